Background: an optimization exercise with open tools, aiming at small area, a short achievable clock period and few clock cycles. Do not read the settings as production practice. At most, simulation tests tie the RTL to the original design; equivalence was not proved. Runs are listed by start time; runs that overlapped did not see each other's results, and the first one shown may already differ from the original design. Not every run is shown, and edits may drop behaviour that the tests do not exercise. No functional check of the RTL was part of runs 1, 3 to 9, 11, 15 to 18, 21 to 25, 30 and 31. Power is estimated from default activity; no workload was simulated.

File: flow/design.v
package csrp_pkg;
	localparam int CLK_W  = 2;
	localparam int FREQ_W = 28;
	localparam int XTAL_W = 26;
	localparam int DIV_W  = 11;
	localparam int MULT_W = 7;
	localparam int NUM_W  = 19;
	localparam int VCO_W  = 31;
	localparam int TGT_W  = 30;
	localparam int P1_W   = 18;
	localparam int P2_W   = 20;
	localparam int P3_W   = 20;
	localparam int CNT_W  = 5;
	localparam logic [TGT_W-1:0]  VCO_TARGET = TGT_W'(650000000);
	localparam logic [FREQ_W-1:0] FREQ_MIN   = FREQ_W'(320000);
	localparam logic [FREQ_W-1:0] FREQ_MAX   = FREQ_W'(225000000);
	localparam logic [XTAL_W-1:0] XTAL_MIN   = XTAL_W'(10000000);
	localparam logic [XTAL_W-1:0] XTAL_MAX   = XTAL_W'(40000000);
	localparam logic [XTAL_W-1:0] XTAL_RESET = XTAL_W'(25000000);
	localparam logic [CLK_W-1:0] CLK_OUT0 = 2'd0;
	localparam logic [CLK_W-1:0] CLK_OUT1 = 2'd1;
	localparam logic [7:0] PLL_A_BASE = 8'd26;
	localparam logic [7:0] PLL_B_BASE = 8'd34;
	localparam logic [7:0] MS0_BASE   = 8'd42;
	localparam logic [7:0] MS1_BASE   = 8'd50;
	localparam logic [7:0] MS2_BASE   = 8'd58;
	localparam logic [7:0] CTL0_ADDR  = 8'd16;
	localparam logic [7:0] CTL1_ADDR  = 8'd17;
	localparam logic [7:0] CTL2_ADDR  = 8'd18;
	localparam logic [7:0] CTL_INT_MODE  = 8'h40;
	localparam logic [7:0] CTL_SRC_MS    = 8'h0C;
	localparam logic [7:0] CTL_PLL_B     = 8'h20;
	localparam logic [7:0] CTL_DRIVE_8MA = 8'h03;
	localparam logic [7:0] MS_DIVBY4     = 8'h0C;
	localparam logic [P3_W-1:0] FRAC_DENOM = P3_W'(20'h80000);
	localparam logic [P1_W-1:0] P1_OFFSET  = P1_W'(512);
	localparam logic [CNT_W-1:0] LAST_WRITE = CNT_W'(16);
	typedef struct packed {
		logic [CLK_W-1:0]  clk;
		logic [FREQ_W-1:0] f;
		logic [XTAL_W-1:0] xt;
		logic [TGT_W-1:0]  r;
		logic [DIV_W-1:0]  q;
	} csrp_a_t;
	typedef struct packed {
		logic [CLK_W-1:0]  clk;
		logic [XTAL_W-1:0] xt;
		logic [DIV_W-1:0]  div;
		logic [VCO_W-1:0]  r;
		logic [MULT_W-1:0] q;
	} csrp_b_t;
	typedef struct packed {
		logic [CLK_W-1:0]  clk;
		logic [XTAL_W-1:0] xt;
		logic [DIV_W-1:0]  div;
		logic [MULT_W-1:0] mult;
		logic [XTAL_W-1:0] r;
		logic [NUM_W-1:0]  q;
	} csrp_c_t;
	typedef struct packed {
		logic [CLK_W-1:0]  clk;
		logic [DIV_W-1:0]  div;
		logic [MULT_W-1:0] mult;
		logic [NUM_W-1:0]  num;
	} csrp_plan_t;
endpackage
import csrp_pkg::*;
module csrp_divpipe (
	input  logic                        clk,
	input  logic                        arst_n,
	input  logic                        en,
	input  logic                        in_valid,
	input  logic [csrp_pkg::CLK_W-1:0]  in_clk,
	input  logic [csrp_pkg::FREQ_W-1:0] in_f,
	input  logic [csrp_pkg::XTAL_W-1:0] in_xt,
	output logic                        out_valid,
	output csrp_pkg::csrp_plan_t        out_plan
);
	localparam int A_DW = FREQ_W + DIV_W;
	localparam int B_DW = VCO_W + 2;
	localparam int C_DW = XTAL_W + 2;
	logic [DIV_W:0][CLK_W-1:0]   a_clk;
	logic [DIV_W:0][FREQ_W-1:0]  a_f;
	logic [DIV_W:0][XTAL_W-1:0]  a_xt;
	logic [DIV_W:0][TGT_W-1:0]   a_r;
	logic [DIV_W:0][DIV_W-1:0]   a_q;
	logic [DIV_W:0]              a_v_s;
	logic [MULT_W:0][CLK_W-1:0]  b_clk;
	logic [MULT_W:0][XTAL_W-1:0] b_xt;
	logic [MULT_W:0][DIV_W-1:0]  b_div;
	logic [MULT_W:0][VCO_W-1:0]  b_r;
	logic [MULT_W:0][MULT_W-1:0] b_q;
	logic [MULT_W:0]             b_v_s;
	logic [NUM_W:0][CLK_W-1:0]   c_clk;
	logic [NUM_W:0][XTAL_W-1:0]  c_xt;
	logic [NUM_W:0][DIV_W-1:0]   c_div;
	logic [NUM_W:0][MULT_W-1:0]  c_mult;
	logic [NUM_W:0][XTAL_W-1:0]  c_r;
	logic [NUM_W:0][NUM_W-1:0]   c_q;
	logic [NUM_W:0]              c_v_s;
	logic [CLK_W-1:0]  rd_clk_s;
	logic [FREQ_W-1:0] rd_f_s;
	logic [XTAL_W-1:0] rd_xt_s;
	logic [DIV_W-1:0]  rd_div_s;
	logic              rd_v_s;
	logic [FREQ_W-1:0] f_cl;
	logic [XTAL_W-1:0] xt_cl;
	logic [DIV_W-1:0]  d_ceil;
	logic [DIV_W-1:0]  d_even;
	logic [A_DW-1:0]   vco_prod;
	always_comb begin
		f_cl = in_f;
		if (in_f < FREQ_MIN) f_cl = FREQ_MIN;
		if (in_f > FREQ_MAX) f_cl = FREQ_MAX;
		xt_cl = in_xt;
		if (in_xt < XTAL_MIN) xt_cl = XTAL_MIN;
		if (in_xt > XTAL_MAX) xt_cl = XTAL_MAX;
	end
	always_ff @(posedge clk or negedge arst_n) begin
		if (!arst_n) a_v_s[0] <= 1'b0;
		else if (en) a_v_s[0] <= in_valid;
	end
	always_ff @(posedge clk) begin
		if (en) begin
			a_clk[0] <= in_clk;
			a_f[0]   <= f_cl;
			a_xt[0]  <= xt_cl;
			a_r[0]   <= VCO_TARGET;
			a_q[0]   <= '0;
		end
	end
	for (genvar j = 1; j <= DIV_W; j++) begin : g_a
		localparam int SH = DIV_W - j;
		logic [A_DW-1:0] diff;
		assign diff = A_DW'(a_r[j-1]) - (A_DW'(a_f[j-1]) << SH);
		always_ff @(posedge clk or negedge arst_n) begin
			if (!arst_n) a_v_s[j] <= 1'b0;
			else if (en) a_v_s[j] <= a_v_s[j-1];
		end
		always_ff @(posedge clk) begin
			if (en) begin
				a_clk[j] <= a_clk[j-1];
				a_f[j]   <= a_f[j-1];
				a_xt[j]  <= a_xt[j-1];
				if (!diff[A_DW-1]) begin
					a_r[j] <= diff[TGT_W-1:0];
					a_q[j] <= a_q[j-1] | (DIV_W'(1) << SH);
				end else begin
					a_r[j] <= a_r[j-1];
					a_q[j] <= a_q[j-1];
				end
			end
		end
	end
	assign d_ceil = a_q[DIV_W] + DIV_W'(a_r[DIV_W] != '0);
	assign d_even = d_ceil + DIV_W'(d_ceil[0]);
	always_ff @(posedge clk or negedge arst_n) begin
		if (!arst_n) rd_v_s <= 1'b0;
		else if (en) rd_v_s <= a_v_s[DIV_W];
	end
	always_ff @(posedge clk) begin
		if (en) begin
			rd_clk_s <= a_clk[DIV_W];
			rd_f_s   <= a_f[DIV_W];
			rd_xt_s  <= a_xt[DIV_W];
			rd_div_s <= d_even;
		end
	end
	assign vco_prod = A_DW'(rd_f_s) * A_DW'(rd_div_s);
	always_ff @(posedge clk or negedge arst_n) begin
		if (!arst_n) b_v_s[0] <= 1'b0;
		else if (en) b_v_s[0] <= rd_v_s;
	end
	always_ff @(posedge clk) begin
		if (en) begin
			b_clk[0] <= rd_clk_s;
			b_xt[0]  <= rd_xt_s;
			b_div[0] <= rd_div_s;
			b_r[0]   <= vco_prod[VCO_W-1:0];
			b_q[0]   <= '0;
		end
	end
	for (genvar j = 1; j <= MULT_W; j++) begin : g_b
		localparam int SH = MULT_W - j;
		logic [B_DW-1:0] diff;
		assign diff = B_DW'(b_r[j-1]) - (B_DW'(b_xt[j-1]) << SH);
		always_ff @(posedge clk or negedge arst_n) begin
			if (!arst_n) b_v_s[j] <= 1'b0;
			else if (en) b_v_s[j] <= b_v_s[j-1];
		end
		always_ff @(posedge clk) begin
			if (en) begin
				b_clk[j] <= b_clk[j-1];
				b_xt[j]  <= b_xt[j-1];
				b_div[j] <= b_div[j-1];
				if (!diff[B_DW-1]) begin
					b_r[j] <= diff[VCO_W-1:0];
					b_q[j] <= b_q[j-1] | (MULT_W'(1) << SH);
				end else begin
					b_r[j] <= b_r[j-1];
					b_q[j] <= b_q[j-1];
				end
			end
		end
	end
	always_ff @(posedge clk or negedge arst_n) begin
		if (!arst_n) c_v_s[0] <= 1'b0;
		else if (en) c_v_s[0] <= b_v_s[MULT_W];
	end
	always_ff @(posedge clk) begin
		if (en) begin
			c_clk[0]  <= b_clk[MULT_W];
			c_xt[0]   <= b_xt[MULT_W];
			c_div[0]  <= b_div[MULT_W];
			c_mult[0] <= b_q[MULT_W];
			c_r[0]    <= b_r[MULT_W][XTAL_W-1:0];
			c_q[0]    <= '0;
		end
	end
	for (genvar j = 1; j <= NUM_W; j++) begin : g_c
		logic [XTAL_W:0]   rs;
		logic [C_DW-1:0]   diff;
		assign rs   = {c_r[j-1], 1'b0};
		assign diff = C_DW'(rs) - C_DW'(c_xt[j-1]);
		always_ff @(posedge clk or negedge arst_n) begin
			if (!arst_n) c_v_s[j] <= 1'b0;
			else if (en) c_v_s[j] <= c_v_s[j-1];
		end
		always_ff @(posedge clk) begin
			if (en) begin
				c_clk[j]  <= c_clk[j-1];
				c_xt[j]   <= c_xt[j-1];
				c_div[j]  <= c_div[j-1];
				c_mult[j] <= c_mult[j-1];
				c_r[j]    <= diff[C_DW-1] ? rs[XTAL_W-1:0] : diff[XTAL_W-1:0];
				c_q[j]    <= {c_q[j-1][NUM_W-2:0], ~diff[C_DW-1]};
			end
		end
	end
	assign out_valid     = c_v_s[NUM_W];
	assign out_plan.clk  = c_clk[NUM_W];
	assign out_plan.div  = c_div[NUM_W];
	assign out_plan.mult = c_mult[NUM_W];
	assign out_plan.num  = c_q[NUM_W];
endmodule
import csrp_pkg::*;
module csrp_serializer (
	input  logic                 clk,
	input  logic                 arst_n,
	input  logic                 in_valid,
	output logic                 in_ready,
	input  csrp_pkg::csrp_plan_t in_plan,
	output logic                 wr_valid,
	input  logic                 wr_ready,
	output logic [7:0]           wr_reg_address,
	output logic [7:0]           wr_reg_value,
	output logic                 wr_final_write
);
	logic              busy_q;
	logic [CNT_W-1:0]  cnt_q;
	logic [CLK_W-1:0]  clk_q;
	logic [P1_W-1:0]   pll_p1_q;
	logic [P2_W-1:0]   pll_p2_q;
	logic [P3_W-1:0]   pll_p3_q;
	logic [P1_W-1:0]   ms_p1_q;
	logic [7:0]        ms_extra_q;
	logic              out_v_q;
	logic [7:0]        out_addr_q;
	logic [7:0]        out_val_q;
	logic              out_final_q;
	logic              take;
	logic              load;
	logic [7:0]        pll_byte;
	logic [7:0]        ms_byte;
	logic [7:0]        pll_base;
	logic [7:0]        ms_base;
	logic [7:0]        ctl_addr;
	logic [7:0]        ctl_val;
	logic [7:0]        nxt_addr;
	logic [7:0]        nxt_val;
	function automatic logic [7:0] param_byte(input logic [2:0] k, input logic [P1_W-1:0] p1,
			input logic [P2_W-1:0] p2, input logic [P3_W-1:0] p3, input logic [7:0] extra);
		logic [7:0] b;
		case (k)
			3'd0:    b = p3[15:8];
			3'd1:    b = p3[7:0];
			3'd2:    b = {6'b0, p1[17:16]} | extra;
			3'd3:    b = p1[15:8];
			3'd4:    b = p1[7:0];
			3'd5:    b = {p3[19:16], p2[19:16]};
			3'd6:    b = p2[15:8];
			default: b = p2[7:0];
		endcase
		param_byte = b;
	endfunction
	assign take     = !out_v_q || wr_ready;
	assign in_ready = !busy_q || (take && cnt_q == LAST_WRITE);
	assign load     = in_valid && in_ready;
	always_comb begin
		pll_base = (clk_q == CLK_OUT1) ? PLL_B_BASE : PLL_A_BASE;
		case (clk_q)
			CLK_OUT0: begin ms_base = MS0_BASE; ctl_addr = CTL0_ADDR; end
			CLK_OUT1: begin ms_base = MS1_BASE; ctl_addr = CTL1_ADDR; end
			default:  begin ms_base = MS2_BASE; ctl_addr = CTL2_ADDR; end
		endcase
		ctl_val = CTL_DRIVE_8MA | CTL_SRC_MS | CTL_INT_MODE;
		if (clk_q == CLK_OUT1) ctl_val = ctl_val | CTL_PLL_B;
		pll_byte = param_byte(cnt_q[2:0], pll_p1_q, pll_p2_q, pll_p3_q, 8'h00);
		ms_byte  = param_byte(cnt_q[2:0], ms_p1_q, '0, P3_W'(1), ms_extra_q);
		if (cnt_q == LAST_WRITE) begin
			nxt_addr = ctl_addr;
			nxt_val  = ctl_val;
		end else if (!cnt_q[3]) begin
			nxt_addr = pll_base + {5'b0, cnt_q[2:0]};
			nxt_val  = pll_byte;
		end else begin
			nxt_addr = ms_base + {5'b0, cnt_q[2:0]};
			nxt_val  = ms_byte;
		end
	end
	always_ff @(posedge clk or negedge arst_n) begin
		if (!arst_n) begin
			busy_q  <= 1'b0;
			cnt_q   <= '0;
			out_v_q <= 1'b0;
		end else begin
			if (take) out_v_q <= busy_q;
			if (load) begin
				busy_q <= 1'b1;
				cnt_q  <= '0;
			end else if (take && busy_q) begin
				cnt_q <= cnt_q + CNT_W'(1);
				if (cnt_q == LAST_WRITE) busy_q <= 1'b0;
			end
		end
	end
	always_ff @(posedge clk) begin
		if (take && busy_q) begin
			out_addr_q  <= nxt_addr;
			out_val_q   <= nxt_val;
			out_final_q <= (cnt_q == LAST_WRITE);
		end
		if (load) begin
			clk_q    <= in_plan.clk;
			pll_p1_q <= (P1_W'(in_plan.mult) << 7) + P1_W'(in_plan.num[NUM_W-1:12]) - P1_OFFSET;
			pll_p2_q <= {1'b0, in_plan.num[11:0], 7'b0};
			pll_p3_q <= (in_plan.num == '0) ? P3_W'(1) : FRAC_DENOM;
			if (in_plan.div == DIV_W'(4)) begin
				ms_p1_q    <= '0;
				ms_extra_q <= MS_DIVBY4;
			end else begin
				ms_p1_q    <= (P1_W'(in_plan.div) << 7) - P1_OFFSET;
				ms_extra_q <= 8'h00;
			end
		end
	end
	assign wr_valid       = out_v_q;
	assign wr_reg_address = out_addr_q;
	assign wr_reg_value   = out_val_q;
	assign wr_final_write = out_final_q;
endmodule
import csrp_pkg::*;
module clock_synth_register_planner_top (
	input  logic                        clk,
	input  logic                        arst_n,
	input  logic                        req_valid,
	output logic                        req_ready,
	input  logic [csrp_pkg::CLK_W-1:0]  req_clock_index,
	input  logic [csrp_pkg::FREQ_W-1:0] req_out_frequency,
	output logic                        wr_valid,
	input  logic                        wr_ready,
	output logic [7:0]                  wr_reg_address,
	output logic [7:0]                  wr_reg_value,
	output logic                        wr_final_write,
	input  logic                        xtal_we,
	input  logic [csrp_pkg::XTAL_W-1:0] xtal_data
);
	logic [XTAL_W-1:0] xtal_q;
	logic              pipe_en;
	logic              plan_valid;
	logic              plan_ready;
	csrp_pkg::csrp_plan_t        plan;
	always_ff @(posedge clk or negedge arst_n) begin
		if (!arst_n) begin
			xtal_q <= XTAL_RESET;
		end else if (xtal_we) begin
			xtal_q <= xtal_data;
		end
	end
	assign pipe_en   = !plan_valid || plan_ready;
	assign req_ready = pipe_en;
	csrp_divpipe u_divpipe (
		.clk       (clk),
		.arst_n    (arst_n),
		.en        (pipe_en),
		.in_valid  (req_valid),
		.in_clk    (req_clock_index),
		.in_f      (req_out_frequency),
		.in_xt     (xtal_q),
		.out_valid (plan_valid),
		.out_plan  (plan)
	);
	csrp_serializer u_serializer (
		.clk            (clk),
		.arst_n         (arst_n),
		.in_valid       (plan_valid),
		.in_ready       (plan_ready),
		.in_plan        (plan),
		.wr_valid       (wr_valid),
		.wr_ready       (wr_ready),
		.wr_reg_address (wr_reg_address),
		.wr_reg_value   (wr_reg_value),
		.wr_final_write (wr_final_write)
	);
endmodule
File: flow/run.sh
#!/bin/bash
# synth_recipe.tcl (not shown) runs the flow's synth.tcl, then flattens the netlist and writes it again
# the make line also repeats each setting of config.mk as NAME=value (left out here)
make -C /OpenROAD-flow-scripts/flow DESIGN_CONFIG=/design/flow/config.mk WORK_HOME=/design/flow/orfs CLKGATE_MAP_FILE= SYNTH_SCRIPT=/design/flow/synth_recipe.tcl finish
File: flow/config.mk
export PLATFORM = sky130hd
export DESIGN_NAME = clock_synth_register_planner_top
export DESIGN_NICKNAME = clock_synth_register_planner_top
export VERILOG_FILES = /design/flow/design.v
export SDC_FILE = /design/flow/constraint.sdc
export NUM_CORES = 4
export LEC_CHECK = 0
export CAP_MARGIN = 20
export CORE_MARGIN = 2
export CORE_UTILIZATION = 40
export SLEW_MARGIN = 20
File: flow/constraint.sdc
create_clock -name core_clock -period 7.0 [get_ports {clk}]
set_input_delay 1.4000 -clock core_clock [delete_from_list [all_inputs] [get_ports {clk}]]
set_output_delay 1.4000 -clock core_clock [all_outputs]
set_load 0.01 [all_outputs]
==> impl_metrics.ini, run 1 <==
[cts]
cts.repair_timing.setup_buffer_count = 0
clockBufferDepth = 4
tritoncts = done
ctsHoldBuffers = 0
numCtsBuffers = 368
clk_lat_worst_skew_ps = 960
htree_levels = 5
cts.clk_slew.worst_paths_ps = 70
post_cts.resized_instances = 0
tritoncts_num_sinks = 3340
clockRootBuffer = sky130_fd_sc_hd__clkbuf_16

[yosys]
ys_seq_area_share_pct = 60.64
syn_avg_cell_area_um2 = 12.87
synth-edff-count = 3266
async_sr_flop_fraction_pct = 2.216
syn_std_cell_area_mm2 = 0.1648
post_syn_instances = 12807
main_flop_type_after_synthesis = sky130_fd_sc_hd__edfxtp_1
syn_nets = 14066
postSynthRegisterBits = 3340
post-synth-top-area-cell = sky130_fd_sc_hd__edfxtp_1
yosys.cell_types.count = 103
yosys.area.top_type_share_pct = 59.51
synthTopCellsByArea = sky130_fd_sc_hd__edfxtp_1 60%, sky130_fd_sc_hd__ha_1 7.4%, sky130_fd_sc_hd__inv_1 3.1%, sky130_fd_sc_hd__mux2_2 2.9%, sky130_fd_sc_hd__fa_1 2.6%
ys.warnings.count = 3

[power]
power_per_cell_area_mw_per_mm2 = 265.4
power.ir.vdd_worst_mv = 0.2255
power.static_leakage_nw = 69.77

[outcome]
outcome = timing/DRC/antenna clean

[cells_and_area]
area.sequential_mm2 = 0.09994
synthToLayoutAreaGrowth_pct = 12.39
final_area_mm2 = 0.1852
layout.filler_cells = 36863
area_of_combinational_cells_with_multiple_inputs_mm2 = 0.05901
final_nets = 14400
final_layout_size_suffix_gt1_share_pct = 9.018

[setup_path]
cp.required_ps = 7630
worst-path-max-fanout = 15
setup.worst_path.class = reg -> reg
timing.reg2reg.worst_path_depth = 21
worst-endpoint-arrival_ps = 7140
crit_path_start_kind = flip-flop
end_kind = flip-flop

[timing]
timing.final.crit_period_ps = 6508
setup_tns_ps = 0
worst_slew_margin_rel_pct = 27.16
fin_crit_sh_pct = 92.98
max_freq_ghz = 0.1536
tightest_slew_ps = 1077
rsz_0062_raised_after_global_routing = false
finalMaxSlewViolations = 0
hold_viol_final = 0
setup-violations-final = 0
post-route-worst-setup-slack_ps = 491.6
final.setup_skew_ps = 92.45

[floorplan]
io_pins = 80
design.core.area_mm2 = 0.4099
initial_utilization_pct = 40.21
die-width_um = 645.9
rows = 235
die_area_mm2 = 0.4172
die_y_um = 645.9

[detailed_routing]
wl_per_cell_um = 15.79
via_count = 94383
drt_iter0_drc = 5317
drt_pre_antenna_iters = 7
totalWireLength_mm = 298.4
drcViolationCount = 0
vias_per_cell = 4.995
ant_nets = 0

[global_routing]
grt-ovfl-total = 0
grt_use_total_pct = 14.13
grt_start_max_net_pins = 193
first_pass_grt_wire_length_mm = 483.8
first_global_vias = 93462
grt_antenna_before_repair = 10

[flow_run]
cap_violations = 0

[placement]
place_worst_setup_slack_ps = 508.3
dpl-instance-area_mm2 = 0.1727
place.port_buffers = 78
replace_congestion = 0.8506
dpl.hpwl_mm = 213.0

[min_path]
min_delay_path_depth = 0
min_path_type = reg -> reg
-- layout make-up --
class,count,area share [%]
timing repair buffer,186,0.9842
clock inverter,239,1.546
tap,5451,3.682
antenna,4,0.005404
clock buffer,430,5.182
inverter,1375,2.786
multi-input combinational,7870,31.86
sequential,3340,53.96
-- where the power goes --
group / internal, mW / leakage (nW) / switching, mW
Sequential: 23.1 / 30.1 / 0.423
Combinational: 2.54 / 33.7 / 3.40
Clock: 11.7 / 6.00 / 7.99
-- path summary, 6_finish.rpt --
path	slack [ps]	start	to
max	490	u_divpipe.rd_div_s[5]$_DFFE_PP_	u_divpipe.b_r[29]$_DFFE_PP_
max in group asynchronous	5320	arst_n	u_divpipe.a_v_s[11]$_DFFE_PN0P_
min in group asynchronous	520	arst_n	xtal_q[17]$_DFFE_PN0P_
min reg2reg	340	u_divpipe.c_div[157]$_DFFE_PP_	u_divpipe.c_div[168]$_DFFE_PP_
min	340	u_divpipe.c_div[157]$_DFFE_PP_	u_divpipe.c_div[168]$_DFFE_PP_
max reg2reg	490	u_divpipe.rd_div_s[5]$_DFFE_PP_	u_divpipe.b_r[29]$_DFFE_PP_
-- sequential cells by signal (all words and copies together) (netlist names), 28 cells and up --
name	cells
u_divpipe.c_div	200
u_divpipe.b_xt	208
u_divpipe.b_q	28
u_divpipe.a_r	275
u_divpipe.a_q	66
u_divpipe.rd_f_s	28
u_divpipe.b_r	236
u_divpipe.c_mult	140
u_divpipe.a_f	336
u_divpipe.a_xt	312
u_divpipe.c_clk	40
u_divpipe.b_div	80
u_divpipe.c_q	190
u_divpipe.c_r	494
u_divpipe.c_xt	494
-- routing by layer --
| layer | track usage (%) | vias to the layer above | routed length [µm] |
|---|---|---|---|
| li1 | - | 47380 | - |
| met1 | 17.11 | 45096 | 128000 |
| met2 | 25.72 | 1250 | 150800 |
| met3 | 1.680 | 657 | 8709 |
| met4 | 5.151 | 0 | 10820 |
| met5 | 0 | - | 0 |
-- metrics by stage --
step,utilization [%],total power [mW],instances,hold slack (ps)
floorplan,-,28.64,12807,400.3
global placement,42.12,29.87,18214,400.1
detailed placement,42.12,29.93,18215,404.5
CTS,45.16,49.89,18884,321.9
global route,45.19,51.46,18894,335.3
finish,45.19,49.15,18895,343.2
-- synthesized netlist by cell type, types with 16 or more instances --
master,instances
sky130_fd_sc_hd__o31a_1,36
sky130_fd_sc_hd__nor4_1,40
sky130_fd_sc_hd__o211ai_1,60
sky130_fd_sc_hd__a2111oi_0,21
sky130_fd_sc_hd__fa_1,217
sky130_fd_sc_hd__or3_1,66
sky130_fd_sc_hd__mux2i_1,32
sky130_fd_sc_hd__a211o_1,32
sky130_fd_sc_hd__buf_2,26
sky130_fd_sc_hd__xor2_1,291
sky130_fd_sc_hd__clkbuf_1,176
sky130_fd_sc_hd__inv_1,1372
sky130_fd_sc_hd__mux2_2,427
sky130_fd_sc_hd__nor2_1,618
sky130_fd_sc_hd__a21o_1,284
sky130_fd_sc_hd__a21oi_1,693
sky130_fd_sc_hd__nor2b_1,160
sky130_fd_sc_hd__nand2_1,896
sky130_fd_sc_hd__a41oi_1,18
sky130_fd_sc_hd__o31ai_1,105
sky130_fd_sc_hd__o41ai_1,20
sky130_fd_sc_hd__nand3_1,140
sky130_fd_sc_hd__a211oi_1,88
sky130_fd_sc_hd__o21a_1,195
sky130_fd_sc_hd__o2111ai_1,20
sky130_fd_sc_hd__and4_1,20
sky130_fd_sc_hd__nand4_1,45
sky130_fd_sc_hd__and3_1,92
sky130_fd_sc_hd__nor3_1,210
sky130_fd_sc_hd__nand2b_1,150
sky130_fd_sc_hd__or2_2,42
sky130_fd_sc_hd__nor3b_1,17
sky130_fd_sc_hd__and2_1,200
sky130_fd_sc_hd__o21ai_0,733
sky130_fd_sc_hd__o21bai_1,71
sky130_fd_sc_hd__a31o_2,16
sky130_fd_sc_hd__edfxtp_1,3266
sky130_fd_sc_hd__a21boi_0,49
sky130_fd_sc_hd__xnor2_1,470
sky130_fd_sc_hd__ha_1,981
sky130_fd_sc_hd__dfrtp_1,62
sky130_fd_sc_hd__a31oi_1,84
-- kinds of logic after synthesis --
| family | Yosys count | share of synthesized area [%] |
|---|---|---|
| muxes | 465 | 3.167 |
| other | 1 | 0.002275 |
| and+or+nand+nor | 2742 | 7.951 |
| DFF | 3340 | 60.64 |
| adders and majority gates | 1198 | 10.08 |
| AOI/OAI and AO/OA | 2703 | 10.43 |
| xor gates and xnor gates | 761 | 4.044 |
| buffers and inverters | 1597 | 3.683 |
-- worst max-delay path, cell delays in order, from the launching register on --
cell and delay [ps]:
sky130_fd_sc_hd__edfxtp_1 760, sky130_fd_sc_hd__buf_4 280, sky130_fd_sc_hd__nand2_1 80, sky130_fd_sc_hd__fa_1 480, sky130_fd_sc_hd__fa_1 490, sky130_fd_sc_hd__inv_1 50, sky130_fd_sc_hd__fa_1 490, sky130_fd_sc_hd__fa_1 500
sky130_fd_sc_hd__inv_1 50, sky130_fd_sc_hd__fa_1 470, sky130_fd_sc_hd__inv_1 40, sky130_fd_sc_hd__ha_1 330, sky130_fd_sc_hd__a21o_1 200, sky130_fd_sc_hd__a21o_1 160, sky130_fd_sc_hd__a21oi_1 170, sky130_fd_sc_hd__a21boi_0 150
sky130_fd_sc_hd__o22a_1 260, sky130_fd_sc_hd__a31o_2 290, sky130_fd_sc_hd__a21oi_1 270, sky130_fd_sc_hd__o31ai_1 150, sky130_fd_sc_hd__o41ai_1 350, sky130_fd_sc_hd__xnor2_1 120
-- layout by cell type (no fill, tap or decap), types with 71 or more instances in the layout --
master,Yosys,final
sky130_fd_sc_hd__a211oi_1,88,88
sky130_fd_sc_hd__a21o_1,284,284
sky130_fd_sc_hd__a21oi_1,693,691
sky130_fd_sc_hd__a31oi_1,84,81
sky130_fd_sc_hd__and2_1,200,199
sky130_fd_sc_hd__and3_1,92,92
sky130_fd_sc_hd__buf_4,3,89
sky130_fd_sc_hd__clkbuf_16,0,373
sky130_fd_sc_hd__clkdlybuf4s50_1,0,76
sky130_fd_sc_hd__clkinv_1,1,71
sky130_fd_sc_hd__edfxtp_1,3266,3266
sky130_fd_sc_hd__fa_1,217,217
sky130_fd_sc_hd__ha_1,981,981
sky130_fd_sc_hd__inv_1,1372,1372
sky130_fd_sc_hd__mux2_2,427,427
sky130_fd_sc_hd__nand2_1,896,895
sky130_fd_sc_hd__nand2b_1,150,149
sky130_fd_sc_hd__nand3_1,140,139
sky130_fd_sc_hd__nor2_1,618,618
sky130_fd_sc_hd__nor2b_1,160,160
sky130_fd_sc_hd__nor3_1,210,209
sky130_fd_sc_hd__o21a_1,195,195
sky130_fd_sc_hd__o21ai_0,733,730
sky130_fd_sc_hd__o21bai_1,71,71
sky130_fd_sc_hd__o31ai_1,105,105
sky130_fd_sc_hd__xnor2_1,470,470
sky130_fd_sc_hd__xor2_1,291,291
==> inputs of run 2 (changes only) <==
==> flow/design.v (replaced) <==
package csrp_pkg;
	localparam int CLK_W  = 2;
	localparam int FREQ_W = 28;
	localparam int XTAL_W = 26;
	localparam logic [FREQ_W-1:0] FREQ_MIN   = FREQ_W'(320000);
	localparam logic [FREQ_W-1:0] FREQ_MAX   = FREQ_W'(225000000);
	localparam logic [XTAL_W-1:0] XTAL_MIN   = XTAL_W'(10000000);
	localparam logic [XTAL_W-1:0] XTAL_MAX   = XTAL_W'(40000000);
	localparam logic [XTAL_W-1:0] XTAL_RESET = XTAL_W'(25000000);
	localparam logic [28:0] HALF_VCO_M1 = 29'd324999999;
endpackage
import csrp_pkg::*;
module csrp_divpipe (
	input  logic        clk,
	input  logic        arst_n,
	input  logic        in_valid,
	output logic        in_ready,
	input  logic [1:0]  in_clk,
	input  logic [27:0] in_f,
	input  logic [25:0] xt,
	output logic        out_valid,
	input  logic        out_ready,
	output logic [25:0] out_q,
	output logic [9:0]  out_m,
	output logic [1:0]  out_c
);
	logic        a_busy;
	logic [3:0]  a_cnt;
	logic [27:0] a_f;
	logic [27:0] a_r;
	logic [9:0]  a_q;
	logic [1:0]  a_c;
	logic        a_done;
	logic        a_hand;
	logic [28:0] a_t;
	logic [29:0] a_d;
	logic [27:0] a_fcl;
	logic [28:0] a_w;
	logic        a_nbit;
	logic        b1_busy;
	logic [3:0]  b1_cnt;
	logic [25:0] b1_r;
	logic [12:0] b1_s;
	logic [9:0]  b1_m;
	logic [1:0]  b1_c;
	logic        b1_done;
	logic        b1_hand;
	logic [26:0] b1_t;
	logic [27:0] b1_d;
	logic        b2_busy;
	logic [3:0]  b2_cnt;
	logic [25:0] b2_r;
	logic [12:0] b2_qh;
	logic [12:0] b2_ql;
	logic [9:0]  b2_m;
	logic [1:0]  b2_c;
	logic        b2_done;
	logic        b2_hand;
	logic [26:0] b2_t;
	logic [27:0] b2_d;
	assign in_ready = !a_busy;
	assign a_done   = a_busy && (a_cnt == 4'd11);
	assign a_hand   = a_done && !b1_busy;
	always_comb begin
		a_fcl = a_f;
		if (a_f < FREQ_MIN) a_fcl = FREQ_MIN;
		if (a_f > FREQ_MAX) a_fcl = FREQ_MAX;
	end
	always_comb begin
		case (a_cnt)
			4'd1:    a_nbit = HALF_VCO_M1[9];
			4'd2:    a_nbit = HALF_VCO_M1[8];
			4'd3:    a_nbit = HALF_VCO_M1[7];
			4'd4:    a_nbit = HALF_VCO_M1[6];
			4'd5:    a_nbit = HALF_VCO_M1[5];
			4'd6:    a_nbit = HALF_VCO_M1[4];
			4'd7:    a_nbit = HALF_VCO_M1[3];
			4'd8:    a_nbit = HALF_VCO_M1[2];
			4'd9:    a_nbit = HALF_VCO_M1[1];
			default: a_nbit = HALF_VCO_M1[0];
		endcase
	end
	assign a_t = {a_r, a_nbit};
	assign a_d = {1'b0, a_t} - {2'b0, a_f};
	assign a_w = HALF_VCO_M1 + {1'b0, a_f} - {1'b0, a_r};
	always_ff @(posedge clk or negedge arst_n) begin
		if (!arst_n) begin
			a_busy <= 1'b0;
			a_cnt  <= '0;
		end else begin
			if (!a_busy) begin
				a_busy <= in_valid;
				a_cnt  <= '0;
			end else begin
				if (a_hand) begin
					a_busy <= 1'b0;
					a_cnt  <= '0;
				end else if (!a_done) begin
					a_cnt <= a_cnt + 4'd1;
				end
			end
		end
	end
	always_ff @(posedge clk) begin
		if (!a_busy) begin
			a_f <= in_f;
			a_c <= (in_clk == 2'd3) ? 2'd2 : in_clk;
		end else if (a_cnt == 4'd0) begin
			a_f <= a_fcl;
		end
		if (a_cnt == 4'd0) begin
			a_r <= HALF_VCO_M1[28:10];
		end else if (!a_done) begin
			a_r <= a_d[29] ? a_t[27:0] : a_d[27:0];
			a_q <= {a_q[8:0], !a_d[29]};
		end
	end
	assign b1_done = b1_busy && (b1_cnt == 4'd13);
	assign b1_hand = b1_done && !b2_busy;
	assign b1_t    = {b1_r, b1_s[12]};
	assign b1_d    = {1'b0, b1_t} - {2'b0, xt};
	always_ff @(posedge clk or negedge arst_n) begin
		if (!arst_n) begin
			b1_busy <= 1'b0;
			b1_cnt  <= '0;
		end else begin
			if (a_hand) begin
				b1_busy <= 1'b1;
				b1_cnt  <= '0;
			end else if (b1_hand) begin
				b1_busy <= 1'b0;
			end else if (b1_busy && !b1_done) begin
				b1_cnt <= b1_cnt + 4'd1;
			end
		end
	end
	always_ff @(posedge clk) begin
		if (a_hand) begin
			b1_r <= {3'b0, a_w[28:6]};
			b1_s <= {a_w[5:0], 7'b0};
			b1_m <= a_q - 10'd1;
			b1_c <= a_c;
		end else if (b1_busy && !b1_done) begin
			b1_r <= b1_d[27] ? b1_t[25:0] : b1_d[25:0];
			b1_s <= {b1_s[11:0], !b1_d[27]};
		end
	end
	assign b2_done = b2_busy && (b2_cnt == 4'd13);
	assign b2_hand = b2_done && out_ready;
	assign b2_t    = {b2_r, 1'b0};
	assign b2_d    = {1'b0, b2_t} - {2'b0, xt};
	always_ff @(posedge clk or negedge arst_n) begin
		if (!arst_n) begin
			b2_busy <= 1'b0;
			b2_cnt  <= '0;
		end else begin
			if (b1_hand) begin
				b2_busy <= 1'b1;
				b2_cnt  <= '0;
			end else if (b2_hand) begin
				b2_busy <= 1'b0;
			end else if (b2_busy && !b2_done) begin
				b2_cnt <= b2_cnt + 4'd1;
			end
		end
	end
	always_ff @(posedge clk) begin
		if (b1_hand) begin
			b2_r  <= b1_r;
			b2_qh <= b1_s;
			b2_m  <= b1_m;
			b2_c  <= b1_c;
		end else if (b2_busy && !b2_done) begin
			b2_r  <= b2_d[27] ? b2_t[25:0] : b2_d[25:0];
			b2_ql <= {b2_ql[11:0], !b2_d[27]};
		end
	end
	assign out_valid = b2_done;
	assign out_q     = {b2_qh, b2_ql};
	assign out_m     = b2_m;
	assign out_c     = b2_c;
endmodule
import csrp_pkg::*;
module csrp_serializer (
	input  logic        clk,
	input  logic        arst_n,
	input  logic        in_valid,
	output logic        in_ready,
	input  logic [25:0] in_q,
	input  logic [9:0]  in_m,
	input  logic [1:0]  in_c,
	output logic        wr_valid,
	input  logic        wr_ready,
	output logic [7:0]  wr_reg_address,
	output logic [7:0]  wr_reg_value,
	output logic        wr_final_write
);
	logic        busy_q;
	logic [4:0]  cnt_q;
	logic [25:0] q_q;
	logic [9:0]  m_q;
	logic [1:0]  c_q;
	logic        out_v_q;
	logic [6:0]  out_addr_q;
	logic [7:0]  out_val_q;
	logic        out_final_q;
	logic        take;
	logic        last;
	logic        load;
	logic        nz;
	logic [13:0] p1;
	logic [6:0]  nxt_addr;
	logic [7:0]  nxt_val;
	assign take     = !out_v_q || wr_ready;
	assign last     = cnt_q[4];
	assign in_ready = !busy_q || (take && last);
	assign load     = in_valid && in_ready;
	assign nz = |q_q[18:0];
	assign p1 = q_q[25:12] - 14'd512;
	always_comb begin
		nxt_addr = '0;
		nxt_val  = '0;
		if (last) begin
			nxt_addr = 7'd16 + {5'b0, c_q};
			nxt_val  = (c_q == 2'd1) ? 8'h6F : 8'h4F;
		end else if (!cnt_q[3]) begin
			nxt_addr = ((c_q == 2'd1) ? 7'd34 : 7'd26) + {4'b0, cnt_q[2:0]};
			case (cnt_q[2:0])
				3'd0: nxt_val = 8'h00;
				3'd1: nxt_val = {7'b0, !nz};
				3'd2: nxt_val = 8'h00;
				3'd3: nxt_val = {2'b0, p1[13:8]};
				3'd4: nxt_val = p1[7:0];
				3'd5: nxt_val = {nz, 4'b0, q_q[11:9]};
				3'd6: nxt_val = q_q[8:1];
				default: nxt_val = {q_q[0], 7'b0};
			endcase
		end else begin
			nxt_addr = 7'd42 + {2'b0, c_q, 3'b0} + {4'b0, cnt_q[2:0]};
			case (cnt_q[2:0])
				3'd1: nxt_val = 8'h01;
				3'd2: nxt_val = {4'b0, (m_q == 10'd0) ? 2'b11 : 2'b00, m_q[9:8]};
				3'd3: nxt_val = m_q[7:0];
				default: nxt_val = 8'h00;
			endcase
		end
	end
	always_ff @(posedge clk or negedge arst_n) begin
		if (!arst_n) begin
			busy_q  <= 1'b0;
			cnt_q   <= '0;
			out_v_q <= 1'b0;
		end else begin
			if (take) out_v_q <= busy_q;
			if (load) begin
				busy_q <= 1'b1;
				cnt_q  <= '0;
			end else if (take && busy_q) begin
				cnt_q <= cnt_q + 5'd1;
				if (last) busy_q <= 1'b0;
			end
		end
	end
	always_ff @(posedge clk) begin
		if (take && busy_q) begin
			out_addr_q  <= nxt_addr;
			out_val_q   <= nxt_val;
			out_final_q <= last;
		end
		if (load) begin
			q_q <= in_q;
			m_q <= in_m;
			c_q <= in_c;
		end
	end
	assign wr_valid       = out_v_q;
	assign wr_reg_address = {1'b0, out_addr_q};
	assign wr_reg_value   = out_val_q;
	assign wr_final_write = out_final_q;
endmodule
import csrp_pkg::*;
module clock_synth_register_planner_top (
	input  logic                        clk,
	input  logic                        arst_n,
	input  logic                        req_valid,
	output logic                        req_ready,
	input  logic [csrp_pkg::CLK_W-1:0]  req_clock_index,
	input  logic [csrp_pkg::FREQ_W-1:0] req_out_frequency,
	output logic                        wr_valid,
	input  logic                        wr_ready,
	output logic [7:0]                  wr_reg_address,
	output logic [7:0]                  wr_reg_value,
	output logic                        wr_final_write,
	input  logic                        xtal_we,
	input  logic [csrp_pkg::XTAL_W-1:0] xtal_data
);
	logic [XTAL_W-1:0] xtal_q;
	logic [XTAL_W-1:0] xtal_cl;
	logic              plan_valid;
	logic              plan_ready;
	logic [25:0]       plan_q;
	logic [9:0]        plan_m;
	logic [1:0]        plan_c;
	always_comb begin
		xtal_cl = xtal_q;
		if (xtal_q < XTAL_MIN) xtal_cl = XTAL_MIN;
		if (xtal_q > XTAL_MAX) xtal_cl = XTAL_MAX;
	end
	always_ff @(posedge clk or negedge arst_n) begin
		if (!arst_n) begin
			xtal_q <= XTAL_RESET;
		end else if (xtal_we) begin
			xtal_q <= xtal_data;
		end else begin
			xtal_q <= xtal_cl;
		end
	end
	csrp_divpipe u_divpipe (
		.clk       (clk),
		.arst_n    (arst_n),
		.in_valid  (req_valid),
		.in_ready  (req_ready),
		.in_clk    (req_clock_index),
		.in_f      (req_out_frequency),
		.xt        (xtal_q),
		.out_valid (plan_valid),
		.out_ready (plan_ready),
		.out_q     (plan_q),
		.out_m     (plan_m),
		.out_c     (plan_c)
	);
	csrp_serializer u_serializer (
		.clk            (clk),
		.arst_n         (arst_n),
		.in_valid       (plan_valid),
		.in_ready       (plan_ready),
		.in_q           (plan_q),
		.in_m           (plan_m),
		.in_c           (plan_c),
		.wr_valid       (wr_valid),
		.wr_ready       (wr_ready),
		.wr_reg_address (wr_reg_address),
		.wr_reg_value   (wr_reg_value),
		.wr_final_write (wr_final_write)
	);
endmodule
==> impl_metrics.ini, run 2 <==
[outcome]
outcome = timing/DRC/antenna clean

[cells_and_area]
final_nets = 2125
reg.largest.list = u_divpipe.a_f: 28 flops, u_divpipe.a_r: 28 flops
n_antenna_cell = 0
final_design_utilization_pct = 46.33
layout_common_cells = 199 x sky130_fd_sc_hd__edfxtp_1, 170 x sky130_fd_sc_hd__a21oi_1, 164 x sky130_fd_sc_hd__nand2_1
final_layout_size_suffix_gt1_share_pct = 6.663
leading_cell_type_in_the_layout_fill_and_taps_excluded = sky130_fd_sc_hd__edfxtp_1
synthToLayoutAreaGrowth_pct = 14.36
fin_cells = 2528
layout.filler_cells = 4185

[yosys]
yosys.area.top_type_share_pct = 33.43
syn_std_cell_area_mm2 = 0.01787
syn_avg_cell_area_um2 = 9.699
synth.most_common_cell = sky130_fd_sc_hd__edfxtp_1
yosys.cell_types.count = 89
synthTopCellsByArea = sky130_fd_sc_hd__edfxtp_1 33%, sky130_fd_sc_hd__ha_1 11%, sky130_fd_sc_hd__dfrtp_1 5.0%, sky130_fd_sc_hd__a21oi_1 4.8%, sky130_fd_sc_hd__dfxtp_1 4.3%
post_syn_instances = 1843
syn_nets = 2059
post-synth-top-area-cell = sky130_fd_sc_hd__edfxtp_1
async_sr_flop_fraction_pct = 16.84
ys.warnings.count = 3
synth-edff-count = 199
main_flop_type_after_synthesis = sky130_fd_sc_hd__edfxtp_1
postSynthRegisterBits = 285
ys_seq_area_share_pct = 44.49
ys_top_cells_by_count = 199 x sky130_fd_sc_hd__edfxtp_1, 171 x sky130_fd_sc_hd__a21oi_1, 165 x sky130_fd_sc_hd__nand2_1, 157 x sky130_fd_sc_hd__inv_1, 151 x sky130_fd_sc_hd__ha_1

[detailed_routing]
totalWireLength_mm = 43.15
drcViolationCount = 0
wl_per_cell_um = 17.07
vias_per_cell = 5.416
via_count = 13691
drt_pre_antenna_iters = 6
drt_iter0_drc = 981
ant_nets = 0

[setup_path]
critical-path-max-stage-delay_ps = 760
cp.required_ps = 7270
crit_path_start_kind = flip-flop
worst_path_max_delay_cell = sky130_fd_sc_hd__and2_1
timing.critical_path.cells = inv_1 -> ha_1 -> a21o_1 -> a21o_1 -> a21oi_1 -> nand3b_1 -> o211ai_2 -> a311o_1 -> and2_1 -> inv_2 -> mux2i_1 -> a21oi_1
setup.worst_path.class = reg -> reg
worst-endpoint-arrival_ps = 4320
end_kind = flip-flop
worst-path-max-fanout = 25

[cts]
tritoncts = done
tritoncts_num_sinks = 285
ctsHoldBuffers = 0
post_cts.resized_instances = 0
numCtsBuffers = 35
cts.repair_timing.setup_buffer_count = 0
cts.clk_slew.worst_paths_ps = 60
clockBufferDepth = 3
clk_lat_worst_skew_ps = 540
htree_levels = 2
clockRootBuffer = sky130_fd_sc_hd__clkbuf_16

[placement]
place.port_buffers = 78
placed_cells = 2464
dpl.hpwl_mm = 32.36
replace_congestion = 0.8678

[global_routing]
grt-ovfl-total = 0
grt_use_total_pct = 18.56
grt_antenna_before_repair = 0
first_global_vias = 13402
first_pass_grt_wire_length_mm = 70.41
grt_start_max_net_pins = 53

[timing]
fin_crit_sh_pct = 57.90
hold_viol_final = 0
worst_slew_margin_rel_pct = 37.21
finalMaxSlewViolations = 0
timing.final.crit_period_ps = 4053
final.setup_skew_ps = 12.12
setup_tns_ps = 0
tightest_slew_ps = 941.8
setup-violations-final = 0
max_freq_ghz = 0.2467
rsz_0062_raised_after_global_routing = false
whs_ps = 408.5

[floorplan]
die_area_mm2 = 0.04639
die_y_um = 215.4
initial_utilization_pct = 40.51
io_pins = 80
die-width_um = 215.4
rows = 77
design.core.area_mm2 = 0.04412

[min_path]
min_path_type = reg -> reg

[flow_run]
cap_violations = 0
-- run 2: cells by family after synthesis --
| kind of cell | share of synthesized area, % |
|---|---|
| DFF | 44.49 |
| and+or+nand+nor | 13.49 |
| AOI/OAI and AO/OA | 19.57 |
| xor gates and xnor gates | 4.655 |
| other | 0.02098 |
| muxes | 1.708 |
| adders and majority gates | 11.02 |
| buffers and inverters | 5.047 |
-- run 2: layout make-up --
| cell class | count | area, µm² | area share (%) |
|---|---|---|---|
| multi-input combinational | 1334 | 9051 | 44.28 |
| timing repair buffer | 94 | 895.9 | 4.382 |
| clock inverter | 16 | 205.2 | 1.004 |
| sequential | 285 | 7953 | 38.90 |
| clock buffer | 48 | 997.2 | 4.878 |
| inverter | 159 | 599.3 | 2.932 |
| tap | 592 | 740.7 | 3.623 |
-- run 2: final timing paths --
path,end,startpoint,depth (start not counted),slack (ps)
hold reg to reg,u_serializer.c_q[0]$_DFFE_PP_,u_divpipe.b2_c[0]$_DFFE_PP_,0,410
setup reg to reg,u_divpipe.b2_r[20]$_DFFE_PP_,xtal_q[14]$_DFFE_PN1P_,12,2950
max in group asynchronous,xtal_q[10]$_DFFE_PN0P_,arst_n,2,5450
min in group asynchronous,u_serializer.cnt_q[2]$_DFFE_PN0P_,arst_n,2,990
setup / recovery,u_divpipe.b2_r[20]$_DFFE_PP_,xtal_q[14]$_DFFE_PN1P_,12,2950
hold / removal,u_serializer.c_q[0]$_DFFE_PP_,u_divpipe.b2_c[0]$_DFFE_PP_,0,410
-- run 2: metrics by stage --
step / worst slack [ps] / area (µm²)
6_report: 2947 / 20440
5_1_grt: 2654 / 20440
4_1_cts: 2999 / 20440
3_5_place_dp: 2999 / 19230
3_3_place_gp: 3105 / 19230
2_1_floorplan: 2844 / 17870
-- run 2: worst max-delay path: cells and delay by family, from the launching register on --
family / cells / cell delay [ps]
AOI/OAI and AO/OA: 6 / 1170
adders and majority gates: 1 / 350
buffers and inverters: 2 / 490
DFF: 1 / 550
muxes: 1 / 300
and+or+nand+nor: 2 / 900
-- run 2: metal layers --
metal  vias up  global-route usage [%]  wire length, µm
met4         0                   5.517             1092
li1       6882                       -                -
met1      6423                   27.21            21600
met3        70                   3.129             1971
met2       316                   28.09            18490
met5         -                       0                0
Testbench counts for the RTL of run 2, summed over its fixed seeds: cycles 9,040.
Power of run 2 is not shown: the default activity estimate is doubtful for this run.
==> inputs of run 3 (changes only) <==
--- a/flow/design.v
+++ b/flow/design.v
@@ -20,7 +20,8 @@
 	input  logic [25:0] xt,
 	output logic        out_valid,
 	input  logic        out_ready,
-	output logic [25:0] out_q,
+	output logic [25:0] out_r,
+	output logic [12:0] out_s,
 	output logic [9:0]  out_m,
 	output logic [1:0]  out_c
 );
@@ -47,17 +48,6 @@
 	logic        b1_hand;
 	logic [26:0] b1_t;
 	logic [27:0] b1_d;
-	logic        b2_busy;
-	logic [3:0]  b2_cnt;
-	logic [25:0] b2_r;
-	logic [12:0] b2_qh;
-	logic [12:0] b2_ql;
-	logic [9:0]  b2_m;
-	logic [1:0]  b2_c;
-	logic        b2_done;
-	logic        b2_hand;
-	logic [26:0] b2_t;
-	logic [27:0] b2_d;
 	assign in_ready = !a_busy;
 	assign a_done   = a_busy && (a_cnt == 4'd11);
 	assign a_hand   = a_done && !b1_busy;
@@ -116,7 +106,7 @@
 		end
 	end
 	assign b1_done = b1_busy && (b1_cnt == 4'd13);
-	assign b1_hand = b1_done && !b2_busy;
+	assign b1_hand = b1_done && out_ready;
 	assign b1_t    = {b1_r, b1_s[12]};
 	assign b1_d    = {1'b0, b1_t} - {2'b0, xt};
 	always_ff @(posedge clk or negedge arst_n) begin
@@ -145,48 +135,21 @@
 			b1_s <= {b1_s[11:0], !b1_d[27]};
 		end
 	end
-	assign b2_done = b2_busy && (b2_cnt == 4'd13);
-	assign b2_hand = b2_done && out_ready;
-	assign b2_t    = {b2_r, 1'b0};
-	assign b2_d    = {1'b0, b2_t} - {2'b0, xt};
-	always_ff @(posedge clk or negedge arst_n) begin
-		if (!arst_n) begin
-			b2_busy <= 1'b0;
-			b2_cnt  <= '0;
-		end else begin
-			if (b1_hand) begin
-				b2_busy <= 1'b1;
-				b2_cnt  <= '0;
-			end else if (b2_hand) begin
-				b2_busy <= 1'b0;
-			end else if (b2_busy && !b2_done) begin
-				b2_cnt <= b2_cnt + 4'd1;
-			end
-		end
-	end
-	always_ff @(posedge clk) begin
-		if (b1_hand) begin
-			b2_r  <= b1_r;
-			b2_qh <= b1_s;
-			b2_m  <= b1_m;
-			b2_c  <= b1_c;
-		end else if (b2_busy && !b2_done) begin
-			b2_r  <= b2_d[27] ? b2_t[25:0] : b2_d[25:0];
-			b2_ql <= {b2_ql[11:0], !b2_d[27]};
-		end
-	end
-	assign out_valid = b2_done;
-	assign out_q     = {b2_qh, b2_ql};
-	assign out_m     = b2_m;
-	assign out_c     = b2_c;
+	assign out_valid = b1_done;
+	assign out_r     = b1_r;
+	assign out_s     = b1_s;
+	assign out_m     = b1_m;
+	assign out_c     = b1_c;
 endmodule
 import csrp_pkg::*;
 module csrp_serializer (
 	input  logic        clk,
 	input  logic        arst_n,
+	input  logic [25:0] xt,
 	input  logic        in_valid,
 	output logic        in_ready,
-	input  logic [25:0] in_q,
+	input  logic [25:0] in_r,
+	input  logic [12:0] in_s,
 	input  logic [9:0]  in_m,
 	input  logic [1:0]  in_c,
 	output logic        wr_valid,
@@ -195,9 +158,20 @@
 	output logic [7:0]  wr_reg_value,
 	output logic        wr_final_write
 );
+	logic        qfull_q;
+	logic        pend_q;
+	logic [3:0]  b2_cnt;
+	logic [25:0] b2_r;
+	logic [9:0]  b2_m;
+	logic [1:0]  b2_c;
+	logic [12:0] qh_q;
+	logic [12:0] ql_q;
+	logic        nz_q;
+	logic [26:0] b2_t;
+	logic [27:0] b2_d;
+	logic        hand;
 	logic        busy_q;
 	logic [4:0]  cnt_q;
-	logic [25:0] q_q;
 	logic [9:0]  m_q;
 	logic [1:0]  c_q;
 	logic        out_v_q;
@@ -206,17 +180,59 @@
 	logic        out_final_q;
 	logic        take;
 	logic        last;
-	logic        load;
-	logic        nz;
+	logic        rdy;
+	logic        emit;
+	logic        start;
 	logic [13:0] p1;
 	logic [6:0]  nxt_addr;
 	logic [7:0]  nxt_val;
-	assign take     = !out_v_q || wr_ready;
-	assign last     = cnt_q[4];
-	assign in_ready = !busy_q || (take && last);
-	assign load     = in_valid && in_ready;
-	assign nz = |q_q[18:0];
-	assign p1 = q_q[25:12] - 14'd512;
+	assign in_ready = !qfull_q;
+	assign hand     = in_valid && !qfull_q;
+	assign b2_t     = {b2_r, 1'b0};
+	assign b2_d     = {1'b0, b2_t} - {2'b0, xt};
+	always_ff @(posedge clk or negedge arst_n) begin
+		if (!arst_n) begin
+			qfull_q <= 1'b0;
+			pend_q  <= 1'b0;
+			b2_cnt  <= '0;
+		end else begin
+			if (hand) begin
+				qfull_q <= 1'b1;
+				b2_cnt  <= '0;
+			end else begin
+				if (emit && cnt_q == 5'd7) qfull_q <= 1'b0;
+				if (b2_cnt != 4'd13) b2_cnt <= b2_cnt + 4'd1;
+			end
+			if (hand) pend_q <= 1'b1;
+			else if (start) pend_q <= 1'b0;
+		end
+	end
+	always_ff @(posedge clk) begin
+		if (hand) begin
+			b2_r <= in_r;
+			b2_m <= in_m;
+			b2_c <= in_c;
+			qh_q <= in_s;
+			nz_q <= (in_s[5:0] != 6'd0) || ({in_r, 13'b0} >= {13'b0, xt});
+		end else if (b2_cnt != 4'd13) begin
+			b2_r <= b2_d[27] ? b2_t[25:0] : b2_d[25:0];
+			ql_q[4'd12 - b2_cnt] <= !b2_d[27];
+		end
+	end
+	assign take  = !out_v_q || wr_ready;
+	assign last  = cnt_q[4];
+	always_comb begin
+		case (cnt_q)
+			5'd4:    rdy = (b2_cnt >= 4'd1);
+			5'd5:    rdy = (b2_cnt >= 4'd4);
+			5'd6:    rdy = (b2_cnt >= 4'd12);
+			5'd7:    rdy = (b2_cnt == 4'd13);
+			default: rdy = 1'b1;
+		endcase
+	end
+	assign emit  = busy_q && take && rdy;
+	assign start = pend_q && (!busy_q || (emit && last));
+	assign p1 = {qh_q, ql_q[12]} - 14'd512;
 	always_comb begin
 		nxt_addr = '0;
 		nxt_val  = '0;
@@ -227,13 +243,13 @@
 			nxt_addr = ((c_q == 2'd1) ? 7'd34 : 7'd26) + {4'b0, cnt_q[2:0]};
 			case (cnt_q[2:0])
 				3'd0: nxt_val = 8'h00;
-				3'd1: nxt_val = {7'b0, !nz};
+				3'd1: nxt_val = {7'b0, !nz_q};
 				3'd2: nxt_val = 8'h00;
 				3'd3: nxt_val = {2'b0, p1[13:8]};
 				3'd4: nxt_val = p1[7:0];
-				3'd5: nxt_val = {nz, 4'b0, q_q[11:9]};
-				3'd6: nxt_val = q_q[8:1];
-				default: nxt_val = {q_q[0], 7'b0};
+				3'd5: nxt_val = {nz_q, 4'b0, ql_q[11:9]};
+				3'd6: nxt_val = ql_q[8:1];
+				default: nxt_val = {ql_q[0], 7'b0};
 			endcase
 		end else begin
 			nxt_addr = 7'd42 + {2'b0, c_q, 3'b0} + {4'b0, cnt_q[2:0]};
@@ -251,26 +267,25 @@
 			cnt_q   <= '0;
 			out_v_q <= 1'b0;
 		end else begin
-			if (take) out_v_q <= busy_q;
-			if (load) begin
+			if (take) out_v_q <= busy_q && rdy;
+			if (start) begin
 				busy_q <= 1'b1;
 				cnt_q  <= '0;
-			end else if (take && busy_q) begin
+			end else if (emit) begin
 				cnt_q <= cnt_q + 5'd1;
 				if (last) busy_q <= 1'b0;
 			end
 		end
 	end
 	always_ff @(posedge clk) begin
-		if (take && busy_q) begin
+		if (emit) begin
 			out_addr_q  <= nxt_addr;
 			out_val_q   <= nxt_val;
 			out_final_q <= last;
 		end
-		if (load) begin
-			q_q <= in_q;
-			m_q <= in_m;
-			c_q <= in_c;
+		if (start) begin
+			m_q <= b2_m;
+			c_q <= b2_c;
 		end
 	end
 	assign wr_valid       = out_v_q;
@@ -298,7 +313,8 @@
 	logic [XTAL_W-1:0] xtal_cl;
 	logic              plan_valid;
 	logic              plan_ready;
-	logic [25:0]       plan_q;
+	logic [25:0]       plan_r;
+	logic [12:0]       plan_s;
 	logic [9:0]        plan_m;
 	logic [1:0]        plan_c;
 	always_comb begin
@@ -325,7 +341,8 @@
 		.xt        (xtal_q),
 		.out_valid (plan_valid),
 		.out_ready (plan_ready),
-		.out_q     (plan_q),
+		.out_r     (plan_r),
+		.out_s     (plan_s),
 		.out_m     (plan_m),
 		.out_c     (plan_c)
 	);
@@ -334,7 +351,9 @@
 		.arst_n         (arst_n),
 		.in_valid       (plan_valid),
 		.in_ready       (plan_ready),
-		.in_q           (plan_q),
+		.xt             (xtal_q),
+		.in_r           (plan_r),
+		.in_s           (plan_s),
 		.in_m           (plan_m),
 		.in_c           (plan_c),
 		.wr_valid       (wr_valid),
--- a/flow/config.mk
+++ b/flow/config.mk
@@ -5,7 +5,9 @@
 export SDC_FILE = /design/flow/constraint.sdc
 export NUM_CORES = 4
 export LEC_CHECK = 0
+export ABC_CLOCK_PERIOD_IN_PS = 2800
 export CAP_MARGIN = 20
 export CORE_MARGIN = 2
 export CORE_UTILIZATION = 40
+export SETUP_SLACK_MARGIN = 4.2
 export SLEW_MARGIN = 20
==> impl_metrics.ini, run 3 <==
[detailed_routing]
totalWireLength_mm = 52.46
via_count = 15215
drcViolationCount = 0
wl_per_cell_um = 19.35
ant_nets = 0
vias_per_cell = 5.612
drt_pre_antenna_iters = 5
drt_iter0_drc = 1376

[yosys]
post-synth-top-area-cell = sky130_fd_sc_hd__edfxtp_1
main_flop_type_after_synthesis = sky130_fd_sc_hd__edfxtp_1
async_sr_flop_fraction_pct = 18.77
syn_avg_cell_area_um2 = 9.323
postSynthRegisterBits = 261
synth-edff-count = 174
synthTopCellsByArea = sky130_fd_sc_hd__edfxtp_1 30%, sky130_fd_sc_hd__ha_1 12%, sky130_fd_sc_hd__dfrtp_1 5.3%, sky130_fd_sc_hd__a21oi_1 5.2%, sky130_fd_sc_hd__dfxtp_1 4.3%
syn_std_cell_area_mm2 = 0.01753
ys.warnings.count = 3
post_syn_instances = 1880
syn_nets = 2113
ys_top_cells_by_count = 181 x sky130_fd_sc_hd__a21oi_1, 174 x sky130_fd_sc_hd__edfxtp_1, 168 x sky130_fd_sc_hd__ha_1, 167 x sky130_fd_sc_hd__nand2_1, 152 x sky130_fd_sc_hd__inv_1
ys_seq_area_share_pct = 41.23
yosys.cell_types.count = 80
synth.most_common_cell = sky130_fd_sc_hd__a21oi_1
yosys.area.top_type_share_pct = 29.81

[cts]
tritoncts_num_sinks = 261
numCtsBuffers = 30
clockBufferDepth = 3
cts.clk_slew.worst_paths_ps = 60
clk_lat_worst_skew_ps = 590
htree_levels = 1
clockRootBuffer = sky130_fd_sc_hd__clkbuf_16
tritoncts = done

[global_routing]
first_pass_grt_wire_length_mm = 80.14
first_global_vias = 14566
grt_use_total_pct = 22.27
grt_antenna_before_repair = 0
grt_start_max_net_pins = 57
grt-ovfl-total = 0

[timing]
setup-violations-final = 0
worst_slew_margin_rel_pct = 36.23
fin_crit_sh_pct = 48.92
finalMaxSlewViolations = 0
final.setup_skew_ps = 13.19
setup_tns_ps = 0
max_freq_ghz = 0.2920
timing.final.crit_period_ps = 3425
tightest_slew_ps = 956.6
hold_viol_final = 0
rsz_0062_raised_after_global_routing = true

[setup_path]
timing.reg2reg.worst_path_depth = 12
setup.worst_path.class = reg -> reg
r2r_slack_ps = 3580
reg2reg_to = u_divpipe.b1_r[22]$_DFFE_PP_
worst-path-max-fanout = 5
crit_path_start_kind = flip-flop
cp.required_ps = 7310
end_kind = flip-flop
worst-endpoint-arrival_ps = 3740
critical_path.reg2reg.startpoint = u_divpipe.a_f[11]$_DFFE_PP_

[floorplan]
design.core.area_mm2 = 0.04317
rows = 76
io_pins = 80
die-width_um = 213.3
initial_utilization_pct = 40.60
die_area_mm2 = 0.04551
die_y_um = 213.3

[cells_and_area]
final_nets = 2335
final_layout_size_suffix_gt1_share_pct = 24.74
synthToLayoutAreaGrowth_pct = 33.76
n_antenna_cell = 0
area.sequential_mm2 = 0.007241
reg.largest.list = u_divpipe.a_f: 28 flops, u_divpipe.a_r: 28 flops
area_of_combinational_cells_with_multiple_inputs_mm2 = 0.01097
layout.filler_cells = 3780
layout_common_cells = 174 x sky130_fd_sc_hd__edfxtp_1, 147 x sky130_fd_sc_hd__nand2_1, 137 x sky130_fd_sc_hd__a21oi_1
leading_cell_type_in_the_layout_fill_and_taps_excluded = sky130_fd_sc_hd__edfxtp_1

[placement]
replace_congestion = 0.9154
dpl.hpwl_mm = 33.22
place.port_buffers = 78

[min_path]
min_delay_path_depth = 0
min_path_type = reg -> reg
timing.hold.worst.start = u_divpipe.b1_m[4]$_DFFE_PP_
min_delay_worst_endpoint = u_serializer.b2_m[4]$_DFFE_PP_

[flow_run]
cap_violations = 0

[outcome]
outcome = timing/DRC/antenna clean
[run 3: cell types whose count changed after synthesis, moves of 10 or more]
| cell | change |
|---|---|
| sky130_fd_sc_hd__a21o_1 | +24 |
| sky130_fd_sc_hd__a21oi_1 | +10 |
| sky130_fd_sc_hd__a22o_1 | +10 |
| sky130_fd_sc_hd__edfxtp_1 | -25 |
| sky130_fd_sc_hd__ha_1 | +17 |
| sky130_fd_sc_hd__mux2i_1 | -13 |
| sky130_fd_sc_hd__nor2b_1 | +13 |
| sky130_fd_sc_hd__o21a_1 | +11 |
| sky130_fd_sc_hd__o21ai_0 | -17 |
| sky130_fd_sc_hd__o21ai_1 | +34 |
| sky130_fd_sc_hd__xor2_1 | +16 |
[run 3: cells by family after synthesis]
kind of cell,Yosys count,share of synthesized area (%)
compound gates,580,21.27
simple gates,519,13.79
flops,261,41.23
buf+inv,224,4.968
fa+ha+maj,172,12.45
xor+xnor,108,5.397
mux,15,0.8708
other cells,1,0.02139
[run 3: layout make-up]
cell class              instances  area share, %
clock buffers                  41          3.906
clock inverters                15         0.7792
inverters                     156          2.690
multi-input cells            1397          46.81
flip-flops and latches        261          30.88
well taps                     585          3.122
repair buffers                255          11.78
repair inverters                1        0.03202
[run 3: critical path: stages (launching register included)]
cell and delay [ps]:
sky130_fd_sc_hd__edfxtp_1 490, sky130_fd_sc_hd__inv_2 90, sky130_fd_sc_hd__ha_4 270, sky130_fd_sc_hd__inv_2 40, sky130_fd_sc_hd__ha_4 250, sky130_fd_sc_hd__and4_4 170
sky130_fd_sc_hd__a221o_1 370, sky130_fd_sc_hd__a32o_2 310, sky130_fd_sc_hd__nor4_4 250, sky130_fd_sc_hd__o31ai_2 140, sky130_fd_sc_hd__o41ai_2 260, sky130_fd_sc_hd__xor2_1 380
sky130_fd_sc_hd__a21oi_1 120
[run 3: repair_timing]
item,CTS,global route
pin swaps,133,89
cloned,19,4
setup endpoints to repair,246,209
setup buffers,102,41
resized for setup,254,136
hold buffers,0,0
[run 3: per-layer routing]
layer  up-vias  global-route usage (%)  wire length, µm
li1       7309                       -                -
met1      7331                   30.49            23310
met2       470                   36.86            24620
met3       105                   2.578             2706
met4         0                   7.208             1822
met5         -                       0                0
[run 3: worst max-delay path by stage]
stage | from | slack [ps] | cells past startpoint | to
finish | u_divpipe.a_f[11]$_DFFE_PP_ | 3580 | 12 | u_divpipe.b1_r[22]$_DFFE_PP_
global route | u_divpipe.a_cnt[0]$_DFFE_PN0P_ | 3460 | 18 | u_divpipe.a_r[10]$_SDFFE_PN1N_
CTS | u_divpipe.a_cnt[0]$_DFFE_PN0P_ | 3650 | 15 | u_divpipe.a_r[26]$_SDFFE_PN0N_
detailed placement | xtal_we | 2850 | 4 | xtal_q[9]$_DFFE_PN0P_
global placement | xtal_we | 2980 | 4 | xtal_q[9]$_DFFE_PN0P_
floorplan | u_divpipe.a_f[1]$_SDFFCE_PP0P_ | 3830 | 14 | u_divpipe.b1_r[21]$_DFFE_PP_
[run 3: through the flow]
stage / instance area (µm²) / hold WS [ps] / setup WS (ps) / cells / util (%)
3_5_place_dp: 19070 / 404.5 / 2847 / 2489 / 44.16
5_1_grt: 23450 / 427.7 / 3458 / 2711 / 54.31
4_1_cts: 22410 / 417.0 / 3653 / 2666 / 51.90
2_1_floorplan: 17770 / 400.3 / 3825 / 1880 / -
6_report: 23450 / 413.9 / 3575 / 2711 / 54.31
3_3_place_gp: 19070 / 405.6 / 2983 / 2489 / 44.16
Power of run 3 is not shown: the default activity estimate is doubtful for this run.
==> inputs of run 4 (changes only) <==
--- a/flow/design.v
+++ b/flow/design.v
@@ -9,6 +9,37 @@
 	localparam logic [XTAL_W-1:0] XTAL_RESET = XTAL_W'(25000000);
 	localparam logic [28:0] HALF_VCO_M1 = 29'd324999999;
 endpackage
+module csrp_add #(
+	parameter int W = 8
+) (
+	input  logic [W-1:0] a,
+	input  logic [W-1:0] b,
+	input  logic         ci,
+	output logic [W-1:0] s,
+	output logic         co
+);
+	localparam int L = $clog2(W + 1);
+	logic [W-1:0] p;
+	logic [W:0]   gg [0:L];
+	logic [W:0]   pp [0:L];
+	assign p = a ^ b;
+	assign gg[0] = {a & b, ci};
+	assign pp[0] = {p, 1'b0};
+	for (genvar l = 0; l < L; l++) begin : g_lvl
+		for (genvar i = 0; i <= W; i++) begin : g_bit
+			if (((i >> l) & 1) == 1) begin : g_op
+				localparam int J = ((i >> l) << l) - 1;
+				assign gg[l+1][i] = gg[l][i] | (pp[l][i] & gg[l][J]);
+				assign pp[l+1][i] = pp[l][i] & pp[l][J];
+			end else begin : g_pass
+				assign gg[l+1][i] = gg[l][i];
+				assign pp[l+1][i] = pp[l][i];
+			end
+		end
+	end
+	assign s  = p ^ gg[L][W-1:0];
+	assign co = gg[L][W];
+endmodule
 import csrp_pkg::*;
 module csrp_divpipe (
 	input  logic        clk,
@@ -38,6 +69,11 @@
 	logic [27:0] a_fcl;
 	logic [28:0] a_w;
 	logic        a_nbit;
+	logic        a_nbit_q;
+	logic        a_ge;
+	logic [28:0] a_dd;
+	logic [28:0] a_ws;
+	logic [28:0] a_wc;
 	logic        b1_busy;
 	logic [3:0]  b1_cnt;
 	logic [25:0] b1_r;
@@ -58,21 +94,27 @@
 	end
 	always_comb begin
 		case (a_cnt)
-			4'd1:    a_nbit = HALF_VCO_M1[9];
-			4'd2:    a_nbit = HALF_VCO_M1[8];
-			4'd3:    a_nbit = HALF_VCO_M1[7];
-			4'd4:    a_nbit = HALF_VCO_M1[6];
-			4'd5:    a_nbit = HALF_VCO_M1[5];
-			4'd6:    a_nbit = HALF_VCO_M1[4];
-			4'd7:    a_nbit = HALF_VCO_M1[3];
-			4'd8:    a_nbit = HALF_VCO_M1[2];
-			4'd9:    a_nbit = HALF_VCO_M1[1];
+			4'd0:    a_nbit = HALF_VCO_M1[9];
+			4'd1:    a_nbit = HALF_VCO_M1[8];
+			4'd2:    a_nbit = HALF_VCO_M1[7];
+			4'd3:    a_nbit = HALF_VCO_M1[6];
+			4'd4:    a_nbit = HALF_VCO_M1[5];
+			4'd5:    a_nbit = HALF_VCO_M1[4];
+			4'd6:    a_nbit = HALF_VCO_M1[3];
+			4'd7:    a_nbit = HALF_VCO_M1[2];
+			4'd8:    a_nbit = HALF_VCO_M1[1];
 			default: a_nbit = HALF_VCO_M1[0];
 		endcase
 	end
-	assign a_t = {a_r, a_nbit};
-	assign a_d = {1'b0, a_t} - {2'b0, a_f};
-	assign a_w = HALF_VCO_M1 + {1'b0, a_f} - {1'b0, a_r};
+	always_ff @(posedge clk) begin
+		a_nbit_q <= a_nbit;
+	end
+	assign a_t = {a_r, a_nbit_q};
+	csrp_add #(.W(29)) u_a_sub (.a(a_t), .b(~{1'b0, a_f}), .ci(1'b1), .s(a_dd), .co(a_ge));
+	assign a_d = {!a_ge, a_dd};
+	assign a_ws = HALF_VCO_M1 ^ {1'b0, a_f} ^ ~{1'b0, a_r};
+	assign a_wc = {(HALF_VCO_M1[27:0] & a_f) | (HALF_VCO_M1[27:0] & ~a_r) | (a_f & ~a_r), 1'b1};
+	csrp_add #(.W(29)) u_a_w (.a(a_ws), .b(a_wc), .ci(1'b0), .s(a_w), .co());
 	always_ff @(posedge clk or negedge arst_n) begin
 		if (!arst_n) begin
 			a_busy <= 1'b0;
@@ -108,7 +150,10 @@
 	assign b1_done = b1_busy && (b1_cnt == 4'd13);
 	assign b1_hand = b1_done && out_ready;
 	assign b1_t    = {b1_r, b1_s[12]};
-	assign b1_d    = {1'b0, b1_t} - {2'b0, xt};
+	logic        b1_ge;
+	logic [26:0] b1_dd;
+	csrp_add #(.W(27)) u_b1_sub (.a(b1_t), .b(~{1'b0, xt}), .ci(1'b1), .s(b1_dd), .co(b1_ge));
+	assign b1_d    = {!b1_ge, b1_dd};
 	always_ff @(posedge clk or negedge arst_n) begin
 		if (!arst_n) begin
 			b1_busy <= 1'b0;
@@ -189,7 +234,10 @@
 	assign in_ready = !qfull_q;
 	assign hand     = in_valid && !qfull_q;
 	assign b2_t     = {b2_r, 1'b0};
-	assign b2_d     = {1'b0, b2_t} - {2'b0, xt};
+	logic        b2_ge;
+	logic [26:0] b2_dd;
+	csrp_add #(.W(27)) u_b2_sub (.a(b2_t), .b(~{1'b0, xt}), .ci(1'b1), .s(b2_dd), .co(b2_ge));
+	assign b2_d     = {!b2_ge, b2_dd};
 	always_ff @(posedge clk or negedge arst_n) begin
 		if (!arst_n) begin
 			qfull_q <= 1'b0;
--- a/flow/config.mk
+++ b/flow/config.mk
@@ -5,9 +5,8 @@
 export SDC_FILE = /design/flow/constraint.sdc
 export NUM_CORES = 4
 export LEC_CHECK = 0
-export ABC_CLOCK_PERIOD_IN_PS = 2800
 export CAP_MARGIN = 20
 export CORE_MARGIN = 2
 export CORE_UTILIZATION = 40
-export SETUP_SLACK_MARGIN = 4.2
+export SETUP_SLACK_MARGIN = 4.4
 export SLEW_MARGIN = 20
==> impl_metrics.ini, run 4 <==
[floorplan]
io_pins = 80
design.core.area_mm2 = 0.04204
rows = 75
die-width_um = 210.4
die_y_um = 210.4
initial_utilization_pct = 40.55
die_area_mm2 = 0.04428

[setup_path]
crit_path_start_kind = flip-flop
cp.required_ps = 7320
setup.worst_path.class = reg -> reg
worst-path-max-fanout = 5
end_kind = flip-flop
worst-endpoint-arrival_ps = 3590

[outcome]
outcome = timing/DRC/antenna clean

[yosys]
syn_nets = 1984
syn_avg_cell_area_um2 = 9.797
post_syn_instances = 1740
synth.most_common_cell = sky130_fd_sc_hd__edfxtp_1
ys_top_cells_by_count = 174 x sky130_fd_sc_hd__edfxtp_1, 167 x sky130_fd_sc_hd__ha_1, 161 x sky130_fd_sc_hd__inv_1, 145 x sky130_fd_sc_hd__nand2_1, 138 x sky130_fd_sc_hd__a21oi_1
main_flop_type_after_synthesis = sky130_fd_sc_hd__edfxtp_1
synthTopCellsByArea = sky130_fd_sc_hd__edfxtp_1 31%, sky130_fd_sc_hd__ha_1 12%, sky130_fd_sc_hd__dfrtp_1 5.4%, sky130_fd_sc_hd__dfxtp_1 4.6%, sky130_fd_sc_hd__a21oi_1 4.1%
syn_std_cell_area_mm2 = 0.01705
postSynthRegisterBits = 262
ys.warnings.count = 9
ys_seq_area_share_pct = 42.51
yosys.area.top_type_share_pct = 30.65
post-synth-top-area-cell = sky130_fd_sc_hd__edfxtp_1
synth-edff-count = 174
async_sr_flop_fraction_pct = 18.70
yosys.cell_types.count = 78

[cts]
tritoncts = done
clockBufferDepth = 3
cts.clk_slew.worst_paths_ps = 60
tritoncts_num_sinks = 262
clk_lat_worst_skew_ps = 580
htree_levels = 1
numCtsBuffers = 30
clockRootBuffer = sky130_fd_sc_hd__clkbuf_16

[detailed_routing]
wl_per_cell_um = 19.12
drt_pre_antenna_iters = 6
ant_nets = 0
via_count = 14136
drcViolationCount = 0
vias_per_cell = 5.585
drt_iter0_drc = 882
totalWireLength_mm = 48.40

[cells_and_area]
layout.filler_cells = 3595
final_nets = 2212
n_antenna_cell = 0
layout_common_cells = 174 x sky130_fd_sc_hd__edfxtp_1, 125 x sky130_fd_sc_hd__inv_1, 121 x sky130_fd_sc_hd__nand2_1
synthToLayoutAreaGrowth_pct = 33.90
reg.largest.list = u_divpipe.a_f: 28 flops, u_divpipe.a_r: 28 flops
leading_cell_type_in_the_layout_fill_and_taps_excluded = sky130_fd_sc_hd__edfxtp_1
final_design_utilization_pct = 54.29
area_of_combinational_cells_with_multiple_inputs_mm2 = 0.01057
area.sequential_mm2 = 0.007274
final_layout_size_suffix_gt1_share_pct = 27.51

[min_path]
min_path_type = reg -> reg

[timing]
setup_tns_ps = 0
post-route-worst-setup-slack_ps = 3735
hold_viol_final = 0
max_freq_ghz = 0.3062
fin_crit_sh_pct = 46.65
timing.final.crit_period_ps = 3265
finalMaxSlewViolations = 0
final.setup_skew_ps = 14.84
rsz_0062_raised_after_global_routing = true
worst_slew_margin_rel_pct = 48.08
setup-violations-final = 0
tightest_slew_ps = 778.8

[global_routing]
grt_use_total_pct = 20.77
grt_start_max_net_pins = 56
top_usage_layer = met2
grt.met2_usage_pct = 34.86
grt_antenna_before_repair = 0
first_pass_grt_wire_length_mm = 73.73
first_global_vias = 13754
globalRouteMet1Util_pct = 28.25
grt-ovfl-total = 0
met3_usage_pct = 2.503

[placement]
replace_congestion = 0.8630
place_worst_setup_slack_ps = 3207
place.port_buffers = 78
dpl.hpwl_mm = 29.66

[flow_run]
cap_violations = 0
[run 4: final cells by class]
type                       instances  share of cell area [%]
timing repair inverter             1                 0.03289
multi-input combinational       1256                   46.30
tap                              539                   2.955
clock buffer                      43                   3.777
timing repair buffer             254                   11.52
clock inverter                    13                  0.7016
sequential                       262                   31.87
inverter                         163                   2.845
[run 4: logic make-up after synthesis]
family                     Yosys count  share of synthesized area [%]
other                                1                        0.02200
DFF                                262                          42.51
adders and majority gates          183                          14.14
AOI/OAI and AO/OA                  468                          18.10
and+or+nand+nor                    473                          13.17
muxes                               31                          1.850
xor gates and xnor gates            96                          4.932
buffers and inverters              226                          5.277
[run 4: stage by stage]
stage / cell area [µm²] / hold slack [ps] / instances
2_1_floorplan: 17380 / 399.8 / 1740
3_3_place_gp: 18630 / 405.2 / 2308
3_5_place_dp: 18630 / 404.5 / 2308
4_1_cts: 21660 / 419.4 / 2470
5_1_grt: 22830 / 425.5 / 2531
6_report: 22830 / 417.3 / 2531
[run 4: layer usage]
layer,routed length (µm),share of wire (%)
met1,21310,44
met2,23450,48
met3,2343,4.8
met4,1288,2.7
met5,0,0
[run 4: worst paths after layout]
path	slack, ps	depth (start not counted)	startpoint	to
max in group asynchronous	5470	2	arst_n	u_serializer.b2_cnt[0]$_DFFE_PN0P_
min reg2reg	420	0	u_divpipe.b1_m[5]$_DFFE_PP_	u_serializer.b2_m[5]$_DFFE_PP_
min	420	0	u_divpipe.b1_m[5]$_DFFE_PP_	u_serializer.b2_m[5]$_DFFE_PP_
min in group asynchronous	950	2	arst_n	xtal_q[8]$_DFFE_PN0P_
max	3730	15	xtal_q[8]$_DFFE_PN0P_	u_divpipe.b1_r[8]$_DFFE_PP_
max reg2reg	3730	15	xtal_q[8]$_DFFE_PN0P_	u_divpipe.b1_r[8]$_DFFE_PP_
[run 4: worst max-delay path, cell delays in order, from the launching register on]
cell and delay (ps):
sky130_fd_sc_hd__dfrtp_1 380, sky130_fd_sc_hd__inv_1 160, sky130_fd_sc_hd__ha_4 250, sky130_fd_sc_hd__a21oi_2 200, sky130_fd_sc_hd__o22ai_2 120, sky130_fd_sc_hd__or3_4 350
sky130_fd_sc_hd__o21ai_4 210, sky130_fd_sc_hd__o22ai_4 110, sky130_fd_sc_hd__a2111oi_4 430, sky130_fd_sc_hd__buf_6 200, sky130_fd_sc_hd__buf_6 110, sky130_fd_sc_hd__buf_12 110
sky130_fd_sc_hd__buf_12 100, sky130_fd_sc_hd__nor2_2 30, sky130_fd_sc_hd__a21oi_2 140, sky130_fd_sc_hd__mux2i_1 90
[run 4: repair_timing]
item                                    CTS  global route
endpoints found under the setup margin  278           285
pin swaps                               104           102
gates cloned                             16             4
hold buffers                              0             0
gates resized for setup                 264           171
endpoints found under the hold margin     0             0
setup buffers                            90            57
Power of run 4 is not shown: the default activity estimate is doubtful for this run.
==> inputs of run 5 (changes only) <==
--- a/flow/config.mk
+++ b/flow/config.mk
@@ -8,5 +8,5 @@
 export CAP_MARGIN = 20
 export CORE_MARGIN = 2
 export CORE_UTILIZATION = 40
-export SETUP_SLACK_MARGIN = 4.4
+export SETUP_SLACK_MARGIN = 3.8
 export SLEW_MARGIN = 20
==> impl_metrics.ini, run 5 <==
[placement]
replace_congestion = 0.8821
placed_cells = 2308
dpl-instance-area_mm2 = 0.01835
place.port_buffers = 78
dpl.hpwl_mm = 29.70

[min_path]
min_delay_path_depth = 0
min_path_type = reg -> reg

[setup_path]
timing.critical_path.cells = inv_1 -> ha_1 -> or4_4 -> o21ai_2 -> a21boi_4 -> a41oi_4 -> o311ai_4 -> buf_4 -> a41o_2 -> a41o_1
crit_cells = 10
critical_path.n_buffers_inverters = 2
worst_path_max_delay_cell = sky130_fd_sc_hd__or4_4
worst-endpoint-arrival_ps = 3590
timing.reg2reg.worst_path_depth = 10
end_kind = flip-flop
worst-path-max-fanout = 11
critPathTopFamily = compound AO/OA/AOI/OAI gates
setup.worst_path.class = reg -> reg
critical-path-max-stage-delay_ps = 560
cp.required_ps = 7340
crit_path_start_kind = flip-flop

[timing]
setup_tns_ps = 0
worst_slew_margin_rel_pct = 44.37
setup-violations-final = 0
rsz_0062_raised_after_global_routing = true
timing.final.crit_period_ps = 3245
fin_crit_sh_pct = 46.36
tightest_slew_ps = 833.5
finalMaxSlewViolations = 0
whs_ps = 412.4
max_freq_ghz = 0.3082
final.setup_skew_ps = 33.51
hold_viol_final = 0

[yosys]
synth.most_common_cell = sky130_fd_sc_hd__edfxtp_1
synth-edff-count = 174
ys_seq_area_share_pct = 42.51
ys.warnings.count = 9
syn_nets = 1984
post_syn_instances = 1740
yosys.cell_types.count = 78
syn_avg_cell_area_um2 = 9.797
syn_std_cell_area_mm2 = 0.01705
postSynthRegisterBits = 262
yosys.area.top_type_share_pct = 30.65
ys_top_cells_by_count = 174 x sky130_fd_sc_hd__edfxtp_1, 167 x sky130_fd_sc_hd__ha_1, 161 x sky130_fd_sc_hd__inv_1, 145 x sky130_fd_sc_hd__nand2_1, 138 x sky130_fd_sc_hd__a21oi_1
synthTopCellsByArea = sky130_fd_sc_hd__edfxtp_1 31%, sky130_fd_sc_hd__ha_1 12%, sky130_fd_sc_hd__dfrtp_1 5.4%, sky130_fd_sc_hd__dfxtp_1 4.6%, sky130_fd_sc_hd__a21oi_1 4.1%
post-synth-top-area-cell = sky130_fd_sc_hd__edfxtp_1
async_sr_flop_fraction_pct = 18.70
main_flop_type_after_synthesis = sky130_fd_sc_hd__edfxtp_1

[cells_and_area]
n_antenna_cell = 0
final_nets = 2116
layout.filler_cells = 3827
leading_cell_type_in_the_layout_fill_and_taps_excluded = sky130_fd_sc_hd__edfxtp_1
fin_cells = 2435
final_area_mm2 = 0.02065
layout_common_cells = 174 x sky130_fd_sc_hd__edfxtp_1, 149 x sky130_fd_sc_hd__inv_1, 147 x sky130_fd_sc_hd__ha_1
final_layout_size_suffix_gt1_share_pct = 13.92
reg.largest.list = u_divpipe.a_f: 28 flops, u_divpipe.a_r: 28 flops
synthToLayoutAreaGrowth_pct = 21.15

[global_routing]
grt_antenna_before_repair = 0
grt-ovfl-total = 0
first_global_vias = 12813
grt_start_max_net_pins = 51
first_pass_grt_wire_length_mm = 68.15
grt_use_total_pct = 19.04

[cts]
tritoncts_num_sinks = 262
clk_lat_worst_skew_ps = 590
cts.clk_slew.worst_paths_ps = 60
ctsHoldBuffers = 0
tritoncts = done
clockRootBuffer = sky130_fd_sc_hd__clkbuf_16
htree_levels = 1
clockBufferDepth = 3
numCtsBuffers = 31

[flow_run]
cap_violations = 0

[detailed_routing]
drcViolationCount = 0
wl_per_cell_um = 17.90
via_count = 13336
vias_per_cell = 5.477
ant_nets = 0
totalWireLength_mm = 43.59
drt_iter0_drc = 902
drt_pre_antenna_iters = 7

[floorplan]
design.core.area_mm2 = 0.04204
die_area_mm2 = 0.04428
initial_utilization_pct = 40.55
io_pins = 80
die-width_um = 210.4
die_y_um = 210.4
rows = 75

[outcome]
outcome = timing/DRC/antenna clean
[run 5: cell counts after synthesis]
No cell type changed its count.
[run 5: logic make-up after synthesis]
family          synth area share (%)
xor+xnor                       4.932
fa+ha+maj                      14.14
buf+inv                        5.277
flops                          42.51
compound gates                 18.10
simple gates                   13.17
mux                            1.850
other cells                  0.02200
[run 5: layout make-up]
type	count	area, µm²	area share (%)
clock buffers	41	864.6	4.186
well taps	539	674.4	3.265
clock inverters	16	138.9	0.6725
flip-flops and latches	262	7257	35.14
multi-input cells	1254	9503	46.01
repair buffers	160	1590	7.700
inverters	163	624.3	3.023
[run 5: stage by stage]
step	util, %	setup WS [ps]
after global placement	43.65	3165
after floorplan	-	3862
after global routing	49.13	3651
final	49.13	3755
after CTS	47.34	3798
after detailed placement	43.66	2990
[run 5: repair_timing]
action,4_1_cts,5_1_grt
gates resized for setup,45,87
pin swaps,18,38
gates cloned,4,5
setup buffers,22,39
hold endpoints to repair,0,0
setup endpoints to repair,131,97
[run 5: path summary, 6_finish.rpt]
check / startpoint / end / slack, ps
setup / recovery: xtal_q[3]$_DFFE_PN0P_ / u_serializer.ql_q[11]$_DFFE_PP_ / 3760
hold / removal: u_serializer.b2_m[4]$_DFFE_PP_ / u_serializer.m_q[4]$_DFFE_PP_ / 410
setup reg to reg: xtal_q[3]$_DFFE_PN0P_ / u_serializer.ql_q[11]$_DFFE_PP_ / 3760
hold reg to reg: u_serializer.b2_m[4]$_DFFE_PP_ / u_serializer.m_q[4]$_DFFE_PP_ / 410
max in group asynchronous: arst_n / u_serializer.b2_cnt[0]$_DFFE_PN0P_ / 5540
min in group asynchronous: arst_n / xtal_q[8]$_DFFE_PN0P_ / 930
[run 5: metal layers]
layer,GRT usage (%),share of wire [%],vias to the layer above
li1,-,-,6580
met1,27.16,47,6379
met2,30.93,46,305
met3,2.235,4.4,72
met4,4.662,2.6,0
met5,0,0,-
Power of run 5 is not shown: the default activity estimate is doubtful for this run.
==> inputs of run 6 (changes only) <==
--- a/flow/design.v
+++ b/flow/design.v
@@ -48,7 +48,7 @@
 	output logic        in_ready,
 	input  logic [1:0]  in_clk,
 	input  logic [27:0] in_f,
-	input  logic [25:0] xt,
+	input  logic [25:0] xtn,
 	output logic        out_valid,
 	input  logic        out_ready,
 	output logic [25:0] out_r,
@@ -152,7 +152,7 @@
 	assign b1_t    = {b1_r, b1_s[12]};
 	logic        b1_ge;
 	logic [26:0] b1_dd;
-	csrp_add #(.W(27)) u_b1_sub (.a(b1_t), .b(~{1'b0, xt}), .ci(1'b1), .s(b1_dd), .co(b1_ge));
+	csrp_add #(.W(27)) u_b1_sub (.a(b1_t), .b({1'b1, xtn}), .ci(1'b1), .s(b1_dd), .co(b1_ge));
 	assign b1_d    = {!b1_ge, b1_dd};
 	always_ff @(posedge clk or negedge arst_n) begin
 		if (!arst_n) begin
@@ -190,7 +190,7 @@
 module csrp_serializer (
 	input  logic        clk,
 	input  logic        arst_n,
-	input  logic [25:0] xt,
+	input  logic [25:0] xtn,
 	input  logic        in_valid,
 	output logic        in_ready,
 	input  logic [25:0] in_r,
@@ -236,7 +236,7 @@
 	assign b2_t     = {b2_r, 1'b0};
 	logic        b2_ge;
 	logic [26:0] b2_dd;
-	csrp_add #(.W(27)) u_b2_sub (.a(b2_t), .b(~{1'b0, xt}), .ci(1'b1), .s(b2_dd), .co(b2_ge));
+	csrp_add #(.W(27)) u_b2_sub (.a(b2_t), .b({1'b1, xtn}), .ci(1'b1), .s(b2_dd), .co(b2_ge));
 	assign b2_d     = {!b2_ge, b2_dd};
 	always_ff @(posedge clk or negedge arst_n) begin
 		if (!arst_n) begin
@@ -261,7 +261,7 @@
 			b2_m <= in_m;
 			b2_c <= in_c;
 			qh_q <= in_s;
-			nz_q <= (in_s[5:0] != 6'd0) || ({in_r, 13'b0} >= {13'b0, xt});
+			nz_q <= (in_s[5:0] != 6'd0) || ({in_r, 13'b0} >= {13'b0, ~xtn});
 		end else if (b2_cnt != 4'd13) begin
 			b2_r <= b2_d[27] ? b2_t[25:0] : b2_d[25:0];
 			ql_q[4'd12 - b2_cnt] <= !b2_d[27];
@@ -359,6 +359,7 @@
 );
 	logic [XTAL_W-1:0] xtal_q;
 	logic [XTAL_W-1:0] xtal_cl;
+	logic [XTAL_W-1:0] xtal_n;
 	logic              plan_valid;
 	logic              plan_ready;
 	logic [25:0]       plan_r;
@@ -379,6 +380,9 @@
 			xtal_q <= xtal_cl;
 		end
 	end
+	always_ff @(posedge clk) begin
+		xtal_n <= ~xtal_q;
+	end
 	csrp_divpipe u_divpipe (
 		.clk       (clk),
 		.arst_n    (arst_n),
@@ -386,7 +390,7 @@
 		.in_ready  (req_ready),
 		.in_clk    (req_clock_index),
 		.in_f      (req_out_frequency),
-		.xt        (xtal_q),
+		.xtn       (xtal_n),
 		.out_valid (plan_valid),
 		.out_ready (plan_ready),
 		.out_r     (plan_r),
@@ -399,7 +403,7 @@
 		.arst_n         (arst_n),
 		.in_valid       (plan_valid),
 		.in_ready       (plan_ready),
-		.xt             (xtal_q),
+		.xtn            (xtal_n),
 		.in_r           (plan_r),
 		.in_s           (plan_s),
 		.in_m           (plan_m),
--- a/flow/config.mk
+++ b/flow/config.mk
@@ -8,5 +8,5 @@
 export CAP_MARGIN = 20
 export CORE_MARGIN = 2
 export CORE_UTILIZATION = 40
-export SETUP_SLACK_MARGIN = 3.8
+export SETUP_SLACK_MARGIN = 4.4
 export SLEW_MARGIN = 20
==> impl_metrics.ini, run 6 <==
[cts]
clockBufferDepth = 3
htree_levels = 2
numCtsBuffers = 35
tritoncts = done
ctsHoldBuffers = 0
tritoncts_num_sinks = 288
cts.clk_slew.worst_paths_ps = 60
clk_lat_worst_skew_ps = 560
clockRootBuffer = sky130_fd_sc_hd__clkbuf_16

[detailed_routing]
via_count = 14781
ant_nets = 0
drt_iter0_drc = 1106
drt_pre_antenna_iters = 5
drcViolationCount = 0
totalWireLength_mm = 51.16
wl_per_cell_um = 19.49
vias_per_cell = 5.631

[floorplan]
die_area_mm2 = 0.04597
die_y_um = 214.4
die-width_um = 214.4
design.core.area_mm2 = 0.04393
rows = 77
initial_utilization_pct = 40.31
io_pins = 80

[global_routing]
grt_antenna_before_repair = 0
first_global_vias = 14677
first_pass_grt_wire_length_mm = 78.47
grt_use_total_pct = 21.33
grt_start_max_net_pins = 50
grt-ovfl-total = 0

[setup_path]
critical-path-max-stage-delay_ps = 500
setup.worst_path.class = reg -> reg
worst_path_most_repeated_cell = sky130_fd_sc_hd__buf_4
end_kind = flip-flop
critPathTopFamily = simple AND/OR/NAND/NOR gates
worst-endpoint-arrival_ps = 3450
worst-path-max-fanout = 4
critical_path.n_buffers_inverters = 4
cp.required_ps = 7280
crit_path_start_kind = flip-flop
worst_path_max_delay_cell = sky130_fd_sc_hd__dfxtp_1
timing.critical_path.cells = ha_1 -> inv_1 -> ha_4 -> a21oi_4 -> o21ai_2 -> or3_4 -> o211ai_1 -> buf_4 -> buf_6 -> buf_4 -> a31oi_4 -> o21a_1 -> or3_1 -> nand2_2 -> a22oi_1

[timing]
max_freq_ghz = 0.3158
hold_viol_final = 0
rsz_0062_raised_after_global_routing = true
worst_slew_margin_rel_pct = 33.79
setup-violations-final = 0
setup_tns_ps = 0
final.setup_skew_ps = 16.53
finalMaxSlewViolations = 0
timing.final.crit_period_ps = 3167
tightest_slew_ps = 993.2
fin_crit_sh_pct = 45.24

[cells_and_area]
leading_cell_type_in_the_layout_fill_and_taps_excluded = sky130_fd_sc_hd__edfxtp_1
synthToLayoutAreaGrowth_pct = 33.42
final_nets = 2250
n_antenna_cell = 0
reg.largest.list = u_divpipe.a_f: 28 flops, u_divpipe.a_r: 28 flops
layout_common_cells = 174 x sky130_fd_sc_hd__edfxtp_1, 148 x sky130_fd_sc_hd__inv_1, 115 x sky130_fd_sc_hd__ha_1
final_layout_size_suffix_gt1_share_pct = 28.23

[yosys]
yosys.cell_types.count = 95
syn_nets = 2024
synth.most_common_cell = sky130_fd_sc_hd__edfxtp_1
yosys.area.top_type_share_pct = 29.51
ys_seq_area_share_pct = 43.87
post_syn_instances = 1780
syn_std_cell_area_mm2 = 0.01771
async_sr_flop_fraction_pct = 17.01
ys.warnings.count = 9
syn_avg_cell_area_um2 = 9.948
synthTopCellsByArea = sky130_fd_sc_hd__edfxtp_1 30%, sky130_fd_sc_hd__ha_1 12%, sky130_fd_sc_hd__dfxtp_1 7.3%, sky130_fd_sc_hd__dfrtp_1 5.2%, sky130_fd_sc_hd__inv_1 3.6%
ys_top_cells_by_count = 174 x sky130_fd_sc_hd__edfxtp_1, 170 x sky130_fd_sc_hd__inv_1, 167 x sky130_fd_sc_hd__ha_1, 140 x sky130_fd_sc_hd__nand2_1, 124 x sky130_fd_sc_hd__nor2_1
synth-edff-count = 174
main_flop_type_after_synthesis = sky130_fd_sc_hd__edfxtp_1
postSynthRegisterBits = 288
post-synth-top-area-cell = sky130_fd_sc_hd__edfxtp_1

[placement]
place.port_buffers = 78
dpl.hpwl_mm = 32.54
replace_congestion = 0.8520

[min_path]
min_path_type = reg -> reg

[outcome]
outcome = timing/DRC/antenna clean

[flow_run]
cap_violations = 0
[run 6: cell count changes after synthesis, moves of 9 or more]
cell | before | now
sky130_fd_sc_hd__a21oi_1 | 138 | 104
sky130_fd_sc_hd__a21o_1 | 29 | 39
sky130_fd_sc_hd__dfxtp_1 | 39 | 65
sky130_fd_sc_hd__nand3_1 | 29 | 39
sky130_fd_sc_hd__nand2b_1 | 28 | 11
sky130_fd_sc_hd__inv_1 | 161 | 170
sky130_fd_sc_hd__nor3_1 | 27 | 40
sky130_fd_sc_hd__o21ai_1 | 0 | 10
[run 6: layer usage]
metal	global-route usage, %	up-vias	wire [µm]
li1	-	6963	-
met3	3.035	140	2876
met5	0	-	0
met4	8.611	0	1740
met2	36.15	458	24700
met1	27.45	7220	21840
[run 6: per-stage QoR]
step | hold slack, ps | utilization [%] | instances | setup slack, ps | area, µm²
floorplan | 400.3 | - | 1780 | 4161 | 18170
global route | 423.3 | 53.77 | 2625 | 3727 | 23620
finish | 415.0 | 53.77 | 2625 | 3833 | 23620
global placement | 404.9 | 44.13 | 2395 | 2700 | 19390
CTS | 419.2 | 51.13 | 2582 | 3782 | 22460
detailed placement | 404.5 | 44.14 | 2395 | 2597 | 19390
[run 6: logic make-up (layout without fill, tap and decap cells)]
kind of cell    count (synthesis)  in the layout  share of synthesized area, %
mux                            20             20                         1.138
buf+inv                       237            479                         5.632
simple gates                  489            490                         13.27
other cells                     1              1                       0.02118
flops                         288            288                         43.87
xor+xnor                       83             83                         4.105
fa+ha+maj                     183            183                         13.61
compound gates                479            489                         18.36
[run 6: repair_timing]
| item | in CTS | in global routing |
|---|---|---|
| pin swaps | 128 | 95 |
| gates resized for setup | 240 | 173 |
| endpoints found under the setup margin | 283 | 271 |
| cloned | 16 | 1 |
| endpoints found under the hold margin | 0 | 0 |
| setup buffers | 107 | 42 |
[run 6: layout make-up]
class,instances,area [µm²]
Fill cell,3882,20310
Multi-Input combinational cell,1266,10860
Sequential cell,288,7792
Timing Repair Buffer,239,2315
Clock buffer,41,928.4
Tap cell,592,740.7
Inverter,172,686.9
Clock inverter,23,244.0
Timing Repair inverter,4,56.30
[run 6: final timing paths]
path | slack (ps) | cells after the start | end | startpoint
setup / recovery | 3830 | 15 | u_divpipe.b1_r[14]$_DFFE_PP_ | u_divpipe.a_r[5]$_SDFFE_PN0N_
hold / removal | 410 | 0 | u_serializer.m_q[1]$_DFFE_PP_ | u_serializer.b2_m[1]$_DFFE_PP_
setup reg to reg | 3830 | 15 | u_divpipe.b1_r[14]$_DFFE_PP_ | u_divpipe.a_r[5]$_SDFFE_PN0N_
hold reg to reg | 410 | 0 | u_serializer.m_q[1]$_DFFE_PP_ | u_serializer.b2_m[1]$_DFFE_PP_
max in group asynchronous | 5490 | 2 | u_serializer.b2_cnt[0]$_DFFE_PN0P_ | arst_n
min in group asynchronous | 1000 | 2 | u_serializer.b2_cnt[1]$_DFFE_PN0P_ | arst_n
Power of run 6 is not shown: the default activity estimate is doubtful for this run.
==> inputs of run 7 (changes only) <==
--- a/flow/design.v
+++ b/flow/design.v
@@ -58,22 +58,22 @@
 );
 	logic        a_busy;
 	logic [3:0]  a_cnt;
+	logic [3:0]  a_cnt_n;
 	logic [27:0] a_f;
-	logic [27:0] a_r;
+	logic [27:0] a_e;
 	logic [9:0]  a_q;
 	logic [1:0]  a_c;
 	logic        a_done;
 	logic        a_hand;
-	logic [28:0] a_t;
-	logic [29:0] a_d;
 	logic [27:0] a_fcl;
-	logic [28:0] a_w;
-	logic        a_nbit;
-	logic        a_nbit_q;
+	logic        a_nb;
+	logic        a_nb_q;
+	logic        a_init_q;
+	logic        a_vco_q;
+	logic [29:0] a_a;
+	logic [29:0] a_b;
+	logic [29:0] a_s;
 	logic        a_ge;
-	logic [28:0] a_dd;
-	logic [28:0] a_ws;
-	logic [28:0] a_wc;
 	logic        b1_busy;
 	logic [3:0]  b1_cnt;
 	logic [25:0] b1_r;
@@ -85,7 +85,7 @@
 	logic [26:0] b1_t;
 	logic [27:0] b1_d;
 	assign in_ready = !a_busy;
-	assign a_done   = a_busy && (a_cnt == 4'd11);
+	assign a_done   = a_busy && (a_cnt == 4'd12);
 	assign a_hand   = a_done && !b1_busy;
 	always_comb begin
 		a_fcl = a_f;
@@ -93,44 +93,41 @@
 		if (a_f > FREQ_MAX) a_fcl = FREQ_MAX;
 	end
 	always_comb begin
-		case (a_cnt)
-			4'd0:    a_nbit = HALF_VCO_M1[9];
-			4'd1:    a_nbit = HALF_VCO_M1[8];
-			4'd2:    a_nbit = HALF_VCO_M1[7];
-			4'd3:    a_nbit = HALF_VCO_M1[6];
-			4'd4:    a_nbit = HALF_VCO_M1[5];
-			4'd5:    a_nbit = HALF_VCO_M1[4];
-			4'd6:    a_nbit = HALF_VCO_M1[3];
-			4'd7:    a_nbit = HALF_VCO_M1[2];
-			4'd8:    a_nbit = HALF_VCO_M1[1];
-			default: a_nbit = HALF_VCO_M1[0];
+		if (!a_busy || a_hand) a_cnt_n = 4'd0;
+		else if (!a_done)      a_cnt_n = a_cnt + 4'd1;
+		else                   a_cnt_n = a_cnt;
+	end
+	always_comb begin
+		case (a_cnt_n)
+			4'd2:    a_nb = !HALF_VCO_M1[9];
+			4'd3:    a_nb = !HALF_VCO_M1[8];
+			4'd4:    a_nb = !HALF_VCO_M1[7];
+			4'd5:    a_nb = !HALF_VCO_M1[6];
+			4'd6:    a_nb = !HALF_VCO_M1[5];
+			4'd7:    a_nb = !HALF_VCO_M1[4];
+			4'd8:    a_nb = !HALF_VCO_M1[3];
+			4'd9:    a_nb = !HALF_VCO_M1[2];
+			4'd10:   a_nb = !HALF_VCO_M1[1];
+			4'd11:   a_nb = !HALF_VCO_M1[0];
+			default: a_nb = 1'b0;
 		endcase
 	end
 	always_ff @(posedge clk) begin
-		a_nbit_q <= a_nbit;
-	end
-	assign a_t = {a_r, a_nbit_q};
-	csrp_add #(.W(29)) u_a_sub (.a(a_t), .b(~{1'b0, a_f}), .ci(1'b1), .s(a_dd), .co(a_ge));
-	assign a_d = {!a_ge, a_dd};
-	assign a_ws = HALF_VCO_M1 ^ {1'b0, a_f} ^ ~{1'b0, a_r};
-	assign a_wc = {(HALF_VCO_M1[27:0] & a_f) | (HALF_VCO_M1[27:0] & ~a_r) | (a_f & ~a_r), 1'b1};
-	csrp_add #(.W(29)) u_a_w (.a(a_ws), .b(a_wc), .ci(1'b0), .s(a_w), .co());
+		a_nb_q   <= a_nb;
+		a_init_q <= (a_cnt_n == 4'd1);
+		a_vco_q  <= (a_cnt_n == 4'd12);
+	end
+	assign a_a = a_init_q ? 30'({HALF_VCO_M1[28:10]}) : {1'b0, a_e, a_nb_q};
+	assign a_b = a_vco_q ? 30'(2 * 325000000 - 1) : ~{2'b0, a_f};
+	csrp_add #(.W(30)) u_a_add (.a(a_a), .b(a_b), .ci(1'b1), .s(a_s), .co(a_ge));
 	always_ff @(posedge clk or negedge arst_n) begin
 		if (!arst_n) begin
 			a_busy <= 1'b0;
 			a_cnt  <= '0;
 		end else begin
-			if (!a_busy) begin
-				a_busy <= in_valid;
-				a_cnt  <= '0;
-			end else begin
-				if (a_hand) begin
-					a_busy <= 1'b0;
-					a_cnt  <= '0;
-				end else if (!a_done) begin
-					a_cnt <= a_cnt + 4'd1;
-				end
-			end
+			if (!a_busy) a_busy <= in_valid;
+			else if (a_hand) a_busy <= 1'b0;
+			a_cnt <= a_cnt_n;
 		end
 	end
 	always_ff @(posedge clk) begin
@@ -140,11 +137,11 @@
 		end else if (a_cnt == 4'd0) begin
 			a_f <= a_fcl;
 		end
-		if (a_cnt == 4'd0) begin
-			a_r <= HALF_VCO_M1[28:10];
-		end else if (!a_done) begin
-			a_r <= a_d[29] ? a_t[27:0] : a_d[27:0];
-			a_q <= {a_q[8:0], !a_d[29]};
+		if (a_init_q) begin
+			a_e <= ~a_s[27:0];
+		end else if (a_busy && !a_done && a_cnt != 4'd0) begin
+			a_e <= a_ge ? a_s[27:0] : a_a[27:0];
+			a_q <= {a_q[8:0], !a_ge};
 		end
 	end
 	assign b1_done = b1_busy && (b1_cnt == 4'd13);
@@ -171,8 +168,8 @@
 	end
 	always_ff @(posedge clk) begin
 		if (a_hand) begin
-			b1_r <= {3'b0, a_w[28:6]};
-			b1_s <= {a_w[5:0], 7'b0};
+			b1_r <= {3'b0, a_s[29:7]};
+			b1_s <= {a_s[6:1], 7'b0};
 			b1_m <= a_q - 10'd1;
 			b1_c <= a_c;
 		end else if (b1_busy && !b1_done) begin
--- a/flow/config.mk
+++ b/flow/config.mk
@@ -7,6 +7,7 @@
 export LEC_CHECK = 0
 export CAP_MARGIN = 20
 export CORE_MARGIN = 2
-export CORE_UTILIZATION = 40
+export CORE_UTILIZATION = 60
+export PLACE_DENSITY = 0.72
 export SETUP_SLACK_MARGIN = 4.4
 export SLEW_MARGIN = 20
==> impl_metrics.ini, run 7 <==
[cells_and_area]
final_layout_size_suffix_gt1_share_pct = 28.82
final_nets = 1947
fin_cells = 2128
leading_cell_type_in_the_layout_fill_and_taps_excluded = sky130_fd_sc_hd__edfxtp_1
layout.filler_cells = 1503
synthToLayoutAreaGrowth_pct = 33.49
layout_common_cells = 202 x sky130_fd_sc_hd__edfxtp_1, 116 x sky130_fd_sc_hd__nand2_1, 108 x sky130_fd_sc_hd__nor2_1
final_area_mm2 = 0.02204
reg.largest.list = u_divpipe.a_e: 28 flops, u_divpipe.a_f: 28 flops
n_antenna_cell = 0

[detailed_routing]
wl_per_cell_um = 22.50
drcViolationCount = 0
vias_per_cell = 6.388
via_count = 13593
ant_nets = 0
totalWireLength_mm = 47.88
drt_pre_antenna_iters = 6
drt_iter0_drc = 1529

[setup_path]
critical_path.reg2reg.startpoint = u_divpipe.a_init_q$_DFF_P_
worst-endpoint-arrival_ps = 3650
setup.worst_path.class = reg -> reg
timing.reg2reg.worst_path_depth = 14
crit_cells = 14
reg2reg_to = u_divpipe.a_e[5]$_DFFE_PP_
cp.required_ps = 7320
r2r_slack_ps = 3660
end_kind = flip-flop
worst_path_max_delay_cell = sky130_fd_sc_hd__dfxtp_4
critical_path.n_buffers_inverters = 3
worst-path-max-fanout = 13
crit_path_start_kind = flip-flop
critPathTopFamily = compound AO/OA/AOI/OAI gates
timing.critical_path.cells = buf_16 -> or2_4 -> ha_4 -> a21oi_2 -> o21ai_2 -> a22oi_2 -> nand2b_1 -> a2111oi_4 -> o21bai_2 -> a21o_4 -> buf_12 -> inv_12 -> nor3_1 -> a221o_1
critical-path-max-stage-delay_ps = 410

[global_routing]
grt_use_total_pct = 31.06
grt_start_max_net_pins = 50
first_pass_grt_wire_length_mm = 70.55
grt-ovfl-total = 0
grt_antenna_before_repair = 0
first_global_vias = 13254

[floorplan]
io_pins = 80
initial_utilization_pct = 61.26
die-width_um = 169.9
die_area_mm2 = 0.02886
rows = 60
design.core.area_mm2 = 0.02695
die_y_um = 169.9

[timing]
timing.final.crit_period_ps = 3337
worst_slew_margin_rel_pct = 40.02
fin_crit_sh_pct = 47.67
hold_viol_final = 0
setup_tns_ps = 0
final.setup_skew_ps = 11.17
finalMaxSlewViolations = 0
tightest_slew_ps = 896.4
max_freq_ghz = 0.2997
setup-violations-final = 0
rsz_0062_raised_after_global_routing = true

[placement]
dpl.hpwl_mm = 25.88
place.port_buffers = 78
dpl-instance-area_mm2 = 0.01792
placed_cells = 1918
replace_congestion = 0.8906

[cts]
clk_lat_worst_skew_ps = 570
tritoncts_num_sinks = 290
cts.clk_slew.worst_paths_ps = 60
tritoncts = done
ctsHoldBuffers = 0
clockRootBuffer = sky130_fd_sc_hd__clkbuf_16
htree_levels = 1
clockBufferDepth = 3
numCtsBuffers = 31

[yosys]
synth.most_common_cell = sky130_fd_sc_hd__edfxtp_1
syn_nets = 1743
syn_avg_cell_area_um2 = 10.60
ys.warnings.count = 9
synth-edff-count = 202
yosys.area.top_type_share_pct = 36.74
yosys.cell_types.count = 85
post_syn_instances = 1558
synthTopCellsByArea = sky130_fd_sc_hd__edfxtp_1 37%, sky130_fd_sc_hd__ha_1 8.5%, sky130_fd_sc_hd__dfrtp_1 5.6%, sky130_fd_sc_hd__dfxtp_1 4.7%, sky130_fd_sc_hd__a21oi_1 2.9%
async_sr_flop_fraction_pct = 16.90
post-synth-top-area-cell = sky130_fd_sc_hd__edfxtp_1
postSynthRegisterBits = 290
syn_std_cell_area_mm2 = 0.01651
ys_top_cells_by_count = 202 x sky130_fd_sc_hd__edfxtp_1, 127 x sky130_fd_sc_hd__nand2_1, 127 x sky130_fd_sc_hd__nor2_1, 112 x sky130_fd_sc_hd__ha_1, 96 x sky130_fd_sc_hd__a21oi_1
main_flop_type_after_synthesis = sky130_fd_sc_hd__edfxtp_1
ys_seq_area_share_pct = 48.98

[min_path]
min_path_type = reg -> reg
min_delay_worst_endpoint = u_serializer.m_q[2]$_DFFE_PP_
min_delay_path_depth = 0
timing.hold.worst.start = u_serializer.b2_m[2]$_DFFE_PP_

[flow_run]
cap_violations = 0

[outcome]
outcome = timing/DRC/antenna clean
run 7: cell count changes after synthesis, moves of 26 or more:
cell,change
sky130_fd_sc_hd__dfxtp_1,-26
sky130_fd_sc_hd__edfxtp_1,+28
sky130_fd_sc_hd__ha_1,-55
sky130_fd_sc_hd__inv_1,-80
sky130_fd_sc_hd__mux2i_1,+26
sky130_fd_sc_hd__o21ai_0,-53
run 7: stage by stage:
step	worst slack, ps	hold slack [ps]	util, %
final	3663	415.6	81.78
after global routing	3587	421.7	81.78
after CTS	3738	415.6	79.24
after detailed placement	2742	404.5	66.48
after global placement	2870	404.5	66.48
after floorplan	3948	400.3	-
run 7: timing repair:
action	CTS	global route
setup endpoints to repair	277	224
pin swaps	67	60
gates resized for setup	257	121
cloned	25	1
setup buffers	101	25
run 7: cell type report:
class	count	area (µm²)	area share [%]
inverters	93	412.9	1.873
clock buffers	35	833.3	3.781
clock inverters	23	291.5	1.323
flip-flops and latches	290	8118	36.83
repair buffers	233	2535	11.50
repair inverters	3	25.02	0.1135
well taps	341	426.7	1.936
multi-input cells	1110	9399	42.64
run 7: kinds of logic after synthesis:
| group | after synthesis | share of synthesized area (%) |
|---|---|---|
| flops | 290 | 48.98 |
| fa+ha+maj | 124 | 9.942 |
| mux | 46 | 2.796 |
| other cells | 1 | 0.02271 |
| buf+inv | 163 | 4.047 |
| xor+xnor | 76 | 4.032 |
| compound gates | 380 | 16.24 |
| simple gates | 478 | 13.94 |
run 7: how the worst max path moves through the flow:
stage | slack, ps | endpoint | startpoint
finish | 3660 | u_divpipe.a_e[5]$_DFFE_PP_ | u_divpipe.a_init_q$_DFF_P_
global route | 3590 | u_divpipe.a_e[22]$_DFFE_PP_ | u_divpipe.a_init_q$_DFF_P_
CTS | 3740 | u_divpipe.a_e[5]$_DFFE_PP_ | u_divpipe.a_init_q$_DFF_P_
detailed placement | 2740 | u_divpipe.a_e[3]$_DFFE_PP_ | u_divpipe.a_init_q$_DFF_P_
global placement | 2870 | u_divpipe.a_e[16]$_DFFE_PP_ | u_divpipe.a_init_q$_DFF_P_
floorplan | 3950 | u_divpipe.a_e[13]$_DFFE_PP_ | u_divpipe.a_init_q$_DFF_P_
run 7: per-layer routing:
layer | vias to the layer above | wire, µm | track usage (%)
met3 | 158 | 3564 | 4.977
met1 | 6619 | 19180 | 40.84
li1 | 6188 | - | -
met5 | - | 0 | 0
met4 | 0 | 2207 | 13.90
met2 | 628 | 22930 | 51.14
Power of run 7 is not shown: the default activity estimate is doubtful for this run.
==> inputs of run 8 (changes only) <==
--- a/flow/design.v
+++ b/flow/design.v
@@ -59,7 +59,7 @@
 	logic        a_busy;
 	logic [3:0]  a_cnt;
 	logic [3:0]  a_cnt_n;
-	logic [27:0] a_f;
+	logic [28:0] a_f;
 	logic [27:0] a_e;
 	logic [9:0]  a_q;
 	logic [1:0]  a_c;
@@ -69,7 +69,6 @@
 	logic        a_nb;
 	logic        a_nb_q;
 	logic        a_init_q;
-	logic        a_vco_q;
 	logic [29:0] a_a;
 	logic [29:0] a_b;
 	logic [29:0] a_s;
@@ -88,9 +87,9 @@
 	assign a_done   = a_busy && (a_cnt == 4'd12);
 	assign a_hand   = a_done && !b1_busy;
 	always_comb begin
-		a_fcl = a_f;
-		if (a_f < FREQ_MIN) a_fcl = FREQ_MIN;
-		if (a_f > FREQ_MAX) a_fcl = FREQ_MAX;
+		a_fcl = a_f[27:0];
+		if (a_f[27:0] < FREQ_MIN) a_fcl = FREQ_MIN;
+		if (a_f[27:0] > FREQ_MAX) a_fcl = FREQ_MAX;
 	end
 	always_comb begin
 		if (!a_busy || a_hand) a_cnt_n = 4'd0;
@@ -109,16 +108,15 @@
 			4'd9:    a_nb = !HALF_VCO_M1[2];
 			4'd10:   a_nb = !HALF_VCO_M1[1];
 			4'd11:   a_nb = !HALF_VCO_M1[0];
-			default: a_nb = 1'b0;
+			default: a_nb = HALF_VCO_M1[10];
 		endcase
 	end
 	always_ff @(posedge clk) begin
 		a_nb_q   <= a_nb;
 		a_init_q <= (a_cnt_n == 4'd1);
-		a_vco_q  <= (a_cnt_n == 4'd12);
 	end
-	assign a_a = a_init_q ? 30'({HALF_VCO_M1[28:10]}) : {1'b0, a_e, a_nb_q};
-	assign a_b = a_vco_q ? 30'(2 * 325000000 - 1) : ~{2'b0, a_f};
+	assign a_a = {1'b0, a_e, a_nb_q};
+	assign a_b = ~{1'b0, a_f};
 	csrp_add #(.W(30)) u_a_add (.a(a_a), .b(a_b), .ci(1'b1), .s(a_s), .co(a_ge));
 	always_ff @(posedge clk or negedge arst_n) begin
 		if (!arst_n) begin
@@ -132,14 +130,18 @@
 	end
 	always_ff @(posedge clk) begin
 		if (!a_busy) begin
-			a_f <= in_f;
+			a_f <= {1'b0, in_f};
 			a_c <= (in_clk == 2'd3) ? 2'd2 : in_clk;
 		end else if (a_cnt == 4'd0) begin
-			a_f <= a_fcl;
-		end
-		if (a_init_q) begin
+			a_f <= {1'b0, a_fcl};
+		end else if (a_cnt == 4'd11) begin
+			a_f <= ~29'(2 * 325000000 - 1);
+		end
+		if (a_cnt == 4'd0) begin
+			a_e <= HALF_VCO_M1[28:11];
+		end else if (a_init_q) begin
 			a_e <= ~a_s[27:0];
-		end else if (a_busy && !a_done && a_cnt != 4'd0) begin
+		end else if (!a_done) begin
 			a_e <= a_ge ? a_s[27:0] : a_a[27:0];
 			a_q <= {a_q[8:0], !a_ge};
 		end
@@ -259,9 +261,9 @@
 			b2_c <= in_c;
 			qh_q <= in_s;
 			nz_q <= (in_s[5:0] != 6'd0) || ({in_r, 13'b0} >= {13'b0, ~xtn});
-		end else if (b2_cnt != 4'd13) begin
+		end else begin
 			b2_r <= b2_d[27] ? b2_t[25:0] : b2_d[25:0];
-			ql_q[4'd12 - b2_cnt] <= !b2_d[27];
+			if (b2_cnt != 4'd13) ql_q[4'd12 - b2_cnt] <= !b2_d[27];
 		end
 	end
 	assign take  = !out_v_q || wr_ready;
==> impl_metrics.ini, run 8 <==
[yosys]
yosys.area.top_type_share_pct = 27.60
async_sr_flop_fraction_pct = 16.96
syn_nets = 1830
synth.most_common_cell = sky130_fd_sc_hd__nor2_1
post-synth-top-area-cell = sky130_fd_sc_hd__edfxtp_1
ys.warnings.count = 9
ys_seq_area_share_pct = 46.75
post_syn_instances = 1646
syn_avg_cell_area_um2 = 9.782
syn_std_cell_area_mm2 = 0.01610
synth-edff-count = 148
synthTopCellsByArea = sky130_fd_sc_hd__edfxtp_1 28%, sky130_fd_sc_hd__dfxtp_1 11%, sky130_fd_sc_hd__ha_1 8.6%, sky130_fd_sc_hd__dfrtp_1 5.8%, sky130_fd_sc_hd__a21oi_1 4.6%
main_flop_type_after_synthesis = sky130_fd_sc_hd__edfxtp_1
ys_top_cells_by_count = 184 x sky130_fd_sc_hd__nor2_1, 148 x sky130_fd_sc_hd__a21oi_1, 148 x sky130_fd_sc_hd__edfxtp_1, 116 x sky130_fd_sc_hd__nand2_1, 111 x sky130_fd_sc_hd__ha_1
yosys.cell_types.count = 78
postSynthRegisterBits = 289

[global_routing]
grt_use_total_pct = 29.71
grt_antenna_before_repair = 0
grt_start_max_net_pins = 50
first_global_vias = 13105
grt-ovfl-total = 0
first_pass_grt_wire_length_mm = 67.50

[cells_and_area]
final_layout_size_suffix_gt1_share_pct = 21.89
synthToLayoutAreaGrowth_pct = 27.63
fin_cells = 2167
reg.largest.list = u_divpipe.a_e: 28 flops, u_divpipe.a_f: 28 flops
final_design_utilization_pct = 78.42
final_nets = 1993
n_antenna_cell = 0
leading_cell_type_in_the_layout_fill_and_taps_excluded = sky130_fd_sc_hd__nor2_1
layout_common_cells = 166 x sky130_fd_sc_hd__nor2_1, 148 x sky130_fd_sc_hd__edfxtp_1, 116 x sky130_fd_sc_hd__a21oi_1

[timing]
finalMaxSlewViolations = 0
setup-violations-final = 0
whs_ps = 413.2
max_freq_ghz = 0.3185
rsz_0062_raised_after_global_routing = true
tightest_slew_ps = 931.0
final.setup_skew_ps = 14.94
setup_tns_ps = 0
fin_crit_sh_pct = 44.85
timing.final.crit_period_ps = 3140
hold_viol_final = 0
worst_slew_margin_rel_pct = 37.28

[cts]
clockRootBuffer = sky130_fd_sc_hd__clkbuf_16
clockBufferDepth = 3
numCtsBuffers = 30
tritoncts = done
clk_lat_worst_skew_ps = 570
htree_levels = 1
tritoncts_num_sinks = 289
cts.clk_slew.worst_paths_ps = 60

[floorplan]
rows = 59
die_area_mm2 = 0.02816
initial_utilization_pct = 61.44
die_y_um = 167.8
design.core.area_mm2 = 0.02621
die-width_um = 167.8
io_pins = 80

[setup_path]
r2r_slack_ps = 3860
worst-endpoint-arrival_ps = 3440
crit_path_start_kind = flip-flop
setup.worst_path.class = reg -> reg
end_kind = flip-flop
cp.required_ps = 7300
worst-path-max-fanout = 4

[detailed_routing]
drt_pre_antenna_iters = 6
ant_nets = 0
drcViolationCount = 0
totalWireLength_mm = 44.17
drt_iter0_drc = 1318
via_count = 13563
wl_per_cell_um = 20.38
vias_per_cell = 6.259

[placement]
replace_congestion = 0.9326
dpl.hpwl_mm = 27.59
placed_cells = 1996
place.port_buffers = 78

[flow_run]
cap_violations = 0

[outcome]
outcome = timing/DRC/antenna clean

[min_path]
min_path_type = reg -> reg
==> run 8: kinds of logic (layout without fill, tap and decap cells) <==
| group | Yosys count | in the layout | share of synthesized area (%) |
|---|---|---|---|
| other | 1 | 1 | 0.02329 |
| AOI/OAI and AO/OA | 467 | 475 | 19.03 |
| buffers and inverters | 184 | 362 | 4.569 |
| muxes | 26 | 26 | 1.632 |
| DFF | 289 | 289 | 46.75 |
| xor gates and xnor gates | 78 | 78 | 4.243 |
| adders and majority gates | 123 | 123 | 10.12 |
| and+or+nand+nor | 478 | 478 | 13.64 |
==> run 8: worst paths after layout <==
check	cells after the start	start	endpoint
setup / recovery	10	u_divpipe.b1_r[2]$_DFFE_PP_	u_divpipe.b1_r[20]$_DFFE_PP_
hold / removal	0	u_serializer.b2_m[0]$_DFFE_PP_	u_serializer.m_q[0]$_DFFE_PP_
hold reg to reg	0	u_serializer.b2_m[0]$_DFFE_PP_	u_serializer.m_q[0]$_DFFE_PP_
max in group asynchronous	2	arst_n	u_divpipe.a_busy$_DFF_PN0_
setup reg to reg	10	u_divpipe.b1_r[2]$_DFFE_PP_	u_divpipe.b1_r[20]$_DFFE_PP_
min in group asynchronous	2	arst_n	u_serializer.b2_cnt[2]$_DFFE_PN0P_
==> run 8: timing repair <==
item	CTS	global route
pin swaps	66	50
hold buffers	0	0
setup buffers	67	32
resized for setup	193	126
setup endpoints to repair	248	278
gates cloned	13	4
==> run 8: layer usage <==
layer	global-route usage [%]	part of all wire [%]
met1	37.51	40
met2	52.82	50
met3	4.325	6.8
met4	9.414	3.1
met5	0	0
==> run 8: metrics by stage <==
stage / worst slack (ps) / area, µm²
6_report: 3860 / 20550
5_1_grt: 3750 / 20550
4_1_cts: 3957 / 19720
3_5_place_dp: 3272 / 17280
3_3_place_gp: 3322 / 17280
2_1_floorplan: 4108 / 16370
==> run 8: critical path, cell delays in order, from the launching register on <==
cell and delay, ps:
sky130_fd_sc_hd__edfxtp_1 450, sky130_fd_sc_hd__ha_4 250, sky130_fd_sc_hd__a21o_1 190, sky130_fd_sc_hd__a2111oi_4 410
sky130_fd_sc_hd__a211oi_4 110, sky130_fd_sc_hd__o31a_1 340, sky130_fd_sc_hd__o311a_4 360, sky130_fd_sc_hd__or2_4 250
sky130_fd_sc_hd__a21oi_2 150, sky130_fd_sc_hd__xor2_1 230, sky130_fd_sc_hd__o221ai_1 130
==> run 8: layout make-up <==
| cell class | count | area (µm²) |
|---|---|---|
| Inverter | 110 | 449.2 |
| Multi-Input combinational cell | 1181 | 9126 |
| Tap cell | 335 | 419.2 |
| Fill cell | 1645 | 5655 |
| Timing Repair inverter | 2 | 23.77 |
| Clock buffer | 38 | 833.3 |
| Clock inverter | 17 | 180.2 |
| Timing Repair Buffer | 195 | 1957 |
| Sequential cell | 289 | 7562 |
Power of run 8 is not shown: the default activity estimate is doubtful for this run.
==> inputs of run 9 (changes only) <==
--- a/flow/config.mk
+++ b/flow/config.mk
@@ -9,5 +9,5 @@
 export CORE_MARGIN = 2
 export CORE_UTILIZATION = 60
 export PLACE_DENSITY = 0.72
-export SETUP_SLACK_MARGIN = 4.4
+export SETUP_SLACK_MARGIN = 4.0
 export SLEW_MARGIN = 20
==> impl_metrics.ini, run 9 <==
[outcome]
outcome = timing/DRC/antenna clean

[detailed_routing]
drt_iter0_drc = 1259
totalWireLength_mm = 42.33
drcViolationCount = 0
drt_pre_antenna_iters = 6
wl_per_cell_um = 19.88
vias_per_cell = 6.132
ant_nets = 0
via_count = 13055

[yosys]
syn_nets = 1830
main_flop_type_after_synthesis = sky130_fd_sc_hd__edfxtp_1
syn_avg_cell_area_um2 = 9.782
yosys.area.top_type_share_pct = 27.60
syn_std_cell_area_mm2 = 0.01610
synth-edff-count = 148
async_sr_flop_fraction_pct = 16.96
post-synth-top-area-cell = sky130_fd_sc_hd__edfxtp_1
ys.warnings.count = 9
postSynthRegisterBits = 289
post_syn_instances = 1646
synthTopCellsByArea = sky130_fd_sc_hd__edfxtp_1 28%, sky130_fd_sc_hd__dfxtp_1 11%, sky130_fd_sc_hd__ha_1 8.6%, sky130_fd_sc_hd__dfrtp_1 5.8%, sky130_fd_sc_hd__a21oi_1 4.6%
ys_top_cells_by_count = 184 x sky130_fd_sc_hd__nor2_1, 148 x sky130_fd_sc_hd__a21oi_1, 148 x sky130_fd_sc_hd__edfxtp_1, 116 x sky130_fd_sc_hd__nand2_1, 111 x sky130_fd_sc_hd__ha_1
yosys.cell_types.count = 78
ys_seq_area_share_pct = 46.75
synth.most_common_cell = sky130_fd_sc_hd__nor2_1

[global_routing]
globalRouteMet1Util_pct = 39.70
first_global_vias = 12430
first_pass_grt_wire_length_mm = 65.46
top_usage_layer = met2
met3_usage_pct = 3.832
grt.met2_usage_pct = 47.97
grt-ovfl-total = 0
grt_use_total_pct = 28.96
grt_start_max_net_pins = 50
grt_antenna_before_repair = 0

[timing]
worst_slew_margin_rel_pct = 11.79
setup-violations-final = 0
final.setup_skew_ps = 14.57
rsz_0062_raised_after_global_routing = true
fin_crit_sh_pct = 44.45
setup_tns_ps = 0
tightest_slew_ps = 1318
timing.final.crit_period_ps = 3112
finalMaxSlewViolations = 0
max_freq_ghz = 0.3214
post-route-worst-setup-slack_ps = 3888
hold_viol_final = 0
whs_ps = 415.2

[cells_and_area]
final_nets = 1954
final_area_mm2 = 0.01926
reg.largest.list = u_divpipe.a_e: 28 flops, u_divpipe.a_f: 28 flops
layout_common_cells = 180 x sky130_fd_sc_hd__nor2_1, 148 x sky130_fd_sc_hd__edfxtp_1, 137 x sky130_fd_sc_hd__a21oi_1
final_layout_size_suffix_gt1_share_pct = 13.88
synthToLayoutAreaGrowth_pct = 19.59
n_antenna_cell = 0
leading_cell_type_in_the_layout_fill_and_taps_excluded = sky130_fd_sc_hd__nor2_1

[cts]
ctsHoldBuffers = 0
htree_levels = 1
tritoncts = done
tritoncts_num_sinks = 289
clockBufferDepth = 3
clockRootBuffer = sky130_fd_sc_hd__clkbuf_16
numCtsBuffers = 30
cts.clk_slew.worst_paths_ps = 60
clk_lat_worst_skew_ps = 570

[floorplan]
io_pins = 80
initial_utilization_pct = 61.44
design.core.area_mm2 = 0.02621
die_area_mm2 = 0.02816
die-width_um = 167.8
rows = 59
die_y_um = 167.8

[setup_path]
crit_path_start_kind = flip-flop
worst-endpoint-arrival_ps = 3410
setup.worst_path.class = reg -> reg
worst-path-max-fanout = 9
cp.required_ps = 7290
end_kind = flip-flop

[placement]
place.port_buffers = 78
dpl.hpwl_mm = 28.32
replace_congestion = 0.9298
place_worst_setup_slack_ps = 3303
dpl-instance-area_mm2 = 0.01711

[flow_run]
cap_violations = 0

[min_path]
min_path_type = reg -> reg
run 9: changes by cell type in the layout (fill, tap and decap cells not counted), moves of 15 or more:
cell                              previous run  this run
sky130_fd_sc_hd__ha_1                       80        95
sky130_fd_sc_hd__a21oi_2                    27         9
sky130_fd_sc_hd__clkdlybuf4s50_1            59        76
sky130_fd_sc_hd__a21oi_1                   116       137
sky130_fd_sc_hd__buf_4                      86        71
run 9: worst paths after layout:
| check | from | endpoint | slack, ps | cells past startpoint |
|---|---|---|---|---|
| max reg2reg | xtal_n[21]$_DFF_P_ | u_divpipe.b1_r[19]$_DFFE_PP_ | 3890 | 10 |
| min in group asynchronous | arst_n | xtal_q[8]$_DFFE_PN0P_ | 960 | 2 |
| max | xtal_n[21]$_DFF_P_ | u_divpipe.b1_r[19]$_DFFE_PP_ | 3890 | 10 |
| min reg2reg | u_divpipe.b1_m[5]$_DFFE_PP_ | u_serializer.b2_m[5]$_DFFE_PP_ | 420 | 0 |
| max in group asynchronous | arst_n | u_divpipe.a_busy$_DFF_PN0_ | 5500 | 2 |
| min | u_divpipe.b1_m[5]$_DFFE_PP_ | u_serializer.b2_m[5]$_DFFE_PP_ | 420 | 0 |
run 9: timing repair:
action,4_1_cts,5_1_grt
pin swaps,11,39
endpoints found under the setup margin,170,126
gates resized for setup,47,66
setup buffers,28,41
cloned,4,2
run 9: final cells by class:
type / count / area [µm²]
fillers: 1929 / 6950
well taps: 335 / 419.2
repair buffers: 163 / 1558
multi-input cells: 1176 / 8313
flip-flops and latches: 289 / 7538
clock inverters: 19 / 156.4
clock buffers: 37 / 828.3
inverters: 110 / 442.9
run 9: cells by family (layout without fill, tap and decap cells):
group | Yosys count | in the layout | synth area share, %
adder cells (fa/ha/maj) | 123 | 123 | 10.12
other | 1 | 1 | 0.02329
AO/OA/AOI/OAI | 467 | 470 | 19.03
multiplexers | 26 | 26 | 1.632
buffers and inverters | 184 | 329 | 4.569
XOR/XNOR | 78 | 78 | 4.243
flip-flops | 289 | 289 | 46.75
AND/OR/NAND/NOR | 478 | 478 | 13.64
run 9: critical path: stages (launching register included):
cell	delay, ps
sky130_fd_sc_hd__dfxtp_1	470
sky130_fd_sc_hd__ha_4	260
sky130_fd_sc_hd__and3_1	220
sky130_fd_sc_hd__and2_0	190
sky130_fd_sc_hd__a221o_1	390
sky130_fd_sc_hd__a2111o_1	380
sky130_fd_sc_hd__a21oi_2	110
sky130_fd_sc_hd__o21a_2	220
sky130_fd_sc_hd__bufbuf_16	300
sky130_fd_sc_hd__mux2i_1	210
sky130_fd_sc_hd__a21oi_1	90
run 9: metal layers:
| layer | share of wire (%) | vias up |
|---|---|---|
| li1 | - | 6249 |
| met1 | 43 | 6209 |
| met2 | 47 | 500 |
| met3 | 6.3 | 97 |
| met4 | 3.5 | 0 |
| met5 | 0 | - |
run 9: per-stage QoR:
step / cells / util [%]
global route: 2129 / 73.48
detailed placement: 1998 / 65.29
finish: 2129 / 73.48
global placement: 1997 / 65.23
floorplan: 1646 / -
CTS: 2086 / 71.09
Power of run 9 is not shown: the default activity estimate is doubtful for this run.
==> inputs of run 10 (changes only) <==
--- a/flow/design.v
+++ b/flow/design.v
@@ -8,6 +8,7 @@
 	localparam logic [XTAL_W-1:0] XTAL_MAX   = XTAL_W'(40000000);
 	localparam logic [XTAL_W-1:0] XTAL_RESET = XTAL_W'(25000000);
 	localparam logic [28:0] HALF_VCO_M1 = 29'd324999999;
+	localparam logic [28:0] VCO_OFS_N   = 29'h1941C980;
 endpackage
 module csrp_add #(
 	parameter int W = 8
@@ -18,10 +19,14 @@
 	output logic [W-1:0] s,
 	output logic         co
 );
-	localparam int L = $clog2(W + 1);
+	localparam int L = (W + 1 <= 2)  ? 1 :
+	                   (W + 1 <= 4)  ? 2 :
+	                   (W + 1 <= 8)  ? 3 :
+	                   (W + 1 <= 16) ? 4 :
+	                   (W + 1 <= 32) ? 5 : 6;
 	logic [W-1:0] p;
-	logic [W:0]   gg [0:L];
-	logic [W:0]   pp [0:L];
+	logic [L:0][W:0] gg;
+	logic [L:0][W:0] pp;
 	assign p = a ^ b;
 	assign gg[0] = {a & b, ci};
 	assign pp[0] = {p, 1'b0};
@@ -135,7 +140,7 @@
 		end else if (a_cnt == 4'd0) begin
 			a_f <= {1'b0, a_fcl};
 		end else if (a_cnt == 4'd11) begin
-			a_f <= ~29'(2 * 325000000 - 1);
+			a_f <= VCO_OFS_N;
 		end
 		if (a_cnt == 4'd0) begin
 			a_e <= HALF_VCO_M1[28:11];
==> impl_metrics.ini, run 10 <==
[yosys]
yosys.cell_types.count = 84
async_sr_flop_fraction_pct = 16.90
synth-edff-count = 148
synthTopCellsByArea = sky130_fd_sc_hd__edfxtp_1 27%, sky130_fd_sc_hd__dfxtp_1 11%, sky130_fd_sc_hd__ha_1 8.7%, sky130_fd_sc_hd__dfrtp_1 5.7%, sky130_fd_sc_hd__a21oi_1 3.5%
post_syn_instances = 1640
ys_seq_area_share_pct = 46.26
post-synth-top-area-cell = sky130_fd_sc_hd__edfxtp_1
main_flop_type_after_synthesis = sky130_fd_sc_hd__edfxtp_1
ys.warnings.count = 3
ys_top_cells_by_count = 148 x sky130_fd_sc_hd__edfxtp_1, 135 x sky130_fd_sc_hd__nand2_1, 122 x sky130_fd_sc_hd__inv_1, 114 x sky130_fd_sc_hd__a21oi_1, 113 x sky130_fd_sc_hd__ha_1
postSynthRegisterBits = 290
syn_nets = 1826
yosys.area.top_type_share_pct = 27.24
syn_std_cell_area_mm2 = 0.01631
synth.most_common_cell = sky130_fd_sc_hd__edfxtp_1
syn_avg_cell_area_um2 = 9.948

[detailed_routing]
drt_pre_antenna_iters = 6
ant_nets = 0
totalWireLength_mm = 42.70
wl_per_cell_um = 20.21
vias_per_cell = 6.352
via_count = 13422
drcViolationCount = 0
drt_iter0_drc = 1194

[cts]
ctsHoldBuffers = 0
tritoncts_num_sinks = 290
numCtsBuffers = 30
tritoncts = done
clockBufferDepth = 3
clk_lat_worst_skew_ps = 560
cts.clk_slew.worst_paths_ps = 70
clockRootBuffer = sky130_fd_sc_hd__clkbuf_16
htree_levels = 1

[cells_and_area]
reg.largest.list = u_divpipe.a_f: 29 flops, u_divpipe.a_e: 28 flops
final_nets = 1934
largest-register = u_divpipe.a_f
layout_common_cells = 148 x sky130_fd_sc_hd__edfxtp_1, 134 x sky130_fd_sc_hd__nand2_1, 114 x sky130_fd_sc_hd__inv_1
synthToLayoutAreaGrowth_pct = 19.68
fin_cells = 2113
largest_register_ff_count = 29
n_antenna_cell = 0
final_layout_size_suffix_gt1_share_pct = 14.00
layout.filler_cells = 1929
leading_cell_type_in_the_layout_fill_and_taps_excluded = sky130_fd_sc_hd__edfxtp_1

[setup_path]
worst_path_max_delay_cell = sky130_fd_sc_hd__edfxtp_1
setup.worst_path.class = reg -> reg
cp.required_ps = 7410
end_kind = flip-flop
worst-endpoint-arrival_ps = 3410
worst-path-max-fanout = 7
crit_path_start_kind = flip-flop
critical-path-max-stage-delay_ps = 370
timing.critical_path.cells = inv_2 -> ha_4 -> nand4_1 -> nor4_4 -> o21ai_2 -> a311oi_2 -> o21a_2 -> o2111ai_4 -> nand2_4 -> clkinv_8 -> buf_2 -> nor4_1 -> o31ai_1

[timing]
whs_ps = 417.1
setup_tns_ps = 0
fin_crit_sh_pct = 42.94
hold_viol_final = 0
setup-violations-final = 0
rsz_0062_raised_after_global_routing = true
max_freq_ghz = 0.3327
timing.final.crit_period_ps = 3006
finalMaxSlewViolations = 0
worst_slew_margin_rel_pct = 26.43
final.setup_skew_ps = 13.85
tightest_slew_ps = 1102

[placement]
replace_congestion = 0.9655
placed_cells = 1993
place.port_buffers = 78
dpl.hpwl_mm = 28.35

[global_routing]
grt_antenna_before_repair = 0
grt_start_max_net_pins = 50
grt-ovfl-total = 0
first_global_vias = 12620
grt_use_total_pct = 28.53
first_pass_grt_wire_length_mm = 65.30

[floorplan]
io_pins = 80
die-width_um = 168.9
design.core.area_mm2 = 0.02680
die_area_mm2 = 0.02853
die_y_um = 168.9
rows = 60
initial_utilization_pct = 60.87

[flow_run]
cap_violations = 0

[outcome]
outcome = timing/DRC/antenna clean

[min_path]
min_path_type = reg -> reg
==> run 10: path summary, 6_finish.rpt <==
path / cells after the start / start / slack (ps) / to
setup / recovery: 13 / u_divpipe.a_f[13]$_DFFE_PP_ / 3990 / u_divpipe.a_e[8]$_SDFFE_PP1P_
hold / removal: 0 / u_divpipe.b1_m[6]$_DFFE_PP_ / 420 / u_serializer.b2_m[6]$_DFFE_PP_
setup reg to reg: 13 / u_divpipe.a_f[13]$_DFFE_PP_ / 3990 / u_divpipe.a_e[8]$_SDFFE_PP1P_
hold reg to reg: 0 / u_divpipe.b1_m[6]$_DFFE_PP_ / 420 / u_serializer.b2_m[6]$_DFFE_PP_
max in group asynchronous: 2 / arst_n / 5510 / u_divpipe.a_busy$_DFF_PN0_
min in group asynchronous: 2 / arst_n / 970 / u_serializer.b2_cnt[0]$_DFFE_PN0P_
==> run 10: cell families after synthesis <==
family | share of synthesized area (%)
compound gates | 20.17
mux | 1.388
buf+inv | 4.916
simple gates | 13.13
flops | 46.26
fa+ha+maj | 10.14
other cells | 0.02299
xor+xnor | 3.973
==> run 10: final cells by class <==
type                            instances  area [µm²]  area share, %
Sequential cell                       290        7572          38.78
Clock buffer                           37       818.3          4.191
Clock inverter                         19       296.5          1.519
Timing Repair inverter                  2       16.27        0.08331
Timing Repair Buffer                  148        1446          7.408
Multi-Input combinational cell       1151        8456          43.31
Tap cell                              341       426.7          2.185
Inverter                              125       493.0          2.525
==> run 10: worst max-delay path: cells and delay by family, from the launching register on <==
kind                     cells  cell delay [ps]
flip-flops                   1              370
adder cells (fa/ha/maj)      1              270
buffers and inverters        3              330
AND/OR/NAND/NOR              4              890
AO/OA/AOI/OAI                5              980
==> run 10: what timing repair did <==
action                     CTS  global route
gates cloned                 6             3
setup buffers               25            30
pin swaps                   12            29
gates resized for setup     37            83
setup endpoints to repair  169           148
==> run 10: metal layers <==
metal | GRT usage (%) | vias up | part of all wire, %
met5 | 0 | - | 0
met4 | 10.34 | 0 | 3.8
met3 | 3.460 | 130 | 7.4
met2 | 49.70 | 622 | 49
met1 | 36.75 | 6388 | 40
li1 | - | 6282 | -
==> run 10: metrics by stage <==
step,cell area (µm²),util (%),worst slack (ps)
2_1_floorplan,16340,-,3771
3_3_place_gp,17300,64.55,3010
3_5_place_dp,17300,64.55,2969
4_1_cts,18820,70.23,3965
5_1_grt,19530,72.85,3911
6_report,19530,72.85,3994
Testbench counts for the RTL of run 10, summed over its fixed seeds: cycles 8,984.
Power of run 10 is not shown: the default activity estimate is doubtful for this run.
==> inputs of run 11 (changes only) <==
--- a/flow/design.v
+++ b/flow/design.v
@@ -32,10 +32,9 @@
 	assign pp[0] = {p, 1'b0};
 	for (genvar l = 0; l < L; l++) begin : g_lvl
 		for (genvar i = 0; i <= W; i++) begin : g_bit
-			if (((i >> l) & 1) == 1) begin : g_op
-				localparam int J = ((i >> l) << l) - 1;
-				assign gg[l+1][i] = gg[l][i] | (pp[l][i] & gg[l][J]);
-				assign pp[l+1][i] = pp[l][i] & pp[l][J];
+			if (i >= (1 << l)) begin : g_op
+				assign gg[l+1][i] = gg[l][i] | (pp[l][i] & gg[l][i - (1 << l)]);
+				assign pp[l+1][i] = pp[l][i] & pp[l][i - (1 << l)];
 			end else begin : g_pass
 				assign gg[l+1][i] = gg[l][i];
 				assign pp[l+1][i] = pp[l][i];
==> impl_metrics.ini, run 11 <==
[floorplan]
rows = 61
design.core.area_mm2 = 0.02778
die-width_um = 171.8
io_pins = 80
initial_utilization_pct = 60.77
die_area_mm2 = 0.02950
die_y_um = 171.8

[detailed_routing]
drcViolationCount = 0
ant_nets = 0
totalWireLength_mm = 45.58
drt_iter0_drc = 1435
drt_pre_antenna_iters = 5
vias_per_cell = 6.295
wl_per_cell_um = 19.99
via_count = 14352

[setup_path]
r2r_slack_ps = 3820
critical_path.reg2reg.startpoint = u_divpipe.a_f[0]$_SDFFCE_PP0P_
crit_path_start_kind = flip-flop
worst_path_max_delay_cell = sky130_fd_sc_hd__or4_4
worst-path-max-fanout = 7
end_kind = flip-flop
cp.required_ps = 7470
critical-path-max-stage-delay_ps = 560
worst-endpoint-arrival_ps = 3650
timing.critical_path.cells = ha_4 -> o21ai_4 -> a211oi_4 -> a2111oi_4 -> or4_4 -> a211o_4 -> a21oi_4 -> buf_12 -> mux2i_1 -> o22ai_1 -> a211o_1
setup.worst_path.class = reg -> reg
reg2reg_to = u_divpipe.a_e[6]$_SDFFE_PP1P_
timing.reg2reg.worst_path_depth = 11

[global_routing]
grt-ovfl-total = 0
grt_use_total_pct = 29.69
first_global_vias = 13489
first_pass_grt_wire_length_mm = 69.78
grt_antenna_before_repair = 0
grt_start_max_net_pins = 50

[timing]
final.setup_skew_ps = 9.844
setup-violations-final = 0
tightest_slew_ps = 1127
hold_viol_final = 0
setup_tns_ps = 0
worst_slew_margin_rel_pct = 24.76
rsz_0062_raised_after_global_routing = true
max_freq_ghz = 0.3144
finalMaxSlewViolations = 0
timing.final.crit_period_ps = 3181
fin_crit_sh_pct = 45.44

[flow_run]
cap_violations = 0

[outcome]
outcome = timing/DRC/antenna clean

[yosys]
ys_seq_area_share_pct = 44.70
synth.most_common_cell = sky130_fd_sc_hd__nand2_1
syn_nets = 1945
synth-edff-count = 148
syn_std_cell_area_mm2 = 0.01688
ys_top_cells_by_count = 150 x sky130_fd_sc_hd__nand2_1, 149 x sky130_fd_sc_hd__nor2_1, 148 x sky130_fd_sc_hd__edfxtp_1, 131 x sky130_fd_sc_hd__a21oi_1, 115 x sky130_fd_sc_hd__ha_1
main_flop_type_after_synthesis = sky130_fd_sc_hd__edfxtp_1
yosys.area.top_type_share_pct = 26.32
yosys.cell_types.count = 83
post-synth-top-area-cell = sky130_fd_sc_hd__edfxtp_1
post_syn_instances = 1768
postSynthRegisterBits = 290
syn_avg_cell_area_um2 = 9.550
async_sr_flop_fraction_pct = 16.90
synthTopCellsByArea = sky130_fd_sc_hd__edfxtp_1 26%, sky130_fd_sc_hd__dfxtp_1 11%, sky130_fd_sc_hd__ha_1 8.5%, sky130_fd_sc_hd__dfrtp_1 5.5%, sky130_fd_sc_hd__a21oi_1 3.9%
ys.warnings.count = 3

[min_path]
min_delay_path_depth = 0
min_path_type = reg -> reg
min_delay_worst_endpoint = u_serializer.c_q[1]$_DFFE_PP_
timing.hold.worst.start = u_serializer.b2_c[1]$_DFFE_PP_

[cells_and_area]
final_layout_size_suffix_gt1_share_pct = 14.46
reg.largest.list = u_divpipe.a_f: 29 flops, u_divpipe.a_e: 28 flops
leading_cell_type_in_the_layout_fill_and_taps_excluded = sky130_fd_sc_hd__edfxtp_1
largest_register_ff_count = 29
final_nets = 2054
largest-register = u_divpipe.a_f
layout_common_cells = 148 x sky130_fd_sc_hd__edfxtp_1, 145 x sky130_fd_sc_hd__nor2_1, 144 x sky130_fd_sc_hd__nand2_1
n_antenna_cell = 0
synthToLayoutAreaGrowth_pct = 21.19
layout.filler_cells = 2000

[cts]
ctsHoldBuffers = 0
clockRootBuffer = sky130_fd_sc_hd__clkbuf_16
clk_lat_worst_skew_ps = 580
numCtsBuffers = 31
cts.clk_slew.worst_paths_ps = 60
clockBufferDepth = 3
tritoncts = done
htree_levels = 1
tritoncts_num_sinks = 290

[placement]
dpl.hpwl_mm = 29.76
place.port_buffers = 78
replace_congestion = 0.8827
[run 11: changes by cell type in the layout (fill, tap and decap cells not counted), sizes merged, moves of 8 or more]
| cell | previous run | this run |
|---|---|---|
| o21ai | 81 | 113 |
| o221ai | 12 | 3 |
| a21oi | 115 | 134 |
| nand2 | 138 | 150 |
| and3 | 9 | 19 |
| fa | 12 | 1 |
| o21a | 23 | 32 |
| a31oi | 45 | 30 |
| nand3 | 42 | 29 |
| xor2 | 24 | 32 |
| mux2i | 17 | 37 |
| nor2 | 105 | 149 |
[run 11: worst max-delay path: cells and delay by family (launching register included)]
kind | cells | cell delay, ps
flip-flops | 1 | 460
buffers and inverters | 1 | 150
AND/OR/NAND/NOR | 1 | 560
multiplexers | 1 | 190
AO/OA/AOI/OAI | 7 | 1390
adder cells (fa/ha/maj) | 1 | 320
[run 11: worst max-delay path by stage]
stage | from | depth (start not counted) | endpoint | slack [ps]
finish | u_divpipe.a_f[0]$_SDFFCE_PP0P_ | 11 | u_divpipe.a_e[6]$_SDFFE_PP1P_ | 3820
global route | u_divpipe.a_f[5]$_SDFFCE_PP0P_ | 12 | u_divpipe.a_e[7]$_SDFFE_PP1P_ | 3750
CTS | u_divpipe.a_f[0]$_SDFFCE_PP0P_ | 11 | u_divpipe.a_e[6]$_SDFFE_PP1P_ | 3880
detailed placement | u_divpipe.a_f[0]$_SDFFCE_PP0P_ | 10 | u_divpipe.a_e[6]$_SDFFE_PP1P_ | 3090
global placement | u_divpipe.a_f[0]$_SDFFCE_PP0P_ | 10 | u_divpipe.a_e[6]$_SDFFE_PP1P_ | 3180
floorplan | u_divpipe.a_f[18]$_DFFE_PP_ | 8 | u_divpipe.a_f[0]$_SDFFCE_PP0P_ | 3790
[run 11: layout make-up]
type	instances	area (µm²)	area share [%]
clock buffers	33	783.3	3.828
clock inverters	25	292.8	1.431
repair buffers	149	1563	7.638
multi-input cells	1287	9330	45.60
well taps	378	473.0	2.312
inverters	116	451.7	2.208
repair inverters	2	12.51	0.06115
flip-flops and latches	290	7555	36.92
[run 11: repair_timing]
item                                    in CTS  in global routing
cloned                                       6                  6
pin swaps                                   36                 39
gates resized for setup                     72                102
endpoints found under the setup margin     157                145
setup buffers                               35                 19
[run 11: layer usage]
layer	vias up	GRT usage, %	part of all wire [%]
met5	-	0	0
met4	0	10.78	3.8
met3	136	3.912	6.7
met2	548	47.62	46
met1	6924	41.45	43
li1	6744	-	-
[run 11: stage by stage]
stage	utilization [%]	worst slack, ps	hold slack, ps	instances	cell area (µm²)
floorplan	-	3794	400.3	1768	16970
global placement	64.65	3183	403.7	2156	17960
detailed placement	64.65	3085	404.5	2156	17960
CTS	71.08	3877	419.2	2255	19750
global route	73.65	3753	423.4	2280	20460
finish	73.65	3819	415.8	2280	20460
[run 11: logic make-up after synthesis]
group	share of synthesized area [%]
AO/OA/AOI/OAI	20.95
other	0.02221
XOR/XNOR	4.358
multiplexers	2.460
adder cells (fa/ha/maj)	8.641
AND/OR/NAND/NOR	14.40
flip-flops	44.70
buffers and inverters	4.469
Power of run 11 is not shown: the default activity estimate is doubtful for this run.
==> inputs of run 12 (changes only) <==
--- a/flow/design.v
+++ b/flow/design.v
@@ -32,9 +32,10 @@
 	assign pp[0] = {p, 1'b0};
 	for (genvar l = 0; l < L; l++) begin : g_lvl
 		for (genvar i = 0; i <= W; i++) begin : g_bit
-			if (i >= (1 << l)) begin : g_op
-				assign gg[l+1][i] = gg[l][i] | (pp[l][i] & gg[l][i - (1 << l)]);
-				assign pp[l+1][i] = pp[l][i] & pp[l][i - (1 << l)];
+			if (((i >> l) & 1) == 1) begin : g_op
+				localparam int J = ((i >> l) << l) - 1;
+				assign gg[l+1][i] = gg[l][i] | (pp[l][i] & gg[l][J]);
+				assign pp[l+1][i] = pp[l][i] & pp[l][J];
 			end else begin : g_pass
 				assign gg[l+1][i] = gg[l][i];
 				assign pp[l+1][i] = pp[l][i];
--- a/flow/config.mk
+++ b/flow/config.mk
@@ -8,6 +8,7 @@
 export CAP_MARGIN = 20
 export CORE_MARGIN = 2
 export CORE_UTILIZATION = 60
+export CTS_BUF_LIST = sky130_fd_sc_hd__clkbuf_4 sky130_fd_sc_hd__clkbuf_8
 export PLACE_DENSITY = 0.72
 export SETUP_SLACK_MARGIN = 4.0
 export SLEW_MARGIN = 20
==> impl_metrics.ini, run 12 <==
[outcome]
outcome = timing/DRC/antenna clean

[floorplan]
io_pins = 80
die-width_um = 168.9
die_y_um = 168.9
initial_utilization_pct = 60.87
design.core.area_mm2 = 0.02680
rows = 60
die_area_mm2 = 0.02853

[cells_and_area]
largest_register_ff_count = 29
final_nets = 1956
layout_common_cells = 148 x sky130_fd_sc_hd__edfxtp_1, 133 x sky130_fd_sc_hd__nand2_1, 115 x sky130_fd_sc_hd__inv_1
n_antenna_cell = 0
leading_cell_type_in_the_layout_fill_and_taps_excluded = sky130_fd_sc_hd__edfxtp_1
final_layout_size_suffix_gt1_share_pct = 15.57
synthToLayoutAreaGrowth_pct = 19.42
largest-register = u_divpipe.a_f
final_area_mm2 = 0.01948
reg.largest.list = u_divpipe.a_f: 29 flops, u_divpipe.a_e: 28 flops

[yosys]
syn_std_cell_area_mm2 = 0.01631
syn_nets = 1826
postSynthRegisterBits = 290
ys_top_cells_by_count = 148 x sky130_fd_sc_hd__edfxtp_1, 135 x sky130_fd_sc_hd__nand2_1, 122 x sky130_fd_sc_hd__inv_1, 114 x sky130_fd_sc_hd__a21oi_1, 113 x sky130_fd_sc_hd__ha_1
synthTopCellsByArea = sky130_fd_sc_hd__edfxtp_1 27%, sky130_fd_sc_hd__dfxtp_1 11%, sky130_fd_sc_hd__ha_1 8.7%, sky130_fd_sc_hd__dfrtp_1 5.7%, sky130_fd_sc_hd__a21oi_1 3.5%
post_syn_instances = 1640
synth-edff-count = 148
ys.warnings.count = 3
yosys.cell_types.count = 84
synth.most_common_cell = sky130_fd_sc_hd__edfxtp_1
yosys.area.top_type_share_pct = 27.24
post-synth-top-area-cell = sky130_fd_sc_hd__edfxtp_1
ys_seq_area_share_pct = 46.26
async_sr_flop_fraction_pct = 16.90
syn_avg_cell_area_um2 = 9.948
main_flop_type_after_synthesis = sky130_fd_sc_hd__edfxtp_1

[setup_path]
cp.required_ps = 7480
crit_path_start_kind = flip-flop
critical_path.n_buffers_inverters = 4
worst_path_most_repeated_cell = sky130_fd_sc_hd__a21oi_1
critical-path-max-stage-delay_ps = 430
r2r_slack_ps = 3850
critPathTopFamily = compound AO/OA/AOI/OAI gates
critical_path.reg2reg.startpoint = u_divpipe.a_f[14]$_DFFE_PP_
reg2reg_to = u_divpipe.a_e[11]$_SDFFE_PP1P_
end_kind = flip-flop
timing.reg2reg.worst_path_depth = 14
worst_path_max_delay_cell = sky130_fd_sc_hd__nor4_2
worst-path-max-fanout = 7
worst-endpoint-arrival_ps = 3620
setup.worst_path.class = reg -> reg
timing.critical_path.cells = inv_2 -> ha_4 -> nand4_1 -> nor4_2 -> o21ai_2 -> a311oi_2 -> o21a_2 -> o2111ai_4 -> buf_6 -> buf_12 -> buf_4 -> a21oi_1 -> a21oi_1 -> o211ai_1

[timing]
finalMaxSlewViolations = 0
tightest_slew_ps = 1091
rsz_0062_raised_after_global_routing = true
timing.final.crit_period_ps = 3147
max_freq_ghz = 0.3178
setup_tns_ps = 0
post-route-worst-setup-slack_ps = 3853
fin_crit_sh_pct = 44.96
hold_viol_final = 0
setup-violations-final = 0
final.setup_skew_ps = 27.20
worst_slew_margin_rel_pct = 27.06

[global_routing]
first_global_vias = 12687
grt_antenna_before_repair = 0
first_pass_grt_wire_length_mm = 65.00
grt_start_max_net_pins = 50
grt_use_total_pct = 28.57
grt-ovfl-total = 0

[min_path]
min_path_type = reg -> reg
timing.hold.worst.start = u_divpipe.a_c[0]$_SDFFCE_PN0N_
min_delay_path_depth = 0
min_delay_worst_endpoint = u_divpipe.b1_c[0]$_DFFE_PP_

[placement]
place_worst_setup_slack_ps = 2969
replace_congestion = 0.9655
dpl-instance-area_mm2 = 0.01730
dpl.hpwl_mm = 28.35
place.port_buffers = 78

[cts]
clk_lat_worst_skew_ps = 580
clockRootBuffer = sky130_fd_sc_hd__clkbuf_8
htree_levels = 2
cts.clk_slew.worst_paths_ps = 60
numCtsBuffers = 49
clockBufferDepth = 3
tritoncts = done
tritoncts_num_sinks = 290

[detailed_routing]
drt_iter0_drc = 1224
vias_per_cell = 6.243
totalWireLength_mm = 42.20
wl_per_cell_um = 19.61
via_count = 13434
drt_pre_antenna_iters = 6
drcViolationCount = 0
ant_nets = 0

[flow_run]
cap_violations = 0
==> run 12: cell types whose count changed after synthesis, moves of 13 or more <==
| cell | before | now |
|---|---|---|
| sky130_fd_sc_hd__nor2_1 | 149 | 105 |
| sky130_fd_sc_hd__o21ai_1 | 25 | 2 |
| sky130_fd_sc_hd__mux2i_1 | 37 | 17 |
| sky130_fd_sc_hd__a21oi_1 | 131 | 114 |
| sky130_fd_sc_hd__a31oi_1 | 30 | 45 |
| sky130_fd_sc_hd__nand2_1 | 150 | 135 |
| sky130_fd_sc_hd__nand3_1 | 29 | 42 |
==> run 12: kinds of logic after synthesis <==
| kind of cell | count (synthesis) | share of synthesized area (%) |
|---|---|---|
| simple gates | 446 | 13.13 |
| fa+ha+maj | 125 | 10.14 |
| compound gates | 479 | 20.17 |
| buf+inv | 203 | 4.916 |
| mux | 22 | 1.388 |
| other cells | 1 | 0.02299 |
| xor+xnor | 74 | 3.973 |
| flops | 290 | 46.26 |
==> run 12: how the worst max path moves through the flow <==
stage | start | to | slack [ps] | depth (start not counted)
4_1_cts | u_divpipe.a_f[24]$_DFFE_PP_ | u_divpipe.a_e[27]$_SDFFE_PP0P_ | 3850 | 12
3_3_place_gp | u_divpipe.a_cnt[0]$_DFF_PN0_ | u_divpipe.b1_r[8]$_DFFE_PP_ | 3010 | 7
5_1_grt | u_divpipe.a_f[14]$_DFFE_PP_ | u_divpipe.a_e[11]$_SDFFE_PP1P_ | 3750 | 14
2_1_floorplan | u_divpipe.a_f[15]$_DFFE_PP_ | u_divpipe.a_f[0]$_SDFFCE_PP0P_ | 3770 | 8
3_5_place_dp | u_divpipe.a_cnt[0]$_DFF_PN0_ | u_divpipe.b1_r[4]$_DFFE_PP_ | 2970 | 7
6_report | u_divpipe.a_f[14]$_DFFE_PP_ | u_divpipe.a_e[11]$_SDFFE_PP1P_ | 3850 | 14
==> run 12: stage by stage <==
| step | instances | hold WS, ps | util (%) |
|---|---|---|---|
| 5_1_grt | 2152 | 419.6 | 72.69 |
| 6_report | 2152 | 414.4 | 72.69 |
| 3_5_place_dp | 1993 | 404.5 | 64.55 |
| 2_1_floorplan | 1640 | 400.3 | - |
| 4_1_cts | 2117 | 417.3 | 70.13 |
| 3_3_place_gp | 1993 | 400.6 | 64.55 |
==> run 12: layer usage <==
layer | GRT usage, % | vias to the layer above | wire length, µm
li1 | - | 6325 | -
met1 | 36.85 | 6423 | 17210
met2 | 49.07 | 569 | 20530
met3 | 4.115 | 117 | 2982
met4 | 10.68 | 0 | 1479
met5 | 0 | - | 0
==> run 12: timing repair <==
action                                 CTS  global route
resized for setup                       40            77
setup endpoints to repair              169           144
pin swaps                               13            19
endpoints found under the hold margin    0             0
hold buffers                             0             0
cloned                                   7             2
setup buffers                           25            33
==> run 12: cell type report <==
type	count	area (µm²)
multi-input cells	1152	8463
flip-flops and latches	290	7566
fillers	1982	7318
repair buffers	151	1488
clock buffers	70	850.8
inverters	125	496.7
well taps	341	426.7
clock inverters	22	183.9
repair inverters	1	7.507
Testbench counts for the RTL of run 12, summed over its fixed seeds: cycles 8,984.
Power of run 12 is not shown: the default activity estimate is doubtful for this run.
==> inputs of run 13 (changes only) <==
==> flow/flow/run.sh (new file) <==
#!/bin/bash
# The standard layout, with the port buffers placed as buf_2 cells (the
# default pick is the larger, slower clkdlybuf4s50_1). Each tool's output
# goes to standard.log in the run folder (ORFS keeps per-step logs too).
set -euo pipefail
export BUFFER_PORTS_ARGS="-buffer_cell sky130_fd_sc_hd__buf_2"
bash standard.sh > standard.log 2>&1
==> flow/standard.sh (new file) <==
#!/bin/bash
# synth_recipe.tcl (not shown) runs the flow's synth.tcl, then flattens the netlist and writes it again
# the make line also repeats each setting of config.mk as NAME=value (left out here)
make -C /OpenROAD-flow-scripts/flow DESIGN_CONFIG=/design/flow/config.mk WORK_HOME=/design/flow/orfs CLKGATE_MAP_FILE= SYNTH_SCRIPT=/design/flow/synth_recipe.tcl "${@:-finish}"
removed: flow/run.sh
==> impl_metrics.ini, run 13 <==
[outcome]
outcome = timing/DRC/antenna clean

[yosys]
syn_nets = 1826
synthesized_area_fraction_occupied_by_ao_oa_aoi_and_oai_cells_pct = 20.17
synthSimpleGateAreaFrac_pct = 13.13
dominant_combinational_cell_family_by_area_after_synthesis = compound AO/OA/AOI/OAI gates
synth.most_common_cell = sky130_fd_sc_hd__edfxtp_1
yosys.area.top_type_share_pct = 27.24
postSynthRegisterBits = 290
syn_std_cell_area_mm2 = 0.01631
ys_top_cells_by_count = 148 x sky130_fd_sc_hd__edfxtp_1, 135 x sky130_fd_sc_hd__nand2_1, 122 x sky130_fd_sc_hd__inv_1, 114 x sky130_fd_sc_hd__a21oi_1, 113 x sky130_fd_sc_hd__ha_1
async_sr_flop_fraction_pct = 16.90
synth-edff-count = 148
synth_xor_xnor_area_share_pct = 3.973
post-synth-top-area-cell = sky130_fd_sc_hd__edfxtp_1
synthTopCellsByArea = sky130_fd_sc_hd__edfxtp_1 27%, sky130_fd_sc_hd__dfxtp_1 11%, sky130_fd_sc_hd__ha_1 8.7%, sky130_fd_sc_hd__dfrtp_1 5.7%, sky130_fd_sc_hd__a21oi_1 3.5%
post_syn_instances = 1640
main_flop_type_after_synthesis = sky130_fd_sc_hd__edfxtp_1
yosys-mux-area-fraction_pct = 1.388
syn_avg_cell_area_um2 = 9.948
yosys.cell_types.count = 84
ys_seq_area_share_pct = 46.26
adder_and_majority_gate_portion_of_the_synthesized_area_pct = 10.14
ys.warnings.count = 3

[cells_and_area]
n_antenna_cell = 0
final_nets = 1973
leading_cell_type_in_the_layout_fill_and_taps_excluded = sky130_fd_sc_hd__edfxtp_1
layout_common_cells = 148 x sky130_fd_sc_hd__edfxtp_1, 134 x sky130_fd_sc_hd__nand2_1, 116 x sky130_fd_sc_hd__inv_1
area.sequential_mm2 = 0.007564
area_of_combinational_cells_with_multiple_inputs_mm2 = 0.008549
synthToLayoutAreaGrowth_pct = 18.13
largest_register_ff_count = 29
reg.largest.list = u_divpipe.a_f: 29 flops, u_divpipe.a_e: 28 flops
final_layout_size_suffix_gt1_share_pct = 20.81
largest-register = u_divpipe.a_f
layout.filler_cells = 1939

[global_routing]
grt-ovfl-total = 0
first_pass_grt_wire_length_mm = 64.38
first_global_vias = 12705
grt_antenna_before_repair = 0
grt_use_total_pct = 28.13
grt_start_max_net_pins = 50

[timing]
timing.final.crit_period_ps = 3086
setup_tns_ps = 0
finalMaxSlewViolations = 0
fin_crit_sh_pct = 44.09
setup-violations-final = 0
final.setup_skew_ps = 27.87
worst_slew_margin_rel_pct = 34.96
hold_viol_final = 0
max_freq_ghz = 0.3240
tightest_slew_ps = 974.6
rsz_0062_raised_after_global_routing = true

[placement]
place.port_buffers = 78
dpl.hpwl_mm = 27.59
replace_congestion = 0.9496

[cts]
numCtsBuffers = 47
clockBufferDepth = 3
cts.clk_slew.worst_paths_ps = 60
htree_levels = 2
tritoncts_num_sinks = 290
tritoncts = done
ctsHoldBuffers = 0
clockRootBuffer = sky130_fd_sc_hd__clkbuf_8
clk_lat_worst_skew_ps = 590

[detailed_routing]
drt_iter0_drc = 1408
via_count = 13444
wl_per_cell_um = 19.40
ant_nets = 0
totalWireLength_mm = 42.04
drt_pre_antenna_iters = 5
drcViolationCount = 0
vias_per_cell = 6.204

[floorplan]
rows = 60
io_pins = 80
die_y_um = 168.9
die_area_mm2 = 0.02853
die-width_um = 168.9
initial_utilization_pct = 60.87
design.core.area_mm2 = 0.02680

[setup_path]
critical-path-max-stage-delay_ps = 440
end_kind = flip-flop
crit_path_start_kind = flip-flop
worst_path_max_delay_cell = sky130_fd_sc_hd__or4_4
timing.critical_path.cells = inv_2 -> ha_4 -> nand4_1 -> nor4_4 -> o21ai_4 -> a311oi_2 -> o21a_2 -> o2111ai_4 -> nand2_4 -> clkinv_8 -> or4_4 -> a31oi_4
worst-endpoint-arrival_ps = 3590
cp.required_ps = 7510
r2r_slack_ps = 3910
setup.worst_path.class = reg -> reg
critical_path.reg2reg.startpoint = u_divpipe.a_f[13]$_DFFE_PP_
startpoint = u_divpipe.a_f[13]$_DFFE_PP_
worst-path-max-fanout = 7

[min_path]
timing.hold.worst.start = u_divpipe.b1_m[0]$_DFFE_PP_
min_path_type = reg -> reg

[flow_run]
cap_violations = 0
[run 13: logic make-up after synthesis]
kind of cell,after synthesis
compound gates,479
xor+xnor,74
fa+ha+maj,125
buf+inv,203
flops,290
mux,22
other cells,1
simple gates,446
[run 13: per-stage QoR]
step | setup WS, ps | area [µm²] | utilization, % | instances | hold WS [ps]
2_1_floorplan | 3771 | 16340 | - | 1640 | 400.3
3_3_place_gp | 2263 | 16920 | 63.11 | 1993 | 400.7
3_5_place_dp | 2049 | 16920 | 63.11 | 1993 | 404.5
4_1_cts | 3960 | 18370 | 68.53 | 2114 | 397.2
5_1_grt | 3872 | 19270 | 71.91 | 2167 | 421.2
6_report | 3914 | 19270 | 71.91 | 2167 | 413.9
[run 13: timing repair]
item	CTS	global route
setup endpoints to repair	178	138
pin swaps	10	35
hold endpoints to repair	0	0
setup buffers	28	48
cloned	5	5
gates resized for setup	43	89
[run 13: worst paths after layout]
kind,endpoint,cells after the start
max reg2reg,u_divpipe.a_e[16]$_SDFFE_PP0P_,12
min in group asynchronous,u_serializer.out_v_q$_DFFE_PN0N_,2
min reg2reg,u_serializer.b2_m[0]$_DFFE_PP_,0
min,u_serializer.b2_m[0]$_DFFE_PP_,0
max,u_divpipe.a_e[16]$_SDFFE_PP0P_,12
max in group asynchronous,u_serializer.b2_cnt[1]$_DFFE_PN0P_,2
[run 13: worst max-delay path: cells and delay by family (launching register included)]
family          cells  cell delay, ps
flops               1             370
compound gates      5            1070
fa+ha+maj           1             280
simple gates        4            1130
buf+inv             2             150
[run 13: final cells by class]
cell class              count  share of cell area [%]
clock buffers              59                   3.954
clock inverters            29                   1.039
inverters                 125                   2.545
multi-input cells        1152                   44.36
flip-flops and latches    290                   39.25
well taps                 341                   2.214
repair buffers            169                   6.557
repair inverters            2                 0.08440
[run 13: per-layer routing]
layer	share of wire (%)	up-vias	wire, µm	track usage (%)
li1	-	6370	-	-
met1	42	6436	17550	35.90
met2	49	534	20450	48.65
met3	6.4	104	2707	4.372
met4	3.2	0	1331	10.23
met5	0	-	0	0
Power of run 13 is not shown: the default activity estimate is doubtful for this run.
==> inputs of run 14 (changes only) <==
--- a/flow/config.mk
+++ b/flow/config.mk
@@ -8,7 +8,6 @@
 export CAP_MARGIN = 20
 export CORE_MARGIN = 2
 export CORE_UTILIZATION = 60
-export CTS_BUF_LIST = sky130_fd_sc_hd__clkbuf_4 sky130_fd_sc_hd__clkbuf_8
 export PLACE_DENSITY = 0.72
 export SETUP_SLACK_MARGIN = 4.0
 export SLEW_MARGIN = 20
==> impl_metrics.ini, run 14 <==
[cells_and_area]
final_nets = 1939
largest_register_ff_count = 29
reg.largest.list = u_divpipe.a_f: 29 flops, u_divpipe.a_e: 28 flops
final_layout_size_suffix_gt1_share_pct = 18.74
layout.filler_cells = 1949
synthToLayoutAreaGrowth_pct = 17.34
layout_common_cells = 148 x sky130_fd_sc_hd__edfxtp_1, 133 x sky130_fd_sc_hd__nand2_1, 117 x sky130_fd_sc_hd__inv_1
fin_cells = 2118
n_antenna_cell = 0
leading_cell_type_in_the_layout_fill_and_taps_excluded = sky130_fd_sc_hd__edfxtp_1
largest-register = u_divpipe.a_f

[cts]
numCtsBuffers = 30
tritoncts_num_sinks = 290
clockBufferDepth = 3
htree_levels = 1
tritoncts = done
clockRootBuffer = sky130_fd_sc_hd__clkbuf_16
clk_lat_worst_skew_ps = 560
ctsHoldBuffers = 0
cts.clk_slew.worst_paths_ps = 60

[placement]
dpl.hpwl_mm = 27.59
replace_congestion = 0.9496
placed_cells = 1993
place.port_buffers = 78

[detailed_routing]
wl_per_cell_um = 19.85
totalWireLength_mm = 42.04
vias_per_cell = 6.301
ant_nets = 0
drcViolationCount = 0
drt_iter0_drc = 1327
drt_pre_antenna_iters = 6
via_count = 13346

[setup_path]
cp.required_ps = 7490
worst-path-max-fanout = 23
timing.critical_path.cells = inv_1 -> ha_4 -> nand4_1 -> nor4_4 -> o21ai_2 -> a311oi_2 -> o21a_2 -> o2111ai_4 -> nand2_8 -> inv_12 -> or4_4 -> a31oi_4
critical_path.reg2reg.startpoint = u_divpipe.a_f[12]$_DFFE_PP_
crit_cells = 12
worst-endpoint-arrival_ps = 3600
worst_path_max_delay_cell = sky130_fd_sc_hd__or4_4
reg2reg_to = u_divpipe.a_e[16]$_SDFFE_PP0P_
critical_path.n_buffers_inverters = 2
r2r_slack_ps = 3880
end_kind = flip-flop
critPathTopFamily = simple AND/OR/NAND/NOR gates
critical-path-max-stage-delay_ps = 440
crit_path_start_kind = flip-flop
setup.worst_path.class = reg -> reg
timing.reg2reg.worst_path_depth = 12

[global_routing]
first_pass_grt_wire_length_mm = 64.56
grt_use_total_pct = 28.16
grt_start_max_net_pins = 50
first_global_vias = 12692
grt-ovfl-total = 0
grt_antenna_before_repair = 0

[timing]
rsz_0062_raised_after_global_routing = true
setup-violations-final = 0
finalMaxSlewViolations = 0
worst_slew_margin_rel_pct = 34.32
timing.final.crit_period_ps = 3115
hold_viol_final = 0
whs_ps = 418.1
fin_crit_sh_pct = 44.51
tightest_slew_ps = 976.4
final.setup_skew_ps = 14.87
setup_tns_ps = 0
max_freq_ghz = 0.3210

[min_path]
min_delay_path_depth = 0
min_path_type = reg -> reg
min_delay_worst_endpoint = u_serializer.b2_m[3]$_DFFE_PP_
timing.hold.worst.start = u_divpipe.b1_m[3]$_DFFE_PP_

[floorplan]
die_y_um = 168.9
die_area_mm2 = 0.02853
design.core.area_mm2 = 0.02680
io_pins = 80
initial_utilization_pct = 60.87
die-width_um = 168.9
rows = 60

[yosys]
synthTopCellsByArea = sky130_fd_sc_hd__edfxtp_1 27%, sky130_fd_sc_hd__dfxtp_1 11%, sky130_fd_sc_hd__ha_1 8.7%, sky130_fd_sc_hd__dfrtp_1 5.7%, sky130_fd_sc_hd__a21oi_1 3.5%
post-synth-top-area-cell = sky130_fd_sc_hd__edfxtp_1
syn_std_cell_area_mm2 = 0.01631
yosys.cell_types.count = 84
syn_avg_cell_area_um2 = 9.948
synth.most_common_cell = sky130_fd_sc_hd__edfxtp_1
synth-edff-count = 148
postSynthRegisterBits = 290
main_flop_type_after_synthesis = sky130_fd_sc_hd__edfxtp_1
yosys.area.top_type_share_pct = 27.24
async_sr_flop_fraction_pct = 16.90
ys.warnings.count = 3
post_syn_instances = 1640
syn_nets = 1826
ys_top_cells_by_count = 148 x sky130_fd_sc_hd__edfxtp_1, 135 x sky130_fd_sc_hd__nand2_1, 122 x sky130_fd_sc_hd__inv_1, 114 x sky130_fd_sc_hd__a21oi_1, 113 x sky130_fd_sc_hd__ha_1
ys_seq_area_share_pct = 46.26

[outcome]
outcome = timing/DRC/antenna clean

[flow_run]
cap_violations = 0
-- run 14: logic make-up (layout without fill, tap and decap cells) --
logic type,after synthesis,count (layout),share of synthesized area [%]
XOR/XNOR,74,74,3.973
adder cells (fa/ha/maj),125,125,10.14
flip-flops,290,290,46.26
AND/OR/NAND/NOR,446,451,13.13
multiplexers,22,22,1.388
buffers and inverters,203,334,4.916
AO/OA/AOI/OAI,479,480,20.17
other,1,1,0.02299
-- run 14: repair_timing --
item	in CTS	in global routing
setup buffers	26	33
gates cloned	6	4
setup endpoints to repair	178	140
gates resized for setup	44	87
pin swaps	11	34
-- run 14: how the worst max path moves through the flow --
stage                                       from                        endpoint
floorplan            u_divpipe.a_f[15]$_DFFE_PP_  u_divpipe.a_f[0]$_SDFFCE_PP0P_
CTS                            xtal_n[1]$_DFF_P_  u_serializer.ql_q[8]$_DFFE_PP_
finish               u_divpipe.a_f[12]$_DFFE_PP_  u_divpipe.a_e[16]$_SDFFE_PP0P_
detailed placement  u_divpipe.a_cnt[0]$_DFF_PN0_     u_divpipe.b1_r[0]$_DFFE_PP_
global placement    u_divpipe.a_cnt[0]$_DFF_PN0_     u_divpipe.b1_r[0]$_DFFE_PP_
global route         u_divpipe.a_f[24]$_DFFE_PP_  u_divpipe.a_e[27]$_SDFFE_PP0P_
-- run 14: worst register-to-register path, delay by kind of cell (launching register included) --
family	cells	cell delay [ps]
and+or+nand+nor	4	1150
AOI/OAI and AO/OA	5	1100
DFF	1	360
buffers and inverters	2	140
adders and majority gates	1	290
-- run 14: metal layers --
layer	vias to the layer above	global-route usage, %	part of all wire (%)
met4	0	10.94	4.0
met5	-	0	0
li1	6292	-	-
met3	123	3.718	6.0
met2	535	48.77	49
met1	6396	36.02	41
-- run 14: layout make-up --
cell class	instances	area [µm²]	share of cell area, %
inverter	125	494.2	2.582
clock inverter	14	156.4	0.8170
multi-input combinational	1153	8528	44.55
sequential	290	7565	39.52
timing repair buffer	152	1094	5.712
timing repair inverter	1	7.507	0.03922
clock buffer	42	872.1	4.556
tap	341	426.7	2.229
-- run 14: metrics by stage --
stage | utilization, % | cell area [µm²] | worst slack (ps)
finish | 71.43 | 19140 | 3885
global route | 71.43 | 19140 | 3767
CTS | 68.63 | 18390 | 3994
detailed placement | 63.11 | 16920 | 2049
global placement | 63.11 | 16920 | 2263
floorplan | - | 16340 | 3771
Power of run 14 is not shown: the default activity estimate is doubtful for this run.
==> inputs of run 15 (changes only) <==
--- a/flow/design.v
+++ b/flow/design.v
@@ -74,9 +74,9 @@
 	logic        a_nb;
 	logic        a_nb_q;
 	logic        a_init_q;
-	logic [29:0] a_a;
-	logic [29:0] a_b;
-	logic [29:0] a_s;
+	logic [28:0] a_a;
+	logic [28:0] a_b;
+	logic [28:0] a_s;
 	logic        a_ge;
 	logic        b1_busy;
 	logic [3:0]  b1_cnt;
@@ -120,9 +120,9 @@
 		a_nb_q   <= a_nb;
 		a_init_q <= (a_cnt_n == 4'd1);
 	end
-	assign a_a = {1'b0, a_e, a_nb_q};
-	assign a_b = ~{1'b0, a_f};
-	csrp_add #(.W(30)) u_a_add (.a(a_a), .b(a_b), .ci(1'b1), .s(a_s), .co(a_ge));
+	assign a_a = {a_e, a_nb_q};
+	assign a_b = ~a_f;
+	csrp_add #(.W(29)) u_a_add (.a(a_a), .b(a_b), .ci(1'b1), .s(a_s), .co(a_ge));
 	always_ff @(posedge clk or negedge arst_n) begin
 		if (!arst_n) begin
 			a_busy <= 1'b0;
@@ -175,7 +175,7 @@
 	end
 	always_ff @(posedge clk) begin
 		if (a_hand) begin
-			b1_r <= {3'b0, a_s[29:7]};
+			b1_r <= {3'b0, !a_ge, a_s[28:7]};
 			b1_s <= {a_s[6:1], 7'b0};
 			b1_m <= a_q - 10'd1;
 			b1_c <= a_c;
@@ -215,6 +215,7 @@
 	logic [1:0]  b2_c;
 	logic [12:0] qh_q;
 	logic [12:0] ql_q;
+	logic        b2_qb;
 	logic        nz_q;
 	logic [26:0] b2_t;
 	logic [27:0] b2_d;
@@ -253,7 +254,7 @@
 				b2_cnt  <= '0;
 			end else begin
 				if (emit && cnt_q == 5'd7) qfull_q <= 1'b0;
-				if (b2_cnt != 4'd13) b2_cnt <= b2_cnt + 4'd1;
+				if (b2_cnt != 4'd14) b2_cnt <= b2_cnt + 4'd1;
 			end
 			if (hand) pend_q <= 1'b1;
 			else if (start) pend_q <= 1'b0;
@@ -268,17 +269,18 @@
 			nz_q <= (in_s[5:0] != 6'd0) || ({in_r, 13'b0} >= {13'b0, ~xtn});
 		end else begin
 			b2_r <= b2_d[27] ? b2_t[25:0] : b2_d[25:0];
-			if (b2_cnt != 4'd13) ql_q[4'd12 - b2_cnt] <= !b2_d[27];
+			if (b2_cnt != 4'd0 && b2_cnt != 4'd14) ql_q[4'd13 - b2_cnt] <= b2_qb;
 		end
+		b2_qb <= !b2_d[27];
 	end
 	assign take  = !out_v_q || wr_ready;
 	assign last  = cnt_q[4];
 	always_comb begin
 		case (cnt_q)
-			5'd4:    rdy = (b2_cnt >= 4'd1);
-			5'd5:    rdy = (b2_cnt >= 4'd4);
-			5'd6:    rdy = (b2_cnt >= 4'd12);
-			5'd7:    rdy = (b2_cnt == 4'd13);
+			5'd4:    rdy = (b2_cnt >= 4'd2);
+			5'd5:    rdy = (b2_cnt >= 4'd5);
+			5'd6:    rdy = (b2_cnt >= 4'd13);
+			5'd7:    rdy = (b2_cnt == 4'd14);
 			default: rdy = 1'b1;
 		endcase
 	end
==> impl_metrics.ini, run 15 <==
[setup_path]
worst-path-max-fanout = 6
critPathTopFamily = compound AO/OA/AOI/OAI gates
crit_cells = 15
crit_path_start_kind = flip-flop
startpoint = u_divpipe.b1_r[1]$_DFFE_PP_
critical_path.reg2reg.startpoint = u_divpipe.b1_r[1]$_DFFE_PP_
critical-path-max-stage-delay_ps = 500
cp.required_ps = 7410
timing.reg2reg.worst_path_depth = 15
end_kind = flip-flop
timing.critical_path.cells = ha_4 -> o211ai_1 -> a211oi_2 -> o2111a_2 -> o21ai_2 -> a311oi_2 -> a211oi_2 -> o21ai_4 -> buf_12 -> buf_8 -> buf_12 -> buf_16 -> nand2_1 -> o21ai_0 -> a21oi_1
setup.worst_path.class = reg -> reg
critical_path.n_buffers_inverters = 4
worst_path_max_delay_cell = sky130_fd_sc_hd__edfxtp_1
worst-endpoint-arrival_ps = 3600

[cts]
clk_lat_worst_skew_ps = 570
clockBufferDepth = 3
clockRootBuffer = sky130_fd_sc_hd__clkbuf_16
tritoncts = done
cts.clk_slew.worst_paths_ps = 60
numCtsBuffers = 31
tritoncts_num_sinks = 291
htree_levels = 1

[global_routing]
grt_start_max_net_pins = 50
first_pass_grt_wire_length_mm = 65.78
grt_use_total_pct = 28.72
globalRouteMet1Util_pct = 37.21
met3_usage_pct = 4.255
grt.met2_usage_pct = 48.79
first_global_vias = 12751
top_usage_layer = met2
grt_antenna_before_repair = 0
grt-ovfl-total = 0

[detailed_routing]
drt_pre_antenna_iters = 6
totalWireLength_mm = 43.24
drt_iter0_drc = 1164
vias_per_cell = 6.219
wl_per_cell_um = 20.09
via_count = 13384
ant_nets = 0
drcViolationCount = 0

[timing]
post-route-worst-setup-slack_ps = 3805
worst_slew_margin_rel_pct = 25.77
setup_tns_ps = 0
timing.final.crit_period_ps = 3195
max_freq_ghz = 0.3129
rsz_0062_raised_after_global_routing = true
hold_viol_final = 0
finalMaxSlewViolations = 0
fin_crit_sh_pct = 45.65
tightest_slew_ps = 1113
setup-violations-final = 0
final.setup_skew_ps = 15.62

[yosys]
synth-edff-count = 148
yosys.cell_types.count = 81
synth.most_common_cell = sky130_fd_sc_hd__nand2_1
ys_seq_area_share_pct = 46.55
post_syn_instances = 1648
postSynthRegisterBits = 291
syn_nets = 1838
async_sr_flop_fraction_pct = 16.84
post-synth-top-area-cell = sky130_fd_sc_hd__edfxtp_1
main_flop_type_after_synthesis = sky130_fd_sc_hd__edfxtp_1
ys.warnings.count = 3
ys_top_cells_by_count = 157 x sky130_fd_sc_hd__nand2_1, 148 x sky130_fd_sc_hd__edfxtp_1, 124 x sky130_fd_sc_hd__nor2_1, 117 x sky130_fd_sc_hd__ha_1, 115 x sky130_fd_sc_hd__inv_1
syn_std_cell_area_mm2 = 0.01626
syn_avg_cell_area_um2 = 9.865
synthTopCellsByArea = sky130_fd_sc_hd__edfxtp_1 27%, sky130_fd_sc_hd__dfxtp_1 12%, sky130_fd_sc_hd__ha_1 9.0%, sky130_fd_sc_hd__dfrtp_1 5.7%, sky130_fd_sc_hd__nand2_1 3.6%
yosys.area.top_type_share_pct = 27.34

[floorplan]
io_pins = 80
die_y_um = 168.6
design.core.area_mm2 = 0.02680
die_area_mm2 = 0.02843
rows = 60
initial_utilization_pct = 60.66
die-width_um = 168.6

[cells_and_area]
layout_common_cells = 148 x sky130_fd_sc_hd__edfxtp_1, 143 x sky130_fd_sc_hd__nand2_1, 120 x sky130_fd_sc_hd__nor2_1
area.sequential_mm2 = 0.007577
largest-register = u_divpipe.a_f
leading_cell_type_in_the_layout_fill_and_taps_excluded = sky130_fd_sc_hd__edfxtp_1
largest_register_ff_count = 29
area_of_combinational_cells_with_multiple_inputs_mm2 = 0.008780
synthToLayoutAreaGrowth_pct = 20.72
n_antenna_cell = 0
final_layout_size_suffix_gt1_share_pct = 21.26
final_nets = 1977
layout.filler_cells = 1866
final_design_utilization_pct = 73.23
final_area_mm2 = 0.01963
reg.largest.list = u_divpipe.a_f: 29 flops, u_divpipe.a_e: 28 flops

[min_path]
min_path_type = reg -> reg
min_delay_path_depth = 0
timing.hold.worst.start = u_divpipe.b1_m[6]$_DFFE_PP_

[outcome]
outcome = timing/DRC/antenna clean

[placement]
replace_congestion = 0.9258
dpl-instance-area_mm2 = 0.01687
place_worst_setup_slack_ps = 3079
dpl.hpwl_mm = 27.35
place.port_buffers = 78

[flow_run]
cap_violations = 0
==> run 15: cell types whose count changed in the layout (fill, tap and decap cells not counted), moves of 9 or more <==
| cell | before | now |
|---|---|---|
| sky130_fd_sc_hd__a31oi_1 | 43 | 22 |
| sky130_fd_sc_hd__inv_1 | 117 | 106 |
| sky130_fd_sc_hd__buf_4 | 56 | 70 |
| sky130_fd_sc_hd__o31ai_1 | 6 | 15 |
| sky130_fd_sc_hd__o21ai_2 | 1 | 11 |
| sky130_fd_sc_hd__buf_6 | 10 | 1 |
| sky130_fd_sc_hd__a21o_1 | 37 | 27 |
| sky130_fd_sc_hd__a21oi_1 | 102 | 93 |
| sky130_fd_sc_hd__o221ai_1 | 12 | 2 |
| sky130_fd_sc_hd__nand2_1 | 133 | 143 |
| sky130_fd_sc_hd__nor2_1 | 101 | 120 |
==> run 15: logic make-up after synthesis <==
group                      count (synthesis)  share of synthesized area, %
buffers and inverters                    190                         4.618
DFF                                      291                         46.55
muxes                                     30                         1.893
adders and majority gates                129                         10.48
AOI/OAI and AO/OA                        442                         18.13
xor gates and xnor gates                  80                         4.310
and+or+nand+nor                          485                         13.99
other                                      1                       0.02307
==> run 15: what timing repair did <==
action                     in CTS  in global routing
resized for setup             114                 91
setup buffers                  41                 31
setup endpoints to repair     156                159
cloned                         11                  5
pin swaps                      32                 38
hold buffers                    0                  0
==> run 15: per-layer routing <==
metal / wire length (µm) / share of wire (%)
met5: 0 / 0
met4: 1852 / 4.3
met3: 2924 / 6.8
met2: 20830 / 48
met1: 17630 / 41
==> run 15: path summary, 6_finish.rpt <==
| kind | slack, ps | to |
|---|---|---|
| setup / recovery | 3800 | u_divpipe.b1_r[23]$_SDFFE_PP0P_ |
| setup reg to reg | 3800 | u_divpipe.b1_r[23]$_SDFFE_PP0P_ |
| hold / removal | 410 | u_serializer.b2_m[6]$_DFFE_PP_ |
| max in group asynchronous | 5520 | xtal_q[25]$_DFFE_PN0P_ |
| hold reg to reg | 410 | u_serializer.b2_m[6]$_DFFE_PP_ |
| min in group asynchronous | 950 | u_serializer.b2_cnt[0]$_DFFE_PN0P_ |
==> run 15: per-stage QoR <==
step                cells  hold slack, ps
global route         2152           421.4
detailed placement   2007           404.5
global placement     2007           400.3
floorplan            1648           400.3
CTS                  2116           417.5
finish               2152           411.3
==> run 15: final cells by class <==
| cell class | count | share of cell area [%] |
|---|---|---|
| clock buffers | 41 | 4.297 |
| clock inverters | 16 | 0.7714 |
| inverters | 120 | 2.410 |
| multi-input cells | 1170 | 44.74 |
| flip-flops and latches | 291 | 38.61 |
| well taps | 341 | 2.174 |
| repair buffers | 168 | 6.828 |
| repair inverters | 5 | 0.1721 |
Power of run 15 is not shown: the default activity estimate is doubtful for this run.
==> inputs of run 16 (changes only) <==
--- a/flow/design.v
+++ b/flow/design.v
@@ -9,6 +9,7 @@
 	localparam logic [XTAL_W-1:0] XTAL_RESET = XTAL_W'(25000000);
 	localparam logic [28:0] HALF_VCO_M1 = 29'd324999999;
 	localparam logic [28:0] VCO_OFS_N   = 29'h1941C980;
+	localparam logic [27:0] INIT_E      = 28'd268276764;
 endpackage
 module csrp_add #(
 	parameter int W = 8
@@ -73,7 +74,6 @@
 	logic [27:0] a_fcl;
 	logic        a_nb;
 	logic        a_nb_q;
-	logic        a_init_q;
 	logic [28:0] a_a;
 	logic [28:0] a_b;
 	logic [28:0] a_s;
@@ -117,8 +117,7 @@
 		endcase
 	end
 	always_ff @(posedge clk) begin
-		a_nb_q   <= a_nb;
-		a_init_q <= (a_cnt_n == 4'd1);
+		a_nb_q <= a_nb;
 	end
 	assign a_a = {a_e, a_nb_q};
 	assign a_b = ~a_f;
@@ -138,14 +137,14 @@
 			a_f <= {1'b0, in_f};
 			a_c <= (in_clk == 2'd3) ? 2'd2 : in_clk;
 		end else if (a_cnt == 4'd0) begin
-			a_f <= {1'b0, a_fcl};
+			a_f <= ~{1'b0, a_fcl};
+		end else if (a_cnt == 4'd1) begin
+			a_f <= ~a_f;
 		end else if (a_cnt == 4'd11) begin
 			a_f <= VCO_OFS_N;
 		end
 		if (a_cnt == 4'd0) begin
-			a_e <= HALF_VCO_M1[28:11];
-		end else if (a_init_q) begin
-			a_e <= ~a_s[27:0];
+			a_e <= INIT_E;
 		end else if (!a_done) begin
 			a_e <= a_ge ? a_s[27:0] : a_a[27:0];
 			a_q <= {a_q[8:0], !a_ge};
==> impl_metrics.ini, run 16 <==
[cells_and_area]
final_layout_size_suffix_gt1_share_pct = 19.66
leading_cell_type_in_the_layout_fill_and_taps_excluded = sky130_fd_sc_hd__edfxtp_1
largest-register = u_divpipe.a_f
n_antenna_cell = 0
reg.largest.list = u_divpipe.a_f: 29 flops, u_divpipe.a_e: 28 flops
final_nets = 1967
synthToLayoutAreaGrowth_pct = 19.68
layout_common_cells = 148 x sky130_fd_sc_hd__edfxtp_1, 145 x sky130_fd_sc_hd__nand2_1, 143 x sky130_fd_sc_hd__nor2_1
largest_register_ff_count = 29

[placement]
place_worst_setup_slack_ps = 2984
place.port_buffers = 78
replace_congestion = 0.9041
dpl.hpwl_mm = 26.64

[yosys]
post_syn_instances = 1638
yosys.cell_types.count = 80
syn_avg_cell_area_um2 = 9.843
main_flop_type_after_synthesis = sky130_fd_sc_hd__edfxtp_1
postSynthRegisterBits = 290
syn_std_cell_area_mm2 = 0.01612
yosys.area.top_type_share_pct = 27.56
synthTopCellsByArea = sky130_fd_sc_hd__edfxtp_1 28%, sky130_fd_sc_hd__dfxtp_1 12%, sky130_fd_sc_hd__ha_1 9.2%, sky130_fd_sc_hd__dfrtp_1 5.7%, sky130_fd_sc_hd__a21oi_1 4.0%
async_sr_flop_fraction_pct = 16.90
syn_nets = 1829
ys.warnings.count = 3
post-synth-top-area-cell = sky130_fd_sc_hd__edfxtp_1
ys_seq_area_share_pct = 46.81
synth-edff-count = 148
ys_top_cells_by_count = 148 x sky130_fd_sc_hd__edfxtp_1, 148 x sky130_fd_sc_hd__nand2_1, 145 x sky130_fd_sc_hd__nor2_1, 130 x sky130_fd_sc_hd__a21oi_1, 118 x sky130_fd_sc_hd__ha_1

[timing]
worst_slew_margin_rel_pct = 49.18
max_freq_ghz = 0.3074
setup-violations-final = 0
setup_tns_ps = 0
hold_viol_final = 0
tightest_slew_ps = 762.2
fin_crit_sh_pct = 46.47
post-route-worst-setup-slack_ps = 3747
rsz_0062_raised_after_global_routing = true
timing.final.crit_period_ps = 3253
final.setup_skew_ps = 14.41
finalMaxSlewViolations = 0

[detailed_routing]
drt_iter0_drc = 1228
via_count = 13338
vias_per_cell = 6.227
totalWireLength_mm = 41.77
drt_pre_antenna_iters = 6
wl_per_cell_um = 19.50
drcViolationCount = 0
ant_nets = 0

[cts]
cts.clk_slew.worst_paths_ps = 60
htree_levels = 1
clockBufferDepth = 3
clockRootBuffer = sky130_fd_sc_hd__clkbuf_16
tritoncts_num_sinks = 290
ctsHoldBuffers = 0
numCtsBuffers = 31
clk_lat_worst_skew_ps = 570
tritoncts = done

[floorplan]
die_y_um = 167.9
io_pins = 80
initial_utilization_pct = 60.50
rows = 60
die_area_mm2 = 0.02820
design.core.area_mm2 = 0.02665
die-width_um = 167.9

[outcome]
outcome = timing/DRC/antenna clean

[setup_path]
reg2reg_to = u_divpipe.a_e[4]$_SDFFE_PP1N_
cp.required_ps = 7450
setup.worst_path.class = reg -> reg
critical-path-max-stage-delay_ps = 460
worst-path-max-fanout = 24
critical_path.reg2reg.startpoint = u_divpipe.a_f[6]$_DFFE_PP_
timing.critical_path.cells = inv_2 -> ha_4 -> nand4_1 -> a211oi_2 -> o2111ai_2 -> a2111oi_4 -> buf_4 -> a21oi_4 -> o21ai_4 -> buf_12 -> buf_12 -> inv_12 -> a21o_1 -> a21oi_1 -> o21ai_0
worst_path_most_repeated_cell = sky130_fd_sc_hd__buf_12
r2r_slack_ps = 3750
worst_path_max_delay_cell = sky130_fd_sc_hd__a2111oi_4
crit_path_start_kind = flip-flop
timing.reg2reg.worst_path_depth = 15
worst-endpoint-arrival_ps = 3700
end_kind = flip-flop

[global_routing]
grt_antenna_before_repair = 0
grt_start_max_net_pins = 61
grt-ovfl-total = 0
first_global_vias = 12222
first_pass_grt_wire_length_mm = 63.27
grt_use_total_pct = 27.90

[min_path]
min_delay_path_depth = 0
timing.hold.worst.start = u_divpipe.b1_c[1]$_DFFE_PP_
min_path_type = reg -> reg
min_delay_worst_endpoint = u_serializer.b2_c[1]$_DFFE_PP_

[flow_run]
cap_violations = 0
==> run 16: cell type report <==
cell class / count / area, µm²
clock buffers: 41 / 895.9
clock inverters: 17 / 145.1
fillers: 1866 / 7355
inverters: 111 / 439.2
multi-input cells: 1174 / 8552
flip-flops and latches: 290 / 7560
well taps: 341 / 426.7
repair buffers: 168 / 1277
==> run 16: per-stage QoR <==
step,hold WS [ps],instance area (µm²),std cells,util (%)
2_1_floorplan,400.3,16140,1638,-
6_report,418.1,19300,2142,72.40
5_1_grt,426.3,19300,2142,72.40
4_1_cts,418.9,18390,2100,69.01
3_3_place_gp,404.9,16750,2004,62.87
3_5_place_dp,404.5,16750,2004,62.87
==> run 16: critical path: cells and delay by family, from the launching register on <==
| kind | cells | cell delay, ps |
|---|---|---|
| AOI/OAI and AO/OA | 8 | 1680 |
| adders and majority gates | 1 | 290 |
| DFF | 1 | 400 |
| and+or+nand+nor | 1 | 160 |
| buffers and inverters | 5 | 590 |
==> run 16: cell families after synthesis <==
group	count (synthesis)	share of synthesized area, %
AO/OA/AOI/OAI	423	17.10
multiplexers	35	2.227
other	1	0.02326
flip-flops	290	46.81
AND/OR/NAND/NOR	504	14.50
adder cells (fa/ha/maj)	130	10.65
XOR/XNOR	78	4.237
buffers and inverters	177	4.454
==> run 16: worst max path at each step <==
| stage | start | end | slack (ps) |
|---|---|---|---|
| 2_1_floorplan | u_serializer.b2_cnt[0]$_DFFE_PN0P_ | u_serializer.c_q[0]$_DFFE_PP_ | 4050 |
| 3_3_place_gp | u_divpipe.a_cnt[0]$_DFFE_PN0P_ | u_divpipe.b1_r[20]$_DFFE_PP_ | 3140 |
| 3_5_place_dp | u_divpipe.a_cnt[0]$_DFFE_PN0P_ | u_divpipe.b1_r[20]$_DFFE_PP_ | 2980 |
| 4_1_cts | u_divpipe.a_cnt[0]$_DFFE_PN0P_ | u_divpipe.a_f[13]$_DFFE_PP_ | 3960 |
| 5_1_grt | u_divpipe.a_f[6]$_DFFE_PP_ | u_divpipe.a_e[4]$_SDFFE_PP1N_ | 3710 |
| 6_report | u_divpipe.a_f[6]$_DFFE_PP_ | u_divpipe.a_e[4]$_SDFFE_PP1N_ | 3750 |
==> run 16: repair_timing <==
action,in CTS,in global routing
endpoints found under the setup margin,164,104
pin swaps,15,37
setup buffers,32,40
gates resized for setup,46,94
cloned,6,2
==> run 16: layer usage <==
layer  GRT usage, %  routed length, µm  share of wire [%]
met5              0                  0                  0
met4          8.771               1309                3.1
met3          3.385               2904                7.0
met2          46.16              19720                 47
met1          38.66              17840                 43
Power of run 16 is not shown: the default activity estimate is doubtful for this run.
==> inputs of run 17 (changes only) <==
==> flow/run.sh (new file) <==
#!/bin/bash
# synth_recipe.tcl (not shown) runs the flow's synth.tcl, then flattens the netlist and writes it again
# the make line also repeats each setting of config.mk as NAME=value (left out here)
make -C /OpenROAD-flow-scripts/flow DESIGN_CONFIG=/design/flow/config.mk WORK_HOME=/design/flow/orfs CLKGATE_MAP_FILE= SYNTH_SCRIPT=/design/flow/synth_recipe.tcl finish
removed: flow/flow/run.sh
removed: flow/standard.sh
==> impl_metrics.ini, run 17 <==
[outcome]
outcome = timing/DRC/antenna clean

[cts]
htree_levels = 1
numCtsBuffers = 31
tritoncts_num_sinks = 290
tritoncts = done
clockRootBuffer = sky130_fd_sc_hd__clkbuf_16
ctsHoldBuffers = 0
cts.clk_slew.worst_paths_ps = 60
clk_lat_worst_skew_ps = 560
clockBufferDepth = 3

[placement]
dpl.hpwl_mm = 26.78
replace_congestion = 0.9344
place_worst_setup_slack_ps = 2610
placed_cells = 2006
place.port_buffers = 78

[detailed_routing]
wl_per_cell_um = 19.38
via_count = 13143
totalWireLength_mm = 41.23
drt_pre_antenna_iters = 5
drcViolationCount = 0
drt_iter0_drc = 983
ant_nets = 0
vias_per_cell = 6.176

[timing]
setup_tns_ps = 0
setup-violations-final = 0
max_freq_ghz = 0.3229
hold_viol_final = 0
tightest_slew_ps = 974.5
rsz_0062_raised_after_global_routing = true
finalMaxSlewViolations = 0
timing.final.crit_period_ps = 3097
final.setup_skew_ps = 15.12
fin_crit_sh_pct = 44.24
post-route-worst-setup-slack_ps = 3903
worst_slew_margin_rel_pct = 35.03

[cells_and_area]
reg.largest.list = u_divpipe.a_f: 29 flops, u_divpipe.a_e: 28 flops
layout_common_cells = 148 x sky130_fd_sc_hd__edfxtp_1, 147 x sky130_fd_sc_hd__nand2_1, 143 x sky130_fd_sc_hd__nor2_1
synthToLayoutAreaGrowth_pct = 21.88
fin_cells = 2128
largest_register_ff_count = 29
final_layout_size_suffix_gt1_share_pct = 14.94
leading_cell_type_in_the_layout_fill_and_taps_excluded = sky130_fd_sc_hd__edfxtp_1
largest-register = u_divpipe.a_f
n_antenna_cell = 0
final_nets = 1954

[setup_path]
worst-path-max-fanout = 6
crit_path_start_kind = flip-flop
setup.worst_path.class = reg -> reg
timing.reg2reg.worst_path_depth = 12
worst-endpoint-arrival_ps = 3520
cp.required_ps = 7420
end_kind = flip-flop

[yosys]
syn_avg_cell_area_um2 = 9.843
ys.warnings.count = 3
main_flop_type_after_synthesis = sky130_fd_sc_hd__edfxtp_1
postSynthRegisterBits = 290
yosys.area.top_type_share_pct = 27.56
async_sr_flop_fraction_pct = 16.90
ys_seq_area_share_pct = 46.81
synthTopCellsByArea = sky130_fd_sc_hd__edfxtp_1 28%, sky130_fd_sc_hd__dfxtp_1 12%, sky130_fd_sc_hd__ha_1 9.2%, sky130_fd_sc_hd__dfrtp_1 5.7%, sky130_fd_sc_hd__a21oi_1 4.0%
post_syn_instances = 1638
synth-edff-count = 148
syn_std_cell_area_mm2 = 0.01612
syn_nets = 1829
yosys.cell_types.count = 80
ys_top_cells_by_count = 148 x sky130_fd_sc_hd__edfxtp_1, 148 x sky130_fd_sc_hd__nand2_1, 145 x sky130_fd_sc_hd__nor2_1, 130 x sky130_fd_sc_hd__a21oi_1, 118 x sky130_fd_sc_hd__ha_1
post-synth-top-area-cell = sky130_fd_sc_hd__edfxtp_1

[min_path]
min_path_type = reg -> reg
min_delay_path_depth = 0

[global_routing]
top_usage_layer = met2
globalRouteMet1Util_pct = 39.42
first_pass_grt_wire_length_mm = 63.78
grt_antenna_before_repair = 0
first_global_vias = 12535
grt_use_total_pct = 27.85
met3_usage_pct = 2.962
grt-ovfl-total = 0
grt.met2_usage_pct = 46.07
grt_start_max_net_pins = 61

[floorplan]
rows = 60
die_area_mm2 = 0.02820
design.core.area_mm2 = 0.02665
io_pins = 80
die-width_um = 167.9
die_y_um = 167.9
initial_utilization_pct = 60.50

[flow_run]
cap_violations = 0
[run 17: final cells by class]
| class | count | area (µm²) |
|---|---|---|
| Clock inverter | 15 | 191.4 |
| Multi-Input combinational cell | 1174 | 8577 |
| Sequential cell | 290 | 7560 |
| Clock buffer | 42 | 920.9 |
| Fill cell | 1871 | 7000 |
| Timing Repair Buffer | 155 | 1549 |
| Inverter | 111 | 425.4 |
| Tap cell | 341 | 426.7 |
[run 17: what timing repair did]
item                       CTS  global route
setup buffers               28            29
pin swaps                   15            44
gates cloned                 6             2
setup endpoints to repair  133           101
gates resized for setup     51            97
[run 17: logic make-up (layout without fill, tap and decap cells)]
group                    count (synthesis)  after routing  share of synthesized area, %
XOR/XNOR                                78             78                         4.237
AO/OA/AOI/OAI                          423            426                         17.10
AND/OR/NAND/NOR                        504            504                         14.50
buffers and inverters                  177            323                         4.454
multiplexers                            35             35                         2.227
flip-flops                             290            290                         46.81
adder cells (fa/ha/maj)                130            130                         10.65
other                                    1              1                       0.02326
[run 17: worst max-delay path, cell delays in order (launching register included)]
cell	delay, ps
sky130_fd_sc_hd__edfxtp_1	460
sky130_fd_sc_hd__inv_2	130
sky130_fd_sc_hd__ha_4	220
sky130_fd_sc_hd__a21o_1	150
sky130_fd_sc_hd__a21o_1	210
sky130_fd_sc_hd__a221o_1	370
sky130_fd_sc_hd__a221o_1	340
sky130_fd_sc_hd__a21oi_2	160
sky130_fd_sc_hd__o21ai_2	110
sky130_fd_sc_hd__buf_12	160
sky130_fd_sc_hd__or4_1	500
sky130_fd_sc_hd__o21ai_1	90
sky130_fd_sc_hd__a31oi_1	50
[run 17: stage by stage]
stage          util, %  cell area (µm²)  hold WS, ps
2_1_floorplan        -            16140        400.3
3_3_place_gp     64.37            17160        403.9
3_5_place_dp     64.37            17160        404.5
4_1_cts          70.70            18840        417.9
5_1_grt          73.73            19650        424.0
6_report         73.73            19650        415.0
[run 17: final timing paths]
path	end	start	slack [ps]
max	u_divpipe.a_e[26]$_SDFFE_PP1N_	u_divpipe.a_f[20]$_DFFE_PP_	3900
min	u_serializer.b2_m[0]$_DFFE_PP_	u_divpipe.b1_m[0]$_DFFE_PP_	420
max reg2reg	u_divpipe.a_e[26]$_SDFFE_PP1N_	u_divpipe.a_f[20]$_DFFE_PP_	3900
min reg2reg	u_serializer.b2_m[0]$_DFFE_PP_	u_divpipe.b1_m[0]$_DFFE_PP_	420
max in group asynchronous	u_serializer.b2_cnt[0]$_DFFE_PN0P_	arst_n	5510
min in group asynchronous	u_divpipe.b1_busy$_DFFE_PN0P_	arst_n	980
[run 17: per-layer routing]
layer / share of wire (%) / wire length, µm
met5: 0 / 0
met2: 48 / 19640
met4: 2.5 / 1043
met1: 44 / 18160
met3: 5.8 / 2386
Power of run 17 is not shown: the default activity estimate is doubtful for this run.
==> inputs of run 18 (changes only) <==
==> flow/flow/run.sh (new file) <==
#!/bin/bash
# The standard layout, with the port buffers placed as buf_2 cells (the
# default pick is the larger, slower clkdlybuf4s50_1). Each tool's output
# goes to standard.log in the run folder (ORFS keeps per-step logs too).
set -euo pipefail
export BUFFER_PORTS_ARGS="-buffer_cell sky130_fd_sc_hd__buf_2"
bash standard.sh > standard.log 2>&1
==> flow/standard.sh (new file) <==
#!/bin/bash
# synth_recipe.tcl (not shown) runs the flow's synth.tcl, then flattens the netlist and writes it again
# the make line also repeats each setting of config.mk as NAME=value (left out here)
make -C /OpenROAD-flow-scripts/flow DESIGN_CONFIG=/design/flow/config.mk WORK_HOME=/design/flow/orfs CLKGATE_MAP_FILE= SYNTH_SCRIPT=/design/flow/synth_recipe.tcl "${@:-finish}"
--- a/flow/config.mk
+++ b/flow/config.mk
@@ -8,6 +8,8 @@
 export CAP_MARGIN = 20
 export CORE_MARGIN = 2
 export CORE_UTILIZATION = 60
+export CTS_CLUSTER_DIAMETER = 90
+export CTS_CLUSTER_SIZE = 22
 export PLACE_DENSITY = 0.72
 export SETUP_SLACK_MARGIN = 4.0
 export SLEW_MARGIN = 20
removed: flow/run.sh
==> impl_metrics.ini, run 18 <==
[cts]
cts.clk_slew.worst_paths_ps = 100
numCtsBuffers = 17
clockBufferDepth = 3
clk_lat_worst_skew_ps = 520
tritoncts = done
ctsHoldBuffers = 0
htree_levels = 1
tritoncts_num_sinks = 290
clockRootBuffer = sky130_fd_sc_hd__clkbuf_16

[placement]
place.port_buffers = 78
placed_cells = 2004
replace_congestion = 0.9041
dpl.hpwl_mm = 26.64

[global_routing]
first_global_vias = 12108
grt_use_total_pct = 27.46
grt_antenna_before_repair = 0
grt_start_max_net_pins = 61
first_pass_grt_wire_length_mm = 62.38
grt-ovfl-total = 0

[detailed_routing]
ant_nets = 0
totalWireLength_mm = 40.92
met3_wire_len_mm = 2.665
drt_pre_antenna_iters = 6
detail_route.wirelength.met1_mm = 17.78
drt_iter0_drc = 1231
wl_per_cell_um = 19.20
highest_layer = met4
dr_wl_met2_mm = 19.14
via_count = 13180
drcViolationCount = 0
vias_per_cell = 6.185

[timing]
fin_crit_sh_pct = 44.78
final.setup_skew_ps = 26.59
hold_viol_final = 0
tightest_slew_ps = 758.5
setup_tns_ps = 0
worst_slew_margin_rel_pct = 49.44
setup-violations-final = 0
max_freq_ghz = 0.3190
finalMaxSlewViolations = 0
rsz_0062_raised_after_global_routing = true
timing.final.crit_period_ps = 3134

[cells_and_area]
n_antenna_cell = 0
layout_common_cells = 148 x sky130_fd_sc_hd__edfxtp_1, 146 x sky130_fd_sc_hd__nand2_1, 143 x sky130_fd_sc_hd__nor2_1
final_layout_size_suffix_gt1_share_pct = 19.22
synthToLayoutAreaGrowth_pct = 17.29
largest_register_ff_count = 29
reg.largest.list = u_divpipe.a_f: 29 flops, u_divpipe.a_e: 28 flops
final_nets = 1971
leading_cell_type_in_the_layout_fill_and_taps_excluded = sky130_fd_sc_hd__edfxtp_1
fin_cells = 2131
largest-register = u_divpipe.a_f

[min_path]
min_path_type = reg -> reg
min_delay_path_depth = 0

[yosys]
main_flop_type_after_synthesis = sky130_fd_sc_hd__edfxtp_1
post-synth-top-area-cell = sky130_fd_sc_hd__edfxtp_1
syn_avg_cell_area_um2 = 9.843
ys_top_cells_by_count = 148 x sky130_fd_sc_hd__edfxtp_1, 148 x sky130_fd_sc_hd__nand2_1, 145 x sky130_fd_sc_hd__nor2_1, 130 x sky130_fd_sc_hd__a21oi_1, 118 x sky130_fd_sc_hd__ha_1
synthTopCellsByArea = sky130_fd_sc_hd__edfxtp_1 28%, sky130_fd_sc_hd__dfxtp_1 12%, sky130_fd_sc_hd__ha_1 9.2%, sky130_fd_sc_hd__dfrtp_1 5.7%, sky130_fd_sc_hd__a21oi_1 4.0%
syn_nets = 1829
postSynthRegisterBits = 290
post_syn_instances = 1638
yosys.cell_types.count = 80
ys.warnings.count = 3
synth-edff-count = 148
ys_seq_area_share_pct = 46.81
syn_std_cell_area_mm2 = 0.01612
yosys.area.top_type_share_pct = 27.56
async_sr_flop_fraction_pct = 16.90

[floorplan]
rows = 60
design.core.area_mm2 = 0.02665
initial_utilization_pct = 60.50
die_area_mm2 = 0.02820
die_y_um = 167.9
io_pins = 80
die-width_um = 167.9

[outcome]
outcome = timing/DRC/antenna clean

[setup_path]
reg2reg_to = u_divpipe.a_e[14]$_SDFFE_PP0N_
setup.worst_path.class = reg -> reg
crit_path_start_kind = flip-flop
worst-path-max-fanout = 8
cp.required_ps = 7380
end_kind = flip-flop
critical_path.reg2reg.startpoint = u_divpipe.a_f[6]$_DFFE_PP_
crit_path_capture = u_divpipe.a_e[14]$_SDFFE_PP0N_
startpoint = u_divpipe.a_f[6]$_DFFE_PP_
worst-endpoint-arrival_ps = 3510
r2r_slack_ps = 3870
timing.reg2reg.worst_path_depth = 13

[flow_run]
cap_violations = 0
run 18: cell counts after synthesis:
No cell type changed its count.
run 18: timing repair:
| item | 4_1_cts | 5_1_grt |
|---|---|---|
| setup buffers | 42 | 46 |
| cloned | 6 | 4 |
| setup endpoints to repair | 165 | 103 |
| pin swaps | 16 | 46 |
| gates resized for setup | 41 | 116 |
run 18: worst min-delay path by stage:
| stage | start | to | slack [ps] |
|---|---|---|---|
| 2_1_floorplan | u_divpipe.a_c[0]$_SDFFCE_PN0N_ | u_divpipe.b1_c[0]$_DFFE_PP_ | 400 |
| 3_3_place_gp | u_divpipe.b1_m[9]$_DFFE_PP_ | u_serializer.b2_m[9]$_DFFE_PP_ | 400 |
| 3_5_place_dp | u_divpipe.b1_c[1]$_DFFE_PP_ | u_serializer.b2_c[1]$_DFFE_PP_ | 400 |
| 4_1_cts | u_divpipe.b1_c[1]$_DFFE_PP_ | u_serializer.b2_c[1]$_DFFE_PP_ | 420 |
| 5_1_grt | u_divpipe.b1_c[1]$_DFFE_PP_ | u_serializer.b2_c[1]$_DFFE_PP_ | 430 |
| 6_report | u_divpipe.b1_c[1]$_DFFE_PP_ | u_serializer.b2_c[1]$_DFFE_PP_ | 420 |
run 18: cells by family after synthesis:
group	count (synthesis)	synth area share [%]
xor gates and xnor gates	78	4.237
AOI/OAI and AO/OA	423	17.10
muxes	35	2.227
and+or+nand+nor	504	14.50
adders and majority gates	130	10.65
other	1	0.02326
buffers and inverters	177	4.454
DFF	290	46.81
run 18: through the flow:
step / worst slack, ps / area [µm²] / hold WS [ps] / util, %
3_3_place_gp: 3141 / 16750 / 404.9 / 62.87
2_1_floorplan: 4048 / 16140 / 400.3 / -
4_1_cts: 3979 / 17880 / 424.2 / 67.10
5_1_grt: 3848 / 18910 / 433.6 / 70.96
6_report: 3866 / 18910 / 423.8 / 70.96
3_5_place_dp: 2984 / 16750 / 404.5 / 62.87
run 18: layer usage:
layer  up-vias  global-route usage, %
li1       6263                      -
met1      6322                  38.36
met2       494                  45.44
met3       101                  3.291
met4         0                  7.902
met5         -                      0
run 18: layout make-up:
| class | instances | area [µm²] |
|---|---|---|
| Clock buffer | 27 | 462.9 |
| Clock inverter | 2 | 22.52 |
| Fill cell | 1946 | 7740 |
| Inverter | 111 | 439.2 |
| Multi-Input combinational cell | 1174 | 8598 |
| Sequential cell | 290 | 7562 |
| Tap cell | 341 | 426.7 |
| Timing Repair Buffer | 186 | 1399 |
run 18: worst max-delay path, cell delays in order, from the launching register on:
cell	delay, ps
sky130_fd_sc_hd__edfxtp_1	410
sky130_fd_sc_hd__inv_2	70
sky130_fd_sc_hd__ha_4	280
sky130_fd_sc_hd__nand4_1	160
sky130_fd_sc_hd__a211oi_2	350
sky130_fd_sc_hd__o2111ai_2	250
sky130_fd_sc_hd__a2111oi_4	430
sky130_fd_sc_hd__buf_4	190
sky130_fd_sc_hd__a21oi_4	60
sky130_fd_sc_hd__o21ai_4	190
sky130_fd_sc_hd__buf_12	160
sky130_fd_sc_hd__buf_8	130
sky130_fd_sc_hd__mux2i_1	230
sky130_fd_sc_hd__o22ai_1	90
Power of run 18 is not shown: the default activity estimate is doubtful for this run.
==> inputs of run 19 (changes only) <==
==> flow/design.v: back to that of run 10 <==
==> flow/run.sh (new file) <==
#!/bin/bash
# synth_recipe.tcl (not shown) runs the flow's synth.tcl, then flattens the netlist and writes it again
# the make line also repeats each setting of config.mk as NAME=value (left out here)
make -C /OpenROAD-flow-scripts/flow DESIGN_CONFIG=/design/flow/config.mk WORK_HOME=/design/flow/orfs CLKGATE_MAP_FILE= SYNTH_SCRIPT=/design/flow/synth_recipe.tcl finish
removed: flow/flow/run.sh
removed: flow/standard.sh
==> impl_metrics.ini, run 19 <==
[detailed_routing]
drt_iter0_drc = 1274
vias_per_cell = 6.340
totalWireLength_mm = 42.29
drt_pre_antenna_iters = 6
via_count = 13245
wl_per_cell_um = 20.24
ant_nets = 0
drcViolationCount = 0

[placement]
place_worst_setup_slack_ps = 2969
replace_congestion = 0.9655
place.port_buffers = 78
dpl.hpwl_mm = 28.35

[global_routing]
grt_antenna_before_repair = 0
first_pass_grt_wire_length_mm = 64.53
grt-ovfl-total = 0
grt_use_total_pct = 28.28
first_global_vias = 12444
grt_start_max_net_pins = 50

[yosys]
ys_seq_area_share_pct = 46.26
main_flop_type_after_synthesis = sky130_fd_sc_hd__edfxtp_1
syn_std_cell_area_mm2 = 0.01631
async_sr_flop_fraction_pct = 16.90
post-synth-top-area-cell = sky130_fd_sc_hd__edfxtp_1
yosys.area.top_type_share_pct = 27.24
postSynthRegisterBits = 290
ys.warnings.count = 3
synth-edff-count = 148
yosys.cell_types.count = 84
ys_top_cells_by_count = 148 x sky130_fd_sc_hd__edfxtp_1, 135 x sky130_fd_sc_hd__nand2_1, 122 x sky130_fd_sc_hd__inv_1, 114 x sky130_fd_sc_hd__a21oi_1, 113 x sky130_fd_sc_hd__ha_1
synth.most_common_cell = sky130_fd_sc_hd__edfxtp_1
synthTopCellsByArea = sky130_fd_sc_hd__edfxtp_1 27%, sky130_fd_sc_hd__dfxtp_1 11%, sky130_fd_sc_hd__ha_1 8.7%, sky130_fd_sc_hd__dfrtp_1 5.7%, sky130_fd_sc_hd__a21oi_1 3.5%
post_syn_instances = 1640
syn_avg_cell_area_um2 = 9.948
syn_nets = 1826

[timing]
rsz_0062_raised_after_global_routing = true
setup_tns_ps = 0
fin_crit_sh_pct = 42.17
finalMaxSlewViolations = 0
hold_viol_final = 0
timing.final.crit_period_ps = 2952
post-route-worst-setup-slack_ps = 4048
setup-violations-final = 0
final.setup_skew_ps = 12.55
worst_slew_margin_rel_pct = 26.56
tightest_slew_ps = 1100
max_freq_ghz = 0.3388

[setup_path]
cp.required_ps = 7420
critical_path.reg2reg.startpoint = u_divpipe.a_f[13]$_DFFE_PP_
worst-path-max-fanout = 10
crit_path_start_kind = flip-flop
startpoint = u_divpipe.a_f[13]$_DFFE_PP_
setup.worst_path.class = reg -> reg
critical-path-max-stage-delay_ps = 380
timing.critical_path.cells = inv_2 -> ha_4 -> nand4_1 -> nor4_2 -> o21ai_2 -> a311oi_2 -> o21a_2 -> o2111ai_4 -> nand2_4 -> buf_12 -> mux2_2 -> o211ai_1
worst-endpoint-arrival_ps = 3380
worst_path_max_delay_cell = sky130_fd_sc_hd__edfxtp_1
end_kind = flip-flop

[cells_and_area]
largest-register = u_divpipe.a_f
final_nets = 1924
largest_register_ff_count = 29
layout.filler_cells = 2012
layout_common_cells = 148 x sky130_fd_sc_hd__edfxtp_1, 134 x sky130_fd_sc_hd__nand2_1, 114 x sky130_fd_sc_hd__inv_1
n_antenna_cell = 0
reg.largest.list = u_divpipe.a_f: 29 flops, u_divpipe.a_e: 28 flops
final_layout_size_suffix_gt1_share_pct = 13.04
area_of_combinational_cells_with_multiple_inputs_mm2 = 0.008509
leading_cell_type_in_the_layout_fill_and_taps_excluded = sky130_fd_sc_hd__edfxtp_1
area.sequential_mm2 = 0.007571
synthToLayoutAreaGrowth_pct = 16.35

[floorplan]
io_pins = 80
die_y_um = 168.9
die-width_um = 168.9
initial_utilization_pct = 60.87
rows = 60
design.core.area_mm2 = 0.02680
die_area_mm2 = 0.02853

[cts]
numCtsBuffers = 17
clockBufferDepth = 3
cts.clk_slew.worst_paths_ps = 90
tritoncts = done
tritoncts_num_sinks = 290
clockRootBuffer = sky130_fd_sc_hd__clkbuf_16
clk_lat_worst_skew_ps = 510
ctsHoldBuffers = 0
htree_levels = 1

[flow_run]
cap_violations = 0

[outcome]
outcome = timing/DRC/antenna clean

[min_path]
min_path_type = reg -> reg
timing.hold.worst.start = u_divpipe.b1_m[2]$_DFFE_PP_
[run 19: kinds of logic (layout without fill, tap and decap cells)]
family                     Yosys count  count (layout)  share of synthesized area (%)
AOI/OAI and AO/OA                  479             481                          20.17
and+or+nand+nor                    446             450                          13.13
xor gates and xnor gates            74              74                          3.973
other                                1               1                        0.02299
buffers and inverters              203             305                          4.916
muxes                               22              22                          1.388
adders and majority gates          125             125                          10.14
DFF                                290             290                          46.26
[run 19: final timing paths]
kind | depth (start not counted) | endpoint | slack (ps)
min in group asynchronous | 2 | u_serializer.b2_cnt[3]$_DFFE_PN0P_ | 1000
worst max-delay path | 12 | u_divpipe.a_e[17]$_SDFFE_PP1P_ | 4050
worst min register to register | 0 | u_serializer.b2_m[2]$_DFFE_PP_ | 430
worst min-delay path | 0 | u_serializer.b2_m[2]$_DFFE_PP_ | 430
worst max register to register | 12 | u_divpipe.a_e[17]$_SDFFE_PP1P_ | 4050
max in group asynchronous | 2 | u_divpipe.a_busy$_DFF_PN0_ | 5470
[run 19: area by class of cell]
cell class	count	share of cell area, %
clock buffer	26	2.419
clock inverter	3	0.2505
inverter	125	2.597
multi-input combinational	1153	44.83
sequential	290	39.89
tap	341	2.248
timing repair buffer	149	7.673
timing repair inverter	2	0.09887
[run 19: critical path, delay by kind of cell (launching register included)]
family                     cells  cell delay (ps)
AOI/OAI and AO/OA              5             1020
and+or+nand+nor                3              640
DFF                            1              380
muxes                          1              330
adders and majority gates      1              270
buffers and inverters          2              220
[run 19: what timing repair did]
item	4_1_cts	5_1_grt
setup buffers	21	34
endpoints found under the setup margin	169	138
resized for setup	42	87
gates cloned	7	5
pin swaps	12	27
[run 19: layer usage]
metal / track usage [%] / vias up / wire length [µm]
met5: 0 / - / 0
met4: 9.595 / 0 / 1412
met3: 3.484 / 108 / 3027
met2: 49.47 / 532 / 20740
met1: 36.49 / 6366 / 17110
li1: - / 6239 / -
[run 19: per-stage QoR]
stage | utilization [%] | std cells | hold WS (ps) | cell area, µm²
finish | 70.83 | 2089 | 426.4 | 18980
global placement | 64.55 | 1993 | 400.6 | 17300
global route | 70.83 | 2089 | 432.1 | 18980
detailed placement | 64.55 | 1993 | 404.5 | 17300
CTS | 67.97 | 2050 | 426.8 | 18220
floorplan | - | 1640 | 400.3 | 16340
Testbench counts for the RTL of run 19, summed over its fixed seeds: cycles 8,984.
Power of run 19 is not shown: the default activity estimate is doubtful for this run.
==> inputs of run 20 (changes only) <==
--- a/flow/design.v
+++ b/flow/design.v
@@ -380,12 +380,10 @@
 			xtal_q <= XTAL_RESET;
 		end else if (xtal_we) begin
 			xtal_q <= xtal_data;
-		end else begin
-			xtal_q <= xtal_cl;
 		end
 	end
 	always_ff @(posedge clk) begin
-		xtal_n <= ~xtal_q;
+		xtal_n <= ~xtal_cl;
 	end
 	csrp_divpipe u_divpipe (
 		.clk       (clk),
==> impl_metrics.ini, run 20 <==
[outcome]
outcome = timing/DRC/antenna clean

[yosys]
synthTopCellsByArea = sky130_fd_sc_hd__edfxtp_1 28%, sky130_fd_sc_hd__dfxtp_1 12%, sky130_fd_sc_hd__ha_1 8.7%, sky130_fd_sc_hd__dfrtp_1 5.8%, sky130_fd_sc_hd__a21oi_1 4.0%
ys_seq_area_share_pct = 46.89
post_syn_instances = 1598
dominant_combinational_cell_family_by_area_after_synthesis = compound AO/OA/AOI/OAI gates
ys_top_cells_by_count = 148 x sky130_fd_sc_hd__edfxtp_1, 129 x sky130_fd_sc_hd__a21oi_1, 124 x sky130_fd_sc_hd__nor2_1, 119 x sky130_fd_sc_hd__nand2_1, 112 x sky130_fd_sc_hd__ha_1
adder_and_majority_gate_portion_of_the_synthesized_area_pct = 10.20
postSynthRegisterBits = 290
synth_xor_xnor_area_share_pct = 4.299
syn_avg_cell_area_um2 = 10.07
synth.most_common_cell = sky130_fd_sc_hd__edfxtp_1
synthesized_area_fraction_occupied_by_ao_oa_aoi_and_oai_cells_pct = 18.37
synthSimpleGateAreaFrac_pct = 13.60
synth-edff-count = 148
syn_std_cell_area_mm2 = 0.01610
yosys.cell_types.count = 81
post-synth-top-area-cell = sky130_fd_sc_hd__edfxtp_1
main_flop_type_after_synthesis = sky130_fd_sc_hd__edfxtp_1
syn_nets = 1783
yosys.area.top_type_share_pct = 27.61
async_sr_flop_fraction_pct = 16.90
ys.warnings.count = 3
yosys-mux-area-fraction_pct = 2.760

[detailed_routing]
totalWireLength_mm = 40.43
vias_per_cell = 6.344
drt_iter0_drc = 1157
ant_nets = 0
via_count = 12891
drt_pre_antenna_iters = 7
drcViolationCount = 0
wl_per_cell_um = 19.90

[setup_path]
critical_path.n_buffers_inverters = 2
cp.required_ps = 7430
setup.worst_path.class = reg -> reg
critPathTopFamily = compound AO/OA/AOI/OAI gates
end_kind = flip-flop
worst_path_max_delay_cell = sky130_fd_sc_hd__edfxtp_1
timing.critical_path.cells = inv_2 -> ha_4 -> a21o_1 -> or3_4 -> o2111ai_4 -> o221ai_4 -> buf_6 -> or2_4 -> a21oi_2 -> xnor2_2 -> mux2i_1 -> a221oi_2
worst-path-max-fanout = 3
critical-path-max-stage-delay_ps = 430
worst-endpoint-arrival_ps = 3420
crit_path_start_kind = flip-flop

[cts]
tritoncts_num_sinks = 290
cts.clk_slew.worst_paths_ps = 100
clockRootBuffer = sky130_fd_sc_hd__clkbuf_16
clk_lat_worst_skew_ps = 520
clockBufferDepth = 3
numCtsBuffers = 17
ctsHoldBuffers = 0
htree_levels = 1
tritoncts = done

[timing]
max_freq_ghz = 0.3351
worst_slew_margin_rel_pct = 39.34
tightest_slew_ps = 898.1
timing.final.crit_period_ps = 2984
setup-violations-final = 0
setup_tns_ps = 0
fin_crit_sh_pct = 42.63
final.setup_skew_ps = 28.06
hold_viol_final = 0
finalMaxSlewViolations = 0
rsz_0062_raised_after_global_routing = true

[cells_and_area]
layout_common_cells = 148 x sky130_fd_sc_hd__edfxtp_1, 123 x sky130_fd_sc_hd__a21oi_1, 119 x sky130_fd_sc_hd__nor2_1
synthToLayoutAreaGrowth_pct = 15.38
final_nets = 1871
reg.largest.list = u_divpipe.a_f: 29 flops, u_divpipe.a_e: 28 flops
largest-register = u_divpipe.a_f
largest_register_ff_count = 29
final_layout_size_suffix_gt1_share_pct = 12.61
leading_cell_type_in_the_layout_fill_and_taps_excluded = sky130_fd_sc_hd__edfxtp_1
n_antenna_cell = 0

[floorplan]
die-width_um = 167.8
design.core.area_mm2 = 0.02621
io_pins = 80
rows = 59
die_y_um = 167.8
die_area_mm2 = 0.02815
initial_utilization_pct = 61.42

[global_routing]
grt_antenna_before_repair = 0
grt_start_max_net_pins = 62
first_pass_grt_wire_length_mm = 63.17
grt_use_total_pct = 27.68
first_global_vias = 12435
grt-ovfl-total = 0

[flow_run]
cap_violations = 0

[placement]
place.port_buffers = 78
replace_congestion = 0.9256
dpl.hpwl_mm = 27.40

[min_path]
min_path_type = reg -> reg
## run 20: cell types whose count changed in the layout (fill, tap and decap cells not counted), moves of 9 or more
cell	before	now
sky130_fd_sc_hd__mux2_2	5	27
sky130_fd_sc_hd__buf_4	58	43
sky130_fd_sc_hd__nor3_1	24	36
sky130_fd_sc_hd__inv_1	114	81
sky130_fd_sc_hd__a31oi_1	45	24
sky130_fd_sc_hd__xor2_1	23	38
sky130_fd_sc_hd__nor2_1	101	119
sky130_fd_sc_hd__o21ai_0	72	81
sky130_fd_sc_hd__a22o_1	32	18
sky130_fd_sc_hd__a21oi_1	106	123
sky130_fd_sc_hd__xnor2_1	49	37
sky130_fd_sc_hd__nand2_1	134	117
## run 20: cell families after synthesis
group	after synthesis
compound gates	446
xor+xnor	79
fa+ha+maj	124
buf+inv	158
flops	290
mux	41
other cells	1
simple gates	459
## run 20: path summary, 6_finish.rpt
kind	start	endpoint	slack (ps)	cells past startpoint
max	u_divpipe.a_f[4]$_SDFFCE_PP0P_	u_divpipe.a_e[24]$_SDFFE_PP0P_	4020	12
max in group asynchronous	arst_n	u_serializer.out_v_q$_DFFE_PN0N_	5460	2
min in group asynchronous	arst_n	xtal_q[23]$_DFFE_PN0P_	1030	2
min	u_divpipe.b1_m[4]$_DFFE_PP_	u_serializer.b2_m[4]$_DFFE_PP_	420	0
max reg2reg	u_divpipe.a_f[4]$_SDFFCE_PP0P_	u_divpipe.a_e[24]$_SDFFE_PP0P_	4020	12
min reg2reg	u_divpipe.b1_m[4]$_DFFE_PP_	u_serializer.b2_m[4]$_DFFE_PP_	420	0
## run 20: layout make-up
| class | instances | area, µm² |
|---|---|---|
| clock inverter | 3 | 55.05 |
| multi-input combinational | 1154 | 8461 |
| timing repair inverter | 2 | 16.27 |
| fill | 1977 | 7635 |
| sequential | 290 | 7553 |
| inverter | 91 | 357.8 |
| tap | 335 | 419.2 |
| clock buffer | 27 | 462.9 |
| timing repair buffer | 130 | 1246 |
## run 20: worst register-to-register path, stage by stage (launching register included)
cell and delay [ps]:
sky130_fd_sc_hd__edfxtp_1 430, sky130_fd_sc_hd__inv_2 90, sky130_fd_sc_hd__ha_4 200, sky130_fd_sc_hd__a21o_1 190, sky130_fd_sc_hd__or3_4 430, sky130_fd_sc_hd__o2111ai_4 230, sky130_fd_sc_hd__o221ai_4 170, sky130_fd_sc_hd__buf_6 150
sky130_fd_sc_hd__or2_4 250, sky130_fd_sc_hd__a21oi_2 180, sky130_fd_sc_hd__xnor2_2 160, sky130_fd_sc_hd__mux2i_1 150, sky130_fd_sc_hd__a221oi_2 270
## run 20: what timing repair did
action / 4_1_cts / 5_1_grt
setup buffers: 14 / 27
setup endpoints to repair: 148 / 152
gates cloned: 5 / 3
pin swaps: 5 / 27
resized for setup: 24 / 94
## run 20: through the flow
stage / std cells / worst slack, ps / area (µm²) / utilization (%) / hold slack [ps]
after floorplan: 1598 / 3771 / 16120 / - / 400.3
after global placement: 1953 / 3397 / 17110 / 65.29 / 401.8
after detailed placement: 1953 / 3310 / 17110 / 65.29 / 406.1
after CTS: 2002 / 4003 / 17850 / 68.12 / 426.7
after global routing: 2032 / 3867 / 18570 / 70.87 / 430.5
final: 2032 / 4016 / 18570 / 70.87 / 424.1
## run 20: layer usage
metal | GRT usage [%] | vias to the layer above | part of all wire (%)
met1 | 36.09 | 6284 | 42
li1 | - | 6086 | -
met4 | 8.771 | 0 | 3.0
met5 | 0 | - | 0
met3 | 4.090 | 82 | 5.8
met2 | 47.86 | 439 | 49
Testbench counts for the RTL of run 20, summed over its fixed seeds: cycles 8,984.
Power of run 20 is not shown: the default activity estimate is doubtful for this run.
==> inputs of run 21 (changes only) <==
--- a/flow/design.v
+++ b/flow/design.v
@@ -62,6 +62,7 @@
 	output logic [1:0]  out_c
 );
 	logic        a_busy;
+	logic        a_rdy;
 	logic [3:0]  a_cnt;
 	logic [3:0]  a_cnt_n;
 	logic [28:0] a_f;
@@ -88,7 +89,7 @@
 	logic        b1_hand;
 	logic [26:0] b1_t;
 	logic [27:0] b1_d;
-	assign in_ready = !a_busy;
+	assign in_ready = a_rdy;
 	assign a_done   = a_busy && (a_cnt == 4'd12);
 	assign a_hand   = a_done && !b1_busy;
 	always_comb begin
@@ -126,10 +127,16 @@
 	always_ff @(posedge clk or negedge arst_n) begin
 		if (!arst_n) begin
 			a_busy <= 1'b0;
+			a_rdy  <= 1'b1;
 			a_cnt  <= '0;
 		end else begin
-			if (!a_busy) a_busy <= in_valid;
-			else if (a_hand) a_busy <= 1'b0;
+			if (!a_busy) begin
+				a_busy <= in_valid;
+				a_rdy  <= !in_valid;
+			end else if (a_hand) begin
+				a_busy <= 1'b0;
+				a_rdy  <= 1'b1;
+			end
 			a_cnt <= a_cnt_n;
 		end
 	end
@@ -215,6 +222,7 @@
 	logic [1:0]  b2_c;
 	logic [12:0] qh_q;
 	logic [12:0] ql_q;
+	logic        b2_qb;
 	logic        nz_q;
 	logic [26:0] b2_t;
 	logic [27:0] b2_d;
@@ -253,7 +261,7 @@
 				b2_cnt  <= '0;
 			end else begin
 				if (emit && cnt_q == 5'd7) qfull_q <= 1'b0;
-				if (b2_cnt != 4'd13) b2_cnt <= b2_cnt + 4'd1;
+				if (b2_cnt != 4'd14) b2_cnt <= b2_cnt + 4'd1;
 			end
 			if (hand) pend_q <= 1'b1;
 			else if (start) pend_q <= 1'b0;
@@ -268,17 +276,18 @@
 			nz_q <= (in_s[5:0] != 6'd0) || ({in_r, 13'b0} >= {13'b0, ~xtn});
 		end else begin
 			b2_r <= b2_d[27] ? b2_t[25:0] : b2_d[25:0];
-			if (b2_cnt != 4'd13) ql_q[4'd12 - b2_cnt] <= !b2_d[27];
+			if (b2_cnt != 4'd0 && b2_cnt != 4'd14) ql_q[4'd13 - b2_cnt] <= b2_qb;
 		end
+		b2_qb <= !b2_d[27];
 	end
 	assign take  = !out_v_q || wr_ready;
 	assign last  = cnt_q[4];
 	always_comb begin
 		case (cnt_q)
-			5'd4:    rdy = (b2_cnt >= 4'd1);
-			5'd5:    rdy = (b2_cnt >= 4'd4);
-			5'd6:    rdy = (b2_cnt >= 4'd12);
-			5'd7:    rdy = (b2_cnt == 4'd13);
+			5'd4:    rdy = (b2_cnt >= 4'd2);
+			5'd5:    rdy = (b2_cnt >= 4'd5);
+			5'd6:    rdy = (b2_cnt >= 4'd13);
+			5'd7:    rdy = (b2_cnt == 4'd14);
 			default: rdy = 1'b1;
 		endcase
 	end
==> impl_metrics.ini, run 21 <==
[global_routing]
grt-ovfl-total = 0
grt_antenna_before_repair = 1
grt_use_total_pct = 28.78
first_pass_grt_wire_length_mm = 66.77
first_global_vias = 12751
grt_start_max_net_pins = 55

[timing]
rsz_0062_raised_after_global_routing = true
timing.final.crit_period_ps = 3107
hold_viol_final = 0
max_freq_ghz = 0.3219
setup_tns_ps = 0
fin_crit_sh_pct = 44.39
worst_slew_margin_rel_pct = 22.02
tightest_slew_ps = 1165
final.setup_skew_ps = 18.15
finalMaxSlewViolations = 0
setup-violations-final = 0

[cells_and_area]
area_of_combinational_cells_with_multiple_inputs_mm2 = 0.009134
synthToLayoutAreaGrowth_pct = 17.40
largest-register = u_divpipe.a_f
area.sequential_mm2 = 0.007600
reg.largest.list = u_divpipe.a_f: 29 flops, u_divpipe.a_e: 28 flops
n_antenna_cell = 0
final_nets = 1956
layout.filler_cells = 2041
leading_cell_type_in_the_layout_fill_and_taps_excluded = sky130_fd_sc_hd__edfxtp_1
largest_register_ff_count = 29
layout_common_cells = 148 x sky130_fd_sc_hd__edfxtp_1, 129 x sky130_fd_sc_hd__nor2_1, 118 x sky130_fd_sc_hd__nand2_1
final_layout_size_suffix_gt1_share_pct = 15.98

[flow_run]
cap_violations = 0

[yosys]
post-synth-top-area-cell = sky130_fd_sc_hd__edfxtp_1
main_flop_type_after_synthesis = sky130_fd_sc_hd__edfxtp_1
async_sr_flop_fraction_pct = 17.12
yosys.cell_types.count = 92
syn_avg_cell_area_um2 = 10.13
synth-edff-count = 148
post_syn_instances = 1645
synthTopCellsByArea = sky130_fd_sc_hd__edfxtp_1 27%, sky130_fd_sc_hd__dfxtp_1 11%, sky130_fd_sc_hd__ha_1 8.8%, sky130_fd_sc_hd__dfrtp_1 5.6%, sky130_fd_sc_hd__a21oi_1 3.6%
ys_top_cells_by_count = 148 x sky130_fd_sc_hd__edfxtp_1, 133 x sky130_fd_sc_hd__nor2_1, 120 x sky130_fd_sc_hd__nand2_1, 119 x sky130_fd_sc_hd__a21oi_1, 117 x sky130_fd_sc_hd__ha_1
syn_nets = 1835
syn_std_cell_area_mm2 = 0.01666
ys_seq_area_share_pct = 45.57
postSynthRegisterBits = 292
yosys.area.top_type_share_pct = 26.67
ys.warnings.count = 3
synth.most_common_cell = sky130_fd_sc_hd__edfxtp_1

[detailed_routing]
totalWireLength_mm = 42.68
via_count = 13429
drcViolationCount = 0
wl_per_cell_um = 19.81
vias_per_cell = 6.232
drt_iter0_drc = 1150
ant_nets = 0
drt_pre_antenna_iters = 5

[cts]
cts.clk_slew.worst_paths_ps = 100
htree_levels = 1
clockRootBuffer = sky130_fd_sc_hd__clkbuf_16
tritoncts = done
numCtsBuffers = 17
tritoncts_num_sinks = 292
clk_lat_worst_skew_ps = 520
clockBufferDepth = 3

[setup_path]
crit_path_start_kind = flip-flop
setup.worst_path.class = reg -> reg
end_kind = flip-flop
worst-endpoint-arrival_ps = 3560
cp.required_ps = 7450
startpoint = u_divpipe.a_f[6]$_DFFE_PP_
worst-path-max-fanout = 13
critical_path.reg2reg.startpoint = u_divpipe.a_f[6]$_DFFE_PP_

[min_path]
min_path_type = reg -> reg
timing.hold.worst.start = u_serializer.b2_m[8]$_DFFE_PP_

[outcome]
outcome = timing/DRC/antenna clean

[floorplan]
initial_utilization_pct = 60.48
rows = 61
die_y_um = 170.7
io_pins = 80
die-width_um = 170.7
die_area_mm2 = 0.02912
design.core.area_mm2 = 0.02755

[placement]
replace_congestion = 0.9539
place.port_buffers = 78
dpl.hpwl_mm = 29.06
run 21: routing by layer:
layer / global-route usage, % / wire length (µm) / vias up
met5: 0 / 13 / -
met4: 6.875 / 925 / 2
met3: 3.678 / 2405 / 80
met2: 49.53 / 21000 / 427
met1: 38.78 / 18330 / 6568
li1: - / - / 6352
run 21: worst paths after layout:
check                      slack (ps)  cells past startpoint                            endpoint
hold reg to reg                   420                      0       u_serializer.m_q[8]$_DFFE_PP_
min in group asynchronous        1040                      2  u_serializer.b2_cnt[2]$_DFFE_PN0P_
hold / removal                    420                      0       u_serializer.m_q[8]$_DFFE_PP_
setup / recovery                 3890                     11      u_divpipe.a_e[27]$_SDFFE_PP0P_
max in group asynchronous        5450                      2    u_serializer.out_v_q$_DFFE_PN0N_
setup reg to reg                 3890                     11      u_divpipe.a_e[27]$_SDFFE_PP0P_
run 21: through the flow:
| step | util (%) | worst slack [ps] | area [µm²] | hold WS, ps | std cells |
|---|---|---|---|---|---|
| after floorplan | - | 3818 | 16690 | 400.3 | 1645 |
| after global placement | 64.35 | 3256 | 17730 | 400.8 | 2045 |
| after detailed placement | 64.35 | 3231 | 17730 | 404.5 | 2045 |
| after CTS | 67.90 | 4000 | 18710 | 422.7 | 2103 |
| after global routing | 71.00 | 3814 | 19560 | 429.7 | 2155 |
| final | 71.00 | 3893 | 19560 | 420.2 | 2155 |
run 21: what timing repair did:
item                       CTS  global route
resized for setup           51           101
gates cloned                 5             2
setup endpoints to repair   96           100
pin swaps                   17            34
setup buffers               23            50
hold buffers                 0             0
run 21: logic make-up after synthesis:
group                      Yosys count  share of synthesized area (%)
DFF                                292                          45.57
xor gates and xnor gates            69                          3.627
and+or+nand+nor                    447                          12.91
other                                1                        0.02250
adders and majority gates          129                          10.23
AOI/OAI and AO/OA                  477                          19.22
buffers and inverters              159                          3.882
muxes                               71                          4.535
run 21: critical path, cell delays in order, from the launching register on:
cell	delay, ps
sky130_fd_sc_hd__edfxtp_1	400
sky130_fd_sc_hd__inv_2	80
sky130_fd_sc_hd__ha_4	300
sky130_fd_sc_hd__nand4_4	100
sky130_fd_sc_hd__a211oi_4	340
sky130_fd_sc_hd__o2111ai_4	170
sky130_fd_sc_hd__a211o_1	380
sky130_fd_sc_hd__a211oi_4	340
sky130_fd_sc_hd__a21oi_4	150
sky130_fd_sc_hd__buf_12	170
sky130_fd_sc_hd__or4_4	420
sky130_fd_sc_hd__a211oi_2	180
run 21: final cells by class:
type | instances | area share [%]
tap | 378 | 2.418
timing repair buffer | 166 | 7.777
sequential | 292 | 38.85
multi-input combinational | 1197 | 46.69
clock buffer | 26 | 2.347
clock inverter | 4 | 0.1535
inverter | 92 | 1.765
Power of run 21 is not shown: the default activity estimate is doubtful for this run.
==> inputs of run 22 (changes only) <==
==> flow/flow/run.sh (new file) <==
#!/bin/bash
# The standard layout, with the port buffers placed as buf_2 cells (the
# default pick is the larger, slower clkdlybuf4s50_1). Each tool's output
# goes to standard.log in the run folder (ORFS keeps per-step logs too).
set -euo pipefail
export BUFFER_PORTS_ARGS="-buffer_cell sky130_fd_sc_hd__buf_2"
bash standard.sh > standard.log 2>&1
==> flow/standard.sh (new file) <==
#!/bin/bash
# synth_recipe.tcl (not shown) runs the flow's synth.tcl, then flattens the netlist and writes it again
# the make line also repeats each setting of config.mk as NAME=value (left out here)
make -C /OpenROAD-flow-scripts/flow DESIGN_CONFIG=/design/flow/config.mk WORK_HOME=/design/flow/orfs CLKGATE_MAP_FILE= SYNTH_SCRIPT=/design/flow/synth_recipe.tcl "${@:-finish}"
removed: flow/run.sh
==> impl_metrics.ini, run 22 <==
[cts]
clockBufferDepth = 3
tritoncts = done
cts.clk_slew.worst_paths_ps = 90
numCtsBuffers = 17
tritoncts_num_sinks = 292
clk_lat_worst_skew_ps = 520
htree_levels = 1
clockRootBuffer = sky130_fd_sc_hd__clkbuf_16

[cells_and_area]
largest_register_ff_count = 29
final_layout_size_suffix_gt1_share_pct = 19.50
synthToLayoutAreaGrowth_pct = 15.11
n_antenna_cell = 0
leading_cell_type_in_the_layout_fill_and_taps_excluded = sky130_fd_sc_hd__edfxtp_1
final_nets = 1954
layout.filler_cells = 2083
area.sequential_mm2 = 0.007602
largest-register = u_divpipe.a_f
final_design_utilization_pct = 69.62
layout_common_cells = 148 x sky130_fd_sc_hd__edfxtp_1, 130 x sky130_fd_sc_hd__nor2_1, 117 x sky130_fd_sc_hd__nand2_1
reg.largest.list = u_divpipe.a_f: 29 flops, u_divpipe.a_e: 28 flops
final_area_mm2 = 0.01918
area_of_combinational_cells_with_multiple_inputs_mm2 = 0.009135

[min_path]
min_path_type = reg -> reg

[yosys]
ys_top_cells_by_count = 148 x sky130_fd_sc_hd__edfxtp_1, 133 x sky130_fd_sc_hd__nor2_1, 120 x sky130_fd_sc_hd__nand2_1, 119 x sky130_fd_sc_hd__a21oi_1, 117 x sky130_fd_sc_hd__ha_1
synth-edff-count = 148
syn_std_cell_area_mm2 = 0.01666
ys_seq_area_share_pct = 45.57
post_syn_instances = 1645
synthTopCellsByArea = sky130_fd_sc_hd__edfxtp_1 27%, sky130_fd_sc_hd__dfxtp_1 11%, sky130_fd_sc_hd__ha_1 8.8%, sky130_fd_sc_hd__dfrtp_1 5.6%, sky130_fd_sc_hd__a21oi_1 3.6%
yosys.area.top_type_share_pct = 26.67
async_sr_flop_fraction_pct = 17.12
syn_avg_cell_area_um2 = 10.13
post-synth-top-area-cell = sky130_fd_sc_hd__edfxtp_1
postSynthRegisterBits = 292
main_flop_type_after_synthesis = sky130_fd_sc_hd__edfxtp_1
synth.most_common_cell = sky130_fd_sc_hd__edfxtp_1
yosys.cell_types.count = 92
ys.warnings.count = 3
syn_nets = 1835

[timing]
worst_slew_margin_rel_pct = 27.21
finalMaxSlewViolations = 0
rsz_0062_raised_after_global_routing = true
setup_tns_ps = 0
final.setup_skew_ps = 22.20
setup-violations-final = 0
timing.final.crit_period_ps = 3004
hold_viol_final = 0
max_freq_ghz = 0.3329
fin_crit_sh_pct = 42.92
tightest_slew_ps = 1088
post-route-worst-setup-slack_ps = 3996

[floorplan]
die_y_um = 170.7
die_area_mm2 = 0.02912
io_pins = 80
rows = 61
initial_utilization_pct = 60.48
die-width_um = 170.7
design.core.area_mm2 = 0.02755

[detailed_routing]
drcViolationCount = 0
wl_per_cell_um = 19.90
drt_iter0_drc = 1048
via_count = 13548
totalWireLength_mm = 42.83
ant_nets = 0
vias_per_cell = 6.296
drt_pre_antenna_iters = 6

[setup_path]
critical_path.n_buffers_inverters = 4
worst-endpoint-arrival_ps = 3360
critical-path-max-stage-delay_ps = 390
worst-path-max-fanout = 8
setup.worst_path.class = reg -> reg
crit_path_start_kind = flip-flop
cp.required_ps = 7360
critPathTopFamily = compound AO/OA/AOI/OAI gates
end_kind = flip-flop
timing.critical_path.cells = inv_1 -> ha_4 -> nand4_4 -> a211oi_4 -> o2111ai_4 -> a211o_1 -> a211oi_4 -> buf_4 -> a21oi_4 -> buf_12 -> buf_4 -> mux2i_1 -> a21oi_1
worst_path_max_delay_cell = sky130_fd_sc_hd__a211o_1

[global_routing]
first_pass_grt_wire_length_mm = 65.38
first_global_vias = 12684
grt_start_max_net_pins = 55
grt_antenna_before_repair = 0
grt-ovfl-total = 0
grt_use_total_pct = 27.98

[placement]
place.port_buffers = 78
dpl.hpwl_mm = 28.72
dpl-instance-area_mm2 = 0.01735
replace_congestion = 0.9250
place_worst_setup_slack_ps = 3285

[flow_run]
cap_violations = 0

[outcome]
outcome = timing/DRC/antenna clean
-- run 22: cell counts after synthesis --
Identical to the previous run, type by type.
-- run 22: metrics by stage --
| step | instances | hold slack, ps |
|---|---|---|
| 2_1_floorplan | 1645 | 400.3 |
| 3_3_place_gp | 2046 | 400.5 |
| 3_5_place_dp | 2046 | 404.5 |
| 4_1_cts | 2112 | 423.3 |
| 5_1_grt | 2152 | 433.3 |
| 6_report | 2152 | 422.4 |
-- run 22: cell type report --
class	count	share of cell area (%)
Timing Repair Buffer	162	5.864
Inverter	92	1.813
Sequential cell	292	39.63
Clock inverter	2	0.07827
Tap cell	378	2.466
Clock buffer	27	2.524
Multi-Input combinational cell	1199	47.62
-- run 22: routing by layer --
metal | part of all wire (%) | vias to the layer above | track usage, %
met5 | 0 | - | 0
met4 | 3.0 | 0 | 8.250
met3 | 6.2 | 110 | 2.568
met2 | 48 | 532 | 49.09
met1 | 42 | 6570 | 36.92
li1 | - | 6336 | -
-- run 22: cell families after synthesis --
family | Yosys count | synth area share (%)
compound gates | 477 | 19.22
buf+inv | 159 | 3.882
flops | 292 | 45.57
xor+xnor | 69 | 3.627
simple gates | 447 | 12.91
other cells | 1 | 0.02250
mux | 71 | 4.535
fa+ha+maj | 129 | 10.23
-- run 22: worst reg2reg max path, cell delays in order, from the launching register on --
cell and delay [ps]:
sky130_fd_sc_hd__edfxtp_1 380, sky130_fd_sc_hd__inv_1 80, sky130_fd_sc_hd__ha_4 310, sky130_fd_sc_hd__nand4_4 120, sky130_fd_sc_hd__a211oi_4 290, sky130_fd_sc_hd__o2111ai_4 190, sky130_fd_sc_hd__a211o_1 390, sky130_fd_sc_hd__a211oi_4 350
sky130_fd_sc_hd__buf_4 180, sky130_fd_sc_hd__a21oi_4 60, sky130_fd_sc_hd__buf_12 150, sky130_fd_sc_hd__buf_4 140, sky130_fd_sc_hd__mux2i_1 140, sky130_fd_sc_hd__a21oi_1 70
-- run 22: final timing paths --
| check | to | slack, ps | from | depth (start not counted) |
|---|---|---|---|---|
| worst min-delay path | u_serializer.b2_m[3]$_DFFE_PP_ | 420 | u_divpipe.b1_m[3]$_DFFE_PP_ | 0 |
| min in group asynchronous | u_serializer.b2_cnt[0]$_DFFE_PN0P_ | 1030 | arst_n | 2 |
| worst max-delay path | u_divpipe.a_e[12]$_SDFFE_PP0P_ | 4000 | u_divpipe.a_f[8]$_DFFE_PP_ | 13 |
| worst min register to register | u_serializer.b2_m[3]$_DFFE_PP_ | 420 | u_divpipe.b1_m[3]$_DFFE_PP_ | 0 |
| worst max register to register | u_divpipe.a_e[12]$_SDFFE_PP0P_ | 4000 | u_divpipe.a_f[8]$_DFFE_PP_ | 13 |
| max in group asynchronous | u_serializer.b2_cnt[0]$_DFFE_PN0P_ | 5460 | arst_n | 2 |
-- run 22: what timing repair did --
item / CTS / global route
gates cloned: 5 / 3
pin swaps: 18 / 35
setup buffers: 32 / 37
resized for setup: 46 / 79
hold buffers: 0 / 0
endpoints found under the setup margin: 99 / 120
Power of run 22 is not shown: the default activity estimate is doubtful for this run.
==> inputs of run 23 (changes only) <==
--- a/flow/design.v
+++ b/flow/design.v
@@ -9,6 +9,7 @@
 	localparam logic [XTAL_W-1:0] XTAL_RESET = XTAL_W'(25000000);
 	localparam logic [28:0] HALF_VCO_M1 = 29'd324999999;
 	localparam logic [28:0] VCO_OFS_N   = 29'h1941C980;
+	localparam logic [27:0] INIT_E      = 28'd268276764;
 endpackage
 module csrp_add #(
 	parameter int W = 8
@@ -74,7 +75,6 @@
 	logic [27:0] a_fcl;
 	logic        a_nb;
 	logic        a_nb_q;
-	logic        a_init_q;
 	logic [29:0] a_a;
 	logic [29:0] a_b;
 	logic [29:0] a_s;
@@ -118,8 +118,7 @@
 		endcase
 	end
 	always_ff @(posedge clk) begin
-		a_nb_q   <= a_nb;
-		a_init_q <= (a_cnt_n == 4'd1);
+		a_nb_q <= a_nb;
 	end
 	assign a_a = {1'b0, a_e, a_nb_q};
 	assign a_b = ~{1'b0, a_f};
@@ -145,14 +144,14 @@
 			a_f <= {1'b0, in_f};
 			a_c <= (in_clk == 2'd3) ? 2'd2 : in_clk;
 		end else if (a_cnt == 4'd0) begin
-			a_f <= {1'b0, a_fcl};
+			a_f <= ~{1'b0, a_fcl};
+		end else if (a_cnt == 4'd1) begin
+			a_f <= ~a_f;
 		end else if (a_cnt == 4'd11) begin
 			a_f <= VCO_OFS_N;
 		end
 		if (a_cnt == 4'd0) begin
-			a_e <= HALF_VCO_M1[28:11];
-		end else if (a_init_q) begin
-			a_e <= ~a_s[27:0];
+			a_e <= INIT_E;
 		end else if (!a_done) begin
 			a_e <= a_ge ? a_s[27:0] : a_a[27:0];
 			a_q <= {a_q[8:0], !a_ge};
==> flow/run.sh (new file) <==
#!/bin/bash
# synth_recipe.tcl (not shown) runs the flow's synth.tcl, then flattens the netlist and writes it again
# the make line also repeats each setting of config.mk as NAME=value (left out here)
make -C /OpenROAD-flow-scripts/flow DESIGN_CONFIG=/design/flow/config.mk WORK_HOME=/design/flow/orfs CLKGATE_MAP_FILE= SYNTH_SCRIPT=/design/flow/synth_recipe.tcl finish
removed: flow/flow/run.sh
removed: flow/standard.sh
==> impl_metrics.ini, run 23 <==
[outcome]
outcome = timing/DRC/antenna clean

[placement]
placed_cells = 1964
replace_congestion = 0.8960
place.port_buffers = 78
place_worst_setup_slack_ps = 3380
dpl.hpwl_mm = 27.64

[cts]
tritoncts = done
cts.clk_slew.worst_paths_ps = 90
clockBufferDepth = 3
tritoncts_num_sinks = 291
htree_levels = 1
clk_lat_worst_skew_ps = 510
numCtsBuffers = 17
ctsHoldBuffers = 0
clockRootBuffer = sky130_fd_sc_hd__clkbuf_16

[yosys]
ys_top_cells_by_count = 148 x sky130_fd_sc_hd__edfxtp_1, 133 x sky130_fd_sc_hd__nor2_1, 130 x sky130_fd_sc_hd__nand2_1, 117 x sky130_fd_sc_hd__ha_1, 106 x sky130_fd_sc_hd__a21oi_1
synth_xor_xnor_area_share_pct = 4.175
adder_and_majority_gate_portion_of_the_synthesized_area_pct = 10.41
ys.warnings.count = 3
postSynthRegisterBits = 291
synth.most_common_cell = sky130_fd_sc_hd__edfxtp_1
post_syn_instances = 1597
yosys-mux-area-fraction_pct = 5.949
syn_std_cell_area_mm2 = 0.01636
synthesized_area_fraction_occupied_by_ao_oa_aoi_and_oai_cells_pct = 15.92
async_sr_flop_fraction_pct = 17.18
syn_avg_cell_area_um2 = 10.25
post-synth-top-area-cell = sky130_fd_sc_hd__edfxtp_1
synthSimpleGateAreaFrac_pct = 13.64
yosys.area.top_type_share_pct = 27.16
ys_seq_area_share_pct = 46.28
synth-edff-count = 148
synthTopCellsByArea = sky130_fd_sc_hd__edfxtp_1 27%, sky130_fd_sc_hd__dfxtp_1 11%, sky130_fd_sc_hd__ha_1 8.9%, sky130_fd_sc_hd__dfrtp_1 5.7%, sky130_fd_sc_hd__mux2i_1 3.6%
dominant_combinational_cell_family_by_area_after_synthesis = compound AO/OA/AOI/OAI gates
syn_nets = 1787
yosys.cell_types.count = 82
main_flop_type_after_synthesis = sky130_fd_sc_hd__edfxtp_1

[timing]
tightest_slew_ps = 1183
final.setup_skew_ps = 13.66
rsz_0062_raised_after_global_routing = true
post-route-worst-setup-slack_ps = 3913
fin_crit_sh_pct = 44.09
finalMaxSlewViolations = 0
worst_slew_margin_rel_pct = 20.58
hold_viol_final = 0
timing.final.crit_period_ps = 3087
setup-violations-final = 0
setup_tns_ps = 0
max_freq_ghz = 0.3240

[cells_and_area]
area_of_combinational_cells_with_multiple_inputs_mm2 = 0.008742
layout.filler_cells = 2007
layout_common_cells = 148 x sky130_fd_sc_hd__edfxtp_1, 131 x sky130_fd_sc_hd__nor2_1, 130 x sky130_fd_sc_hd__nand2_1
synthToLayoutAreaGrowth_pct = 16.41
final_layout_size_suffix_gt1_share_pct = 14.61
largest-register = u_divpipe.a_f
fin_cells = 2059
final_nets = 1899
reg.largest.list = u_divpipe.a_f: 29 flops, u_divpipe.a_e: 28 flops
leading_cell_type_in_the_layout_fill_and_taps_excluded = sky130_fd_sc_hd__edfxtp_1
n_antenna_cell = 0
largest_register_ff_count = 29
area.sequential_mm2 = 0.007590

[setup_path]
worst-path-max-fanout = 3
setup.worst_path.class = reg -> reg
end_kind = flip-flop
worst-endpoint-arrival_ps = 3330
cp.required_ps = 7240
crit_path_start_kind = flip-flop

[global_routing]
grt_start_max_net_pins = 51
first_pass_grt_wire_length_mm = 62.64
grt-ovfl-total = 0
grt_use_total_pct = 27.28
first_global_vias = 12060
grt_antenna_before_repair = 0

[detailed_routing]
ant_nets = 0
wl_per_cell_um = 19.63
vias_per_cell = 6.218
via_count = 12802
drt_iter0_drc = 1199
totalWireLength_mm = 40.42
drt_pre_antenna_iters = 6
drcViolationCount = 0

[floorplan]
die_y_um = 169.1
die-width_um = 169.1
die_area_mm2 = 0.02861
rows = 60
initial_utilization_pct = 60.88
design.core.area_mm2 = 0.02688
io_pins = 80

[flow_run]
cap_violations = 0

[min_path]
min_path_type = reg -> reg
==> run 23: changes by cell type after synthesis, sizes merged, moves of 9 or more <==
| cell | delta |
|---|---|
| a21oi | -9 |
| nor2b | -11 |
| nor3 | +11 |
| nand2 | +11 |
| mux2i | +24 |
| nand3 | +18 |
| a31oi | -20 |
| o21ai | -32 |
| inv | -10 |
==> run 23: cells by family after synthesis <==
| family | after synthesis |
|---|---|
| multiplexers | 93 |
| other | 1 |
| AO/OA/AOI/OAI | 389 |
| XOR/XNOR | 78 |
| flip-flops | 291 |
| buffers and inverters | 145 |
| adder cells (fa/ha/maj) | 129 |
| AND/OR/NAND/NOR | 471 |
==> run 23: timing repair <==
item | 4_1_cts | 5_1_grt
setup buffers | 21 | 38
pin swaps | 14 | 26
resized for setup | 27 | 78
setup endpoints to repair | 171 | 106
gates cloned | 3 | 5
hold endpoints to repair | 0 | 0
==> run 23: final cells by class <==
type | instances | share of cell area, %
Tap cell | 341 | 2.240
Clock inverter | 2 | 0.08539
Clock buffer | 26 | 2.516
Sequential cell | 291 | 39.84
Multi-Input combinational cell | 1164 | 45.89
Inverter | 82 | 1.629
Timing Repair Buffer | 153 | 7.790
==> run 23: stage by stage <==
step | utilization [%] | hold WS (ps) | area [µm²]
2_1_floorplan | - | 400.3 | 16380
3_3_place_gp | 64.72 | 400.2 | 17390
3_5_place_dp | 64.82 | 404.5 | 17420
4_1_cts | 67.92 | 423.9 | 18260
5_1_grt | 70.88 | 427.0 | 19050
6_report | 70.88 | 421.6 | 19050
==> run 23: routing by layer <==
layer  global-route usage [%]  vias to the layer above  wire length (µm)
li1                         -                     6101                 -
met1                    36.51                     6168             17300
met5                        0                        -                 0
met2                    47.51                      451             19800
met4                    8.250                        0              1087
met3                    2.309                       82              2233
==> run 23: worst max-delay path, stage by stage, from the launching register on <==
cell                        delay, ps
sky130_fd_sc_hd__edfxtp_1         430
sky130_fd_sc_hd__inv_2            120
sky130_fd_sc_hd__ha_4             200
sky130_fd_sc_hd__nor2b_4          120
sky130_fd_sc_hd__o211ai_1         370
sky130_fd_sc_hd__a21oi_4          150
sky130_fd_sc_hd__o2111ai_4        240
sky130_fd_sc_hd__nand4b_1         150
sky130_fd_sc_hd__a2111o_1         460
sky130_fd_sc_hd__a31oi_2          190
sky130_fd_sc_hd__xor2_1           170
sky130_fd_sc_hd__buf_4            150
sky130_fd_sc_hd__mux2i_1           60
==> run 23: final timing paths <==
check / to / start / cells past startpoint / slack (ps)
max: u_divpipe.b1_r[14]$_DFFE_PP_ / u_divpipe.a_f[1]$_DFFE_PP_ / 12 / 3910
min: u_serializer.m_q[5]$_DFFE_PP_ / u_serializer.b2_m[5]$_DFFE_PP_ / 0 / 420
max reg2reg: u_divpipe.b1_r[14]$_DFFE_PP_ / u_divpipe.a_f[1]$_DFFE_PP_ / 12 / 3910
min reg2reg: u_serializer.m_q[5]$_DFFE_PP_ / u_serializer.b2_m[5]$_DFFE_PP_ / 0 / 420
max in group asynchronous: u_serializer.out_v_q$_DFFE_PN0N_ / arst_n / 2 / 5440
min in group asynchronous: u_serializer.cnt_q[2]$_DFFE_PN0P_ / arst_n / 2 / 1040
Power of run 23 is not shown: the default activity estimate is doubtful for this run.
==> inputs of run 24 (changes only) <==
--- a/flow/design.v
+++ b/flow/design.v
@@ -221,7 +221,6 @@
 	logic [1:0]  b2_c;
 	logic [12:0] qh_q;
 	logic [12:0] ql_q;
-	logic        b2_qb;
 	logic        nz_q;
 	logic [26:0] b2_t;
 	logic [27:0] b2_d;
@@ -260,7 +259,7 @@
 				b2_cnt  <= '0;
 			end else begin
 				if (emit && cnt_q == 5'd7) qfull_q <= 1'b0;
-				if (b2_cnt != 4'd14) b2_cnt <= b2_cnt + 4'd1;
+				if (b2_cnt != 4'd13) b2_cnt <= b2_cnt + 4'd1;
 			end
 			if (hand) pend_q <= 1'b1;
 			else if (start) pend_q <= 1'b0;
@@ -275,18 +274,17 @@
 			nz_q <= (in_s[5:0] != 6'd0) || ({in_r, 13'b0} >= {13'b0, ~xtn});
 		end else begin
 			b2_r <= b2_d[27] ? b2_t[25:0] : b2_d[25:0];
-			if (b2_cnt != 4'd0 && b2_cnt != 4'd14) ql_q[4'd13 - b2_cnt] <= b2_qb;
+			if (b2_cnt != 4'd13) ql_q[4'd12 - b2_cnt] <= !b2_d[27];
 		end
-		b2_qb <= !b2_d[27];
 	end
 	assign take  = !out_v_q || wr_ready;
 	assign last  = cnt_q[4];
 	always_comb begin
 		case (cnt_q)
-			5'd4:    rdy = (b2_cnt >= 4'd2);
-			5'd5:    rdy = (b2_cnt >= 4'd5);
-			5'd6:    rdy = (b2_cnt >= 4'd13);
-			5'd7:    rdy = (b2_cnt == 4'd14);
+			5'd4:    rdy = (b2_cnt >= 4'd1);
+			5'd5:    rdy = (b2_cnt >= 4'd4);
+			5'd6:    rdy = (b2_cnt >= 4'd12);
+			5'd7:    rdy = (b2_cnt == 4'd13);
 			default: rdy = 1'b1;
 		endcase
 	end
==> impl_metrics.ini, run 24 <==
[outcome]
outcome = timing/DRC/antenna clean

[timing]
whs_ps = 422.0
max_freq_ghz = 0.3354
hold_viol_final = 0
final.setup_skew_ps = 14.27
worst_slew_margin_rel_pct = 34.06
setup-violations-final = 0
setup_tns_ps = 0
finalMaxSlewViolations = 0
fin_crit_sh_pct = 42.60
rsz_0062_raised_after_global_routing = true
timing.final.crit_period_ps = 2982
tightest_slew_ps = 984.7

[setup_path]
worst_path_max_delay_cell = sky130_fd_sc_hd__edfxtp_1
worst-endpoint-arrival_ps = 3230
critical-path-max-stage-delay_ps = 450
critPathTopFamily = compound AO/OA/AOI/OAI gates
cp.required_ps = 7250
crit_path_start_kind = flip-flop
worst-path-max-fanout = 6
timing.critical_path.cells = ha_1 -> nor2b_4 -> o2111ai_4 -> a31o_4 -> buf_4 -> a21oi_2 -> a21oi_1 -> fa_1 -> xnor2_1 -> mux2i_1 -> a21oi_1
setup.worst_path.class = reg -> reg
end_kind = flip-flop
critical_path.n_buffers_inverters = 1
worst_path_most_repeated_cell = sky130_fd_sc_hd__a21oi_1
r2r_slack_ps = 4020

[placement]
dpl.hpwl_mm = 27.98
placed_cells = 1969
replace_congestion = 0.9299
place.port_buffers = 78

[yosys]
yosys.area.top_type_share_pct = 27.51
ys_seq_area_share_pct = 46.75
post_syn_instances = 1607
yosys.cell_types.count = 95
post-synth-top-area-cell = sky130_fd_sc_hd__edfxtp_1
postSynthRegisterBits = 290
synth.most_common_cell = sky130_fd_sc_hd__edfxtp_1
ys.warnings.count = 3
main_flop_type_after_synthesis = sky130_fd_sc_hd__edfxtp_1
synth-edff-count = 148
syn_avg_cell_area_um2 = 10.05
syn_std_cell_area_mm2 = 0.01616
syn_nets = 1796
async_sr_flop_fraction_pct = 17.24
ys_top_cells_by_count = 148 x sky130_fd_sc_hd__edfxtp_1, 147 x sky130_fd_sc_hd__nor2_1, 136 x sky130_fd_sc_hd__a21oi_1, 118 x sky130_fd_sc_hd__nand2_1, 116 x sky130_fd_sc_hd__ha_1
synthTopCellsByArea = sky130_fd_sc_hd__edfxtp_1 28%, sky130_fd_sc_hd__dfxtp_1 11%, sky130_fd_sc_hd__ha_1 9.0%, sky130_fd_sc_hd__dfrtp_1 5.7%, sky130_fd_sc_hd__a21oi_1 4.2%

[cells_and_area]
layout_common_cells = 148 x sky130_fd_sc_hd__edfxtp_1, 143 x sky130_fd_sc_hd__nor2_1, 125 x sky130_fd_sc_hd__a21oi_1
reg.largest.list = u_divpipe.a_f: 29 flops, u_divpipe.a_e: 28 flops
n_antenna_cell = 0
largest_register_ff_count = 29
final_layout_size_suffix_gt1_share_pct = 13.81
synthToLayoutAreaGrowth_pct = 15.20
final_design_utilization_pct = 69.65
largest-register = u_divpipe.a_f
leading_cell_type_in_the_layout_fill_and_taps_excluded = sky130_fd_sc_hd__edfxtp_1
final_nets = 1901
fin_cells = 2064

[cts]
cts.clk_slew.worst_paths_ps = 90
clk_lat_worst_skew_ps = 510
numCtsBuffers = 17
clockBufferDepth = 3
ctsHoldBuffers = 0
clockRootBuffer = sky130_fd_sc_hd__clkbuf_16
htree_levels = 1
tritoncts = done
tritoncts_num_sinks = 290

[detailed_routing]
vias_per_cell = 6.250
totalWireLength_mm = 40.39
via_count = 12901
drt_pre_antenna_iters = 5
ant_nets = 0
wl_per_cell_um = 19.57
drt_iter0_drc = 1032
drcViolationCount = 0

[global_routing]
grt-ovfl-total = 0
first_global_vias = 12119
grt_use_total_pct = 27.59
first_pass_grt_wire_length_mm = 62.40
grt_start_max_net_pins = 60
grt_antenna_before_repair = 2

[floorplan]
initial_utilization_pct = 60.46
die_y_um = 168.1
die_area_mm2 = 0.02826
design.core.area_mm2 = 0.02673
io_pins = 80
rows = 60
die-width_um = 168.1

[flow_run]
cap_violations = 0

[min_path]
min_path_type = reg -> reg
-- run 24: cell count changes after synthesis, sizes merged, moves of 12 or more --
cell | before | now
a21oi | 111 | 136
nand2 | 131 | 118
nor2 | 133 | 147
nand3 | 42 | 75
mux2i | 59 | 12
o22a | 3 | 15
-- run 24: worst reg2reg max path, cell delays in order, from the launching register on --
cell and delay, ps:
sky130_fd_sc_hd__edfxtp_1 450, sky130_fd_sc_hd__ha_1 310, sky130_fd_sc_hd__nor2b_4 170, sky130_fd_sc_hd__o2111ai_4 150
sky130_fd_sc_hd__a31o_4 260, sky130_fd_sc_hd__buf_4 140, sky130_fd_sc_hd__a21oi_2 310, sky130_fd_sc_hd__a21oi_1 170
sky130_fd_sc_hd__fa_1 400, sky130_fd_sc_hd__xnor2_1 140, sky130_fd_sc_hd__mux2i_1 140, sky130_fd_sc_hd__a21oi_1 80
-- run 24: final timing paths --
kind                                             start                            endpoint  cells after the start
max in group asynchronous                       arst_n          u_divpipe.a_busy$_DFF_PN0_                      2
min reg2reg                u_divpipe.b1_m[2]$_DFFE_PP_      u_serializer.b2_m[2]$_DFFE_PP_                      0
min in group asynchronous                       arst_n  u_serializer.b2_cnt[2]$_DFFE_PN0P_                      2
max reg2reg                u_divpipe.b1_r[0]$_DFFE_PP_        u_divpipe.b1_r[16]$_DFFE_PP_                     11
min                        u_divpipe.b1_m[2]$_DFFE_PP_      u_serializer.b2_m[2]$_DFFE_PP_                      0
max                        u_divpipe.b1_r[0]$_DFFE_PP_        u_divpipe.b1_r[16]$_DFFE_PP_                     11
-- run 24: what timing repair did --
item                                    4_1_cts  5_1_grt
resized for setup                            31       69
setup buffers                                23       37
cloned                                        3        2
pin swaps                                     6       22
endpoints found under the setup margin      147      140
-- run 24: per-stage QoR --
step                      cell area (µm²)  setup WS (ps)
final                               18610           4018
after global routing                18610           3888
after CTS                           17950           3990
after detailed placement            17130           3219
after global placement              17130           3262
after floorplan                     16180           4126
-- run 24: kinds of logic (layout without fill, tap and decap cells) --
group	after synthesis	in the layout	share of synthesized area, %
AOI/OAI and AO/OA	413	415	17.21
and+or+nand+nor	508	508	14.99
adders and majority gates	128	128	10.47
muxes	38	38	2.555
DFF	290	290	46.75
other	1	1	0.02321
buffers and inverters	156	270	4.050
xor gates and xnor gates	73	73	3.957
-- run 24: final cells by class --
class	instances	area (µm²)
inverter	89	347.8
timing repair buffer	150	1373
clock inverter	3	25.02
sequential	290	7561
timing repair inverter	1	7.507
multi-input combinational	1163	8379
fill	2068	8112
tap	341	426.7
clock buffer	27	494.2
-- run 24: layer usage --
metal  global-route usage (%)  wire (µm)  up-vias
met1                    36.52      16940     6196
met4                    11.39       1571        4
li1                         -          -     6145
met5                        0         27        -
met3                    4.208       2594      113
met2                    45.76      19260      443
Power of run 24 is not shown: the default activity estimate is doubtful for this run.
==> inputs of run 25 (changes only) <==
==> flow/flow/run.sh (new file) <==
#!/bin/bash
# The standard layout, with the port buffers placed as buf_2 cells (the
# default pick is the larger, slower clkdlybuf4s50_1). Each tool's output
# goes to standard.log in the run folder (ORFS keeps per-step logs too).
set -euo pipefail
export BUFFER_PORTS_ARGS="-buffer_cell sky130_fd_sc_hd__buf_2"
bash standard.sh > standard.log 2>&1
==> flow/standard.sh (new file) <==
#!/bin/bash
# synth_recipe.tcl (not shown) runs the flow's synth.tcl, then flattens the netlist and writes it again
# the make line also repeats each setting of config.mk as NAME=value (left out here)
make -C /OpenROAD-flow-scripts/flow DESIGN_CONFIG=/design/flow/config.mk WORK_HOME=/design/flow/orfs CLKGATE_MAP_FILE= SYNTH_SCRIPT=/design/flow/synth_recipe.tcl "${@:-finish}"
removed: flow/run.sh
==> impl_metrics.ini, run 25 <==
[outcome]
outcome = timing/DRC/antenna clean

[global_routing]
grt_use_total_pct = 27.94
first_pass_grt_wire_length_mm = 63.52
grt_antenna_before_repair = 0
globalRouteMet1Util_pct = 38.27
met3_usage_pct = 2.962
top_usage_layer = met2
grt_start_max_net_pins = 58
grt.met2_usage_pct = 47.88
first_global_vias = 12075
grt-ovfl-total = 0

[placement]
replace_congestion = 0.9278
place.port_buffers = 78
dpl.hpwl_mm = 28.33
place_worst_setup_slack_ps = 3326

[cells_and_area]
final_design_utilization_pct = 68.46
final_layout_size_suffix_gt1_share_pct = 18.85
largest-register = u_divpipe.a_f
largest_register_ff_count = 29
synthToLayoutAreaGrowth_pct = 13.24
leading_cell_type_in_the_layout_fill_and_taps_excluded = sky130_fd_sc_hd__edfxtp_1
reg.largest.list = u_divpipe.a_f: 29 flops, u_divpipe.a_e: 28 flops
n_antenna_cell = 0
layout.filler_cells = 2075
layout_common_cells = 148 x sky130_fd_sc_hd__edfxtp_1, 143 x sky130_fd_sc_hd__nor2_1, 124 x sky130_fd_sc_hd__a21oi_1
final_nets = 1907

[floorplan]
initial_utilization_pct = 60.46
die_y_um = 168.1
die-width_um = 168.1
design.core.area_mm2 = 0.02673
rows = 60
io_pins = 80
die_area_mm2 = 0.02826

[cts]
clk_lat_worst_skew_ps = 520
tritoncts = done
numCtsBuffers = 17
tritoncts_num_sinks = 290
clockRootBuffer = sky130_fd_sc_hd__clkbuf_16
cts.clk_slew.worst_paths_ps = 100
htree_levels = 1
clockBufferDepth = 3

[detailed_routing]
drt_pre_antenna_iters = 7
vias_per_cell = 6.275
ant_nets = 0
wl_per_cell_um = 19.81
totalWireLength_mm = 41.01
via_count = 12990
drcViolationCount = 0
drt_iter0_drc = 1192

[yosys]
synth.most_common_cell = sky130_fd_sc_hd__edfxtp_1
post-synth-top-area-cell = sky130_fd_sc_hd__edfxtp_1
syn_avg_cell_area_um2 = 10.05
syn_nets = 1796
postSynthRegisterBits = 290
yosys.cell_types.count = 95
syn_std_cell_area_mm2 = 0.01616
synthTopCellsByArea = sky130_fd_sc_hd__edfxtp_1 28%, sky130_fd_sc_hd__dfxtp_1 11%, sky130_fd_sc_hd__ha_1 9.0%, sky130_fd_sc_hd__dfrtp_1 5.7%, sky130_fd_sc_hd__a21oi_1 4.2%
ys_seq_area_share_pct = 46.75
main_flop_type_after_synthesis = sky130_fd_sc_hd__edfxtp_1
yosys.area.top_type_share_pct = 27.51
post_syn_instances = 1607
synth-edff-count = 148
ys_top_cells_by_count = 148 x sky130_fd_sc_hd__edfxtp_1, 147 x sky130_fd_sc_hd__nor2_1, 136 x sky130_fd_sc_hd__a21oi_1, 118 x sky130_fd_sc_hd__nand2_1, 116 x sky130_fd_sc_hd__ha_1
ys.warnings.count = 3
async_sr_flop_fraction_pct = 17.24

[timing]
post-route-worst-setup-slack_ps = 3984
setup_tns_ps = 0
setup-violations-final = 0
max_freq_ghz = 0.3316
rsz_0062_raised_after_global_routing = true
final.setup_skew_ps = 24.17
hold_viol_final = 0
tightest_slew_ps = 973.6
worst_slew_margin_rel_pct = 34.81
timing.final.crit_period_ps = 3016
fin_crit_sh_pct = 43.09
finalMaxSlewViolations = 0

[setup_path]
crit_path_start_kind = flip-flop
worst-endpoint-arrival_ps = 3260
end_kind = flip-flop
cp.required_ps = 7240
worst-path-max-fanout = 11
setup.worst_path.class = reg -> reg
timing.reg2reg.worst_path_depth = 12

[min_path]
min_delay_path_depth = 0
min_path_type = reg -> reg

[flow_run]
cap_violations = 0
run 25: path summary, 6_finish.rpt:
check | startpoint | end | slack (ps)
setup / recovery | u_divpipe.b1_r[15]$_DFFE_PP_ | u_divpipe.b1_r[13]$_DFFE_PP_ | 3980
hold / removal | u_serializer.b2_m[0]$_DFFE_PP_ | u_serializer.m_q[0]$_DFFE_PP_ | 420
setup reg to reg | u_divpipe.b1_r[15]$_DFFE_PP_ | u_divpipe.b1_r[13]$_DFFE_PP_ | 3980
hold reg to reg | u_serializer.b2_m[0]$_DFFE_PP_ | u_serializer.m_q[0]$_DFFE_PP_ | 420
max in group asynchronous | arst_n | u_divpipe.a_busy$_DFF_PN0_ | 5460
min in group asynchronous | arst_n | u_serializer.b2_cnt[1]$_DFFE_PN0P_ | 990
run 25: logic make-up (layout without fill, tap and decap cells):
kind of cell             Yosys count  in the layout  share of synthesized area, %
adder cells (fa/ha/maj)          128            128                         10.47
flip-flops                       290            290                         46.75
other                              1              1                       0.02321
buffers and inverters            156            274                         4.050
AO/OA/AOI/OAI                    413            417                         17.21
AND/OR/NAND/NOR                  508            508                         14.99
XOR/XNOR                          73             73                         3.957
multiplexers                      38             38                         2.555
run 25: repair_timing:
| action | in CTS | in global routing |
|---|---|---|
| gates cloned | 4 | 1 |
| setup buffers | 20 | 47 |
| pin swaps | 8 | 25 |
| endpoints found under the hold margin | 0 | 0 |
| resized for setup | 32 | 68 |
| endpoints found under the setup margin | 139 | 103 |
| hold buffers | 0 | 0 |
run 25: layout make-up:
cell class,count,area (µm²),share of cell area (%)
multi-input combinational,1165,8441,46.13
timing repair inverter,1,7.507,0.04103
tap,341,426.7,2.332
sequential,290,7565,41.34
clock inverter,4,60.06,0.3282
timing repair buffer,154,993.5,5.429
clock buffer,26,459.2,2.510
inverter,89,345.3,1.887
run 25: worst max-delay path, cell delays in order (launching register included):
cell and delay [ps]:
sky130_fd_sc_hd__edfxtp_1 450, sky130_fd_sc_hd__ha_1 380, sky130_fd_sc_hd__a21o_1 230, sky130_fd_sc_hd__a21o_1 200, sky130_fd_sc_hd__a21oi_2 230, sky130_fd_sc_hd__a21oi_1 140
sky130_fd_sc_hd__nor3b_4 330, sky130_fd_sc_hd__buf_4 170, sky130_fd_sc_hd__buf_4 110, sky130_fd_sc_hd__o211ai_4 90, sky130_fd_sc_hd__buf_12 180, sky130_fd_sc_hd__nand3_1 80
sky130_fd_sc_hd__o221ai_1 130
run 25: metal layers:
metal	vias to the layer above	wire, µm
met1	6288	17310
met4	0	1026
met2	458	20000
met3	87	2672
li1	6157	-
met5	-	0
run 25: metrics by stage:
stage / hold WS, ps / area (µm²) / instances
final: 421.9 / 18300 / 2070
after global routing: 432.7 / 18300 / 2070
after CTS: 424.7 / 17580 / 2022
after detailed placement: 404.5 / 16740 / 1968
after global placement: 400.3 / 16740 / 1968
after floorplan: 400.3 / 16180 / 1607
Power of run 25 is not shown: the default activity estimate is doubtful for this run.
==> inputs of run 26 (changes only) <==
--- a/flow/design.v
+++ b/flow/design.v
@@ -9,7 +9,6 @@
 	localparam logic [XTAL_W-1:0] XTAL_RESET = XTAL_W'(25000000);
 	localparam logic [28:0] HALF_VCO_M1 = 29'd324999999;
 	localparam logic [28:0] VCO_OFS_N   = 29'h1941C980;
-	localparam logic [27:0] INIT_E      = 28'd268276764;
 endpackage
 module csrp_add #(
 	parameter int W = 8
@@ -63,7 +62,6 @@
 	output logic [1:0]  out_c
 );
 	logic        a_busy;
-	logic        a_rdy;
 	logic [3:0]  a_cnt;
 	logic [3:0]  a_cnt_n;
 	logic [28:0] a_f;
@@ -75,6 +73,7 @@
 	logic [27:0] a_fcl;
 	logic        a_nb;
 	logic        a_nb_q;
+	logic        a_init_q;
 	logic [29:0] a_a;
 	logic [29:0] a_b;
 	logic [29:0] a_s;
@@ -89,7 +88,7 @@
 	logic        b1_hand;
 	logic [26:0] b1_t;
 	logic [27:0] b1_d;
-	assign in_ready = a_rdy;
+	assign in_ready = !a_busy;
 	assign a_done   = a_busy && (a_cnt == 4'd12);
 	assign a_hand   = a_done && !b1_busy;
 	always_comb begin
@@ -118,7 +117,8 @@
 		endcase
 	end
 	always_ff @(posedge clk) begin
-		a_nb_q <= a_nb;
+		a_nb_q   <= a_nb;
+		a_init_q <= (a_cnt_n == 4'd1);
 	end
 	assign a_a = {1'b0, a_e, a_nb_q};
 	assign a_b = ~{1'b0, a_f};
@@ -126,16 +126,10 @@
 	always_ff @(posedge clk or negedge arst_n) begin
 		if (!arst_n) begin
 			a_busy <= 1'b0;
-			a_rdy  <= 1'b1;
 			a_cnt  <= '0;
 		end else begin
-			if (!a_busy) begin
-				a_busy <= in_valid;
-				a_rdy  <= !in_valid;
-			end else if (a_hand) begin
-				a_busy <= 1'b0;
-				a_rdy  <= 1'b1;
-			end
+			if (!a_busy) a_busy <= in_valid;
+			else if (a_hand) a_busy <= 1'b0;
 			a_cnt <= a_cnt_n;
 		end
 	end
@@ -144,14 +138,14 @@
 			a_f <= {1'b0, in_f};
 			a_c <= (in_clk == 2'd3) ? 2'd2 : in_clk;
 		end else if (a_cnt == 4'd0) begin
-			a_f <= ~{1'b0, a_fcl};
-		end else if (a_cnt == 4'd1) begin
-			a_f <= ~a_f;
+			a_f <= {1'b0, a_fcl};
 		end else if (a_cnt == 4'd11) begin
 			a_f <= VCO_OFS_N;
 		end
 		if (a_cnt == 4'd0) begin
-			a_e <= INIT_E;
+			a_e <= HALF_VCO_M1[28:11];
+		end else if (a_init_q) begin
+			a_e <= ~a_s[27:0];
 		end else if (!a_done) begin
 			a_e <= a_ge ? a_s[27:0] : a_a[27:0];
 			a_q <= {a_q[8:0], !a_ge};
==> impl_metrics.ini, run 26 <==
[setup_path]
critical-path-max-stage-delay_ps = 420
end_kind = flip-flop
timing.critical_path.cells = inv_1 -> ha_1 -> a21o_1 -> or3_4 -> o2111ai_2 -> o221ai_4 -> a21oi_4 -> buf_4 -> nor2b_1 -> nor2_1 -> xor2_1 -> o211ai_1
worst_path_max_delay_cell = sky130_fd_sc_hd__edfxtp_1
worst-path-max-fanout = 3
worst-endpoint-arrival_ps = 3210
cp.required_ps = 7250
crit_path_start_kind = flip-flop
setup.worst_path.class = reg -> reg

[cells_and_area]
final_design_utilization_pct = 68.39
area.sequential_mm2 = 0.007553
final_layout_size_suffix_gt1_share_pct = 15.49
largest-register = u_divpipe.a_f
area_of_combinational_cells_with_multiple_inputs_mm2 = 0.008283
leading_cell_type_in_the_layout_fill_and_taps_excluded = sky130_fd_sc_hd__edfxtp_1
layout.filler_cells = 2046
reg.largest.list = u_divpipe.a_f: 29 flops, u_divpipe.a_e: 28 flops
layout_common_cells = 148 x sky130_fd_sc_hd__edfxtp_1, 123 x sky130_fd_sc_hd__nor2_1, 122 x sky130_fd_sc_hd__a21oi_1
largest_register_ff_count = 29
fin_cells = 2026
synthToLayoutAreaGrowth_pct = 11.35
n_antenna_cell = 0
final_nets = 1865

[cts]
tritoncts = done
htree_levels = 1
clockBufferDepth = 3
clk_lat_worst_skew_ps = 520
tritoncts_num_sinks = 290
cts.clk_slew.worst_paths_ps = 100
clockRootBuffer = sky130_fd_sc_hd__clkbuf_16
numCtsBuffers = 17

[yosys]
ys.warnings.count = 3
main_flop_type_after_synthesis = sky130_fd_sc_hd__edfxtp_1
syn_avg_cell_area_um2 = 10.07
post-synth-top-area-cell = sky130_fd_sc_hd__edfxtp_1
syn_std_cell_area_mm2 = 0.01610
post_syn_instances = 1598
postSynthRegisterBits = 290
synth.most_common_cell = sky130_fd_sc_hd__edfxtp_1
syn_nets = 1783
yosys.area.top_type_share_pct = 27.61
ys_seq_area_share_pct = 46.89
ys_top_cells_by_count = 148 x sky130_fd_sc_hd__edfxtp_1, 129 x sky130_fd_sc_hd__a21oi_1, 124 x sky130_fd_sc_hd__nor2_1, 119 x sky130_fd_sc_hd__nand2_1, 112 x sky130_fd_sc_hd__ha_1
yosys.cell_types.count = 81
synthTopCellsByArea = sky130_fd_sc_hd__edfxtp_1 28%, sky130_fd_sc_hd__dfxtp_1 12%, sky130_fd_sc_hd__ha_1 8.7%, sky130_fd_sc_hd__dfrtp_1 5.8%, sky130_fd_sc_hd__a21oi_1 4.0%
synth-edff-count = 148
async_sr_flop_fraction_pct = 16.90

[global_routing]
grt_antenna_before_repair = 0
first_global_vias = 12101
grt_start_max_net_pins = 62
first_pass_grt_wire_length_mm = 62.77
grt_use_total_pct = 27.53
grt-ovfl-total = 0

[timing]
timing.final.crit_period_ps = 2961
hold_viol_final = 0
worst_slew_margin_rel_pct = 37.52
setup_tns_ps = 0
max_freq_ghz = 0.3377
finalMaxSlewViolations = 0
tightest_slew_ps = 933.8
final.setup_skew_ps = 25.47
fin_crit_sh_pct = 42.30
rsz_0062_raised_after_global_routing = true
setup-violations-final = 0

[min_path]
min_path_type = reg -> reg

[floorplan]
initial_utilization_pct = 61.42
design.core.area_mm2 = 0.02621
rows = 59
die_area_mm2 = 0.02815
die_y_um = 167.8
die-width_um = 167.8
io_pins = 80

[detailed_routing]
ant_nets = 0
via_count = 12734
vias_per_cell = 6.285
wl_per_cell_um = 19.55
totalWireLength_mm = 39.61
drcViolationCount = 0
drt_pre_antenna_iters = 6
drt_iter0_drc = 1401

[placement]
dpl.hpwl_mm = 27.24
replace_congestion = 0.9187
placed_cells = 1952
place.port_buffers = 78

[flow_run]
cap_violations = 0

[outcome]
outcome = timing/DRC/antenna clean
## run 26: final cells by class
type | count | area share, %
repair buffers | 123 | 4.356
well taps | 335 | 2.339
flip-flops and latches | 290 | 42.15
inverters | 91 | 1.997
clock buffers | 26 | 2.562
clock inverters | 4 | 0.2723
repair inverters | 3 | 0.1117
multi-input cells | 1154 | 46.22
## run 26: timing repair
action | CTS | global route
endpoints found under the setup margin | 171 | 121
cloned | 6 | 1
gates resized for setup | 23 | 57
setup buffers | 14 | 23
hold buffers | 0 | 0
pin swaps | 7 | 22
## run 26: worst paths after layout
path | from | endpoint | slack (ps) | cells after the start
hold reg to reg | u_serializer.b2_m[3]$_DFFE_PP_ | u_serializer.m_q[3]$_DFFE_PP_ | 420 | 0
setup reg to reg | u_divpipe.a_f[4]$_SDFFCE_PP0P_ | u_divpipe.b1_r[21]$_DFFE_PP_ | 4040 | 12
max in group asynchronous | arst_n | u_serializer.b2_cnt[1]$_DFFE_PN0P_ | 5440 | 2
setup / recovery | u_divpipe.a_f[4]$_SDFFCE_PP0P_ | u_divpipe.b1_r[21]$_DFFE_PP_ | 4040 | 12
min in group asynchronous | arst_n | xtal_q[3]$_DFFE_PN0P_ | 1030 | 2
hold / removal | u_serializer.b2_m[3]$_DFFE_PP_ | u_serializer.m_q[3]$_DFFE_PP_ | 420 | 0
## run 26: cell families after synthesis
group / share of synthesized area, %
buffers and inverters: 3.863
XOR/XNOR: 4.299
AND/OR/NAND/NOR: 13.60
adder cells (fa/ha/maj): 10.20
multiplexers: 2.760
AO/OA/AOI/OAI: 18.37
other: 0.02330
flip-flops: 46.89
## run 26: routing by layer
| metal | vias to the layer above | track usage, % | routed length (µm) | part of all wire, % |
|---|---|---|---|---|
| met5 | - | 0 | 0 | 0 |
| met4 | 0 | 10.36 | 1309 | 3.3 |
| met3 | 92 | 3.126 | 2251 | 5.7 |
| met2 | 470 | 45.96 | 18860 | 48 |
| met1 | 6098 | 37.25 | 17190 | 43 |
| li1 | 6074 | - | - | - |
## run 26: stage by stage
step                worst slack, ps  hold slack [ps]  area, µm²
floorplan                      3771            400.3      16120
global placement               3255            400.5      16720
detailed placement             3139            404.5      16720
CTS                            4007            419.2      17460
global route                   3913            434.2      17920
finish                         4039            421.9      17920
## run 26: worst max-delay path: cells and delay by family, from the launching register on
kind            cells  cell delay, ps
compound gates      5            1010
xor+xnor            1             240
simple gates        3             520
flops               1             420
fa+ha+maj           1             260
buf+inv             2             210
Testbench counts for the RTL of run 26, summed over its fixed seeds: cycles 8,984.
Power of run 26 is not shown: the default activity estimate is doubtful for this run.
==> inputs of run 27 (changes only) <==
--- a/flow/config.mk
+++ b/flow/config.mk
@@ -11,5 +11,5 @@
 export CTS_CLUSTER_DIAMETER = 90
 export CTS_CLUSTER_SIZE = 22
 export PLACE_DENSITY = 0.72
-export SETUP_SLACK_MARGIN = 4.0
+export SETUP_SLACK_MARGIN = 4.2
 export SLEW_MARGIN = 20
==> impl_metrics.ini, run 27 <==
[cts]
htree_levels = 1
cts.clk_slew.worst_paths_ps = 100
numCtsBuffers = 17
tritoncts = done
tritoncts_num_sinks = 290
clk_lat_worst_skew_ps = 520
clockBufferDepth = 3
clockRootBuffer = sky130_fd_sc_hd__clkbuf_16
ctsHoldBuffers = 0

[cells_and_area]
n_antenna_cell = 0
final_layout_size_suffix_gt1_share_pct = 23.79
largest_register_ff_count = 29
largest-register = u_divpipe.a_f
final_nets = 1932
leading_cell_type_in_the_layout_fill_and_taps_excluded = sky130_fd_sc_hd__edfxtp_1
layout.filler_cells = 1800
synthToLayoutAreaGrowth_pct = 19.34
final_design_utilization_pct = 73.30
layout_common_cells = 148 x sky130_fd_sc_hd__edfxtp_1, 119 x sky130_fd_sc_hd__nor2_1, 112 x sky130_fd_sc_hd__nand2_1
reg.largest.list = u_divpipe.a_f: 29 flops, u_divpipe.a_e: 28 flops

[yosys]
ys_top_cells_by_count = 148 x sky130_fd_sc_hd__edfxtp_1, 129 x sky130_fd_sc_hd__a21oi_1, 124 x sky130_fd_sc_hd__nor2_1, 119 x sky130_fd_sc_hd__nand2_1, 112 x sky130_fd_sc_hd__ha_1
dominant_combinational_cell_family_by_area_after_synthesis = compound AO/OA/AOI/OAI gates
ys_seq_area_share_pct = 46.89
synth-edff-count = 148
post_syn_instances = 1598
syn_nets = 1783
syn_avg_cell_area_um2 = 10.07
ys.warnings.count = 3
main_flop_type_after_synthesis = sky130_fd_sc_hd__edfxtp_1
syn_std_cell_area_mm2 = 0.01610
synth.most_common_cell = sky130_fd_sc_hd__edfxtp_1
synth_xor_xnor_area_share_pct = 4.299
yosys-mux-area-fraction_pct = 2.760
post-synth-top-area-cell = sky130_fd_sc_hd__edfxtp_1
yosys.area.top_type_share_pct = 27.61
yosys.cell_types.count = 81
synthTopCellsByArea = sky130_fd_sc_hd__edfxtp_1 28%, sky130_fd_sc_hd__dfxtp_1 12%, sky130_fd_sc_hd__ha_1 8.7%, sky130_fd_sc_hd__dfrtp_1 5.8%, sky130_fd_sc_hd__a21oi_1 4.0%
async_sr_flop_fraction_pct = 16.90
postSynthRegisterBits = 290
synthesized_area_fraction_occupied_by_ao_oa_aoi_and_oai_cells_pct = 18.37
adder_and_majority_gate_portion_of_the_synthesized_area_pct = 10.20
synthSimpleGateAreaFrac_pct = 13.60

[timing]
tightest_slew_ps = 881.5
setup-violations-final = 0
rsz_0062_raised_after_global_routing = true
hold_viol_final = 0
max_freq_ghz = 0.3345
whs_ps = 418.5
final.setup_skew_ps = 29.69
fin_crit_sh_pct = 42.71
timing.final.crit_period_ps = 2990
finalMaxSlewViolations = 0
worst_slew_margin_rel_pct = 40.78
setup_tns_ps = 0

[outcome]
outcome = timing/DRC/antenna clean

[floorplan]
rows = 59
die-width_um = 167.8
initial_utilization_pct = 61.42
design.core.area_mm2 = 0.02621
die_area_mm2 = 0.02815
io_pins = 80
die_y_um = 167.8

[detailed_routing]
via_count = 13324
wl_per_cell_um = 20.52
drt_pre_antenna_iters = 5
totalWireLength_mm = 42.92
drcViolationCount = 0
drt_iter0_drc = 1134
vias_per_cell = 6.369
ant_nets = 0

[min_path]
min_path_type = reg -> reg

[setup_path]
critical_path.n_buffers_inverters = 3
timing.critical_path.cells = ha_1 -> nor2b_4 -> o31a_1 -> o211ai_1 -> nand3_1 -> nand3_2 -> o21a_4 -> o211ai_1 -> buf_4 -> buf_12 -> buf_4 -> nor3_4 -> a311oi_1
worst_path_max_delay_cell = sky130_fd_sc_hd__edfxtp_1
crit_path_start_kind = flip-flop
end_kind = flip-flop
cp.required_ps = 7260
setup.worst_path.class = reg -> reg
critPathTopFamily = compound AO/OA/AOI/OAI gates
worst-endpoint-arrival_ps = 3250
worst-path-max-fanout = 6
critical-path-max-stage-delay_ps = 440

[global_routing]
grt_use_total_pct = 28.14
grt_start_max_net_pins = 59
grt_antenna_before_repair = 1
first_global_vias = 12378
first_pass_grt_wire_length_mm = 63.64
grt-ovfl-total = 0

[placement]
place.port_buffers = 78
dpl.hpwl_mm = 27.13
replace_congestion = 0.9224

[flow_run]
cap_violations = 0
run 27: cell count changes in the layout (fill, tap and decap cells not counted), moves of 6 or more:
cell / before / now
sky130_fd_sc_hd__a21oi_2: 7 / 22
sky130_fd_sc_hd__inv_2: 2 / 8
sky130_fd_sc_hd__buf_12: 3 / 9
sky130_fd_sc_hd__ha_4: 7 / 17
sky130_fd_sc_hd__o21ai_0: 81 / 69
sky130_fd_sc_hd__o21ai_1: 8 / 16
sky130_fd_sc_hd__inv_1: 83 / 77
sky130_fd_sc_hd__ha_1: 102 / 92
sky130_fd_sc_hd__buf_4: 39 / 83
sky130_fd_sc_hd__buf_6: 2 / 15
sky130_fd_sc_hd__nand2_1: 118 / 112
sky130_fd_sc_hd__a21oi_1: 122 / 104
run 27: final cells by class:
| cell class | instances | area [µm²] | share of cell area, % |
|---|---|---|---|
| multi-input cells | 1155 | 8875 | 46.20 |
| repair inverters | 2 | 18.77 | 0.09771 |
| clock buffers | 28 | 476.7 | 2.482 |
| well taps | 335 | 419.2 | 2.182 |
| inverters | 91 | 362.8 | 1.889 |
| repair buffers | 190 | 1478 | 7.693 |
| flip-flops and latches | 290 | 7562 | 39.37 |
| clock inverters | 1 | 16.27 | 0.08468 |
run 27: worst paths after layout:
path                       cells after the start  slack, ps                            endpoint                        start
min in group asynchronous                      2       1000               xtal_q[4]$_DFFE_PN0P_                       arst_n
max in group asynchronous                      2       5490  u_serializer.b2_cnt[0]$_DFFE_PN0P_                       arst_n
min                                            0        420      u_serializer.b2_m[8]$_DFFE_PP_  u_divpipe.b1_m[8]$_DFFE_PP_
min reg2reg                                    0        420      u_serializer.b2_m[8]$_DFFE_PP_  u_divpipe.b1_m[8]$_DFFE_PP_
max                                           13       4010         u_divpipe.b1_r[1]$_DFFE_PP_  u_divpipe.b1_r[0]$_DFFE_PP_
max reg2reg                                   13       4010         u_divpipe.b1_r[1]$_DFFE_PP_  u_divpipe.b1_r[0]$_DFFE_PP_
run 27: logic make-up after synthesis:
kind of cell               count (synthesis)
and+or+nand+nor                          459
muxes                                     41
DFF                                      290
AOI/OAI and AO/OA                        446
adders and majority gates                124
buffers and inverters                    158
xor gates and xnor gates                  79
other                                      1
run 27: metrics by stage:
stage	cell area [µm²]	setup WS, ps	instances
after global routing	19210	3924	2092
after global placement	16740	3402	1954
final	19210	4010	2092
after CTS	17930	4044	2033
after floorplan	16140	3771	1598
after detailed placement	16740	3291	1954
run 27: per-layer routing:
metal | vias to the layer above | track usage (%) | wire length [µm] | share of wire (%)
met3 | 138 | 3.526 | 2782 | 6.5
met1 | 6421 | 36.52 | 17660 | 41
met4 | 2 | 10.96 | 1836 | 4.3
met5 | - | 0 | 13 | 0.030
li1 | 6208 | - | - | -
met2 | 555 | 48.35 | 20640 | 48
run 27: worst reg2reg max path: stages, from the launching register on:
cell	delay [ps]
sky130_fd_sc_hd__edfxtp_1	440
sky130_fd_sc_hd__ha_1	330
sky130_fd_sc_hd__nor2b_4	130
sky130_fd_sc_hd__o31a_1	280
sky130_fd_sc_hd__o211ai_1	310
sky130_fd_sc_hd__nand3_1	200
sky130_fd_sc_hd__nand3_2	140
sky130_fd_sc_hd__o21a_4	150
sky130_fd_sc_hd__o211ai_1	110
sky130_fd_sc_hd__buf_4	210
sky130_fd_sc_hd__buf_12	150
sky130_fd_sc_hd__buf_4	140
sky130_fd_sc_hd__nor3_4	100
sky130_fd_sc_hd__a311oi_1	60
run 27: repair_timing:
| item | in CTS | in global routing |
|---|---|---|
| cloned | 7 | 6 |
| endpoints found under the setup margin | 154 | 184 |
| setup buffers | 43 | 53 |
| pin swaps | 22 | 80 |
| gates resized for setup | 62 | 172 |
Power of run 27 is not shown: the default activity estimate is doubtful for this run.
==> inputs of run 28 (changes only) <==
--- a/flow/config.mk
+++ b/flow/config.mk
@@ -7,9 +7,9 @@
 export LEC_CHECK = 0
 export CAP_MARGIN = 20
 export CORE_MARGIN = 2
-export CORE_UTILIZATION = 60
+export CORE_UTILIZATION = 66
 export CTS_CLUSTER_DIAMETER = 90
 export CTS_CLUSTER_SIZE = 22
-export PLACE_DENSITY = 0.72
-export SETUP_SLACK_MARGIN = 4.2
+export PLACE_DENSITY = 0.78
+export SETUP_SLACK_MARGIN = 4.0
 export SLEW_MARGIN = 20
==> impl_metrics.ini, run 28 <==
[setup_path]
worst-path-max-fanout = 12
r2r_slack_ps = 3990
reg2reg_to = u_divpipe.b1_r[1]$_DFFE_PP_
worst_path_max_delay_cell = sky130_fd_sc_hd__edfxtp_1
timing.reg2reg.worst_path_depth = 12
cp.required_ps = 7250
worst-endpoint-arrival_ps = 3260
critical_path.n_buffers_inverters = 2
critical_path.reg2reg.startpoint = u_divpipe.b1_r[0]$_DFFE_PP_
critical-path-max-stage-delay_ps = 440
timing.critical_path.cells = ha_1 -> nor2b_1 -> o31a_1 -> o211ai_1 -> nand3_2 -> nand3_4 -> o21a_1 -> o211ai_1 -> buf_4 -> buf_6 -> nor3_1 -> a311oi_2
setup.worst_path.class = reg -> reg
crit_path_start_kind = flip-flop
worst_path_most_repeated_cell = sky130_fd_sc_hd__o211ai_1
end_kind = flip-flop
critPathTopFamily = compound AO/OA/AOI/OAI gates

[cts]
numCtsBuffers = 17
tritoncts = done
clockBufferDepth = 3
cts.clk_slew.worst_paths_ps = 100
ctsHoldBuffers = 0
htree_levels = 1
tritoncts_num_sinks = 290
clockRootBuffer = sky130_fd_sc_hd__clkbuf_16
clk_lat_worst_skew_ps = 510

[global_routing]
first_global_vias = 12124
grt_use_total_pct = 29.24
first_pass_grt_wire_length_mm = 61.03
grt_start_max_net_pins = 62
grt-ovfl-total = 0
grt_antenna_before_repair = 0

[timing]
hold_viol_final = 0
fin_crit_sh_pct = 42.99
setup-violations-final = 0
worst_slew_margin_rel_pct = 35.71
timing.final.crit_period_ps = 3009
rsz_0062_raised_after_global_routing = true
finalMaxSlewViolations = 0
setup_tns_ps = 0
final.setup_skew_ps = 24.57
max_freq_ghz = 0.3323
tightest_slew_ps = 960.9

[yosys]
ys.warnings.count = 3
async_sr_flop_fraction_pct = 16.90
post_syn_instances = 1598
ys_top_cells_by_count = 148 x sky130_fd_sc_hd__edfxtp_1, 129 x sky130_fd_sc_hd__a21oi_1, 124 x sky130_fd_sc_hd__nor2_1, 119 x sky130_fd_sc_hd__nand2_1, 112 x sky130_fd_sc_hd__ha_1
ys_seq_area_share_pct = 46.89
synthTopCellsByArea = sky130_fd_sc_hd__edfxtp_1 28%, sky130_fd_sc_hd__dfxtp_1 12%, sky130_fd_sc_hd__ha_1 8.7%, sky130_fd_sc_hd__dfrtp_1 5.8%, sky130_fd_sc_hd__a21oi_1 4.0%
synth.most_common_cell = sky130_fd_sc_hd__edfxtp_1
main_flop_type_after_synthesis = sky130_fd_sc_hd__edfxtp_1
synth-edff-count = 148
yosys.cell_types.count = 81
syn_avg_cell_area_um2 = 10.07
yosys.area.top_type_share_pct = 27.61
syn_std_cell_area_mm2 = 0.01610
syn_nets = 1783
post-synth-top-area-cell = sky130_fd_sc_hd__edfxtp_1
postSynthRegisterBits = 290

[placement]
replace_congestion = 0.9250
dpl.hpwl_mm = 26.86
place.port_buffers = 78

[detailed_routing]
detail_route.wirelength.met1_mm = 16.14
dr_wl_met2_mm = 19.00
vias_per_cell = 6.371
highest_layer = met4
drt_pre_antenna_iters = 6
wl_per_cell_um = 19.42
via_count = 12787
drt_iter0_drc = 1290
totalWireLength_mm = 38.98
drcViolationCount = 0
ant_nets = 0
met3_wire_len_mm = 2.601

[min_path]
min_delay_worst_endpoint = u_serializer.b2_m[8]$_DFFE_PP_
timing.hold.worst.start = u_divpipe.b1_m[8]$_DFFE_PP_
min_delay_path_depth = 0
min_path_type = reg -> reg

[floorplan]
die-width_um = 160.2
die_y_um = 160.2
io_pins = 80
design.core.area_mm2 = 0.02411
die_area_mm2 = 0.02565
initial_utilization_pct = 66.77
rows = 57

[cells_and_area]
n_antenna_cell = 0
synthToLayoutAreaGrowth_pct = 10.23
layout.filler_cells = 1795
reg.largest.list = u_divpipe.a_f: 29 flops, u_divpipe.a_e: 28 flops
largest_register_ff_count = 29
layout_common_cells = 148 x sky130_fd_sc_hd__edfxtp_1, 125 x sky130_fd_sc_hd__a21oi_1, 121 x sky130_fd_sc_hd__nor2_1
final_nets = 1858
largest-register = u_divpipe.a_f
final_layout_size_suffix_gt1_share_pct = 14.38
leading_cell_type_in_the_layout_fill_and_taps_excluded = sky130_fd_sc_hd__edfxtp_1

[flow_run]
cap_violations = 0

[outcome]
outcome = timing/DRC/antenna clean
## run 28: cell counts after synthesis
No cell type changed its count.
## run 28: stage by stage
step | std cells | hold WS [ps] | worst slack (ps) | utilization [%] | area, µm²
after CTS | 1985 | 421.4 | 3940 | 72.08 | 17380
after global routing | 2007 | 429.3 | 3812 | 73.60 | 17740
after detailed placement | 1942 | 404.5 | 3311 | 69.32 | 16710
after floorplan | 1598 | 400.3 | 3771 | - | 16120
final | 2007 | 419.8 | 3991 | 73.60 | 17740
after global placement | 1942 | 400.2 | 3398 | 69.32 | 16710
## run 28: what timing repair did
action,CTS,global route
hold endpoints to repair,0,0
setup endpoints to repair,148,141
gates cloned,3,3
pin swaps,5,9
setup buffers,11,19
gates resized for setup,17,54
## run 28: worst max path at each step
stage	cells past startpoint	startpoint	slack, ps	endpoint
2_1_floorplan	8	u_divpipe.a_f[15]$_DFFE_PP_	3770	u_divpipe.a_f[0]$_SDFFCE_PP0P_
5_1_grt	11	u_divpipe.a_f[4]$_SDFFCE_PP0P_	3810	u_divpipe.a_e[21]$_SDFFE_PP0P_
6_report	12	u_divpipe.b1_r[0]$_DFFE_PP_	3990	u_divpipe.b1_r[1]$_DFFE_PP_
3_5_place_dp	12	u_divpipe.a_f[14]$_DFFE_PP_	3310	u_divpipe.a_e[8]$_SDFFE_PP1P_
4_1_cts	12	u_divpipe.a_f[1]$_SDFFCE_PP0P_	3940	u_divpipe.a_e[8]$_SDFFE_PP1P_
3_3_place_gp	12	u_divpipe.a_f[14]$_DFFE_PP_	3400	u_divpipe.a_e[8]$_SDFFE_PP1P_
## run 28: kinds of logic (layout without fill, tap and decap cells)
| kind of cell | count (synthesis) | count (layout) | synth area share [%] |
|---|---|---|---|
| xor+xnor | 79 | 79 | 4.299 |
| simple gates | 459 | 459 | 13.60 |
| buf+inv | 158 | 240 | 3.863 |
| flops | 290 | 290 | 46.89 |
| compound gates | 446 | 449 | 18.37 |
| other cells | 1 | 1 | 0.02330 |
| fa+ha+maj | 124 | 124 | 10.20 |
| mux | 41 | 41 | 2.760 |
## run 28: routing by layer
| metal | vias up | track usage, % |
|---|---|---|
| met5 | - | 0 |
| met4 | 0 | 10.57 |
| met3 | 95 | 3.403 |
| met2 | 526 | 49.70 |
| met1 | 6113 | 38.96 |
| li1 | 6053 | - |
## run 28: cell type report
| class | instances | area, µm² | area share (%) |
|---|---|---|---|
| clock inverters | 1 | 20.02 | 0.1128 |
| multi-input cells | 1153 | 8200 | 46.22 |
| flip-flops and latches | 290 | 7552 | 42.57 |
| well taps | 324 | 405.4 | 2.285 |
| repair inverters | 2 | 13.76 | 0.07757 |
| repair buffers | 118 | 729.5 | 4.111 |
| inverters | 91 | 354.1 | 1.996 |
| clock buffers | 28 | 466.7 | 2.630 |
Power of run 28 is not shown: the default activity estimate is doubtful for this run.
==> inputs of run 29 (changes only) <==
--- a/flow/config.mk
+++ b/flow/config.mk
@@ -7,9 +7,10 @@
 export LEC_CHECK = 0
 export CAP_MARGIN = 20
 export CORE_MARGIN = 2
-export CORE_UTILIZATION = 66
+export CORE_UTILIZATION = 60
 export CTS_CLUSTER_DIAMETER = 90
 export CTS_CLUSTER_SIZE = 22
-export PLACE_DENSITY = 0.78
+export PLACE_DENSITY = 0.72
 export SETUP_SLACK_MARGIN = 4.0
 export SLEW_MARGIN = 20
+export TNS_END_PERCENT = 30
==> impl_metrics.ini, run 29 <==
[outcome]
outcome = timing/DRC/antenna clean

[cells_and_area]
largest-register = u_divpipe.a_f
leading_cell_type_in_the_layout_fill_and_taps_excluded = sky130_fd_sc_hd__edfxtp_1
final_nets = 1869
synthToLayoutAreaGrowth_pct = 11.07
largest_register_ff_count = 29
n_antenna_cell = 0
layout_common_cells = 148 x sky130_fd_sc_hd__edfxtp_1, 122 x sky130_fd_sc_hd__nor2_1, 120 x sky130_fd_sc_hd__a21oi_1
reg.largest.list = u_divpipe.a_f: 29 flops, u_divpipe.a_e: 28 flops
final_layout_size_suffix_gt1_share_pct = 15.40

[yosys]
postSynthRegisterBits = 290
yosys.cell_types.count = 81
synthTopCellsByArea = sky130_fd_sc_hd__edfxtp_1 28%, sky130_fd_sc_hd__dfxtp_1 12%, sky130_fd_sc_hd__ha_1 8.7%, sky130_fd_sc_hd__dfrtp_1 5.8%, sky130_fd_sc_hd__a21oi_1 4.0%
yosys.area.top_type_share_pct = 27.61
ys_seq_area_share_pct = 46.89
syn_std_cell_area_mm2 = 0.01610
ys.warnings.count = 3
syn_nets = 1783
post-synth-top-area-cell = sky130_fd_sc_hd__edfxtp_1
synth-edff-count = 148
ys_top_cells_by_count = 148 x sky130_fd_sc_hd__edfxtp_1, 129 x sky130_fd_sc_hd__a21oi_1, 124 x sky130_fd_sc_hd__nor2_1, 119 x sky130_fd_sc_hd__nand2_1, 112 x sky130_fd_sc_hd__ha_1
post_syn_instances = 1598
syn_avg_cell_area_um2 = 10.07
synth.most_common_cell = sky130_fd_sc_hd__edfxtp_1
main_flop_type_after_synthesis = sky130_fd_sc_hd__edfxtp_1
async_sr_flop_fraction_pct = 16.90

[setup_path]
cp.required_ps = 5600
setup.worst_path.class = reg -> out
worst-path-max-fanout = 36
crit_path_start_kind = flip-flop
end_kind = output port
worst-endpoint-arrival_ps = 1670

[cts]
numCtsBuffers = 17
cts.clk_slew.worst_paths_ps = 90
clockBufferDepth = 3
clk_lat_worst_skew_ps = 520
clockRootBuffer = sky130_fd_sc_hd__clkbuf_16
tritoncts = done
tritoncts_num_sinks = 290
htree_levels = 1

[detailed_routing]
drcViolationCount = 0
via_count = 12741
totalWireLength_mm = 39.64
drt_pre_antenna_iters = 6
drt_iter0_drc = 1310
ant_nets = 0
wl_per_cell_um = 19.53
vias_per_cell = 6.276

[global_routing]
first_global_vias = 12037
grt_start_max_net_pins = 62
first_pass_grt_wire_length_mm = 62.53
grt_use_total_pct = 27.41
grt-ovfl-total = 0
grt_antenna_before_repair = 0

[timing]
hold_viol_final = 0
final.setup_skew_ps = 27.72
timing.final.crit_period_ps = 3073
tightest_slew_ps = 944.3
setup-violations-final = 0
fin_crit_sh_pct = 43.90
rsz_0062_raised_after_global_routing = true
max_freq_ghz = 0.3254
worst_slew_margin_rel_pct = 36.81
setup_tns_ps = 0
finalMaxSlewViolations = 0

[placement]
dpl.hpwl_mm = 27.24
replace_congestion = 0.9187
place.port_buffers = 78

[floorplan]
initial_utilization_pct = 61.42
die-width_um = 167.8
io_pins = 80
die_area_mm2 = 0.02815
rows = 59
design.core.area_mm2 = 0.02621
die_y_um = 167.8

[flow_run]
cap_violations = 0

[min_path]
min_path_type = reg -> reg
## run 29: cell counts after synthesis
Identical to the previous run, type by type.
## run 29: final timing paths
| path | slack, ps | from | endpoint | depth (start not counted) |
|---|---|---|---|---|
| max in group asynchronous | 5450 | arst_n | u_serializer.b2_cnt[1]$_DFFE_PN0P_ | 2 |
| worst min register to register | 420 | u_serializer.b2_m[3]$_DFFE_PP_ | u_serializer.m_q[3]$_DFFE_PP_ | 0 |
| worst max register to register | 4030 | u_divpipe.b1_s[12]$_DFFE_PP_ | u_divpipe.b1_r[6]$_DFFE_PP_ | 14 |
| worst max-delay path | 3930 | u_divpipe.a_busy$_DFF_PN0_ | req_ready | 3 |
| min in group asynchronous | 1030 | arst_n | xtal_q[3]$_DFFE_PN0P_ | 2 |
| worst min-delay path | 420 | u_serializer.b2_m[3]$_DFFE_PP_ | u_serializer.m_q[3]$_DFFE_PP_ | 0 |
## run 29: repair_timing
action | 4_1_cts | 5_1_grt
pin swaps | 4 | 20
resized for setup | 15 | 57
setup buffers | 7 | 34
hold buffers | 0 | 0
cloned | 6 | 1
endpoints found under the setup margin | 171 | 147
## run 29: logic make-up after synthesis
logic type	synth area share, %
AOI/OAI and AO/OA	18.37
xor gates and xnor gates	4.299
adders and majority gates	10.20
buffers and inverters	3.863
DFF	46.89
muxes	2.760
other	0.02330
and+or+nand+nor	13.60
## run 29: final cells by class
class	count	area, µm²
Fill cell	2064	8329
Multi-Input combinational cell	1154	8210
Sequential cell	290	7553
Timing Repair Buffer	128	820.8
Clock buffer	26	459.2
Tap cell	335	419.2
Inverter	91	354.1
Clock inverter	4	48.80
Timing Repair inverter	2	11.26
## run 29: metal layers
metal | part of all wire, % | up-vias | global-route usage (%)
li1 | - | 6069 | -
met1 | 44 | 6097 | 37.10
met2 | 48 | 479 | 45.83
met3 | 5.4 | 96 | 3.056
met4 | 3.5 | 0 | 10.28
met5 | 0 | - | 0
## run 29: per-stage QoR
step           hold WS (ps)  util (%)  area [µm²]  instances  setup WS (ps)
6_report              422.4     68.22       17880       2030           3927
5_1_grt               434.2     68.22       17880       2030           3825
4_1_cts               419.2     66.31       17380       1995           3753
3_5_place_dp          404.5     63.79       16720       1952           3139
3_3_place_gp          400.5     63.79       16720       1952           3255
2_1_floorplan         400.3         -       16120       1598           3771
## run 29: worst max-delay path: stages, from the launching register on
cell                      delay (ps)
sky130_fd_sc_hd__dfrtp_1         330
sky130_fd_sc_hd__buf_4           330
sky130_fd_sc_hd__inv_1           270
sky130_fd_sc_hd__buf_2           210
Power of run 29 is not shown: the default activity estimate is doubtful for this run.
==> inputs of run 30 (changes only) <==
--- a/flow/design.v
+++ b/flow/design.v
@@ -126,14 +126,15 @@
 	always_ff @(posedge clk or negedge arst_n) begin
 		if (!arst_n) begin
 			a_busy <= 1'b0;
-			a_cnt  <= '0;
 		end else begin
 			if (!a_busy) a_busy <= in_valid;
 			else if (a_hand) a_busy <= 1'b0;
-			a_cnt <= a_cnt_n;
 		end
 	end
 	always_ff @(posedge clk) begin
+		a_cnt <= a_cnt_n;
+	end
+	always_ff @(posedge clk) begin
 		if (!a_busy) begin
 			a_f <= {1'b0, in_f};
 			a_c <= (in_clk == 2'd3) ? 2'd2 : in_clk;
@@ -161,19 +162,16 @@
 	always_ff @(posedge clk or negedge arst_n) begin
 		if (!arst_n) begin
 			b1_busy <= 1'b0;
-			b1_cnt  <= '0;
 		end else begin
-			if (a_hand) begin
-				b1_busy <= 1'b1;
-				b1_cnt  <= '0;
-			end else if (b1_hand) begin
-				b1_busy <= 1'b0;
-			end else if (b1_busy && !b1_done) begin
-				b1_cnt <= b1_cnt + 4'd1;
-			end
+			if (a_hand) b1_busy <= 1'b1;
+			else if (b1_hand) b1_busy <= 1'b0;
 		end
 	end
 	always_ff @(posedge clk) begin
+		if (a_hand) b1_cnt <= '0;
+		else if (b1_busy && !b1_done) b1_cnt <= b1_cnt + 4'd1;
+	end
+	always_ff @(posedge clk) begin
 		if (a_hand) begin
 			b1_r <= {3'b0, a_s[29:7]};
 			b1_s <= {a_s[6:1], 7'b0};
@@ -246,20 +244,18 @@
 		if (!arst_n) begin
 			qfull_q <= 1'b0;
 			pend_q  <= 1'b0;
-			b2_cnt  <= '0;
 		end else begin
-			if (hand) begin
-				qfull_q <= 1'b1;
-				b2_cnt  <= '0;
-			end else begin
-				if (emit && cnt_q == 5'd7) qfull_q <= 1'b0;
-				if (b2_cnt != 4'd13) b2_cnt <= b2_cnt + 4'd1;
-			end
+			if (hand) qfull_q <= 1'b1;
+			else if (emit && cnt_q == 5'd7) qfull_q <= 1'b0;
 			if (hand) pend_q <= 1'b1;
 			else if (start) pend_q <= 1'b0;
 		end
 	end
 	always_ff @(posedge clk) begin
+		if (hand) b2_cnt <= '0;
+		else if (b2_cnt != 4'd13) b2_cnt <= b2_cnt + 4'd1;
+	end
+	always_ff @(posedge clk) begin
 		if (hand) begin
 			b2_r <= in_r;
 			b2_m <= in_m;
@@ -316,20 +312,18 @@
 	always_ff @(posedge clk or negedge arst_n) begin
 		if (!arst_n) begin
 			busy_q  <= 1'b0;
-			cnt_q   <= '0;
 			out_v_q <= 1'b0;
 		end else begin
 			if (take) out_v_q <= busy_q && rdy;
-			if (start) begin
-				busy_q <= 1'b1;
-				cnt_q  <= '0;
-			end else if (emit) begin
-				cnt_q <= cnt_q + 5'd1;
-				if (last) busy_q <= 1'b0;
-			end
+			if (start) busy_q <= 1'b1;
+			else if (emit && last) busy_q <= 1'b0;
 		end
 	end
 	always_ff @(posedge clk) begin
+		if (start) cnt_q <= '0;
+		else if (emit) cnt_q <= cnt_q + 5'd1;
+	end
+	always_ff @(posedge clk) begin
 		if (emit) begin
 			out_addr_q  <= nxt_addr;
 			out_val_q   <= nxt_val;
--- a/flow/config.mk
+++ b/flow/config.mk
@@ -13,4 +13,3 @@
 export PLACE_DENSITY = 0.72
 export SETUP_SLACK_MARGIN = 4.0
 export SLEW_MARGIN = 20
-export TNS_END_PERCENT = 30
==> impl_metrics.ini, run 30 <==
[setup_path]
crit_path_start_kind = flip-flop
setup.worst_path.class = reg -> reg
cp.required_ps = 7450
worst-endpoint-arrival_ps = 3440
worst-path-max-fanout = 4
end_kind = flip-flop

[timing]
setup-violations-final = 0
fin_crit_sh_pct = 42.69
hold_viol_final = 0
max_freq_ghz = 0.3346
worst_slew_margin_rel_pct = 31.62
tightest_slew_ps = 1022
rsz_0062_raised_after_global_routing = true
whs_ps = 421.3
finalMaxSlewViolations = 0
setup_tns_ps = 0
final.setup_skew_ps = 11.91
timing.final.crit_period_ps = 2989

[yosys]
synthTopCellsByArea = sky130_fd_sc_hd__edfxtp_1 28%, sky130_fd_sc_hd__dfxtp_1 14%, sky130_fd_sc_hd__ha_1 8.8%, sky130_fd_sc_hd__a21oi_1 4.3%, sky130_fd_sc_hd__dfrtp_1 3.1%
synth.most_common_cell = sky130_fd_sc_hd__edfxtp_1
yosys.area.top_type_share_pct = 27.69
syn_std_cell_area_mm2 = 0.01605
ys.warnings.count = 3
ys_top_cells_by_count = 148 x sky130_fd_sc_hd__edfxtp_1, 138 x sky130_fd_sc_hd__a21oi_1, 123 x sky130_fd_sc_hd__nand2_1, 120 x sky130_fd_sc_hd__nor2_1, 113 x sky130_fd_sc_hd__ha_1
async_sr_flop_fraction_pct = 11.03
ys_seq_area_share_pct = 46.48
synth-edff-count = 148
main_flop_type_after_synthesis = sky130_fd_sc_hd__edfxtp_1
yosys.cell_types.count = 81
post_syn_instances = 1605
postSynthRegisterBits = 290
syn_avg_cell_area_um2 = 10.00
syn_nets = 1791
post-synth-top-area-cell = sky130_fd_sc_hd__edfxtp_1

[detailed_routing]
wl_per_cell_um = 19.45
drt_pre_antenna_iters = 5
drt_iter0_drc = 1261
ant_nets = 0
via_count = 12875
drcViolationCount = 0
vias_per_cell = 6.280
totalWireLength_mm = 39.88

[cts]
clockRootBuffer = sky130_fd_sc_hd__clkbuf_16
clockBufferDepth = 3
tritoncts = done
cts.clk_slew.worst_paths_ps = 100
tritoncts_num_sinks = 290
ctsHoldBuffers = 0
numCtsBuffers = 17
htree_levels = 1
clk_lat_worst_skew_ps = 510

[global_routing]
grt_use_total_pct = 27.84
grt-ovfl-total = 0
grt_start_max_net_pins = 68
first_pass_grt_wire_length_mm = 63.27
first_global_vias = 12313
grt_antenna_before_repair = 0

[floorplan]
io_pins = 80
initial_utilization_pct = 61.43
die-width_um = 167.6
die_area_mm2 = 0.02808
die_y_um = 167.6
rows = 59
design.core.area_mm2 = 0.02613

[placement]
replace_congestion = 0.9464
dpl-instance-area_mm2 = 0.01664
place.port_buffers = 78
placed_cells = 1956
dpl.hpwl_mm = 27.66

[cells_and_area]
n_antenna_cell = 0
fin_cells = 2050
largest_register_ff_count = 29
leading_cell_type_in_the_layout_fill_and_taps_excluded = sky130_fd_sc_hd__edfxtp_1
synthToLayoutAreaGrowth_pct = 13.83
area_of_combinational_cells_with_multiple_inputs_mm2 = 0.008551
final_area_mm2 = 0.01827
largest-register = u_divpipe.a_f
final_layout_size_suffix_gt1_share_pct = 17.78
final_nets = 1891
layout.filler_cells = 1987
layout_common_cells = 148 x sky130_fd_sc_hd__edfxtp_1, 126 x sky130_fd_sc_hd__a21oi_1, 123 x sky130_fd_sc_hd__nand2_1
reg.largest.list = u_divpipe.a_f: 29 flops, u_divpipe.a_e: 28 flops
area.sequential_mm2 = 0.007478

[min_path]
min_path_type = reg -> reg

[flow_run]
cap_violations = 0

[outcome]
outcome = timing/DRC/antenna clean
run 30: layout make-up:
class,count,area share [%]
Multi-Input combinational cell,1160,46.79
Inverter,91,1.979
Timing Repair inverter,1,0.04108
Sequential cell,290,40.92
Tap cell,335,2.294
Clock buffer,27,2.588
Clock inverter,2,0.1096
Timing Repair Buffer,144,5.272
run 30: path summary, 6_finish.rpt:
check / from / endpoint / slack (ps) / depth (start not counted)
worst max register to register: u_divpipe.a_f[4]$_SDFFCE_PP0P_ / u_divpipe.a_e[15]$_SDFFE_PP0P_ / 4010 / 11
min in group asynchronous: arst_n / u_serializer.pend_q$_DFFE_PN0P_ / 990 / 1
worst min-delay path: u_divpipe.b1_m[8]$_DFFE_PP_ / u_serializer.b2_m[8]$_DFFE_PP_ / 420 / 0
max in group asynchronous: arst_n / xtal_q[0]$_DFFE_PN0P_ / 5440 / 1
worst max-delay path: u_divpipe.a_f[4]$_SDFFCE_PP0P_ / u_divpipe.a_e[15]$_SDFFE_PP0P_ / 4010 / 11
worst min register to register: u_divpipe.b1_m[8]$_DFFE_PP_ / u_serializer.b2_m[8]$_DFFE_PP_ / 420 / 0
run 30: kinds of logic (layout without fill, tap and decap cells):
family                     count (synthesis)  count (layout)  synth area share [%]
AOI/OAI and AO/OA                        457             460                 18.36
and+or+nand+nor                          441             443                 13.07
DFF                                      290             290                 46.48
buffers and inverters                    160             265                 4.006
adders and majority gates                125             125                 10.30
xor gates and xnor gates                  81              81                 4.419
muxes                                     50              50                 3.336
other                                      1               1               0.02336
run 30: metrics by stage:
stage | setup slack (ps) | utilization, %
finish | 4011 | 69.93
global route | 3892 | 69.93
CTS | 3980 | 67.27
detailed placement | 3254 | 63.68
global placement | 3398 | 63.68
floorplan | 3818 | -
run 30: worst max-delay path, cell delays in order, from the launching register on:
cell                       delay (ps)
sky130_fd_sc_hd__edfxtp_1         390
sky130_fd_sc_hd__inv_1             90
sky130_fd_sc_hd__ha_1             260
sky130_fd_sc_hd__a21o_1           250
sky130_fd_sc_hd__nor3_4           200
sky130_fd_sc_hd__a21oi_4          110
sky130_fd_sc_hd__o21ai_2          270
sky130_fd_sc_hd__o21ai_2          120
sky130_fd_sc_hd__a21oi_2          180
sky130_fd_sc_hd__fa_2             520
sky130_fd_sc_hd__or3_1            390
sky130_fd_sc_hd__a31oi_1          120
run 30: per-layer routing:
layer / global-route usage [%] / vias to the layer above / part of all wire [%]
li1: - / 6103 / -
met5: 0 / - / 0
met1: 36.35 / 6147 / 41
met4: 9.149 / 0 / 3.6
met3: 3.758 / 101 / 7.3
met2: 48.15 / 524 / 48
run 30: timing repair:
action	4_1_cts	5_1_grt
resized for setup	38	70
setup endpoints to repair	135	111
setup buffers	23	36
pin swaps	9	33
hold endpoints to repair	0	0
cloned	6	0
Power of run 30 is not shown: the default activity estimate is doubtful for this run.
==> inputs of run 31 (changes only) <==
--- a/flow/config.mk
+++ b/flow/config.mk
@@ -7,9 +7,9 @@
 export LEC_CHECK = 0
 export CAP_MARGIN = 20
 export CORE_MARGIN = 2
-export CORE_UTILIZATION = 60
+export CORE_UTILIZATION = 66
 export CTS_CLUSTER_DIAMETER = 90
 export CTS_CLUSTER_SIZE = 22
-export PLACE_DENSITY = 0.72
+export PLACE_DENSITY = 0.78
 export SETUP_SLACK_MARGIN = 4.0
 export SLEW_MARGIN = 20
==> impl_metrics.ini, run 31 <==
[outcome]
outcome = timing/DRC/antenna clean

[floorplan]
die_area_mm2 = 0.02559
rows = 57
design.core.area_mm2 = 0.02411
die_y_um = 160.0
initial_utilization_pct = 66.59
io_pins = 80
die-width_um = 160.0

[placement]
dpl.hpwl_mm = 27.26
placed_cells = 1945
replace_congestion = 0.9549
place.port_buffers = 78
place_worst_setup_slack_ps = 3327

[cells_and_area]
fin_cells = 2038
layout.filler_cells = 1682
largest-register = u_divpipe.a_f
n_antenna_cell = 0
final_nets = 1889
layout_common_cells = 148 x sky130_fd_sc_hd__edfxtp_1, 127 x sky130_fd_sc_hd__a21oi_1, 123 x sky130_fd_sc_hd__nand2_1
final_layout_size_suffix_gt1_share_pct = 17.56
reg.largest.list = u_divpipe.a_f: 29 flops, u_divpipe.a_e: 28 flops
largest_register_ff_count = 29
synthToLayoutAreaGrowth_pct = 13.82
leading_cell_type_in_the_layout_fill_and_taps_excluded = sky130_fd_sc_hd__edfxtp_1

[timing]
worst_slew_margin_rel_pct = 22.10
setup_tns_ps = 0
hold_viol_final = 0
rsz_0062_raised_after_global_routing = true
finalMaxSlewViolations = 0
tightest_slew_ps = 1164
final.setup_skew_ps = 15.53
max_freq_ghz = 0.3330
setup-violations-final = 0
post-route-worst-setup-slack_ps = 3997
timing.final.crit_period_ps = 3003
fin_crit_sh_pct = 42.90

[setup_path]
worst_path_max_delay_cell = sky130_fd_sc_hd__edfxtp_1
critPathTopFamily = simple AND/OR/NAND/NOR gates
setup.worst_path.class = reg -> reg
timing.critical_path.cells = ha_4 -> and4_2 -> and3_4 -> o211ai_1 -> and2_4 -> a21oi_2 -> a211o_4 -> a31oi_4 -> buf_12 -> buf_4 -> or3_1 -> a21oi_1
worst-path-max-fanout = 8
worst-endpoint-arrival_ps = 3380
crit_path_start_kind = flip-flop
end_kind = flip-flop
critical-path-max-stage-delay_ps = 470
critical_path.n_buffers_inverters = 2
cp.required_ps = 7370

[global_routing]
grt_use_total_pct = 29.76
first_global_vias = 12142
grt-ovfl-total = 0
grt_start_max_net_pins = 68
grt_antenna_before_repair = 0
first_pass_grt_wire_length_mm = 61.78

[detailed_routing]
ant_nets = 0
vias_per_cell = 6.404
drt_pre_antenna_iters = 8
wl_per_cell_um = 19.70
drcViolationCount = 0
totalWireLength_mm = 40.15
via_count = 13052
drt_iter0_drc = 1418

[yosys]
dominant_combinational_cell_family_by_area_after_synthesis = compound AO/OA/AOI/OAI gates
syn_avg_cell_area_um2 = 10.00
ys.warnings.count = 3
ys_top_cells_by_count = 148 x sky130_fd_sc_hd__edfxtp_1, 138 x sky130_fd_sc_hd__a21oi_1, 123 x sky130_fd_sc_hd__nand2_1, 120 x sky130_fd_sc_hd__nor2_1, 113 x sky130_fd_sc_hd__ha_1
synth.most_common_cell = sky130_fd_sc_hd__edfxtp_1
synthesized_area_fraction_occupied_by_ao_oa_aoi_and_oai_cells_pct = 18.36
adder_and_majority_gate_portion_of_the_synthesized_area_pct = 10.30
syn_std_cell_area_mm2 = 0.01605
post_syn_instances = 1605
postSynthRegisterBits = 290
async_sr_flop_fraction_pct = 11.03
syn_nets = 1791
synth_xor_xnor_area_share_pct = 4.419
post-synth-top-area-cell = sky130_fd_sc_hd__edfxtp_1
ys_seq_area_share_pct = 46.48
yosys-mux-area-fraction_pct = 3.336
synthSimpleGateAreaFrac_pct = 13.07
yosys.cell_types.count = 81
yosys.area.top_type_share_pct = 27.69
synth-edff-count = 148
main_flop_type_after_synthesis = sky130_fd_sc_hd__edfxtp_1
synthTopCellsByArea = sky130_fd_sc_hd__edfxtp_1 28%, sky130_fd_sc_hd__dfxtp_1 14%, sky130_fd_sc_hd__ha_1 8.8%, sky130_fd_sc_hd__a21oi_1 4.3%, sky130_fd_sc_hd__dfrtp_1 3.1%

[cts]
tritoncts_num_sinks = 290
cts.clk_slew.worst_paths_ps = 90
numCtsBuffers = 17
clockBufferDepth = 3
clockRootBuffer = sky130_fd_sc_hd__clkbuf_16
tritoncts = done
htree_levels = 1
ctsHoldBuffers = 0
clk_lat_worst_skew_ps = 520

[min_path]
min_path_type = reg -> reg

[flow_run]
cap_violations = 0
==> run 31: stage by stage <==
stage	util, %	instance area [µm²]	hold slack, ps
final	75.80	18270	422.9
after global placement	68.98	16630	401.1
after floorplan	-	16080	400.3
after detailed placement	68.98	16630	404.5
after CTS	72.77	17540	422.3
after global routing	75.80	18270	423.3
==> run 31: final cells by class <==
type / count / area, µm² / area share, %
Multi-Input combinational cell: 1159 / 8533 / 46.70
Clock inverter: 3 / 25.02 / 0.1370
Timing Repair Buffer: 143 / 987.2 / 5.403
Timing Repair inverter: 1 / 7.507 / 0.04109
Tap cell: 324 / 405.4 / 2.219
Sequential cell: 290 / 7475 / 40.91
Clock buffer: 27 / 484.2 / 2.650
Inverter: 91 / 354.1 / 1.938
==> run 31: what timing repair did <==
| item | in CTS | in global routing |
|---|---|---|
| endpoints found under the setup margin | 117 | 98 |
| setup buffers | 21 | 35 |
| pin swaps | 9 | 25 |
| gates resized for setup | 33 | 68 |
| gates cloned | 5 | 2 |
==> run 31: final timing paths <==
| kind | end | depth (start not counted) | slack [ps] | start |
|---|---|---|---|---|
| max | u_divpipe.b1_r[9]$_DFFE_PP_ | 12 | 4000 | u_divpipe.b1_r[7]$_DFFE_PP_ |
| min | u_serializer.b2_m[4]$_DFFE_PP_ | 0 | 420 | u_divpipe.b1_m[4]$_DFFE_PP_ |
| max reg2reg | u_divpipe.b1_r[9]$_DFFE_PP_ | 12 | 4000 | u_divpipe.b1_r[7]$_DFFE_PP_ |
| min reg2reg | u_serializer.b2_m[4]$_DFFE_PP_ | 0 | 420 | u_divpipe.b1_m[4]$_DFFE_PP_ |
| max in group asynchronous | xtal_q[17]$_DFFE_PN0P_ | 1 | 5430 | arst_n |
| min in group asynchronous | u_divpipe.a_busy$_DFF_PN0_ | 1 | 990 | arst_n |
==> run 31: cell families (layout without fill, tap and decap cells) <==
| family | Yosys count | after routing |
|---|---|---|
| simple gates | 441 | 442 |
| xor+xnor | 81 | 81 |
| flops | 290 | 290 |
| fa+ha+maj | 125 | 125 |
| other cells | 1 | 1 |
| compound gates | 457 | 460 |
| mux | 50 | 50 |
| buf+inv | 160 | 265 |
==> run 31: worst reg2reg max path: stages, from the launching register on <==
cell,delay (ps)
sky130_fd_sc_hd__edfxtp_1,470
sky130_fd_sc_hd__ha_4,330
sky130_fd_sc_hd__and4_2,270
sky130_fd_sc_hd__and3_4,200
sky130_fd_sc_hd__o211ai_1,170
sky130_fd_sc_hd__and2_4,210
sky130_fd_sc_hd__a21oi_2,140
sky130_fd_sc_hd__a211o_4,180
sky130_fd_sc_hd__a31oi_4,110
sky130_fd_sc_hd__buf_12,170
sky130_fd_sc_hd__buf_4,130
sky130_fd_sc_hd__or3_1,350
sky130_fd_sc_hd__a21oi_1,130
==> run 31: layer usage <==
layer | share of wire (%) | global-route usage [%] | vias up
li1 | - | - | 6104
met1 | 40 | 39.30 | 6210
met2 | 48 | 50.22 | 600
met3 | 7.7 | 4.182 | 138
met4 | 4.3 | 11.34 | 0
met5 | 0 | 0 | -
Power of run 31 is not shown: the default activity estimate is doubtful for this run.
==> inputs of run 32 (changes only) <==
==> flow/design.v: back to that of run 20 <==
--- a/flow/config.mk
+++ b/flow/config.mk
@@ -7,9 +7,9 @@
 export LEC_CHECK = 0
 export CAP_MARGIN = 20
 export CORE_MARGIN = 2
-export CORE_UTILIZATION = 66
-export CTS_CLUSTER_DIAMETER = 90
-export CTS_CLUSTER_SIZE = 22
-export PLACE_DENSITY = 0.78
+export CORE_UTILIZATION = 60
+export CTS_CLUSTER_DIAMETER = 100
+export CTS_CLUSTER_SIZE = 26
+export PLACE_DENSITY = 0.72
 export SETUP_SLACK_MARGIN = 4.0
 export SLEW_MARGIN = 20
==> impl_metrics.ini, run 32 <==
[floorplan]
initial_utilization_pct = 61.42
design.core.area_mm2 = 0.02621
die_y_um = 167.8
die_area_mm2 = 0.02815
io_pins = 80
rows = 59
die-width_um = 167.8

[setup_path]
critPathTopFamily = compound AO/OA/AOI/OAI gates
critical-path-max-stage-delay_ps = 400
crit_path_start_kind = flip-flop
cp.required_ps = 7400
worst_path_max_delay_cell = sky130_fd_sc_hd__edfxtp_1
worst-endpoint-arrival_ps = 3420
setup.worst_path.class = reg -> reg
worst-path-max-fanout = 6
critical_path.n_buffers_inverters = 3
worst_path_most_repeated_cell = sky130_fd_sc_hd__a21oi_1
timing.critical_path.cells = inv_1 -> ha_4 -> a21oi_1 -> o21ai_1 -> a221oi_2 -> buf_4 -> o221ai_4 -> a21oi_4 -> o21ai_4 -> clkbuf_16 -> a31oi_1 -> a21oi_1 -> a211oi_1
end_kind = flip-flop

[flow_run]
cap_violations = 0

[placement]
replace_congestion = 0.9187
dpl-instance-area_mm2 = 0.01672
place.port_buffers = 78
place_worst_setup_slack_ps = 3139
dpl.hpwl_mm = 27.24

[timing]
worst_slew_margin_rel_pct = 35.65
finalMaxSlewViolations = 0
tightest_slew_ps = 961.7
max_freq_ghz = 0.3314
timing.final.crit_period_ps = 3018
post-route-worst-setup-slack_ps = 3982
fin_crit_sh_pct = 43.11
setup_tns_ps = 0
hold_viol_final = 0
setup-violations-final = 0
final.setup_skew_ps = 40.13
whs_ps = 415.2
rsz_0062_raised_after_global_routing = true

[yosys]
yosys-mux-area-fraction_pct = 2.760
synthesized_area_fraction_occupied_by_ao_oa_aoi_and_oai_cells_pct = 18.37
ys_top_cells_by_count = 148 x sky130_fd_sc_hd__edfxtp_1, 129 x sky130_fd_sc_hd__a21oi_1, 124 x sky130_fd_sc_hd__nor2_1, 119 x sky130_fd_sc_hd__nand2_1, 112 x sky130_fd_sc_hd__ha_1
postSynthRegisterBits = 290
synthTopCellsByArea = sky130_fd_sc_hd__edfxtp_1 28%, sky130_fd_sc_hd__dfxtp_1 12%, sky130_fd_sc_hd__ha_1 8.7%, sky130_fd_sc_hd__dfrtp_1 5.8%, sky130_fd_sc_hd__a21oi_1 4.0%
synth-edff-count = 148
dominant_combinational_cell_family_by_area_after_synthesis = compound AO/OA/AOI/OAI gates
syn_nets = 1783
syn_std_cell_area_mm2 = 0.01610
post-synth-top-area-cell = sky130_fd_sc_hd__edfxtp_1
synthSimpleGateAreaFrac_pct = 13.60
yosys.cell_types.count = 81
yosys.area.top_type_share_pct = 27.61
ys.warnings.count = 3
synth_xor_xnor_area_share_pct = 4.299
ys_seq_area_share_pct = 46.89
post_syn_instances = 1598
synth.most_common_cell = sky130_fd_sc_hd__edfxtp_1
adder_and_majority_gate_portion_of_the_synthesized_area_pct = 10.20
async_sr_flop_fraction_pct = 16.90
syn_avg_cell_area_um2 = 10.07
main_flop_type_after_synthesis = sky130_fd_sc_hd__edfxtp_1

[cells_and_area]
area_of_combinational_cells_with_multiple_inputs_mm2 = 0.008432
largest-register = u_divpipe.a_f
synthToLayoutAreaGrowth_pct = 12.43
reg.largest.list = u_divpipe.a_f: 29 flops, u_divpipe.a_e: 28 flops
leading_cell_type_in_the_layout_fill_and_taps_excluded = sky130_fd_sc_hd__edfxtp_1
final_layout_size_suffix_gt1_share_pct = 17.13
area.sequential_mm2 = 0.007553
layout_common_cells = 148 x sky130_fd_sc_hd__edfxtp_1, 121 x sky130_fd_sc_hd__nor2_1, 121 x sky130_fd_sc_hd__a21oi_1
n_antenna_cell = 0
layout.filler_cells = 2018
final_nets = 1876
largest_register_ff_count = 29
final_area_mm2 = 0.01810

[detailed_routing]
via_count = 12838
totalWireLength_mm = 40.69
drt_pre_antenna_iters = 6
vias_per_cell = 6.312
ant_nets = 0
wl_per_cell_um = 20.01
drcViolationCount = 0
drt_iter0_drc = 1225

[cts]
clockBufferDepth = 3
numCtsBuffers = 15
cts.clk_slew.worst_paths_ps = 100
clockRootBuffer = sky130_fd_sc_hd__clkbuf_16
clk_lat_worst_skew_ps = 520
tritoncts_num_sinks = 290
tritoncts = done
htree_levels = 1
ctsHoldBuffers = 0

[min_path]
min_path_type = reg -> reg

[global_routing]
top_usage_layer = met2
first_global_vias = 12141
grt_start_max_net_pins = 62
grt_antenna_before_repair = 0
grt-ovfl-total = 0
grt.met2_usage_pct = 45.92
grt_use_total_pct = 27.58
met3_usage_pct = 4.067
first_pass_grt_wire_length_mm = 62.60
globalRouteMet1Util_pct = 36.86

[outcome]
outcome = timing/DRC/antenna clean
-- run 32: cell types whose count changed in the layout (fill, tap and decap cells not counted), moves of 5 or more --
cell,previous run,this run
sky130_fd_sc_hd__mux2i_1,22,14
sky130_fd_sc_hd__a21oi_1,127,121
sky130_fd_sc_hd__nor2b_1,28,22
sky130_fd_sc_hd__dfxtp_1,102,90
sky130_fd_sc_hd__a32o_1,3,8
sky130_fd_sc_hd__o21ai_0,92,79
sky130_fd_sc_hd__nand2_1,123,117
sky130_fd_sc_hd__dfrtp_1,20,35
sky130_fd_sc_hd__a21o_1,26,31
sky130_fd_sc_hd__and3_1,12,7
sky130_fd_sc_hd__nand3_1,25,49
sky130_fd_sc_hd__buf_4,56,50
-- run 32: worst register-to-register path, stage by stage (launching register included) --
cell and delay [ps]:
sky130_fd_sc_hd__edfxtp_1 400, sky130_fd_sc_hd__inv_1 140, sky130_fd_sc_hd__ha_4 230, sky130_fd_sc_hd__a21oi_1 310, sky130_fd_sc_hd__o21ai_1 170, sky130_fd_sc_hd__a221oi_2 260
sky130_fd_sc_hd__buf_4 170, sky130_fd_sc_hd__o221ai_4 140, sky130_fd_sc_hd__a21oi_4 230, sky130_fd_sc_hd__o21ai_4 170, sky130_fd_sc_hd__clkbuf_16 240, sky130_fd_sc_hd__a31oi_1 160
sky130_fd_sc_hd__a21oi_1 70, sky130_fd_sc_hd__a211oi_1 230
-- run 32: repair_timing --
action                     CTS  global route
setup buffers               14            34
pin swaps                    7            23
setup endpoints to repair  171           112
gates resized for setup     26            81
cloned                       6             3
-- run 32: cells by family after synthesis --
family,after synthesis
compound gates,446
other cells,1
flops,290
fa+ha+maj,124
xor+xnor,79
simple gates,459
mux,41
buf+inv,158
-- run 32: worst paths after layout --
kind                                            startpoint                                 end  cells past startpoint  slack (ps)
min                         u_serializer.b2_m[3]$_DFFE_PP_       u_serializer.m_q[3]$_DFFE_PP_                      0         420
max in group asynchronous                           arst_n  u_serializer.b2_cnt[1]$_DFFE_PN0P_                      2        5420
min in group asynchronous                           arst_n        u_divpipe.a_cnt[0]$_DFF_PN0_                      2        1020
max                        u_divpipe.a_f[10]$_SDFFCE_PP0P_      u_divpipe.a_e[15]$_SDFFE_PP0P_                     13        3980
max reg2reg                u_divpipe.a_f[10]$_SDFFCE_PP0P_      u_divpipe.a_e[15]$_SDFFE_PP0P_                     13        3980
min reg2reg                 u_serializer.b2_m[3]$_DFFE_PP_       u_serializer.m_q[3]$_DFFE_PP_                      0         420
-- run 32: metrics by stage --
stage,utilization (%),instances
after global placement,63.79,1952
after detailed placement,63.79,1952
after CTS,66.37,1997
after global routing,69.05,2034
after floorplan,-,1598
final,69.05,2034
-- run 32: final cells by class --
type	instances	area share (%)
Multi-Input combinational cell	1155	46.59
Sequential cell	290	41.74
Timing Repair Buffer	135	4.888
Tap cell	335	2.316
Clock buffer	21	2.199
Inverter	91	1.977
Clock inverter	4	0.1659
Timing Repair inverter	3	0.1175
-- run 32: layer usage --
| layer | share of wire [%] | up-vias | routed length, µm |
|---|---|---|---|
| li1 | - | 6095 | - |
| met1 | 43 | 6123 | 17460 |
| met2 | 47 | 507 | 19200 |
| met3 | 6.1 | 113 | 2501 |
| met4 | 3.8 | 0 | 1537 |
| met5 | 0 | - | 0 |
Testbench counts for the RTL of run 32, summed over its fixed seeds: cycles 8,984.
Power of run 32 is not shown: the default activity estimate is doubtful for this run.
==> inputs of run 33 (changes only) <==
--- a/flow/config.mk
+++ b/flow/config.mk
@@ -8,8 +8,8 @@
 export CAP_MARGIN = 20
 export CORE_MARGIN = 2
 export CORE_UTILIZATION = 60
-export CTS_CLUSTER_DIAMETER = 100
-export CTS_CLUSTER_SIZE = 26
+export CTS_CLUSTER_DIAMETER = 90
+export CTS_CLUSTER_SIZE = 22
 export PLACE_DENSITY = 0.72
-export SETUP_SLACK_MARGIN = 4.0
+export SETUP_SLACK_MARGIN = 3.9
 export SLEW_MARGIN = 20
==> impl_metrics.ini, run 33 <==
[cells_and_area]
largest_register_ff_count = 29
n_antenna_cell = 0
fin_cells = 1999
final_layout_size_suffix_gt1_share_pct = 12.32
largest-register = u_divpipe.a_f
layout_common_cells = 148 x sky130_fd_sc_hd__edfxtp_1, 126 x sky130_fd_sc_hd__a21oi_1, 122 x sky130_fd_sc_hd__nor2_1
synthToLayoutAreaGrowth_pct = 8.722
reg.largest.list = u_divpipe.a_f: 29 flops, u_divpipe.a_e: 28 flops
final_nets = 1838
leading_cell_type_in_the_layout_fill_and_taps_excluded = sky130_fd_sc_hd__edfxtp_1

[yosys]
post-synth-top-area-cell = sky130_fd_sc_hd__edfxtp_1
yosys.cell_types.count = 81
main_flop_type_after_synthesis = sky130_fd_sc_hd__edfxtp_1
synth-edff-count = 148
synthTopCellsByArea = sky130_fd_sc_hd__edfxtp_1 28%, sky130_fd_sc_hd__dfxtp_1 12%, sky130_fd_sc_hd__ha_1 8.7%, sky130_fd_sc_hd__dfrtp_1 5.8%, sky130_fd_sc_hd__a21oi_1 4.0%
async_sr_flop_fraction_pct = 16.90
syn_std_cell_area_mm2 = 0.01610
synth.most_common_cell = sky130_fd_sc_hd__edfxtp_1
ys.warnings.count = 3
post_syn_instances = 1598
postSynthRegisterBits = 290
syn_nets = 1783
ys_top_cells_by_count = 148 x sky130_fd_sc_hd__edfxtp_1, 129 x sky130_fd_sc_hd__a21oi_1, 124 x sky130_fd_sc_hd__nor2_1, 119 x sky130_fd_sc_hd__nand2_1, 112 x sky130_fd_sc_hd__ha_1
yosys.area.top_type_share_pct = 27.61
syn_avg_cell_area_um2 = 10.07
ys_seq_area_share_pct = 46.89

[timing]
fin_crit_sh_pct = 42.83
finalMaxSlewViolations = 0
timing.final.crit_period_ps = 2998
rsz_0062_raised_after_global_routing = true
final.setup_skew_ps = 26.39
hold_viol_final = 0
setup_tns_ps = 0
max_freq_ghz = 0.3335
worst_slew_margin_rel_pct = 31.11
setup-violations-final = 0
tightest_slew_ps = 1032

[detailed_routing]
totalWireLength_mm = 38.19
wl_per_cell_um = 19.10
drt_pre_antenna_iters = 7
ant_nets = 0
vias_per_cell = 6.233
via_count = 12460
drcViolationCount = 0
drt_iter0_drc = 1161

[min_path]
min_path_type = reg -> reg
timing.hold.worst.start = u_serializer.b2_m[4]$_DFFE_PP_

[floorplan]
die_area_mm2 = 0.02815
design.core.area_mm2 = 0.02621
io_pins = 80
die-width_um = 167.8
die_y_um = 167.8
rows = 59
initial_utilization_pct = 61.42

[outcome]
outcome = timing/DRC/antenna clean

[cts]
tritoncts = done
clockRootBuffer = sky130_fd_sc_hd__clkbuf_16
clk_lat_worst_skew_ps = 510
clockBufferDepth = 3
cts.clk_slew.worst_paths_ps = 90
tritoncts_num_sinks = 290
numCtsBuffers = 17
htree_levels = 1
ctsHoldBuffers = 0

[placement]
place.port_buffers = 78
replace_congestion = 0.9043
placed_cells = 1953
dpl.hpwl_mm = 27.29

[global_routing]
grt_start_max_net_pins = 62
first_global_vias = 12093
grt_antenna_before_repair = 0
grt_use_total_pct = 26.96
grt-ovfl-total = 0
first_pass_grt_wire_length_mm = 61.55

[setup_path]
critPathTopFamily = compound AO/OA/AOI/OAI gates
worst-path-max-fanout = 12
worst_path_max_delay_cell = sky130_fd_sc_hd__o21ai_2
cp.required_ps = 7370
critical_path.reg2reg.startpoint = u_divpipe.a_f[13]$_DFFE_PP_
setup.worst_path.class = reg -> reg
startpoint = u_divpipe.a_f[13]$_DFFE_PP_
critical_path.n_buffers_inverters = 1
timing.critical_path.cells = inv_1 -> ha_2 -> nand4_1 -> a2111oi_4 -> o2111ai_2 -> o221ai_4 -> a21oi_4 -> o21ai_2 -> mux2i_1 -> o221ai_1
worst-endpoint-arrival_ps = 3370
end_kind = flip-flop
crit_path_start_kind = flip-flop
critical-path-max-stage-delay_ps = 630

[flow_run]
cap_violations = 0
[run 33: cell counts after synthesis]
Identical to the previous run, type by type.
[run 33: timing repair]
item | in CTS | in global routing
setup buffers | 8 | 5
gates cloned | 3 | 0
resized for setup | 12 | 27
pin swaps | 2 | 6
endpoints found under the setup margin | 131 | 124
[run 33: logic make-up (layout without fill, tap and decap cells)]
group / Yosys count / count (layout) / synth area share (%)
flip-flops: 290 / 290 / 46.89
buffers and inverters: 158 / 222 / 3.863
adder cells (fa/ha/maj): 124 / 124 / 10.20
other: 1 / 1 / 0.02330
XOR/XNOR: 79 / 79 / 4.299
AO/OA/AOI/OAI: 446 / 448 / 18.37
multiplexers: 41 / 41 / 2.760
AND/OR/NAND/NOR: 459 / 459 / 13.60
[run 33: cell type report]
cell class / count / area, µm²
Tap cell: 335 / 419.2
Clock buffer: 28 / 488.0
Clock inverter: 2 / 25.02
Fill cell: 2067 / 8707
Multi-Input combinational cell: 1152 / 8071
Sequential cell: 290 / 7550
Timing Repair inverter: 1 / 7.507
Timing Repair Buffer: 100 / 583.1
Inverter: 91 / 355.3
[run 33: routing by layer]
layer	part of all wire [%]	track usage, %
met1	44	36.41
met2	48	46.59
met3	5.3	2.985
met4	2.7	7.183
met5	0	0
[run 33: worst paths after layout]
kind	cells after the start	slack [ps]	endpoint
setup / recovery	10	4000	u_divpipe.a_e[9]$_SDFFE_PP1P_
hold / removal	0	420	u_serializer.m_q[4]$_DFFE_PP_
setup reg to reg	10	4000	u_divpipe.a_e[9]$_SDFFE_PP1P_
hold reg to reg	0	420	u_serializer.m_q[4]$_DFFE_PP_
max in group asynchronous	2	5460	u_serializer.b2_cnt[0]$_DFFE_PN0P_
min in group asynchronous	2	1010	xtal_q[5]$_DFFE_PN0P_
[run 33: metrics by stage]
stage | worst slack, ps | hold WS, ps | area (µm²) | utilization [%]
after detailed placement | 3294 | 404.5 | 16720 | 63.79
after global placement | 3376 | 401.5 | 16720 | 63.79
after global routing | 3834 | 433.7 | 17500 | 66.77
after floorplan | 3771 | 400.3 | 16120 | -
after CTS | 3919 | 425.2 | 17360 | 66.25
final | 4002 | 424.7 | 17500 | 66.77
Power of run 33 is not shown: the default activity estimate is doubtful for this run.
==> inputs of run 34 (changes only) <==
--- a/flow/config.mk
+++ b/flow/config.mk
@@ -11,5 +11,5 @@
 export CTS_CLUSTER_DIAMETER = 90
 export CTS_CLUSTER_SIZE = 22
 export PLACE_DENSITY = 0.72
-export SETUP_SLACK_MARGIN = 3.9
+export SETUP_SLACK_MARGIN = 3.8
 export SLEW_MARGIN = 20
==> impl_metrics.ini, run 34 <==
[outcome]
outcome = timing/DRC/antenna clean

[detailed_routing]
drcViolationCount = 0
ant_nets = 0
wl_per_cell_um = 19.03
via_count = 12421
drt_iter0_drc = 1150
drt_pre_antenna_iters = 6
totalWireLength_mm = 37.95
vias_per_cell = 6.229

[cells_and_area]
area_of_combinational_cells_with_multiple_inputs_mm2 = 0.008016
synthToLayoutAreaGrowth_pct = 8.046
reg.largest.list = u_divpipe.a_f: 29 flops, u_divpipe.a_e: 28 flops
final_layout_size_suffix_gt1_share_pct = 11.51
layout_common_cells = 148 x sky130_fd_sc_hd__edfxtp_1, 127 x sky130_fd_sc_hd__a21oi_1, 123 x sky130_fd_sc_hd__nor2_1
final_area_mm2 = 0.01739
fin_cells = 1994
layout.filler_cells = 2080
final_nets = 1833
n_antenna_cell = 0
leading_cell_type_in_the_layout_fill_and_taps_excluded = sky130_fd_sc_hd__edfxtp_1
largest-register = u_divpipe.a_f
largest_register_ff_count = 29
area.sequential_mm2 = 0.007550

[setup_path]
timing.reg2reg.worst_path_depth = 11
timing.critical_path.cells = buf_4 -> inv_1 -> buf_2
critical-path-max-stage-delay_ps = 340
worst-path-max-fanout = 36
r2r_slack_ps = 3950
setup.worst_path.class = reg -> out
reg2reg_to = u_divpipe.b1_r[0]$_DFFE_PP_
worst-endpoint-arrival_ps = 1690
worst_path_max_delay_cell = sky130_fd_sc_hd__buf_4
critical_path.reg2reg.startpoint = u_divpipe.b1_r[0]$_DFFE_PP_
end_kind = output port
crit_path_start_kind = flip-flop
cp.required_ps = 5600

[placement]
place.port_buffers = 78
replace_congestion = 0.9043
dpl-instance-area_mm2 = 0.01672
placed_cells = 1953
dpl.hpwl_mm = 27.29

[min_path]
min_path_type = reg -> reg
min_delay_path_depth = 0
min_delay_worst_endpoint = u_serializer.m_q[4]$_DFFE_PP_
timing.hold.worst.start = u_serializer.b2_m[4]$_DFFE_PP_

[cts]
clk_lat_worst_skew_ps = 510
tritoncts = done
clockBufferDepth = 3
tritoncts_num_sinks = 290
numCtsBuffers = 17
htree_levels = 1
cts.clk_slew.worst_paths_ps = 80
clockRootBuffer = sky130_fd_sc_hd__clkbuf_16

[floorplan]
design.core.area_mm2 = 0.02621
die_y_um = 167.8
rows = 59
die_area_mm2 = 0.02815
initial_utilization_pct = 61.42
die-width_um = 167.8
io_pins = 80

[timing]
setup-violations-final = 0
fin_crit_sh_pct = 44.11
hold_viol_final = 0
timing.final.crit_period_ps = 3087
final.setup_skew_ps = 22.98
whs_ps = 423.6
rsz_0062_raised_after_global_routing = false
worst_slew_margin_rel_pct = 29.68
setup_tns_ps = 0
finalMaxSlewViolations = 0
tightest_slew_ps = 1053
max_freq_ghz = 0.3239

[yosys]
syn_nets = 1783
synth.most_common_cell = sky130_fd_sc_hd__edfxtp_1
async_sr_flop_fraction_pct = 16.90
postSynthRegisterBits = 290
synthTopCellsByArea = sky130_fd_sc_hd__edfxtp_1 28%, sky130_fd_sc_hd__dfxtp_1 12%, sky130_fd_sc_hd__ha_1 8.7%, sky130_fd_sc_hd__dfrtp_1 5.8%, sky130_fd_sc_hd__a21oi_1 4.0%
ys_seq_area_share_pct = 46.89
ys.warnings.count = 3
synth-edff-count = 148
ys_top_cells_by_count = 148 x sky130_fd_sc_hd__edfxtp_1, 129 x sky130_fd_sc_hd__a21oi_1, 124 x sky130_fd_sc_hd__nor2_1, 119 x sky130_fd_sc_hd__nand2_1, 112 x sky130_fd_sc_hd__ha_1
syn_avg_cell_area_um2 = 10.07
post-synth-top-area-cell = sky130_fd_sc_hd__edfxtp_1
post_syn_instances = 1598
main_flop_type_after_synthesis = sky130_fd_sc_hd__edfxtp_1
syn_std_cell_area_mm2 = 0.01610
yosys.cell_types.count = 81
yosys.area.top_type_share_pct = 27.61

[global_routing]
first_pass_grt_wire_length_mm = 61.51
grt-ovfl-total = 0
globalRouteMet1Util_pct = 36.30
grt_antenna_before_repair = 0
met3_usage_pct = 2.985
top_usage_layer = met2
grt_start_max_net_pins = 62
grt.met2_usage_pct = 46.59
grt_use_total_pct = 26.93
first_global_vias = 12099

[flow_run]
cap_violations = 0
run 34: cells by family (layout without fill, tap and decap cells):
logic type / Yosys count / count (layout) / synth area share [%]
other: 1 / 1 / 0.02330
XOR/XNOR: 79 / 79 / 4.299
AND/OR/NAND/NOR: 459 / 459 / 13.60
flip-flops: 290 / 290 / 46.89
adder cells (fa/ha/maj): 124 / 124 / 10.20
AO/OA/AOI/OAI: 446 / 448 / 18.37
multiplexers: 41 / 41 / 2.760
buffers and inverters: 158 / 217 / 3.863
run 34: worst max path at each step:
stage	cells after the start	end	slack (ps)	startpoint
2_1_floorplan	8	u_divpipe.a_f[0]$_SDFFCE_PP0P_	3770	u_divpipe.a_f[15]$_DFFE_PP_
3_3_place_gp	12	u_divpipe.a_e[8]$_SDFFE_PP1P_	3380	u_divpipe.a_f[13]$_DFFE_PP_
3_5_place_dp	12	u_divpipe.a_e[8]$_SDFFE_PP1P_	3290	u_divpipe.a_f[13]$_DFFE_PP_
4_1_cts	9	u_divpipe.b1_r[15]$_DFFE_PP_	3830	u_divpipe.a_cnt[0]$_DFF_PN0_
5_1_grt	11	u_divpipe.b1_r[0]$_DFFE_PP_	3800	u_divpipe.b1_r[0]$_DFFE_PP_
6_report	3	req_ready	3910	u_divpipe.a_busy$_DFF_PN0_
run 34: critical path, delay by kind of cell, from the launching register on:
kind	cells	cell delay, ps
buf+inv	3	850
flops	1	330
run 34: routing by layer:
| metal | wire length [µm] | vias to the layer above |
|---|---|---|
| li1 | - | 6004 |
| met5 | 0 | - |
| met4 | 1027 | 0 |
| met1 | 16550 | 5944 |
| met3 | 2197 | 75 |
| met2 | 18180 | 398 |
run 34: final cells by class:
type | instances | share of cell area [%]
multi-input cells | 1152 | 46.10
flip-flops and latches | 290 | 43.41
repair buffers | 95 | 3.072
clock buffers | 28 | 2.806
well taps | 335 | 2.410
inverters | 91 | 2.015
clock inverters | 2 | 0.1439
repair inverters | 1 | 0.04317
run 34: timing repair:
action,in CTS,in global routing
hold buffers,0,0
resized for setup,8,12
endpoints found under the setup margin,116,108
pin swaps,2,3
cloned,3,0
setup buffers,6,2
run 34: per-stage QoR:
| stage | util [%] | setup slack [ps] |
|---|---|---|
| final | 66.36 | 3913 |
| after global placement | 63.79 | 3376 |
| after CTS | 66.15 | 3828 |
| after floorplan | - | 3771 |
| after global routing | 66.36 | 3796 |
| after detailed placement | 63.79 | 3294 |
Power of run 34 is not shown: the default activity estimate is doubtful for this run.
==> inputs of run 35 (changes only) <==
--- a/flow/config.mk
+++ b/flow/config.mk
@@ -11,5 +11,5 @@
 export CTS_CLUSTER_DIAMETER = 90
 export CTS_CLUSTER_SIZE = 22
 export PLACE_DENSITY = 0.72
-export SETUP_SLACK_MARGIN = 3.8
+export SETUP_SLACK_MARGIN = 3.95
 export SLEW_MARGIN = 20
==> impl_metrics.ini, run 35 <==
[cts]
clockBufferDepth = 3
htree_levels = 1
cts.clk_slew.worst_paths_ps = 100
clk_lat_worst_skew_ps = 510
clockRootBuffer = sky130_fd_sc_hd__clkbuf_16
numCtsBuffers = 17
tritoncts = done
tritoncts_num_sinks = 290
ctsHoldBuffers = 0

[setup_path]
setup.worst_path.class = reg -> reg
crit_path_start_kind = flip-flop
worst-path-max-fanout = 28
critical-path-max-stage-delay_ps = 380
timing.critical_path.cells = ha_1 -> a21o_1 -> a21oi_1 -> a2111o_1 -> a21oi_1 -> o21ai_1 -> a21o_1 -> a21oi_2 -> buf_8 -> and3_1 -> a22o_1
timing.reg2reg.worst_path_depth = 11
worst_path_max_delay_cell = sky130_fd_sc_hd__dfxtp_2
worst-endpoint-arrival_ps = 3240
r2r_slack_ps = 4020
critical_path.reg2reg.startpoint = xtal_n[3]$_DFF_P_
reg2reg_to = u_serializer.ql_q[6]$_DFFE_PP_
end_kind = flip-flop
cp.required_ps = 7270

[yosys]
yosys.area.top_type_share_pct = 27.61
post-synth-top-area-cell = sky130_fd_sc_hd__edfxtp_1
syn_nets = 1783
syn_std_cell_area_mm2 = 0.01610
ys_top_cells_by_count = 148 x sky130_fd_sc_hd__edfxtp_1, 129 x sky130_fd_sc_hd__a21oi_1, 124 x sky130_fd_sc_hd__nor2_1, 119 x sky130_fd_sc_hd__nand2_1, 112 x sky130_fd_sc_hd__ha_1
synth.most_common_cell = sky130_fd_sc_hd__edfxtp_1
main_flop_type_after_synthesis = sky130_fd_sc_hd__edfxtp_1
synth-edff-count = 148
syn_avg_cell_area_um2 = 10.07
synthTopCellsByArea = sky130_fd_sc_hd__edfxtp_1 28%, sky130_fd_sc_hd__dfxtp_1 12%, sky130_fd_sc_hd__ha_1 8.7%, sky130_fd_sc_hd__dfrtp_1 5.8%, sky130_fd_sc_hd__a21oi_1 4.0%
ys_seq_area_share_pct = 46.89
postSynthRegisterBits = 290
yosys.cell_types.count = 81
async_sr_flop_fraction_pct = 16.90
post_syn_instances = 1598
ys.warnings.count = 3

[timing]
setup-violations-final = 0
final.setup_skew_ps = 24.96
tightest_slew_ps = 831.4
hold_viol_final = 0
max_freq_ghz = 0.3360
worst_slew_margin_rel_pct = 44.37
fin_crit_sh_pct = 42.52
finalMaxSlewViolations = 0
rsz_0062_raised_after_global_routing = true
timing.final.crit_period_ps = 2976
setup_tns_ps = 0

[detailed_routing]
met3_wire_len_mm = 2.453
vias_per_cell = 6.247
wl_per_cell_um = 19.36
drt_iter0_drc = 1171
detail_route.wirelength.met1_mm = 16.66
highest_layer = met4
via_count = 12551
ant_nets = 0
dr_wl_met2_mm = 18.84
totalWireLength_mm = 38.90
drt_pre_antenna_iters = 6
drcViolationCount = 0

[cells_and_area]
largest-register = u_divpipe.a_f
layout_common_cells = 148 x sky130_fd_sc_hd__edfxtp_1, 124 x sky130_fd_sc_hd__a21oi_1, 121 x sky130_fd_sc_hd__nor2_1
reg.largest.list = u_divpipe.a_f: 29 flops, u_divpipe.a_e: 28 flops
largest_register_ff_count = 29
area.sequential_mm2 = 0.007552
leading_cell_type_in_the_layout_fill_and_taps_excluded = sky130_fd_sc_hd__edfxtp_1
final_nets = 1848
n_antenna_cell = 0
final_layout_size_suffix_gt1_share_pct = 13.68
synthToLayoutAreaGrowth_pct = 9.709
final_area_mm2 = 0.01766
layout.filler_cells = 2048
area_of_combinational_cells_with_multiple_inputs_mm2 = 0.008155

[floorplan]
design.core.area_mm2 = 0.02621
io_pins = 80
rows = 59
die_y_um = 167.8
die-width_um = 167.8
die_area_mm2 = 0.02815
initial_utilization_pct = 61.42

[min_path]
min_delay_path_depth = 0
timing.hold.worst.start = u_serializer.b2_m[4]$_DFFE_PP_
min_delay_worst_endpoint = u_serializer.m_q[4]$_DFFE_PP_
min_path_type = reg -> reg

[placement]
dpl.hpwl_mm = 27.29
replace_congestion = 0.9043
place.port_buffers = 78
dpl-instance-area_mm2 = 0.01672

[global_routing]
grt_antenna_before_repair = 0
grt_start_max_net_pins = 62
grt_use_total_pct = 27.22
first_pass_grt_wire_length_mm = 62.01
grt-ovfl-total = 0
first_global_vias = 12107

[outcome]
outcome = timing/DRC/antenna clean

[flow_run]
cap_violations = 0
==> run 35: changes by cell type in the layout (fill, tap and decap cells not counted), sizes merged <==
cell / delta
o211a: +1
a21o: +1
clkinvlp: +1
clkinv: -1
buf: +12
clkbuf: +1
==> run 35: cell type report <==
type                       instances  area share [%]
multi-input combinational       1154           46.18
sequential                       290           42.77
timing repair buffer             108           3.699
clock buffer                      28           2.763
tap                              335           2.374
inverter                          91           2.026
clock inverter                     2          0.1417
timing repair inverter             1         0.04251
==> run 35: cells by family after synthesis <==
family,share of synthesized area (%)
other cells,0.02330
fa+ha+maj,10.20
mux,2.760
flops,46.89
simple gates,13.60
buf+inv,3.863
xor+xnor,4.299
compound gates,18.37
==> run 35: timing repair <==
item | in CTS | in global routing
endpoints found under the setup margin | 132 | 130
gates resized for setup | 16 | 42
pin swaps | 5 | 11
setup buffers | 8 | 13
cloned | 4 | 1
==> run 35: metrics by stage <==
stage / hold slack [ps] / utilization, % / cells / setup WS (ps)
global placement: 401.5 / 63.79 / 1953 / 3376
finish: 423.5 / 67.38 / 2009 / 4024
detailed placement: 404.5 / 63.79 / 1953 / 3294
global route: 433.7 / 67.38 / 2009 / 3894
floorplan: 400.3 / - / 1598 / 3771
CTS: 425.2 / 66.32 / 1995 / 3953
==> run 35: worst max-delay path by stage <==
stage	cells past startpoint	to	from
after CTS	11	u_divpipe.b1_r[0]$_DFFE_PP_	u_divpipe.b1_r[0]$_DFFE_PP_
after detailed placement	12	u_divpipe.a_e[8]$_SDFFE_PP1P_	u_divpipe.a_f[13]$_DFFE_PP_
after global placement	12	u_divpipe.a_e[8]$_SDFFE_PP1P_	u_divpipe.a_f[13]$_DFFE_PP_
after floorplan	8	u_divpipe.a_f[0]$_SDFFCE_PP0P_	u_divpipe.a_f[15]$_DFFE_PP_
final	11	u_serializer.ql_q[6]$_DFFE_PP_	xtal_n[3]$_DFF_P_
after global routing	12	u_divpipe.a_e[8]$_SDFFE_PP1P_	u_divpipe.a_f[2]$_SDFFCE_PP0P_
==> run 35: layer usage <==
| layer | vias to the layer above | global-route usage, % |
|---|---|---|
| met3 | 65 | 2.915 |
| met5 | - | 0 |
| met4 | 0 | 6.730 |
| met2 | 454 | 47.31 |
| met1 | 5999 | 36.78 |
| li1 | 6033 | - |
==> run 35: worst max-delay path, delay by kind of cell (launching register included) <==
kind                       cells  cell delay [ps]
buffers and inverters          1              210
AOI/OAI and AO/OA              8             1560
adders and majority gates      1              330
DFF                            1              380
and+or+nand+nor                1              240
Power of run 35 is not shown: the default activity estimate is doubtful for this run.
==> inputs of run 36 (changes only) <==
--- a/flow/config.mk
+++ b/flow/config.mk
@@ -7,9 +7,9 @@
 export LEC_CHECK = 0
 export CAP_MARGIN = 20
 export CORE_MARGIN = 2
-export CORE_UTILIZATION = 60
+export CORE_UTILIZATION = 66
 export CTS_CLUSTER_DIAMETER = 90
 export CTS_CLUSTER_SIZE = 22
-export PLACE_DENSITY = 0.72
-export SETUP_SLACK_MARGIN = 3.95
+export PLACE_DENSITY = 0.78
+export SETUP_SLACK_MARGIN = 3.9
 export SLEW_MARGIN = 20
==> impl_metrics.ini, run 36 <==
[outcome]
outcome = timing/DRC/antenna clean

[timing]
hold_viol_final = 0
whs_ps = 424.7
final.setup_skew_ps = 33.12
finalMaxSlewViolations = 0
fin_crit_sh_pct = 42.94
timing.final.crit_period_ps = 3006
setup-violations-final = 0
max_freq_ghz = 0.3327
rsz_0062_raised_after_global_routing = true
worst_slew_margin_rel_pct = 39.28
setup_tns_ps = 0
tightest_slew_ps = 907.4

[cts]
tritoncts = done
clk_lat_worst_skew_ps = 510
tritoncts_num_sinks = 290
clockRootBuffer = sky130_fd_sc_hd__clkbuf_16
numCtsBuffers = 17
clockBufferDepth = 3
cts.clk_slew.worst_paths_ps = 90
htree_levels = 1

[floorplan]
design.core.area_mm2 = 0.02411
rows = 57
die_y_um = 160.2
io_pins = 80
die_area_mm2 = 0.02565
die-width_um = 160.2
initial_utilization_pct = 66.77

[cells_and_area]
final_design_utilization_pct = 72.66
n_antenna_cell = 0
fin_cells = 1990
final_layout_size_suffix_gt1_share_pct = 12.55
layout_common_cells = 148 x sky130_fd_sc_hd__edfxtp_1, 125 x sky130_fd_sc_hd__a21oi_1, 122 x sky130_fd_sc_hd__nor2_1
synthToLayoutAreaGrowth_pct = 8.823
final_nets = 1841
largest_register_ff_count = 29
largest-register = u_divpipe.a_f
layout.filler_cells = 1790
leading_cell_type_in_the_layout_fill_and_taps_excluded = sky130_fd_sc_hd__edfxtp_1
area.sequential_mm2 = 0.007551
area_of_combinational_cells_with_multiple_inputs_mm2 = 0.008094
reg.largest.list = u_divpipe.a_f: 29 flops, u_divpipe.a_e: 28 flops

[global_routing]
first_global_vias = 12135
grt_antenna_before_repair = 0
top_usage_layer = met2
globalRouteMet1Util_pct = 38.49
met3_usage_pct = 2.935
first_pass_grt_wire_length_mm = 60.71
grt_start_max_net_pins = 62
grt.met2_usage_pct = 50.35
grt-ovfl-total = 0
grt_use_total_pct = 28.91

[setup_path]
end_kind = flip-flop
startpoint = u_divpipe.a_f[19]$_DFFE_PP_
cp.required_ps = 7370
critical_path.reg2reg.startpoint = u_divpipe.a_f[19]$_DFFE_PP_
setup.worst_path.class = reg -> reg
r2r_slack_ps = 3990
crit_path_start_kind = flip-flop
worst-path-max-fanout = 11
worst-endpoint-arrival_ps = 3370

[detailed_routing]
vias_per_cell = 6.389
totalWireLength_mm = 37.62
drt_iter0_drc = 1146
drt_pre_antenna_iters = 6
via_count = 12715
wl_per_cell_um = 18.90
ant_nets = 0
drcViolationCount = 0

[yosys]
async_sr_flop_fraction_pct = 16.90
synth.most_common_cell = sky130_fd_sc_hd__edfxtp_1
synth-edff-count = 148
main_flop_type_after_synthesis = sky130_fd_sc_hd__edfxtp_1
yosys.cell_types.count = 81
syn_nets = 1783
post_syn_instances = 1598
syn_avg_cell_area_um2 = 10.07
ys_top_cells_by_count = 148 x sky130_fd_sc_hd__edfxtp_1, 129 x sky130_fd_sc_hd__a21oi_1, 124 x sky130_fd_sc_hd__nor2_1, 119 x sky130_fd_sc_hd__nand2_1, 112 x sky130_fd_sc_hd__ha_1
ys_seq_area_share_pct = 46.89
synthTopCellsByArea = sky130_fd_sc_hd__edfxtp_1 28%, sky130_fd_sc_hd__dfxtp_1 12%, sky130_fd_sc_hd__ha_1 8.7%, sky130_fd_sc_hd__dfrtp_1 5.8%, sky130_fd_sc_hd__a21oi_1 4.0%
post-synth-top-area-cell = sky130_fd_sc_hd__edfxtp_1
ys.warnings.count = 3
syn_std_cell_area_mm2 = 0.01610
yosys.area.top_type_share_pct = 27.61
postSynthRegisterBits = 290

[placement]
place.port_buffers = 78
dpl.hpwl_mm = 26.69
replace_congestion = 0.9302
placed_cells = 1942

[min_path]
timing.hold.worst.start = u_divpipe.b1_m[2]$_DFFE_PP_
min_path_type = reg -> reg

[flow_run]
cap_violations = 0
[run 36: cell counts after synthesis]
No cell type changed its count.
[run 36: critical path, stage by stage (launching register included)]
cell                       delay [ps]
sky130_fd_sc_hd__edfxtp_1         400
sky130_fd_sc_hd__inv_1             80
sky130_fd_sc_hd__ha_2             390
sky130_fd_sc_hd__and3_1           250
sky130_fd_sc_hd__a221o_1          220
sky130_fd_sc_hd__a31oi_4           60
sky130_fd_sc_hd__o221ai_4         310
sky130_fd_sc_hd__a21oi_4          130
sky130_fd_sc_hd__o21ai_4          250
sky130_fd_sc_hd__clkinv_4         160
sky130_fd_sc_hd__or4_1            420
sky130_fd_sc_hd__o41ai_1           70
sky130_fd_sc_hd__o21ai_0          130
[run 36: routing by layer]
layer,wire (µm),part of all wire [%]
met1,15860,42
met2,18300,49
met3,2373,6.3
met4,1080,2.9
met5,0,0
[run 36: repair_timing]
item	in CTS	in global routing
hold buffers	0	0
gates resized for setup	11	34
endpoints found under the setup margin	136	157
pin swaps	2	9
setup buffers	5	10
gates cloned	3	1
[run 36: final timing paths]
path / end / cells after the start
max: u_divpipe.a_e[8]$_SDFFE_PP1P_ / 12
min: u_serializer.b2_m[2]$_DFFE_PP_ / 0
max reg2reg: u_divpipe.a_e[8]$_SDFFE_PP1P_ / 12
min reg2reg: u_serializer.b2_m[2]$_DFFE_PP_ / 0
max in group asynchronous: u_serializer.b2_cnt[0]$_DFFE_PN0P_ / 2
min in group asynchronous: xtal_q[3]$_DFFE_PN0P_ / 2
[run 36: through the flow]
| stage | area (µm²) | worst slack [ps] |
|---|---|---|
| after global routing | 17520 | 3832 |
| final | 17520 | 3994 |
| after detailed placement | 16700 | 3223 |
| after floorplan | 16120 | 3771 |
| after global placement | 16700 | 3395 |
| after CTS | 17300 | 3935 |
[run 36: area by class of cell]
cell class / count / area share [%]
clock buffer: 28 / 2.722
clock inverter: 1 / 0.09286
inverter: 91 / 2.022
multi-input combinational: 1152 / 46.21
sequential: 290 / 43.11
tap: 324 / 2.314
timing repair buffer: 102 / 3.450
timing repair inverter: 2 / 0.07858
[run 36: cell families (layout without fill, tap and decap cells)]
family | after synthesis | count (layout) | synth area share [%]
AND/OR/NAND/NOR | 459 | 459 | 13.60
adder cells (fa/ha/maj) | 124 | 124 | 10.20
multiplexers | 41 | 41 | 2.760
AO/OA/AOI/OAI | 446 | 448 | 18.37
other | 1 | 1 | 0.02330
flip-flops | 290 | 290 | 46.89
XOR/XNOR | 79 | 79 | 4.299
buffers and inverters | 158 | 224 | 3.863
Power of run 36 is not shown: the default activity estimate is doubtful for this run.

==> re-timing with driven ports <==
In the flow no input, the clock included, has a driving cell. The finished layouts below were timed again as built, in two steps.
Step 1, drivers: a clkbuf_16 drives clk and a buf_2 each remaining input, both assumed.
Step 2 adds t to the input delays and takes it off the output delays; t is the mean of the earliest and latest rising clock arrival at the registers after step 1. Input paths then give back, and output paths get back, about the clock's delay inside the block.
Slacks: ideal / step 1 / step 2; pairs: ideal / step 1.
run	shift t [ns]	slack for setup (ns)	worst setup path at the end	worst register clock-pin slew, ns
run 1	1.035	0.492 / 0.492 / 0.492	register to register	0.07 / 0.07
run 2	0.584	2.947 / 2.947 / 2.947	register to register	0.06 / 0.06
run 3	0.633	3.575 / 3.575 / 3.575	register to register	0.07 / 0.07
run 4	0.619	3.735 / 3.735 / 3.735	register to register	0.06 / 0.06
run 5	0.629	3.755 / 3.755 / 3.755	register to register	0.07 / 0.07
run 6	0.605	3.833 / 3.833 / 3.833	register to register	0.06 / 0.06
run 7	0.613	3.663 / 3.663 / 3.663	register to register	0.07 / 0.07
run 8	0.617	3.860 / 3.860 / 3.860	register to register	0.07 / 0.07
run 9	0.610	3.888 / 3.888 / 3.888	register to register	0.07 / 0.07
run 10	0.605	3.994 / 3.994 / 3.704	input to register	0.07 / 0.07
run 11	0.627	3.819 / 3.819 / 3.755	input to register	0.07 / 0.07
run 12	0.614	3.853 / 3.853 / 3.611	input to register	0.07 / 0.07
run 13	0.624	3.914 / 3.914 / 3.914	register to register	0.07 / 0.07
run 14	0.607	3.885 / 3.885 / 3.885	register to register	0.07 / 0.07
run 15	0.607	3.805 / 3.805 / 3.805	register to register	0.07 / 0.07
run 16	0.615	3.747 / 3.747 / 3.747	register to register	0.07 / 0.07
run 17	0.605	3.903 / 3.903 / 3.718	input to register	0.07 / 0.07
run 18	0.557	3.866 / 3.866 / 3.866	register to register	0.10 / 0.10
run 19	0.549	4.048 / 4.013 / 3.843	input to register	0.10 / 0.10
run 20	0.561	4.016 / 4.016 / 4.016	register to register	0.10 / 0.10
run 21	0.569	3.893 / 3.893 / 3.849	input to register	0.10 / 0.10
run 22	0.555	3.996 / 3.996 / 3.996	register to register	0.10 / 0.10
run 23	0.555	3.913 / 3.913 / 3.913	register to register	0.10 / 0.10
run 24	0.558	4.018 / 4.018 / 3.633	input to register	0.09 / 0.09
run 25	0.566	3.984 / 3.984 / 3.984	register to register	0.10 / 0.10
run 26	0.556	4.039 / 4.039 / 4.039	register to register	0.10 / 0.10
run 27	0.552	4.010 / 4.010 / 4.010	register to register	0.10 / 0.10
run 28	0.551	3.991 / 3.991 / 3.991	register to register	0.10 / 0.10
run 29	0.555	3.927 / 3.877 / 4.025	register to register	0.10 / 0.10
run 30	0.554	4.011 / 4.011 / 4.011	register to register	0.10 / 0.10
run 31	0.563	3.997 / 3.997 / 3.997	register to register	0.10 / 0.10
run 32	0.554	3.982 / 3.982 / 3.982	register to register	0.12 / 0.12
run 33	0.551	4.002 / 4.002 / 4.002	register to register	0.10 / 0.10
run 34	0.550	3.913 / 3.864 / 3.950	register to register	0.10 / 0.10
run 35	0.550	4.024 / 4.009 / 4.024	register to register	0.10 / 0.10
run 36	0.547	3.994 / 3.994 / 3.994	register to register	0.10 / 0.10
After both steps every run listed still meets setup and hold. The setup slack of run 24, which loses most, moves by 0.000 ns with the drivers and by -0.385 ns with both steps.
